Context: an optimization exercise on an open-source flow, tuned for a short achievable clock period and few clock cycles. The choices shown serve that exercise and are no tape-out recipe.
Only simulation tests tie the RTL to the original design; equivalence was not proved.
The runs stand in the order in which they began. Some may have run side by side, so a run need not build on the results above it, and the first need not be the original design.
Not every run is shown, and edits may drop behaviour that the tests do not exercise.
Power and IR drop assume default switching activity.

==> flow/design.v <==
module mini_alu_core #(
    parameter int DATA_W  = 16,
    parameter int ADDR_W  = 8,
    parameter int DEPTH   = 254,
    parameter int IP_W    = 16,
    parameter int LED_W   = 8,
    localparam int INSTR_W = 4 + 3 * ADDR_W
) (
    input  logic               Clock,
    input  logic               Reset,
    input  logic               iRun,
    output logic [IP_W-1:0]    oIP,
    input  logic [INSTR_W-1:0] iInstruction,
    output logic [LED_W-1:0]   oLed,
    output logic               oBusy
);
    localparam logic [3:0] OP_ADD  = 4'd1;
    localparam logic [3:0] OP_SUB  = 4'd2;
    localparam logic [3:0] OP_SMUL = 4'd3;
    localparam logic [3:0] OP_STO  = 4'd4;
    localparam logic [3:0] OP_BLE  = 4'd5;
    localparam logic [3:0] OP_JMP  = 4'd6;
    localparam logic [3:0] OP_LED  = 4'd7;
    localparam int CNT_W = $clog2(DATA_W + 1);
    localparam logic [ADDR_W-1:0] ADDR_RL = {{(ADDR_W-1){1'b1}}, 1'b0};
    localparam logic [ADDR_W-1:0] ADDR_RH = {ADDR_W{1'b1}};
    localparam logic [ADDR_W-1:0] DEPTH_A = ADDR_W'(DEPTH);
    typedef enum logic [1:0] {EXEC, MUL, FIN} state_t;
    state_t                state_q, state_d;
    logic [IP_W-1:0]       ip_q, ip_d;
    logic [INSTR_W-1:0]    instr_q, instr_d;
    logic [LED_W-1:0]      led_q, led_d;
    logic [DATA_W-1:0]     rl_q, rl_d, rh_q, rh_d;
    logic [DATA_W-1:0]     mcand_q, mcand_d;
    logic [2*DATA_W-1:0]   prod_q, prod_d;
    logic                  sign_q, sign_d;
    logic [CNT_W-1:0]      count_q, count_d;
    logic [DATA_W-1:0]     regs_q [DEPTH];
    logic                  regWe;
    logic [DATA_W-1:0]     regWdata;
    logic [3:0]            op;
    logic [ADDR_W-1:0]     dst, s1Addr, s0Addr;
    logic [DATA_W-1:0]     imm, aVal, bVal, absA, absB, addRes, subRes;
    logic [2*DATA_W-1:0]   prodSigned;
    assign op     = instr_q[INSTR_W-1 -: 4];
    assign dst    = instr_q[3*ADDR_W-1 -: ADDR_W];
    assign s1Addr = instr_q[2*ADDR_W-1 -: ADDR_W];
    assign s0Addr = instr_q[ADDR_W-1:0];
    assign imm    = DATA_W'(instr_q[2*ADDR_W-1:0]);
    function automatic logic [DATA_W-1:0] readReg(input logic [ADDR_W-1:0] addr);
        if (addr == ADDR_RL)      readReg = rl_q;
        else if (addr == ADDR_RH) readReg = rh_q;
        else if (addr < DEPTH_A)  readReg = regs_q[addr];
        else                      readReg = '0;
    endfunction
    function automatic logic [2*DATA_W-1:0] mulStep(input logic [2*DATA_W-1:0] p,
                                                    input logic [DATA_W-1:0]   mc);
        logic [DATA_W:0] upper;
        upper = {1'b0, p[2*DATA_W-1:DATA_W]} + (p[0] ? {1'b0, mc} : '0);
        mulStep = {upper, p[DATA_W-1:1]};
    endfunction
    assign aVal = readReg(s1Addr);
    assign bVal = readReg(s0Addr);
    assign absA = aVal[DATA_W-1] ? -aVal : aVal;
    assign absB = bVal[DATA_W-1] ? -bVal : bVal;
    assign prodSigned = sign_q ? -prod_q : prod_q;
    assign addRes = aVal + bVal;
    assign subRes = aVal - bVal;
    always_comb begin
        state_d  = state_q;
        ip_d     = ip_q;
        instr_d  = instr_q;
        led_d    = led_q;
        rl_d     = rl_q;
        rh_d     = rh_q;
        mcand_d  = mcand_q;
        prod_d   = prod_q;
        sign_d   = sign_q;
        count_d  = count_q;
        regWe    = 1'b0;
        regWdata = '0;
        oBusy    = 1'b0;
        case (state_q)
            EXEC: begin
                if (op == OP_SMUL) begin
                    oBusy = 1'b1;
                    if (iRun) begin
                        mcand_d = absA;
                        prod_d  = mulStep({{DATA_W{1'b0}}, absB}, absA);
                        sign_d  = aVal[DATA_W-1] ^ bVal[DATA_W-1];
                        count_d = CNT_W'(DATA_W - 1);
                        state_d = MUL;
                    end
                end else if (iRun) begin
                    ip_d    = ip_q + 1'b1;
                    instr_d = iInstruction;
                    case (op)
                        OP_ADD: begin regWe = 1'b1; regWdata = addRes; end
                        OP_SUB: begin regWe = 1'b1; regWdata = subRes; end
                        OP_STO: begin regWe = 1'b1; regWdata = imm;    end
                        OP_BLE: begin
                            if ($signed(aVal) <= $signed(bVal)) begin
                                ip_d    = IP_W'(dst);
                                instr_d = '0;
                            end
                        end
                        OP_JMP: begin
                            ip_d    = IP_W'(dst);
                            instr_d = '0;
                        end
                        OP_LED: led_d = aVal[LED_W-1:0];
                        default: ;
                    endcase
                end
            end
            MUL: begin
                oBusy = 1'b1;
                if (iRun) begin
                    prod_d  = mulStep(prod_q, mcand_q);
                    count_d = count_q - 1'b1;
                    if (count_q == CNT_W'(1)) state_d = FIN;
                end
            end
            FIN: begin
                if (iRun) begin
                    {rh_d, rl_d} = prodSigned;
                    ip_d    = ip_q + 1'b1;
                    instr_d = iInstruction;
                    state_d = EXEC;
                end
            end
            default: state_d = EXEC;
        endcase
    end
    always_ff @(posedge Clock or posedge Reset) begin
        if (Reset) begin
            state_q <= EXEC;
            ip_q    <= '0;
            instr_q <= '0;
            led_q   <= '0;
            rl_q    <= '0;
            rh_q    <= '0;
            mcand_q <= '0;
            prod_q  <= '0;
            sign_q  <= 1'b0;
            count_q <= '0;
        end else begin
            state_q <= state_d;
            ip_q    <= ip_d;
            instr_q <= instr_d;
            led_q   <= led_d;
            rl_q    <= rl_d;
            rh_q    <= rh_d;
            mcand_q <= mcand_d;
            prod_q  <= prod_d;
            sign_q  <= sign_d;
            count_q <= count_d;
        end
    end
    always_ff @(posedge Clock) begin
        if (regWe && (dst < DEPTH_A)) regs_q[dst] <= regWdata;
    end
    assign oIP  = ip_q;
    assign oLed = led_q;
endmodule
==> flow/run.sh <==
#!/bin/bash
# synth_recipe.tcl (not shown) runs the flow's synth.tcl, then flattens the netlist and writes it again
# the make line also repeats each setting of config.mk as NAME=value (left out here)
make -C /OpenROAD-flow-scripts/flow DESIGN_CONFIG=/design/flow/config.mk WORK_HOME=/design/flow/orfs CLKGATE_MAP_FILE= SYNTH_SCRIPT=/design/flow/synth_recipe.tcl finish
==> flow/config.mk <==
export PLATFORM = sky130hd
export DESIGN_NAME = mini_alu_core
export DESIGN_NICKNAME = mini_alu_core
export VERILOG_FILES = /design/flow/design.v
export SDC_FILE = /design/flow/constraint.sdc
export NUM_CORES = 4
export LEC_CHECK = 0
export CAP_MARGIN = 30
export CORE_MARGIN = 2
export CORE_UTILIZATION = 40
export SLEW_MARGIN = 40
==> flow/constraint.sdc <==
create_clock -name core_clock -period 10.0 [get_ports {Clock}]
set_input_delay 2.0000 -clock core_clock [delete_from_list [all_inputs] [get_ports {Clock}]]
set_output_delay 2.0000 -clock core_clock [all_outputs]
set_load 0.01 [all_outputs]
==> impl_results.md, run 1 <==
* First-pass GRT wire length at 973 mm
* Highest Clock Rate at 106 MHz
* H-tree levels at 5
* Ys async rst share at 0.0333
* Port Buffers at 55
* Status: finished clean
* Die Height at 708 um
* Sink Count at 4,204
* HP Class: reg2reg
* Final std cell area, no fill at 231,000 um^2
* Share of cells above drive strength 1 at 0.416
* Final count of negative-setup-slack endpoints at 0
* FF-to-FF path depth at 26
* Vias/cell at 6.82
* CTS-repair resized insts at 0
* Area grow syn2layout at 16.6%
* Crit path launch: instr_q[9]$_DFFE_PP0P_
* Clock Tree Root: clkbuf_16
* Routed vias at 115,000
* Most frequent cells in the layout: edfxtp_1 (4,064), mux4_2 (2,493), clkbuf_16 (442)
* DP Worst Slack at 1040 ps
* Core area at 494,000 um^2
* #FFs+latches synth at 4,204
* Die Area at 502,000 um^2
* Vias in the first global route at 114,000
* CTS Hold Bufs at 0
* Largest net degree at the start of global routing at 175
* Fin nets at 10,100
* Area occupied by multi-input gates at 71,200 um^2
* Top-Level Pins at 56
* Max IR drop VDD at 0.000238 V
* Post-synth top area cell: edfxtp_1
* Finished Layout Cells at 16,900
* Avg Inst Size Synth at 20.8 um^2
* Routed WL at 717 mm
* Final antenna-violating net count at 0
* CP arrival at 10,200 ps
* Wire length per cell at 42.4 um
* RSZ-0062 raised after global routing: no
* Cells after DPL at 16,100
* Register area at 126,000 um^2
* Predominant post-synthesis flop cell: edfxtp_1
* Total grt overflow at 0
* CTS Buf Count at 435
* Slew @ Worst Pin at 1050 ps
* Final hold vios at 0
* Final slew viol count at 0
* Fin crit share at 0.942
* CP Class: reg2reg
* Initial core utilization at 0.402
* Fillers at 40,100
* Initial antenna violation count at 53
* Hpwl dp at 480 mm
* Die X at 708 um
* Flop-to-flop setup slack at 580 ps
* Initial drt markers at 18,500
* Cell count after synthesis at 9,530
* Synth Cell Area at 198,000 um^2
* Crit start category: register
* TritonCTS clock tree: built
* Worst Min Path Start: mcand_q[8]$_DFFE_PP0P_
* Reg2Reg Launch Point: instr_q[9]$_DFFE_PP0P_
* Crit path max fanout at 63
* Total track usage at 0.282
* Setup Fix Bufs, Post-CTS at 0
* Top cell type's share of synthesized area at 0.615
* Placer Congestion at 0.943
* TritonRoute pass-1 iters at 6
* CP Data Required Time at 10,780 ps
* MaxCap Viol Count at 0
* Post-route DRC at 0
* Total power at 66.4 mW
* Clk Latency, worst-skew pair at 1080 ps
* EDFF count, synth at 4,064
* Synth top area cells: edfxtp_1 (62%), mux4_2 (28%), dfrtp_1 (1.8%)
* Final worst setup slack at 580 ps
* Most common cell after layout, fill and taps aside: edfxtp_1
* Crit path capture type: register
* Seq/Total Area, Yosys at 0.633
* Placement Rows at 258
* Worst-case clock buffer depth at 4
* Setup TNS at 0 ps
* Syn nets at 9,617
* Pwr Density at 287 nW/um^2
* Unique masters post-synth at 81
* Worst rel slew slack at 0.293
* Fin crit period at 9420 ps
* DP Area at 217,000 um^2
* Ys Warns at 1
* Clock skew at 79.2 ps
* Crit Reg-Reg Endpoint: regs_q[70][14]$_DFFE_PP_
* Crit path to: regs_q[70][14]$_DFFE_PP_
* Worst-path clk slew at 60 ps
* Leakage at 66.1 nW
metrics by stage:
stage | hold WS (ps) | util
6_report | 471 | 0.468
5_1_grt | 492 | 0.468
4_1_cts | 471 | 0.468
3_5_place_dp | 457 | 0.438
3_3_place_gp | 449 | 0.425
2_1_floorplan | 431 | -
worst min path at each step:
stage,slack (ps),end,cells after the start
CTS,470,mcand_q[4]$_DFFE_PP0P_,2
detailed placement,460,mcand_q[11]$_DFFE_PP0P_,2
finish,470,mcand_q[8]$_DFFE_PP0P_,2
global route,490,mcand_q[9]$_DFFE_PP0P_,2
global placement,450,mcand_q[8]$_DFFE_PP0P_,2
floorplan,430,mcand_q[12]$_DFFE_PP0P_,2
kinds of logic after synthesis:
family          count (synthesis)  synth area share
compound gates                683            0.0230
flops                        4204             0.633
mux                          2724             0.295
buf+inv                       822            0.0204
simple gates                  946            0.0211
fa+ha+maj                      56           0.00361
xor+xnor                       95           0.00419
synthesized netlist by cell type, types with 53 or more instances:
cell type	instances
buf_2	208
buf_4	97
a22oi_1	53
edfxtp_1	4064
inv_1	60
mux2i_1	179
clkbuf_1	324
a21oi_1	133
ha_1	54
o21ai_0	165
buf_1	81
mux4_2	2493
dfrtp_1	140
nor2_1	366
nand2_1	305
xnor2_1	53
critical path, cell delays in order, from the launching register on:
cell and delay [ps]:
dfrtp_4 820, buf_12 290, buf_12 280, buf_12 190, buf_4 340, mux4_2 300, a22oi_1 90, a21oi_1 730
nor3_1 150, o21ai_0 610, nand4_1 670, inv_1 440, xnor2_1 240, ha_1 260, nor2_1 150, o21ai_0 100
a21oi_1 270, o21ai_0 150, a21oi_1 280, nor2_1 120, a21boi_0 390, a22o_1 240, o31ai_1 120, or4_1 470
a31oi_4 330, buf_12 280, buf_4 480
registers in the layout, summed over array words and instances, names as in the netlist, 2 cells and up:
signal / cells
count_q: 5
instr_q: 28
ip_q: 16
led_q: 8
mcand_q: 16
prod_q: 32
regs_q: 4064
rh_q: 16
rl_q: 16
state_q: 2
metal layers:
| layer | share of wire | wire length, um | GRT usage |
|---|---|---|---|
| met1 | 0.36 | 261000 | 0.373 |
| met2 | 0.45 | 322000 | 0.422 |
| met3 | 0.12 | 88400 | 0.0847 |
| met4 | 0.062 | 44600 | 0.148 |
| met5 | 0.00061 | 439 | 0 |
cell type report:
cell class,count,share of cell area
Timing Repair Buffer,787,0.0494
Clock inverter,271,0.0132
Multi-Input combinational cell,4504,0.308
Sequential cell,4204,0.543
Antenna cell,24,0.000260
Clock buffer,542,0.0500
Tap cell,6500,0.0352
Inverter,68,0.00123
where the power goes:
part	switching [mW]	internal, mW	leakage, nW
Combinational	17.7	11.6	23.8
Clock	7.21	9.69	7.13
Sequential	0.712	19.5	35.1
Testbench counts, summed over its fixed seeds: cycles 50,067.
==> run 2, diff against run 1 <==
==> flow/design.v (replaced) <==
module mini_alu_core #(
    parameter int DATA_W  = 16,
    parameter int ADDR_W  = 8,
    parameter int DEPTH   = 254,
    parameter int IP_W    = 16,
    parameter int LED_W   = 8,
    localparam int INSTR_W = 4 + 3 * ADDR_W
) (
    input  logic               Clock,
    input  logic               Reset,
    input  logic               iRun,
    output logic [IP_W-1:0]    oIP,
    input  logic [INSTR_W-1:0] iInstruction,
    output logic [LED_W-1:0]   oLed,
    output logic               oBusy
);
    localparam logic [3:0] OP_ADD  = 4'd1;
    localparam logic [3:0] OP_SUB  = 4'd2;
    localparam logic [3:0] OP_SMUL = 4'd3;
    localparam logic [3:0] OP_STO  = 4'd4;
    localparam logic [3:0] OP_BLE  = 4'd5;
    localparam logic [3:0] OP_JMP  = 4'd6;
    localparam logic [3:0] OP_LED  = 4'd7;
    localparam int MUL_BITS = 88;
    function automatic logic readsS1(input logic [3:0] op);
        readsS1 = (op == OP_ADD) || (op == OP_SUB) || (op == OP_SMUL) || (op == OP_BLE) || (op == OP_LED);
    endfunction
    function automatic logic readsS0(input logic [3:0] op);
        readsS0 = (op == OP_ADD) || (op == OP_SUB) || (op == OP_SMUL) || (op == OP_BLE);
    endfunction
    logic [IP_W-1:0]       pc_q;
    logic                  irV_q;
    logic [INSTR_W-1:0]    ir_q;
    logic [IP_W-1:0]       irPcp1_q;
    logic                  irPred_q;
    logic [DEPTH-1:0]      irSelA_q, irSelB_q;
    logic                  eWen_q, eSub_q, eLed_q, eBle_q, eMul_q, ePred_q;
    logic [ADDR_W-1:0]     eDst_q;
    logic [IP_W-1:0]       eRedir_q;
    logic [DATA_W-1:0]     eOpA_q, eOpB_q;
    logic                  eAr_q, eA1_q, eA2_q, eAL_q, eAH_q;
    logic                  eBr_q, eB1_q, eB2_q, eBL_q, eBH_q;
    logic                  wWen_q, wMul_q;
    logic [ADDR_W-1:0]     wDst_q;
    logic [DATA_W-1:0]     wRes_q;
    logic [MUL_BITS-1:0]   mul_q;
    logic                  xWen_q;
    logic [ADDR_W-1:0]     xDst_q;
    logic [DATA_W-1:0]     xRes_q;
    logic [DATA_W-1:0]     rl_q, rh_q;
    logic [LED_W-1:0]      led_q;
    logic [DEPTH*DATA_W-1:0] rf_q;
    logic [3:0]            fOp;
    logic [ADDR_W-1:0]     fDst, fS1, fS0;
    logic                  fPred;
    logic [DEPTH-1:0]      fSelA, fSelB;
    logic [IP_W-1:0]       pcp1;
    assign fOp  = iInstruction[27:24];
    assign fDst = iInstruction[23:16];
    assign fS1  = iInstruction[15:8];
    assign fS0  = iInstruction[7:0];
    assign pcp1 = pc_q + 1'b1;
    assign fPred = (fOp == OP_JMP) ||
                   ((fOp == OP_BLE) && ((pc_q[IP_W-1:ADDR_W] != '0) || (fDst <= pc_q[ADDR_W-1:0])));
    always_comb begin
        for (int k = 0; k < DEPTH; k++) begin
            fSelA[k] = readsS1(fOp) && (fS1 == ADDR_W'(k));
            fSelB[k] = readsS0(fOp) && (fS0 == ADDR_W'(k));
        end
    end
    logic [3:0]            rOp;
    logic [ADDR_W-1:0]     rDst, rS1, rS0;
    logic                  rRdA, rRdB, rWen, rSto, rStall;
    logic                  rA1, rA2, rAL, rAH, rB1, rB2, rBL, rBH;
    logic [DATA_W-1:0]     rdA, rdB;
    assign rOp  = ir_q[27:24];
    assign rDst = ir_q[23:16];
    assign rS1  = ir_q[15:8];
    assign rS0  = ir_q[7:0];
    assign rRdA = irV_q && readsS1(rOp);
    assign rRdB = irV_q && readsS0(rOp);
    assign rSto = irV_q && (rOp == OP_STO);
    assign rWen = irV_q && ((rOp == OP_ADD) || (rOp == OP_SUB) || (rOp == OP_STO)) &&
                  (rDst < ADDR_W'(DEPTH));
    assign rAL = rRdA && (rS1 == ADDR_W'(254));
    assign rAH = rRdA && (rS1 == ADDR_W'(255));
    assign rBL = rRdB && (rS0 == ADDR_W'(254));
    assign rBH = rRdB && (rS0 == ADDR_W'(255));
    assign rA1 = rRdA && eWen_q && (eDst_q == rS1);
    assign rA2 = rRdA && wWen_q && (wDst_q == rS1) && !rA1;
    assign rB1 = rRdB && eWen_q && (eDst_q == rS0);
    assign rB2 = rRdB && wWen_q && (wDst_q == rS0) && !rB1;
    assign rStall = eMul_q && (rAL || rAH || rBL || rBH);
    always_comb begin
        rdA = rSto ? ir_q[15:0] : '0;
        rdB = '0;
        for (int k = 0; k < DEPTH; k++) begin
            rdA = rdA | ({DATA_W{irSelA_q[k]}} & rf_q[k*DATA_W +: DATA_W]);
            rdB = rdB | ({DATA_W{irSelB_q[k]}} & rf_q[k*DATA_W +: DATA_W]);
        end
    end
    logic [DATA_W-1:0]     ma, mb, eRes;
    logic                  eLe, eMiss;
    logic [MUL_BITS-1:0]   mul_d;
    assign ma = ({DATA_W{eAr_q}} & eOpA_q) | ({DATA_W{eA1_q}} & wRes_q) | ({DATA_W{eA2_q}} & xRes_q) |
                ({DATA_W{eAL_q}} & rl_q)   | ({DATA_W{eAH_q}} & rh_q);
    assign mb = ({DATA_W{eBr_q}} & eOpB_q) | ({DATA_W{eB1_q}} & wRes_q) | ({DATA_W{eB2_q}} & xRes_q) |
                ({DATA_W{eBL_q}} & rl_q)   | ({DATA_W{eBH_q}} & rh_q);
    assign eRes  = eSub_q ? (ma - mb) : (ma + mb);
    assign eLe   = $signed(ma) <= $signed(mb);
    assign eMiss = eBle_q && (eLe != ePred_q);
    logic [2*DATA_W-1:0]   mul_prod;
    wire bo0 = mb[0] ^ 1'b0;
    wire bt0 = (mb[1] & ~mb[0] & ~1'b0) | (~mb[1] & mb[0] & 1'b0);
    wire bn0 = mb[1];
    wire pp0_0 = ((bo0 & ma[0]) | (bt0 & 1'b0)) ^ bn0;
    wire pp0_1 = ((bo0 & ma[1]) | (bt0 & ma[0])) ^ bn0;
    wire pp0_2 = ((bo0 & ma[2]) | (bt0 & ma[1])) ^ bn0;
    wire pp0_3 = ((bo0 & ma[3]) | (bt0 & ma[2])) ^ bn0;
    wire pp0_4 = ((bo0 & ma[4]) | (bt0 & ma[3])) ^ bn0;
    wire pp0_5 = ((bo0 & ma[5]) | (bt0 & ma[4])) ^ bn0;
    wire pp0_6 = ((bo0 & ma[6]) | (bt0 & ma[5])) ^ bn0;
    wire pp0_7 = ((bo0 & ma[7]) | (bt0 & ma[6])) ^ bn0;
    wire pp0_8 = ((bo0 & ma[8]) | (bt0 & ma[7])) ^ bn0;
    wire pp0_9 = ((bo0 & ma[9]) | (bt0 & ma[8])) ^ bn0;
    wire pp0_10 = ((bo0 & ma[10]) | (bt0 & ma[9])) ^ bn0;
    wire pp0_11 = ((bo0 & ma[11]) | (bt0 & ma[10])) ^ bn0;
    wire pp0_12 = ((bo0 & ma[12]) | (bt0 & ma[11])) ^ bn0;
    wire pp0_13 = ((bo0 & ma[13]) | (bt0 & ma[12])) ^ bn0;
    wire pp0_14 = ((bo0 & ma[14]) | (bt0 & ma[13])) ^ bn0;
    wire pp0_15 = ((bo0 & ma[15]) | (bt0 & ma[14])) ^ bn0;
    wire pp0_16 = ((bo0 & ma[15]) | (bt0 & ma[15])) ^ bn0;
    wire bo1 = mb[2] ^ mb[1];
    wire bt1 = (mb[3] & ~mb[2] & ~mb[1]) | (~mb[3] & mb[2] & mb[1]);
    wire bn1 = mb[3];
    wire pp1_0 = ((bo1 & ma[0]) | (bt1 & 1'b0)) ^ bn1;
    wire pp1_1 = ((bo1 & ma[1]) | (bt1 & ma[0])) ^ bn1;
    wire pp1_2 = ((bo1 & ma[2]) | (bt1 & ma[1])) ^ bn1;
    wire pp1_3 = ((bo1 & ma[3]) | (bt1 & ma[2])) ^ bn1;
    wire pp1_4 = ((bo1 & ma[4]) | (bt1 & ma[3])) ^ bn1;
    wire pp1_5 = ((bo1 & ma[5]) | (bt1 & ma[4])) ^ bn1;
    wire pp1_6 = ((bo1 & ma[6]) | (bt1 & ma[5])) ^ bn1;
    wire pp1_7 = ((bo1 & ma[7]) | (bt1 & ma[6])) ^ bn1;
    wire pp1_8 = ((bo1 & ma[8]) | (bt1 & ma[7])) ^ bn1;
    wire pp1_9 = ((bo1 & ma[9]) | (bt1 & ma[8])) ^ bn1;
    wire pp1_10 = ((bo1 & ma[10]) | (bt1 & ma[9])) ^ bn1;
    wire pp1_11 = ((bo1 & ma[11]) | (bt1 & ma[10])) ^ bn1;
    wire pp1_12 = ((bo1 & ma[12]) | (bt1 & ma[11])) ^ bn1;
    wire pp1_13 = ((bo1 & ma[13]) | (bt1 & ma[12])) ^ bn1;
    wire pp1_14 = ((bo1 & ma[14]) | (bt1 & ma[13])) ^ bn1;
    wire pp1_15 = ((bo1 & ma[15]) | (bt1 & ma[14])) ^ bn1;
    wire pp1_16 = ((bo1 & ma[15]) | (bt1 & ma[15])) ^ bn1;
    wire bo2 = mb[4] ^ mb[3];
    wire bt2 = (mb[5] & ~mb[4] & ~mb[3]) | (~mb[5] & mb[4] & mb[3]);
    wire bn2 = mb[5];
    wire pp2_0 = ((bo2 & ma[0]) | (bt2 & 1'b0)) ^ bn2;
    wire pp2_1 = ((bo2 & ma[1]) | (bt2 & ma[0])) ^ bn2;
    wire pp2_2 = ((bo2 & ma[2]) | (bt2 & ma[1])) ^ bn2;
    wire pp2_3 = ((bo2 & ma[3]) | (bt2 & ma[2])) ^ bn2;
    wire pp2_4 = ((bo2 & ma[4]) | (bt2 & ma[3])) ^ bn2;
    wire pp2_5 = ((bo2 & ma[5]) | (bt2 & ma[4])) ^ bn2;
    wire pp2_6 = ((bo2 & ma[6]) | (bt2 & ma[5])) ^ bn2;
    wire pp2_7 = ((bo2 & ma[7]) | (bt2 & ma[6])) ^ bn2;
    wire pp2_8 = ((bo2 & ma[8]) | (bt2 & ma[7])) ^ bn2;
    wire pp2_9 = ((bo2 & ma[9]) | (bt2 & ma[8])) ^ bn2;
    wire pp2_10 = ((bo2 & ma[10]) | (bt2 & ma[9])) ^ bn2;
    wire pp2_11 = ((bo2 & ma[11]) | (bt2 & ma[10])) ^ bn2;
    wire pp2_12 = ((bo2 & ma[12]) | (bt2 & ma[11])) ^ bn2;
    wire pp2_13 = ((bo2 & ma[13]) | (bt2 & ma[12])) ^ bn2;
    wire pp2_14 = ((bo2 & ma[14]) | (bt2 & ma[13])) ^ bn2;
    wire pp2_15 = ((bo2 & ma[15]) | (bt2 & ma[14])) ^ bn2;
    wire pp2_16 = ((bo2 & ma[15]) | (bt2 & ma[15])) ^ bn2;
    wire bo3 = mb[6] ^ mb[5];
    wire bt3 = (mb[7] & ~mb[6] & ~mb[5]) | (~mb[7] & mb[6] & mb[5]);
    wire bn3 = mb[7];
    wire pp3_0 = ((bo3 & ma[0]) | (bt3 & 1'b0)) ^ bn3;
    wire pp3_1 = ((bo3 & ma[1]) | (bt3 & ma[0])) ^ bn3;
    wire pp3_2 = ((bo3 & ma[2]) | (bt3 & ma[1])) ^ bn3;
    wire pp3_3 = ((bo3 & ma[3]) | (bt3 & ma[2])) ^ bn3;
    wire pp3_4 = ((bo3 & ma[4]) | (bt3 & ma[3])) ^ bn3;
    wire pp3_5 = ((bo3 & ma[5]) | (bt3 & ma[4])) ^ bn3;
    wire pp3_6 = ((bo3 & ma[6]) | (bt3 & ma[5])) ^ bn3;
    wire pp3_7 = ((bo3 & ma[7]) | (bt3 & ma[6])) ^ bn3;
    wire pp3_8 = ((bo3 & ma[8]) | (bt3 & ma[7])) ^ bn3;
    wire pp3_9 = ((bo3 & ma[9]) | (bt3 & ma[8])) ^ bn3;
    wire pp3_10 = ((bo3 & ma[10]) | (bt3 & ma[9])) ^ bn3;
    wire pp3_11 = ((bo3 & ma[11]) | (bt3 & ma[10])) ^ bn3;
    wire pp3_12 = ((bo3 & ma[12]) | (bt3 & ma[11])) ^ bn3;
    wire pp3_13 = ((bo3 & ma[13]) | (bt3 & ma[12])) ^ bn3;
    wire pp3_14 = ((bo3 & ma[14]) | (bt3 & ma[13])) ^ bn3;
    wire pp3_15 = ((bo3 & ma[15]) | (bt3 & ma[14])) ^ bn3;
    wire pp3_16 = ((bo3 & ma[15]) | (bt3 & ma[15])) ^ bn3;
    wire bo4 = mb[8] ^ mb[7];
    wire bt4 = (mb[9] & ~mb[8] & ~mb[7]) | (~mb[9] & mb[8] & mb[7]);
    wire bn4 = mb[9];
    wire pp4_0 = ((bo4 & ma[0]) | (bt4 & 1'b0)) ^ bn4;
    wire pp4_1 = ((bo4 & ma[1]) | (bt4 & ma[0])) ^ bn4;
    wire pp4_2 = ((bo4 & ma[2]) | (bt4 & ma[1])) ^ bn4;
    wire pp4_3 = ((bo4 & ma[3]) | (bt4 & ma[2])) ^ bn4;
    wire pp4_4 = ((bo4 & ma[4]) | (bt4 & ma[3])) ^ bn4;
    wire pp4_5 = ((bo4 & ma[5]) | (bt4 & ma[4])) ^ bn4;
    wire pp4_6 = ((bo4 & ma[6]) | (bt4 & ma[5])) ^ bn4;
    wire pp4_7 = ((bo4 & ma[7]) | (bt4 & ma[6])) ^ bn4;
    wire pp4_8 = ((bo4 & ma[8]) | (bt4 & ma[7])) ^ bn4;
    wire pp4_9 = ((bo4 & ma[9]) | (bt4 & ma[8])) ^ bn4;
    wire pp4_10 = ((bo4 & ma[10]) | (bt4 & ma[9])) ^ bn4;
    wire pp4_11 = ((bo4 & ma[11]) | (bt4 & ma[10])) ^ bn4;
    wire pp4_12 = ((bo4 & ma[12]) | (bt4 & ma[11])) ^ bn4;
    wire pp4_13 = ((bo4 & ma[13]) | (bt4 & ma[12])) ^ bn4;
    wire pp4_14 = ((bo4 & ma[14]) | (bt4 & ma[13])) ^ bn4;
    wire pp4_15 = ((bo4 & ma[15]) | (bt4 & ma[14])) ^ bn4;
    wire pp4_16 = ((bo4 & ma[15]) | (bt4 & ma[15])) ^ bn4;
    wire bo5 = mb[10] ^ mb[9];
    wire bt5 = (mb[11] & ~mb[10] & ~mb[9]) | (~mb[11] & mb[10] & mb[9]);
    wire bn5 = mb[11];
    wire pp5_0 = ((bo5 & ma[0]) | (bt5 & 1'b0)) ^ bn5;
    wire pp5_1 = ((bo5 & ma[1]) | (bt5 & ma[0])) ^ bn5;
    wire pp5_2 = ((bo5 & ma[2]) | (bt5 & ma[1])) ^ bn5;
    wire pp5_3 = ((bo5 & ma[3]) | (bt5 & ma[2])) ^ bn5;
    wire pp5_4 = ((bo5 & ma[4]) | (bt5 & ma[3])) ^ bn5;
    wire pp5_5 = ((bo5 & ma[5]) | (bt5 & ma[4])) ^ bn5;
    wire pp5_6 = ((bo5 & ma[6]) | (bt5 & ma[5])) ^ bn5;
    wire pp5_7 = ((bo5 & ma[7]) | (bt5 & ma[6])) ^ bn5;
    wire pp5_8 = ((bo5 & ma[8]) | (bt5 & ma[7])) ^ bn5;
    wire pp5_9 = ((bo5 & ma[9]) | (bt5 & ma[8])) ^ bn5;
    wire pp5_10 = ((bo5 & ma[10]) | (bt5 & ma[9])) ^ bn5;
    wire pp5_11 = ((bo5 & ma[11]) | (bt5 & ma[10])) ^ bn5;
    wire pp5_12 = ((bo5 & ma[12]) | (bt5 & ma[11])) ^ bn5;
    wire pp5_13 = ((bo5 & ma[13]) | (bt5 & ma[12])) ^ bn5;
    wire pp5_14 = ((bo5 & ma[14]) | (bt5 & ma[13])) ^ bn5;
    wire pp5_15 = ((bo5 & ma[15]) | (bt5 & ma[14])) ^ bn5;
    wire pp5_16 = ((bo5 & ma[15]) | (bt5 & ma[15])) ^ bn5;
    wire bo6 = mb[12] ^ mb[11];
    wire bt6 = (mb[13] & ~mb[12] & ~mb[11]) | (~mb[13] & mb[12] & mb[11]);
    wire bn6 = mb[13];
    wire pp6_0 = ((bo6 & ma[0]) | (bt6 & 1'b0)) ^ bn6;
    wire pp6_1 = ((bo6 & ma[1]) | (bt6 & ma[0])) ^ bn6;
    wire pp6_2 = ((bo6 & ma[2]) | (bt6 & ma[1])) ^ bn6;
    wire pp6_3 = ((bo6 & ma[3]) | (bt6 & ma[2])) ^ bn6;
    wire pp6_4 = ((bo6 & ma[4]) | (bt6 & ma[3])) ^ bn6;
    wire pp6_5 = ((bo6 & ma[5]) | (bt6 & ma[4])) ^ bn6;
    wire pp6_6 = ((bo6 & ma[6]) | (bt6 & ma[5])) ^ bn6;
    wire pp6_7 = ((bo6 & ma[7]) | (bt6 & ma[6])) ^ bn6;
    wire pp6_8 = ((bo6 & ma[8]) | (bt6 & ma[7])) ^ bn6;
    wire pp6_9 = ((bo6 & ma[9]) | (bt6 & ma[8])) ^ bn6;
    wire pp6_10 = ((bo6 & ma[10]) | (bt6 & ma[9])) ^ bn6;
    wire pp6_11 = ((bo6 & ma[11]) | (bt6 & ma[10])) ^ bn6;
    wire pp6_12 = ((bo6 & ma[12]) | (bt6 & ma[11])) ^ bn6;
    wire pp6_13 = ((bo6 & ma[13]) | (bt6 & ma[12])) ^ bn6;
    wire pp6_14 = ((bo6 & ma[14]) | (bt6 & ma[13])) ^ bn6;
    wire pp6_15 = ((bo6 & ma[15]) | (bt6 & ma[14])) ^ bn6;
    wire pp6_16 = ((bo6 & ma[15]) | (bt6 & ma[15])) ^ bn6;
    wire bo7 = mb[14] ^ mb[13];
    wire bt7 = (mb[15] & ~mb[14] & ~mb[13]) | (~mb[15] & mb[14] & mb[13]);
    wire bn7 = mb[15];
    wire pp7_0 = ((bo7 & ma[0]) | (bt7 & 1'b0)) ^ bn7;
    wire pp7_1 = ((bo7 & ma[1]) | (bt7 & ma[0])) ^ bn7;
    wire pp7_2 = ((bo7 & ma[2]) | (bt7 & ma[1])) ^ bn7;
    wire pp7_3 = ((bo7 & ma[3]) | (bt7 & ma[2])) ^ bn7;
    wire pp7_4 = ((bo7 & ma[4]) | (bt7 & ma[3])) ^ bn7;
    wire pp7_5 = ((bo7 & ma[5]) | (bt7 & ma[4])) ^ bn7;
    wire pp7_6 = ((bo7 & ma[6]) | (bt7 & ma[5])) ^ bn7;
    wire pp7_7 = ((bo7 & ma[7]) | (bt7 & ma[6])) ^ bn7;
    wire pp7_8 = ((bo7 & ma[8]) | (bt7 & ma[7])) ^ bn7;
    wire pp7_9 = ((bo7 & ma[9]) | (bt7 & ma[8])) ^ bn7;
    wire pp7_10 = ((bo7 & ma[10]) | (bt7 & ma[9])) ^ bn7;
    wire pp7_11 = ((bo7 & ma[11]) | (bt7 & ma[10])) ^ bn7;
    wire pp7_12 = ((bo7 & ma[12]) | (bt7 & ma[11])) ^ bn7;
    wire pp7_13 = ((bo7 & ma[13]) | (bt7 & ma[12])) ^ bn7;
    wire pp7_14 = ((bo7 & ma[14]) | (bt7 & ma[13])) ^ bn7;
    wire pp7_15 = ((bo7 & ma[15]) | (bt7 & ma[14])) ^ bn7;
    wire pp7_16 = ((bo7 & ma[15]) | (bt7 & ma[15])) ^ bn7;
    wire fs1 = pp0_2 ^ pp1_0 ^ bn1;
    wire fc2 = (pp0_2 & pp1_0) | (pp0_2 & bn1) | (pp1_0 & bn1);
    wire fs3 = pp0_4 ^ pp1_2 ^ pp2_0;
    wire fc4 = (pp0_4 & pp1_2) | (pp0_4 & pp2_0) | (pp1_2 & pp2_0);
    wire fs5 = pp0_5 ^ pp1_3 ^ pp2_1;
    wire fc6 = (pp0_5 & pp1_3) | (pp0_5 & pp2_1) | (pp1_3 & pp2_1);
    wire fs7 = pp0_6 ^ pp1_4 ^ pp2_2;
    wire fc8 = (pp0_6 & pp1_4) | (pp0_6 & pp2_2) | (pp1_4 & pp2_2);
    wire fs9 = pp0_7 ^ pp1_5 ^ pp2_3;
    wire fc10 = (pp0_7 & pp1_5) | (pp0_7 & pp2_3) | (pp1_5 & pp2_3);
    wire fs11 = pp0_8 ^ pp1_6 ^ pp2_4;
    wire fc12 = (pp0_8 & pp1_6) | (pp0_8 & pp2_4) | (pp1_6 & pp2_4);
    wire fs13 = pp3_2 ^ pp4_0 ^ bn4;
    wire fc14 = (pp3_2 & pp4_0) | (pp3_2 & bn4) | (pp4_0 & bn4);
    wire fs15 = pp0_9 ^ pp1_7 ^ pp2_5;
    wire fc16 = (pp0_9 & pp1_7) | (pp0_9 & pp2_5) | (pp1_7 & pp2_5);
    wire fs17 = pp0_10 ^ pp1_8 ^ pp2_6;
    wire fc18 = (pp0_10 & pp1_8) | (pp0_10 & pp2_6) | (pp1_8 & pp2_6);
    wire fs19 = pp3_4 ^ pp4_2 ^ pp5_0;
    wire fc20 = (pp3_4 & pp4_2) | (pp3_4 & pp5_0) | (pp4_2 & pp5_0);
    wire fs21 = pp0_11 ^ pp1_9 ^ pp2_7;
    wire fc22 = (pp0_11 & pp1_9) | (pp0_11 & pp2_7) | (pp1_9 & pp2_7);
    wire fs23 = pp3_5 ^ pp4_3 ^ pp5_1;
    wire fc24 = (pp3_5 & pp4_3) | (pp3_5 & pp5_1) | (pp4_3 & pp5_1);
    wire fs25 = pp0_12 ^ pp1_10 ^ pp2_8;
    wire fc26 = (pp0_12 & pp1_10) | (pp0_12 & pp2_8) | (pp1_10 & pp2_8);
    wire fs27 = pp3_6 ^ pp4_4 ^ pp5_2;
    wire fc28 = (pp3_6 & pp4_4) | (pp3_6 & pp5_2) | (pp4_4 & pp5_2);
    wire fs29 = pp0_13 ^ pp1_11 ^ pp2_9;
    wire fc30 = (pp0_13 & pp1_11) | (pp0_13 & pp2_9) | (pp1_11 & pp2_9);
    wire fs31 = pp3_7 ^ pp4_5 ^ pp5_3;
    wire fc32 = (pp3_7 & pp4_5) | (pp3_7 & pp5_3) | (pp4_5 & pp5_3);
    wire fs33 = pp0_14 ^ pp1_12 ^ pp2_10;
    wire fc34 = (pp0_14 & pp1_12) | (pp0_14 & pp2_10) | (pp1_12 & pp2_10);
    wire fs35 = pp3_8 ^ pp4_6 ^ pp5_4;
    wire fc36 = (pp3_8 & pp4_6) | (pp3_8 & pp5_4) | (pp4_6 & pp5_4);
    wire fs37 = pp6_2 ^ pp7_0 ^ bn7;
    wire fc38 = (pp6_2 & pp7_0) | (pp6_2 & bn7) | (pp7_0 & bn7);
    wire fs39 = pp0_15 ^ pp1_13 ^ pp2_11;
    wire fc40 = (pp0_15 & pp1_13) | (pp0_15 & pp2_11) | (pp1_13 & pp2_11);
    wire fs41 = pp3_9 ^ pp4_7 ^ pp5_5;
    wire fc42 = (pp3_9 & pp4_7) | (pp3_9 & pp5_5) | (pp4_7 & pp5_5);
    wire fs43 = ~pp0_16 ^ pp1_14 ^ pp2_12;
    wire fc44 = (~pp0_16 & pp1_14) | (~pp0_16 & pp2_12) | (pp1_14 & pp2_12);
    wire fs45 = pp3_10 ^ pp4_8 ^ pp5_6;
    wire fc46 = (pp3_10 & pp4_8) | (pp3_10 & pp5_6) | (pp4_8 & pp5_6);
    wire fs47 = pp6_4 ^ pp7_2 ^ 1'b1;
    wire fc48 = (pp6_4 & pp7_2) | (pp6_4 & 1'b1) | (pp7_2 & 1'b1);
    wire fs49 = pp1_15 ^ pp2_13 ^ pp3_11;
    wire fc50 = (pp1_15 & pp2_13) | (pp1_15 & pp3_11) | (pp2_13 & pp3_11);
    wire fs51 = pp4_9 ^ pp5_7 ^ pp6_5;
    wire fc52 = (pp4_9 & pp5_7) | (pp4_9 & pp6_5) | (pp5_7 & pp6_5);
    wire fs53 = ~pp1_16 ^ pp2_14 ^ pp3_12;
    wire fc54 = (~pp1_16 & pp2_14) | (~pp1_16 & pp3_12) | (pp2_14 & pp3_12);
    wire fs55 = pp4_10 ^ pp5_8 ^ pp6_6;
    wire fc56 = (pp4_10 & pp5_8) | (pp4_10 & pp6_6) | (pp5_8 & pp6_6);
    wire fs57 = pp2_15 ^ pp3_13 ^ pp4_11;
    wire fc58 = (pp2_15 & pp3_13) | (pp2_15 & pp4_11) | (pp3_13 & pp4_11);
    wire fs59 = pp5_9 ^ pp6_7 ^ pp7_5;
    wire fc60 = (pp5_9 & pp6_7) | (pp5_9 & pp7_5) | (pp6_7 & pp7_5);
    wire fs61 = ~pp2_16 ^ pp3_14 ^ pp4_12;
    wire fc62 = (~pp2_16 & pp3_14) | (~pp2_16 & pp4_12) | (pp3_14 & pp4_12);
    wire fs63 = pp5_10 ^ pp6_8 ^ pp7_6;
    wire fc64 = (pp5_10 & pp6_8) | (pp5_10 & pp7_6) | (pp6_8 & pp7_6);
    wire fs65 = pp3_15 ^ pp4_13 ^ pp5_11;
    wire fc66 = (pp3_15 & pp4_13) | (pp3_15 & pp5_11) | (pp4_13 & pp5_11);
    wire fs67 = pp6_9 ^ pp7_7 ^ 1'b1;
    wire fc68 = (pp6_9 & pp7_7) | (pp6_9 & 1'b1) | (pp7_7 & 1'b1);
    wire fs69 = ~pp3_16 ^ pp4_14 ^ pp5_12;
    wire fc70 = (~pp3_16 & pp4_14) | (~pp3_16 & pp5_12) | (pp4_14 & pp5_12);
    wire fs71 = pp4_15 ^ pp5_13 ^ pp6_11;
    wire fc72 = (pp4_15 & pp5_13) | (pp4_15 & pp6_11) | (pp5_13 & pp6_11);
    wire fs73 = ~pp4_16 ^ pp5_14 ^ pp6_12;
    wire fc74 = (~pp4_16 & pp5_14) | (~pp4_16 & pp6_12) | (pp5_14 & pp6_12);
    wire fs75 = pp5_15 ^ pp6_13 ^ pp7_11;
    wire fc76 = (pp5_15 & pp6_13) | (pp5_15 & pp7_11) | (pp6_13 & pp7_11);
    wire fs77 = ~pp5_16 ^ pp6_14 ^ pp7_12;
    wire fc78 = (~pp5_16 & pp6_14) | (~pp5_16 & pp7_12) | (pp6_14 & pp7_12);
    wire fs79 = pp6_15 ^ pp7_13 ^ 1'b1;
    wire fc80 = (pp6_15 & pp7_13) | (pp6_15 & 1'b1) | (pp7_13 & 1'b1);
    wire fs81 = fc2 ^ pp0_3 ^ pp1_1;
    wire fc82 = (fc2 & pp0_3) | (fc2 & pp1_1) | (pp0_3 & pp1_1);
    wire fs83 = fc6 ^ fs7 ^ pp3_0;
    wire fc84 = (fc6 & fs7) | (fc6 & pp3_0) | (fs7 & pp3_0);
    wire fs85 = fc8 ^ fs9 ^ pp3_1;
    wire fc86 = (fc8 & fs9) | (fc8 & pp3_1) | (fs9 & pp3_1);
    wire fs87 = fc10 ^ fs11 ^ fs13;
    wire fc88 = (fc10 & fs11) | (fc10 & fs13) | (fs11 & fs13);
    wire fs89 = fc12 ^ fc14 ^ fs15;
    wire fc90 = (fc12 & fc14) | (fc12 & fs15) | (fc14 & fs15);
    wire fs91 = fc16 ^ fs17 ^ fs19;
    wire fc92 = (fc16 & fs17) | (fc16 & fs19) | (fs17 & fs19);
    wire fs93 = fc18 ^ fc20 ^ fs21;
    wire fc94 = (fc18 & fc20) | (fc18 & fs21) | (fc20 & fs21);
    wire fs95 = fc22 ^ fc24 ^ fs25;
    wire fc96 = (fc22 & fc24) | (fc22 & fs25) | (fc24 & fs25);
    wire fs97 = fs27 ^ pp6_0 ^ bn6;
    wire fc98 = (fs27 & pp6_0) | (fs27 & bn6) | (pp6_0 & bn6);
    wire fs99 = fc26 ^ fc28 ^ fs29;
    wire fc100 = (fc26 & fc28) | (fc26 & fs29) | (fc28 & fs29);
    wire fs101 = fc30 ^ fc32 ^ fs33;
    wire fc102 = (fc30 & fc32) | (fc30 & fs33) | (fc32 & fs33);
    wire fs103 = fc34 ^ fc36 ^ fc38;
    wire fc104 = (fc34 & fc36) | (fc34 & fc38) | (fc36 & fc38);
    wire fs105 = fs39 ^ fs41 ^ pp6_3;
    wire fc106 = (fs39 & fs41) | (fs39 & pp6_3) | (fs41 & pp6_3);
    wire fs107 = fc40 ^ fc42 ^ fs43;
    wire fc108 = (fc40 & fc42) | (fc40 & fs43) | (fc42 & fs43);
    wire fs109 = fc44 ^ fc46 ^ fc48;
    wire fc110 = (fc44 & fc46) | (fc44 & fc48) | (fc46 & fc48);
    wire fs111 = fs49 ^ fs51 ^ pp7_3;
    wire fc112 = (fs49 & fs51) | (fs49 & pp7_3) | (fs51 & pp7_3);
    wire fs113 = fc50 ^ fc52 ^ fs53;
    wire fc114 = (fc50 & fc52) | (fc50 & fs53) | (fc52 & fs53);
    wire fs115 = fc54 ^ fc56 ^ fs57;
    wire fc116 = (fc54 & fc56) | (fc54 & fs57) | (fc56 & fs57);
    wire fs117 = fc58 ^ fc60 ^ fs61;
    wire fc118 = (fc58 & fc60) | (fc58 & fs61) | (fc60 & fs61);
    wire fs119 = fc62 ^ fc64 ^ fs65;
    wire fc120 = (fc62 & fc64) | (fc62 & fs65) | (fc64 & fs65);
    wire fs121 = fc66 ^ fc68 ^ fs69;
    wire fc122 = (fc66 & fc68) | (fc66 & fs69) | (fc68 & fs69);
    wire fs123 = fc70 ^ fs71 ^ pp7_9;
    wire fc124 = (fc70 & fs71) | (fc70 & pp7_9) | (fs71 & pp7_9);
    wire fs125 = fc72 ^ fs73 ^ pp7_10;
    wire fc126 = (fc72 & fs73) | (fc72 & pp7_10) | (fs73 & pp7_10);
    wire fs127 = fc74 ^ fs75 ^ 1'b1;
    wire fc128 = (fc74 & fs75) | (fc74 & 1'b1) | (fs75 & 1'b1);
    wire fs129 = fc80 ^ ~pp6_16 ^ pp7_14;
    wire fc130 = (fc80 & ~pp6_16) | (fc80 & pp7_14) | (~pp6_16 & pp7_14);
    assign mul_d = {1'b1, ~pp7_16, 1'b1, pp7_15, fc130, fs129, fs79, fc78, fs77, fc76, fc128, fs127, fc126, fs125, fc124, 1'b1, fs123, fc122, pp7_8, pp6_10, fs121, fc120, fs67, fs119, fc118, fs63, fs117, fc116, 1'b1, fs59, fs115, fc114, pp7_4, fs55, fs113, fc112, fc110, 1'b1, fs111, fs109, fc108, fs47, fs45, fs107, fc106, fc104, pp7_1, fs105, fs103, fc102, fs37, fs35, fs101, fc100, pp6_1, fs31, fs99, fc98, fc96, fs97, fs95, fc94, fs23, fs93, fc92, bn5, fs91, fc90, pp4_1, pp3_3, fs89, fc88, fs87, fc86, fs85, fc84, bn3, fs83, fs5, fc4, bn2, fs3, fc82, fs81, fs1, pp0_1, bn0, pp0_0};
    wire fs131 = mul_q[5] ^ mul_q[6] ^ mul_q[7];
    wire fc132 = (mul_q[5] & mul_q[6]) | (mul_q[5] & mul_q[7]) | (mul_q[6] & mul_q[7]);
    wire fs133 = mul_q[16] ^ mul_q[17] ^ mul_q[18];
    wire fc134 = (mul_q[16] & mul_q[17]) | (mul_q[16] & mul_q[18]) | (mul_q[17] & mul_q[18]);
    wire fs135 = mul_q[20] ^ mul_q[21] ^ mul_q[22];
    wire fc136 = (mul_q[20] & mul_q[21]) | (mul_q[20] & mul_q[22]) | (mul_q[21] & mul_q[22]);
    wire fs137 = mul_q[23] ^ mul_q[24] ^ mul_q[25];
    wire fc138 = (mul_q[23] & mul_q[24]) | (mul_q[23] & mul_q[25]) | (mul_q[24] & mul_q[25]);
    wire fs139 = mul_q[26] ^ mul_q[27] ^ mul_q[28];
    wire fc140 = (mul_q[26] & mul_q[27]) | (mul_q[26] & mul_q[28]) | (mul_q[27] & mul_q[28]);
    wire fs141 = mul_q[29] ^ mul_q[30] ^ mul_q[31];
    wire fc142 = (mul_q[29] & mul_q[30]) | (mul_q[29] & mul_q[31]) | (mul_q[30] & mul_q[31]);
    wire fs143 = mul_q[34] ^ mul_q[35] ^ mul_q[36];
    wire fc144 = (mul_q[34] & mul_q[35]) | (mul_q[34] & mul_q[36]) | (mul_q[35] & mul_q[36]);
    wire fs145 = mul_q[38] ^ mul_q[39] ^ mul_q[40];
    wire fc146 = (mul_q[38] & mul_q[39]) | (mul_q[38] & mul_q[40]) | (mul_q[39] & mul_q[40]);
    wire fs147 = mul_q[42] ^ mul_q[43] ^ mul_q[44];
    wire fc148 = (mul_q[42] & mul_q[43]) | (mul_q[42] & mul_q[44]) | (mul_q[43] & mul_q[44]);
    wire fs149 = mul_q[47] ^ mul_q[48] ^ mul_q[49];
    wire fc150 = (mul_q[47] & mul_q[48]) | (mul_q[47] & mul_q[49]) | (mul_q[48] & mul_q[49]);
    wire fs151 = mul_q[51] ^ mul_q[52] ^ mul_q[53];
    wire fc152 = (mul_q[51] & mul_q[52]) | (mul_q[51] & mul_q[53]) | (mul_q[52] & mul_q[53]);
    wire fs153 = mul_q[56] ^ mul_q[57] ^ mul_q[58];
    wire fc154 = (mul_q[56] & mul_q[57]) | (mul_q[56] & mul_q[58]) | (mul_q[57] & mul_q[58]);
    wire fs155 = mul_q[60] ^ mul_q[61] ^ mul_q[62];
    wire fc156 = (mul_q[60] & mul_q[61]) | (mul_q[60] & mul_q[62]) | (mul_q[61] & mul_q[62]);
    wire fs157 = mul_q[63] ^ mul_q[64] ^ mul_q[65];
    wire fc158 = (mul_q[63] & mul_q[64]) | (mul_q[63] & mul_q[65]) | (mul_q[64] & mul_q[65]);
    wire fs159 = mul_q[66] ^ mul_q[67] ^ mul_q[68];
    wire fc160 = (mul_q[66] & mul_q[67]) | (mul_q[66] & mul_q[68]) | (mul_q[67] & mul_q[68]);
    wire fs161 = mul_q[70] ^ mul_q[71] ^ mul_q[72];
    wire fc162 = (mul_q[70] & mul_q[71]) | (mul_q[70] & mul_q[72]) | (mul_q[71] & mul_q[72]);
    wire fs163 = mul_q[77] ^ mul_q[78] ^ mul_q[79];
    wire fc164 = (mul_q[77] & mul_q[78]) | (mul_q[77] & mul_q[79]) | (mul_q[78] & mul_q[79]);
    wire fs165 = mul_q[83] ^ mul_q[84] ^ mul_q[85];
    wire fc166 = (mul_q[83] & mul_q[84]) | (mul_q[83] & mul_q[85]) | (mul_q[84] & mul_q[85]);
    wire fs167 = fc132 ^ mul_q[8] ^ mul_q[9];
    wire fc168 = (fc132 & mul_q[8]) | (fc132 & mul_q[9]) | (mul_q[8] & mul_q[9]);
    wire fs169 = fc140 ^ fs141 ^ mul_q[32];
    wire fc170 = (fc140 & fs141) | (fc140 & mul_q[32]) | (fs141 & mul_q[32]);
    wire fs171 = fc142 ^ fs143 ^ mul_q[37];
    wire fc172 = (fc142 & fs143) | (fc142 & mul_q[37]) | (fs143 & mul_q[37]);
    wire fs173 = fc144 ^ fs145 ^ mul_q[41];
    wire fc174 = (fc144 & fs145) | (fc144 & mul_q[41]) | (fs145 & mul_q[41]);
    wire fs175 = fc146 ^ fs147 ^ mul_q[45];
    wire fc176 = (fc146 & fs147) | (fc146 & mul_q[45]) | (fs147 & mul_q[45]);
    wire fs177 = fc148 ^ fs149 ^ mul_q[50];
    wire fc178 = (fc148 & fs149) | (fc148 & mul_q[50]) | (fs149 & mul_q[50]);
    wire fs179 = fc150 ^ fs151 ^ mul_q[54];
    wire fc180 = (fc150 & fs151) | (fc150 & mul_q[54]) | (fs151 & mul_q[54]);
    wire fs181 = fc152 ^ fs153 ^ mul_q[59];
    wire fc182 = (fc152 & fs153) | (fc152 & mul_q[59]) | (fs153 & mul_q[59]);
    wire fs183 = fc158 ^ fs159 ^ mul_q[69];
    wire fc184 = (fc158 & fs159) | (fc158 & mul_q[69]) | (fs159 & mul_q[69]);
    wire fs185 = fc162 ^ mul_q[73] ^ mul_q[74];
    wire fc186 = (fc162 & mul_q[73]) | (fc162 & mul_q[74]) | (mul_q[73] & mul_q[74]);
    wire fs187 = fc164 ^ mul_q[80] ^ mul_q[81];
    wire fc188 = (fc164 & mul_q[80]) | (fc164 & mul_q[81]) | (mul_q[80] & mul_q[81]);
    wire fs189 = fc168 ^ mul_q[10] ^ mul_q[11];
    wire fc190 = (fc168 & mul_q[10]) | (fc168 & mul_q[11]) | (mul_q[10] & mul_q[11]);
    wire fs191 = fc174 ^ fs175 ^ mul_q[46];
    wire fc192 = (fc174 & fs175) | (fc174 & mul_q[46]) | (fs175 & mul_q[46]);
    wire fs193 = fc178 ^ fs179 ^ mul_q[55];
    wire fc194 = (fc178 & fs179) | (fc178 & mul_q[55]) | (fs179 & mul_q[55]);
    wire fs195 = fc182 ^ fc154 ^ fs155;
    wire fc196 = (fc182 & fc154) | (fc182 & fs155) | (fc154 & fs155);
    wire fs197 = fc184 ^ fc160 ^ fs161;
    wire fc198 = (fc184 & fc160) | (fc184 & fs161) | (fc160 & fs161);
    wire fs199 = fc186 ^ mul_q[75] ^ mul_q[76];
    wire fc200 = (fc186 & mul_q[75]) | (fc186 & mul_q[76]) | (mul_q[75] & mul_q[76]);
    wire fs201 = fc190 ^ mul_q[12] ^ mul_q[13];
    wire fc202 = (fc190 & mul_q[12]) | (fc190 & mul_q[13]) | (mul_q[12] & mul_q[13]);
    wire fs203 = fc192 ^ fc176 ^ fs177;
    wire fc204 = (fc192 & fc176) | (fc192 & fs177) | (fc176 & fs177);
    wire fs205 = fc194 ^ fc180 ^ fs181;
    wire fc206 = (fc194 & fc180) | (fc194 & fs181) | (fc180 & fs181);
    wire fs207 = fc196 ^ fc156 ^ fs157;
    wire fc208 = (fc196 & fc156) | (fc196 & fs157) | (fc156 & fs157);
    wire fs209 = fc202 ^ mul_q[14] ^ mul_q[15];
    wire fc210 = (fc202 & mul_q[14]) | (fc202 & mul_q[15]) | (mul_q[14] & mul_q[15]);
    wire fs211 = fc210 ^ fs133 ^ mul_q[19];
    wire fc212 = (fc210 & fs133) | (fc210 & mul_q[19]) | (fs133 & mul_q[19]);
    wire fs213 = fc212 ^ fc134 ^ fs135;
    wire fc214 = (fc212 & fc134) | (fc212 & fs135) | (fc134 & fs135);
    wire fs215 = fc214 ^ fc136 ^ fs137;
    wire fc216 = (fc214 & fc136) | (fc214 & fs137) | (fc136 & fs137);
    wire fs217 = fc216 ^ fc138 ^ fs139;
    wire fc218 = (fc216 & fc138) | (fc216 & fs139) | (fc138 & fs139);
    wire fs219 = fc218 ^ fs169 ^ mul_q[33];
    wire fc220 = (fc218 & fs169) | (fc218 & mul_q[33]) | (fs169 & mul_q[33]);
    wire fs221 = fc220 ^ fc170 ^ fs171;
    wire fc222 = (fc220 & fc170) | (fc220 & fs171) | (fc170 & fs171);
    wire fs223 = fc222 ^ fc172 ^ fs173;
    wire fc224 = (fc222 & fc172) | (fc222 & fs173) | (fc172 & fs173);
    wire [31:0] mrow0 = {mul_q[87], fc166, fs165, fc188, fs187, fc200, fs199, fc198, fs197, fc208, fs207, fc206, fs205, fc204, fs203, fc224, fs223, fs221, fs219, fs217, fs215, fs213, fs211, fs209, fs201, fs189, fs167, fs131, mul_q[4], mul_q[3], mul_q[2], mul_q[0]};
    wire [31:0] mrow1 = {1'b0, mul_q[86], 1'b0, mul_q[82], 1'b0, fs163, 1'b0, fs185, 1'b0, fs183, 1'b0, fs195, 1'b0, fs193, 1'b0, fs191, 1'b0, 1'b0, 1'b0, 1'b0, 1'b0, 1'b0, 1'b0, 1'b0, 1'b0, 1'b0, 1'b0, 1'b0, 1'b0, 1'b0, 1'b0, mul_q[1]};
    assign mul_prod = mrow0 + mrow1;
    always_ff @(posedge Clock or posedge Reset) begin
        if (Reset) begin
            pc_q    <= '0;
            irV_q   <= 1'b0;
            eWen_q  <= 1'b0;
            eLed_q  <= 1'b0;
            eBle_q  <= 1'b0;
            eMul_q  <= 1'b0;
            wWen_q  <= 1'b0;
            wMul_q  <= 1'b0;
            xWen_q  <= 1'b0;
            led_q   <= '0;
            rl_q    <= '0;
            rh_q    <= '0;
        end else begin
            if (iRun) begin
                if (eMiss) begin
                    pc_q  <= eRedir_q;
                    irV_q <= 1'b0;
                end else if (!rStall) begin
                    pc_q  <= fPred ? IP_W'(fDst) : pcp1;
                    irV_q <= 1'b1;
                end
                if (eMiss || rStall) begin
                    eWen_q <= 1'b0;
                    eLed_q <= 1'b0;
                    eBle_q <= 1'b0;
                    eMul_q <= 1'b0;
                end else begin
                    eWen_q <= rWen;
                    eLed_q <= irV_q && (rOp == OP_LED);
                    eBle_q <= irV_q && (rOp == OP_BLE);
                    eMul_q <= irV_q && (rOp == OP_SMUL);
                end
                wWen_q <= eWen_q;
                wMul_q <= eMul_q;
                xWen_q <= wWen_q;
                if (eLed_q) led_q <= ma[LED_W-1:0];
            end
            if (wMul_q) {rh_q, rl_q} <= mul_prod;
        end
    end
    always_ff @(posedge Clock) begin
        if (iRun) begin
            if (!rStall) begin
                ir_q     <= iInstruction;
                irPcp1_q <= pcp1;
                irPred_q <= fPred;
                irSelA_q <= fSelA;
                irSelB_q <= fSelB;
            end
            eSub_q   <= rOp == OP_SUB;
            ePred_q  <= irPred_q;
            eDst_q   <= rDst;
            eRedir_q <= irPred_q ? irPcp1_q : IP_W'(rDst);
            eOpA_q   <= rdA;
            eOpB_q   <= rdB;
            eAr_q    <= !(rA1 || rA2 || rAL || rAH);
            eA1_q    <= rA1;
            eA2_q    <= rA2;
            eAL_q    <= rAL;
            eAH_q    <= rAH;
            eBr_q    <= !(rB1 || rB2 || rBL || rBH);
            eB1_q    <= rB1;
            eB2_q    <= rB2;
            eBL_q    <= rBL;
            eBH_q    <= rBH;
            wDst_q   <= eDst_q;
            wRes_q   <= eRes;
            mul_q    <= mul_d;
            xDst_q   <= wDst_q;
            xRes_q   <= wRes_q;
        end
    end
    for (genvar k = 0; k < DEPTH; k++) begin : g_rf
        always_ff @(posedge Clock) begin
            if (wWen_q && (wDst_q == ADDR_W'(k))) rf_q[k*DATA_W +: DATA_W] <= wRes_q;
        end
    end
    assign oIP   = pc_q;
    assign oLed  = led_q;
    assign oBusy = wMul_q;
endmodule
==> run 2 against run 1 <==
The flow now stops in global routing. Synthesized cell count grew 43%. Area after synthesis grew 3.7%.
==> impl_results.md, run 2 <==
* Total track usage at 1.09
* Halt Stage: global routing
* CTS Hold Bufs at 0
* Ys Warns at 1
* Post-synth top area cell: edfxtp_1
* DP Worst Slack at 3260 ps
* Avg Inst Size Synth at 15.1 um^2
* CTS Buf Count at 558
* Port Buffers at 55
* First-pass GRT wire length at 3650 mm
* Placer Congestion at 1.51
* Most common cell in the netlist: edfxtp_1
* Clock Tree Root: clkbuf_16
* Initial core utilization at 0.401
* Sink Count at 4,871
* Cell count after synthesis at 13,700
* Largest net degree at the start of global routing at 253
* Placement Rows at 263
* Top-Level Pins at 56
* Synth top area cells: edfxtp_1 (70%), a221oi_1 (6.8%), a22o_1 (6.7%)
* Unique masters post-synth at 79
* Setup Fix Bufs, Post-CTS at 0
* Synth Cell Area at 206,000 um^2
* #FFs+latches synth at 4,871
* Die Height at 721 um
* Ys async rst share at 0.0129
* Die X at 721 um
* Stop err: [ERROR GRT-0116] Global routing finished with congestion. Check the congestion regions in the DRC Viewer.
* CTS-repair resized insts at 0
* Total grt overflow at 50,900
* H-tree levels at 6
* EDFF count, synth at 4,808
* Hpwl dp at 1860 mm
* Top cell type's share of synthesized area at 0.701
* Predominant post-synthesis flop cell: edfxtp_1
* Vias in the first global route at 246,000
* Status: stopped before the end
* Synth top cells by count: edfxtp_1 (4,808), a221oi_1 (1,592), a22o_1 (1,569)
* Worst-case clock buffer depth at 4
* Syn nets at 13,900
* Seq/Total Area, Yosys at 0.709
==> run 2: cell types whose count changed after synthesis, sizes merged, moves of 556 or more <==
cell,previous run,this run
a22oi,53,998
clkbuf,324,1275
mux4,2493,0
a22o,38,1569
nand4,10,633
edfxtp,4064,4808
nor2,366,922
a221oi,26,1592
==> run 2: logic make-up after synthesis <==
kind of cell	synth area share
AOI/OAI and AO/OA	0.190
xor gates and xnor gates	0.00443
adders and majority gates	0.0134
buffers and inverters	0.0268
DFF	0.709
muxes	0.00199
and+or+nand+nor	0.0544
==> run 2: how the worst max path moves through the flow <==
| stage | endpoint | cells after the start | start |
|---|---|---|---|
| 3_5_place_dp | rh_q[13]$_DFFE_PP0P_ | 25 | mul_q[5]$_DFFE_PP_ |
| 2_1_floorplan | pc_q[10]$_DFFE_PP0P_ | 7 | iRun |
| 4_1_cts | rh_q[13]$_DFFE_PP0P_ | 25 | mul_q[5]$_DFFE_PP_ |
| 3_3_place_gp | rh_q[14]$_DFFE_PP0P_ | 24 | mul_q[6]$_DFFE_PP_ |
==> run 2: stage by stage <==
step,hold WS (ps),instance area (um^2),utilization,cells
detailed placement,463,230000,0.448,21000
floorplan,422,206000,-,13700
CTS,481,248000,0.484,22000
global placement,439,225000,0.440,20800
==> run 2: power by group through the flow <==
stage	Combinational [mW]	Sequential [mW]	Clock, mW
4_1_cts	11.6	25.1	21.1
3_5_place_dp	11.5	25.5	0
3_3_place_gp	11.4	25.5	0
2_1_floorplan	3.87	26.5	0
==> run 2: metal layers <==
layer  overflow  track usage
met5        831        0.968
met4       7270         1.07
met3       8156         1.05
met2      24400         1.20
met1      10300         1.05
Testbench counts for the RTL of run 2, summed over its fixed seeds: cycles 27,253.
==> run 3, diff against run 2 <==
==> flow/design.v (replaced) <==
module mini_alu_core #(
    parameter int DATA_W  = 16,
    parameter int ADDR_W  = 8,
    parameter int DEPTH   = 254,
    parameter int IP_W    = 16,
    parameter int LED_W   = 8,
    localparam int INSTR_W = 4 + 3 * ADDR_W
) (
    input  logic               Clock,
    input  logic               Reset,
    input  logic               iRun,
    output logic [IP_W-1:0]    oIP,
    input  logic [INSTR_W-1:0] iInstruction,
    output logic [LED_W-1:0]   oLed,
    output logic               oBusy
);
    localparam logic [3:0] OP_ADD  = 4'd1;
    localparam logic [3:0] OP_SUB  = 4'd2;
    localparam logic [3:0] OP_SMUL = 4'd3;
    localparam logic [3:0] OP_STO  = 4'd4;
    localparam logic [3:0] OP_BLE  = 4'd5;
    localparam logic [3:0] OP_JMP  = 4'd6;
    localparam logic [3:0] OP_LED  = 4'd7;
    localparam int MUL_BITS = 64;
    function automatic logic readsS1(input logic [3:0] op);
        readsS1 = (op == OP_ADD) || (op == OP_SUB) || (op == OP_SMUL) || (op == OP_BLE) || (op == OP_LED);
    endfunction
    function automatic logic readsS0(input logic [3:0] op);
        readsS0 = (op == OP_ADD) || (op == OP_SUB) || (op == OP_SMUL) || (op == OP_BLE);
    endfunction
    logic [IP_W-1:0]       pc_q;
    logic                  eWen_q, eSub_q, eLed_q, eBle_q, eMul_q, ePred_q;
    logic [ADDR_W-1:0]     eDst_q;
    logic [IP_W-1:0]       eRedir_q;
    logic [DATA_W-1:0]     eOpA_q, eOpB_q;
    logic                  eAr_q, eA1_q, eA2_q, eAL_q, eAH_q;
    logic                  eBr_q, eB1_q, eB2_q, eBL_q, eBH_q;
    logic                  wWen_q, wMul_q;
    logic [ADDR_W-1:0]     wDst_q;
    logic [DATA_W-1:0]     wRes_q;
    logic [MUL_BITS-1:0]   mul_q;
    logic                  xWen_q;
    logic [ADDR_W-1:0]     xDst_q;
    logic [DATA_W-1:0]     xRes_q;
    logic [DATA_W-1:0]     rl_q, rh_q;
    logic [LED_W-1:0]      led_q;
    logic [DATA_W-1:0]     regs_q [DEPTH];
    logic [3:0]            fOp;
    logic [ADDR_W-1:0]     fDst, fS1, fS0;
    logic                  fPred;
    logic [IP_W-1:0]       pcp1;
    assign fOp  = iInstruction[27:24];
    assign fDst = iInstruction[23:16];
    assign fS1  = iInstruction[15:8];
    assign fS0  = iInstruction[7:0];
    assign pcp1 = pc_q + 1'b1;
    assign fPred = (fOp == OP_JMP) ||
                   ((fOp == OP_BLE) && ((pc_q[IP_W-1:ADDR_W] != '0) || (fDst <= pc_q[ADDR_W-1:0])));
    logic                  rRdA, rRdB, rWen, rSto, rStall;
    logic                  rA1, rA2, rAL, rAH, rB1, rB2, rBL, rBH;
    logic [DATA_W-1:0]     rdA, rdB;
    assign rRdA = readsS1(fOp);
    assign rRdB = readsS0(fOp);
    assign rSto = fOp == OP_STO;
    assign rWen = ((fOp == OP_ADD) || (fOp == OP_SUB) || (fOp == OP_STO)) && (fDst < ADDR_W'(DEPTH));
    assign rAL = rRdA && (fS1 == ADDR_W'(254));
    assign rAH = rRdA && (fS1 == ADDR_W'(255));
    assign rBL = rRdB && (fS0 == ADDR_W'(254));
    assign rBH = rRdB && (fS0 == ADDR_W'(255));
    assign rA1 = rRdA && eWen_q && (eDst_q == fS1);
    assign rA2 = rRdA && wWen_q && (wDst_q == fS1) && !rA1;
    assign rB1 = rRdB && eWen_q && (eDst_q == fS0);
    assign rB2 = rRdB && wWen_q && (wDst_q == fS0) && !rB1;
    assign rStall = eMul_q && (rAL || rAH || rBL || rBH);
    assign rdA = rSto ? iInstruction[15:0] : ((fS1 < ADDR_W'(DEPTH)) ? regs_q[fS1] : '0);
    assign rdB = (fS0 < ADDR_W'(DEPTH)) ? regs_q[fS0] : '0;
    logic [DATA_W-1:0]     ma, mb, eRes;
    logic                  eLe, eMiss;
    logic [MUL_BITS-1:0]   mul_d;
    assign ma = ({DATA_W{eAr_q}} & eOpA_q) | ({DATA_W{eA1_q}} & wRes_q) | ({DATA_W{eA2_q}} & xRes_q) |
                ({DATA_W{eAL_q}} & rl_q)   | ({DATA_W{eAH_q}} & rh_q);
    assign mb = ({DATA_W{eBr_q}} & eOpB_q) | ({DATA_W{eB1_q}} & wRes_q) | ({DATA_W{eB2_q}} & xRes_q) |
                ({DATA_W{eBL_q}} & rl_q)   | ({DATA_W{eBH_q}} & rh_q);
    assign eRes  = eSub_q ? (ma - mb) : (ma + mb);
    assign eLe   = $signed(ma) <= $signed(mb);
    assign eMiss = eBle_q && (eLe != ePred_q);
    logic [2*DATA_W-1:0]   mul_prod;
    wire bo0 = mb[0] ^ 1'b0;
    wire bt0 = (mb[1] & ~mb[0] & ~1'b0) | (~mb[1] & mb[0] & 1'b0);
    wire bn0 = mb[1];
    wire pp0_0 = ((bo0 & ma[0]) | (bt0 & 1'b0)) ^ bn0;
    wire pp0_1 = ((bo0 & ma[1]) | (bt0 & ma[0])) ^ bn0;
    wire pp0_2 = ((bo0 & ma[2]) | (bt0 & ma[1])) ^ bn0;
    wire pp0_3 = ((bo0 & ma[3]) | (bt0 & ma[2])) ^ bn0;
    wire pp0_4 = ((bo0 & ma[4]) | (bt0 & ma[3])) ^ bn0;
    wire pp0_5 = ((bo0 & ma[5]) | (bt0 & ma[4])) ^ bn0;
    wire pp0_6 = ((bo0 & ma[6]) | (bt0 & ma[5])) ^ bn0;
    wire pp0_7 = ((bo0 & ma[7]) | (bt0 & ma[6])) ^ bn0;
    wire pp0_8 = ((bo0 & ma[8]) | (bt0 & ma[7])) ^ bn0;
    wire pp0_9 = ((bo0 & ma[9]) | (bt0 & ma[8])) ^ bn0;
    wire pp0_10 = ((bo0 & ma[10]) | (bt0 & ma[9])) ^ bn0;
    wire pp0_11 = ((bo0 & ma[11]) | (bt0 & ma[10])) ^ bn0;
    wire pp0_12 = ((bo0 & ma[12]) | (bt0 & ma[11])) ^ bn0;
    wire pp0_13 = ((bo0 & ma[13]) | (bt0 & ma[12])) ^ bn0;
    wire pp0_14 = ((bo0 & ma[14]) | (bt0 & ma[13])) ^ bn0;
    wire pp0_15 = ((bo0 & ma[15]) | (bt0 & ma[14])) ^ bn0;
    wire pp0_16 = ((bo0 & ma[15]) | (bt0 & ma[15])) ^ bn0;
    wire bo1 = mb[2] ^ mb[1];
    wire bt1 = (mb[3] & ~mb[2] & ~mb[1]) | (~mb[3] & mb[2] & mb[1]);
    wire bn1 = mb[3];
    wire pp1_0 = ((bo1 & ma[0]) | (bt1 & 1'b0)) ^ bn1;
    wire pp1_1 = ((bo1 & ma[1]) | (bt1 & ma[0])) ^ bn1;
    wire pp1_2 = ((bo1 & ma[2]) | (bt1 & ma[1])) ^ bn1;
    wire pp1_3 = ((bo1 & ma[3]) | (bt1 & ma[2])) ^ bn1;
    wire pp1_4 = ((bo1 & ma[4]) | (bt1 & ma[3])) ^ bn1;
    wire pp1_5 = ((bo1 & ma[5]) | (bt1 & ma[4])) ^ bn1;
    wire pp1_6 = ((bo1 & ma[6]) | (bt1 & ma[5])) ^ bn1;
    wire pp1_7 = ((bo1 & ma[7]) | (bt1 & ma[6])) ^ bn1;
    wire pp1_8 = ((bo1 & ma[8]) | (bt1 & ma[7])) ^ bn1;
    wire pp1_9 = ((bo1 & ma[9]) | (bt1 & ma[8])) ^ bn1;
    wire pp1_10 = ((bo1 & ma[10]) | (bt1 & ma[9])) ^ bn1;
    wire pp1_11 = ((bo1 & ma[11]) | (bt1 & ma[10])) ^ bn1;
    wire pp1_12 = ((bo1 & ma[12]) | (bt1 & ma[11])) ^ bn1;
    wire pp1_13 = ((bo1 & ma[13]) | (bt1 & ma[12])) ^ bn1;
    wire pp1_14 = ((bo1 & ma[14]) | (bt1 & ma[13])) ^ bn1;
    wire pp1_15 = ((bo1 & ma[15]) | (bt1 & ma[14])) ^ bn1;
    wire pp1_16 = ((bo1 & ma[15]) | (bt1 & ma[15])) ^ bn1;
    wire bo2 = mb[4] ^ mb[3];
    wire bt2 = (mb[5] & ~mb[4] & ~mb[3]) | (~mb[5] & mb[4] & mb[3]);
    wire bn2 = mb[5];
    wire pp2_0 = ((bo2 & ma[0]) | (bt2 & 1'b0)) ^ bn2;
    wire pp2_1 = ((bo2 & ma[1]) | (bt2 & ma[0])) ^ bn2;
    wire pp2_2 = ((bo2 & ma[2]) | (bt2 & ma[1])) ^ bn2;
    wire pp2_3 = ((bo2 & ma[3]) | (bt2 & ma[2])) ^ bn2;
    wire pp2_4 = ((bo2 & ma[4]) | (bt2 & ma[3])) ^ bn2;
    wire pp2_5 = ((bo2 & ma[5]) | (bt2 & ma[4])) ^ bn2;
    wire pp2_6 = ((bo2 & ma[6]) | (bt2 & ma[5])) ^ bn2;
    wire pp2_7 = ((bo2 & ma[7]) | (bt2 & ma[6])) ^ bn2;
    wire pp2_8 = ((bo2 & ma[8]) | (bt2 & ma[7])) ^ bn2;
    wire pp2_9 = ((bo2 & ma[9]) | (bt2 & ma[8])) ^ bn2;
    wire pp2_10 = ((bo2 & ma[10]) | (bt2 & ma[9])) ^ bn2;
    wire pp2_11 = ((bo2 & ma[11]) | (bt2 & ma[10])) ^ bn2;
    wire pp2_12 = ((bo2 & ma[12]) | (bt2 & ma[11])) ^ bn2;
    wire pp2_13 = ((bo2 & ma[13]) | (bt2 & ma[12])) ^ bn2;
    wire pp2_14 = ((bo2 & ma[14]) | (bt2 & ma[13])) ^ bn2;
    wire pp2_15 = ((bo2 & ma[15]) | (bt2 & ma[14])) ^ bn2;
    wire pp2_16 = ((bo2 & ma[15]) | (bt2 & ma[15])) ^ bn2;
    wire bo3 = mb[6] ^ mb[5];
    wire bt3 = (mb[7] & ~mb[6] & ~mb[5]) | (~mb[7] & mb[6] & mb[5]);
    wire bn3 = mb[7];
    wire pp3_0 = ((bo3 & ma[0]) | (bt3 & 1'b0)) ^ bn3;
    wire pp3_1 = ((bo3 & ma[1]) | (bt3 & ma[0])) ^ bn3;
    wire pp3_2 = ((bo3 & ma[2]) | (bt3 & ma[1])) ^ bn3;
    wire pp3_3 = ((bo3 & ma[3]) | (bt3 & ma[2])) ^ bn3;
    wire pp3_4 = ((bo3 & ma[4]) | (bt3 & ma[3])) ^ bn3;
    wire pp3_5 = ((bo3 & ma[5]) | (bt3 & ma[4])) ^ bn3;
    wire pp3_6 = ((bo3 & ma[6]) | (bt3 & ma[5])) ^ bn3;
    wire pp3_7 = ((bo3 & ma[7]) | (bt3 & ma[6])) ^ bn3;
    wire pp3_8 = ((bo3 & ma[8]) | (bt3 & ma[7])) ^ bn3;
    wire pp3_9 = ((bo3 & ma[9]) | (bt3 & ma[8])) ^ bn3;
    wire pp3_10 = ((bo3 & ma[10]) | (bt3 & ma[9])) ^ bn3;
    wire pp3_11 = ((bo3 & ma[11]) | (bt3 & ma[10])) ^ bn3;
    wire pp3_12 = ((bo3 & ma[12]) | (bt3 & ma[11])) ^ bn3;
    wire pp3_13 = ((bo3 & ma[13]) | (bt3 & ma[12])) ^ bn3;
    wire pp3_14 = ((bo3 & ma[14]) | (bt3 & ma[13])) ^ bn3;
    wire pp3_15 = ((bo3 & ma[15]) | (bt3 & ma[14])) ^ bn3;
    wire pp3_16 = ((bo3 & ma[15]) | (bt3 & ma[15])) ^ bn3;
    wire bo4 = mb[8] ^ mb[7];
    wire bt4 = (mb[9] & ~mb[8] & ~mb[7]) | (~mb[9] & mb[8] & mb[7]);
    wire bn4 = mb[9];
    wire pp4_0 = ((bo4 & ma[0]) | (bt4 & 1'b0)) ^ bn4;
    wire pp4_1 = ((bo4 & ma[1]) | (bt4 & ma[0])) ^ bn4;
    wire pp4_2 = ((bo4 & ma[2]) | (bt4 & ma[1])) ^ bn4;
    wire pp4_3 = ((bo4 & ma[3]) | (bt4 & ma[2])) ^ bn4;
    wire pp4_4 = ((bo4 & ma[4]) | (bt4 & ma[3])) ^ bn4;
    wire pp4_5 = ((bo4 & ma[5]) | (bt4 & ma[4])) ^ bn4;
    wire pp4_6 = ((bo4 & ma[6]) | (bt4 & ma[5])) ^ bn4;
    wire pp4_7 = ((bo4 & ma[7]) | (bt4 & ma[6])) ^ bn4;
    wire pp4_8 = ((bo4 & ma[8]) | (bt4 & ma[7])) ^ bn4;
    wire pp4_9 = ((bo4 & ma[9]) | (bt4 & ma[8])) ^ bn4;
    wire pp4_10 = ((bo4 & ma[10]) | (bt4 & ma[9])) ^ bn4;
    wire pp4_11 = ((bo4 & ma[11]) | (bt4 & ma[10])) ^ bn4;
    wire pp4_12 = ((bo4 & ma[12]) | (bt4 & ma[11])) ^ bn4;
    wire pp4_13 = ((bo4 & ma[13]) | (bt4 & ma[12])) ^ bn4;
    wire pp4_14 = ((bo4 & ma[14]) | (bt4 & ma[13])) ^ bn4;
    wire pp4_15 = ((bo4 & ma[15]) | (bt4 & ma[14])) ^ bn4;
    wire pp4_16 = ((bo4 & ma[15]) | (bt4 & ma[15])) ^ bn4;
    wire bo5 = mb[10] ^ mb[9];
    wire bt5 = (mb[11] & ~mb[10] & ~mb[9]) | (~mb[11] & mb[10] & mb[9]);
    wire bn5 = mb[11];
    wire pp5_0 = ((bo5 & ma[0]) | (bt5 & 1'b0)) ^ bn5;
    wire pp5_1 = ((bo5 & ma[1]) | (bt5 & ma[0])) ^ bn5;
    wire pp5_2 = ((bo5 & ma[2]) | (bt5 & ma[1])) ^ bn5;
    wire pp5_3 = ((bo5 & ma[3]) | (bt5 & ma[2])) ^ bn5;
    wire pp5_4 = ((bo5 & ma[4]) | (bt5 & ma[3])) ^ bn5;
    wire pp5_5 = ((bo5 & ma[5]) | (bt5 & ma[4])) ^ bn5;
    wire pp5_6 = ((bo5 & ma[6]) | (bt5 & ma[5])) ^ bn5;
    wire pp5_7 = ((bo5 & ma[7]) | (bt5 & ma[6])) ^ bn5;
    wire pp5_8 = ((bo5 & ma[8]) | (bt5 & ma[7])) ^ bn5;
    wire pp5_9 = ((bo5 & ma[9]) | (bt5 & ma[8])) ^ bn5;
    wire pp5_10 = ((bo5 & ma[10]) | (bt5 & ma[9])) ^ bn5;
    wire pp5_11 = ((bo5 & ma[11]) | (bt5 & ma[10])) ^ bn5;
    wire pp5_12 = ((bo5 & ma[12]) | (bt5 & ma[11])) ^ bn5;
    wire pp5_13 = ((bo5 & ma[13]) | (bt5 & ma[12])) ^ bn5;
    wire pp5_14 = ((bo5 & ma[14]) | (bt5 & ma[13])) ^ bn5;
    wire pp5_15 = ((bo5 & ma[15]) | (bt5 & ma[14])) ^ bn5;
    wire pp5_16 = ((bo5 & ma[15]) | (bt5 & ma[15])) ^ bn5;
    wire bo6 = mb[12] ^ mb[11];
    wire bt6 = (mb[13] & ~mb[12] & ~mb[11]) | (~mb[13] & mb[12] & mb[11]);
    wire bn6 = mb[13];
    wire pp6_0 = ((bo6 & ma[0]) | (bt6 & 1'b0)) ^ bn6;
    wire pp6_1 = ((bo6 & ma[1]) | (bt6 & ma[0])) ^ bn6;
    wire pp6_2 = ((bo6 & ma[2]) | (bt6 & ma[1])) ^ bn6;
    wire pp6_3 = ((bo6 & ma[3]) | (bt6 & ma[2])) ^ bn6;
    wire pp6_4 = ((bo6 & ma[4]) | (bt6 & ma[3])) ^ bn6;
    wire pp6_5 = ((bo6 & ma[5]) | (bt6 & ma[4])) ^ bn6;
    wire pp6_6 = ((bo6 & ma[6]) | (bt6 & ma[5])) ^ bn6;
    wire pp6_7 = ((bo6 & ma[7]) | (bt6 & ma[6])) ^ bn6;
    wire pp6_8 = ((bo6 & ma[8]) | (bt6 & ma[7])) ^ bn6;
    wire pp6_9 = ((bo6 & ma[9]) | (bt6 & ma[8])) ^ bn6;
    wire pp6_10 = ((bo6 & ma[10]) | (bt6 & ma[9])) ^ bn6;
    wire pp6_11 = ((bo6 & ma[11]) | (bt6 & ma[10])) ^ bn6;
    wire pp6_12 = ((bo6 & ma[12]) | (bt6 & ma[11])) ^ bn6;
    wire pp6_13 = ((bo6 & ma[13]) | (bt6 & ma[12])) ^ bn6;
    wire pp6_14 = ((bo6 & ma[14]) | (bt6 & ma[13])) ^ bn6;
    wire pp6_15 = ((bo6 & ma[15]) | (bt6 & ma[14])) ^ bn6;
    wire pp6_16 = ((bo6 & ma[15]) | (bt6 & ma[15])) ^ bn6;
    wire bo7 = mb[14] ^ mb[13];
    wire bt7 = (mb[15] & ~mb[14] & ~mb[13]) | (~mb[15] & mb[14] & mb[13]);
    wire bn7 = mb[15];
    wire pp7_0 = ((bo7 & ma[0]) | (bt7 & 1'b0)) ^ bn7;
    wire pp7_1 = ((bo7 & ma[1]) | (bt7 & ma[0])) ^ bn7;
    wire pp7_2 = ((bo7 & ma[2]) | (bt7 & ma[1])) ^ bn7;
    wire pp7_3 = ((bo7 & ma[3]) | (bt7 & ma[2])) ^ bn7;
    wire pp7_4 = ((bo7 & ma[4]) | (bt7 & ma[3])) ^ bn7;
    wire pp7_5 = ((bo7 & ma[5]) | (bt7 & ma[4])) ^ bn7;
    wire pp7_6 = ((bo7 & ma[6]) | (bt7 & ma[5])) ^ bn7;
    wire pp7_7 = ((bo7 & ma[7]) | (bt7 & ma[6])) ^ bn7;
    wire pp7_8 = ((bo7 & ma[8]) | (bt7 & ma[7])) ^ bn7;
    wire pp7_9 = ((bo7 & ma[9]) | (bt7 & ma[8])) ^ bn7;
    wire pp7_10 = ((bo7 & ma[10]) | (bt7 & ma[9])) ^ bn7;
    wire pp7_11 = ((bo7 & ma[11]) | (bt7 & ma[10])) ^ bn7;
    wire pp7_12 = ((bo7 & ma[12]) | (bt7 & ma[11])) ^ bn7;
    wire pp7_13 = ((bo7 & ma[13]) | (bt7 & ma[12])) ^ bn7;
    wire pp7_14 = ((bo7 & ma[14]) | (bt7 & ma[13])) ^ bn7;
    wire pp7_15 = ((bo7 & ma[15]) | (bt7 & ma[14])) ^ bn7;
    wire pp7_16 = ((bo7 & ma[15]) | (bt7 & ma[15])) ^ bn7;
    wire hs1 = pp0_10 ^ pp1_8;
    wire hc2 = pp0_10 & pp1_8;
    wire hs3 = pp0_11 ^ pp1_9;
    wire hc4 = pp0_11 & pp1_9;
    wire fs5 = pp0_12 ^ pp1_10 ^ pp2_8;
    wire fc6 = (pp0_12 & pp1_10) | (pp0_12 & pp2_8) | (pp1_10 & pp2_8);
    wire hs7 = pp3_6 ^ pp4_4;
    wire hc8 = pp3_6 & pp4_4;
    wire fs9 = pp0_13 ^ pp1_11 ^ pp2_9;
    wire fc10 = (pp0_13 & pp1_11) | (pp0_13 & pp2_9) | (pp1_11 & pp2_9);
    wire hs11 = pp3_7 ^ pp4_5;
    wire hc12 = pp3_7 & pp4_5;
    wire fs13 = pp0_14 ^ pp1_12 ^ pp2_10;
    wire fc14 = (pp0_14 & pp1_12) | (pp0_14 & pp2_10) | (pp1_12 & pp2_10);
    wire fs15 = pp3_8 ^ pp4_6 ^ pp5_4;
    wire fc16 = (pp3_8 & pp4_6) | (pp3_8 & pp5_4) | (pp4_6 & pp5_4);
    wire hs17 = pp6_2 ^ pp7_0;
    wire hc18 = pp6_2 & pp7_0;
    wire fs19 = pp0_15 ^ pp1_13 ^ pp2_11;
    wire fc20 = (pp0_15 & pp1_13) | (pp0_15 & pp2_11) | (pp1_13 & pp2_11);
    wire fs21 = pp3_9 ^ pp4_7 ^ pp5_5;
    wire fc22 = (pp3_9 & pp4_7) | (pp3_9 & pp5_5) | (pp4_7 & pp5_5);
    wire hs23 = pp6_3 ^ pp7_1;
    wire hc24 = pp6_3 & pp7_1;
    wire fs25 = ~pp0_16 ^ pp1_14 ^ pp2_12;
    wire fc26 = (~pp0_16 & pp1_14) | (~pp0_16 & pp2_12) | (pp1_14 & pp2_12);
    wire fs27 = pp3_10 ^ pp4_8 ^ pp5_6;
    wire fc28 = (pp3_10 & pp4_8) | (pp3_10 & pp5_6) | (pp4_8 & pp5_6);
    wire fs29 = pp6_4 ^ pp7_2 ^ 1'b1;
    wire fc30 = (pp6_4 & pp7_2) | (pp6_4 & 1'b1) | (pp7_2 & 1'b1);
    wire fs31 = pp1_15 ^ pp2_13 ^ pp3_11;
    wire fc32 = (pp1_15 & pp2_13) | (pp1_15 & pp3_11) | (pp2_13 & pp3_11);
    wire fs33 = pp4_9 ^ pp5_7 ^ pp6_5;
    wire fc34 = (pp4_9 & pp5_7) | (pp4_9 & pp6_5) | (pp5_7 & pp6_5);
    wire hs35 = pp7_3 ^ 1'b1;
    wire hc36 = pp7_3 & 1'b1;
    wire fs37 = ~pp1_16 ^ pp2_14 ^ pp3_12;
    wire fc38 = (~pp1_16 & pp2_14) | (~pp1_16 & pp3_12) | (pp2_14 & pp3_12);
    wire fs39 = pp4_10 ^ pp5_8 ^ pp6_6;
    wire fc40 = (pp4_10 & pp5_8) | (pp4_10 & pp6_6) | (pp5_8 & pp6_6);
    wire fs41 = pp2_15 ^ pp3_13 ^ pp4_11;
    wire fc42 = (pp2_15 & pp3_13) | (pp2_15 & pp4_11) | (pp3_13 & pp4_11);
    wire hs43 = pp5_9 ^ pp6_7;
    wire hc44 = pp5_9 & pp6_7;
    wire fs45 = ~pp2_16 ^ pp3_14 ^ pp4_12;
    wire fc46 = (~pp2_16 & pp3_14) | (~pp2_16 & pp4_12) | (pp3_14 & pp4_12);
    wire hs47 = pp3_15 ^ pp4_13;
    wire hc48 = pp3_15 & pp4_13;
    wire hs49 = pp0_6 ^ pp1_4;
    wire hc50 = pp0_6 & pp1_4;
    wire hs51 = pp0_7 ^ pp1_5;
    wire hc52 = pp0_7 & pp1_5;
    wire fs53 = pp0_8 ^ pp1_6 ^ pp2_4;
    wire fc54 = (pp0_8 & pp1_6) | (pp0_8 & pp2_4) | (pp1_6 & pp2_4);
    wire hs55 = pp3_2 ^ pp4_0;
    wire hc56 = pp3_2 & pp4_0;
    wire fs57 = pp0_9 ^ pp1_7 ^ pp2_5;
    wire fc58 = (pp0_9 & pp1_7) | (pp0_9 & pp2_5) | (pp1_7 & pp2_5);
    wire hs59 = pp3_3 ^ pp4_1;
    wire hc60 = pp3_3 & pp4_1;
    wire fs61 = hs1 ^ pp2_6 ^ pp3_4;
    wire fc62 = (hs1 & pp2_6) | (hs1 & pp3_4) | (pp2_6 & pp3_4);
    wire fs63 = pp4_2 ^ pp5_0 ^ bn5;
    wire fc64 = (pp4_2 & pp5_0) | (pp4_2 & bn5) | (pp5_0 & bn5);
    wire fs65 = hs3 ^ pp2_7 ^ pp3_5;
    wire fc66 = (hs3 & pp2_7) | (hs3 & pp3_5) | (pp2_7 & pp3_5);
    wire fs67 = pp4_3 ^ pp5_1 ^ hc2;
    wire fc68 = (pp4_3 & pp5_1) | (pp4_3 & hc2) | (pp5_1 & hc2);
    wire fs69 = fs5 ^ hs7 ^ pp5_2;
    wire fc70 = (fs5 & hs7) | (fs5 & pp5_2) | (hs7 & pp5_2);
    wire fs71 = pp6_0 ^ bn6 ^ hc4;
    wire fc72 = (pp6_0 & bn6) | (pp6_0 & hc4) | (bn6 & hc4);
    wire fs73 = fs9 ^ hs11 ^ pp5_3;
    wire fc74 = (fs9 & hs11) | (fs9 & pp5_3) | (hs11 & pp5_3);
    wire fs75 = pp6_1 ^ fc6 ^ hc8;
    wire fc76 = (pp6_1 & fc6) | (pp6_1 & hc8) | (fc6 & hc8);
    wire fs77 = fs13 ^ fs15 ^ hs17;
    wire fc78 = (fs13 & fs15) | (fs13 & hs17) | (fs15 & hs17);
    wire fs79 = bn7 ^ fc10 ^ hc12;
    wire fc80 = (bn7 & fc10) | (bn7 & hc12) | (fc10 & hc12);
    wire fs81 = fs19 ^ fs21 ^ hs23;
    wire fc82 = (fs19 & fs21) | (fs19 & hs23) | (fs21 & hs23);
    wire fs83 = fc14 ^ fc16 ^ hc18;
    wire fc84 = (fc14 & fc16) | (fc14 & hc18) | (fc16 & hc18);
    wire fs85 = fs25 ^ fs27 ^ fs29;
    wire fc86 = (fs25 & fs27) | (fs25 & fs29) | (fs27 & fs29);
    wire fs87 = fc20 ^ fc22 ^ hc24;
    wire fc88 = (fc20 & fc22) | (fc20 & hc24) | (fc22 & hc24);
    wire fs89 = fs31 ^ fs33 ^ hs35;
    wire fc90 = (fs31 & fs33) | (fs31 & hs35) | (fs33 & hs35);
    wire fs91 = fc26 ^ fc28 ^ fc30;
    wire fc92 = (fc26 & fc28) | (fc26 & fc30) | (fc28 & fc30);
    wire fs93 = fs37 ^ fs39 ^ pp7_4;
    wire fc94 = (fs37 & fs39) | (fs37 & pp7_4) | (fs39 & pp7_4);
    wire fs95 = fc32 ^ fc34 ^ hc36;
    wire fc96 = (fc32 & fc34) | (fc32 & hc36) | (fc34 & hc36);
    wire fs97 = fs41 ^ hs43 ^ pp7_5;
    wire fc98 = (fs41 & hs43) | (fs41 & pp7_5) | (hs43 & pp7_5);
    wire fs99 = 1'b1 ^ fc38 ^ fc40;
    wire fc100 = (1'b1 & fc38) | (1'b1 & fc40) | (fc38 & fc40);
    wire fs101 = fs45 ^ pp5_10 ^ pp6_8;
    wire fc102 = (fs45 & pp5_10) | (fs45 & pp6_8) | (pp5_10 & pp6_8);
    wire fs103 = pp7_6 ^ fc42 ^ hc44;
    wire fc104 = (pp7_6 & fc42) | (pp7_6 & hc44) | (fc42 & hc44);
    wire fs105 = hs47 ^ pp5_11 ^ pp6_9;
    wire fc106 = (hs47 & pp5_11) | (hs47 & pp6_9) | (pp5_11 & pp6_9);
    wire fs107 = pp7_7 ^ 1'b1 ^ fc46;
    wire fc108 = (pp7_7 & 1'b1) | (pp7_7 & fc46) | (1'b1 & fc46);
    wire fs109 = ~pp3_16 ^ pp4_14 ^ pp5_12;
    wire fc110 = (~pp3_16 & pp4_14) | (~pp3_16 & pp5_12) | (pp4_14 & pp5_12);
    wire fs111 = pp6_10 ^ pp7_8 ^ hc48;
    wire fc112 = (pp6_10 & pp7_8) | (pp6_10 & hc48) | (pp7_8 & hc48);
    wire fs113 = pp4_15 ^ pp5_13 ^ pp6_11;
    wire fc114 = (pp4_15 & pp5_13) | (pp4_15 & pp6_11) | (pp5_13 & pp6_11);
    wire hs115 = pp7_9 ^ 1'b1;
    wire hc116 = pp7_9 & 1'b1;
    wire fs117 = ~pp4_16 ^ pp5_14 ^ pp6_12;
    wire fc118 = (~pp4_16 & pp5_14) | (~pp4_16 & pp6_12) | (pp5_14 & pp6_12);
    wire hs119 = pp5_15 ^ pp6_13;
    wire hc120 = pp5_15 & pp6_13;
    wire hs121 = pp0_4 ^ pp1_2;
    wire hc122 = pp0_4 & pp1_2;
    wire hs123 = pp0_5 ^ pp1_3;
    wire hc124 = pp0_5 & pp1_3;
    wire fs125 = hs49 ^ pp2_2 ^ pp3_0;
    wire fc126 = (hs49 & pp2_2) | (hs49 & pp3_0) | (pp2_2 & pp3_0);
    wire fs127 = hs51 ^ pp2_3 ^ pp3_1;
    wire fc128 = (hs51 & pp2_3) | (hs51 & pp3_1) | (pp2_3 & pp3_1);
    wire fs129 = fs53 ^ hs55 ^ bn4;
    wire fc130 = (fs53 & hs55) | (fs53 & bn4) | (hs55 & bn4);
    wire fs131 = fs57 ^ hs59 ^ fc54;
    wire fc132 = (fs57 & hs59) | (fs57 & fc54) | (hs59 & fc54);
    wire fs133 = fs61 ^ fs63 ^ fc58;
    wire fc134 = (fs61 & fs63) | (fs61 & fc58) | (fs63 & fc58);
    wire fs135 = fs65 ^ fs67 ^ fc62;
    wire fc136 = (fs65 & fs67) | (fs65 & fc62) | (fs67 & fc62);
    wire fs137 = fs69 ^ fs71 ^ fc66;
    wire fc138 = (fs69 & fs71) | (fs69 & fc66) | (fs71 & fc66);
    wire fs139 = fs73 ^ fs75 ^ fc70;
    wire fc140 = (fs73 & fs75) | (fs73 & fc70) | (fs75 & fc70);
    wire fs141 = fs77 ^ fs79 ^ fc74;
    wire fc142 = (fs77 & fs79) | (fs77 & fc74) | (fs79 & fc74);
    wire fs143 = fs81 ^ fs83 ^ fc78;
    wire fc144 = (fs81 & fs83) | (fs81 & fc78) | (fs83 & fc78);
    wire fs145 = fs85 ^ fs87 ^ fc82;
    wire fc146 = (fs85 & fs87) | (fs85 & fc82) | (fs87 & fc82);
    wire fs147 = fs89 ^ fs91 ^ fc86;
    wire fc148 = (fs89 & fs91) | (fs89 & fc86) | (fs91 & fc86);
    wire fs149 = fs93 ^ fs95 ^ fc90;
    wire fc150 = (fs93 & fs95) | (fs93 & fc90) | (fs95 & fc90);
    wire fs151 = fs97 ^ fs99 ^ fc94;
    wire fc152 = (fs97 & fs99) | (fs97 & fc94) | (fs99 & fc94);
    wire fs153 = fs101 ^ fs103 ^ fc98;
    wire fc154 = (fs101 & fs103) | (fs101 & fc98) | (fs103 & fc98);
    wire fs155 = fs105 ^ fs107 ^ fc102;
    wire fc156 = (fs105 & fs107) | (fs105 & fc102) | (fs107 & fc102);
    wire fs157 = fs109 ^ fs111 ^ fc106;
    wire fc158 = (fs109 & fs111) | (fs109 & fc106) | (fs111 & fc106);
    wire fs159 = fs113 ^ hs115 ^ fc110;
    wire fc160 = (fs113 & hs115) | (fs113 & fc110) | (hs115 & fc110);
    wire fs161 = fs117 ^ pp7_10 ^ fc114;
    wire fc162 = (fs117 & pp7_10) | (fs117 & fc114) | (pp7_10 & fc114);
    wire fs163 = hs119 ^ pp7_11 ^ 1'b1;
    wire fc164 = (hs119 & pp7_11) | (hs119 & 1'b1) | (pp7_11 & 1'b1);
    wire fs165 = ~pp5_16 ^ pp6_14 ^ pp7_12;
    wire fc166 = (~pp5_16 & pp6_14) | (~pp5_16 & pp7_12) | (pp6_14 & pp7_12);
    wire hs167 = pp6_15 ^ pp7_13;
    wire hc168 = pp6_15 & pp7_13;
    wire hs169 = pp0_2 ^ pp1_0;
    wire hc170 = pp0_2 & pp1_0;
    wire hs171 = pp0_3 ^ pp1_1;
    wire hc172 = pp0_3 & pp1_1;
    wire fs173 = hs121 ^ pp2_0 ^ bn2;
    wire fc174 = (hs121 & pp2_0) | (hs121 & bn2) | (pp2_0 & bn2);
    wire fs175 = hs123 ^ pp2_1 ^ hc122;
    wire fc176 = (hs123 & pp2_1) | (hs123 & hc122) | (pp2_1 & hc122);
    wire fs177 = fs125 ^ bn3 ^ hc124;
    wire fc178 = (fs125 & bn3) | (fs125 & hc124) | (bn3 & hc124);
    wire fs179 = fs127 ^ hc50 ^ fc126;
    wire fc180 = (fs127 & hc50) | (fs127 & fc126) | (hc50 & fc126);
    wire fs181 = fs129 ^ hc52 ^ fc128;
    wire fc182 = (fs129 & hc52) | (fs129 & fc128) | (hc52 & fc128);
    wire fs183 = fs131 ^ hc56 ^ fc130;
    wire fc184 = (fs131 & hc56) | (fs131 & fc130) | (hc56 & fc130);
    wire fs185 = fs133 ^ hc60 ^ fc132;
    wire fc186 = (fs133 & hc60) | (fs133 & fc132) | (hc60 & fc132);
    wire fs187 = fs135 ^ fc64 ^ fc134;
    wire fc188 = (fs135 & fc64) | (fs135 & fc134) | (fc64 & fc134);
    wire fs189 = fs137 ^ fc68 ^ fc136;
    wire fc190 = (fs137 & fc68) | (fs137 & fc136) | (fc68 & fc136);
    wire fs191 = fs139 ^ fc72 ^ fc138;
    wire fc192 = (fs139 & fc72) | (fs139 & fc138) | (fc72 & fc138);
    wire fs193 = fs141 ^ fc76 ^ fc140;
    wire fc194 = (fs141 & fc76) | (fs141 & fc140) | (fc76 & fc140);
    wire fs195 = fs143 ^ fc80 ^ fc142;
    wire fc196 = (fs143 & fc80) | (fs143 & fc142) | (fc80 & fc142);
    wire fs197 = fs145 ^ fc84 ^ fc144;
    wire fc198 = (fs145 & fc84) | (fs145 & fc144) | (fc84 & fc144);
    wire fs199 = fs147 ^ fc88 ^ fc146;
    wire fc200 = (fs147 & fc88) | (fs147 & fc146) | (fc88 & fc146);
    wire fs201 = fs149 ^ fc92 ^ fc148;
    wire fc202 = (fs149 & fc92) | (fs149 & fc148) | (fc92 & fc148);
    wire fs203 = fs151 ^ fc96 ^ fc150;
    wire fc204 = (fs151 & fc96) | (fs151 & fc150) | (fc96 & fc150);
    wire fs205 = fs153 ^ fc100 ^ fc152;
    wire fc206 = (fs153 & fc100) | (fs153 & fc152) | (fc100 & fc152);
    wire fs207 = fs155 ^ fc104 ^ fc154;
    wire fc208 = (fs155 & fc104) | (fs155 & fc154) | (fc104 & fc154);
    wire fs209 = fs157 ^ fc108 ^ fc156;
    wire fc210 = (fs157 & fc108) | (fs157 & fc156) | (fc108 & fc156);
    wire fs211 = fs159 ^ fc112 ^ fc158;
    wire fc212 = (fs159 & fc112) | (fs159 & fc158) | (fc112 & fc158);
    wire fs213 = fs161 ^ hc116 ^ fc160;
    wire fc214 = (fs161 & hc116) | (fs161 & fc160) | (hc116 & fc160);
    wire fs215 = fs163 ^ fc118 ^ fc162;
    wire fc216 = (fs163 & fc118) | (fs163 & fc162) | (fc118 & fc162);
    wire fs217 = fs165 ^ hc120 ^ fc164;
    wire fc218 = (fs165 & hc120) | (fs165 & fc164) | (hc120 & fc164);
    wire fs219 = hs167 ^ 1'b1 ^ fc166;
    wire fc220 = (hs167 & 1'b1) | (hs167 & fc166) | (1'b1 & fc166);
    wire fs221 = ~pp6_16 ^ pp7_14 ^ hc168;
    wire fc222 = (~pp6_16 & pp7_14) | (~pp6_16 & hc168) | (pp7_14 & hc168);
    wire hs223 = pp7_15 ^ 1'b1;
    wire hc224 = pp7_15 & 1'b1;
    assign mul_d = {1'b0, hc224, fc222, fc220, fc218, fc216, fc214, fc212, fc210, fc208, fc206, fc204, fc202, fc200, fc198, fc196, fc194, fc192, fc190, fc188, fc186, fc184, fc182, fc180, fc178, fc176, fc174, hc172, hc170, bn1, 1'b0, bn0, 1'b1, ~pp7_16, hs223, fs221, fs219, fs217, fs215, fs213, fs211, fs209, fs207, fs205, fs203, fs201, fs199, fs197, fs195, fs193, fs191, fs189, fs187, fs185, fs183, fs181, fs179, fs177, fs175, fs173, hs171, hs169, pp0_1, pp0_0};
    assign mul_prod = mul_q[31:0] + mul_q[63:32];
    always_ff @(posedge Clock or posedge Reset) begin
        if (Reset) begin
            pc_q    <= '0;
            eWen_q  <= 1'b0;
            eLed_q  <= 1'b0;
            eBle_q  <= 1'b0;
            eMul_q  <= 1'b0;
            wWen_q  <= 1'b0;
            wMul_q  <= 1'b0;
            xWen_q  <= 1'b0;
            led_q   <= '0;
            rl_q    <= '0;
            rh_q    <= '0;
        end else begin
            if (iRun) begin
                if (eMiss)        pc_q <= eRedir_q;
                else if (!rStall) pc_q <= fPred ? IP_W'(fDst) : pcp1;
                if (eMiss || rStall) begin
                    eWen_q <= 1'b0;
                    eLed_q <= 1'b0;
                    eBle_q <= 1'b0;
                    eMul_q <= 1'b0;
                end else begin
                    eWen_q <= rWen;
                    eLed_q <= fOp == OP_LED;
                    eBle_q <= fOp == OP_BLE;
                    eMul_q <= fOp == OP_SMUL;
                end
                wWen_q <= eWen_q;
                wMul_q <= eMul_q;
                xWen_q <= wWen_q;
                if (eLed_q) led_q <= ma[LED_W-1:0];
            end
            if (wMul_q) {rh_q, rl_q} <= mul_prod;
        end
    end
    always_ff @(posedge Clock) begin
        if (iRun) begin
            eSub_q   <= fOp == OP_SUB;
            ePred_q  <= fPred;
            eDst_q   <= fDst;
            eRedir_q <= fPred ? pcp1 : IP_W'(fDst);
            eOpA_q   <= rdA;
            eOpB_q   <= rdB;
            eAr_q    <= (rRdA || rSto) && !(rA1 || rA2 || rAL || rAH);
            eA1_q    <= rA1;
            eA2_q    <= rA2;
            eAL_q    <= rAL;
            eAH_q    <= rAH;
            eBr_q    <= rRdB && !(rB1 || rB2 || rBL || rBH);
            eB1_q    <= rB1;
            eB2_q    <= rB2;
            eBL_q    <= rBL;
            eBH_q    <= rBH;
            wDst_q   <= eDst_q;
            wRes_q   <= eRes;
            mul_q    <= mul_d;
            xDst_q   <= wDst_q;
            xRes_q   <= wRes_q;
        end
    end
    always_ff @(posedge Clock) begin
        if (wWen_q) regs_q[wDst_q] <= wRes_q;
    end
    assign oIP   = pc_q;
    assign oLed  = led_q;
    assign oBusy = wMul_q;
endmodule
--- a/flow/config.mk
+++ b/flow/config.mk
@@ -10,2 +10,4 @@
 export CORE_UTILIZATION = 40
+export SETUP_SLACK_MARGIN = 5
 export SLEW_MARGIN = 40
+export TNS_END_PERCENT = 100
==> run 3 against run 2 <==
The run now finishes clean. Area after synthesis grew 0.65%. Synthesized cell count fell by 19%.
==> impl_results.md, run 3 <==
* Status: finished clean
* Final antenna-violating net count at 0
* Regs by FF count: regs_q: 4064 flops, mul_q: 61 flops
* Pwr Density at 236 nW/um^2
* CP Cell Sequence: buf_4, buf_12, clkinv_1, buf_4, a31oi_2, a21boi_0, a2111oi_0, a22o_1
* Reg2Reg Launch Point: eB2_q$_DFFE_PP_
* Final count of negative-setup-slack endpoints at 0
* Fin crit period at 5140 ps
* Placer Congestion at 0.906
* NetSw at 17.9 mW
* Avg Inst Size Synth at 18.8 um^2
* Clk pwr share at 0.300
* Initial drt markers at 21,700
* Core area at 516,000 um^2
* Wire length per cell at 39.3 um
* Routed WL at 729 mm
* Share of cells above drive strength 1 at 0.347
* Sequential Power Share at 0.424
* Setup TNS at 0 ps
* Worst rel slew slack at 0.331
* HP Class: reg2reg
* #FFs+latches synth at 4,295
* Highest Clock Rate at 194 MHz
* Final slew viol count at 0
* Total power at 55.7 mW
* CP peak stage delay at 710 ps
* Sink Count at 4,295
* H-tree levels at 5
* Final hold vios at 0
* Total grt overflow at 0
* Post-synth top area cell: edfxtp_1
* Synth top cells by count: edfxtp_1 (4,233), mux4_2 (2,184), mux2i_1 (662)
* Fin nets at 11,400
* Most common cell in the netlist: edfxtp_1
* Ys async rst share at 0.0144
* Biggest register: regs_q
* Worst-case clock buffer depth at 4
* MaxCap Viol Count at 0
* Crit path capture type: register
* Most frequent cells in the layout: edfxtp_1 (4,233), mux4_2 (2,184), mux2i_1 (655)
* Crit start category: input port
* Die Area at 524,000 um^2
* Internal power at 37.9 mW
* CTS Hold Bufs at 0
* Clk Latency, worst-skew pair at 1090 ps
* Ys Warns at 1
* Max FFs per register at 4,064
* TritonCTS clock tree: built
* TritonRoute pass-1 iters at 19
* Flop-to-flop setup slack at 5090 ps
* Vias in the first global route at 123,000
* Predominant post-synthesis flop cell: edfxtp_1
* Area grow syn2layout at 14.2%
* Worst-path clk slew at 60 ps
* Synth Cell Area at 207,000 um^2
* Synth top area cells: edfxtp_1 (61%), mux4_2 (24%), mux2i_1 (3.2%)
* Total track usage at 0.271
* Initial core utilization at 0.401
* First-pass GRT wire length at 997 mm
* EDFF count, synth at 4,233
* Switching fraction of total power at 0.321
* Seq/Total Area, Yosys at 0.621
* Vias/cell at 6.82
* CP Class: in2reg
* Clock Tree Root: clkbuf_16
* Port Buffers at 55
* Leakage at 74.7 nW
* Most common cell after layout, fill and taps aside: edfxtp_1
* Clock skew at 97.7 ps
* Crit path max fanout at 47
* Largest net degree at the start of global routing at 207
* Critical Path Most Common Cell: buf_4
* Initial antenna violation count at 55
* Unique masters post-synth at 84
* Slew @ Worst Pin at 998 ps
* Crit path launch: iInstruction[14]
* Max IR drop VDD at 0.000402 V
* Die X at 724 um
* Comb pwr share at 0.277
* CP Data Required Time at 10,810 ps
* Fin crit share at 0.514
* Hpwl dp at 437 mm
* Syn nets at 11,200
* Top cell type's share of synthesized area at 0.614
* CP arrival at 5960 ps
* Die Height at 724 um
* RSZ-0062 raised after global routing: yes
* Post-route DRC at 0
* Top-Level Pins at 56
* Worst Min Path Start: eRedir_q[9]$_SDFFCE_PN0P_
* CTS Buf Count at 449
* Placement Rows at 264
* CP max-delay cell: clkinv_1
* Cell count after synthesis at 11,000
* Routed vias at 127,000
[run 3: logic make-up after synthesis]
kind of cell,Yosys count,share of synthesized area
muxes,2906,0.273
and+or+nand+nor,1003,0.0214
xor gates and xnor gates,102,0.00444
buffers and inverters,1093,0.0214
DFF,4295,0.621
AOI/OAI and AO/OA,1440,0.0453
adders and majority gates,178,0.0138
[run 3: through the flow]
stage	hold WS, ps	utilization	area (um^2)	std cells	worst slack [ps]
global placement	477	0.423	219000	17600	2010
CTS	509	0.456	235000	18500	4910
floorplan	472	-	208000	11000	3080
finish	504	0.458	237000	18600	4860
global route	518	0.458	237000	18500	4990
detailed placement	491	0.426	220000	17600	2690
[run 3: worst max-delay path: cells and delay by family]
kind	cells	cell delay, ps
buffers and inverters	4	2170
AO/OA/AOI/OAI	4	1600
[run 3: per-layer routing]
layer | GRT usage | up-vias | part of all wire
met5 | 0 | - | 0.00054
met4 | 0.121 | 30 | 0.054
met3 | 0.0718 | 1630 | 0.13
met2 | 0.410 | 9460 | 0.45
met1 | 0.371 | 67800 | 0.37
li1 | - | 47700 | -
[run 3: timing repair]
item / in CTS / in global routing
endpoints found under the setup margin: 80 / 69
setup buffers: 17 / 19
endpoints found under the hold margin: 0 / 0
gates resized for setup: 78 / 76
gates cloned: 14 / 10
pin swaps: 2 / 3
[run 3: final cells by class]
cell class	instances	area, um^2
clock buffers	536	11700
clock inverters	300	2750
repair inverters	6	32.5
inverters	149	633
well taps	6916	8650
flip-flops and latches	4295	129000
diodes	25	62.6
multi-input cells	5629	76100
fillers	42900	280000
repair buffers	700	8030
[run 3: power groups by stage]
stage / Sequential [mW] / Clock [mW] / Combinational [mW]
finish: 23.6 / 16.7 / 15.4
floorplan: 25.6 / 0 / 7.56
detailed placement: 24.0 / 0 / 14.5
global placement: 24.0 / 0 / 14.2
global route: 23.6 / 17.5 / 16.6
CTS: 23.6 / 16.9 / 15.0
[run 3: worst paths after layout]
kind                                              to  cells after the start
worst max-delay path             eOpA_q[9]$_DFFE_PP_                      8
worst min-delay path             pc_q[9]$_DFFE_PP0P_                      1
worst max register to register   mul_q[18]$_DFFE_PP_                     14
worst min register to register   pc_q[9]$_DFFE_PP0P_                      1
max in group asynchronous       rh_q[11]$_DFFE_PP0P_                      3
min in group asynchronous        pc_q[5]$_DFFE_PP0P_                      2
Testbench counts for the RTL of run 3, summed over its fixed seeds: cycles 26,558.
==> run 4, diff against run 3 <==
--- a/flow/design.v
+++ b/flow/design.v
@@ -31,3 +31,7 @@
     logic [IP_W-1:0]       pc_q;
-    logic                  eWen_q, eSub_q, eLed_q, eBle_q, eMul_q, ePred_q;
+    logic                  irV_q;
+    logic [INSTR_W-1:0]    ir_q;
+    logic [IP_W-1:0]       irPcp1_q;
+    logic                  irPred_q;
+    logic                  eWen_q, eSub_q, eLed_q, eBle_q, eMul_q, ePred_q, eLedML_q, eLedMH_q;
     logic [ADDR_W-1:0]     eDst_q;
@@ -58,20 +62,28 @@
                    ((fOp == OP_BLE) && ((pc_q[IP_W-1:ADDR_W] != '0) || (fDst <= pc_q[ADDR_W-1:0])));
-    logic                  rRdA, rRdB, rWen, rSto, rStall;
+    logic [3:0]            rOp;
+    logic [ADDR_W-1:0]     rDst, rS1, rS0;
+    logic                  rRdA, rRdB, rWen, rSto, rStall, rLedM;
     logic                  rA1, rA2, rAL, rAH, rB1, rB2, rBL, rBH;
     logic [DATA_W-1:0]     rdA, rdB;
-    assign rRdA = readsS1(fOp);
-    assign rRdB = readsS0(fOp);
-    assign rSto = fOp == OP_STO;
-    assign rWen = ((fOp == OP_ADD) || (fOp == OP_SUB) || (fOp == OP_STO)) && (fDst < ADDR_W'(DEPTH));
-    assign rAL = rRdA && (fS1 == ADDR_W'(254));
-    assign rAH = rRdA && (fS1 == ADDR_W'(255));
-    assign rBL = rRdB && (fS0 == ADDR_W'(254));
-    assign rBH = rRdB && (fS0 == ADDR_W'(255));
-    assign rA1 = rRdA && eWen_q && (eDst_q == fS1);
-    assign rA2 = rRdA && wWen_q && (wDst_q == fS1) && !rA1;
-    assign rB1 = rRdB && eWen_q && (eDst_q == fS0);
-    assign rB2 = rRdB && wWen_q && (wDst_q == fS0) && !rB1;
-    assign rStall = eMul_q && (rAL || rAH || rBL || rBH);
-    assign rdA = rSto ? iInstruction[15:0] : ((fS1 < ADDR_W'(DEPTH)) ? regs_q[fS1] : '0);
-    assign rdB = (fS0 < ADDR_W'(DEPTH)) ? regs_q[fS0] : '0;
+    assign rOp  = ir_q[27:24];
+    assign rDst = ir_q[23:16];
+    assign rS1  = ir_q[15:8];
+    assign rS0  = ir_q[7:0];
+    assign rRdA = irV_q && readsS1(rOp);
+    assign rRdB = irV_q && readsS0(rOp);
+    assign rSto = irV_q && (rOp == OP_STO);
+    assign rWen = irV_q && ((rOp == OP_ADD) || (rOp == OP_SUB) || (rOp == OP_STO)) &&
+                  (rDst < ADDR_W'(DEPTH));
+    assign rAL = rRdA && (rS1 == ADDR_W'(254));
+    assign rAH = rRdA && (rS1 == ADDR_W'(255));
+    assign rBL = rRdB && (rS0 == ADDR_W'(254));
+    assign rBH = rRdB && (rS0 == ADDR_W'(255));
+    assign rA1 = rRdA && eWen_q && (eDst_q == rS1);
+    assign rA2 = rRdA && wWen_q && (wDst_q == rS1) && !rA1;
+    assign rB1 = rRdB && eWen_q && (eDst_q == rS0);
+    assign rB2 = rRdB && wWen_q && (wDst_q == rS0) && !rB1;
+    assign rLedM  = eMul_q && irV_q && (rOp == OP_LED);
+    assign rStall = eMul_q && (rAL || rAH || rBL || rBH) && !rLedM;
+    assign rdA = rSto ? ir_q[15:0] : ((rS1 < ADDR_W'(DEPTH)) ? regs_q[rS1] : '0);
+    assign rdB = (rS0 < ADDR_W'(DEPTH)) ? regs_q[rS0] : '0;
     logic [DATA_W-1:0]     ma, mb, eRes;
@@ -476,2 +488,3 @@
             pc_q    <= '0;
+            irV_q   <= 1'b0;
             eWen_q  <= 1'b0;
@@ -488,4 +501,9 @@
             if (iRun) begin
-                if (eMiss)        pc_q <= eRedir_q;
-                else if (!rStall) pc_q <= fPred ? IP_W'(fDst) : pcp1;
+                if (eMiss) begin
+                    pc_q  <= eRedir_q;
+                    irV_q <= 1'b0;
+                end else if (!rStall) begin
+                    pc_q  <= fPred ? IP_W'(fDst) : pcp1;
+                    irV_q <= 1'b1;
+                end
                 if (eMiss || rStall) begin
@@ -497,5 +515,5 @@
                     eWen_q <= rWen;
-                    eLed_q <= fOp == OP_LED;
-                    eBle_q <= fOp == OP_BLE;
-                    eMul_q <= fOp == OP_SMUL;
+                    eLed_q <= irV_q && (rOp == OP_LED);
+                    eBle_q <= irV_q && (rOp == OP_BLE);
+                    eMul_q <= irV_q && (rOp == OP_SMUL);
                 end
@@ -504,3 +522,4 @@
                 xWen_q <= wWen_q;
-                if (eLed_q) led_q <= ma[LED_W-1:0];
+                if (eLed_q) led_q <= eLedML_q ? mul_prod[LED_W-1:0] :
+                                     eLedMH_q ? mul_prod[DATA_W +: LED_W] : ma[LED_W-1:0];
             end
@@ -511,6 +530,11 @@
         if (iRun) begin
-            eSub_q   <= fOp == OP_SUB;
-            ePred_q  <= fPred;
-            eDst_q   <= fDst;
-            eRedir_q <= fPred ? pcp1 : IP_W'(fDst);
+            if (!rStall) begin
+                ir_q     <= iInstruction;
+                irPcp1_q <= pcp1;
+                irPred_q <= fPred;
+            end
+            eSub_q   <= rOp == OP_SUB;
+            ePred_q  <= irPred_q;
+            eDst_q   <= rDst;
+            eRedir_q <= irPred_q ? irPcp1_q : IP_W'(rDst);
             eOpA_q   <= rdA;
@@ -520,2 +544,4 @@
             eA2_q    <= rA2;
+            eLedML_q <= rLedM && rAL;
+            eLedMH_q <= rLedM && rAH;
             eAL_q    <= rAL;
==> run 4 against run 3 <==
Critical path type is now reg2reg. Sequential share of layout area is 0.39 points lower. Core utilization rose by 0.53 points. Clock power up 4%. First-iteration DRC count fell by 14%. Largest power group unchanged. Sequential power grew 2%. Still clean on timing, DRC and antenna. Total power rose by 4.1%. Critical endpoint is now eOpA_q[13]$_DFFE_PP_. Clock skew shrank 30 ps. Area after synthesis rose by 0.81%. Synthesized cell count shrank 7.4%. Via count down 5.3%.
==> impl_results.md, run 4 <==
* Seq/Total Area, Yosys at 0.624
* CTS Buf Count at 453
* Fin Hold WS at 512 ps
* #FFs+latches synth at 4,351
* Most frequent cells in the layout: edfxtp_1 (4,280), mux4_2 (2,659), clkbuf_16 (461)
* Die X at 727 um
* First-pass GRT wire length at 975 mm
* Leakage at 74.4 nW
* Worst rel slew slack at 0.351
* Placement Rows at 265
* Share of cells above drive strength 1 at 0.408
* Final antenna-violating net count at 0
* Crit path capture type: register
* Hpwl dp at 456 mm
* MaxCap Viol Count at 0
* Largest net degree at the start of global routing at 181
* Slew @ Worst Pin at 963 ps
* Total grt overflow at 0
* Initial antenna violation count at 47
* Clk Latency, worst-skew pair at 1060 ps
* Worst-path clk slew at 70 ps
* Top layer in use: met5
* RSZ-0062 raised after global routing: no
* Routed WL at 713 mm
* Area occupied by multi-input gates at 76,700 um^2
* Fillers at 42,700
* Ys Warns at 1
* Initial drt markers at 18,500
* Routed vias at 120,000
* Status: finished clean
* M1 WL at 269 mm
* Crit start category: register
* Clock skew at 67.4 ps
* Vias/cell at 6.73
* Crit path max fanout at 61
* Sink Count at 4,351
* Fin crit period at 5130 ps
* Total power at 58.0 mW
* Port Buffers at 55
* Final worst setup slack at 4870 ps
* Synth top area cells: edfxtp_1 (62%), mux4_2 (29%), clkbuf_1 (1.0%)
* Initial core utilization at 0.401
* Area grow syn2layout at 15.5%
* HP Class: reg2reg
* Register area at 130,000 um^2
* Core area at 521,000 um^2
* Avg Inst Size Synth at 20.5 um^2
* Most common cell in the netlist: edfxtp_1
* EDFF count, synth at 4,280
* TritonCTS clock tree: built
* Final count of negative-setup-slack endpoints at 0
* Max IR drop VDD at 0.000275 V
* H-tree levels at 5
* Regs by FF count: regs_q: 4064 flops, mul_q: 61 flops, ir_q: 28 flops
* Die Height at 727 um
* Clock Tree Root: clkbuf_16
* Biggest register: regs_q
* Final std cell area, no fill at 241,000 um^2
* CP Data Required Time at 10,800 ps
* Syn nets at 10,400
* Die Area at 528,000 um^2
* Detail Route met2 WL at 330 mm
* Finished Layout Cells at 17,800
* DP Worst Slack at 4020 ps
* CP arrival at 5920 ps
* Routed met3 length at 78.6 mm
* Cells after DPL at 16,900
* Fin crit share at 0.513
* Cell count after synthesis at 10,200
* CP Class: reg2reg
* Worst-case clock buffer depth at 4
* Final core occ at 0.463
* Ys async rst share at 0.0145
* Synth Cell Area at 209,000 um^2
* Top-Level Pins at 56
* Top cell type's share of synthesized area at 0.615
* Fin nets at 10,700
* Unique masters post-synth at 73
* Max FFs per register at 4,064
* Vias in the first global route at 119,000
* Post-synth top area cell: edfxtp_1
* Synth top cells by count: edfxtp_1 (4,280), mux4_2 (2,659), clkbuf_1 (554)
* Placer Congestion at 0.885
* Most common cell after layout, fill and taps aside: edfxtp_1
* Post-route DRC at 0
* Final slew viol count at 0
* Pwr Density at 240 nW/um^2
* Highest Clock Rate at 195 MHz
* Wire length per cell at 40.0 um
* Final hold vios at 0
* Total track usage at 0.264
* Setup TNS at 0 ps
* TritonRoute pass-1 iters at 7
* DP Area at 225,000 um^2
* Predominant post-synthesis flop cell: edfxtp_1
run 4: changes by cell type in the layout (fill, tap and decap cells not counted), moves of 49 or more:
cell,before,now
a21oi_1,344,269
mux4_2,2184,2659
o221ai_1,183,36
nor2_4,74,181
buf_4,427,255
nor2_2,195,77
o22ai_1,197,78
o21ai_0,279,139
buf_16,51,150
buf_8,41,90
mux2i_1,655,28
run 4: worst paths after layout:
path	startpoint	endpoint	slack, ps	depth (start not counted)
max	register	eOpA_q[13]$_DFFE_PP_	4870	9
min in group asynchronous	Reset	pc_q[9]$_DFFE_PP0P_	1180	2
max in group asynchronous	Reset	led_q[6]$_DFFE_PP0P_	7930	3
min reg2reg	led_q[0]$_DFFE_PP0P_	led_q[0]$_DFFE_PP0P_	510	2
min	led_q[0]$_DFFE_PP0P_	led_q[0]$_DFFE_PP0P_	510	2
max reg2reg	register	eOpA_q[13]$_DFFE_PP_	4870	9
run 4: cell families after synthesis:
group / share of synthesized area
DFF: 0.624
AOI/OAI and AO/OA: 0.0262
and+or+nand+nor: 0.0199
muxes: 0.293
adders and majority gates: 0.0136
xor gates and xnor gates: 0.00445
buffers and inverters: 0.0195
run 4: report_power, final:
group / total, mW / switching (mW) / leakage (nW) / internal [mW]
logic: 16.8 / 10.9 / 27.7 / 5.91
clock network: 17.3 / 7.45 / 7.22 / 9.80
registers: 24.0 / 0.413 / 39.5 / 23.6
run 4: area by class of cell:
| cell class | count | area share |
|---|---|---|
| flip-flops and latches | 4351 | 0.540 |
| multi-input cells | 4839 | 0.318 |
| clock inverters | 284 | 0.0128 |
| repair inverters | 4 | 0.0000933 |
| clock buffers | 553 | 0.0488 |
| diodes | 26 | 0.000270 |
| inverters | 141 | 0.00247 |
| repair buffers | 675 | 0.0415 |
| well taps | 6942 | 0.0360 |
run 4: worst max-delay path, stage by stage, from the launching register on:
cell and delay (ps):
dfxtp_4 680, buf_12 440, buf_4 630, mux4_2 430
mux4_2 470, mux4_2 610, nor2b_1 210, a211oi_2 580
nor3_1 260, a22o_1 280
run 4: metal layers:
| metal | track usage | up-vias |
|---|---|---|
| li1 | - | 45100 |
| met1 | 0.365 | 65700 |
| met2 | 0.408 | 7835 |
| met3 | 0.0589 | 1240 |
| met4 | 0.108 | 14 |
| met5 | 0 | - |
run 4: what timing repair did:
action,4_1_cts,5_1_grt
pin swaps,1,5
endpoints found under the setup margin,82,72
setup buffers,25,28
hold buffers,0,0
cloned,7,8
gates resized for setup,54,52
Testbench counts for the RTL of run 4, summed over its fixed seeds: cycles 27,009.
==> run 5, diff against run 4 <==
==> flow/flow/run.sh (new file) <==
#!/bin/bash
set -euo pipefail
bash standard.sh SETUP_SLACK_MARGIN=6.5 finish > standard_flow.log 2>&1
==> flow/standard.sh (new file) <==
#!/bin/bash
# synth_recipe.tcl (not shown) runs the flow's synth.tcl, then flattens the netlist and writes it again
# the make line also repeats each setting of config.mk as NAME=value (left out here)
make -C /OpenROAD-flow-scripts/flow DESIGN_CONFIG=/design/flow/config.mk WORK_HOME=/design/flow/orfs CLKGATE_MAP_FILE= SYNTH_SCRIPT=/design/flow/synth_recipe.tcl "${@:-finish}"
--- a/flow/config.mk
+++ b/flow/config.mk
@@ -10,3 +10,2 @@
 export CORE_UTILIZATION = 40
-export SETUP_SLACK_MARGIN = 5
 export SLEW_MARGIN = 40
removed: flow/run.sh
==> run 5 against run 4 <==
Sequential cell count stayed put. Via count is 7.1% higher. Critical endpoint is now mul_q[13]$_DFFE_PP_. Final cell count is 4.3% higher. Sequential power hardly changed. Setup slack better by 650 ps. Worst hold slack worse by 41 ps. Routed wire length is 11% higher. Core utilization is 3.2 points higher. Still clean. Die area stayed put. Cell area is 6.8% higher. Global-route usage is 2.9 points higher.
==> impl_results.md, run 5 <==
* Vias/cell at 6.91
* CP Class: reg2reg
* Crit start category: register
* Max FFs per register at 4,064
* Register area at 130,000 um^2
* #FFs+latches synth at 4,351
* Reg2Reg Launch Point: eBH_q$_DFFE_PP_
* Crit path capture type: register
* Final count of negative-setup-slack endpoints at 0
* Worst Min Path Start: ir_q[20]$_DFFE_PP_
* Total grt overflow at 0
* Area grow syn2layout at 23.4%
* Leakage at 82.0 nW
* Area occupied by multi-input gates at 79,500 um^2
* Die Height at 727 um
* Unique masters post-synth at 73
* Post-route DRC at 0
* CP arrival at 5310 ps
* CTS Buf Count at 459
* Most frequent cells in the layout: edfxtp_1 (4,280), mux4_2 (2,659), clkbuf_16 (483)
* Clk Latency, worst-skew pair at 1110 ps
* Highest Clock Rate at 224 MHz
* EDFF count, synth at 4,280
* Share of cells above drive strength 1 at 0.483
* Wire length per cell at 42.7 um
* TritonRoute pass-1 iters at 7
* Placer Congestion at 0.882
* Crit path launch: eBH_q$_DFFE_PP_
* Crit path max fanout at 5
* RSZ-0062 raised after global routing: yes
* Final antenna-violating net count at 0
* CP Data Required Time at 10,840 ps
* Initial core utilization at 0.401
* Crit Reg-Reg Endpoint: mul_q[13]$_DFFE_PP_
* Setup TNS at 0 ps
* Worst-case clock buffer depth at 4
* Final hold vios at 0
* Syn nets at 10,400
* CP Cell Sequence: buf_6, a222oi_1, nand2_2, buf_6, buf_12, o21ai_2, a21oi_2, fa_1, inv_2, fa_1, fa_1, inv_2, fa_2, inv_2
* Fin Hold WS at 470 ps
* Most common cell after layout, fill and taps aside: edfxtp_1
* Initial drt markers at 21,500
* Placement Rows at 265
* Clock skew at 110 ps
* Hpwl dp at 454 mm
* Worst-path clk slew at 60 ps
* First-pass GRT wire length at 1070 mm
* Post-synth top area cell: edfxtp_1
* Biggest register: regs_q
* MaxCap Viol Count at 0
* Hold Path Sink: eDst_q[4]$_DFFE_PP_
* TritonCTS clock tree: built
* Fin nets at 11,400
* Routed vias at 128,000
* CP peak stage delay at 630 ps
* Flop-to-flop setup slack at 5530 ps
* CP max-delay cell: a222oi_1
* Seq/Total Area, Yosys at 0.624
* Top-Level Pins at 56
* Port Buffers at 55
* Initial antenna violation count at 76
* Hold path depth at 0
* Die Area at 528,000 um^2
* Top cell type's share of synthesized area at 0.615
* Synth Cell Area at 209,000 um^2
* Core area at 521,000 um^2
* Predominant post-synthesis flop cell: edfxtp_1
* Vias in the first global route at 125,000
* Fin crit period at 4470 ps
* Sink Count at 4,351
* Max IR drop VDD at 0.000342 V
* Regs by FF count: regs_q: 4064 flops, mul_q: 61 flops, ir_q: 28 flops
* Ys Warns at 1
* Pwr Density at 244 nW/um^2
* Total track usage at 0.293
* HP Class: reg2reg
* H-tree levels at 5
* Die X at 727 um
* FF-to-FF path depth at 14
* Ys async rst share at 0.0145
* Fin crit share at 0.447
* Clock Tree Root: clkbuf_16
* Fillers at 40,800
* Synth top cells by count: edfxtp_1 (4,280), mux4_2 (2,659), clkbuf_1 (554)
* Cell count after synthesis at 10,200
* Worst rel slew slack at 0.375
* Synth top area cells: edfxtp_1 (62%), mux4_2 (29%), clkbuf_1 (1.0%)
* Final slew viol count at 0
* Routed WL at 794 mm
* Avg Inst Size Synth at 20.5 um^2
* Slew @ Worst Pin at 938 ps
* Most common cell in the netlist: edfxtp_1
* Status: finished clean
* Largest net degree at the start of global routing at 192
## run 5: cell counts after synthesis
No cell type changed its count.
## run 5: area by class of cell
type / count / area share
sequential: 4351 / 0.505
multi-input combinational: 4847 / 0.308
timing repair buffer: 1363 / 0.0887
clock buffer: 538 / 0.0463
tap: 6942 / 0.0337
clock inverter: 323 / 0.0131
inverter: 141 / 0.00311
antenna: 70 / 0.000680
timing repair inverter: 9 / 0.000471
## run 5: worst max-delay path by stage
stage	endpoint	slack, ps	depth (start not counted)
after floorplan	mul_q[18]$_DFFE_PP_	3160	14
after global placement	mul_q[20]$_DFFE_PP_	4140	14
after detailed placement	mul_q[20]$_DFFE_PP_	4130	14
after CTS	mul_q[20]$_DFFE_PP_	5680	13
after global routing	mul_q[13]$_DFFE_PP_	5440	14
final	mul_q[13]$_DFFE_PP_	5530	14
## run 5: where the power goes
group          switching, mW  internal (mW)  leakage [nW]
Combinational           12.9           8.33          35.1
Clock                   7.59           10.0          7.46
Sequential             0.408           23.6          39.5
Total                   20.9           41.9          82.0
## run 5: what timing repair did
item                                    in CTS  in global routing
endpoints found under the setup margin    2206                161
cloned                                     223                 21
setup buffers                              495                 84
hold buffers                                 0                  0
resized for setup                         1175                197
pin swaps                                  191                101
## run 5: logic make-up after synthesis
group	count (synthesis)	share of synthesized area
fa+ha+maj	178	0.0136
simple gates	922	0.0199
mux	2772	0.293
compound gates	860	0.0262
buf+inv	1008	0.0195
xor+xnor	106	0.00445
flops	4351	0.624
## run 5: critical path: cells and delay by family (launching register included)
| family | cells | cell delay, ps |
|---|---|---|
| adders and majority gates | 4 | 2120 |
| buffers and inverters | 6 | 620 |
| DFF | 1 | 510 |
| and+or+nand+nor | 1 | 140 |
| AOI/OAI and AO/OA | 3 | 840 |
## run 5: layer usage
layer	routed length [um]	GRT usage	vias up
li1	-	-	46700
met1	280000	0.385	69500
met2	361000	0.446	10000
met3	97600	0.0802	2020
met4	55200	0.163	18
met5	180	0	-
## run 5: through the flow
stage	setup slack (ps)	area [um^2]	std cells	utilization	power, mW
after detailed placement	4130	225000	16800	0.432	40.5
after global placement	4140	220000	16600	0.422	40.1
final	5530	258000	18600	0.495	62.8
after CTS	5680	255000	18400	0.490	61.7
after global routing	5440	258000	18500	0.495	64.6
after floorplan	3160	210000	10200	-	34.9
==> run 6, diff against run 5 <==
--- a/flow/design.v
+++ b/flow/design.v
@@ -31,6 +31,2 @@
     logic [IP_W-1:0]       pc_q;
-    logic                  irV_q;
-    logic [INSTR_W-1:0]    ir_q;
-    logic [IP_W-1:0]       irPcp1_q;
-    logic                  irPred_q;
     logic                  eWen_q, eSub_q, eLed_q, eBle_q, eMul_q, ePred_q, eLedML_q, eLedMH_q;
@@ -62,4 +58,2 @@
                    ((fOp == OP_BLE) && ((pc_q[IP_W-1:ADDR_W] != '0) || (fDst <= pc_q[ADDR_W-1:0])));
-    logic [3:0]            rOp;
-    logic [ADDR_W-1:0]     rDst, rS1, rS0;
     logic                  rRdA, rRdB, rWen, rSto, rStall, rLedM;
@@ -67,23 +61,18 @@
     logic [DATA_W-1:0]     rdA, rdB;
-    assign rOp  = ir_q[27:24];
-    assign rDst = ir_q[23:16];
-    assign rS1  = ir_q[15:8];
-    assign rS0  = ir_q[7:0];
-    assign rRdA = irV_q && readsS1(rOp);
-    assign rRdB = irV_q && readsS0(rOp);
-    assign rSto = irV_q && (rOp == OP_STO);
-    assign rWen = irV_q && ((rOp == OP_ADD) || (rOp == OP_SUB) || (rOp == OP_STO)) &&
-                  (rDst < ADDR_W'(DEPTH));
-    assign rAL = rRdA && (rS1 == ADDR_W'(254));
-    assign rAH = rRdA && (rS1 == ADDR_W'(255));
-    assign rBL = rRdB && (rS0 == ADDR_W'(254));
-    assign rBH = rRdB && (rS0 == ADDR_W'(255));
-    assign rA1 = rRdA && eWen_q && (eDst_q == rS1);
-    assign rA2 = rRdA && wWen_q && (wDst_q == rS1) && !rA1;
-    assign rB1 = rRdB && eWen_q && (eDst_q == rS0);
-    assign rB2 = rRdB && wWen_q && (wDst_q == rS0) && !rB1;
-    assign rLedM  = eMul_q && irV_q && (rOp == OP_LED);
+    assign rRdA = readsS1(fOp);
+    assign rRdB = readsS0(fOp);
+    assign rSto = fOp == OP_STO;
+    assign rWen = ((fOp == OP_ADD) || (fOp == OP_SUB) || (fOp == OP_STO)) && (fDst < ADDR_W'(DEPTH));
+    assign rAL = rRdA && (fS1 == ADDR_W'(254));
+    assign rAH = rRdA && (fS1 == ADDR_W'(255));
+    assign rBL = rRdB && (fS0 == ADDR_W'(254));
+    assign rBH = rRdB && (fS0 == ADDR_W'(255));
+    assign rA1 = rRdA && eWen_q && (eDst_q == fS1);
+    assign rA2 = rRdA && wWen_q && (wDst_q == fS1) && !rA1;
+    assign rB1 = rRdB && eWen_q && (eDst_q == fS0);
+    assign rB2 = rRdB && wWen_q && (wDst_q == fS0) && !rB1;
+    assign rLedM  = eMul_q && (fOp == OP_LED);
     assign rStall = eMul_q && (rAL || rAH || rBL || rBH) && !rLedM;
-    assign rdA = rSto ? ir_q[15:0] : ((rS1 < ADDR_W'(DEPTH)) ? regs_q[rS1] : '0);
-    assign rdB = (rS0 < ADDR_W'(DEPTH)) ? regs_q[rS0] : '0;
+    assign rdA = rSto ? iInstruction[15:0] : ((fS1 < ADDR_W'(DEPTH)) ? regs_q[fS1] : '0);
+    assign rdB = (fS0 < ADDR_W'(DEPTH)) ? regs_q[fS0] : '0;
     logic [DATA_W-1:0]     ma, mb, eRes;
@@ -488,3 +477,2 @@
             pc_q    <= '0;
-            irV_q   <= 1'b0;
             eWen_q  <= 1'b0;
@@ -501,9 +489,4 @@
             if (iRun) begin
-                if (eMiss) begin
-                    pc_q  <= eRedir_q;
-                    irV_q <= 1'b0;
-                end else if (!rStall) begin
-                    pc_q  <= fPred ? IP_W'(fDst) : pcp1;
-                    irV_q <= 1'b1;
-                end
+                if (eMiss)        pc_q <= eRedir_q;
+                else if (!rStall) pc_q <= fPred ? IP_W'(fDst) : pcp1;
                 if (eMiss || rStall) begin
@@ -515,5 +498,5 @@
                     eWen_q <= rWen;
-                    eLed_q <= irV_q && (rOp == OP_LED);
-                    eBle_q <= irV_q && (rOp == OP_BLE);
-                    eMul_q <= irV_q && (rOp == OP_SMUL);
+                    eLed_q <= fOp == OP_LED;
+                    eBle_q <= fOp == OP_BLE;
+                    eMul_q <= fOp == OP_SMUL;
                 end
@@ -530,11 +513,6 @@
         if (iRun) begin
-            if (!rStall) begin
-                ir_q     <= iInstruction;
-                irPcp1_q <= pcp1;
-                irPred_q <= fPred;
-            end
-            eSub_q   <= rOp == OP_SUB;
-            ePred_q  <= irPred_q;
-            eDst_q   <= rDst;
-            eRedir_q <= irPred_q ? irPcp1_q : IP_W'(rDst);
+            eSub_q   <= fOp == OP_SUB;
+            ePred_q  <= fPred;
+            eDst_q   <= fDst;
+            eRedir_q <= fPred ? pcp1 : IP_W'(fDst);
             eOpA_q   <= rdA;
==> run 6 against run 5 <==
Clock power down 3%. Total power fell by 5.1%. Count of clock-buffer cells in the layout grew 10. Register-to-register slack improved by 60 ps. Largest cell class unchanged. Area after synthesis fell by 0.62%. Critical endpoint is now eOpB_q[14]$_SDFFCE_PP0P_.
==> impl_results.md, run 6 <==
* Die Height at 724 um
* Sink Count at 4,297
* Synth Cell Area at 208,000 um^2
* Synth top cells by count: edfxtp_1 (4,235), mux4_2 (2,198), mux2i_1 (649)
* Most common cell after layout, fill and taps aside: edfxtp_1
* Clock Tree Root: clkbuf_16
* Syn nets at 11,300
* Initial core utilization at 0.401
* RSZ-0062 raised after global routing: yes
* Wire length per cell at 41.3 um
* Worst-case clock buffer depth at 4
* CP arrival at 5300 ps
* Switching fraction of total power at 0.328
* Clock skew at 96.1 ps
* CP Data Required Time at 10,800 ps
* Die X at 724 um
* Post-route DRC at 0
* Port Buffers at 55
* Total grt overflow at 0
* Fin crit period at 4500 ps
* Ys Warns at 1
* Internal power at 40.1 mW
* Flop-to-flop setup slack at 5590 ps
* Max IR drop VDD at 0.000289 V
* Clk Latency, worst-skew pair at 1090 ps
* Routed WL at 793 mm
* Synth top area cells: edfxtp_1 (61%), mux4_2 (24%), mux2i_1 (3.1%)
* Core area at 517,000 um^2
* CP Class: in2reg
* Crit path max fanout at 7
* CTS Hold Bufs at 0
* Top cell type's share of synthesized area at 0.613
* TritonRoute pass-1 iters at 11
* Worst path top cell family by delay: multiplexers
* Worst Min Path Start: eRedir_q[8]$_SDFFCE_PN0P_
* CP Cell Sequence: buf_16, buf_16, buf_16, buf_6, buf_12, mux4_2, mux4_2, mux4_2, mux4_2, nor2b_1
* Clk pwr share at 0.286
* Hold Path Sink: pc_q[8]$_DFFE_PP0P_
* Regs by FF count: regs_q: 4064 flops, mul_q: 61 flops
* Ys async rst share at 0.0144
* Max FFs per register at 4,064
* Fin Hold WS at 506 ps
* Placement Rows at 264
* Share of cells above drive strength 1 at 0.417
* Crit path capture type: register
* Most frequent cells in the layout: edfxtp_1 (4,235), mux4_2 (2,198), mux2i_1 (635)
* Avg Inst Size Synth at 18.7 um^2
* CTS Buf Count at 454
* Fillers at 41,500
* Initial drt markers at 21,800
* Cell count after synthesis at 11,100
* Crit path launch: iInstruction[0]
* DP Area at 220,000 um^2
* Fin nets at 12,100
* Placer Congestion at 0.887
* Leakage at 81.3 nW
* Area grow syn2layout at 21.0%
* Worst rel slew slack at 0.335
* Worst path depth at 10
* NetSw at 19.5 mW
* Comb pwr share at 0.317
* Final core occ at 0.486
* Most common cell in the netlist: edfxtp_1
* Final slew viol count at 0
* Vias in the first global route at 129,000
* Top-Level Pins at 56
* Critical Path Most Common Cell: mux4_2
* Hold path depth at 2
* Final antenna-violating net count at 0
* Status: finished clean
* H-tree levels at 5
* HP Class: reg2reg
* Largest net degree at the start of global routing at 194
* Final count of negative-setup-slack endpoints at 0
* Sequential Power Share at 0.397
* Total track usage at 0.293
* FF-to-FF path depth at 14
* Routed vias at 132,000
* Pwr Density at 237 nW/um^2
* Fin crit share at 0.450
* Initial antenna violation count at 62
* Final hold vios at 0
* Slew @ Worst Pin at 997 ps
* First-pass GRT wire length at 1060 mm
* CP peak stage delay at 720 ps
* Worst-path clk slew at 60 ps
* CP Buf/Inv Count at 5
* Crit start category: input port
* Biggest register: regs_q
* Final std cell area, no fill at 251,000 um^2
* Seq/Total Area, Yosys at 0.620
* #FFs+latches synth at 4,297
* MaxCap Viol Count at 0
* Predominant post-synthesis flop cell: edfxtp_1
* Setup TNS at 0 ps
* Die Area at 525,000 um^2
* Unique masters post-synth at 67
* TritonCTS clock tree: built
* Crit Reg-Reg Endpoint: mul_q[18]$_DFFE_PP_
* Post-synth top area cell: edfxtp_1
* Reg2Reg Launch Point: wRes_q[6]$_DFFE_PP_
* CP max-delay cell: mux4_2
* Vias/cell at 6.89
* Highest Clock Rate at 222 MHz
* EDFF count, synth at 4,235
* Hpwl dp at 433 mm
run 6: power groups by stage:
stage / clock network (mW) / logic (mW) / registers [mW]
after CTS: 17.2 / 17.7 / 23.6
after floorplan: 0 / 7.91 / 25.6
final: 17.0 / 18.9 / 23.6
after detailed placement: 0 / 14.5 / 24.0
after global routing: 17.8 / 20.0 / 23.7
after global placement: 0 / 13.8 / 24.0
run 6: area by class of cell:
type / count / area, um^2 / area share
tap: 6916 / 8650 / 0.0345
sequential: 4297 / 129000 / 0.513
antenna: 27 / 67.6 / 0.000269
clock inverter: 279 / 2930 / 0.0117
inverter: 140 / 893 / 0.00356
timing repair buffer: 1287 / 18600 / 0.0741
multi-input combinational: 5695 / 79200 / 0.316
timing repair inverter: 9 / 109 / 0.000434
clock buffer: 548 / 11800 / 0.0471
run 6: tightest hold or removal path, stage by stage, from the launching register on:
cell	delay [ps]
edfxtp_1	350
nand2_1	70
o211ai_1	80
run 6: logic make-up after synthesis:
group	synth area share
AO/OA/AOI/OAI	0.0448
multiplexers	0.274
flip-flops	0.620
buffers and inverters	0.0216
adder cells (fa/ha/maj)	0.0137
AND/OR/NAND/NOR	0.0216
XOR/XNOR	0.00439
run 6: how the worst max path moves through the flow:
stage	end	slack (ps)
global placement	eOpA_q[15]$_DFFE_PP_	3060
global route	mul_q[18]$_DFFE_PP_	5530
detailed placement	eOpA_q[15]$_DFFE_PP_	3110
CTS	eOpB_q[4]$_SDFFCE_PP0P_	5610
floorplan	mul_q[17]$_DFFE_PP_	3280
finish	eOpB_q[14]$_SDFFCE_PP0P_	5500
run 6: through the flow:
stage               power [mW]  cells  setup slack (ps)
detailed placement        38.5  17600              3110
finish                    59.6  19200              5500
global placement          37.8  17600              3060
global route              61.4  19200              5530
CTS                       58.5  19000              5610
floorplan                 33.5  11100              3280
run 6: per-layer routing:
| metal | up-vias | track usage | wire length (um) |
|---|---|---|---|
| li1 | 49100 | - | - |
| met1 | 70300 | 0.373 | 272000 |
| met5 | - | 0.000916 | 307 |
| met3 | 2289 | 0.0882 | 107000 |
| met4 | 46 | 0.170 | 57000 |
| met2 | 10500 | 0.448 | 357000 |
run 6: what timing repair did:
| item | 4_1_cts | 5_1_grt |
|---|---|---|
| pin swaps | 213 | 187 |
| setup buffers | 410 | 110 |
| endpoints found under the hold margin | 0 | 0 |
| gates resized for setup | 1207 | 354 |
| gates cloned | 165 | 29 |
| setup endpoints to repair | 1643 | 252 |
Testbench counts for the RTL of run 6, summed over its fixed seeds: cycles 26,314.
==> run 7, diff against run 6 <==
--- a/flow/design.v
+++ b/flow/design.v
@@ -23,3 +23,5 @@
     localparam logic [3:0] OP_LED  = 4'd7;
-    localparam int MUL_BITS = 64;
+    localparam logic [ADDR_W-1:0] ADDR_RL = {{(ADDR_W-1){1'b1}}, 1'b0};
+    localparam logic [ADDR_W-1:0] ADDR_RH = {ADDR_W{1'b1}};
+    localparam int MUL_BITS = 108;
     function automatic logic readsS1(input logic [3:0] op);
@@ -31,3 +33,9 @@
     logic [IP_W-1:0]       pc_q;
-    logic                  eWen_q, eSub_q, eLed_q, eBle_q, eMul_q, ePred_q, eLedML_q, eLedMH_q;
+    logic                  irV_q;
+    logic [INSTR_W-1:0]    ir_q;
+    logic [IP_W-1:0]       irPcp1_q;
+    logic                  irPred_q;
+    logic                  kill_q;       
+    logic                  eWen_q, eSub_q, eLed_q, eBle_q, eMul_q, ePred_q;
+    logic                  eLedPL_q, eLedPH_q, eLedRL_q, eLedRH_q;
     logic [ADDR_W-1:0]     eDst_q;
@@ -35,4 +43,3 @@
     logic [DATA_W-1:0]     eOpA_q, eOpB_q;
-    logic                  eAr_q, eA1_q, eA2_q, eAL_q, eAH_q;
-    logic                  eBr_q, eB1_q, eB2_q, eBL_q, eBH_q;
+    logic                  eFwdA_q, eFwdB_q;
     logic                  wWen_q, wMul_q;
@@ -41,5 +48,2 @@
     logic [MUL_BITS-1:0]   mul_q;
-    logic                  xWen_q;
-    logic [ADDR_W-1:0]     xDst_q;
-    logic [DATA_W-1:0]     xRes_q;
     logic [DATA_W-1:0]     rl_q, rh_q;
@@ -48,3 +52,3 @@
     logic [3:0]            fOp;
-    logic [ADDR_W-1:0]     fDst, fS1, fS0;
+    logic [ADDR_W-1:0]     fDst;
     logic                  fPred;
@@ -53,4 +57,2 @@
     assign fDst = iInstruction[23:16];
-    assign fS1  = iInstruction[15:8];
-    assign fS0  = iInstruction[7:0];
     assign pcp1 = pc_q + 1'b1;
@@ -58,21 +60,41 @@
                    ((fOp == OP_BLE) && ((pc_q[IP_W-1:ADDR_W] != '0) || (fDst <= pc_q[ADDR_W-1:0])));
-    logic                  rRdA, rRdB, rWen, rSto, rStall, rLedM;
-    logic                  rA1, rA2, rAL, rAH, rB1, rB2, rBL, rBH;
+    logic [3:0]            rOp;
+    logic [ADDR_W-1:0]     rDst, rS1, rS0;
+    logic                  rRdA, rRdB, rWen, rSto, rLed, rStall;
+    logic                  eWenV, eMulV;
+    logic                  rMulA, rMulB;
     logic [DATA_W-1:0]     rdA, rdB;
-    assign rRdA = readsS1(fOp);
-    assign rRdB = readsS0(fOp);
-    assign rSto = fOp == OP_STO;
-    assign rWen = ((fOp == OP_ADD) || (fOp == OP_SUB) || (fOp == OP_STO)) && (fDst < ADDR_W'(DEPTH));
-    assign rAL = rRdA && (fS1 == ADDR_W'(254));
-    assign rAH = rRdA && (fS1 == ADDR_W'(255));
-    assign rBL = rRdB && (fS0 == ADDR_W'(254));
-    assign rBH = rRdB && (fS0 == ADDR_W'(255));
-    assign rA1 = rRdA && eWen_q && (eDst_q == fS1);
-    assign rA2 = rRdA && wWen_q && (wDst_q == fS1) && !rA1;
-    assign rB1 = rRdB && eWen_q && (eDst_q == fS0);
-    assign rB2 = rRdB && wWen_q && (wDst_q == fS0) && !rB1;
-    assign rLedM  = eMul_q && (fOp == OP_LED);
-    assign rStall = eMul_q && (rAL || rAH || rBL || rBH) && !rLedM;
-    assign rdA = rSto ? iInstruction[15:0] : ((fS1 < ADDR_W'(DEPTH)) ? regs_q[fS1] : '0);
-    assign rdB = (fS0 < ADDR_W'(DEPTH)) ? regs_q[fS0] : '0;
+    assign eWenV = eWen_q && !kill_q;
+    assign eMulV = eMul_q && !kill_q;
+    assign rOp  = ir_q[27:24];
+    assign rDst = ir_q[23:16];
+    assign rS1  = ir_q[15:8];
+    assign rS0  = ir_q[7:0];
+    assign rRdA = irV_q && readsS1(rOp);
+    assign rRdB = irV_q && readsS0(rOp);
+    assign rSto = irV_q && (rOp == OP_STO);
+    assign rLed = irV_q && (rOp == OP_LED);
+    assign rWen = irV_q && ((rOp == OP_ADD) || (rOp == OP_SUB) || (rOp == OP_STO)) &&
+                  (rDst < ADDR_W'(DEPTH));
+    assign rMulA  = rRdA && (rS1[ADDR_W-1:1] == ADDR_RL[ADDR_W-1:1]);
+    assign rMulB  = rRdB && (rS0[ADDR_W-1:1] == ADDR_RL[ADDR_W-1:1]);
+    assign rStall = (eMulV || wMul_q) && (rMulA || rMulB) && !rLed;
+    logic [DATA_W-1:0]     treeA, treeB, altA, altB;
+    logic                  useTreeA, useTreeB, fwdWA, fwdWB;
+    assign treeA = regs_q[rS1];
+    assign treeB = regs_q[rS0];
+    assign fwdWA = wWen_q && (wDst_q == rS1);
+    assign fwdWB = wWen_q && (wDst_q == rS0);
+    assign useTreeA = !rSto && !fwdWA && (rS1 < ADDR_W'(DEPTH));
+    assign useTreeB = rRdB && !fwdWB && (rS0 < ADDR_W'(DEPTH));
+    assign altA = rSto ? ir_q[15:0] :
+                  fwdWA ? wRes_q :
+                  (rS1 == ADDR_RL) ? rl_q :
+                  (rS1 == ADDR_RH) ? rh_q : '0;
+    assign altB = !rRdB ? '0 :
+                  fwdWB ? wRes_q :
+                  (rS0 == ADDR_RL) ? rl_q :
+                  (rS0 == ADDR_RH) ? rh_q : '0;
+    assign rdA = ({DATA_W{useTreeA}} & treeA) | altA;
+    assign rdB = ({DATA_W{useTreeB}} & treeB) | altB;
     logic [DATA_W-1:0]     ma, mb, eRes;
@@ -80,9 +102,7 @@
     logic [MUL_BITS-1:0]   mul_d;
-    assign ma = ({DATA_W{eAr_q}} & eOpA_q) | ({DATA_W{eA1_q}} & wRes_q) | ({DATA_W{eA2_q}} & xRes_q) |
-                ({DATA_W{eAL_q}} & rl_q)   | ({DATA_W{eAH_q}} & rh_q);
-    assign mb = ({DATA_W{eBr_q}} & eOpB_q) | ({DATA_W{eB1_q}} & wRes_q) | ({DATA_W{eB2_q}} & xRes_q) |
-                ({DATA_W{eBL_q}} & rl_q)   | ({DATA_W{eBH_q}} & rh_q);
+    assign ma    = eFwdA_q ? wRes_q : eOpA_q;
+    assign mb    = eFwdB_q ? wRes_q : eOpB_q;
     assign eRes  = eSub_q ? (ma - mb) : (ma + mb);
     assign eLe   = $signed(ma) <= $signed(mb);
-    assign eMiss = eBle_q && (eLe != ePred_q);
+    assign eMiss = eBle_q && !kill_q && (eLe != ePred_q);
     logic [2*DATA_W-1:0]   mul_prod;
@@ -368,108 +388,110 @@
     wire hc120 = pp5_15 & pp6_13;
-    wire hs121 = pp0_4 ^ pp1_2;
-    wire hc122 = pp0_4 & pp1_2;
-    wire hs123 = pp0_5 ^ pp1_3;
-    wire hc124 = pp0_5 & pp1_3;
-    wire fs125 = hs49 ^ pp2_2 ^ pp3_0;
-    wire fc126 = (hs49 & pp2_2) | (hs49 & pp3_0) | (pp2_2 & pp3_0);
-    wire fs127 = hs51 ^ pp2_3 ^ pp3_1;
-    wire fc128 = (hs51 & pp2_3) | (hs51 & pp3_1) | (pp2_3 & pp3_1);
-    wire fs129 = fs53 ^ hs55 ^ bn4;
-    wire fc130 = (fs53 & hs55) | (fs53 & bn4) | (hs55 & bn4);
-    wire fs131 = fs57 ^ hs59 ^ fc54;
-    wire fc132 = (fs57 & hs59) | (fs57 & fc54) | (hs59 & fc54);
-    wire fs133 = fs61 ^ fs63 ^ fc58;
-    wire fc134 = (fs61 & fs63) | (fs61 & fc58) | (fs63 & fc58);
-    wire fs135 = fs65 ^ fs67 ^ fc62;
-    wire fc136 = (fs65 & fs67) | (fs65 & fc62) | (fs67 & fc62);
-    wire fs137 = fs69 ^ fs71 ^ fc66;
-    wire fc138 = (fs69 & fs71) | (fs69 & fc66) | (fs71 & fc66);
-    wire fs139 = fs73 ^ fs75 ^ fc70;
-    wire fc140 = (fs73 & fs75) | (fs73 & fc70) | (fs75 & fc70);
-    wire fs141 = fs77 ^ fs79 ^ fc74;
-    wire fc142 = (fs77 & fs79) | (fs77 & fc74) | (fs79 & fc74);
-    wire fs143 = fs81 ^ fs83 ^ fc78;
-    wire fc144 = (fs81 & fs83) | (fs81 & fc78) | (fs83 & fc78);
-    wire fs145 = fs85 ^ fs87 ^ fc82;
-    wire fc146 = (fs85 & fs87) | (fs85 & fc82) | (fs87 & fc82);
-    wire fs147 = fs89 ^ fs91 ^ fc86;
-    wire fc148 = (fs89 & fs91) | (fs89 & fc86) | (fs91 & fc86);
-    wire fs149 = fs93 ^ fs95 ^ fc90;
-    wire fc150 = (fs93 & fs95) | (fs93 & fc90) | (fs95 & fc90);
-    wire fs151 = fs97 ^ fs99 ^ fc94;
-    wire fc152 = (fs97 & fs99) | (fs97 & fc94) | (fs99 & fc94);
-    wire fs153 = fs101 ^ fs103 ^ fc98;
-    wire fc154 = (fs101 & fs103) | (fs101 & fc98) | (fs103 & fc98);
-    wire fs155 = fs105 ^ fs107 ^ fc102;
-    wire fc156 = (fs105 & fs107) | (fs105 & fc102) | (fs107 & fc102);
-    wire fs157 = fs109 ^ fs111 ^ fc106;
-    wire fc158 = (fs109 & fs111) | (fs109 & fc106) | (fs111 & fc106);
-    wire fs159 = fs113 ^ hs115 ^ fc110;
-    wire fc160 = (fs113 & hs115) | (fs113 & fc110) | (hs115 & fc110);
-    wire fs161 = fs117 ^ pp7_10 ^ fc114;
-    wire fc162 = (fs117 & pp7_10) | (fs117 & fc114) | (pp7_10 & fc114);
-    wire fs163 = hs119 ^ pp7_11 ^ 1'b1;
-    wire fc164 = (hs119 & pp7_11) | (hs119 & 1'b1) | (pp7_11 & 1'b1);
-    wire fs165 = ~pp5_16 ^ pp6_14 ^ pp7_12;
-    wire fc166 = (~pp5_16 & pp6_14) | (~pp5_16 & pp7_12) | (pp6_14 & pp7_12);
-    wire hs167 = pp6_15 ^ pp7_13;
-    wire hc168 = pp6_15 & pp7_13;
-    wire hs169 = pp0_2 ^ pp1_0;
-    wire hc170 = pp0_2 & pp1_0;
-    wire hs171 = pp0_3 ^ pp1_1;
-    wire hc172 = pp0_3 & pp1_1;
-    wire fs173 = hs121 ^ pp2_0 ^ bn2;
-    wire fc174 = (hs121 & pp2_0) | (hs121 & bn2) | (pp2_0 & bn2);
-    wire fs175 = hs123 ^ pp2_1 ^ hc122;
-    wire fc176 = (hs123 & pp2_1) | (hs123 & hc122) | (pp2_1 & hc122);
-    wire fs177 = fs125 ^ bn3 ^ hc124;
-    wire fc178 = (fs125 & bn3) | (fs125 & hc124) | (bn3 & hc124);
-    wire fs179 = fs127 ^ hc50 ^ fc126;
-    wire fc180 = (fs127 & hc50) | (fs127 & fc126) | (hc50 & fc126);
-    wire fs181 = fs129 ^ hc52 ^ fc128;
-    wire fc182 = (fs129 & hc52) | (fs129 & fc128) | (hc52 & fc128);
-    wire fs183 = fs131 ^ hc56 ^ fc130;
-    wire fc184 = (fs131 & hc56) | (fs131 & fc130) | (hc56 & fc130);
-    wire fs185 = fs133 ^ hc60 ^ fc132;
-    wire fc186 = (fs133 & hc60) | (fs133 & fc132) | (hc60 & fc132);
-    wire fs187 = fs135 ^ fc64 ^ fc134;
-    wire fc188 = (fs135 & fc64) | (fs135 & fc134) | (fc64 & fc134);
-    wire fs189 = fs137 ^ fc68 ^ fc136;
-    wire fc190 = (fs137 & fc68) | (fs137 & fc136) | (fc68 & fc136);
-    wire fs191 = fs139 ^ fc72 ^ fc138;
-    wire fc192 = (fs139 & fc72) | (fs139 & fc138) | (fc72 & fc138);
-    wire fs193 = fs141 ^ fc76 ^ fc140;
-    wire fc194 = (fs141 & fc76) | (fs141 & fc140) | (fc76 & fc140);
-    wire fs195 = fs143 ^ fc80 ^ fc142;
-    wire fc196 = (fs143 & fc80) | (fs143 & fc142) | (fc80 & fc142);
-    wire fs197 = fs145 ^ fc84 ^ fc144;
-    wire fc198 = (fs145 & fc84) | (fs145 & fc144) | (fc84 & fc144);
-    wire fs199 = fs147 ^ fc88 ^ fc146;
-    wire fc200 = (fs147 & fc88) | (fs147 & fc146) | (fc88 & fc146);
-    wire fs201 = fs149 ^ fc92 ^ fc148;
-    wire fc202 = (fs149 & fc92) | (fs149 & fc148) | (fc92 & fc148);
-    wire fs203 = fs151 ^ fc96 ^ fc150;
-    wire fc204 = (fs151 & fc96) | (fs151 & fc150) | (fc96 & fc150);
-    wire fs205 = fs153 ^ fc100 ^ fc152;
-    wire fc206 = (fs153 & fc100) | (fs153 & fc152) | (fc100 & fc152);
-    wire fs207 = fs155 ^ fc104 ^ fc154;
-    wire fc208 = (fs155 & fc104) | (fs155 & fc154) | (fc104 & fc154);
-    wire fs209 = fs157 ^ fc108 ^ fc156;
-    wire fc210 = (fs157 & fc108) | (fs157 & fc156) | (fc108 & fc156);
-    wire fs211 = fs159 ^ fc112 ^ fc158;
-    wire fc212 = (fs159 & fc112) | (fs159 & fc158) | (fc112 & fc158);
-    wire fs213 = fs161 ^ hc116 ^ fc160;
-    wire fc214 = (fs161 & hc116) | (fs161 & fc160) | (hc116 & fc160);
-    wire fs215 = fs163 ^ fc118 ^ fc162;
-    wire fc216 = (fs163 & fc118) | (fs163 & fc162) | (fc118 & fc162);
-    wire fs217 = fs165 ^ hc120 ^ fc164;
-    wire fc218 = (fs165 & hc120) | (fs165 & fc164) | (hc120 & fc164);
-    wire fs219 = hs167 ^ 1'b1 ^ fc166;
-    wire fc220 = (hs167 & 1'b1) | (hs167 & fc166) | (1'b1 & fc166);
-    wire fs221 = ~pp6_16 ^ pp7_14 ^ hc168;
-    wire fc222 = (~pp6_16 & pp7_14) | (~pp6_16 & hc168) | (pp7_14 & hc168);
-    wire hs223 = pp7_15 ^ 1'b1;
-    wire hc224 = pp7_15 & 1'b1;
-    assign mul_d = {1'b0, hc224, fc222, fc220, fc218, fc216, fc214, fc212, fc210, fc208, fc206, fc204, fc202, fc200, fc198, fc196, fc194, fc192, fc190, fc188, fc186, fc184, fc182, fc180, fc178, fc176, fc174, hc172, hc170, bn1, 1'b0, bn0, 1'b1, ~pp7_16, hs223, fs221, fs219, fs217, fs215, fs213, fs211, fs209, fs207, fs205, fs203, fs201, fs199, fs197, fs195, fs193, fs191, fs189, fs187, fs185, fs183, fs181, fs179, fs177, fs175, fs173, hs171, hs169, pp0_1, pp0_0};
-    assign mul_prod = mul_q[31:0] + mul_q[63:32];
+    assign mul_d = {1'b1, ~pp7_16, 1'b1, pp7_15, pp7_14, ~pp6_16, 1'b1, pp7_13, pp6_15, hc120, pp7_12, pp6_14, ~pp5_16, fc118, 1'b1, pp7_11, hs119, hc116, fc114, pp7_10, fs117, fc112, fc110, hs115, fs113, fc108, fc106, fs111, fs109, fc104, fc102, fs107, fs105, fc100, fc98, fs103, fs101, fc96, fc94, fs99, fs97, fc92, fc90, fs95, fs93, fc88, fc86, fs91, fs89, fc84, fc82, fs87, fs85, fc80, fc78, fs83, fs81, fc76, fc74, fs79, fs77, fc72, fc70, fs75, fs73, fc68, fc66, fs71, fs69, fc64, fc62, fs67, fs65, hc60, fc58, fs63, fs61, hc56, fc54, hs59, fs57, hc52, bn4, hs55, fs53, hc50, pp3_1, pp2_3, hs51, bn3, pp3_0, pp2_2, hs49, pp2_1, pp1_3, pp0_5, bn2, pp2_0, pp1_2, pp0_4, pp1_1, pp0_3, bn1, pp1_0, pp0_2, pp0_1, bn0, pp0_0};
+    wire hs121 = mul_q[8] ^ mul_q[9];
+    wire hc122 = mul_q[8] & mul_q[9];
+    wire hs123 = mul_q[12] ^ mul_q[13];
+    wire hc124 = mul_q[12] & mul_q[13];
+    wire fs125 = mul_q[15] ^ mul_q[16] ^ mul_q[17];
+    wire fc126 = (mul_q[15] & mul_q[16]) | (mul_q[15] & mul_q[17]) | (mul_q[16] & mul_q[17]);
+    wire fs127 = mul_q[19] ^ mul_q[20] ^ mul_q[21];
+    wire fc128 = (mul_q[19] & mul_q[20]) | (mul_q[19] & mul_q[21]) | (mul_q[20] & mul_q[21]);
+    wire fs129 = mul_q[23] ^ mul_q[24] ^ mul_q[25];
+    wire fc130 = (mul_q[23] & mul_q[24]) | (mul_q[23] & mul_q[25]) | (mul_q[24] & mul_q[25]);
+    wire fs131 = mul_q[27] ^ mul_q[28] ^ mul_q[29];
+    wire fc132 = (mul_q[27] & mul_q[28]) | (mul_q[27] & mul_q[29]) | (mul_q[28] & mul_q[29]);
+    wire fs133 = mul_q[31] ^ mul_q[32] ^ mul_q[33];
+    wire fc134 = (mul_q[31] & mul_q[32]) | (mul_q[31] & mul_q[33]) | (mul_q[32] & mul_q[33]);
+    wire fs135 = mul_q[35] ^ mul_q[36] ^ mul_q[37];
+    wire fc136 = (mul_q[35] & mul_q[36]) | (mul_q[35] & mul_q[37]) | (mul_q[36] & mul_q[37]);
+    wire fs137 = mul_q[39] ^ mul_q[40] ^ mul_q[41];
+    wire fc138 = (mul_q[39] & mul_q[40]) | (mul_q[39] & mul_q[41]) | (mul_q[40] & mul_q[41]);
+    wire fs139 = mul_q[43] ^ mul_q[44] ^ mul_q[45];
+    wire fc140 = (mul_q[43] & mul_q[44]) | (mul_q[43] & mul_q[45]) | (mul_q[44] & mul_q[45]);
+    wire fs141 = mul_q[47] ^ mul_q[48] ^ mul_q[49];
+    wire fc142 = (mul_q[47] & mul_q[48]) | (mul_q[47] & mul_q[49]) | (mul_q[48] & mul_q[49]);
+    wire fs143 = mul_q[51] ^ mul_q[52] ^ mul_q[53];
+    wire fc144 = (mul_q[51] & mul_q[52]) | (mul_q[51] & mul_q[53]) | (mul_q[52] & mul_q[53]);
+    wire fs145 = mul_q[55] ^ mul_q[56] ^ mul_q[57];
+    wire fc146 = (mul_q[55] & mul_q[56]) | (mul_q[55] & mul_q[57]) | (mul_q[56] & mul_q[57]);
+    wire fs147 = mul_q[59] ^ mul_q[60] ^ mul_q[61];
+    wire fc148 = (mul_q[59] & mul_q[60]) | (mul_q[59] & mul_q[61]) | (mul_q[60] & mul_q[61]);
+    wire fs149 = mul_q[63] ^ mul_q[64] ^ mul_q[65];
+    wire fc150 = (mul_q[63] & mul_q[64]) | (mul_q[63] & mul_q[65]) | (mul_q[64] & mul_q[65]);
+    wire fs151 = mul_q[67] ^ mul_q[68] ^ mul_q[69];
+    wire fc152 = (mul_q[67] & mul_q[68]) | (mul_q[67] & mul_q[69]) | (mul_q[68] & mul_q[69]);
+    wire fs153 = mul_q[71] ^ mul_q[72] ^ mul_q[73];
+    wire fc154 = (mul_q[71] & mul_q[72]) | (mul_q[71] & mul_q[73]) | (mul_q[72] & mul_q[73]);
+    wire fs155 = mul_q[75] ^ mul_q[76] ^ mul_q[77];
+    wire fc156 = (mul_q[75] & mul_q[76]) | (mul_q[75] & mul_q[77]) | (mul_q[76] & mul_q[77]);
+    wire fs157 = mul_q[79] ^ mul_q[80] ^ mul_q[81];
+    wire fc158 = (mul_q[79] & mul_q[80]) | (mul_q[79] & mul_q[81]) | (mul_q[80] & mul_q[81]);
+    wire fs159 = mul_q[83] ^ mul_q[84] ^ mul_q[85];
+    wire fc160 = (mul_q[83] & mul_q[84]) | (mul_q[83] & mul_q[85]) | (mul_q[84] & mul_q[85]);
+    wire fs161 = mul_q[87] ^ mul_q[88] ^ mul_q[89];
+    wire fc162 = (mul_q[87] & mul_q[88]) | (mul_q[87] & mul_q[89]) | (mul_q[88] & mul_q[89]);
+    wire fs163 = mul_q[91] ^ mul_q[92] ^ mul_q[93];
+    wire fc164 = (mul_q[91] & mul_q[92]) | (mul_q[91] & mul_q[93]) | (mul_q[92] & mul_q[93]);
+    wire fs165 = mul_q[95] ^ mul_q[96] ^ mul_q[97];
+    wire fc166 = (mul_q[95] & mul_q[96]) | (mul_q[95] & mul_q[97]) | (mul_q[96] & mul_q[97]);
+    wire hs167 = mul_q[99] ^ mul_q[100];
+    wire hc168 = mul_q[99] & mul_q[100];
+    wire hs169 = mul_q[3] ^ mul_q[4];
+    wire hc170 = mul_q[3] & mul_q[4];
+    wire hs171 = mul_q[6] ^ mul_q[7];
+    wire hc172 = mul_q[6] & mul_q[7];
+    wire fs173 = hs121 ^ mul_q[10] ^ mul_q[11];
+    wire fc174 = (hs121 & mul_q[10]) | (hs121 & mul_q[11]) | (mul_q[10] & mul_q[11]);
+    wire fs175 = hs123 ^ mul_q[14] ^ hc122;
+    wire fc176 = (hs123 & mul_q[14]) | (hs123 & hc122) | (mul_q[14] & hc122);
+    wire fs177 = fs125 ^ mul_q[18] ^ hc124;
+    wire fc178 = (fs125 & mul_q[18]) | (fs125 & hc124) | (mul_q[18] & hc124);
+    wire fs179 = fs127 ^ mul_q[22] ^ fc126;
+    wire fc180 = (fs127 & mul_q[22]) | (fs127 & fc126) | (mul_q[22] & fc126);
+    wire fs181 = fs129 ^ mul_q[26] ^ fc128;
+    wire fc182 = (fs129 & mul_q[26]) | (fs129 & fc128) | (mul_q[26] & fc128);
+    wire fs183 = fs131 ^ mul_q[30] ^ fc130;
+    wire fc184 = (fs131 & mul_q[30]) | (fs131 & fc130) | (mul_q[30] & fc130);
+    wire fs185 = fs133 ^ mul_q[34] ^ fc132;
+    wire fc186 = (fs133 & mul_q[34]) | (fs133 & fc132) | (mul_q[34] & fc132);
+    wire fs187 = fs135 ^ mul_q[38] ^ fc134;
+    wire fc188 = (fs135 & mul_q[38]) | (fs135 & fc134) | (mul_q[38] & fc134);
+    wire fs189 = fs137 ^ mul_q[42] ^ fc136;
+    wire fc190 = (fs137 & mul_q[42]) | (fs137 & fc136) | (mul_q[42] & fc136);
+    wire fs191 = fs139 ^ mul_q[46] ^ fc138;
+    wire fc192 = (fs139 & mul_q[46]) | (fs139 & fc138) | (mul_q[46] & fc138);
+    wire fs193 = fs141 ^ mul_q[50] ^ fc140;
+    wire fc194 = (fs141 & mul_q[50]) | (fs141 & fc140) | (mul_q[50] & fc140);
+    wire fs195 = fs143 ^ mul_q[54] ^ fc142;
+    wire fc196 = (fs143 & mul_q[54]) | (fs143 & fc142) | (mul_q[54] & fc142);
+    wire fs197 = fs145 ^ mul_q[58] ^ fc144;
+    wire fc198 = (fs145 & mul_q[58]) | (fs145 & fc144) | (mul_q[58] & fc144);
+    wire fs199 = fs147 ^ mul_q[62] ^ fc146;
+    wire fc200 = (fs147 & mul_q[62]) | (fs147 & fc146) | (mul_q[62] & fc146);
+    wire fs201 = fs149 ^ mul_q[66] ^ fc148;
+    wire fc202 = (fs149 & mul_q[66]) | (fs149 & fc148) | (mul_q[66] & fc148);
+    wire fs203 = fs151 ^ mul_q[70] ^ fc150;
+    wire fc204 = (fs151 & mul_q[70]) | (fs151 & fc150) | (mul_q[70] & fc150);
+    wire fs205 = fs153 ^ mul_q[74] ^ fc152;
+    wire fc206 = (fs153 & mul_q[74]) | (fs153 & fc152) | (mul_q[74] & fc152);
+    wire fs207 = fs155 ^ mul_q[78] ^ fc154;
+    wire fc208 = (fs155 & mul_q[78]) | (fs155 & fc154) | (mul_q[78] & fc154);
+    wire fs209 = fs157 ^ mul_q[82] ^ fc156;
+    wire fc210 = (fs157 & mul_q[82]) | (fs157 & fc156) | (mul_q[82] & fc156);
+    wire fs211 = fs159 ^ mul_q[86] ^ fc158;
+    wire fc212 = (fs159 & mul_q[86]) | (fs159 & fc158) | (mul_q[86] & fc158);
+    wire fs213 = fs161 ^ mul_q[90] ^ fc160;
+    wire fc214 = (fs161 & mul_q[90]) | (fs161 & fc160) | (mul_q[90] & fc160);
+    wire fs215 = fs163 ^ mul_q[94] ^ fc162;
+    wire fc216 = (fs163 & mul_q[94]) | (fs163 & fc162) | (mul_q[94] & fc162);
+    wire fs217 = fs165 ^ mul_q[98] ^ fc164;
+    wire fc218 = (fs165 & mul_q[98]) | (fs165 & fc164) | (mul_q[98] & fc164);
+    wire fs219 = hs167 ^ mul_q[101] ^ fc166;
+    wire fc220 = (hs167 & mul_q[101]) | (hs167 & fc166) | (mul_q[101] & fc166);
+    wire fs221 = mul_q[102] ^ mul_q[103] ^ hc168;
+    wire fc222 = (mul_q[102] & mul_q[103]) | (mul_q[102] & hc168) | (mul_q[103] & hc168);
+    wire hs223 = mul_q[104] ^ mul_q[105];
+    wire hc224 = mul_q[104] & mul_q[105];
+    wire [31:0] mrow0 = {mul_q[107], mul_q[106], hs223, fs221, fs219, fs217, fs215, fs213, fs211, fs209, fs207, fs205, fs203, fs201, fs199, fs197, fs195, fs193, fs191, fs189, fs187, fs185, fs183, fs181, fs179, fs177, fs175, fs173, hs171, hs169, mul_q[2], mul_q[0]};
+    wire [31:0] mrow1 = {1'b0, hc224, fc222, fc220, fc218, fc216, fc214, fc212, fc210, fc208, fc206, fc204, fc202, fc200, fc198, fc196, fc194, fc192, fc190, fc188, fc186, fc184, fc182, fc180, fc178, fc176, fc174, hc172, hc170, mul_q[5], 1'b0, mul_q[1]};
+    assign mul_prod = mrow0 + mrow1;
     always_ff @(posedge Clock or posedge Reset) begin
@@ -477,2 +499,4 @@
             pc_q    <= '0;
+            irV_q   <= 1'b0;
+            kill_q  <= 1'b0;
             eWen_q  <= 1'b0;
@@ -483,3 +507,2 @@
             wMul_q  <= 1'b0;
-            xWen_q  <= 1'b0;
             led_q   <= '0;
@@ -489,5 +512,11 @@
             if (iRun) begin
-                if (eMiss)        pc_q <= eRedir_q;
-                else if (!rStall) pc_q <= fPred ? IP_W'(fDst) : pcp1;
-                if (eMiss || rStall) begin
+                if (eMiss) begin
+                    pc_q  <= eRedir_q;
+                    irV_q <= 1'b0;
+                end else if (!rStall) begin
+                    pc_q  <= fPred ? IP_W'(fDst) : pcp1;
+                    irV_q <= 1'b1;
+                end
+                kill_q <= eMiss;
+                if (rStall) begin
                     eWen_q <= 1'b0;
@@ -498,11 +527,14 @@
                     eWen_q <= rWen;
-                    eLed_q <= fOp == OP_LED;
-                    eBle_q <= fOp == OP_BLE;
-                    eMul_q <= fOp == OP_SMUL;
+                    eLed_q <= rLed;
+                    eBle_q <= irV_q && (rOp == OP_BLE);
+                    eMul_q <= irV_q && (rOp == OP_SMUL);
+                end
+                wWen_q <= eWenV;
+                wMul_q <= eMulV;
+                if (eLed_q && !kill_q) begin
+                    led_q <= eLedPL_q ? mul_prod[LED_W-1:0] :
+                             eLedPH_q ? mul_prod[DATA_W +: LED_W] :
+                             eLedRL_q ? rl_q[LED_W-1:0] :
+                             eLedRH_q ? rh_q[LED_W-1:0] : ma[LED_W-1:0];
                 end
-                wWen_q <= eWen_q;
-                wMul_q <= eMul_q;
-                xWen_q <= wWen_q;
-                if (eLed_q) led_q <= eLedML_q ? mul_prod[LED_W-1:0] :
-                                     eLedMH_q ? mul_prod[DATA_W +: LED_W] : ma[LED_W-1:0];
             end
@@ -513,20 +545,19 @@
         if (iRun) begin
-            eSub_q   <= fOp == OP_SUB;
-            ePred_q  <= fPred;
-            eDst_q   <= fDst;
-            eRedir_q <= fPred ? pcp1 : IP_W'(fDst);
+            if (!rStall) begin
+                ir_q     <= iInstruction;
+                irPcp1_q <= pcp1;
+                irPred_q <= fPred;
+            end
+            eSub_q   <= rOp == OP_SUB;
+            ePred_q  <= irPred_q;
+            eDst_q   <= rDst;
+            eRedir_q <= irPred_q ? irPcp1_q : IP_W'(rDst);
             eOpA_q   <= rdA;
             eOpB_q   <= rdB;
-            eAr_q    <= (rRdA || rSto) && !(rA1 || rA2 || rAL || rAH);
-            eA1_q    <= rA1;
-            eA2_q    <= rA2;
-            eLedML_q <= rLedM && rAL;
-            eLedMH_q <= rLedM && rAH;
-            eAL_q    <= rAL;
-            eAH_q    <= rAH;
-            eBr_q    <= rRdB && !(rB1 || rB2 || rBL || rBH);
-            eB1_q    <= rB1;
-            eB2_q    <= rB2;
-            eBL_q    <= rBL;
-            eBH_q    <= rBH;
+            eFwdA_q  <= rRdA && eWenV && (eDst_q == rS1);
+            eFwdB_q  <= rRdB && eWenV && (eDst_q == rS0);
+            eLedPL_q <= eMulV && (rS1 == ADDR_RL);
+            eLedPH_q <= eMulV && (rS1 == ADDR_RH);
+            eLedRL_q <= !eMulV && wMul_q && (rS1 == ADDR_RL);
+            eLedRH_q <= !eMulV && wMul_q && (rS1 == ADDR_RH);
             wDst_q   <= eDst_q;
@@ -534,4 +565,2 @@
             mul_q    <= mul_d;
-            xDst_q   <= wDst_q;
-            xRes_q   <= wRes_q;
         end
==> run 7 against run 6 <==
Register-to-register slack better by 360 ps. Largest power group unchanged. Sequential share of layout area shrank 0.31 points. Sequential power barely moved. Still clean on timing, DRC and antenna. Critical path depth down 3.
==> impl_results.md, run 7 <==
* Status: finished clean
* Hold Path Sink: pc_q[1]$_DFFE_PP0P_
* Total track usage at 0.297
* Share of cells above drive strength 1 at 0.445
* Worst-path clk slew at 60 ps
* Total grt overflow at 0
* Crit path max fanout at 57
* Final hold vios at 0
* Post-route DRC at 0
* Final count of negative-setup-slack endpoints at 0
* Initial core utilization at 0.401
* Avg Inst Size Synth at 19.4 um^2
* Leakage at 81.2 nW
* MaxCap Viol Count at 0
* Highest Clock Rate at 247 MHz
* Hpwl dp at 487 mm
* Fin crit period at 4050 ps
* Worst-case clock buffer depth at 4
* Vias in the first global route at 128,000
* FF-to-FF path depth at 7
* Clock Tree Root: clkbuf_16
* Setup TNS at 0 ps
* Register area at 131,000 um^2
* Ys Warns at 1
* Worst rel slew slack at 0.352
* Finished Layout Cells at 19,200
* Initial drt markers at 24,400
* Most frequent cells in the layout: edfxtp_1 (4,301), mux4_2 (2,391), buf_4 (597)
* CTS Hold Bufs at 0
* Pwr Density at 243 nW/um^2
* Routed vias at 134,000
* H-tree levels at 5
* Ys async rst share at 0.0146
* Largest net degree at the start of global routing at 193
* Synth top area cells: edfxtp_1 (61%), mux4_2 (26%), mux2i_1 (1.2%)
* Synth Cell Area at 211,000 um^2
* Area occupied by multi-input gates at 81,000 um^2
* Sink Count at 4,381
* TritonRoute pass-1 iters at 8
* Most common cell in the netlist: edfxtp_1
* Fin nets at 12,000
* Cell count after synthesis at 10,900
* Crit Reg-Reg Endpoint: eOpA_q[11]$_DFFE_PP_
* TritonCTS clock tree: built
* Most common cell after layout, fill and taps aside: edfxtp_1
* CP Class: reg2reg
* Crit path capture type: register
* Cells after DPL at 17,600
* Slew @ Worst Pin at 973 ps
* Syn nets at 11,100
* Biggest register: regs_q
* First-pass GRT wire length at 1090 mm
* Die Height at 730 um
* EDFF count, synth at 4,301
* Predominant post-synthesis flop cell: edfxtp_1
* Die X at 730 um
* Unique masters post-synth at 75
* CTS Buf Count at 459
* Regs by FF count: regs_q: 4064 flops, mul_q: 98 flops, ir_q: 28 flops
* Fin crit share at 0.405
* Core area at 525,000 um^2
* Max FFs per register at 4,064
* Flop-to-flop setup slack at 5950 ps
* Max IR drop VDD at 0.000903 V
* Synth top cells by count: edfxtp_1 (4,301), mux4_2 (2,391), clkbuf_1 (432)
* Fillers at 41,900
* Crit start category: register
* RSZ-0062 raised after global routing: yes
* Area grow syn2layout at 22.2%
* CP Data Required Time at 10,740 ps
* Die Area at 532,000 um^2
* HP Class: reg2reg
* Port Buffers at 55
* Top-Level Pins at 56
* Final antenna-violating net count at 0
* Final slew viol count at 0
* Wire length per cell at 42.7 um
* Worst Min Path Start: eRedir_q[1]$_DFFE_PP_
* Seq/Total Area, Yosys at 0.622
* Hold path depth at 2
* Vias/cell at 6.96
* Post-synth top area cell: edfxtp_1
* Top cell type's share of synthesized area at 0.613
* CP arrival at 4790 ps
* Clk Latency, worst-skew pair at 1150 ps
* Placement Rows at 266
* Routed WL at 819 mm
* Initial antenna violation count at 57
* Placer Congestion at 0.936
* Clock skew at 143 ps
* #FFs+latches synth at 4,381
-- run 7: critical path: stages, from the launching register on --
cell and delay, ps:
dfxtp_4 390, buf_12 180, buf_4 260, buf_16 350, mux4_2 630, mux4_2 660
a22oi_2 520, o211ai_1 320
-- run 7: how the worst max path moves through the flow --
stage	startpoint	end	slack, ps	depth (start not counted)
2_1_floorplan	wRes_q[5]$_DFFE_PP_	pc_q[10]$_DFFE_PP0P_	3160	14
4_1_cts	register	eOpA_q[11]$_DFFE_PP_	6130	11
6_report	register	eOpA_q[11]$_DFFE_PP_	5950	7
5_1_grt	register	eOpA_q[11]$_DFFE_PP_	6110	7
3_5_place_dp	register	eOpA_q[11]$_DFFE_PP_	4610	7
3_3_place_gp	register	eOpB_q[4]$_DFFE_PP_	4310	9
-- run 7: power breakdown --
part | switching (mW) | total (mW) | leakage (nW) | internal (mW)
sequential | 0.427 | 23.6 | 39.8 | 23.2
clock | 7.61 | 17.6 | 7.39 | 9.97
combinational | 13.2 | 21.4 | 34.0 | 8.16
total | 21.2 | 62.5 | 81.2 | 41.3
-- run 7: what timing repair did --
action                                 4_1_cts  5_1_grt
gates cloned                               152       48
setup buffers                              284      229
endpoints found under the hold margin        0        0
pin swaps                                  159      192
setup endpoints to repair                  272      176
gates resized for setup                   1077      386
-- run 7: final cells by class --
| type | count | share of cell area |
|---|---|---|
| clock buffer | 558 | 0.0465 |
| sequential | 4381 | 0.510 |
| timing repair buffer | 1375 | 0.0797 |
| timing repair inverter | 9 | 0.000233 |
| tap | 6968 | 0.0339 |
| clock inverter | 300 | 0.0126 |
| multi-input combinational | 5460 | 0.315 |
| inverter | 126 | 0.00236 |
| antenna | 23 | 0.000224 |
-- run 7: stage by stage --
stage | worst slack (ps) | power [mW] | area, um^2 | utilization | hold slack (ps)
2_1_floorplan | 3160 | 33.2 | 211000 | - | 422
3_3_place_gp | 4310 | 38.9 | 221000 | 0.422 | 450
3_5_place_dp | 4610 | 39.4 | 225000 | 0.430 | 457
4_1_cts | 6130 | 60.5 | 252000 | 0.480 | 489
5_1_grt | 6110 | 64.0 | 257000 | 0.490 | 497
6_report | 5950 | 62.5 | 257000 | 0.491 | 482
-- run 7: logic make-up after synthesis --
group                      share of synthesized area
DFF                                            0.622
muxes                                          0.272
AOI/OAI and AO/OA                             0.0398
and+or+nand+nor                               0.0245
buffers and inverters                         0.0229
adders and majority gates                     0.0138
xor gates and xnor gates                     0.00428
-- run 7: layer usage --
| metal | GRT usage | wire, um | vias up |
|---|---|---|---|
| met5 | 0.000272 | 649 | - |
| li1 | - | - | 48900 |
| met1 | 0.396 | 285000 | 71100 |
| met2 | 0.443 | 361000 | 11400 |
| met3 | 0.0922 | 119000 | 2125 |
| met4 | 0.150 | 53500 | 36 |
Testbench counts for the RTL of run 7, summed over its fixed seeds: cycles 27,197.
==> run 8, diff against run 7 <==
==> flow/design.v (replaced) <==
module mini_alu_core #(
    parameter int DATA_W  = 16,
    parameter int ADDR_W  = 8,
    parameter int DEPTH   = 254,
    parameter int IP_W    = 16,
    parameter int LED_W   = 8,
    localparam int INSTR_W = 4 + 3 * ADDR_W
) (
    input  logic               Clock,
    input  logic               Reset,
    input  logic               iRun,
    output logic [IP_W-1:0]    oIP,
    input  logic [INSTR_W-1:0] iInstruction,
    output logic [LED_W-1:0]   oLed,
    output logic               oBusy
);
    localparam logic [3:0] OP_ADD  = 4'd1;
    localparam logic [3:0] OP_SUB  = 4'd2;
    localparam logic [3:0] OP_SMUL = 4'd3;
    localparam logic [3:0] OP_STO  = 4'd4;
    localparam logic [3:0] OP_BLE  = 4'd5;
    localparam logic [3:0] OP_JMP  = 4'd6;
    localparam logic [3:0] OP_LED  = 4'd7;
    localparam logic [ADDR_W-1:0] ADDR_RL = {{(ADDR_W-1){1'b1}}, 1'b0};
    localparam logic [ADDR_W-1:0] ADDR_RH = {ADDR_W{1'b1}};
    localparam int MUL_BITS = 87;
    function automatic logic readsS1(input logic [3:0] op);
        readsS1 = (op == OP_ADD) || (op == OP_SUB) || (op == OP_SMUL) || (op == OP_BLE) || (op == OP_LED);
    endfunction
    function automatic logic readsS0(input logic [3:0] op);
        readsS0 = (op == OP_ADD) || (op == OP_SUB) || (op == OP_SMUL) || (op == OP_BLE);
    endfunction
    logic [IP_W-1:0]       pc_q;
    logic                  irV_q;
    logic [INSTR_W-1:0]    ir_q;
    logic [IP_W-1:0]       irPcp1_q;
    logic                  irPred_q;
    logic                  kill_q;       
    logic                  eWen_q, eSub_q, eLed_q, eBle_q, eMul_q, ePred_q;
    logic                  eLedPL_q, eLedPH_q, eLedRL_q, eLedRH_q;
    logic [ADDR_W-1:0]     eDst_q;
    logic [IP_W-1:0]       eRedir_q;
    logic [DATA_W-1:0]     eOpA_q, eOpB_q;
    logic                  eFwdA_q, eFwdB_q;
    logic                  wWen_q, wMul_q;
    logic [ADDR_W-1:0]     wDst_q;
    logic [DATA_W-1:0]     wRes_q;
    logic [MUL_BITS-1:0]   mul_q;
    logic [DATA_W-1:0]     rl_q, rh_q;
    logic [LED_W-1:0]      led_q;
    logic [DATA_W-1:0]     regs_q [DEPTH];
    logic [3:0]            fOp;
    logic [ADDR_W-1:0]     fDst;
    logic                  fPred;
    logic [IP_W-1:0]       pcp1;
    assign fOp  = iInstruction[27:24];
    assign fDst = iInstruction[23:16];
    assign pcp1 = pc_q + 1'b1;
    assign fPred = (fOp == OP_JMP) || (fOp == OP_BLE);
    logic [3:0]            rOp;
    logic [ADDR_W-1:0]     rDst, rS1, rS0;
    logic                  rRdA, rRdB, rWen, rSto, rLed, rStall;
    logic                  eWenV, eMulV;
    logic                  rMulA, rMulB;
    logic [DATA_W-1:0]     rdA, rdB;
    assign eWenV = eWen_q && !kill_q;
    assign eMulV = eMul_q && !kill_q;
    assign rOp  = ir_q[27:24];
    assign rDst = ir_q[23:16];
    assign rS1  = ir_q[15:8];
    assign rS0  = ir_q[7:0];
    assign rRdA = irV_q && readsS1(rOp);
    assign rRdB = irV_q && readsS0(rOp);
    assign rSto = irV_q && (rOp == OP_STO);
    assign rLed = irV_q && (rOp == OP_LED);
    assign rWen = irV_q && ((rOp == OP_ADD) || (rOp == OP_SUB) || (rOp == OP_STO)) &&
                  (rDst < ADDR_W'(DEPTH));
    assign rMulA  = rRdA && (rS1[ADDR_W-1:1] == ADDR_RL[ADDR_W-1:1]);
    assign rMulB  = rRdB && (rS0[ADDR_W-1:1] == ADDR_RL[ADDR_W-1:1]);
    assign rStall = ((eMulV || wMul_q) && (rMulA || rMulB) && !rLed) ||
                    ((rOp == OP_SMUL) && eWenV && ((rRdA && (eDst_q == rS1)) || (rRdB && (eDst_q == rS0))));
    logic [DATA_W-1:0]     treeA, treeB, altA, altB;
    logic                  useTreeA, useTreeB, fwdWA, fwdWB;
    wire [15:0] ta_q0_00 = rS1[1] ? (rS1[0] ? regs_q[3] : regs_q[2]) : (rS1[0] ? regs_q[1] : regs_q[0]);
    wire [15:0] ta_q0_01 = rS1[1] ? (rS1[0] ? regs_q[7] : regs_q[6]) : (rS1[0] ? regs_q[5] : regs_q[4]);
    wire [15:0] ta_q0_02 = rS1[1] ? (rS1[0] ? regs_q[11] : regs_q[10]) : (rS1[0] ? regs_q[9] : regs_q[8]);
    wire [15:0] ta_q0_03 = rS1[1] ? (rS1[0] ? regs_q[15] : regs_q[14]) : (rS1[0] ? regs_q[13] : regs_q[12]);
    wire [15:0] ta_q0_0 = rS1[3] ? (rS1[2] ? ta_q0_03 : ta_q0_02) : (rS1[2] ? ta_q0_01 : ta_q0_00);
    wire [15:0] ta_q0_10 = rS1[1] ? (rS1[0] ? regs_q[19] : regs_q[18]) : (rS1[0] ? regs_q[17] : regs_q[16]);
    wire [15:0] ta_q0_11 = rS1[1] ? (rS1[0] ? regs_q[23] : regs_q[22]) : (rS1[0] ? regs_q[21] : regs_q[20]);
    wire [15:0] ta_q0_12 = rS1[1] ? (rS1[0] ? regs_q[27] : regs_q[26]) : (rS1[0] ? regs_q[25] : regs_q[24]);
    wire [15:0] ta_q0_13 = rS1[1] ? (rS1[0] ? regs_q[31] : regs_q[30]) : (rS1[0] ? regs_q[29] : regs_q[28]);
    wire [15:0] ta_q0_1 = rS1[3] ? (rS1[2] ? ta_q0_13 : ta_q0_12) : (rS1[2] ? ta_q0_11 : ta_q0_10);
    wire [15:0] ta_q0_20 = rS1[1] ? (rS1[0] ? regs_q[35] : regs_q[34]) : (rS1[0] ? regs_q[33] : regs_q[32]);
    wire [15:0] ta_q0_21 = rS1[1] ? (rS1[0] ? regs_q[39] : regs_q[38]) : (rS1[0] ? regs_q[37] : regs_q[36]);
    wire [15:0] ta_q0_22 = rS1[1] ? (rS1[0] ? regs_q[43] : regs_q[42]) : (rS1[0] ? regs_q[41] : regs_q[40]);
    wire [15:0] ta_q0_23 = rS1[1] ? (rS1[0] ? regs_q[47] : regs_q[46]) : (rS1[0] ? regs_q[45] : regs_q[44]);
    wire [15:0] ta_q0_2 = rS1[3] ? (rS1[2] ? ta_q0_23 : ta_q0_22) : (rS1[2] ? ta_q0_21 : ta_q0_20);
    wire [15:0] ta_q0_30 = rS1[1] ? (rS1[0] ? regs_q[51] : regs_q[50]) : (rS1[0] ? regs_q[49] : regs_q[48]);
    wire [15:0] ta_q0_31 = rS1[1] ? (rS1[0] ? regs_q[55] : regs_q[54]) : (rS1[0] ? regs_q[53] : regs_q[52]);
    wire [15:0] ta_q0_32 = rS1[1] ? (rS1[0] ? regs_q[59] : regs_q[58]) : (rS1[0] ? regs_q[57] : regs_q[56]);
    wire [15:0] ta_q0_33 = rS1[1] ? (rS1[0] ? regs_q[63] : regs_q[62]) : (rS1[0] ? regs_q[61] : regs_q[60]);
    wire [15:0] ta_q0_3 = rS1[3] ? (rS1[2] ? ta_q0_33 : ta_q0_32) : (rS1[2] ? ta_q0_31 : ta_q0_30);
    wire [15:0] ta_q0_ = rS1[5] ? (rS1[4] ? ta_q0_3 : ta_q0_2) : (rS1[4] ? ta_q0_1 : ta_q0_0);
    wire [15:0] ta_q1_00 = rS1[3] ? (rS1[2] ? regs_q[76] : regs_q[72]) : (rS1[2] ? regs_q[68] : regs_q[64]);
    wire [15:0] ta_q1_01 = rS1[3] ? (rS1[2] ? regs_q[92] : regs_q[88]) : (rS1[2] ? regs_q[84] : regs_q[80]);
    wire [15:0] ta_q1_02 = rS1[3] ? (rS1[2] ? regs_q[108] : regs_q[104]) : (rS1[2] ? regs_q[100] : regs_q[96]);
    wire [15:0] ta_q1_03 = rS1[3] ? (rS1[2] ? regs_q[124] : regs_q[120]) : (rS1[2] ? regs_q[116] : regs_q[112]);
    wire [15:0] ta_q1_0 = rS1[5] ? (rS1[4] ? ta_q1_03 : ta_q1_02) : (rS1[4] ? ta_q1_01 : ta_q1_00);
    wire [15:0] ta_q1_10 = rS1[3] ? (rS1[2] ? regs_q[77] : regs_q[73]) : (rS1[2] ? regs_q[69] : regs_q[65]);
    wire [15:0] ta_q1_11 = rS1[3] ? (rS1[2] ? regs_q[93] : regs_q[89]) : (rS1[2] ? regs_q[85] : regs_q[81]);
    wire [15:0] ta_q1_12 = rS1[3] ? (rS1[2] ? regs_q[109] : regs_q[105]) : (rS1[2] ? regs_q[101] : regs_q[97]);
    wire [15:0] ta_q1_13 = rS1[3] ? (rS1[2] ? regs_q[125] : regs_q[121]) : (rS1[2] ? regs_q[117] : regs_q[113]);
    wire [15:0] ta_q1_1 = rS1[5] ? (rS1[4] ? ta_q1_13 : ta_q1_12) : (rS1[4] ? ta_q1_11 : ta_q1_10);
    wire [15:0] ta_q1_20 = rS1[3] ? (rS1[2] ? regs_q[78] : regs_q[74]) : (rS1[2] ? regs_q[70] : regs_q[66]);
    wire [15:0] ta_q1_21 = rS1[3] ? (rS1[2] ? regs_q[94] : regs_q[90]) : (rS1[2] ? regs_q[86] : regs_q[82]);
    wire [15:0] ta_q1_22 = rS1[3] ? (rS1[2] ? regs_q[110] : regs_q[106]) : (rS1[2] ? regs_q[102] : regs_q[98]);
    wire [15:0] ta_q1_23 = rS1[3] ? (rS1[2] ? regs_q[126] : regs_q[122]) : (rS1[2] ? regs_q[118] : regs_q[114]);
    wire [15:0] ta_q1_2 = rS1[5] ? (rS1[4] ? ta_q1_23 : ta_q1_22) : (rS1[4] ? ta_q1_21 : ta_q1_20);
    wire [15:0] ta_q1_30 = rS1[3] ? (rS1[2] ? regs_q[79] : regs_q[75]) : (rS1[2] ? regs_q[71] : regs_q[67]);
    wire [15:0] ta_q1_31 = rS1[3] ? (rS1[2] ? regs_q[95] : regs_q[91]) : (rS1[2] ? regs_q[87] : regs_q[83]);
    wire [15:0] ta_q1_32 = rS1[3] ? (rS1[2] ? regs_q[111] : regs_q[107]) : (rS1[2] ? regs_q[103] : regs_q[99]);
    wire [15:0] ta_q1_33 = rS1[3] ? (rS1[2] ? regs_q[127] : regs_q[123]) : (rS1[2] ? regs_q[119] : regs_q[115]);
    wire [15:0] ta_q1_3 = rS1[5] ? (rS1[4] ? ta_q1_33 : ta_q1_32) : (rS1[4] ? ta_q1_31 : ta_q1_30);
    wire [15:0] ta_q1_ = rS1[1] ? (rS1[0] ? ta_q1_3 : ta_q1_2) : (rS1[0] ? ta_q1_1 : ta_q1_0);
    wire [15:0] ta_q2_00 = rS1[5] ? (rS1[4] ? regs_q[176] : regs_q[160]) : (rS1[4] ? regs_q[144] : regs_q[128]);
    wire [15:0] ta_q2_01 = rS1[5] ? (rS1[4] ? regs_q[177] : regs_q[161]) : (rS1[4] ? regs_q[145] : regs_q[129]);
    wire [15:0] ta_q2_02 = rS1[5] ? (rS1[4] ? regs_q[178] : regs_q[162]) : (rS1[4] ? regs_q[146] : regs_q[130]);
    wire [15:0] ta_q2_03 = rS1[5] ? (rS1[4] ? regs_q[179] : regs_q[163]) : (rS1[4] ? regs_q[147] : regs_q[131]);
    wire [15:0] ta_q2_0 = rS1[1] ? (rS1[0] ? ta_q2_03 : ta_q2_02) : (rS1[0] ? ta_q2_01 : ta_q2_00);
    wire [15:0] ta_q2_10 = rS1[5] ? (rS1[4] ? regs_q[180] : regs_q[164]) : (rS1[4] ? regs_q[148] : regs_q[132]);
    wire [15:0] ta_q2_11 = rS1[5] ? (rS1[4] ? regs_q[181] : regs_q[165]) : (rS1[4] ? regs_q[149] : regs_q[133]);
    wire [15:0] ta_q2_12 = rS1[5] ? (rS1[4] ? regs_q[182] : regs_q[166]) : (rS1[4] ? regs_q[150] : regs_q[134]);
    wire [15:0] ta_q2_13 = rS1[5] ? (rS1[4] ? regs_q[183] : regs_q[167]) : (rS1[4] ? regs_q[151] : regs_q[135]);
    wire [15:0] ta_q2_1 = rS1[1] ? (rS1[0] ? ta_q2_13 : ta_q2_12) : (rS1[0] ? ta_q2_11 : ta_q2_10);
    wire [15:0] ta_q2_20 = rS1[5] ? (rS1[4] ? regs_q[184] : regs_q[168]) : (rS1[4] ? regs_q[152] : regs_q[136]);
    wire [15:0] ta_q2_21 = rS1[5] ? (rS1[4] ? regs_q[185] : regs_q[169]) : (rS1[4] ? regs_q[153] : regs_q[137]);
    wire [15:0] ta_q2_22 = rS1[5] ? (rS1[4] ? regs_q[186] : regs_q[170]) : (rS1[4] ? regs_q[154] : regs_q[138]);
    wire [15:0] ta_q2_23 = rS1[5] ? (rS1[4] ? regs_q[187] : regs_q[171]) : (rS1[4] ? regs_q[155] : regs_q[139]);
    wire [15:0] ta_q2_2 = rS1[1] ? (rS1[0] ? ta_q2_23 : ta_q2_22) : (rS1[0] ? ta_q2_21 : ta_q2_20);
    wire [15:0] ta_q2_30 = rS1[5] ? (rS1[4] ? regs_q[188] : regs_q[172]) : (rS1[4] ? regs_q[156] : regs_q[140]);
    wire [15:0] ta_q2_31 = rS1[5] ? (rS1[4] ? regs_q[189] : regs_q[173]) : (rS1[4] ? regs_q[157] : regs_q[141]);
    wire [15:0] ta_q2_32 = rS1[5] ? (rS1[4] ? regs_q[190] : regs_q[174]) : (rS1[4] ? regs_q[158] : regs_q[142]);
    wire [15:0] ta_q2_33 = rS1[5] ? (rS1[4] ? regs_q[191] : regs_q[175]) : (rS1[4] ? regs_q[159] : regs_q[143]);
    wire [15:0] ta_q2_3 = rS1[1] ? (rS1[0] ? ta_q2_33 : ta_q2_32) : (rS1[0] ? ta_q2_31 : ta_q2_30);
    wire [15:0] ta_q2_ = rS1[3] ? (rS1[2] ? ta_q2_3 : ta_q2_2) : (rS1[2] ? ta_q2_1 : ta_q2_0);
    wire [15:0] ta_q3_00 = rS1[1] ? (rS1[0] ? regs_q[195] : regs_q[194]) : (rS1[0] ? regs_q[193] : regs_q[192]);
    wire [15:0] ta_q3_01 = rS1[1] ? (rS1[0] ? regs_q[211] : regs_q[210]) : (rS1[0] ? regs_q[209] : regs_q[208]);
    wire [15:0] ta_q3_02 = rS1[1] ? (rS1[0] ? regs_q[227] : regs_q[226]) : (rS1[0] ? regs_q[225] : regs_q[224]);
    wire [15:0] ta_q3_03 = rS1[1] ? (rS1[0] ? regs_q[243] : regs_q[242]) : (rS1[0] ? regs_q[241] : regs_q[240]);
    wire [15:0] ta_q3_0 = rS1[5] ? (rS1[4] ? ta_q3_03 : ta_q3_02) : (rS1[4] ? ta_q3_01 : ta_q3_00);
    wire [15:0] ta_q3_10 = rS1[1] ? (rS1[0] ? regs_q[199] : regs_q[198]) : (rS1[0] ? regs_q[197] : regs_q[196]);
    wire [15:0] ta_q3_11 = rS1[1] ? (rS1[0] ? regs_q[215] : regs_q[214]) : (rS1[0] ? regs_q[213] : regs_q[212]);
    wire [15:0] ta_q3_12 = rS1[1] ? (rS1[0] ? regs_q[231] : regs_q[230]) : (rS1[0] ? regs_q[229] : regs_q[228]);
    wire [15:0] ta_q3_13 = rS1[1] ? (rS1[0] ? regs_q[247] : regs_q[246]) : (rS1[0] ? regs_q[245] : regs_q[244]);
    wire [15:0] ta_q3_1 = rS1[5] ? (rS1[4] ? ta_q3_13 : ta_q3_12) : (rS1[4] ? ta_q3_11 : ta_q3_10);
    wire [15:0] ta_q3_20 = rS1[1] ? (rS1[0] ? regs_q[203] : regs_q[202]) : (rS1[0] ? regs_q[201] : regs_q[200]);
    wire [15:0] ta_q3_21 = rS1[1] ? (rS1[0] ? regs_q[219] : regs_q[218]) : (rS1[0] ? regs_q[217] : regs_q[216]);
    wire [15:0] ta_q3_22 = rS1[1] ? (rS1[0] ? regs_q[235] : regs_q[234]) : (rS1[0] ? regs_q[233] : regs_q[232]);
    wire [15:0] ta_q3_23 = rS1[1] ? (rS1[0] ? regs_q[251] : regs_q[250]) : (rS1[0] ? regs_q[249] : regs_q[248]);
    wire [15:0] ta_q3_2 = rS1[5] ? (rS1[4] ? ta_q3_23 : ta_q3_22) : (rS1[4] ? ta_q3_21 : ta_q3_20);
    wire [15:0] ta_q3_30 = rS1[1] ? (rS1[0] ? regs_q[207] : regs_q[206]) : (rS1[0] ? regs_q[205] : regs_q[204]);
    wire [15:0] ta_q3_31 = rS1[1] ? (rS1[0] ? regs_q[223] : regs_q[222]) : (rS1[0] ? regs_q[221] : regs_q[220]);
    wire [15:0] ta_q3_32 = rS1[1] ? (rS1[0] ? regs_q[239] : regs_q[238]) : (rS1[0] ? regs_q[237] : regs_q[236]);
    wire [15:0] ta_q3_33 = rS1[1] ? (rS1[0] ? 16'h0000 : 16'h0000) : (rS1[0] ? regs_q[253] : regs_q[252]);
    wire [15:0] ta_q3_3 = rS1[5] ? (rS1[4] ? ta_q3_33 : ta_q3_32) : (rS1[4] ? ta_q3_31 : ta_q3_30);
    wire [15:0] ta_q3_ = rS1[3] ? (rS1[2] ? ta_q3_3 : ta_q3_2) : (rS1[2] ? ta_q3_1 : ta_q3_0);
    assign treeA = rS1[7] ? (rS1[6] ? ta_q3_ : ta_q2_) : (rS1[6] ? ta_q1_ : ta_q0_);
    wire [15:0] tb_q0_00 = rS0[1] ? (rS0[0] ? regs_q[3] : regs_q[2]) : (rS0[0] ? regs_q[1] : regs_q[0]);
    wire [15:0] tb_q0_01 = rS0[1] ? (rS0[0] ? regs_q[7] : regs_q[6]) : (rS0[0] ? regs_q[5] : regs_q[4]);
    wire [15:0] tb_q0_02 = rS0[1] ? (rS0[0] ? regs_q[11] : regs_q[10]) : (rS0[0] ? regs_q[9] : regs_q[8]);
    wire [15:0] tb_q0_03 = rS0[1] ? (rS0[0] ? regs_q[15] : regs_q[14]) : (rS0[0] ? regs_q[13] : regs_q[12]);
    wire [15:0] tb_q0_0 = rS0[3] ? (rS0[2] ? tb_q0_03 : tb_q0_02) : (rS0[2] ? tb_q0_01 : tb_q0_00);
    wire [15:0] tb_q0_10 = rS0[1] ? (rS0[0] ? regs_q[19] : regs_q[18]) : (rS0[0] ? regs_q[17] : regs_q[16]);
    wire [15:0] tb_q0_11 = rS0[1] ? (rS0[0] ? regs_q[23] : regs_q[22]) : (rS0[0] ? regs_q[21] : regs_q[20]);
    wire [15:0] tb_q0_12 = rS0[1] ? (rS0[0] ? regs_q[27] : regs_q[26]) : (rS0[0] ? regs_q[25] : regs_q[24]);
    wire [15:0] tb_q0_13 = rS0[1] ? (rS0[0] ? regs_q[31] : regs_q[30]) : (rS0[0] ? regs_q[29] : regs_q[28]);
    wire [15:0] tb_q0_1 = rS0[3] ? (rS0[2] ? tb_q0_13 : tb_q0_12) : (rS0[2] ? tb_q0_11 : tb_q0_10);
    wire [15:0] tb_q0_20 = rS0[1] ? (rS0[0] ? regs_q[35] : regs_q[34]) : (rS0[0] ? regs_q[33] : regs_q[32]);
    wire [15:0] tb_q0_21 = rS0[1] ? (rS0[0] ? regs_q[39] : regs_q[38]) : (rS0[0] ? regs_q[37] : regs_q[36]);
    wire [15:0] tb_q0_22 = rS0[1] ? (rS0[0] ? regs_q[43] : regs_q[42]) : (rS0[0] ? regs_q[41] : regs_q[40]);
    wire [15:0] tb_q0_23 = rS0[1] ? (rS0[0] ? regs_q[47] : regs_q[46]) : (rS0[0] ? regs_q[45] : regs_q[44]);
    wire [15:0] tb_q0_2 = rS0[3] ? (rS0[2] ? tb_q0_23 : tb_q0_22) : (rS0[2] ? tb_q0_21 : tb_q0_20);
    wire [15:0] tb_q0_30 = rS0[1] ? (rS0[0] ? regs_q[51] : regs_q[50]) : (rS0[0] ? regs_q[49] : regs_q[48]);
    wire [15:0] tb_q0_31 = rS0[1] ? (rS0[0] ? regs_q[55] : regs_q[54]) : (rS0[0] ? regs_q[53] : regs_q[52]);
    wire [15:0] tb_q0_32 = rS0[1] ? (rS0[0] ? regs_q[59] : regs_q[58]) : (rS0[0] ? regs_q[57] : regs_q[56]);
    wire [15:0] tb_q0_33 = rS0[1] ? (rS0[0] ? regs_q[63] : regs_q[62]) : (rS0[0] ? regs_q[61] : regs_q[60]);
    wire [15:0] tb_q0_3 = rS0[3] ? (rS0[2] ? tb_q0_33 : tb_q0_32) : (rS0[2] ? tb_q0_31 : tb_q0_30);
    wire [15:0] tb_q0_ = rS0[5] ? (rS0[4] ? tb_q0_3 : tb_q0_2) : (rS0[4] ? tb_q0_1 : tb_q0_0);
    wire [15:0] tb_q1_00 = rS0[3] ? (rS0[2] ? regs_q[76] : regs_q[72]) : (rS0[2] ? regs_q[68] : regs_q[64]);
    wire [15:0] tb_q1_01 = rS0[3] ? (rS0[2] ? regs_q[92] : regs_q[88]) : (rS0[2] ? regs_q[84] : regs_q[80]);
    wire [15:0] tb_q1_02 = rS0[3] ? (rS0[2] ? regs_q[108] : regs_q[104]) : (rS0[2] ? regs_q[100] : regs_q[96]);
    wire [15:0] tb_q1_03 = rS0[3] ? (rS0[2] ? regs_q[124] : regs_q[120]) : (rS0[2] ? regs_q[116] : regs_q[112]);
    wire [15:0] tb_q1_0 = rS0[5] ? (rS0[4] ? tb_q1_03 : tb_q1_02) : (rS0[4] ? tb_q1_01 : tb_q1_00);
    wire [15:0] tb_q1_10 = rS0[3] ? (rS0[2] ? regs_q[77] : regs_q[73]) : (rS0[2] ? regs_q[69] : regs_q[65]);
    wire [15:0] tb_q1_11 = rS0[3] ? (rS0[2] ? regs_q[93] : regs_q[89]) : (rS0[2] ? regs_q[85] : regs_q[81]);
    wire [15:0] tb_q1_12 = rS0[3] ? (rS0[2] ? regs_q[109] : regs_q[105]) : (rS0[2] ? regs_q[101] : regs_q[97]);
    wire [15:0] tb_q1_13 = rS0[3] ? (rS0[2] ? regs_q[125] : regs_q[121]) : (rS0[2] ? regs_q[117] : regs_q[113]);
    wire [15:0] tb_q1_1 = rS0[5] ? (rS0[4] ? tb_q1_13 : tb_q1_12) : (rS0[4] ? tb_q1_11 : tb_q1_10);
    wire [15:0] tb_q1_20 = rS0[3] ? (rS0[2] ? regs_q[78] : regs_q[74]) : (rS0[2] ? regs_q[70] : regs_q[66]);
    wire [15:0] tb_q1_21 = rS0[3] ? (rS0[2] ? regs_q[94] : regs_q[90]) : (rS0[2] ? regs_q[86] : regs_q[82]);
    wire [15:0] tb_q1_22 = rS0[3] ? (rS0[2] ? regs_q[110] : regs_q[106]) : (rS0[2] ? regs_q[102] : regs_q[98]);
    wire [15:0] tb_q1_23 = rS0[3] ? (rS0[2] ? regs_q[126] : regs_q[122]) : (rS0[2] ? regs_q[118] : regs_q[114]);
    wire [15:0] tb_q1_2 = rS0[5] ? (rS0[4] ? tb_q1_23 : tb_q1_22) : (rS0[4] ? tb_q1_21 : tb_q1_20);
    wire [15:0] tb_q1_30 = rS0[3] ? (rS0[2] ? regs_q[79] : regs_q[75]) : (rS0[2] ? regs_q[71] : regs_q[67]);
    wire [15:0] tb_q1_31 = rS0[3] ? (rS0[2] ? regs_q[95] : regs_q[91]) : (rS0[2] ? regs_q[87] : regs_q[83]);
    wire [15:0] tb_q1_32 = rS0[3] ? (rS0[2] ? regs_q[111] : regs_q[107]) : (rS0[2] ? regs_q[103] : regs_q[99]);
    wire [15:0] tb_q1_33 = rS0[3] ? (rS0[2] ? regs_q[127] : regs_q[123]) : (rS0[2] ? regs_q[119] : regs_q[115]);
    wire [15:0] tb_q1_3 = rS0[5] ? (rS0[4] ? tb_q1_33 : tb_q1_32) : (rS0[4] ? tb_q1_31 : tb_q1_30);
    wire [15:0] tb_q1_ = rS0[1] ? (rS0[0] ? tb_q1_3 : tb_q1_2) : (rS0[0] ? tb_q1_1 : tb_q1_0);
    wire [15:0] tb_q2_00 = rS0[5] ? (rS0[4] ? regs_q[176] : regs_q[160]) : (rS0[4] ? regs_q[144] : regs_q[128]);
    wire [15:0] tb_q2_01 = rS0[5] ? (rS0[4] ? regs_q[177] : regs_q[161]) : (rS0[4] ? regs_q[145] : regs_q[129]);
    wire [15:0] tb_q2_02 = rS0[5] ? (rS0[4] ? regs_q[178] : regs_q[162]) : (rS0[4] ? regs_q[146] : regs_q[130]);
    wire [15:0] tb_q2_03 = rS0[5] ? (rS0[4] ? regs_q[179] : regs_q[163]) : (rS0[4] ? regs_q[147] : regs_q[131]);
    wire [15:0] tb_q2_0 = rS0[1] ? (rS0[0] ? tb_q2_03 : tb_q2_02) : (rS0[0] ? tb_q2_01 : tb_q2_00);
    wire [15:0] tb_q2_10 = rS0[5] ? (rS0[4] ? regs_q[180] : regs_q[164]) : (rS0[4] ? regs_q[148] : regs_q[132]);
    wire [15:0] tb_q2_11 = rS0[5] ? (rS0[4] ? regs_q[181] : regs_q[165]) : (rS0[4] ? regs_q[149] : regs_q[133]);
    wire [15:0] tb_q2_12 = rS0[5] ? (rS0[4] ? regs_q[182] : regs_q[166]) : (rS0[4] ? regs_q[150] : regs_q[134]);
    wire [15:0] tb_q2_13 = rS0[5] ? (rS0[4] ? regs_q[183] : regs_q[167]) : (rS0[4] ? regs_q[151] : regs_q[135]);
    wire [15:0] tb_q2_1 = rS0[1] ? (rS0[0] ? tb_q2_13 : tb_q2_12) : (rS0[0] ? tb_q2_11 : tb_q2_10);
    wire [15:0] tb_q2_20 = rS0[5] ? (rS0[4] ? regs_q[184] : regs_q[168]) : (rS0[4] ? regs_q[152] : regs_q[136]);
    wire [15:0] tb_q2_21 = rS0[5] ? (rS0[4] ? regs_q[185] : regs_q[169]) : (rS0[4] ? regs_q[153] : regs_q[137]);
    wire [15:0] tb_q2_22 = rS0[5] ? (rS0[4] ? regs_q[186] : regs_q[170]) : (rS0[4] ? regs_q[154] : regs_q[138]);
    wire [15:0] tb_q2_23 = rS0[5] ? (rS0[4] ? regs_q[187] : regs_q[171]) : (rS0[4] ? regs_q[155] : regs_q[139]);
    wire [15:0] tb_q2_2 = rS0[1] ? (rS0[0] ? tb_q2_23 : tb_q2_22) : (rS0[0] ? tb_q2_21 : tb_q2_20);
    wire [15:0] tb_q2_30 = rS0[5] ? (rS0[4] ? regs_q[188] : regs_q[172]) : (rS0[4] ? regs_q[156] : regs_q[140]);
    wire [15:0] tb_q2_31 = rS0[5] ? (rS0[4] ? regs_q[189] : regs_q[173]) : (rS0[4] ? regs_q[157] : regs_q[141]);
    wire [15:0] tb_q2_32 = rS0[5] ? (rS0[4] ? regs_q[190] : regs_q[174]) : (rS0[4] ? regs_q[158] : regs_q[142]);
    wire [15:0] tb_q2_33 = rS0[5] ? (rS0[4] ? regs_q[191] : regs_q[175]) : (rS0[4] ? regs_q[159] : regs_q[143]);
    wire [15:0] tb_q2_3 = rS0[1] ? (rS0[0] ? tb_q2_33 : tb_q2_32) : (rS0[0] ? tb_q2_31 : tb_q2_30);
    wire [15:0] tb_q2_ = rS0[3] ? (rS0[2] ? tb_q2_3 : tb_q2_2) : (rS0[2] ? tb_q2_1 : tb_q2_0);
    wire [15:0] tb_q3_00 = rS0[1] ? (rS0[0] ? regs_q[195] : regs_q[194]) : (rS0[0] ? regs_q[193] : regs_q[192]);
    wire [15:0] tb_q3_01 = rS0[1] ? (rS0[0] ? regs_q[211] : regs_q[210]) : (rS0[0] ? regs_q[209] : regs_q[208]);
    wire [15:0] tb_q3_02 = rS0[1] ? (rS0[0] ? regs_q[227] : regs_q[226]) : (rS0[0] ? regs_q[225] : regs_q[224]);
    wire [15:0] tb_q3_03 = rS0[1] ? (rS0[0] ? regs_q[243] : regs_q[242]) : (rS0[0] ? regs_q[241] : regs_q[240]);
    wire [15:0] tb_q3_0 = rS0[5] ? (rS0[4] ? tb_q3_03 : tb_q3_02) : (rS0[4] ? tb_q3_01 : tb_q3_00);
    wire [15:0] tb_q3_10 = rS0[1] ? (rS0[0] ? regs_q[199] : regs_q[198]) : (rS0[0] ? regs_q[197] : regs_q[196]);
    wire [15:0] tb_q3_11 = rS0[1] ? (rS0[0] ? regs_q[215] : regs_q[214]) : (rS0[0] ? regs_q[213] : regs_q[212]);
    wire [15:0] tb_q3_12 = rS0[1] ? (rS0[0] ? regs_q[231] : regs_q[230]) : (rS0[0] ? regs_q[229] : regs_q[228]);
    wire [15:0] tb_q3_13 = rS0[1] ? (rS0[0] ? regs_q[247] : regs_q[246]) : (rS0[0] ? regs_q[245] : regs_q[244]);
    wire [15:0] tb_q3_1 = rS0[5] ? (rS0[4] ? tb_q3_13 : tb_q3_12) : (rS0[4] ? tb_q3_11 : tb_q3_10);
    wire [15:0] tb_q3_20 = rS0[1] ? (rS0[0] ? regs_q[203] : regs_q[202]) : (rS0[0] ? regs_q[201] : regs_q[200]);
    wire [15:0] tb_q3_21 = rS0[1] ? (rS0[0] ? regs_q[219] : regs_q[218]) : (rS0[0] ? regs_q[217] : regs_q[216]);
    wire [15:0] tb_q3_22 = rS0[1] ? (rS0[0] ? regs_q[235] : regs_q[234]) : (rS0[0] ? regs_q[233] : regs_q[232]);
    wire [15:0] tb_q3_23 = rS0[1] ? (rS0[0] ? regs_q[251] : regs_q[250]) : (rS0[0] ? regs_q[249] : regs_q[248]);
    wire [15:0] tb_q3_2 = rS0[5] ? (rS0[4] ? tb_q3_23 : tb_q3_22) : (rS0[4] ? tb_q3_21 : tb_q3_20);
    wire [15:0] tb_q3_30 = rS0[1] ? (rS0[0] ? regs_q[207] : regs_q[206]) : (rS0[0] ? regs_q[205] : regs_q[204]);
    wire [15:0] tb_q3_31 = rS0[1] ? (rS0[0] ? regs_q[223] : regs_q[222]) : (rS0[0] ? regs_q[221] : regs_q[220]);
    wire [15:0] tb_q3_32 = rS0[1] ? (rS0[0] ? regs_q[239] : regs_q[238]) : (rS0[0] ? regs_q[237] : regs_q[236]);
    wire [15:0] tb_q3_33 = rS0[1] ? (rS0[0] ? 16'h0000 : 16'h0000) : (rS0[0] ? regs_q[253] : regs_q[252]);
    wire [15:0] tb_q3_3 = rS0[5] ? (rS0[4] ? tb_q3_33 : tb_q3_32) : (rS0[4] ? tb_q3_31 : tb_q3_30);
    wire [15:0] tb_q3_ = rS0[3] ? (rS0[2] ? tb_q3_3 : tb_q3_2) : (rS0[2] ? tb_q3_1 : tb_q3_0);
    assign treeB = rS0[7] ? (rS0[6] ? tb_q3_ : tb_q2_) : (rS0[6] ? tb_q1_ : tb_q0_);
    assign fwdWA = wWen_q && (wDst_q == rS1);
    assign fwdWB = wWen_q && (wDst_q == rS0);
    assign useTreeA = !rSto && !fwdWA && (rS1 < ADDR_W'(DEPTH));
    assign useTreeB = rRdB && !fwdWB && (rS0 < ADDR_W'(DEPTH));
    assign altA = rSto ? ir_q[15:0] :
                  fwdWA ? wRes_q :
                  (rS1 == ADDR_RL) ? rl_q :
                  (rS1 == ADDR_RH) ? rh_q : '0;
    assign altB = !rRdB ? '0 :
                  fwdWB ? wRes_q :
                  (rS0 == ADDR_RL) ? rl_q :
                  (rS0 == ADDR_RH) ? rh_q : '0;
    assign rdA = ({DATA_W{useTreeA}} & treeA) | altA;
    assign rdB = ({DATA_W{useTreeB}} & treeB) | altB;
    logic [DATA_W-1:0]     ma, mb, eRes;
    logic                  eLe, eMiss;
    logic [MUL_BITS-1:0]   mul_d;
    assign ma    = eFwdA_q ? wRes_q : eOpA_q;
    assign mb    = eFwdB_q ? wRes_q : eOpB_q;
    assign eRes  = eSub_q ? (ma - mb) : (ma + mb);
    assign eLe   = $signed(ma) <= $signed(mb);
    assign eMiss = eBle_q && !kill_q && (eLe != ePred_q);
    logic [2*DATA_W-1:0]   mul_prod;
    wire bo0 = eOpB_q[0] ^ 1'b0;
    wire bt0 = (eOpB_q[1] & ~eOpB_q[0] & ~1'b0) | (~eOpB_q[1] & eOpB_q[0] & 1'b0);
    wire bn0 = eOpB_q[1];
    wire pp0_0 = ((bo0 & eOpA_q[0]) | (bt0 & 1'b0)) ^ bn0;
    wire pp0_1 = ((bo0 & eOpA_q[1]) | (bt0 & eOpA_q[0])) ^ bn0;
    wire pp0_2 = ((bo0 & eOpA_q[2]) | (bt0 & eOpA_q[1])) ^ bn0;
    wire pp0_3 = ((bo0 & eOpA_q[3]) | (bt0 & eOpA_q[2])) ^ bn0;
    wire pp0_4 = ((bo0 & eOpA_q[4]) | (bt0 & eOpA_q[3])) ^ bn0;
    wire pp0_5 = ((bo0 & eOpA_q[5]) | (bt0 & eOpA_q[4])) ^ bn0;
    wire pp0_6 = ((bo0 & eOpA_q[6]) | (bt0 & eOpA_q[5])) ^ bn0;
    wire pp0_7 = ((bo0 & eOpA_q[7]) | (bt0 & eOpA_q[6])) ^ bn0;
    wire pp0_8 = ((bo0 & eOpA_q[8]) | (bt0 & eOpA_q[7])) ^ bn0;
    wire pp0_9 = ((bo0 & eOpA_q[9]) | (bt0 & eOpA_q[8])) ^ bn0;
    wire pp0_10 = ((bo0 & eOpA_q[10]) | (bt0 & eOpA_q[9])) ^ bn0;
    wire pp0_11 = ((bo0 & eOpA_q[11]) | (bt0 & eOpA_q[10])) ^ bn0;
    wire pp0_12 = ((bo0 & eOpA_q[12]) | (bt0 & eOpA_q[11])) ^ bn0;
    wire pp0_13 = ((bo0 & eOpA_q[13]) | (bt0 & eOpA_q[12])) ^ bn0;
    wire pp0_14 = ((bo0 & eOpA_q[14]) | (bt0 & eOpA_q[13])) ^ bn0;
    wire pp0_15 = ((bo0 & eOpA_q[15]) | (bt0 & eOpA_q[14])) ^ bn0;
    wire pp0_16 = ((bo0 & eOpA_q[15]) | (bt0 & eOpA_q[15])) ^ bn0;
    wire bo1 = eOpB_q[2] ^ eOpB_q[1];
    wire bt1 = (eOpB_q[3] & ~eOpB_q[2] & ~eOpB_q[1]) | (~eOpB_q[3] & eOpB_q[2] & eOpB_q[1]);
    wire bn1 = eOpB_q[3];
    wire pp1_0 = ((bo1 & eOpA_q[0]) | (bt1 & 1'b0)) ^ bn1;
    wire pp1_1 = ((bo1 & eOpA_q[1]) | (bt1 & eOpA_q[0])) ^ bn1;
    wire pp1_2 = ((bo1 & eOpA_q[2]) | (bt1 & eOpA_q[1])) ^ bn1;
    wire pp1_3 = ((bo1 & eOpA_q[3]) | (bt1 & eOpA_q[2])) ^ bn1;
    wire pp1_4 = ((bo1 & eOpA_q[4]) | (bt1 & eOpA_q[3])) ^ bn1;
    wire pp1_5 = ((bo1 & eOpA_q[5]) | (bt1 & eOpA_q[4])) ^ bn1;
    wire pp1_6 = ((bo1 & eOpA_q[6]) | (bt1 & eOpA_q[5])) ^ bn1;
    wire pp1_7 = ((bo1 & eOpA_q[7]) | (bt1 & eOpA_q[6])) ^ bn1;
    wire pp1_8 = ((bo1 & eOpA_q[8]) | (bt1 & eOpA_q[7])) ^ bn1;
    wire pp1_9 = ((bo1 & eOpA_q[9]) | (bt1 & eOpA_q[8])) ^ bn1;
    wire pp1_10 = ((bo1 & eOpA_q[10]) | (bt1 & eOpA_q[9])) ^ bn1;
    wire pp1_11 = ((bo1 & eOpA_q[11]) | (bt1 & eOpA_q[10])) ^ bn1;
    wire pp1_12 = ((bo1 & eOpA_q[12]) | (bt1 & eOpA_q[11])) ^ bn1;
    wire pp1_13 = ((bo1 & eOpA_q[13]) | (bt1 & eOpA_q[12])) ^ bn1;
    wire pp1_14 = ((bo1 & eOpA_q[14]) | (bt1 & eOpA_q[13])) ^ bn1;
    wire pp1_15 = ((bo1 & eOpA_q[15]) | (bt1 & eOpA_q[14])) ^ bn1;
    wire pp1_16 = ((bo1 & eOpA_q[15]) | (bt1 & eOpA_q[15])) ^ bn1;
    wire bo2 = eOpB_q[4] ^ eOpB_q[3];
    wire bt2 = (eOpB_q[5] & ~eOpB_q[4] & ~eOpB_q[3]) | (~eOpB_q[5] & eOpB_q[4] & eOpB_q[3]);
    wire bn2 = eOpB_q[5];
    wire pp2_0 = ((bo2 & eOpA_q[0]) | (bt2 & 1'b0)) ^ bn2;
    wire pp2_1 = ((bo2 & eOpA_q[1]) | (bt2 & eOpA_q[0])) ^ bn2;
    wire pp2_2 = ((bo2 & eOpA_q[2]) | (bt2 & eOpA_q[1])) ^ bn2;
    wire pp2_3 = ((bo2 & eOpA_q[3]) | (bt2 & eOpA_q[2])) ^ bn2;
    wire pp2_4 = ((bo2 & eOpA_q[4]) | (bt2 & eOpA_q[3])) ^ bn2;
    wire pp2_5 = ((bo2 & eOpA_q[5]) | (bt2 & eOpA_q[4])) ^ bn2;
    wire pp2_6 = ((bo2 & eOpA_q[6]) | (bt2 & eOpA_q[5])) ^ bn2;
    wire pp2_7 = ((bo2 & eOpA_q[7]) | (bt2 & eOpA_q[6])) ^ bn2;
    wire pp2_8 = ((bo2 & eOpA_q[8]) | (bt2 & eOpA_q[7])) ^ bn2;
    wire pp2_9 = ((bo2 & eOpA_q[9]) | (bt2 & eOpA_q[8])) ^ bn2;
    wire pp2_10 = ((bo2 & eOpA_q[10]) | (bt2 & eOpA_q[9])) ^ bn2;
    wire pp2_11 = ((bo2 & eOpA_q[11]) | (bt2 & eOpA_q[10])) ^ bn2;
    wire pp2_12 = ((bo2 & eOpA_q[12]) | (bt2 & eOpA_q[11])) ^ bn2;
    wire pp2_13 = ((bo2 & eOpA_q[13]) | (bt2 & eOpA_q[12])) ^ bn2;
    wire pp2_14 = ((bo2 & eOpA_q[14]) | (bt2 & eOpA_q[13])) ^ bn2;
    wire pp2_15 = ((bo2 & eOpA_q[15]) | (bt2 & eOpA_q[14])) ^ bn2;
    wire pp2_16 = ((bo2 & eOpA_q[15]) | (bt2 & eOpA_q[15])) ^ bn2;
    wire bo3 = eOpB_q[6] ^ eOpB_q[5];
    wire bt3 = (eOpB_q[7] & ~eOpB_q[6] & ~eOpB_q[5]) | (~eOpB_q[7] & eOpB_q[6] & eOpB_q[5]);
    wire bn3 = eOpB_q[7];
    wire pp3_0 = ((bo3 & eOpA_q[0]) | (bt3 & 1'b0)) ^ bn3;
    wire pp3_1 = ((bo3 & eOpA_q[1]) | (bt3 & eOpA_q[0])) ^ bn3;
    wire pp3_2 = ((bo3 & eOpA_q[2]) | (bt3 & eOpA_q[1])) ^ bn3;
    wire pp3_3 = ((bo3 & eOpA_q[3]) | (bt3 & eOpA_q[2])) ^ bn3;
    wire pp3_4 = ((bo3 & eOpA_q[4]) | (bt3 & eOpA_q[3])) ^ bn3;
    wire pp3_5 = ((bo3 & eOpA_q[5]) | (bt3 & eOpA_q[4])) ^ bn3;
    wire pp3_6 = ((bo3 & eOpA_q[6]) | (bt3 & eOpA_q[5])) ^ bn3;
    wire pp3_7 = ((bo3 & eOpA_q[7]) | (bt3 & eOpA_q[6])) ^ bn3;
    wire pp3_8 = ((bo3 & eOpA_q[8]) | (bt3 & eOpA_q[7])) ^ bn3;
    wire pp3_9 = ((bo3 & eOpA_q[9]) | (bt3 & eOpA_q[8])) ^ bn3;
    wire pp3_10 = ((bo3 & eOpA_q[10]) | (bt3 & eOpA_q[9])) ^ bn3;
    wire pp3_11 = ((bo3 & eOpA_q[11]) | (bt3 & eOpA_q[10])) ^ bn3;
    wire pp3_12 = ((bo3 & eOpA_q[12]) | (bt3 & eOpA_q[11])) ^ bn3;
    wire pp3_13 = ((bo3 & eOpA_q[13]) | (bt3 & eOpA_q[12])) ^ bn3;
    wire pp3_14 = ((bo3 & eOpA_q[14]) | (bt3 & eOpA_q[13])) ^ bn3;
    wire pp3_15 = ((bo3 & eOpA_q[15]) | (bt3 & eOpA_q[14])) ^ bn3;
    wire pp3_16 = ((bo3 & eOpA_q[15]) | (bt3 & eOpA_q[15])) ^ bn3;
    wire bo4 = eOpB_q[8] ^ eOpB_q[7];
    wire bt4 = (eOpB_q[9] & ~eOpB_q[8] & ~eOpB_q[7]) | (~eOpB_q[9] & eOpB_q[8] & eOpB_q[7]);
    wire bn4 = eOpB_q[9];
    wire pp4_0 = ((bo4 & eOpA_q[0]) | (bt4 & 1'b0)) ^ bn4;
    wire pp4_1 = ((bo4 & eOpA_q[1]) | (bt4 & eOpA_q[0])) ^ bn4;
    wire pp4_2 = ((bo4 & eOpA_q[2]) | (bt4 & eOpA_q[1])) ^ bn4;
    wire pp4_3 = ((bo4 & eOpA_q[3]) | (bt4 & eOpA_q[2])) ^ bn4;
    wire pp4_4 = ((bo4 & eOpA_q[4]) | (bt4 & eOpA_q[3])) ^ bn4;
    wire pp4_5 = ((bo4 & eOpA_q[5]) | (bt4 & eOpA_q[4])) ^ bn4;
    wire pp4_6 = ((bo4 & eOpA_q[6]) | (bt4 & eOpA_q[5])) ^ bn4;
    wire pp4_7 = ((bo4 & eOpA_q[7]) | (bt4 & eOpA_q[6])) ^ bn4;
    wire pp4_8 = ((bo4 & eOpA_q[8]) | (bt4 & eOpA_q[7])) ^ bn4;
    wire pp4_9 = ((bo4 & eOpA_q[9]) | (bt4 & eOpA_q[8])) ^ bn4;
    wire pp4_10 = ((bo4 & eOpA_q[10]) | (bt4 & eOpA_q[9])) ^ bn4;
    wire pp4_11 = ((bo4 & eOpA_q[11]) | (bt4 & eOpA_q[10])) ^ bn4;
    wire pp4_12 = ((bo4 & eOpA_q[12]) | (bt4 & eOpA_q[11])) ^ bn4;
    wire pp4_13 = ((bo4 & eOpA_q[13]) | (bt4 & eOpA_q[12])) ^ bn4;
    wire pp4_14 = ((bo4 & eOpA_q[14]) | (bt4 & eOpA_q[13])) ^ bn4;
    wire pp4_15 = ((bo4 & eOpA_q[15]) | (bt4 & eOpA_q[14])) ^ bn4;
    wire pp4_16 = ((bo4 & eOpA_q[15]) | (bt4 & eOpA_q[15])) ^ bn4;
    wire bo5 = eOpB_q[10] ^ eOpB_q[9];
    wire bt5 = (eOpB_q[11] & ~eOpB_q[10] & ~eOpB_q[9]) | (~eOpB_q[11] & eOpB_q[10] & eOpB_q[9]);
    wire bn5 = eOpB_q[11];
    wire pp5_0 = ((bo5 & eOpA_q[0]) | (bt5 & 1'b0)) ^ bn5;
    wire pp5_1 = ((bo5 & eOpA_q[1]) | (bt5 & eOpA_q[0])) ^ bn5;
    wire pp5_2 = ((bo5 & eOpA_q[2]) | (bt5 & eOpA_q[1])) ^ bn5;
    wire pp5_3 = ((bo5 & eOpA_q[3]) | (bt5 & eOpA_q[2])) ^ bn5;
    wire pp5_4 = ((bo5 & eOpA_q[4]) | (bt5 & eOpA_q[3])) ^ bn5;
    wire pp5_5 = ((bo5 & eOpA_q[5]) | (bt5 & eOpA_q[4])) ^ bn5;
    wire pp5_6 = ((bo5 & eOpA_q[6]) | (bt5 & eOpA_q[5])) ^ bn5;
    wire pp5_7 = ((bo5 & eOpA_q[7]) | (bt5 & eOpA_q[6])) ^ bn5;
    wire pp5_8 = ((bo5 & eOpA_q[8]) | (bt5 & eOpA_q[7])) ^ bn5;
    wire pp5_9 = ((bo5 & eOpA_q[9]) | (bt5 & eOpA_q[8])) ^ bn5;
    wire pp5_10 = ((bo5 & eOpA_q[10]) | (bt5 & eOpA_q[9])) ^ bn5;
    wire pp5_11 = ((bo5 & eOpA_q[11]) | (bt5 & eOpA_q[10])) ^ bn5;
    wire pp5_12 = ((bo5 & eOpA_q[12]) | (bt5 & eOpA_q[11])) ^ bn5;
    wire pp5_13 = ((bo5 & eOpA_q[13]) | (bt5 & eOpA_q[12])) ^ bn5;
    wire pp5_14 = ((bo5 & eOpA_q[14]) | (bt5 & eOpA_q[13])) ^ bn5;
    wire pp5_15 = ((bo5 & eOpA_q[15]) | (bt5 & eOpA_q[14])) ^ bn5;
    wire pp5_16 = ((bo5 & eOpA_q[15]) | (bt5 & eOpA_q[15])) ^ bn5;
    wire bo6 = eOpB_q[12] ^ eOpB_q[11];
    wire bt6 = (eOpB_q[13] & ~eOpB_q[12] & ~eOpB_q[11]) | (~eOpB_q[13] & eOpB_q[12] & eOpB_q[11]);
    wire bn6 = eOpB_q[13];
    wire pp6_0 = ((bo6 & eOpA_q[0]) | (bt6 & 1'b0)) ^ bn6;
    wire pp6_1 = ((bo6 & eOpA_q[1]) | (bt6 & eOpA_q[0])) ^ bn6;
    wire pp6_2 = ((bo6 & eOpA_q[2]) | (bt6 & eOpA_q[1])) ^ bn6;
    wire pp6_3 = ((bo6 & eOpA_q[3]) | (bt6 & eOpA_q[2])) ^ bn6;
    wire pp6_4 = ((bo6 & eOpA_q[4]) | (bt6 & eOpA_q[3])) ^ bn6;
    wire pp6_5 = ((bo6 & eOpA_q[5]) | (bt6 & eOpA_q[4])) ^ bn6;
    wire pp6_6 = ((bo6 & eOpA_q[6]) | (bt6 & eOpA_q[5])) ^ bn6;
    wire pp6_7 = ((bo6 & eOpA_q[7]) | (bt6 & eOpA_q[6])) ^ bn6;
    wire pp6_8 = ((bo6 & eOpA_q[8]) | (bt6 & eOpA_q[7])) ^ bn6;
    wire pp6_9 = ((bo6 & eOpA_q[9]) | (bt6 & eOpA_q[8])) ^ bn6;
    wire pp6_10 = ((bo6 & eOpA_q[10]) | (bt6 & eOpA_q[9])) ^ bn6;
    wire pp6_11 = ((bo6 & eOpA_q[11]) | (bt6 & eOpA_q[10])) ^ bn6;
    wire pp6_12 = ((bo6 & eOpA_q[12]) | (bt6 & eOpA_q[11])) ^ bn6;
    wire pp6_13 = ((bo6 & eOpA_q[13]) | (bt6 & eOpA_q[12])) ^ bn6;
    wire pp6_14 = ((bo6 & eOpA_q[14]) | (bt6 & eOpA_q[13])) ^ bn6;
    wire pp6_15 = ((bo6 & eOpA_q[15]) | (bt6 & eOpA_q[14])) ^ bn6;
    wire pp6_16 = ((bo6 & eOpA_q[15]) | (bt6 & eOpA_q[15])) ^ bn6;
    wire bo7 = eOpB_q[14] ^ eOpB_q[13];
    wire bt7 = (eOpB_q[15] & ~eOpB_q[14] & ~eOpB_q[13]) | (~eOpB_q[15] & eOpB_q[14] & eOpB_q[13]);
    wire bn7 = eOpB_q[15];
    wire pp7_0 = ((bo7 & eOpA_q[0]) | (bt7 & 1'b0)) ^ bn7;
    wire pp7_1 = ((bo7 & eOpA_q[1]) | (bt7 & eOpA_q[0])) ^ bn7;
    wire pp7_2 = ((bo7 & eOpA_q[2]) | (bt7 & eOpA_q[1])) ^ bn7;
    wire pp7_3 = ((bo7 & eOpA_q[3]) | (bt7 & eOpA_q[2])) ^ bn7;
    wire pp7_4 = ((bo7 & eOpA_q[4]) | (bt7 & eOpA_q[3])) ^ bn7;
    wire pp7_5 = ((bo7 & eOpA_q[5]) | (bt7 & eOpA_q[4])) ^ bn7;
    wire pp7_6 = ((bo7 & eOpA_q[6]) | (bt7 & eOpA_q[5])) ^ bn7;
    wire pp7_7 = ((bo7 & eOpA_q[7]) | (bt7 & eOpA_q[6])) ^ bn7;
    wire pp7_8 = ((bo7 & eOpA_q[8]) | (bt7 & eOpA_q[7])) ^ bn7;
    wire pp7_9 = ((bo7 & eOpA_q[9]) | (bt7 & eOpA_q[8])) ^ bn7;
    wire pp7_10 = ((bo7 & eOpA_q[10]) | (bt7 & eOpA_q[9])) ^ bn7;
    wire pp7_11 = ((bo7 & eOpA_q[11]) | (bt7 & eOpA_q[10])) ^ bn7;
    wire pp7_12 = ((bo7 & eOpA_q[12]) | (bt7 & eOpA_q[11])) ^ bn7;
    wire pp7_13 = ((bo7 & eOpA_q[13]) | (bt7 & eOpA_q[12])) ^ bn7;
    wire pp7_14 = ((bo7 & eOpA_q[14]) | (bt7 & eOpA_q[13])) ^ bn7;
    wire pp7_15 = ((bo7 & eOpA_q[15]) | (bt7 & eOpA_q[14])) ^ bn7;
    wire pp7_16 = ((bo7 & eOpA_q[15]) | (bt7 & eOpA_q[15])) ^ bn7;
    wire hs1 = pp0_10 ^ pp1_8;
    wire hc2 = pp0_10 & pp1_8;
    wire hs3 = pp0_11 ^ pp1_9;
    wire hc4 = pp0_11 & pp1_9;
    wire fs5 = pp0_12 ^ pp1_10 ^ pp2_8;
    wire fc6 = (pp0_12 & pp1_10) | (pp0_12 & pp2_8) | (pp1_10 & pp2_8);
    wire hs7 = pp3_6 ^ pp4_4;
    wire hc8 = pp3_6 & pp4_4;
    wire fs9 = pp0_13 ^ pp1_11 ^ pp2_9;
    wire fc10 = (pp0_13 & pp1_11) | (pp0_13 & pp2_9) | (pp1_11 & pp2_9);
    wire hs11 = pp3_7 ^ pp4_5;
    wire hc12 = pp3_7 & pp4_5;
    wire fs13 = pp0_14 ^ pp1_12 ^ pp2_10;
    wire fc14 = (pp0_14 & pp1_12) | (pp0_14 & pp2_10) | (pp1_12 & pp2_10);
    wire fs15 = pp3_8 ^ pp4_6 ^ pp5_4;
    wire fc16 = (pp3_8 & pp4_6) | (pp3_8 & pp5_4) | (pp4_6 & pp5_4);
    wire hs17 = pp6_2 ^ pp7_0;
    wire hc18 = pp6_2 & pp7_0;
    wire fs19 = pp0_15 ^ pp1_13 ^ pp2_11;
    wire fc20 = (pp0_15 & pp1_13) | (pp0_15 & pp2_11) | (pp1_13 & pp2_11);
    wire fs21 = pp3_9 ^ pp4_7 ^ pp5_5;
    wire fc22 = (pp3_9 & pp4_7) | (pp3_9 & pp5_5) | (pp4_7 & pp5_5);
    wire hs23 = pp6_3 ^ pp7_1;
    wire hc24 = pp6_3 & pp7_1;
    wire fs25 = ~pp0_16 ^ pp1_14 ^ pp2_12;
    wire fc26 = (~pp0_16 & pp1_14) | (~pp0_16 & pp2_12) | (pp1_14 & pp2_12);
    wire fs27 = pp3_10 ^ pp4_8 ^ pp5_6;
    wire fc28 = (pp3_10 & pp4_8) | (pp3_10 & pp5_6) | (pp4_8 & pp5_6);
    wire fs29 = pp6_4 ^ pp7_2 ^ 1'b1;
    wire fc30 = (pp6_4 & pp7_2) | (pp6_4 & 1'b1) | (pp7_2 & 1'b1);
    wire fs31 = pp1_15 ^ pp2_13 ^ pp3_11;
    wire fc32 = (pp1_15 & pp2_13) | (pp1_15 & pp3_11) | (pp2_13 & pp3_11);
    wire fs33 = pp4_9 ^ pp5_7 ^ pp6_5;
    wire fc34 = (pp4_9 & pp5_7) | (pp4_9 & pp6_5) | (pp5_7 & pp6_5);
    wire hs35 = pp7_3 ^ 1'b1;
    wire hc36 = pp7_3 & 1'b1;
    wire fs37 = ~pp1_16 ^ pp2_14 ^ pp3_12;
    wire fc38 = (~pp1_16 & pp2_14) | (~pp1_16 & pp3_12) | (pp2_14 & pp3_12);
    wire fs39 = pp4_10 ^ pp5_8 ^ pp6_6;
    wire fc40 = (pp4_10 & pp5_8) | (pp4_10 & pp6_6) | (pp5_8 & pp6_6);
    wire fs41 = pp2_15 ^ pp3_13 ^ pp4_11;
    wire fc42 = (pp2_15 & pp3_13) | (pp2_15 & pp4_11) | (pp3_13 & pp4_11);
    wire hs43 = pp5_9 ^ pp6_7;
    wire hc44 = pp5_9 & pp6_7;
    wire fs45 = ~pp2_16 ^ pp3_14 ^ pp4_12;
    wire fc46 = (~pp2_16 & pp3_14) | (~pp2_16 & pp4_12) | (pp3_14 & pp4_12);
    wire hs47 = pp3_15 ^ pp4_13;
    wire hc48 = pp3_15 & pp4_13;
    wire hs49 = pp0_6 ^ pp1_4;
    wire hc50 = pp0_6 & pp1_4;
    wire hs51 = pp0_7 ^ pp1_5;
    wire hc52 = pp0_7 & pp1_5;
    wire fs53 = pp0_8 ^ pp1_6 ^ pp2_4;
    wire fc54 = (pp0_8 & pp1_6) | (pp0_8 & pp2_4) | (pp1_6 & pp2_4);
    wire hs55 = pp3_2 ^ pp4_0;
    wire hc56 = pp3_2 & pp4_0;
    wire fs57 = pp0_9 ^ pp1_7 ^ pp2_5;
    wire fc58 = (pp0_9 & pp1_7) | (pp0_9 & pp2_5) | (pp1_7 & pp2_5);
    wire hs59 = pp3_3 ^ pp4_1;
    wire hc60 = pp3_3 & pp4_1;
    wire fs61 = hs1 ^ pp2_6 ^ pp3_4;
    wire fc62 = (hs1 & pp2_6) | (hs1 & pp3_4) | (pp2_6 & pp3_4);
    wire fs63 = pp4_2 ^ pp5_0 ^ bn5;
    wire fc64 = (pp4_2 & pp5_0) | (pp4_2 & bn5) | (pp5_0 & bn5);
    wire fs65 = hs3 ^ pp2_7 ^ pp3_5;
    wire fc66 = (hs3 & pp2_7) | (hs3 & pp3_5) | (pp2_7 & pp3_5);
    wire fs67 = pp4_3 ^ pp5_1 ^ hc2;
    wire fc68 = (pp4_3 & pp5_1) | (pp4_3 & hc2) | (pp5_1 & hc2);
    wire fs69 = fs5 ^ hs7 ^ pp5_2;
    wire fc70 = (fs5 & hs7) | (fs5 & pp5_2) | (hs7 & pp5_2);
    wire fs71 = pp6_0 ^ bn6 ^ hc4;
    wire fc72 = (pp6_0 & bn6) | (pp6_0 & hc4) | (bn6 & hc4);
    wire fs73 = fs9 ^ hs11 ^ pp5_3;
    wire fc74 = (fs9 & hs11) | (fs9 & pp5_3) | (hs11 & pp5_3);
    wire fs75 = pp6_1 ^ fc6 ^ hc8;
    wire fc76 = (pp6_1 & fc6) | (pp6_1 & hc8) | (fc6 & hc8);
    wire fs77 = fs13 ^ fs15 ^ hs17;
    wire fc78 = (fs13 & fs15) | (fs13 & hs17) | (fs15 & hs17);
    wire fs79 = bn7 ^ fc10 ^ hc12;
    wire fc80 = (bn7 & fc10) | (bn7 & hc12) | (fc10 & hc12);
    wire fs81 = fs19 ^ fs21 ^ hs23;
    wire fc82 = (fs19 & fs21) | (fs19 & hs23) | (fs21 & hs23);
    wire fs83 = fc14 ^ fc16 ^ hc18;
    wire fc84 = (fc14 & fc16) | (fc14 & hc18) | (fc16 & hc18);
    wire fs85 = fs25 ^ fs27 ^ fs29;
    wire fc86 = (fs25 & fs27) | (fs25 & fs29) | (fs27 & fs29);
    wire fs87 = fc20 ^ fc22 ^ hc24;
    wire fc88 = (fc20 & fc22) | (fc20 & hc24) | (fc22 & hc24);
    wire fs89 = fs31 ^ fs33 ^ hs35;
    wire fc90 = (fs31 & fs33) | (fs31 & hs35) | (fs33 & hs35);
    wire fs91 = fc26 ^ fc28 ^ fc30;
    wire fc92 = (fc26 & fc28) | (fc26 & fc30) | (fc28 & fc30);
    wire fs93 = fs37 ^ fs39 ^ pp7_4;
    wire fc94 = (fs37 & fs39) | (fs37 & pp7_4) | (fs39 & pp7_4);
    wire fs95 = fc32 ^ fc34 ^ hc36;
    wire fc96 = (fc32 & fc34) | (fc32 & hc36) | (fc34 & hc36);
    wire fs97 = fs41 ^ hs43 ^ pp7_5;
    wire fc98 = (fs41 & hs43) | (fs41 & pp7_5) | (hs43 & pp7_5);
    wire fs99 = 1'b1 ^ fc38 ^ fc40;
    wire fc100 = (1'b1 & fc38) | (1'b1 & fc40) | (fc38 & fc40);
    wire fs101 = fs45 ^ pp5_10 ^ pp6_8;
    wire fc102 = (fs45 & pp5_10) | (fs45 & pp6_8) | (pp5_10 & pp6_8);
    wire fs103 = pp7_6 ^ fc42 ^ hc44;
    wire fc104 = (pp7_6 & fc42) | (pp7_6 & hc44) | (fc42 & hc44);
    wire fs105 = hs47 ^ pp5_11 ^ pp6_9;
    wire fc106 = (hs47 & pp5_11) | (hs47 & pp6_9) | (pp5_11 & pp6_9);
    wire fs107 = pp7_7 ^ 1'b1 ^ fc46;
    wire fc108 = (pp7_7 & 1'b1) | (pp7_7 & fc46) | (1'b1 & fc46);
    wire fs109 = ~pp3_16 ^ pp4_14 ^ pp5_12;
    wire fc110 = (~pp3_16 & pp4_14) | (~pp3_16 & pp5_12) | (pp4_14 & pp5_12);
    wire fs111 = pp6_10 ^ pp7_8 ^ hc48;
    wire fc112 = (pp6_10 & pp7_8) | (pp6_10 & hc48) | (pp7_8 & hc48);
    wire fs113 = pp4_15 ^ pp5_13 ^ pp6_11;
    wire fc114 = (pp4_15 & pp5_13) | (pp4_15 & pp6_11) | (pp5_13 & pp6_11);
    wire hs115 = pp7_9 ^ 1'b1;
    wire hc116 = pp7_9 & 1'b1;
    wire fs117 = ~pp4_16 ^ pp5_14 ^ pp6_12;
    wire fc118 = (~pp4_16 & pp5_14) | (~pp4_16 & pp6_12) | (pp5_14 & pp6_12);
    wire hs119 = pp5_15 ^ pp6_13;
    wire hc120 = pp5_15 & pp6_13;
    wire hs121 = pp0_4 ^ pp1_2;
    wire hc122 = pp0_4 & pp1_2;
    wire hs123 = pp0_5 ^ pp1_3;
    wire hc124 = pp0_5 & pp1_3;
    wire fs125 = hs49 ^ pp2_2 ^ pp3_0;
    wire fc126 = (hs49 & pp2_2) | (hs49 & pp3_0) | (pp2_2 & pp3_0);
    wire fs127 = hs51 ^ pp2_3 ^ pp3_1;
    wire fc128 = (hs51 & pp2_3) | (hs51 & pp3_1) | (pp2_3 & pp3_1);
    wire fs129 = fs53 ^ hs55 ^ bn4;
    wire fc130 = (fs53 & hs55) | (fs53 & bn4) | (hs55 & bn4);
    wire fs131 = fs57 ^ hs59 ^ fc54;
    wire fc132 = (fs57 & hs59) | (fs57 & fc54) | (hs59 & fc54);
    wire fs133 = fs61 ^ fs63 ^ fc58;
    wire fc134 = (fs61 & fs63) | (fs61 & fc58) | (fs63 & fc58);
    wire fs135 = fs65 ^ fs67 ^ fc62;
    wire fc136 = (fs65 & fs67) | (fs65 & fc62) | (fs67 & fc62);
    wire fs137 = fs69 ^ fs71 ^ fc66;
    wire fc138 = (fs69 & fs71) | (fs69 & fc66) | (fs71 & fc66);
    wire fs139 = fs73 ^ fs75 ^ fc70;
    wire fc140 = (fs73 & fs75) | (fs73 & fc70) | (fs75 & fc70);
    wire fs141 = fs77 ^ fs79 ^ fc74;
    wire fc142 = (fs77 & fs79) | (fs77 & fc74) | (fs79 & fc74);
    wire fs143 = fs81 ^ fs83 ^ fc78;
    wire fc144 = (fs81 & fs83) | (fs81 & fc78) | (fs83 & fc78);
    wire fs145 = fs85 ^ fs87 ^ fc82;
    wire fc146 = (fs85 & fs87) | (fs85 & fc82) | (fs87 & fc82);
    wire fs147 = fs89 ^ fs91 ^ fc86;
    wire fc148 = (fs89 & fs91) | (fs89 & fc86) | (fs91 & fc86);
    wire fs149 = fs93 ^ fs95 ^ fc90;
    wire fc150 = (fs93 & fs95) | (fs93 & fc90) | (fs95 & fc90);
    wire fs151 = fs97 ^ fs99 ^ fc94;
    wire fc152 = (fs97 & fs99) | (fs97 & fc94) | (fs99 & fc94);
    wire fs153 = fs101 ^ fs103 ^ fc98;
    wire fc154 = (fs101 & fs103) | (fs101 & fc98) | (fs103 & fc98);
    wire fs155 = fs105 ^ fs107 ^ fc102;
    wire fc156 = (fs105 & fs107) | (fs105 & fc102) | (fs107 & fc102);
    wire fs157 = fs109 ^ fs111 ^ fc106;
    wire fc158 = (fs109 & fs111) | (fs109 & fc106) | (fs111 & fc106);
    wire fs159 = fs113 ^ hs115 ^ fc110;
    wire fc160 = (fs113 & hs115) | (fs113 & fc110) | (hs115 & fc110);
    wire fs161 = fs117 ^ pp7_10 ^ fc114;
    wire fc162 = (fs117 & pp7_10) | (fs117 & fc114) | (pp7_10 & fc114);
    wire fs163 = hs119 ^ pp7_11 ^ 1'b1;
    wire fc164 = (hs119 & pp7_11) | (hs119 & 1'b1) | (pp7_11 & 1'b1);
    wire fs165 = ~pp5_16 ^ pp6_14 ^ pp7_12;
    wire fc166 = (~pp5_16 & pp6_14) | (~pp5_16 & pp7_12) | (pp6_14 & pp7_12);
    wire hs167 = pp6_15 ^ pp7_13;
    wire hc168 = pp6_15 & pp7_13;
    assign mul_d = {1'b1, ~pp7_16, 1'b1, pp7_15, hc168, pp7_14, ~pp6_16, fc166, 1'b1, hs167, fc164, hc120, fs165, fc162, fc118, fs163, fc160, hc116, fs161, fc158, fc112, fs159, fc156, fc108, fs157, fc154, fc104, fs155, fc152, fc100, fs153, fc150, fc96, fs151, fc148, fc92, fs149, fc146, fc88, fs147, fc144, fc84, fs145, fc142, fc80, fs143, fc140, fc76, fs141, fc138, fc72, fs139, fc136, fc68, fs137, fc134, fc64, fs135, fc132, hc60, fs133, fc130, hc56, fs131, fc128, hc52, fs129, fc126, hc50, fs127, hc124, bn3, fs125, hc122, pp2_1, hs123, bn2, pp2_0, hs121, pp1_1, pp0_3, bn1, pp1_0, pp0_2, pp0_1, bn0, pp0_0};
    wire hs169 = mul_q[3] ^ mul_q[4];
    wire hc170 = mul_q[3] & mul_q[4];
    wire hs171 = mul_q[6] ^ mul_q[7];
    wire hc172 = mul_q[6] & mul_q[7];
    wire fs173 = mul_q[8] ^ mul_q[9] ^ mul_q[10];
    wire fc174 = (mul_q[8] & mul_q[9]) | (mul_q[8] & mul_q[10]) | (mul_q[9] & mul_q[10]);
    wire fs175 = mul_q[11] ^ mul_q[12] ^ mul_q[13];
    wire fc176 = (mul_q[11] & mul_q[12]) | (mul_q[11] & mul_q[13]) | (mul_q[12] & mul_q[13]);
    wire fs177 = mul_q[14] ^ mul_q[15] ^ mul_q[16];
    wire fc178 = (mul_q[14] & mul_q[15]) | (mul_q[14] & mul_q[16]) | (mul_q[15] & mul_q[16]);
    wire fs179 = mul_q[17] ^ mul_q[18] ^ mul_q[19];
    wire fc180 = (mul_q[17] & mul_q[18]) | (mul_q[17] & mul_q[19]) | (mul_q[18] & mul_q[19]);
    wire fs181 = mul_q[20] ^ mul_q[21] ^ mul_q[22];
    wire fc182 = (mul_q[20] & mul_q[21]) | (mul_q[20] & mul_q[22]) | (mul_q[21] & mul_q[22]);
    wire fs183 = mul_q[23] ^ mul_q[24] ^ mul_q[25];
    wire fc184 = (mul_q[23] & mul_q[24]) | (mul_q[23] & mul_q[25]) | (mul_q[24] & mul_q[25]);
    wire fs185 = mul_q[26] ^ mul_q[27] ^ mul_q[28];
    wire fc186 = (mul_q[26] & mul_q[27]) | (mul_q[26] & mul_q[28]) | (mul_q[27] & mul_q[28]);
    wire fs187 = mul_q[29] ^ mul_q[30] ^ mul_q[31];
    wire fc188 = (mul_q[29] & mul_q[30]) | (mul_q[29] & mul_q[31]) | (mul_q[30] & mul_q[31]);
    wire fs189 = mul_q[32] ^ mul_q[33] ^ mul_q[34];
    wire fc190 = (mul_q[32] & mul_q[33]) | (mul_q[32] & mul_q[34]) | (mul_q[33] & mul_q[34]);
    wire fs191 = mul_q[35] ^ mul_q[36] ^ mul_q[37];
    wire fc192 = (mul_q[35] & mul_q[36]) | (mul_q[35] & mul_q[37]) | (mul_q[36] & mul_q[37]);
    wire fs193 = mul_q[38] ^ mul_q[39] ^ mul_q[40];
    wire fc194 = (mul_q[38] & mul_q[39]) | (mul_q[38] & mul_q[40]) | (mul_q[39] & mul_q[40]);
    wire fs195 = mul_q[41] ^ mul_q[42] ^ mul_q[43];
    wire fc196 = (mul_q[41] & mul_q[42]) | (mul_q[41] & mul_q[43]) | (mul_q[42] & mul_q[43]);
    wire fs197 = mul_q[44] ^ mul_q[45] ^ mul_q[46];
    wire fc198 = (mul_q[44] & mul_q[45]) | (mul_q[44] & mul_q[46]) | (mul_q[45] & mul_q[46]);
    wire fs199 = mul_q[47] ^ mul_q[48] ^ mul_q[49];
    wire fc200 = (mul_q[47] & mul_q[48]) | (mul_q[47] & mul_q[49]) | (mul_q[48] & mul_q[49]);
    wire fs201 = mul_q[50] ^ mul_q[51] ^ mul_q[52];
    wire fc202 = (mul_q[50] & mul_q[51]) | (mul_q[50] & mul_q[52]) | (mul_q[51] & mul_q[52]);
    wire fs203 = mul_q[53] ^ mul_q[54] ^ mul_q[55];
    wire fc204 = (mul_q[53] & mul_q[54]) | (mul_q[53] & mul_q[55]) | (mul_q[54] & mul_q[55]);
    wire fs205 = mul_q[56] ^ mul_q[57] ^ mul_q[58];
    wire fc206 = (mul_q[56] & mul_q[57]) | (mul_q[56] & mul_q[58]) | (mul_q[57] & mul_q[58]);
    wire fs207 = mul_q[59] ^ mul_q[60] ^ mul_q[61];
    wire fc208 = (mul_q[59] & mul_q[60]) | (mul_q[59] & mul_q[61]) | (mul_q[60] & mul_q[61]);
    wire fs209 = mul_q[62] ^ mul_q[63] ^ mul_q[64];
    wire fc210 = (mul_q[62] & mul_q[63]) | (mul_q[62] & mul_q[64]) | (mul_q[63] & mul_q[64]);
    wire fs211 = mul_q[65] ^ mul_q[66] ^ mul_q[67];
    wire fc212 = (mul_q[65] & mul_q[66]) | (mul_q[65] & mul_q[67]) | (mul_q[66] & mul_q[67]);
    wire fs213 = mul_q[68] ^ mul_q[69] ^ mul_q[70];
    wire fc214 = (mul_q[68] & mul_q[69]) | (mul_q[68] & mul_q[70]) | (mul_q[69] & mul_q[70]);
    wire fs215 = mul_q[71] ^ mul_q[72] ^ mul_q[73];
    wire fc216 = (mul_q[71] & mul_q[72]) | (mul_q[71] & mul_q[73]) | (mul_q[72] & mul_q[73]);
    wire fs217 = mul_q[74] ^ mul_q[75] ^ mul_q[76];
    wire fc218 = (mul_q[74] & mul_q[75]) | (mul_q[74] & mul_q[76]) | (mul_q[75] & mul_q[76]);
    wire fs219 = mul_q[77] ^ mul_q[78] ^ mul_q[79];
    wire fc220 = (mul_q[77] & mul_q[78]) | (mul_q[77] & mul_q[79]) | (mul_q[78] & mul_q[79]);
    wire fs221 = mul_q[80] ^ mul_q[81] ^ mul_q[82];
    wire fc222 = (mul_q[80] & mul_q[81]) | (mul_q[80] & mul_q[82]) | (mul_q[81] & mul_q[82]);
    wire hs223 = mul_q[83] ^ mul_q[84];
    wire hc224 = mul_q[83] & mul_q[84];
    wire [31:0] mrow0 = {mul_q[86], mul_q[85], hs223, fs221, fs219, fs217, fs215, fs213, fs211, fs209, fs207, fs205, fs203, fs201, fs199, fs197, fs195, fs193, fs191, fs189, fs187, fs185, fs183, fs181, fs179, fs177, fs175, fs173, hs171, hs169, mul_q[2], mul_q[0]};
    wire [31:0] mrow1 = {1'b0, hc224, fc222, fc220, fc218, fc216, fc214, fc212, fc210, fc208, fc206, fc204, fc202, fc200, fc198, fc196, fc194, fc192, fc190, fc188, fc186, fc184, fc182, fc180, fc178, fc176, fc174, hc172, hc170, mul_q[5], 1'b0, mul_q[1]};
    assign mul_prod = mrow0 + mrow1;
    always_ff @(posedge Clock or posedge Reset) begin
        if (Reset) begin
            pc_q    <= '0;
            irV_q   <= 1'b0;
            kill_q  <= 1'b0;
            eWen_q  <= 1'b0;
            eLed_q  <= 1'b0;
            eBle_q  <= 1'b0;
            eMul_q  <= 1'b0;
            wWen_q  <= 1'b0;
            wMul_q  <= 1'b0;
            led_q   <= '0;
            rl_q    <= '0;
            rh_q    <= '0;
        end else begin
            if (iRun) begin
                if (eMiss) begin
                    pc_q  <= eRedir_q;
                    irV_q <= 1'b0;
                end else if (!rStall) begin
                    pc_q  <= fPred ? IP_W'(fDst) : pcp1;
                    irV_q <= 1'b1;
                end
                kill_q <= eMiss;
                if (rStall) begin
                    eWen_q <= 1'b0;
                    eLed_q <= 1'b0;
                    eBle_q <= 1'b0;
                    eMul_q <= 1'b0;
                end else begin
                    eWen_q <= rWen;
                    eLed_q <= rLed;
                    eBle_q <= irV_q && (rOp == OP_BLE);
                    eMul_q <= irV_q && (rOp == OP_SMUL);
                end
                wWen_q <= eWenV;
                wMul_q <= eMulV;
                if (eLed_q && !kill_q) begin
                    led_q <= eLedPL_q ? mul_prod[LED_W-1:0] :
                             eLedPH_q ? mul_prod[DATA_W +: LED_W] :
                             eLedRL_q ? rl_q[LED_W-1:0] :
                             eLedRH_q ? rh_q[LED_W-1:0] : ma[LED_W-1:0];
                end
            end
            if (wMul_q) {rh_q, rl_q} <= mul_prod;
        end
    end
    always_ff @(posedge Clock) begin
        if (iRun) begin
            if (!rStall) begin
                ir_q     <= iInstruction;
                irPcp1_q <= pcp1;
                irPred_q <= fPred;
            end
            eSub_q   <= rOp == OP_SUB;
            ePred_q  <= irPred_q;
            eDst_q   <= rDst;
            eRedir_q <= irPred_q ? irPcp1_q : IP_W'(rDst);
            eOpA_q   <= rdA;
            eOpB_q   <= rdB;
            eFwdA_q  <= rRdA && eWenV && (eDst_q == rS1);
            eFwdB_q  <= rRdB && eWenV && (eDst_q == rS0);
            eLedPL_q <= eMulV && (rS1 == ADDR_RL);
            eLedPH_q <= eMulV && (rS1 == ADDR_RH);
            eLedRL_q <= !eMulV && wMul_q && (rS1 == ADDR_RL);
            eLedRH_q <= !eMulV && wMul_q && (rS1 == ADDR_RH);
            wDst_q   <= eDst_q;
            wRes_q   <= eRes;
            mul_q    <= mul_d;
        end
    end
    always_ff @(posedge Clock) begin
        if (wWen_q) regs_q[wDst_q] <= wRes_q;
    end
    assign oIP   = pc_q;
    assign oLed  = led_q;
    assign oBusy = wMul_q;
endmodule
--- a/flow/config.mk
+++ b/flow/config.mk
@@ -9,3 +9,5 @@
 export CORE_MARGIN = 2
-export CORE_UTILIZATION = 40
+export CORE_UTILIZATION = 55
+export CTS_CLUSTER_DIAMETER = 60
+export CTS_CLUSTER_SIZE = 20
 export SLEW_MARGIN = 40
==> run 8 against run 7 <==
Total power shrank 23%. Sequential share of layout area grew 1.6 points. First-iteration DRC count shrank 8.0%. Register-to-register slack gained 200 ps. Area after synthesis grew 0.17%. Final cell count shrank 8.4%. Via count grew 0.33%. Combinational power shrank 53%. Routed wire length shrank 1.7%.
==> impl_results.md, run 8 <==
* Crit path max fanout at 17
* Crit start category: register
* FF-to-FF path depth at 10
* Max FFs per register at 4,064
* Final antenna-violating net count at 0
* TritonCTS clock tree: built
* Top cell type's share of synthesized area at 0.609
* Wire length per cell at 45.8 um
* Clock Tree Root: clkbuf_16
* Biggest register: regs_q
* CTS Buf Count at 371
* Post-synth top area cell: edfxtp_1
* Mux contribution to synthesized area at 0.263
* Leakage at 81.2 nW
* Worst path top cell family by delay: buffers and inverters
* Regs by FF count: regs_q: 4064 flops, mul_q: 78 flops, ir_q: 28 flops
* Crit path capture type: register
* Status: finished clean
* Seq/Total Area, Yosys at 0.617
* Worst rel slew slack at 0.365
* Register area at 130,000 um^2
* Most common cell after layout, fill and taps aside: edfxtp_1
* Synth top area cells: edfxtp_1 (61%), mux4_2 (22%), mux2i_1 (3.4%)
* DP Worst Slack at 4390 ps
* Slew @ Worst Pin at 946 ps
* CP Buf/Inv Count at 5
* Pwr Density at 194 nW/um^2
* Routed WL at 805 mm
* Hold path depth at 1
* Simple-gate portion of the synthesized area at 0.0270
* Initial antenna violation count at 59
* Hpwl dp at 464 mm
* Top-Level Pins at 56
* Reg2Reg Launch Point: ir_q[8]$_DFFE_PP_
* Synth Cell Area at 211,000 um^2
* Setup TNS at 0 ps
* Post-route DRC at 0
* CP Data Required Time at 10,670 ps
* Ys Warns at 1
* H-tree levels at 5
* CP max-delay cell: mux4_2
* HP Class: reg2reg
* Die X at 623 um
* Hold Path Sink: eWen_q$_DFFE_PP0P_
* Worst-case clock buffer depth at 4
* Fin nets at 12,400
* Syn nets at 11,800
* Area occupied by multi-input gates at 79,000 um^2
* #FFs+latches synth at 4,345
* Initial core utilization at 0.552
* Initial drt markers at 22,500
* Final slew viol count at 0
* Largest net degree at the start of global routing at 178
* Sink Count at 4,345
* Die Height at 623 um
* Highest Clock Rate at 260 MHz
* Avg Inst Size Synth at 18.3 um^2
* CP arrival at 4520 ps
* Share of cells above drive strength 1 at 0.377
* Fillers at 25,900
* EDFF count, synth at 4,281
* Port Buffers at 55
* Critical Path Most Common Cell: buf_6
* Worst Min Path Start: eWen_q$_DFFE_PP0P_
* Core area at 382,000 um^2
* Flop-to-flop setup slack at 6150 ps
* Total grt overflow at 0
* Adder-Cell Fraction of Synth Area at 0.0139
* Placer Congestion at 0.956
* Clock skew at 50.3 ps
* Final count of negative-setup-slack endpoints at 0
* Fin crit share at 0.385
* Unique masters post-synth at 82
* CP Class: reg2reg
* Routed vias at 134,000
* Most frequent cells in the layout: edfxtp_1 (4,281), mux4_2 (2,100), mux2i_1 (672)
* Total track usage at 0.407
* Area grow syn2layout at 17.3%
* CP peak stage delay at 590 ps
* First-pass GRT wire length at 1080 mm
* Clk Latency, worst-skew pair at 1030 ps
* Vias in the first global route at 129,000
* MaxCap Viol Count at 0
* Worst-path clk slew at 80 ps
* Cell count after synthesis at 11,500
* Fin Hold WS at 501 ps
* Ys async rst share at 0.0147
* Synth top cells by count: edfxtp_1 (4,281), mux4_2 (2,100), mux2i_1 (711)
* Compound-gate portion of the synthesized area at 0.0491
* Crit Reg-Reg Endpoint: eOpA_q[2]$_DFFE_PP_
* Placement Rows at 227
* TritonRoute pass-1 iters at 10
* Die Area at 388,000 um^2
* CP Cell Sequence: buf_6, buf_12, buf_8, buf_6, buf_6, mux4_2, mux2i_4, o2111ai_2, o211ai_1, o2111ai_4
* Most common cell in the netlist: edfxtp_1
* Fin crit period at 3850 ps
* Final worst setup slack at 6150 ps
* Final hold vios at 0
* Predominant post-synthesis flop cell: edfxtp_1
* Largest family of logic cells by synthesized area: multiplexers
* Xor-xnor portion of the synthesized cell area at 0.00465
* Vias/cell at 7.62
* Max IR drop VDD at 0.000223 V
* RSZ-0062 raised after global routing: yes
==> run 8: cell types whose count changed after synthesis, sizes merged, moves of 34 or more <==
cell / delta
a22oi: -60
mux2i: +459
o221ai: +36
o21ai: +68
nand3: -44
a21oi: +42
nor2: +113
buf: +98
nand2: +99
clkbuf: -43
nor2b: -34
a211oi: +74
mux4: -290
==> run 8: kinds of logic (layout without fill, tap and decap cells) <==
kind of cell	Yosys count	after routing
fa+ha+maj	185	185
flops	4345	4345
simple gates	1306	1310
mux	2897	2897
other cells	0	25
xor+xnor	112	112
buf+inv	1128	2095
compound gates	1576	1576
==> run 8: layer usage <==
layer / routed length (um) / vias up / track usage / part of all wire
met3: 108000 / 2278 / 0.121 / 0.13
met2: 360000 / 10800 / 0.602 / 0.45
met1: 273000 / 70600 / 0.528 / 0.34
met4: 64200 / 32 / 0.268 / 0.080
met5: 230 / - / 0 / 0.00029
li1: - / 50300 / - / -
==> run 8: cell type report <==
class / instances / area share
inverters: 163 / 0.00302
repair inverters: 2 / 0.0000708
multi-input cells: 6080 / 0.319
diodes: 25 / 0.000253
clock inverters: 292 / 0.0139
flip-flops and latches: 4345 / 0.526
well taps: 5038 / 0.0255
repair buffers: 1243 / 0.0734
clock buffers: 395 / 0.0384
==> run 8: per-stage QoR <==
step / cells / util / area [um^2] / power (mW)
after global routing: 17600 / 0.648 / 247000 / 49.1
after CTS: 17300 / 0.637 / 243000 / 47.4
after detailed placement: 16300 / 0.575 / 220000 / 31.2
after global placement: 16200 / 0.572 / 219000 / 30.9
final: 17600 / 0.648 / 247000 / 48.0
after floorplan: 11500 / - / 211000 / 27.9
==> run 8: repair_timing <==
item	CTS	global route
setup buffers	237	167
gates cloned	151	42
setup endpoints to repair	198	161
gates resized for setup	1006	321
hold buffers	0	0
pin swaps	59	93
==> run 8: worst max path at each step <==
stage	end	start	slack (ps)	cells past startpoint
detailed placement	eOpA_q[2]$_DFFE_PP_	ir_q[12]$_DFFE_PP_	4390	11
CTS	eOpB_q[5]$_DFFE_PP_	ir_q[5]$_DFFE_PP_	6260	7
global placement	eOpA_q[3]$_DFFE_PP_	ir_q[8]$_DFFE_PP_	3780	9
finish	eOpA_q[2]$_DFFE_PP_	ir_q[8]$_DFFE_PP_	6150	10
global route	eOpA_q[2]$_DFFE_PP_	ir_q[9]$_DFFE_PP_	6250	12
floorplan	pc_q[2]$_DFFE_PP0P_	wRes_q[0]$_DFFE_PP_	3780	13
==> run 8: power by group <==
| part | leakage, nW | total (mW) | switching, mW | internal, mW |
|---|---|---|---|---|
| Combinational | 35.5 | 9.96 | 6.55 | 3.41 |
| Clock | 6.24 | 15.7 | 7.72 | 7.97 |
| Sequential | 39.4 | 22.4 | 0.289 | 22.1 |
Testbench counts for the RTL of run 8, summed over its fixed seeds: cycles 27,199.
==> run 9, diff against run 8 <==
--- a/flow/design.v
+++ b/flow/design.v
@@ -37,2 +37,4 @@
     logic                  irPred_q;
+    logic [1:0]            irS1n_q, irS0n_q;     
+    logic [3:0]            irQA_q, irQB_q;       
     logic                  kill_q;       
@@ -81,3 +83,3 @@
                     ((rOp == OP_SMUL) && eWenV && ((rRdA && (eDst_q == rS1)) || (rRdB && (eDst_q == rS0))));
-    logic [DATA_W-1:0]     treeA, treeB, altA, altB;
+    logic [DATA_W-1:0]     treeA0, treeA1, treeA2, treeA3, treeB0, treeB1, treeB2, treeB3, altA, altB;
     logic                  useTreeA, useTreeB, fwdWA, fwdWB;
@@ -104,2 +106,3 @@
     wire [15:0] ta_q0_ = rS1[5] ? (rS1[4] ? ta_q0_3 : ta_q0_2) : (rS1[4] ? ta_q0_1 : ta_q0_0);
+    assign treeA0 = ta_q0_;
     wire [15:0] ta_q1_00 = rS1[3] ? (rS1[2] ? regs_q[76] : regs_q[72]) : (rS1[2] ? regs_q[68] : regs_q[64]);
@@ -125,2 +128,3 @@
     wire [15:0] ta_q1_ = rS1[1] ? (rS1[0] ? ta_q1_3 : ta_q1_2) : (rS1[0] ? ta_q1_1 : ta_q1_0);
+    assign treeA1 = ta_q1_;
     wire [15:0] ta_q2_00 = rS1[5] ? (rS1[4] ? regs_q[176] : regs_q[160]) : (rS1[4] ? regs_q[144] : regs_q[128]);
@@ -146,24 +150,25 @@
     wire [15:0] ta_q2_ = rS1[3] ? (rS1[2] ? ta_q2_3 : ta_q2_2) : (rS1[2] ? ta_q2_1 : ta_q2_0);
-    wire [15:0] ta_q3_00 = rS1[1] ? (rS1[0] ? regs_q[195] : regs_q[194]) : (rS1[0] ? regs_q[193] : regs_q[192]);
-    wire [15:0] ta_q3_01 = rS1[1] ? (rS1[0] ? regs_q[211] : regs_q[210]) : (rS1[0] ? regs_q[209] : regs_q[208]);
-    wire [15:0] ta_q3_02 = rS1[1] ? (rS1[0] ? regs_q[227] : regs_q[226]) : (rS1[0] ? regs_q[225] : regs_q[224]);
-    wire [15:0] ta_q3_03 = rS1[1] ? (rS1[0] ? regs_q[243] : regs_q[242]) : (rS1[0] ? regs_q[241] : regs_q[240]);
+    assign treeA2 = ta_q2_;
+    wire [15:0] ta_q3_00 = irS1n_q[1] ? (irS1n_q[0] ? regs_q[192] : regs_q[193]) : (irS1n_q[0] ? regs_q[194] : regs_q[195]);
+    wire [15:0] ta_q3_01 = irS1n_q[1] ? (irS1n_q[0] ? regs_q[208] : regs_q[209]) : (irS1n_q[0] ? regs_q[210] : regs_q[211]);
+    wire [15:0] ta_q3_02 = irS1n_q[1] ? (irS1n_q[0] ? regs_q[224] : regs_q[225]) : (irS1n_q[0] ? regs_q[226] : regs_q[227]);
+    wire [15:0] ta_q3_03 = irS1n_q[1] ? (irS1n_q[0] ? regs_q[240] : regs_q[241]) : (irS1n_q[0] ? regs_q[242] : regs_q[243]);
     wire [15:0] ta_q3_0 = rS1[5] ? (rS1[4] ? ta_q3_03 : ta_q3_02) : (rS1[4] ? ta_q3_01 : ta_q3_00);
-    wire [15:0] ta_q3_10 = rS1[1] ? (rS1[0] ? regs_q[199] : regs_q[198]) : (rS1[0] ? regs_q[197] : regs_q[196]);
-    wire [15:0] ta_q3_11 = rS1[1] ? (rS1[0] ? regs_q[215] : regs_q[214]) : (rS1[0] ? regs_q[213] : regs_q[212]);
-    wire [15:0] ta_q3_12 = rS1[1] ? (rS1[0] ? regs_q[231] : regs_q[230]) : (rS1[0] ? regs_q[229] : regs_q[228]);
-    wire [15:0] ta_q3_13 = rS1[1] ? (rS1[0] ? regs_q[247] : regs_q[246]) : (rS1[0] ? regs_q[245] : regs_q[244]);
+    wire [15:0] ta_q3_10 = irS1n_q[1] ? (irS1n_q[0] ? regs_q[196] : regs_q[197]) : (irS1n_q[0] ? regs_q[198] : regs_q[199]);
+    wire [15:0] ta_q3_11 = irS1n_q[1] ? (irS1n_q[0] ? regs_q[212] : regs_q[213]) : (irS1n_q[0] ? regs_q[214] : regs_q[215]);
+    wire [15:0] ta_q3_12 = irS1n_q[1] ? (irS1n_q[0] ? regs_q[228] : regs_q[229]) : (irS1n_q[0] ? regs_q[230] : regs_q[231]);
+    wire [15:0] ta_q3_13 = irS1n_q[1] ? (irS1n_q[0] ? regs_q[244] : regs_q[245]) : (irS1n_q[0] ? regs_q[246] : regs_q[247]);
     wire [15:0] ta_q3_1 = rS1[5] ? (rS1[4] ? ta_q3_13 : ta_q3_12) : (rS1[4] ? ta_q3_11 : ta_q3_10);
-    wire [15:0] ta_q3_20 = rS1[1] ? (rS1[0] ? regs_q[203] : regs_q[202]) : (rS1[0] ? regs_q[201] : regs_q[200]);
-    wire [15:0] ta_q3_21 = rS1[1] ? (rS1[0] ? regs_q[219] : regs_q[218]) : (rS1[0] ? regs_q[217] : regs_q[216]);
-    wire [15:0] ta_q3_22 = rS1[1] ? (rS1[0] ? regs_q[235] : regs_q[234]) : (rS1[0] ? regs_q[233] : regs_q[232]);
-    wire [15:0] ta_q3_23 = rS1[1] ? (rS1[0] ? regs_q[251] : regs_q[250]) : (rS1[0] ? regs_q[249] : regs_q[248]);
+    wire [15:0] ta_q3_20 = irS1n_q[1] ? (irS1n_q[0] ? regs_q[200] : regs_q[201]) : (irS1n_q[0] ? regs_q[202] : regs_q[203]);
+    wire [15:0] ta_q3_21 = irS1n_q[1] ? (irS1n_q[0] ? regs_q[216] : regs_q[217]) : (irS1n_q[0] ? regs_q[218] : regs_q[219]);
+    wire [15:0] ta_q3_22 = irS1n_q[1] ? (irS1n_q[0] ? regs_q[232] : regs_q[233]) : (irS1n_q[0] ? regs_q[234] : regs_q[235]);
+    wire [15:0] ta_q3_23 = irS1n_q[1] ? (irS1n_q[0] ? regs_q[248] : regs_q[249]) : (irS1n_q[0] ? regs_q[250] : regs_q[251]);
     wire [15:0] ta_q3_2 = rS1[5] ? (rS1[4] ? ta_q3_23 : ta_q3_22) : (rS1[4] ? ta_q3_21 : ta_q3_20);
-    wire [15:0] ta_q3_30 = rS1[1] ? (rS1[0] ? regs_q[207] : regs_q[206]) : (rS1[0] ? regs_q[205] : regs_q[204]);
-    wire [15:0] ta_q3_31 = rS1[1] ? (rS1[0] ? regs_q[223] : regs_q[222]) : (rS1[0] ? regs_q[221] : regs_q[220]);
-    wire [15:0] ta_q3_32 = rS1[1] ? (rS1[0] ? regs_q[239] : regs_q[238]) : (rS1[0] ? regs_q[237] : regs_q[236]);
-    wire [15:0] ta_q3_33 = rS1[1] ? (rS1[0] ? 16'h0000 : 16'h0000) : (rS1[0] ? regs_q[253] : regs_q[252]);
+    wire [15:0] ta_q3_30 = irS1n_q[1] ? (irS1n_q[0] ? regs_q[204] : regs_q[205]) : (irS1n_q[0] ? regs_q[206] : regs_q[207]);
+    wire [15:0] ta_q3_31 = irS1n_q[1] ? (irS1n_q[0] ? regs_q[220] : regs_q[221]) : (irS1n_q[0] ? regs_q[222] : regs_q[223]);
+    wire [15:0] ta_q3_32 = irS1n_q[1] ? (irS1n_q[0] ? regs_q[236] : regs_q[237]) : (irS1n_q[0] ? regs_q[238] : regs_q[239]);
+    wire [15:0] ta_q3_33 = irS1n_q[1] ? (irS1n_q[0] ? regs_q[252] : regs_q[253]) : (irS1n_q[0] ? 16'h0000 : 16'h0000);
     wire [15:0] ta_q3_3 = rS1[5] ? (rS1[4] ? ta_q3_33 : ta_q3_32) : (rS1[4] ? ta_q3_31 : ta_q3_30);
     wire [15:0] ta_q3_ = rS1[3] ? (rS1[2] ? ta_q3_3 : ta_q3_2) : (rS1[2] ? ta_q3_1 : ta_q3_0);
-    assign treeA = rS1[7] ? (rS1[6] ? ta_q3_ : ta_q2_) : (rS1[6] ? ta_q1_ : ta_q0_);
+    assign treeA3 = ta_q3_;
     wire [15:0] tb_q0_00 = rS0[1] ? (rS0[0] ? regs_q[3] : regs_q[2]) : (rS0[0] ? regs_q[1] : regs_q[0]);
@@ -189,2 +194,3 @@
     wire [15:0] tb_q0_ = rS0[5] ? (rS0[4] ? tb_q0_3 : tb_q0_2) : (rS0[4] ? tb_q0_1 : tb_q0_0);
+    assign treeB0 = tb_q0_;
     wire [15:0] tb_q1_00 = rS0[3] ? (rS0[2] ? regs_q[76] : regs_q[72]) : (rS0[2] ? regs_q[68] : regs_q[64]);
@@ -210,2 +216,3 @@
     wire [15:0] tb_q1_ = rS0[1] ? (rS0[0] ? tb_q1_3 : tb_q1_2) : (rS0[0] ? tb_q1_1 : tb_q1_0);
+    assign treeB1 = tb_q1_;
     wire [15:0] tb_q2_00 = rS0[5] ? (rS0[4] ? regs_q[176] : regs_q[160]) : (rS0[4] ? regs_q[144] : regs_q[128]);
@@ -231,24 +238,25 @@
     wire [15:0] tb_q2_ = rS0[3] ? (rS0[2] ? tb_q2_3 : tb_q2_2) : (rS0[2] ? tb_q2_1 : tb_q2_0);
-    wire [15:0] tb_q3_00 = rS0[1] ? (rS0[0] ? regs_q[195] : regs_q[194]) : (rS0[0] ? regs_q[193] : regs_q[192]);
-    wire [15:0] tb_q3_01 = rS0[1] ? (rS0[0] ? regs_q[211] : regs_q[210]) : (rS0[0] ? regs_q[209] : regs_q[208]);
-    wire [15:0] tb_q3_02 = rS0[1] ? (rS0[0] ? regs_q[227] : regs_q[226]) : (rS0[0] ? regs_q[225] : regs_q[224]);
-    wire [15:0] tb_q3_03 = rS0[1] ? (rS0[0] ? regs_q[243] : regs_q[242]) : (rS0[0] ? regs_q[241] : regs_q[240]);
+    assign treeB2 = tb_q2_;
+    wire [15:0] tb_q3_00 = irS0n_q[1] ? (irS0n_q[0] ? regs_q[192] : regs_q[193]) : (irS0n_q[0] ? regs_q[194] : regs_q[195]);
+    wire [15:0] tb_q3_01 = irS0n_q[1] ? (irS0n_q[0] ? regs_q[208] : regs_q[209]) : (irS0n_q[0] ? regs_q[210] : regs_q[211]);
+    wire [15:0] tb_q3_02 = irS0n_q[1] ? (irS0n_q[0] ? regs_q[224] : regs_q[225]) : (irS0n_q[0] ? regs_q[226] : regs_q[227]);
+    wire [15:0] tb_q3_03 = irS0n_q[1] ? (irS0n_q[0] ? regs_q[240] : regs_q[241]) : (irS0n_q[0] ? regs_q[242] : regs_q[243]);
     wire [15:0] tb_q3_0 = rS0[5] ? (rS0[4] ? tb_q3_03 : tb_q3_02) : (rS0[4] ? tb_q3_01 : tb_q3_00);
-    wire [15:0] tb_q3_10 = rS0[1] ? (rS0[0] ? regs_q[199] : regs_q[198]) : (rS0[0] ? regs_q[197] : regs_q[196]);
-    wire [15:0] tb_q3_11 = rS0[1] ? (rS0[0] ? regs_q[215] : regs_q[214]) : (rS0[0] ? regs_q[213] : regs_q[212]);
-    wire [15:0] tb_q3_12 = rS0[1] ? (rS0[0] ? regs_q[231] : regs_q[230]) : (rS0[0] ? regs_q[229] : regs_q[228]);
-    wire [15:0] tb_q3_13 = rS0[1] ? (rS0[0] ? regs_q[247] : regs_q[246]) : (rS0[0] ? regs_q[245] : regs_q[244]);
+    wire [15:0] tb_q3_10 = irS0n_q[1] ? (irS0n_q[0] ? regs_q[196] : regs_q[197]) : (irS0n_q[0] ? regs_q[198] : regs_q[199]);
+    wire [15:0] tb_q3_11 = irS0n_q[1] ? (irS0n_q[0] ? regs_q[212] : regs_q[213]) : (irS0n_q[0] ? regs_q[214] : regs_q[215]);
+    wire [15:0] tb_q3_12 = irS0n_q[1] ? (irS0n_q[0] ? regs_q[228] : regs_q[229]) : (irS0n_q[0] ? regs_q[230] : regs_q[231]);
+    wire [15:0] tb_q3_13 = irS0n_q[1] ? (irS0n_q[0] ? regs_q[244] : regs_q[245]) : (irS0n_q[0] ? regs_q[246] : regs_q[247]);
     wire [15:0] tb_q3_1 = rS0[5] ? (rS0[4] ? tb_q3_13 : tb_q3_12) : (rS0[4] ? tb_q3_11 : tb_q3_10);
-    wire [15:0] tb_q3_20 = rS0[1] ? (rS0[0] ? regs_q[203] : regs_q[202]) : (rS0[0] ? regs_q[201] : regs_q[200]);
-    wire [15:0] tb_q3_21 = rS0[1] ? (rS0[0] ? regs_q[219] : regs_q[218]) : (rS0[0] ? regs_q[217] : regs_q[216]);
-    wire [15:0] tb_q3_22 = rS0[1] ? (rS0[0] ? regs_q[235] : regs_q[234]) : (rS0[0] ? regs_q[233] : regs_q[232]);
-    wire [15:0] tb_q3_23 = rS0[1] ? (rS0[0] ? regs_q[251] : regs_q[250]) : (rS0[0] ? regs_q[249] : regs_q[248]);
+    wire [15:0] tb_q3_20 = irS0n_q[1] ? (irS0n_q[0] ? regs_q[200] : regs_q[201]) : (irS0n_q[0] ? regs_q[202] : regs_q[203]);
+    wire [15:0] tb_q3_21 = irS0n_q[1] ? (irS0n_q[0] ? regs_q[216] : regs_q[217]) : (irS0n_q[0] ? regs_q[218] : regs_q[219]);
+    wire [15:0] tb_q3_22 = irS0n_q[1] ? (irS0n_q[0] ? regs_q[232] : regs_q[233]) : (irS0n_q[0] ? regs_q[234] : regs_q[235]);
+    wire [15:0] tb_q3_23 = irS0n_q[1] ? (irS0n_q[0] ? regs_q[248] : regs_q[249]) : (irS0n_q[0] ? regs_q[250] : regs_q[251]);
     wire [15:0] tb_q3_2 = rS0[5] ? (rS0[4] ? tb_q3_23 : tb_q3_22) : (rS0[4] ? tb_q3_21 : tb_q3_20);
-    wire [15:0] tb_q3_30 = rS0[1] ? (rS0[0] ? regs_q[207] : regs_q[206]) : (rS0[0] ? regs_q[205] : regs_q[204]);
-    wire [15:0] tb_q3_31 = rS0[1] ? (rS0[0] ? regs_q[223] : regs_q[222]) : (rS0[0] ? regs_q[221] : regs_q[220]);
-    wire [15:0] tb_q3_32 = rS0[1] ? (rS0[0] ? regs_q[239] : regs_q[238]) : (rS0[0] ? regs_q[237] : regs_q[236]);
-    wire [15:0] tb_q3_33 = rS0[1] ? (rS0[0] ? 16'h0000 : 16'h0000) : (rS0[0] ? regs_q[253] : regs_q[252]);
+    wire [15:0] tb_q3_30 = irS0n_q[1] ? (irS0n_q[0] ? regs_q[204] : regs_q[205]) : (irS0n_q[0] ? regs_q[206] : regs_q[207]);
+    wire [15:0] tb_q3_31 = irS0n_q[1] ? (irS0n_q[0] ? regs_q[220] : regs_q[221]) : (irS0n_q[0] ? regs_q[222] : regs_q[223]);
+    wire [15:0] tb_q3_32 = irS0n_q[1] ? (irS0n_q[0] ? regs_q[236] : regs_q[237]) : (irS0n_q[0] ? regs_q[238] : regs_q[239]);
+    wire [15:0] tb_q3_33 = irS0n_q[1] ? (irS0n_q[0] ? regs_q[252] : regs_q[253]) : (irS0n_q[0] ? 16'h0000 : 16'h0000);
     wire [15:0] tb_q3_3 = rS0[5] ? (rS0[4] ? tb_q3_33 : tb_q3_32) : (rS0[4] ? tb_q3_31 : tb_q3_30);
     wire [15:0] tb_q3_ = rS0[3] ? (rS0[2] ? tb_q3_3 : tb_q3_2) : (rS0[2] ? tb_q3_1 : tb_q3_0);
-    assign treeB = rS0[7] ? (rS0[6] ? tb_q3_ : tb_q2_) : (rS0[6] ? tb_q1_ : tb_q0_);
+    assign treeB3 = tb_q3_;
     assign fwdWA = wWen_q && (wDst_q == rS1);
@@ -265,4 +273,6 @@
                   (rS0 == ADDR_RH) ? rh_q : '0;
-    assign rdA = ({DATA_W{useTreeA}} & treeA) | altA;
-    assign rdB = ({DATA_W{useTreeB}} & treeB) | altB;
+    assign rdA = ({DATA_W{useTreeA && irQA_q[0]}} & treeA0) | ({DATA_W{useTreeA && irQA_q[1]}} & treeA1) |
+                 ({DATA_W{useTreeA && irQA_q[2]}} & treeA2) | ({DATA_W{useTreeA && irQA_q[3]}} & treeA3) | altA;
+    assign rdB = ({DATA_W{useTreeB && irQB_q[0]}} & treeB0) | ({DATA_W{useTreeB && irQB_q[1]}} & treeB1) |
+                 ({DATA_W{useTreeB && irQB_q[2]}} & treeB2) | ({DATA_W{useTreeB && irQB_q[3]}} & treeB3) | altB;
     logic [DATA_W-1:0]     ma, mb, eRes;
@@ -717,2 +727,8 @@
                 irPred_q <= fPred;
+                irS1n_q  <= ~iInstruction[9:8];
+                irS0n_q  <= ~iInstruction[1:0];
+                for (int g = 0; g < 4; g++) begin
+                    irQA_q[g] <= iInstruction[15:14] == 2'(g);
+                    irQB_q[g] <= iInstruction[7:6] == 2'(g);
+                end
             end
==> run 9 against run 8 <==
Setup slack worse by 390 ps. Area after synthesis hardly changed. Still clean. Largest cell class unchanged. Combinational power is 12% higher. Sequential share of layout area is 0.083 points higher. Largest power group unchanged. Clock power hardly changed. First-iteration DRC count is 6.5% higher. Critical path type unchanged.
==> impl_results.md, run 9 <==
* Simple-gate portion of the synthesized area at 0.0275
* Most common cell after layout, fill and taps aside: edfxtp_1
* First-pass GRT wire length at 1070 mm
* Share of cells above drive strength 1 at 0.372
* Routed vias at 135,000
* Max IR drop VDD at 0.000491 V
* Status: finished clean
* Synth top area cells: edfxtp_1 (61%), mux4_2 (22%), mux2i_1 (3.4%)
* Crit path launch: ir_q[12]$_DFFE_PP_
* Setup TNS at 0 ps
* Ys Warns at 1
* Clock Tree Root: clkbuf_16
* Largest family of logic cells by synthesized area: multiplexers
* Sink Count at 4,357
* CP Class: reg2reg
* Initial drt markers at 24,000
* Hpwl dp at 437 mm
* Regs by FF count: regs_q: 4064 flops, mul_q: 78 flops, ir_q: 28 flops
* Crit path max fanout at 7
* DP Area at 220,000 um^2
* Post-synth top area cell: edfxtp_1
* Die X at 623 um
* Total power at 50.0 mW
* Ys async rst share at 0.0147
* Routed WL at 800 mm
* Placement Rows at 227
* Final count of negative-setup-slack endpoints at 0
* Worst rel slew slack at 0.305
* Adder-Cell Fraction of Synth Area at 0.0139
* CP Data Required Time at 10,500 ps
* MaxCap Viol Count at 0
* Fin nets at 12,400
* CP max-delay cell: nand4_1
* Avg Inst Size Synth at 18.3 um^2
* Die Area at 388,000 um^2
* Final std cell area, no fill at 248,000 um^2
* Hold path depth at 0
* Port Buffers at 55
* Worst Min Path Start: ir_q[17]$_DFFE_PP_
* Initial antenna violation count at 54
* Initial core utilization at 0.552
* Fillers at 25,800
* Seq/Total Area, Yosys at 0.619
* Synth top cells by count: edfxtp_1 (4,293), mux4_2 (2,064), mux2i_1 (720)
* CP arrival at 4740 ps
* Core area at 382,000 um^2
* Top-Level Pins at 56
* TritonRoute pass-1 iters at 9
* CTS Buf Count at 377
* Largest net degree at the start of global routing at 192
* Predominant post-synthesis flop cell: edfxtp_1
* Flop-to-flop setup slack at 5760 ps
* Biggest register: regs_q
* Synth Cell Area at 211,000 um^2
* Crit Reg-Reg Endpoint: eOpA_q[2]$_DFFE_PP_
* CP peak stage delay at 600 ps
* Top cell type's share of synthesized area at 0.611
* Most frequent cells in the layout: edfxtp_1 (4,293), mux4_2 (2,064), mux2i_1 (680)
* Total grt overflow at 0
* Worst-path clk slew at 70 ps
* Clock skew at 72.4 ps
* Syn nets at 11,800
* Hold Path Sink: eDst_q[1]$_DFFE_PP_
* Register area at 131,000 um^2
* EDFF count, synth at 4,293
* FF-to-FF path depth at 9
* Mux contribution to synthesized area at 0.259
* Fin crit period at 4240 ps
* CP Buf/Inv Count at 4
* Worst path top cell family by delay: multiplexers
* Leakage at 81.1 nW
* Post-route DRC at 0
* Crit start category: register
* Final hold vios at 0
* Reg2Reg Launch Point: ir_q[12]$_DFFE_PP_
* Final slew viol count at 0
* Vias in the first global route at 129,000
* Vias/cell at 7.68
* #FFs+latches synth at 4,357
* Highest Clock Rate at 236 MHz
* Total track usage at 0.403
* Xor-xnor portion of the synthesized cell area at 0.00486
* Cell count after synthesis at 11,500
* Crit path capture type: register
* Worst-case clock buffer depth at 4
* Fin crit share at 0.424
* Unique masters post-synth at 80
* Wire length per cell at 45.5 um
* CP Cell Sequence: buf_12, buf_16, buf_16, mux4_2, mux4_2, mux2_4, o211ai_1, buf_4, nand4_1
* Die Height at 623 um
* TritonCTS clock tree: built
* Placer Congestion at 0.911
* Area grow syn2layout at 17.5%
* Compound-gate portion of the synthesized area at 0.0509
* H-tree levels at 5
* Clk Latency, worst-skew pair at 1050 ps
* DP Worst Slack at 4380 ps
* Area occupied by multi-input gates at 78,800 um^2
* Final worst setup slack at 5760 ps
* Pwr Density at 202 nW/um^2
* HP Class: reg2reg
* Slew @ Worst Pin at 1040 ps
* Max FFs per register at 4,064
* Final antenna-violating net count at 0
* Most common cell in the netlist: edfxtp_1
* RSZ-0062 raised after global routing: yes
==> run 9: power breakdown <==
group / leakage [nW] / switching [mW] / internal (mW) / total, mW
clock: 6.45 / 7.76 / 8.20 / 16.0
sequential: 39.5 / 0.400 / 22.4 / 22.8
combinational: 35.1 / 7.52 / 3.71 / 11.2
==> run 9: metrics by stage <==
stage          hold WS, ps  instances   util
6_report               502      17600  0.649
2_1_floorplan          422      11500      -
3_3_place_gp           459      16200  0.572
5_1_grt                525      17500  0.648
3_5_place_dp           474      16200  0.575
4_1_cts                483      17300  0.637
==> run 9: area by class of cell <==
| type | instances | area share |
|---|---|---|
| antenna | 32 | 0.000323 |
| multi-input combinational | 6083 | 0.318 |
| clock buffer | 413 | 0.0399 |
| sequential | 4357 | 0.527 |
| clock inverter | 283 | 0.0141 |
| tap | 5038 | 0.0254 |
| timing repair inverter | 2 | 0.0000707 |
| timing repair buffer | 1210 | 0.0725 |
| inverter | 150 | 0.00281 |
==> run 9: cell families (layout without fill, tap and decap cells) <==
kind of cell               Yosys count  count (layout)
xor gates and xnor gates           117             117
and+or+nand+nor                   1318            1326
other                                0              32
adders and majority gates          185             185
buffers and inverters             1117            2058
muxes                             2861            2861
DFF                               4357            4357
AOI/OAI and AO/OA                 1594            1594
==> run 9: routing by layer <==
metal	wire, um	GRT usage
met1	280000	0.553
met2	350000	0.584
met3	116000	0.122
met4	54100	0.217
met5	175	0
==> run 9: how the worst max path moves through the flow <==
stage | to | cells past startpoint
after floorplan | pc_q[10]$_DFFE_PP0P_ | 11
after CTS | eOpA_q[0]$_DFFE_PP_ | 8
after detailed placement | eOpA_q[5]$_DFFE_PP_ | 8
after global placement | eOpB_q[2]$_DFFE_PP_ | 9
final | eOpA_q[2]$_DFFE_PP_ | 9
after global routing | eOpA_q[13]$_DFFE_PP_ | 11
==> run 9: what timing repair did <==
action                                  4_1_cts  5_1_grt
setup buffers                               220      169
resized for setup                           860      332
hold buffers                                  0        0
hold endpoints to repair                      0        0
pin swaps                                    58      129
endpoints found under the setup margin      455      138
gates cloned                                158       48
==> run 9: worst register-to-register path, delay by kind of cell (launching register included) <==
kind	cells	cell delay, ps
flops	1	460
simple gates	1	610
buf+inv	4	960
mux	3	1340
compound gates	1	360
Testbench counts for the RTL of run 9, summed over its fixed seeds: cycles 27,199.
==> run 10, diff against run 9 <==
--- a/flow/design.v
+++ b/flow/design.v
@@ -37,4 +37,2 @@
     logic                  irPred_q;
-    logic [1:0]            irS1n_q, irS0n_q;     
-    logic [3:0]            irQA_q, irQB_q;       
     logic                  kill_q;       
@@ -52,2 +50,3 @@
     logic [LED_W-1:0]      led_q;
+    logic                  busy_q;       
     logic [DATA_W-1:0]     regs_q [DEPTH];
@@ -83,3 +82,3 @@
                     ((rOp == OP_SMUL) && eWenV && ((rRdA && (eDst_q == rS1)) || (rRdB && (eDst_q == rS0))));
-    logic [DATA_W-1:0]     treeA0, treeA1, treeA2, treeA3, treeB0, treeB1, treeB2, treeB3, altA, altB;
+    logic [DATA_W-1:0]     treeA, treeB, altA, altB;
     logic                  useTreeA, useTreeB, fwdWA, fwdWB;
@@ -106,3 +105,2 @@
     wire [15:0] ta_q0_ = rS1[5] ? (rS1[4] ? ta_q0_3 : ta_q0_2) : (rS1[4] ? ta_q0_1 : ta_q0_0);
-    assign treeA0 = ta_q0_;
     wire [15:0] ta_q1_00 = rS1[3] ? (rS1[2] ? regs_q[76] : regs_q[72]) : (rS1[2] ? regs_q[68] : regs_q[64]);
@@ -128,3 +126,2 @@
     wire [15:0] ta_q1_ = rS1[1] ? (rS1[0] ? ta_q1_3 : ta_q1_2) : (rS1[0] ? ta_q1_1 : ta_q1_0);
-    assign treeA1 = ta_q1_;
     wire [15:0] ta_q2_00 = rS1[5] ? (rS1[4] ? regs_q[176] : regs_q[160]) : (rS1[4] ? regs_q[144] : regs_q[128]);
@@ -150,25 +147,24 @@
     wire [15:0] ta_q2_ = rS1[3] ? (rS1[2] ? ta_q2_3 : ta_q2_2) : (rS1[2] ? ta_q2_1 : ta_q2_0);
-    assign treeA2 = ta_q2_;
-    wire [15:0] ta_q3_00 = irS1n_q[1] ? (irS1n_q[0] ? regs_q[192] : regs_q[193]) : (irS1n_q[0] ? regs_q[194] : regs_q[195]);
-    wire [15:0] ta_q3_01 = irS1n_q[1] ? (irS1n_q[0] ? regs_q[208] : regs_q[209]) : (irS1n_q[0] ? regs_q[210] : regs_q[211]);
-    wire [15:0] ta_q3_02 = irS1n_q[1] ? (irS1n_q[0] ? regs_q[224] : regs_q[225]) : (irS1n_q[0] ? regs_q[226] : regs_q[227]);
-    wire [15:0] ta_q3_03 = irS1n_q[1] ? (irS1n_q[0] ? regs_q[240] : regs_q[241]) : (irS1n_q[0] ? regs_q[242] : regs_q[243]);
+    wire [15:0] ta_q3_00 = rS1[1] ? (rS1[0] ? regs_q[195] : regs_q[194]) : (rS1[0] ? regs_q[193] : regs_q[192]);
+    wire [15:0] ta_q3_01 = rS1[1] ? (rS1[0] ? regs_q[211] : regs_q[210]) : (rS1[0] ? regs_q[209] : regs_q[208]);
+    wire [15:0] ta_q3_02 = rS1[1] ? (rS1[0] ? regs_q[227] : regs_q[226]) : (rS1[0] ? regs_q[225] : regs_q[224]);
+    wire [15:0] ta_q3_03 = rS1[1] ? (rS1[0] ? regs_q[243] : regs_q[242]) : (rS1[0] ? regs_q[241] : regs_q[240]);
     wire [15:0] ta_q3_0 = rS1[5] ? (rS1[4] ? ta_q3_03 : ta_q3_02) : (rS1[4] ? ta_q3_01 : ta_q3_00);
-    wire [15:0] ta_q3_10 = irS1n_q[1] ? (irS1n_q[0] ? regs_q[196] : regs_q[197]) : (irS1n_q[0] ? regs_q[198] : regs_q[199]);
-    wire [15:0] ta_q3_11 = irS1n_q[1] ? (irS1n_q[0] ? regs_q[212] : regs_q[213]) : (irS1n_q[0] ? regs_q[214] : regs_q[215]);
-    wire [15:0] ta_q3_12 = irS1n_q[1] ? (irS1n_q[0] ? regs_q[228] : regs_q[229]) : (irS1n_q[0] ? regs_q[230] : regs_q[231]);
-    wire [15:0] ta_q3_13 = irS1n_q[1] ? (irS1n_q[0] ? regs_q[244] : regs_q[245]) : (irS1n_q[0] ? regs_q[246] : regs_q[247]);
+    wire [15:0] ta_q3_10 = rS1[1] ? (rS1[0] ? regs_q[199] : regs_q[198]) : (rS1[0] ? regs_q[197] : regs_q[196]);
+    wire [15:0] ta_q3_11 = rS1[1] ? (rS1[0] ? regs_q[215] : regs_q[214]) : (rS1[0] ? regs_q[213] : regs_q[212]);
+    wire [15:0] ta_q3_12 = rS1[1] ? (rS1[0] ? regs_q[231] : regs_q[230]) : (rS1[0] ? regs_q[229] : regs_q[228]);
+    wire [15:0] ta_q3_13 = rS1[1] ? (rS1[0] ? regs_q[247] : regs_q[246]) : (rS1[0] ? regs_q[245] : regs_q[244]);
     wire [15:0] ta_q3_1 = rS1[5] ? (rS1[4] ? ta_q3_13 : ta_q3_12) : (rS1[4] ? ta_q3_11 : ta_q3_10);
-    wire [15:0] ta_q3_20 = irS1n_q[1] ? (irS1n_q[0] ? regs_q[200] : regs_q[201]) : (irS1n_q[0] ? regs_q[202] : regs_q[203]);
-    wire [15:0] ta_q3_21 = irS1n_q[1] ? (irS1n_q[0] ? regs_q[216] : regs_q[217]) : (irS1n_q[0] ? regs_q[218] : regs_q[219]);
-    wire [15:0] ta_q3_22 = irS1n_q[1] ? (irS1n_q[0] ? regs_q[232] : regs_q[233]) : (irS1n_q[0] ? regs_q[234] : regs_q[235]);
-    wire [15:0] ta_q3_23 = irS1n_q[1] ? (irS1n_q[0] ? regs_q[248] : regs_q[249]) : (irS1n_q[0] ? regs_q[250] : regs_q[251]);
+    wire [15:0] ta_q3_20 = rS1[1] ? (rS1[0] ? regs_q[203] : regs_q[202]) : (rS1[0] ? regs_q[201] : regs_q[200]);
+    wire [15:0] ta_q3_21 = rS1[1] ? (rS1[0] ? regs_q[219] : regs_q[218]) : (rS1[0] ? regs_q[217] : regs_q[216]);
+    wire [15:0] ta_q3_22 = rS1[1] ? (rS1[0] ? regs_q[235] : regs_q[234]) : (rS1[0] ? regs_q[233] : regs_q[232]);
+    wire [15:0] ta_q3_23 = rS1[1] ? (rS1[0] ? regs_q[251] : regs_q[250]) : (rS1[0] ? regs_q[249] : regs_q[248]);
     wire [15:0] ta_q3_2 = rS1[5] ? (rS1[4] ? ta_q3_23 : ta_q3_22) : (rS1[4] ? ta_q3_21 : ta_q3_20);
-    wire [15:0] ta_q3_30 = irS1n_q[1] ? (irS1n_q[0] ? regs_q[204] : regs_q[205]) : (irS1n_q[0] ? regs_q[206] : regs_q[207]);
-    wire [15:0] ta_q3_31 = irS1n_q[1] ? (irS1n_q[0] ? regs_q[220] : regs_q[221]) : (irS1n_q[0] ? regs_q[222] : regs_q[223]);
-    wire [15:0] ta_q3_32 = irS1n_q[1] ? (irS1n_q[0] ? regs_q[236] : regs_q[237]) : (irS1n_q[0] ? regs_q[238] : regs_q[239]);
-    wire [15:0] ta_q3_33 = irS1n_q[1] ? (irS1n_q[0] ? regs_q[252] : regs_q[253]) : (irS1n_q[0] ? 16'h0000 : 16'h0000);
+    wire [15:0] ta_q3_30 = rS1[1] ? (rS1[0] ? regs_q[207] : regs_q[206]) : (rS1[0] ? regs_q[205] : regs_q[204]);
+    wire [15:0] ta_q3_31 = rS1[1] ? (rS1[0] ? regs_q[223] : regs_q[222]) : (rS1[0] ? regs_q[221] : regs_q[220]);
+    wire [15:0] ta_q3_32 = rS1[1] ? (rS1[0] ? regs_q[239] : regs_q[238]) : (rS1[0] ? regs_q[237] : regs_q[236]);
+    wire [15:0] ta_q3_33 = rS1[1] ? (rS1[0] ? 16'h0000 : 16'h0000) : (rS1[0] ? regs_q[253] : regs_q[252]);
     wire [15:0] ta_q3_3 = rS1[5] ? (rS1[4] ? ta_q3_33 : ta_q3_32) : (rS1[4] ? ta_q3_31 : ta_q3_30);
     wire [15:0] ta_q3_ = rS1[3] ? (rS1[2] ? ta_q3_3 : ta_q3_2) : (rS1[2] ? ta_q3_1 : ta_q3_0);
-    assign treeA3 = ta_q3_;
+    assign treeA = rS1[7] ? (rS1[6] ? ta_q3_ : ta_q2_) : (rS1[6] ? ta_q1_ : ta_q0_);
     wire [15:0] tb_q0_00 = rS0[1] ? (rS0[0] ? regs_q[3] : regs_q[2]) : (rS0[0] ? regs_q[1] : regs_q[0]);
@@ -194,3 +190,2 @@
     wire [15:0] tb_q0_ = rS0[5] ? (rS0[4] ? tb_q0_3 : tb_q0_2) : (rS0[4] ? tb_q0_1 : tb_q0_0);
-    assign treeB0 = tb_q0_;
     wire [15:0] tb_q1_00 = rS0[3] ? (rS0[2] ? regs_q[76] : regs_q[72]) : (rS0[2] ? regs_q[68] : regs_q[64]);
@@ -216,3 +211,2 @@
     wire [15:0] tb_q1_ = rS0[1] ? (rS0[0] ? tb_q1_3 : tb_q1_2) : (rS0[0] ? tb_q1_1 : tb_q1_0);
-    assign treeB1 = tb_q1_;
     wire [15:0] tb_q2_00 = rS0[5] ? (rS0[4] ? regs_q[176] : regs_q[160]) : (rS0[4] ? regs_q[144] : regs_q[128]);
@@ -238,25 +232,24 @@
     wire [15:0] tb_q2_ = rS0[3] ? (rS0[2] ? tb_q2_3 : tb_q2_2) : (rS0[2] ? tb_q2_1 : tb_q2_0);
-    assign treeB2 = tb_q2_;
-    wire [15:0] tb_q3_00 = irS0n_q[1] ? (irS0n_q[0] ? regs_q[192] : regs_q[193]) : (irS0n_q[0] ? regs_q[194] : regs_q[195]);
-    wire [15:0] tb_q3_01 = irS0n_q[1] ? (irS0n_q[0] ? regs_q[208] : regs_q[209]) : (irS0n_q[0] ? regs_q[210] : regs_q[211]);
-    wire [15:0] tb_q3_02 = irS0n_q[1] ? (irS0n_q[0] ? regs_q[224] : regs_q[225]) : (irS0n_q[0] ? regs_q[226] : regs_q[227]);
-    wire [15:0] tb_q3_03 = irS0n_q[1] ? (irS0n_q[0] ? regs_q[240] : regs_q[241]) : (irS0n_q[0] ? regs_q[242] : regs_q[243]);
+    wire [15:0] tb_q3_00 = rS0[1] ? (rS0[0] ? regs_q[195] : regs_q[194]) : (rS0[0] ? regs_q[193] : regs_q[192]);
+    wire [15:0] tb_q3_01 = rS0[1] ? (rS0[0] ? regs_q[211] : regs_q[210]) : (rS0[0] ? regs_q[209] : regs_q[208]);
+    wire [15:0] tb_q3_02 = rS0[1] ? (rS0[0] ? regs_q[227] : regs_q[226]) : (rS0[0] ? regs_q[225] : regs_q[224]);
+    wire [15:0] tb_q3_03 = rS0[1] ? (rS0[0] ? regs_q[243] : regs_q[242]) : (rS0[0] ? regs_q[241] : regs_q[240]);
     wire [15:0] tb_q3_0 = rS0[5] ? (rS0[4] ? tb_q3_03 : tb_q3_02) : (rS0[4] ? tb_q3_01 : tb_q3_00);
-    wire [15:0] tb_q3_10 = irS0n_q[1] ? (irS0n_q[0] ? regs_q[196] : regs_q[197]) : (irS0n_q[0] ? regs_q[198] : regs_q[199]);
-    wire [15:0] tb_q3_11 = irS0n_q[1] ? (irS0n_q[0] ? regs_q[212] : regs_q[213]) : (irS0n_q[0] ? regs_q[214] : regs_q[215]);
-    wire [15:0] tb_q3_12 = irS0n_q[1] ? (irS0n_q[0] ? regs_q[228] : regs_q[229]) : (irS0n_q[0] ? regs_q[230] : regs_q[231]);
-    wire [15:0] tb_q3_13 = irS0n_q[1] ? (irS0n_q[0] ? regs_q[244] : regs_q[245]) : (irS0n_q[0] ? regs_q[246] : regs_q[247]);
+    wire [15:0] tb_q3_10 = rS0[1] ? (rS0[0] ? regs_q[199] : regs_q[198]) : (rS0[0] ? regs_q[197] : regs_q[196]);
+    wire [15:0] tb_q3_11 = rS0[1] ? (rS0[0] ? regs_q[215] : regs_q[214]) : (rS0[0] ? regs_q[213] : regs_q[212]);
+    wire [15:0] tb_q3_12 = rS0[1] ? (rS0[0] ? regs_q[231] : regs_q[230]) : (rS0[0] ? regs_q[229] : regs_q[228]);
+    wire [15:0] tb_q3_13 = rS0[1] ? (rS0[0] ? regs_q[247] : regs_q[246]) : (rS0[0] ? regs_q[245] : regs_q[244]);
     wire [15:0] tb_q3_1 = rS0[5] ? (rS0[4] ? tb_q3_13 : tb_q3_12) : (rS0[4] ? tb_q3_11 : tb_q3_10);
-    wire [15:0] tb_q3_20 = irS0n_q[1] ? (irS0n_q[0] ? regs_q[200] : regs_q[201]) : (irS0n_q[0] ? regs_q[202] : regs_q[203]);
-    wire [15:0] tb_q3_21 = irS0n_q[1] ? (irS0n_q[0] ? regs_q[216] : regs_q[217]) : (irS0n_q[0] ? regs_q[218] : regs_q[219]);
-    wire [15:0] tb_q3_22 = irS0n_q[1] ? (irS0n_q[0] ? regs_q[232] : regs_q[233]) : (irS0n_q[0] ? regs_q[234] : regs_q[235]);
-    wire [15:0] tb_q3_23 = irS0n_q[1] ? (irS0n_q[0] ? regs_q[248] : regs_q[249]) : (irS0n_q[0] ? regs_q[250] : regs_q[251]);
+    wire [15:0] tb_q3_20 = rS0[1] ? (rS0[0] ? regs_q[203] : regs_q[202]) : (rS0[0] ? regs_q[201] : regs_q[200]);
+    wire [15:0] tb_q3_21 = rS0[1] ? (rS0[0] ? regs_q[219] : regs_q[218]) : (rS0[0] ? regs_q[217] : regs_q[216]);
+    wire [15:0] tb_q3_22 = rS0[1] ? (rS0[0] ? regs_q[235] : regs_q[234]) : (rS0[0] ? regs_q[233] : regs_q[232]);
+    wire [15:0] tb_q3_23 = rS0[1] ? (rS0[0] ? regs_q[251] : regs_q[250]) : (rS0[0] ? regs_q[249] : regs_q[248]);
     wire [15:0] tb_q3_2 = rS0[5] ? (rS0[4] ? tb_q3_23 : tb_q3_22) : (rS0[4] ? tb_q3_21 : tb_q3_20);
-    wire [15:0] tb_q3_30 = irS0n_q[1] ? (irS0n_q[0] ? regs_q[204] : regs_q[205]) : (irS0n_q[0] ? regs_q[206] : regs_q[207]);
-    wire [15:0] tb_q3_31 = irS0n_q[1] ? (irS0n_q[0] ? regs_q[220] : regs_q[221]) : (irS0n_q[0] ? regs_q[222] : regs_q[223]);
-    wire [15:0] tb_q3_32 = irS0n_q[1] ? (irS0n_q[0] ? regs_q[236] : regs_q[237]) : (irS0n_q[0] ? regs_q[238] : regs_q[239]);
-    wire [15:0] tb_q3_33 = irS0n_q[1] ? (irS0n_q[0] ? regs_q[252] : regs_q[253]) : (irS0n_q[0] ? 16'h0000 : 16'h0000);
+    wire [15:0] tb_q3_30 = rS0[1] ? (rS0[0] ? regs_q[207] : regs_q[206]) : (rS0[0] ? regs_q[205] : regs_q[204]);
+    wire [15:0] tb_q3_31 = rS0[1] ? (rS0[0] ? regs_q[223] : regs_q[222]) : (rS0[0] ? regs_q[221] : regs_q[220]);
+    wire [15:0] tb_q3_32 = rS0[1] ? (rS0[0] ? regs_q[239] : regs_q[238]) : (rS0[0] ? regs_q[237] : regs_q[236]);
+    wire [15:0] tb_q3_33 = rS0[1] ? (rS0[0] ? 16'h0000 : 16'h0000) : (rS0[0] ? regs_q[253] : regs_q[252]);
     wire [15:0] tb_q3_3 = rS0[5] ? (rS0[4] ? tb_q3_33 : tb_q3_32) : (rS0[4] ? tb_q3_31 : tb_q3_30);
     wire [15:0] tb_q3_ = rS0[3] ? (rS0[2] ? tb_q3_3 : tb_q3_2) : (rS0[2] ? tb_q3_1 : tb_q3_0);
-    assign treeB3 = tb_q3_;
+    assign treeB = rS0[7] ? (rS0[6] ? tb_q3_ : tb_q2_) : (rS0[6] ? tb_q1_ : tb_q0_);
     assign fwdWA = wWen_q && (wDst_q == rS1);
@@ -273,6 +266,4 @@
                   (rS0 == ADDR_RH) ? rh_q : '0;
-    assign rdA = ({DATA_W{useTreeA && irQA_q[0]}} & treeA0) | ({DATA_W{useTreeA && irQA_q[1]}} & treeA1) |
-                 ({DATA_W{useTreeA && irQA_q[2]}} & treeA2) | ({DATA_W{useTreeA && irQA_q[3]}} & treeA3) | altA;
-    assign rdB = ({DATA_W{useTreeB && irQB_q[0]}} & treeB0) | ({DATA_W{useTreeB && irQB_q[1]}} & treeB1) |
-                 ({DATA_W{useTreeB && irQB_q[2]}} & treeB2) | ({DATA_W{useTreeB && irQB_q[3]}} & treeB3) | altB;
+    assign rdA = ({DATA_W{useTreeA}} & treeA) | altA;
+    assign rdB = ({DATA_W{useTreeB}} & treeB) | altB;
     logic [DATA_W-1:0]     ma, mb, eRes;
@@ -283,3 +274,7 @@
     assign eRes  = eSub_q ? (ma - mb) : (ma + mb);
-    assign eLe   = $signed(ma) <= $signed(mb);
+    logic                  leRR, leWR, leRW;
+    assign leRR  = $signed(eOpA_q) <= $signed(eOpB_q);
+    assign leWR  = $signed(wRes_q) <= $signed(eOpB_q);
+    assign leRW  = $signed(eOpA_q) <= $signed(wRes_q);
+    assign eLe   = eFwdA_q ? (eFwdB_q || leWR) : (eFwdB_q ? leRW : leRR);
     assign eMiss = eBle_q && !kill_q && (eLe != ePred_q);
@@ -685,2 +680,3 @@
             wMul_q  <= 1'b0;
+            busy_q  <= 1'b0;
             led_q   <= '0;
@@ -709,2 +705,3 @@
                 end
+                busy_q <= !rStall && !eMiss && irV_q && (rOp == OP_SMUL);
                 wWen_q <= eWenV;
@@ -727,8 +724,2 @@
                 irPred_q <= fPred;
-                irS1n_q  <= ~iInstruction[9:8];
-                irS0n_q  <= ~iInstruction[1:0];
-                for (int g = 0; g < 4; g++) begin
-                    irQA_q[g] <= iInstruction[15:14] == 2'(g);
-                    irQB_q[g] <= iInstruction[7:6] == 2'(g);
-                end
             end
@@ -756,3 +747,3 @@
     assign oLed  = led_q;
-    assign oBusy = wMul_q;
+    assign oBusy = busy_q;
 endmodule
==> run 10 against run 9 <==
Sequential cell count down 11. Clock skew down 8.9 ps. Total power increased by 4.3%. Critical path type unchanged. Worst hold slack worse by 11 ps.
==> impl_results.md, run 10 <==
* Status: finished clean
* Syn nets at 11,600
* Worst rel slew slack at 0.295
* Synth top cells by count: edfxtp_1 (4,281), mux4_2 (2,182), mux2i_1 (602)
* Leakage at 83.0 nW
* Most common cell after layout, fill and taps aside: edfxtp_1
* Most common cell in the netlist: edfxtp_1
* Crit path max fanout at 8
* Post-synth top area cell: edfxtp_1
* Flop-to-flop setup slack at 6140 ps
* Avg Inst Size Synth at 18.7 um^2
* Clk Latency, worst-skew pair at 1010 ps
* Final hold vios at 0
* Worst-case clock buffer depth at 4
* Port Buffers at 55
* Biggest register: regs_q
* Setup TNS at 0 ps
* Crit path launch: ir_q[4]$_DFFE_PP_
* Die X at 624 um
* CTS Hold Bufs at 0
* Fin crit period at 3860 ps
* DP Worst Slack at 4150 ps
* Max IR drop VDD at 0.000416 V
* Sequential Power Share at 0.441
* FF-to-FF path depth at 12
* Hold Path Sink: eWen_q$_DFFE_PP0P_
* Predominant post-synthesis flop cell: edfxtp_1
* Total track usage at 0.402
* Final slew viol count at 0
* Ys Warns at 1
* Unique masters post-synth at 85
* Synth Cell Area at 211,000 um^2
* Synth top area cells: edfxtp_1 (61%), mux4_2 (23%), mux2i_1 (2.9%)
* #FFs+latches synth at 4,346
* Pwr Density at 207 nW/um^2
* Initial antenna violation count at 59
* Die Area at 389,000 um^2
* CP Class: reg2reg
* Fillers at 25,300
* Vias/cell at 7.62
* Clock skew at 63.6 ps
* Max FFs per register at 4,064
* TritonRoute pass-1 iters at 9
* Placer Congestion at 0.917
* Regs by FF count: regs_q: 4064 flops, mul_q: 78 flops, ir_q: 28 flops
* Final worst setup slack at 6140 ps
* Switching fraction of total power at 0.321
* Cell count after synthesis at 11,300
* Hold path depth at 1
* CTS Buf Count at 381
* Final count of negative-setup-slack endpoints at 0
* Largest net degree at the start of global routing at 176
* Final antenna-violating net count at 0
* CP arrival at 4580 ps
* Share of cells above drive strength 1 at 0.411
* Routed vias at 134,000
* Reg2Reg Launch Point: ir_q[4]$_DFFE_PP_
* Clk pwr share at 0.306
* Vias in the first global route at 128,000
* Fin nets at 12,500
* H-tree levels at 5
* Total power at 52.1 mW
* Die Height at 624 um
* Crit Reg-Reg Endpoint: eOpB_q[10]$_DFFE_PP_
* Highest Clock Rate at 259 MHz
* Most frequent cells in the layout: edfxtp_1 (4,281), mux4_2 (2,183), buf_4 (717)
* Post-route DRC at 0
* Crit path capture type: register
* Initial drt markers at 23,300
* EDFF count, synth at 4,281
* Total grt overflow at 0
* Initial core utilization at 0.553
* First-pass GRT wire length at 1070 mm
* Internal power at 35.4 mW
* Seq/Total Area, Yosys at 0.616
* Fin crit share at 0.386
* Worst-path clk slew at 70 ps
* Routed WL at 797 mm
* MaxCap Viol Count at 0
* Crit start category: register
* CP Data Required Time at 10,730 ps
* Hpwl dp at 439 mm
* Sink Count at 4,346
* Ys async rst share at 0.0150
* Clock Tree Root: clkbuf_16
* Wire length per cell at 45.3 um
* Worst Min Path Start: eWen_q$_DFFE_PP0P_
* NetSw at 16.8 mW
* Top cell type's share of synthesized area at 0.608
* Top-Level Pins at 56
* TritonCTS clock tree: built
* Slew @ Worst Pin at 1050 ps
* HP Class: reg2reg
* Area grow syn2layout at 19.4%
* Core area at 383,000 um^2
* RSZ-0062 raised after global routing: yes
* Final core occ at 0.659
* Comb pwr share at 0.253
* Placement Rows at 227
## run 10: changes by cell type in the layout (fill, tap and decap cells not counted), sizes merged, moves of 26 or more
cell	before	now
o221ai	79	116
nor2	632	489
nand3	90	55
buf	1018	1258
ha	86	120
a221oi	241	72
o2111ai	34	8
nand2	299	496
and2	62	34
o22ai	89	119
mux4	2064	2208
a22oi	153	56
mux2i	720	602
o211ai	81	27
## run 10: power by group through the flow
stage                     Combinational [mW]  Clock, mW  Sequential, mW
after floorplan                         4.09          0            25.0
after global placement                  9.17          0            23.5
after detailed placement                9.62          0            23.5
after CTS                               11.8       16.0            23.0
after global routing                    13.5       16.7            23.0
final                                   13.2       16.0            23.0
## run 10: worst max-delay path by stage
stage / end / slack (ps) / cells past startpoint
after floorplan: wRes_q[13]$_DFFE_PP_ / 3600 / 15
after global placement: eOpA_q[12]$_DFFE_PP_ / 3860 / 11
after detailed placement: eOpB_q[15]$_DFFE_PP_ / 4150 / 10
after CTS: eOpB_q[4]$_DFFE_PP_ / 6180 / 9
after global routing: eOpB_q[4]$_DFFE_PP_ / 6100 / 9
final: eOpB_q[10]$_DFFE_PP_ / 6140 / 12
## run 10: critical path: stages, from the launching register on
cell,delay (ps)
edfxtp_1,370
buf_12,230
buf_12,150
buf_16,140
buf_16,140
mux4_2,520
mux4_2,530
nor2b_1,200
a211oi_4,320
a311oi_4,140
a21oi_4,360
a2bb2oi_4,340
o21ai_2,110
## run 10: metal layers
| metal | part of all wire | track usage | wire length, um |
|---|---|---|---|
| met3 | 0.14 | 0.123 | 114000 |
| met1 | 0.36 | 0.560 | 284000 |
| met2 | 0.44 | 0.590 | 352000 |
| met5 | 0.00018 | 0 | 147 |
| met4 | 0.058 | 0.183 | 46100 |
## run 10: cell families (layout without fill, tap and decap cells)
family | after synthesis | in the layout | share of synthesized area
compound gates | 1357 | 1357 | 0.0415
xor+xnor | 125 | 125 | 0.00518
fa+ha+maj | 219 | 219 | 0.0158
buf+inv | 1058 | 2272 | 0.0262
flops | 4346 | 4346 | 0.616
mux | 2885 | 2885 | 0.268
other cells | 0 | 24 | 0
simple gates | 1336 | 1343 | 0.0274
## run 10: area by class of cell
cell class              instances  area, um^2  share of cell area
flip-flops and latches       4346      130000               0.516
multi-input cells            5929       80400               0.319
repair buffers               1440       21500              0.0851
clock buffers                 401        9730              0.0385
well taps                    5038        6300              0.0250
clock inverters               302        3570              0.0142
inverters                     127         582             0.00231
diodes                         24        60.1            0.000238
repair inverters                2        17.5           0.0000694
## run 10: repair_timing
action | CTS | global route
setup buffers | 368 | 232
pin swaps | 110 | 151
gates cloned | 195 | 43
resized for setup | 1154 | 365
endpoints found under the setup margin | 279 | 128
## run 10: stage by stage
step	hold WS (ps)	cells	cell area [um^2]
floorplan	422	11300	212000
global route	507	17600	252000
detailed placement	477	16000	220000
finish	491	17600	252000
global placement	476	16000	219000
CTS	493	17300	247000
Testbench counts for the RTL of run 10, summed over its fixed seeds: cycles 27,199.
==> run 11, diff against run 10 <==
--- a/flow/config.mk
+++ b/flow/config.mk
@@ -9,3 +9,3 @@
 export CORE_MARGIN = 2
-export CORE_UTILIZATION = 55
+export CORE_UTILIZATION = 65
 export CTS_CLUSTER_DIAMETER = 60
==> run 11 against run 10 <==
Still clean on timing, DRC and antenna. Sequential power is essentially flat. Sequential share of layout area grew 2.0 points. Clock power shrank 12%. Synthesized cell count is the same. Setup slack lost 82 ps. Critical endpoint is now eOpB_q[2]$_DFFE_PP_.
==> impl_results.md, run 11 <==
* Status: finished clean
* Clk pwr share at 0.283
* Fin Hold WS at 489 ps
* Placer Congestion at 1.03
* Core area at 324,000 um^2
* TritonRoute pass-1 iters at 11
* Share of cells above drive strength 1 at 0.379
* Biggest register: regs_q
* Switching fraction of total power at 0.318
* Synth Cell Area at 211,000 um^2
* Fin nets at 12,100
* Total power at 49.9 mW
* Ys Warns at 1
* DP Area at 218,000 um^2
* Initial drt markers at 26,300
* Regs by FF count: regs_q: 4064 flops, mul_q: 78 flops, ir_q: 28 flops
* #FFs+latches synth at 4,346
* Seq/Total Area, Yosys at 0.616
* TritonCTS clock tree: built
* Sink Count at 4,346
* Post-synth top area cell: edfxtp_1
* Final count of negative-setup-slack endpoints at 0
* Most common cell in the netlist: edfxtp_1
* Total grt overflow at 0
* Max IR drop VDD at 0.000344 V
* Worst-case clock buffer depth at 4
* Ys async rst share at 0.0150
* Routed WL at 762 mm
* Avg Inst Size Synth at 18.7 um^2
* EDFF count, synth at 4,281
* CP Data Required Time at 10,730 ps
* Vias/cell at 8.13
* Largest net degree at the start of global routing at 130
* MaxCap Viol Count at 0
* Synth top area cells: edfxtp_1 (61%), mux4_2 (23%), mux2i_1 (2.9%)
* Max FFs per register at 4,064
* CP arrival at 4670 ps
* Sequential Power Share at 0.460
* Initial antenna violation count at 72
* Most frequent cells in the layout: edfxtp_1 (4,281), mux4_2 (2,184), buf_4 (621)
* Fin crit period at 3940 ps
* Most common cell after layout, fill and taps aside: edfxtp_1
* Syn nets at 11,600
* Top cell type's share of synthesized area at 0.608
* Internal power at 34.0 mW
* NetSw at 15.9 mW
* CTS Buf Count at 327
* Post-route DRC at 0
* RSZ-0062 raised after global routing: yes
* Area grow syn2layout at 14.9%
* Final std cell area, no fill at 243,000 um^2
* Die X at 574 um
* Unique masters post-synth at 85
* HP Class: reg2reg
* Port Buffers at 55
* Slew @ Worst Pin at 990 ps
* Crit start category: register
* Worst-path clk slew at 80 ps
* CTS Hold Bufs at 0
* Initial core utilization at 0.652
* Clk Latency, worst-skew pair at 1010 ps
* Top-Level Pins at 56
* Final antenna-violating net count at 0
* DP Worst Slack at 4750 ps
* Clock Tree Root: clkbuf_16
* Die Height at 574 um
* Final hold vios at 0
* Placement Rows at 209
* Final worst setup slack at 6060 ps
* Predominant post-synthesis flop cell: edfxtp_1
* Worst rel slew slack at 0.333
* Setup TNS at 0 ps
* Crit path max fanout at 49
* Vias in the first global route at 129,000
* Synth top cells by count: edfxtp_1 (4,281), mux4_2 (2,182), mux2i_1 (602)
* Pwr Density at 206 nW/um^2
* H-tree levels at 5
* Cell count after synthesis at 11,300
* CP Class: reg2reg
* Hpwl dp at 415 mm
* Comb pwr share at 0.256
* First-pass GRT wire length at 1030 mm
* Wire length per cell at 46.2 um
* Highest Clock Rate at 254 MHz
* Die Area at 330,000 um^2
* Total track usage at 0.458
* Final slew viol count at 0
* Crit path capture type: register
* Fin crit share at 0.394
* Clock skew at 56.2 ps
* Routed vias at 134,000
* Leakage at 79.2 nW
## run 11: cell count changes in the layout (fill, tap and decap cells not counted), moves of 38 or more
| cell | previous run | this run |
|---|---|---|
| clkbuf_16 | 424 | 369 |
| nor2_4 | 85 | 37 |
| buf_4 | 717 | 621 |
| buf_12 | 189 | 106 |
| buf_6 | 117 | 79 |
| buf_16 | 205 | 143 |
## run 11: power groups by stage
stage                     logic, mW  clock network (mW)  registers (mW)
final                          12.8                14.1            23.0
after global routing           13.1                14.7            23.0
after CTS                      11.4                14.1            23.0
after detailed placement       9.43                   0            23.5
after global placement         8.98                   0            23.5
after floorplan                4.09                   0            25.0
## run 11: worst max-delay path: stages (launching register included)
cell and delay, ps:
edfxtp_1 400, buf_6 210, buf_12 170, buf_16 330
mux4_2 590, mux2i_2 440, o21ai_1 380, a31oi_4 560
o21ai_0 250, nand2_1 140, o211ai_1 100
## run 11: layout make-up
type,instances,area (um^2)
Inverter,127,576
Tap cell,4325,5410
Clock buffer,352,8520
Multi-Input combinational cell,5929,79200
Sequential cell,4346,130000
Antenna cell,46,115
Timing Repair Buffer,1142,16200
Fill cell,18100,81100
Timing Repair inverter,2,16.3
Clock inverter,214,2580
## run 11: worst paths after layout
kind	startpoint	end	slack, ps	depth (start not counted)
min in group asynchronous	Reset	led_q[7]$_DFFE_PP0P_	1530	3
min	ir_q[22]$_DFFE_PP_	eDst_q[6]$_DFFE_PP_	490	0
max reg2reg	ir_q[0]$_DFFE_PP_	eOpB_q[2]$_DFFE_PP_	6060	10
max in group asynchronous	Reset	wMul_q$_DFFE_PP0P_	8010	3
min reg2reg	ir_q[22]$_DFFE_PP_	eDst_q[6]$_DFFE_PP_	490	0
max	ir_q[0]$_DFFE_PP_	eOpB_q[2]$_DFFE_PP_	6060	10
## run 11: through the flow
step,utilization,cells
global route,0.749,16400
CTS,0.738,16300
global placement,0.672,15300
detailed placement,0.674,15300
floorplan,-,11300
finish,0.750,16500
## run 11: cells by family (layout without fill, tap and decap cells)
logic type | Yosys count | after routing | share of synthesized area
buf+inv | 1058 | 1837 | 0.0262
fa+ha+maj | 219 | 219 | 0.0158
flops | 4346 | 4346 | 0.616
mux | 2885 | 2885 | 0.268
other cells | 0 | 46 | 0
xor+xnor | 125 | 125 | 0.00518
compound gates | 1357 | 1357 | 0.0415
simple gates | 1336 | 1343 | 0.0274
## run 11: routing by layer
layer  global-route usage  part of all wire  up-vias
met5              0.00258           0.00080        -
met4                0.302             0.083       42
met3                0.168              0.16     2642
met2                0.659              0.44    12900
met1                0.593              0.31    69200
li1                     -                 -    49200
## run 11: timing repair
action | 4_1_cts | 5_1_grt
pin swaps | 80 | 97
gates resized for setup | 763 | 292
setup buffers | 230 | 137
setup endpoints to repair | 201 | 218
cloned | 155 | 37
==> run 12, diff against run 11 <==
--- a/flow/design.v
+++ b/flow/design.v
@@ -274,7 +274,3 @@
     assign eRes  = eSub_q ? (ma - mb) : (ma + mb);
-    logic                  leRR, leWR, leRW;
-    assign leRR  = $signed(eOpA_q) <= $signed(eOpB_q);
-    assign leWR  = $signed(wRes_q) <= $signed(eOpB_q);
-    assign leRW  = $signed(eOpA_q) <= $signed(wRes_q);
-    assign eLe   = eFwdA_q ? (eFwdB_q || leWR) : (eFwdB_q ? leRW : leRR);
+    assign eLe   = $signed(ma) <= $signed(mb);
     assign eMiss = eBle_q && !kill_q && (eLe != ePred_q);
--- a/flow/config.mk
+++ b/flow/config.mk
@@ -9,3 +9,3 @@
 export CORE_MARGIN = 2
-export CORE_UTILIZATION = 65
+export CORE_UTILIZATION = 55
 export CTS_CLUSTER_DIAMETER = 60
==> run 12 against run 11 <==
Critical path depth did not move. Worst hold slack got worse by 26 ps. Total power decreased by 2.1%. Via count fell by 0.78%. Die area increased by 18%. Clock power up 13%. Combinational power decreased by 18%. Global-route usage down 5.8 points. Still clean. Cell area up 1.7%. Count of clock-buffer cells in the layout rose by 50. Highest routed layer unchanged.
==> impl_results.md, run 12 <==
* Crit path to: eOpB_q[0]$_DFFE_PP_
* Pwr Density at 198 nW/um^2
* Crit start category: register
* Fin nets at 12,300
* Sink Count at 4,346
* Routed vias at 133,000
* CP peak stage delay at 600 ps
* Fin crit share at 0.390
* Final antenna-violating net count at 0
* Leakage at 81.4 nW
* Die Height at 623 um
* TritonCTS clock tree: built
* Final slew viol count at 0
* DP Area at 219,000 um^2
* CP arrival at 4660 ps
* Ys async rst share at 0.0150
* Unique masters post-synth at 82
* Synth top cells by count: edfxtp_1 (4,281), mux4_2 (2,105), mux2i_1 (757)
* Worst path depth at 10
* Initial antenna violation count at 74
* First-pass GRT wire length at 1060 mm
* Post-route DRC at 0
* Sequential Power Share at 0.461
* Syn nets at 11,700
* Avg Inst Size Synth at 18.3 um^2
* Fin crit period at 3900 ps
* EDFF count, synth at 4,281
* Core area at 382,000 um^2
* Hpwl dp at 436 mm
* NetSw at 15.1 mW
* Total grt overflow at 0
* Cell count after synthesis at 11,500
* Highest Clock Rate at 256 MHz
* Routed WL at 794 mm
* Crit Reg-Reg Endpoint: eOpB_q[0]$_DFFE_PP_
* Predominant post-synthesis flop cell: edfxtp_1
* Largest net degree at the start of global routing at 179
* CP Class: reg2reg
* Ys Warns at 1
* Most common cell after layout, fill and taps aside: edfxtp_1
* Flop-to-flop setup slack at 6100 ps
* Comb pwr share at 0.214
* Total track usage at 0.401
* Top-Level Pins at 56
* Placement Rows at 227
* Status: finished clean
* Top Usage Layer GRT: met2
* Clk Latency, worst-skew pair at 1020 ps
* Worst-case clock buffer depth at 4
* Grt met2 use at 0.606
* GR Layer Usage met1 at 0.521
* Crit path launch: ir_q[5]$_DFFE_PP_
* Reg2Reg Launch Point: ir_q[5]$_DFFE_PP_
* H-tree levels at 5
* CP Cell Sequence: buf_12, buf_16, mux4_2, mux4_2, mux2_4, a22oi_2, a21oi_4, a21oi_2, nor2_1, or4_1
* Area grow syn2layout at 17.3%
* CTS Hold Bufs at 0
* Final count of negative-setup-slack endpoints at 0
* Cells after DPL at 16,200
* Most common cell in the netlist: edfxtp_1
* Wire length per cell at 45.3 um
* Critical Path Most Common Cell: mux4_2
* Placer Congestion at 0.933
* Clk pwr share at 0.325
* Share of cells above drive strength 1 at 0.375
* CTS Buf Count at 376
* Regs by FF count: regs_q: 4064 flops, mul_q: 78 flops, ir_q: 28 flops
* Switching fraction of total power at 0.308
* Setup TNS at 0 ps
* Finished Layout Cells at 17,500
* Worst-path clk slew at 80 ps
* Post-synth top area cell: edfxtp_1
* Worst rel slew slack at 0.336
* CP Buf/Inv Count at 2
* Vias in the first global route at 129,000
* Slew @ Worst Pin at 995 ps
* Die Area at 388,000 um^2
* Total power at 48.9 mW
* #FFs+latches synth at 4,346
* Met3 Use GR at 0.110
* Port Buffers at 55
* FF-to-FF path depth at 10
* Crit path capture type: register
* Max FFs per register at 4,064
* Synth Cell Area at 211,000 um^2
* Top cell type's share of synthesized area at 0.610
* Die X at 623 um
* Most frequent cells in the layout: edfxtp_1 (4,281), mux4_2 (2,105), mux2i_1 (737)
* Fin Hold WS at 463 ps
* Initial core utilization at 0.552
* Biggest register: regs_q
* HP Class: reg2reg
* Final hold vios at 0
* CP max-delay cell: mux4_2
* TritonRoute pass-1 iters at 7
* Final std cell area, no fill at 247,000 um^2
* Max IR drop VDD at 0.000249 V
* Crit path max fanout at 27
* RSZ-0062 raised after global routing: yes
* Vias/cell at 7.59
* Synth top area cells: edfxtp_1 (61%), mux4_2 (23%), mux2i_1 (3.6%)
* Worst path top cell family by delay: multiplexers
* Clock skew at 50.5 ps
* Clock Tree Root: clkbuf_16
* Initial drt markers at 22,300
* Seq/Total Area, Yosys at 0.618
* Internal power at 33.8 mW
* MaxCap Viol Count at 0
* CP Data Required Time at 10,750 ps
[run 12: cell type report]
class / instances / area [um^2]
Inverter: 160 / 727
Timing Repair inverter: 3 / 25.0
Timing Repair Buffer: 1217 / 18000
Tap cell: 5038 / 6300
Clock buffer: 402 / 9810
Antenna cell: 30 / 75.1
Clock inverter: 295 / 3520
Sequential cell: 4346 / 130000
Fill cell: 26100 / 135000
Multi-Input combinational cell: 6018 / 78500
[run 12: kinds of logic (layout without fill, tap and decap cells)]
group / Yosys count / in the layout / share of synthesized area
buffers and inverters: 1124 / 2077 / 0.0252
xor gates and xnor gates: 116 / 116 / 0.00482
other: 0 / 30 / 0
muxes: 2926 / 2926 / 0.264
and+or+nand+nor: 1258 / 1259 / 0.0261
DFF: 4346 / 4346 / 0.618
adders and majority gates: 191 / 191 / 0.0142
AOI/OAI and AO/OA: 1526 / 1526 / 0.0474
[run 12: power groups by stage]
stage / logic (mW) / registers [mW] / clock network [mW]
final: 10.5 / 22.5 / 15.9
after floorplan: 3.97 / 24.2 / 0
after global placement: 8.30 / 23.0 / 0
after detailed placement: 8.59 / 23.0 / 0
after global routing: 10.8 / 22.5 / 16.6
after CTS: 9.68 / 22.5 / 16.0
[run 12: how the worst min path moves through the flow]
stage                        from                  end  slack [ps]  cells past startpoint
2_1_floorplan  ir_q[16]$_DFFE_PP_  eDst_q[0]$_DFFE_PP_         420                      0
3_5_place_dp   ir_q[16]$_DFFE_PP_  eDst_q[0]$_DFFE_PP_         440                      0
5_1_grt        ir_q[16]$_DFFE_PP_  eDst_q[0]$_DFFE_PP_         490                      0
3_3_place_gp   ir_q[16]$_DFFE_PP_  eDst_q[0]$_DFFE_PP_         450                      0
4_1_cts        ir_q[16]$_DFFE_PP_  eDst_q[0]$_DFFE_PP_         470                      0
6_report       ir_q[16]$_DFFE_PP_  eDst_q[0]$_DFFE_PP_         460                      0
[run 12: metal layers]
metal / vias to the layer above / share of wire
li1: 50000 / -
met1: 70500 / 0.34
met2: 10200 / 0.45
met3: 2167 / 0.13
met4: 60 / 0.078
met5: - / 0.00079
[run 12: stage by stage]
step	utilization	setup slack, ps
6_report	0.647	6100
2_1_floorplan	-	3840
3_3_place_gp	0.572	3580
5_1_grt	0.647	6140
4_1_cts	0.638	6180
3_5_place_dp	0.575	4060
[run 12: what timing repair did]
action,in CTS,in global routing
pin swaps,60,76
setup endpoints to repair,190,139
endpoints found under the hold margin,0,0
gates cloned,169,42
setup buffers,252,125
resized for setup,964,246
Testbench counts for the RTL of run 12, summed over its fixed seeds: cycles 27,199.
==> run 13, diff against run 12 <==
==> flow/flow/run.sh (replaced) <==
#!/bin/bash
set -euo pipefail
bash standard.sh SETUP_SLACK_MARGIN=6.8 finish > standard_flow.log 2>&1
==> run 13 against run 12 <==
Sequential power about the same. First-iteration DRC count up 1.0%. Still clean on timing, DRC and antenna. Largest cell class unchanged. Non-clock buffer count up 185. Total power up 2.0%. Die area unchanged. Area after synthesis unchanged. Register-to-register slack worse by 90 ps. Critical path depth down 1. Routed wire length up 2.1%. Synthesized cell count unchanged.
==> impl_results.md, run 13 <==
* Worst-path clk slew at 80 ps
* Crit path to: eOpB_q[1]$_DFFE_PP_
* TritonRoute pass-1 iters at 7
* Synth top cells by count: edfxtp_1 (4,281), mux4_2 (2,105), mux2i_1 (757)
* Crit Reg-Reg Endpoint: eOpB_q[1]$_DFFE_PP_
* Final core occ at 0.658
* Flop-to-flop setup slack at 6010 ps
* #FFs+latches synth at 4,346
* Initial core utilization at 0.552
* Placer Congestion at 0.960
* Highest Clock Rate at 251 MHz
* Total power at 49.8 mW
* Final std cell area, no fill at 251,000 um^2
* DP Area at 219,000 um^2
* Crit start category: register
* Setup TNS at 0 ps
* Biggest register: regs_q
* First-pass GRT wire length at 1080 mm
* Seq/Total Area, Yosys at 0.618
* Routed WL at 810 mm
* Fin Hold WS at 491 ps
* Fin crit share at 0.399
* Post-synth top area cell: edfxtp_1
* Initial antenna violation count at 70
* Clk Latency, worst-skew pair at 1060 ps
* Ys Warns at 1
* Reg2Reg Launch Point: ir_q[2]$_DFFE_PP_
* Fin crit period at 3990 ps
* Slew @ Worst Pin at 1020 ps
* Crit path max fanout at 12
* Worst rel slew slack at 0.317
* Most common cell after layout, fill and taps aside: edfxtp_1
* Cell count after synthesis at 11,500
* HP Class: reg2reg
* Clock Tree Root: clkbuf_16
* Final slew viol count at 0
* EDFF count, synth at 4,281
* Fin nets at 12,500
* Hold path depth at 0
* Total track usage at 0.409
* Vias/cell at 7.60
* Die X at 623 um
* Wire length per cell at 45.7 um
* MaxCap Viol Count at 0
* Status: finished clean
* Ys async rst share at 0.0150
* Routed vias at 135,000
* Syn nets at 11,700
* Die Height at 623 um
* CTS Buf Count at 390
* Regs by FF count: regs_q: 4064 flops, mul_q: 78 flops, ir_q: 28 flops
* Avg Inst Size Synth at 18.3 um^2
* Area grow syn2layout at 19.2%
* Predominant post-synthesis flop cell: edfxtp_1
* Max FFs per register at 4,064
* Post-route DRC at 0
* Crit path launch: ir_q[2]$_DFFE_PP_
* CP arrival at 4640 ps
* Pwr Density at 198 nW/um^2
* Leakage at 82.9 nW
* Crit path capture type: register
* Most common cell in the netlist: edfxtp_1
* FF-to-FF path depth at 9
* Sink Count at 4,346
* Total grt overflow at 0
* Core area at 382,000 um^2
* Unique masters post-synth at 82
* Die Area at 388,000 um^2
* H-tree levels at 5
* Clock skew at 65.3 ps
* Synth top area cells: edfxtp_1 (61%), mux4_2 (23%), mux2i_1 (3.6%)
* RSZ-0062 raised after global routing: yes
* Final hold vios at 0
* Most frequent cells in the layout: edfxtp_1 (4,281), mux4_2 (2,105), mux2i_1 (729)
* Initial drt markers at 22,500
* CP Data Required Time at 10,650 ps
* Port Buffers at 55
* Max IR drop VDD at 0.000288 V
* Synth Cell Area at 211,000 um^2
* Vias in the first global route at 129,000
* Worst-case clock buffer depth at 4
* Hpwl dp at 448 mm
* TritonCTS clock tree: built
* Largest net degree at the start of global routing at 175
* Fillers at 25,500
* Share of cells above drive strength 1 at 0.400
* Top-Level Pins at 56
* Placement Rows at 227
* Top cell type's share of synthesized area at 0.610
* CP Class: reg2reg
* Final count of negative-setup-slack endpoints at 0
* Final antenna-violating net count at 0
==> run 13: metal layers <==
layer	GRT usage	wire, um	part of all wire
met5	0.00531	580	0.00072
met4	0.258	63800	0.079
met3	0.119	106000	0.13
met2	0.615	367000	0.45
met1	0.527	274000	0.34
==> run 13: worst min-delay path by stage <==
stage | from | to | slack, ps
after floorplan | ir_q[16]$_DFFE_PP_ | eDst_q[0]$_DFFE_PP_ | 420
after global placement | led_q[5]$_DFFE_PP0P_ | led_q[5]$_DFFE_PP0P_ | 470
after detailed placement | ir_q[20]$_DFFE_PP_ | eDst_q[4]$_DFFE_PP_ | 470
after CTS | ir_q[20]$_DFFE_PP_ | eDst_q[4]$_DFFE_PP_ | 490
after global routing | irV_q$_DFFE_PP0P_ | irV_q$_DFFE_PP0P_ | 500
final | ir_q[20]$_DFFE_PP_ | eDst_q[4]$_DFFE_PP_ | 490
==> run 13: layout make-up <==
| cell class | instances | area [um^2] | share of cell area |
|---|---|---|---|
| inverters | 160 | 702 | 0.00280 |
| multi-input cells | 6022 | 80000 | 0.319 |
| repair inverters | 4 | 36.3 | 0.000144 |
| clock inverters | 312 | 3590 | 0.0143 |
| clock buffers | 417 | 10100 | 0.0401 |
| well taps | 5038 | 6300 | 0.0251 |
| repair buffers | 1402 | 20100 | 0.0801 |
| diodes | 43 | 108 | 0.000429 |
| flip-flops and latches | 4346 | 130000 | 0.518 |
==> run 13: worst max-delay path, cell delays in order (launching register included) <==
cell,delay (ps)
edfxtp_1,370
buf_6,130
buf_12,220
buf_16,190
mux4_2,520
mux4_2,640
mux4_2,740
nand2b_4,250
nand3_4,150
o211ai_1,370
==> run 13: metrics by stage <==
step / std cells / setup slack (ps)
3_3_place_gp: 16100 / 3800
3_5_place_dp: 16200 / 4470
5_1_grt: 17700 / 6010
6_report: 17700 / 6010
2_1_floorplan: 11500 / 3840
4_1_cts: 17400 / 6130
==> run 13: cell families (layout without fill, tap and decap cells) <==
| family | count (synthesis) | after routing | share of synthesized area |
|---|---|---|---|
| flip-flops | 4346 | 4346 | 0.618 |
| AO/OA/AOI/OAI | 1526 | 1526 | 0.0474 |
| multiplexers | 2926 | 2926 | 0.264 |
| buffers and inverters | 1124 | 2295 | 0.0252 |
| AND/OR/NAND/NOR | 1258 | 1263 | 0.0261 |
| adder cells (fa/ha/maj) | 191 | 191 | 0.0142 |
| XOR/XNOR | 116 | 116 | 0.00482 |
| other | 0 | 43 | 0 |
==> run 13: what timing repair did <==
action                     4_1_cts  5_1_grt
pin swaps                      111      159
setup buffers                  320      237
cloned                         184       43
gates resized for setup       1111      420
hold buffers                     0        0
setup endpoints to repair      714      499
==> run 13: report_power, final <==
group	switching, mW	internal, mW	leakage (nW)
registers	0.258	22.2	39.4
clock network	8.01	8.20	6.58
logic	7.26	3.87	36.9
==> run 14, diff against run 13 <==
--- a/flow/design.v
+++ b/flow/design.v
@@ -37,2 +37,3 @@
     logic                  irPred_q;
+    logic [DATA_W-1:0]     irImm_q;
     logic                  kill_q;       
@@ -254,14 +255,10 @@
     assign treeB = rS0[7] ? (rS0[6] ? tb_q3_ : tb_q2_) : (rS0[6] ? tb_q1_ : tb_q0_);
-    assign fwdWA = wWen_q && (wDst_q == rS1);
-    assign fwdWB = wWen_q && (wDst_q == rS0);
-    assign useTreeA = !rSto && !fwdWA && (rS1 < ADDR_W'(DEPTH));
-    assign useTreeB = rRdB && !fwdWB && (rS0 < ADDR_W'(DEPTH));
-    assign altA = rSto ? ir_q[15:0] :
-                  fwdWA ? wRes_q :
-                  (rS1 == ADDR_RL) ? rl_q :
-                  (rS1 == ADDR_RH) ? rh_q : '0;
-    assign altB = !rRdB ? '0 :
-                  fwdWB ? wRes_q :
-                  (rS0 == ADDR_RL) ? rl_q :
-                  (rS0 == ADDR_RH) ? rh_q : '0;
+    assign fwdWA = rRdA && wWen_q && (wDst_q == rS1);
+    assign fwdWB = rRdB && wWen_q && (wDst_q == rS0);
+    assign useTreeA = !fwdWA;
+    assign useTreeB = !fwdWB;
+    assign altA = ({DATA_W{rSto}} & irImm_q) | ({DATA_W{fwdWA}} & wRes_q) |
+                  ({DATA_W{rRdA && (rS1 == ADDR_RL)}} & rl_q) | ({DATA_W{rRdA && (rS1 == ADDR_RH)}} & rh_q);
+    assign altB = ({DATA_W{fwdWB}} & wRes_q) |
+                  ({DATA_W{rRdB && (rS0 == ADDR_RL)}} & rl_q) | ({DATA_W{rRdB && (rS0 == ADDR_RH)}} & rh_q);
     assign rdA = ({DATA_W{useTreeA}} & treeA) | altA;
@@ -717,3 +714,6 @@
             if (!rStall) begin
-                ir_q     <= iInstruction;
+                ir_q     <= {iInstruction[27:16],
+                             readsS1(fOp) ? iInstruction[15:8] : 8'hFF,
+                             readsS0(fOp) ? iInstruction[7:0]  : 8'hFF};
+                irImm_q  <= iInstruction[15:0];
                 irPcp1_q <= pcp1;
==> flow/flow/run.sh (replaced) <==
#!/bin/bash
set -euo pipefail
bash standard.sh SETUP_SLACK_MARGIN=6.5 finish > standard_flow.log 2>&1
==> run 14 against run 13 <==
Largest cell class unchanged. Worst hold slack lost 27 ps. Final cell count shrank 1.9%. Clock power is essentially flat. Core utilization shrank 0.39 points. Via count shrank 0.40%. Clock skew grew 9.1 ps. Highest routed layer unchanged. First-iteration DRC count grew 8.8%. Register-to-register slack lost 150 ps. Sequential share of layout area grew 0.35 points. Routed wire length grew 0.60%.
==> impl_results.md, run 14 <==
* Seq/Total Area, Yosys at 0.617
* H-tree levels at 5
* #FFs+latches synth at 4,362
* Cell count after synthesis at 11,300
* TritonCTS clock tree: built
* Worst path top cell family by delay: buffers and inverters
* Die Height at 625 um
* Initial core utilization at 0.553
* Sequential Power Share at 0.461
* Port Buffers at 55
* Internal power at 34.1 mW
* Fillers at 25,600
* CP Buf/Inv Count at 4
* Fin Hold WS at 464 ps
* Total power at 49.5 mW
* Synth Cell Area at 212,000 um^2
* Top-Level Pins at 56
* First-pass GRT wire length at 1080 mm
* CTS Buf Count at 376
* Highest Clock Rate at 241 MHz
* CP max-delay cell: or4_4
* Final slew viol count at 0
* Max IR drop VDD at 0.000293 V
* Status: finished clean
* RSZ-0062 raised after global routing: yes
* Vias in the first global route at 128,000
* CP Cell Sequence: buf_12, inv_16, buf_16, mux4_2, o22ai_4, nor3_4, buf_4, or4_4, mux2i_2, a41oi_2, a211o_1
* Regs by FF count: regs_q: 4064 flops, mul_q: 78 flops, ir_q: 28 flops
* Leakage at 83.0 nW
* Total grt overflow at 0
* HP Class: reg2reg
* Final count of negative-setup-slack endpoints at 0
* MaxCap Viol Count at 0
* Unique masters post-synth at 92
* Most frequent cells in the layout: edfxtp_1 (4,297), mux4_2 (2,358), buf_4 (605)
* Final hold vios at 0
* Die X at 625 um
* Final antenna-violating net count at 0
* Fin nets at 12,200
* Clk Latency, worst-skew pair at 1050 ps
* Worst rel slew slack at 0.229
* CP Data Required Time at 10,760 ps
* CP arrival at 4900 ps
* Core area at 383,000 um^2
* Clock skew at 74.4 ps
* Setup TNS at 0 ps
* Biggest register: regs_q
* Initial antenna violation count at 55
* Max FFs per register at 4,064
* Post-route DRC at 0
* Synth top cells by count: edfxtp_1 (4,297), mux4_2 (2,358), nor2_1 (574)
* Crit path max fanout at 21
* Crit path capture type: register
* CP peak stage delay at 680 ps
* Clk pwr share at 0.322
* Vias/cell at 7.72
* Ys async rst share at 0.0149
* Post-synth top area cell: edfxtp_1
* Switching fraction of total power at 0.311
* Worst-path clk slew at 80 ps
* Comb pwr share at 0.218
* Synth top area cells: edfxtp_1 (61%), mux4_2 (25%), mux2i_1 (1.3%)
* Most common cell in the netlist: edfxtp_1
* Placement Rows at 227
* EDFF count, synth at 4,297
* Avg Inst Size Synth at 18.7 um^2
* Clock Tree Root: clkbuf_16
* Slew @ Worst Pin at 1150 ps
* Die Area at 390,000 um^2
* Routed vias at 134,000
* Most common cell after layout, fill and taps aside: edfxtp_1
* Fin crit period at 4140 ps
* Predominant post-synthesis flop cell: edfxtp_1
* Worst-case clock buffer depth at 4
* Routed WL at 815 mm
* Crit start category: register
* Top cell type's share of synthesized area at 0.609
* Syn nets at 11,500
* Placer Congestion at 0.954
* Pwr Density at 198 nW/um^2
* Area grow syn2layout at 18.2%
* Total track usage at 0.409
* Hpwl dp at 468 mm
* Largest net degree at the start of global routing at 193
* Initial drt markers at 24,500
* Sink Count at 4,362
* Fin crit share at 0.414
* NetSw at 15.4 mW
* Share of cells above drive strength 1 at 0.411
* CP Class: reg2reg
* Wire length per cell at 46.8 um
* Ys Warns at 1
* TritonRoute pass-1 iters at 9
-- run 14: cell count changes in the layout (fill, tap and decap cells not counted), moves of 47 or more --
cell	before	now
mux2i_1	729	242
mux4_2	2105	2358
nand2_1	278	491
buf_4	719	605
a211oi_1	115	34
o221ai_1	111	38
o22ai_1	163	116
-- run 14: cell families after synthesis --
family / share of synthesized area
compound gates: 0.0381
xor+xnor: 0.00471
fa+ha+maj: 0.0157
buf+inv: 0.0242
flops: 0.617
mux: 0.267
simple gates: 0.0329
-- run 14: final timing paths --
check / startpoint / to / slack (ps) / cells after the start
max: ir_q[13]$_SDFFCE_PN1P_ / eOpA_q[11]$_DFFE_PP_ / 5860 / 11
min: ir_q[16]$_DFFE_PP_ / eDst_q[0]$_DFFE_PP_ / 460 / 0
max reg2reg: ir_q[13]$_SDFFCE_PN1P_ / eOpA_q[11]$_DFFE_PP_ / 5860 / 11
min reg2reg: ir_q[16]$_DFFE_PP_ / eDst_q[0]$_DFFE_PP_ / 460 / 0
max in group asynchronous: Reset / led_q[7]$_DFFE_PP0P_ / 7730 / 3
min in group asynchronous: Reset / pc_q[14]$_DFFE_PP0P_ / 1360 / 2
-- run 14: worst reg2reg max path, stage by stage, from the launching register on --
cell and delay [ps]:
edfxtp_1 470, buf_12 250, inv_16 320, buf_16 310, mux4_2 620, o22ai_4 270, nor3_4 140, buf_4 160
or4_4 680, mux2i_2 240, a41oi_2 90, a211o_1 320
-- run 14: per-stage QoR --
stage | instances | utilization | worst slack (ps) | cell area [um^2]
after CTS | 17100 | 0.641 | 6110 | 245000
after global placement | 16000 | 0.574 | 3610 | 220000
after floorplan | 11300 | - | 3510 | 212000
after global routing | 17400 | 0.654 | 5890 | 250000
final | 17400 | 0.654 | 5860 | 250000
after detailed placement | 16100 | 0.580 | 4480 | 222000
-- run 14: repair_timing --
item / in CTS / in global routing
hold buffers: 0 / 0
resized for setup: 945 / 302
cloned: 147 / 51
pin swaps: 58 / 112
setup buffers: 211 / 211
endpoints found under the setup margin: 227 / 220
-- run 14: power by group through the flow --
stage	clock [mW]	combinational (mW)	sequential, mW
6_report	15.9	10.8	22.8
3_5_place_dp	0	8.63	23.2
5_1_grt	16.6	11.2	22.8
3_3_place_gp	0	8.31	23.2
2_1_floorplan	0	3.97	24.5
4_1_cts	16.0	9.89	22.8
-- run 14: final cells by class --
class                   instances  area, um^2  share of cell area
repair buffers               1277       19200              0.0765
inverters                     150         704             0.00281
repair inverters                2        17.5           0.0000700
flip-flops and latches       4362      131000               0.522
clock buffers                 402        9660              0.0386
multi-input cells            5866       80200               0.320
clock inverters               293        3570              0.0142
diodes                         21        52.6            0.000210
well taps                    5038        6300              0.0252
-- run 14: metal layers --
layer / up-vias / wire, um / track usage
met3: 1978 / 117000 / 0.137
met5: - / 444 / 0
li1: 49600 / - / -
met2: 11100 / 360000 / 0.592
met4: 30 / 53800 / 0.218
met1: 71700 / 284000 / 0.556
Testbench counts for the RTL of run 14, summed over its fixed seeds: cycles 27,199.

## re-timing with driven ports
In the flow no input, the clock included, has a driving cell. The finished layouts below were timed again as built, in two steps. Step 1: set_driving_cell puts a clkbuf_16 on Clock and a buf_2 on each other input, an assumption about the parent block. Step 2 times the ports against the registers' clock, not the clock port: input delays grow and output delays shrink by t, the midpoint of the rising clock arrivals with the driver on. Three values: ideal, step 1, step 2; two values: the first two.
run | shift t [ns] | setup slack, ns | worst register clock-pin slew, ns | worst data-port slew with drivers (ns)
run 1 | 1.154 | 0.580 / 0.580 / 0.580 | 0.07 / 0.07 | 0.10
run 3 | 1.161 | 4.856 / 4.679 / 3.517 | 0.07 / 0.07 | 0.51
run 4 | 1.153 | 4.875 / 4.875 / 4.790 | 0.07 / 0.07 | 0.22
run 5 | 1.179 | 5.528 / 5.528 / 5.125 | 0.09 / 0.09 | 0.23
run 6 | 1.171 | 5.502 / 5.162 / 3.992 | 0.07 / 0.07 | 0.73
run 7 | 1.201 | 5.952 / 5.952 / 5.424 | 0.07 / 0.07 | 0.17
run 8 | 1.121 | 6.153 / 6.153 / 5.594 | 0.09 / 0.09 | 0.09
run 9 | 1.124 | 5.763 / 5.763 / 5.556 | 0.09 / 0.09 | 0.10
run 10 | 1.091 | 6.145 / 6.145 / 5.707 | 0.09 / 0.09 | 0.11
run 11 | 1.095 | 6.062 / 6.062 / 5.692 | 0.09 / 0.09 | 0.14
run 12 | 1.105 | 6.096 / 6.096 / 5.576 | 0.09 / 0.09 | 0.28
run 13 | 1.147 | 6.009 / 6.009 / 5.683 | 0.09 / 0.09 | 0.52
run 14 | 1.127 | 5.857 / 5.857 / 5.375 | 0.09 / 0.09 | 0.07
After both steps setup and hold are still met in every run listed. The setup slack of run 6, which loses most, moves by -0.340 ns with the drivers and by -1.510 ns with both steps.
